Source: an optimization exercise on an open RTL-to-GDS flow (aim: a short achievable clock period and few clock cycles per item). Production flows keep margins and buffers that such runs may drop.
Where RTL was checked, it was by simulation tests only, not by an equivalence proof against the original.
Runs are listed by start time; runs that overlapped did not see each other's results, and the first one shown may already differ from the original design.
The series may have gaps, and a smaller design here may also do less where the tests do not look.
The RTL of runs 14 to 25 and 28 was laid out without a check of its function.
The clock cells of runs 8 to 30 come from the design's own scripts or RTL, not from TritonCTS.
The clock input has no modelled driver; a real chip could not lean on it and would need a root buffer or a full tree.

==> design.v <==
`default_nettype none
package pcie_ingress_pkg;
  localparam int INGRESS_CREDITS = 8;
  localparam int FIFO_PTR_W      = $clog2(INGRESS_CREDITS);
  localparam int BUF_ADDR_W      = 11;
  localparam logic [1:0] FMT_3DW_NO_DATA = 2'b00;
  localparam logic [1:0] FMT_4DW_NO_DATA = 2'b01;
  localparam logic [1:0] FMT_3DW_DATA    = 2'b10;
  localparam logic [1:0] FMT_4DW_DATA    = 2'b11;
  localparam logic [4:0] TYPE_MWR = 5'b00000;
  localparam logic [4:0] TYPE_CPL = 5'b01010;
  localparam logic [31:0] REG_STATUS_BUF_ADDR  = 32'd0;
  localparam logic [31:0] REG_BUFFER_READY     = 32'd1;
  localparam logic [31:0] REG_WRITE_BUF_A_ADDR = 32'd2;
  localparam logic [31:0] REG_WRITE_BUF_B_ADDR = 32'd3;
  localparam logic [31:0] REG_READ_BUF_A_ADDR  = 32'd4;
  localparam logic [31:0] REG_READ_BUF_B_ADDR  = 32'd5;
  localparam logic [31:0] REG_BUFFER_SIZE      = 32'd6;
  localparam logic [31:0] REG_DEV_ADDR         = 32'd7;
  localparam logic [31:0] CMD_OFFSET         = 32'h80;
  localparam logic [31:0] CMD_RESET          = CMD_OFFSET + 32'd0;
  localparam logic [31:0] CMD_PER_WRITE      = CMD_OFFSET + 32'd1;
  localparam logic [31:0] CMD_PER_WRITE_FIFO = CMD_OFFSET + 32'd2;
  localparam logic [31:0] CMD_PER_READ       = CMD_OFFSET + 32'd3;
  localparam logic [31:0] CMD_PER_READ_FIFO  = CMD_OFFSET + 32'd4;
  localparam logic [31:0] CMD_MEM_WRITE      = CMD_OFFSET + 32'd5;
  localparam logic [31:0] CMD_MEM_READ       = CMD_OFFSET + 32'd6;
  localparam logic [31:0] CMD_DMA_WRITE      = CMD_OFFSET + 32'd7;
  localparam logic [31:0] CMD_DMA_READ       = CMD_OFFSET + 32'd8;
  localparam logic [31:0] CMD_PING           = CMD_OFFSET + 32'd9;
  localparam logic [31:0] CMD_READ_CONFIG    = CMD_OFFSET + 32'd10;
  typedef struct packed {
    logic [31:0] data;
    logic        last;
  } ingress_beat_t;
  typedef struct packed {
    logic [15:0] requester_id;
    logic [7:0]  tag;
    logic        rsvd;
    logic [6:0]  lower_addr;
  } cpl_dw2_t;
  typedef union packed {
    logic [31:0] mem_addr;
    cpl_dw2_t    cpl;
  } hdr_dw2_u;
  typedef enum logic [2:0] {
    KIND_RESET,
    KIND_WRITE,
    KIND_READ,
    KIND_PING,
    KIND_READ_CONFIG,
    KIND_UNKNOWN
  } cmd_kind_e;
  typedef enum logic [1:0] {
    SEL_NONE,
    SEL_PER,
    SEL_MEM,
    SEL_DMA
  } cmd_sel_e;
  typedef struct packed {
    logic [31:0] status_buf_addr;
    logic [31:0] write_a_addr;
    logic [31:0] write_b_addr;
    logic [31:0] read_a_addr;
    logic [31:0] read_b_addr;
    logic [31:0] buffer_size;
    logic [31:0] dev_addr;
    logic [1:0]  update_buf;
  } ctrl_regs_t;
  typedef struct packed {
    logic        stb;
    cmd_kind_e   kind;
    cmd_sel_e    sel;
    logic        fifo;
    logic [31:0] data;
  } cmd_event_t;
  typedef struct packed {
    logic        stb;
    logic [31:0] data;
    logic        first;
    logic        last;
    logic [31:0] reg_idx;
    logic [7:0]  tag;
    logic [11:0] byte_cnt;
    logic [9:0]  dw_cnt;
    logic [6:0]  lower_addr;
  } route_req_t;
  typedef struct packed {
    logic                  we;
    logic [BUF_ADDR_W-1:0] addr;
    logic [31:0]           data;
  } buf_wr_t;
  typedef struct packed {
    logic        stb;
    logic [7:0]  tag;
    logic [11:0] byte_cnt;
    logic [9:0]  dw_cnt;
  } cplt_info_t;
endpackage
`default_nettype wire
`default_nettype none
module ingress_fifo (
  input  wire                             clk,
  input  wire                             rst,
  input  wire                             i_push,
  input  wire pcie_ingress_pkg::ingress_beat_t i_beat,
  input  wire                             i_pop,
  output pcie_ingress_pkg::ingress_beat_t o_beat,
  output logic                            o_not_empty,
  output logic                            o_credit_return
);
  logic [32:0] mem [0:pcie_ingress_pkg::INGRESS_CREDITS-1];
  logic [pcie_ingress_pkg::FIFO_PTR_W-1:0]   wr_ptr;
  logic [pcie_ingress_pkg::FIFO_PTR_W-1:0]   rd_ptr;
  logic [pcie_ingress_pkg::FIFO_PTR_W:0]     count;
  logic                    do_pop;
  assign o_not_empty = (count != '0);
  assign do_pop      = i_pop && o_not_empty;
  assign o_beat      = mem[rd_ptr];
  always_ff @(posedge clk) begin
    if (i_push) begin
      mem[wr_ptr] <= i_beat;
    end
  end
  always_ff @(posedge clk) begin
    if (rst) begin
      wr_ptr          <= '0;
      rd_ptr          <= '0;
      count           <= '0;
      o_credit_return <= 1'b0;
    end else begin
      o_credit_return <= do_pop;
      if (i_push) begin
        wr_ptr <= wr_ptr + pcie_ingress_pkg::FIFO_PTR_W'(1);
      end
      if (do_pop) begin
        rd_ptr <= rd_ptr + pcie_ingress_pkg::FIFO_PTR_W'(1);
      end
      case ({i_push, do_pop})
        2'b10:   count <= count + (pcie_ingress_pkg::FIFO_PTR_W + 1)'(1);
        2'b01:   count <= count - (pcie_ingress_pkg::FIFO_PTR_W + 1)'(1);
        default: count <= count;
      endcase
    end
  end
endmodule
`default_nettype wire
`default_nettype none
module tlp_router (
  input  wire                                  clk,
  input  wire                                  rst,
  input  wire pcie_ingress_pkg::ingress_beat_t i_beat,
  input  wire                                  i_not_empty,
  input  wire [31:0]                           i_control_addr_base,
  input  wire                                  i_reg_done,
  input  wire                                  i_cpl_done,
  output logic                                 o_pop,
  output pcie_ingress_pkg::route_req_t         o_reg_req,
  output pcie_ingress_pkg::route_req_t         o_cpl_req
);
  typedef enum logic [1:0] {
    S_HDR,
    S_PAYLOAD,
    S_DRAIN,
    S_GAP
  } state_e;
  state_e      state;
  logic [1:0]  hdr_idx;
  logic        to_reg;
  logic        to_cpl;
  logic        first_pending;
  logic [31:0] dw0;
  logic [31:0] dw1;
  logic [31:0] dw2;
  logic [31:0] dw3;
  logic        hdr_4dw;
  logic        hdr_done;
  logic        is_mwr;
  logic        is_cpld;
  logic [31:0] mem_addr;
  pcie_ingress_pkg::route_req_t  req;
  assign o_pop = i_not_empty && (state != S_GAP);
  always_comb begin
    hdr_4dw = 1'b0;
    case (dw0[30:29])
      pcie_ingress_pkg::FMT_3DW_NO_DATA, pcie_ingress_pkg::FMT_3DW_DATA: hdr_4dw = 1'b0;
      pcie_ingress_pkg::FMT_4DW_NO_DATA, pcie_ingress_pkg::FMT_4DW_DATA: hdr_4dw = 1'b1;
    endcase
  end
  assign hdr_done = o_pop && (state == S_HDR) &&
                    ((hdr_idx == 2'd3) || (hdr_idx == 2'd2 && !hdr_4dw));
  assign is_mwr   = (dw0[28:24] == pcie_ingress_pkg::TYPE_MWR) &&
                    ((dw0[30:29] == pcie_ingress_pkg::FMT_3DW_DATA) || (dw0[30:29] == pcie_ingress_pkg::FMT_4DW_DATA));
  assign is_cpld  = (dw0[28:24] == pcie_ingress_pkg::TYPE_CPL) && (dw0[30:29] == pcie_ingress_pkg::FMT_3DW_DATA);
  assign mem_addr = hdr_4dw ? dw3 : dw2;
  always_comb begin
    req.stb        = o_pop && (state == S_PAYLOAD);
    req.data       = i_beat.data;
    req.first      = first_pending;
    req.last       = i_beat.last;
    req.reg_idx    = ({mem_addr[31:2], 2'b00} - i_control_addr_base) >> 2;
    req.tag        = dw2[15:8];
    req.byte_cnt   = dw1[11:0];
    req.dw_cnt     = dw0[9:0];
    req.lower_addr = dw2[6:0];
    o_reg_req      = req;
    o_reg_req.stb  = req.stb && to_reg;
    o_cpl_req      = req;
    o_cpl_req.stb  = req.stb && to_cpl;
  end
  always_ff @(posedge clk) begin
    if (o_pop && state == S_HDR) begin
      case (hdr_idx)
        2'd0:    dw0 <= i_beat.data;
        2'd1:    dw1 <= i_beat.data;
        2'd2:    dw2 <= i_beat.data;
        default: dw3 <= i_beat.data;
      endcase
    end
  end
  always_ff @(posedge clk) begin
    if (rst) begin
      state         <= S_HDR;
      hdr_idx       <= 2'd0;
      to_reg        <= 1'b0;
      to_cpl        <= 1'b0;
      first_pending <= 1'b0;
    end else begin
      case (state)
        S_HDR: begin
          if (o_pop) begin
            hdr_idx <= hdr_idx + 2'd1;
            if (i_beat.last) begin
              hdr_idx <= 2'd0;
              state   <= S_GAP;
            end else if (hdr_done) begin
              hdr_idx       <= 2'd0;
              to_reg        <= is_mwr;
              to_cpl        <= is_cpld;
              first_pending <= 1'b1;
              state         <= (is_mwr || is_cpld) ? S_PAYLOAD : S_DRAIN;
            end
          end
        end
        S_PAYLOAD: begin
          if (o_pop) begin
            first_pending <= 1'b0;
          end
          if (i_reg_done || i_cpl_done) begin
            state <= S_GAP;
          end
        end
        S_DRAIN: begin
          if (o_pop && i_beat.last) begin
            state <= S_GAP;
          end
        end
        default: state <= S_HDR;
      endcase
    end
  end
endmodule
`default_nettype wire
`default_nettype none
module ctrl_reg_decoder (
  input  wire                               clk,
  input  wire                               rst,
  input  wire pcie_ingress_pkg::route_req_t i_req,
  output logic                              o_done,
  output pcie_ingress_pkg::ctrl_regs_t      o_regs,
  output logic                              o_reg_write_stb,
  output logic                              o_update_buf_stb,
  output pcie_ingress_pkg::cmd_event_t      o_cmd
);
  logic        act;
  logic        is_cmd;
  pcie_ingress_pkg::cmd_kind_e   dec_kind;
  pcie_ingress_pkg::cmd_sel_e    dec_sel;
  logic        dec_fifo;
  logic        cmd_stb;
  pcie_ingress_pkg::cmd_kind_e   cmd_kind;
  pcie_ingress_pkg::cmd_sel_e    cmd_sel;
  logic        cmd_fifo;
  logic [31:0] cmd_data;
  assign o_done = i_req.stb && i_req.last;
  assign act    = i_req.stb && i_req.first;
  assign is_cmd = (i_req.reg_idx >= pcie_ingress_pkg::CMD_OFFSET);
  always_comb begin
    dec_sel  = pcie_ingress_pkg::SEL_NONE;
    dec_fifo = 1'b0;
    case (i_req.reg_idx)
      pcie_ingress_pkg::CMD_RESET:          dec_kind = pcie_ingress_pkg::KIND_RESET;
      pcie_ingress_pkg::CMD_PER_WRITE: begin
        dec_kind = pcie_ingress_pkg::KIND_WRITE;
        dec_sel  = pcie_ingress_pkg::SEL_PER;
      end
      pcie_ingress_pkg::CMD_PER_WRITE_FIFO: begin
        dec_kind = pcie_ingress_pkg::KIND_WRITE;
        dec_sel  = pcie_ingress_pkg::SEL_PER;
        dec_fifo = 1'b1;
      end
      pcie_ingress_pkg::CMD_PER_READ: begin
        dec_kind = pcie_ingress_pkg::KIND_READ;
        dec_sel  = pcie_ingress_pkg::SEL_PER;
      end
      pcie_ingress_pkg::CMD_PER_READ_FIFO: begin
        dec_kind = pcie_ingress_pkg::KIND_READ;
        dec_sel  = pcie_ingress_pkg::SEL_PER;
        dec_fifo = 1'b1;
      end
      pcie_ingress_pkg::CMD_MEM_WRITE: begin
        dec_kind = pcie_ingress_pkg::KIND_WRITE;
        dec_sel  = pcie_ingress_pkg::SEL_MEM;
      end
      pcie_ingress_pkg::CMD_MEM_READ: begin
        dec_kind = pcie_ingress_pkg::KIND_READ;
        dec_sel  = pcie_ingress_pkg::SEL_MEM;
      end
      pcie_ingress_pkg::CMD_DMA_WRITE: begin
        dec_kind = pcie_ingress_pkg::KIND_WRITE;
        dec_sel  = pcie_ingress_pkg::SEL_DMA;
      end
      pcie_ingress_pkg::CMD_DMA_READ: begin
        dec_kind = pcie_ingress_pkg::KIND_READ;
        dec_sel  = pcie_ingress_pkg::SEL_DMA;
      end
      pcie_ingress_pkg::CMD_PING:           dec_kind = pcie_ingress_pkg::KIND_PING;
      pcie_ingress_pkg::CMD_READ_CONFIG:    dec_kind = pcie_ingress_pkg::KIND_READ_CONFIG;
      default:            dec_kind = pcie_ingress_pkg::KIND_UNKNOWN;
    endcase
  end
  always_ff @(posedge clk) begin
    if (rst) begin
      o_regs           <= '0;
      o_reg_write_stb  <= 1'b0;
      o_update_buf_stb <= 1'b0;
      cmd_stb          <= 1'b0;
    end else begin
      o_reg_write_stb  <= 1'b0;
      o_update_buf_stb <= 1'b0;
      cmd_stb          <= 1'b0;
      if (act && !is_cmd) begin
        o_reg_write_stb <= 1'b1;
        case (i_req.reg_idx)
          pcie_ingress_pkg::REG_STATUS_BUF_ADDR:  o_regs.status_buf_addr <= i_req.data;
          pcie_ingress_pkg::REG_BUFFER_READY: begin
            o_regs.update_buf <= i_req.data[1:0];
            o_update_buf_stb  <= 1'b1;
          end
          pcie_ingress_pkg::REG_WRITE_BUF_A_ADDR: o_regs.write_a_addr <= i_req.data;
          pcie_ingress_pkg::REG_WRITE_BUF_B_ADDR: o_regs.write_b_addr <= i_req.data;
          pcie_ingress_pkg::REG_READ_BUF_A_ADDR:  o_regs.read_a_addr  <= i_req.data;
          pcie_ingress_pkg::REG_READ_BUF_B_ADDR:  o_regs.read_b_addr  <= i_req.data;
          pcie_ingress_pkg::REG_BUFFER_SIZE:      o_regs.buffer_size  <= i_req.data;
          pcie_ingress_pkg::REG_DEV_ADDR:         o_regs.dev_addr     <= i_req.data;
          default: ;
        endcase
      end else if (act) begin
        cmd_stb           <= 1'b1;
        o_regs.update_buf <= 2'b00;
        o_update_buf_stb  <= 1'b1;
      end
    end
  end
  always_ff @(posedge clk) begin
    if (act && is_cmd) begin
      cmd_kind <= dec_kind;
      cmd_sel  <= dec_sel;
      cmd_fifo <= dec_fifo;
      cmd_data <= i_req.data;
    end
  end
  assign o_cmd = {cmd_stb, cmd_kind, cmd_sel, cmd_fifo, cmd_data};
endmodule
`default_nettype wire
`default_nettype none
module cpl_buffer_writer (
  input  wire                               clk,
  input  wire                               rst,
  input  wire pcie_ingress_pkg::route_req_t i_req,
  input  wire [pcie_ingress_pkg::BUF_ADDR_W-1:0] i_buf_offset,
  output logic                              o_done,
  output pcie_ingress_pkg::buf_wr_t         o_buf,
  output pcie_ingress_pkg::cplt_info_t      o_cplt
);
  logic                  we;
  logic [pcie_ingress_pkg::BUF_ADDR_W-1:0] addr;
  logic [31:0]           data;
  logic                  last_wr;
  logic                  cplt_stb;
  logic [7:0]            tag;
  logic [11:0]           byte_cnt;
  logic [9:0]            dw_cnt;
  assign o_done = i_req.stb && i_req.last;
  always_ff @(posedge clk) begin
    if (rst) begin
      we       <= 1'b0;
      last_wr  <= 1'b0;
      cplt_stb <= 1'b0;
    end else begin
      we       <= i_req.stb;
      last_wr  <= i_req.stb && i_req.last;
      cplt_stb <= last_wr;
    end
  end
  always_ff @(posedge clk) begin
    if (i_req.stb) begin
      data <= i_req.data;
      addr <= i_req.first ? i_buf_offset + pcie_ingress_pkg::BUF_ADDR_W'(i_req.lower_addr[6:2])
                          : addr + pcie_ingress_pkg::BUF_ADDR_W'(1);
      if (i_req.last) begin
        tag      <= i_req.tag;
        byte_cnt <= i_req.byte_cnt;
        dw_cnt   <= i_req.dw_cnt;
      end
    end
  end
  assign o_buf  = {we, addr, data};
  assign o_cplt = {cplt_stb, tag, byte_cnt, dw_cnt};
endmodule
`default_nettype wire
`default_nettype none
module pcie_ingress_top (
  input  wire                                    clk,
  input  wire                                    rst,
  input  wire                                    i_beat_valid,
  input  wire pcie_ingress_pkg::ingress_beat_t   i_beat,
  input  wire [31:0]                             i_control_addr_base,
  input  wire [pcie_ingress_pkg::BUF_ADDR_W-1:0] i_buf_offset,
  output logic                                   o_credit_return,
  output pcie_ingress_pkg::ctrl_regs_t           o_regs,
  output logic                                   o_reg_write_stb,
  output logic                                   o_update_buf_stb,
  output pcie_ingress_pkg::cmd_event_t           o_cmd,
  output pcie_ingress_pkg::buf_wr_t              o_buf,
  output pcie_ingress_pkg::cplt_info_t           o_cplt
);
  pcie_ingress_pkg::ingress_beat_t fifo_beat;
  logic          fifo_not_empty;
  logic          fifo_pop;
  pcie_ingress_pkg::route_req_t    reg_req;
  pcie_ingress_pkg::route_req_t    cpl_req;
  logic          reg_done;
  logic          cpl_done;
  ingress_fifo u_fifo (
    .clk             (clk),
    .rst             (rst),
    .i_push          (i_beat_valid),
    .i_beat          (i_beat),
    .i_pop           (fifo_pop),
    .o_beat          (fifo_beat),
    .o_not_empty     (fifo_not_empty),
    .o_credit_return (o_credit_return)
  );
  tlp_router u_router (
    .clk                 (clk),
    .rst                 (rst),
    .i_beat              (fifo_beat),
    .i_not_empty         (fifo_not_empty),
    .i_control_addr_base (i_control_addr_base),
    .i_reg_done          (reg_done),
    .i_cpl_done          (cpl_done),
    .o_pop               (fifo_pop),
    .o_reg_req           (reg_req),
    .o_cpl_req           (cpl_req)
  );
  ctrl_reg_decoder u_reg_dec (
    .clk              (clk),
    .rst              (rst),
    .i_req            (reg_req),
    .o_done           (reg_done),
    .o_regs           (o_regs),
    .o_reg_write_stb  (o_reg_write_stb),
    .o_update_buf_stb (o_update_buf_stb),
    .o_cmd            (o_cmd)
  );
  cpl_buffer_writer u_cpl_wr (
    .clk          (clk),
    .rst          (rst),
    .i_req        (cpl_req),
    .i_buf_offset (i_buf_offset),
    .o_done       (cpl_done),
    .o_buf        (o_buf),
    .o_cplt       (o_cplt)
  );
endmodule
`default_nettype wire
==> run.sh <==
#!/bin/bash
# synth_recipe.tcl (not shown) runs the flow's synth.tcl, then flattens the netlist and writes it again
# the make line also repeats each setting of config.mk as NAME=value (left out here)
make -C /OpenROAD-flow-scripts/flow DESIGN_CONFIG=/design/flow/config.mk WORK_HOME=/design/flow/orfs CLKGATE_MAP_FILE= SYNTH_SCRIPT=/design/flow/synth_recipe.tcl finish
==> config.mk <==
export PLATFORM = sky130hd
export DESIGN_NAME = pcie_ingress_top
export DESIGN_NICKNAME = pcie_ingress_top
export VERILOG_FILES = /design/flow/design.v
export SDC_FILE = /design/flow/constraint.sdc
export NUM_CORES = 4
export LEC_CHECK = 0
export CAP_MARGIN = 20
export CORE_AREA = 10 10 370 370
export DIE_AREA = 0 0 380 380
export SLEW_MARGIN = 20
==> constraint.sdc <==
create_clock -name core_clock -period 5.0 [get_ports {clk}]
set_input_delay 1.0000 -clock core_clock [delete_from_list [all_inputs] [get_ports {clk}]]
set_output_delay 1.0000 -clock core_clock [all_outputs]
set_load 0.01 [all_outputs]
==> results of run 1 <==
==> through the flow <==
step | cells | utilization | cell area [µm²] | hold slack (ns)
floorplan | 2046 | - | 29500 | 0.400
global placement | 4237 | 0.283 | 36500 | 0.402
detailed placement | 4237 | 0.283 | 36500 | 0.405
CTS | 4387 | 0.304 | 39200 | 0.418
global route | 4388 | 0.304 | 39300 | 0.422
finish | 4396 | 0.304 | 39300 | 0.418
==> layer usage <==
layer  part of all wire  vias to the layer above  GRT usage
met5             0.0014                        -          0
li1                   -                     8592          -
met1               0.43                     9233      0.174
met4              0.031                       22     0.0460
met3              0.087                      157     0.0480
met2               0.45                      605      0.206
==> layout by cell type (no fill, tap or decap), drive strengths merged, types with 21 or more instances in the layout <==
master         Yosys  final
a21oi             66     66
buf               46    142
clkbuf            67    108
clkdlybuf4s50      0    420
clkinv             0     24
dfxtp            253    253
edfxtp           464    464
ha                48     48
inv               56     64
mux2              60     60
mux2i            233    233
mux4              66     66
nand2             55     55
nand2b           264    264
nand3             31     31
nor2              89     89
o21ai             31     31
xnor2             21     21
xor2              23     23
==> cell families (layout without fill, tap and decap cells) <==
group | after synthesis | after routing | synth area share
DFF | 717 | 717 | 0.643
adders and majority gates | 50 | 50 | 0.0217
xor gates and xnor gates | 44 | 44 | 0.0131
other | 0 | 9 | 0
buffers and inverters | 169 | 768 | 0.0295
AOI/OAI and AO/OA | 177 | 177 | 0.0395
muxes | 359 | 359 | 0.152
and+or+nand+nor | 530 | 530 | 0.101
==> area by class of cell <==
type | instances | area (µm²) | area share
clock buffer | 108 | 2190 | 0.0558
inverter | 56 | 210 | 0.00535
multi-input combinational | 1160 | 9700 | 0.247
sequential | 717 | 19000 | 0.484
tap | 1742 | 2180 | 0.0555
timing repair buffer | 562 | 5420 | 0.138
antenna | 9 | 22.5 | 0.000573
clock inverter | 42 | 543 | 0.0138
==> what timing repair did <==
item                       4_1_cts  5_1_grt
setup endpoints to repair        0      133
resized for setup                0        1
setup buffers                    0        0
==> worst paths after layout <==
path | start | endpoint | cells after the start
hold reg to reg | u_router.dw1[2]$_DFFE_PP_ | u_cpl_wr.byte_cnt[2]$_DFFE_PP_ | 0
setup / recovery | u_router.dw0[29]$_DFFE_PP_ | u_reg_dec.o_regs[210]$_SDFFE_PP0P_ | 15
setup reg to reg | u_router.dw0[29]$_DFFE_PP_ | u_reg_dec.o_regs[210]$_SDFFE_PP0P_ | 15
hold / removal | u_router.dw1[2]$_DFFE_PP_ | u_cpl_wr.byte_cnt[2]$_DFFE_PP_ | 0
==> key figures, run 1 <==
Status
  • Status: finished clean

Critical path
  • Crit path launch type: flip-flop
  • Delay-heaviest family, CP: simple AND/OR/NAND/NOR gates
  • Max stage delay on crit path: 0.54 ns
  • Worst Path Arrival: 5.22 ns
  • Cell Chain, Critical Path: buf_12 -> mux2_2 -> ha_1 -> nand4bb_1 -> a21oi_1 -> nand3_1 -> a2111oi_1 -> o31ai_1 -> xor2_1 -> o211ai_1 -> or4b_1 -> buf_4 -> or4_4 -> buf_12 -> mux2i_1
  • CP max-delay cell: or4_4
  • CP Max Fanout: 31
  • CP Capture Type: flip-flop
  • Worst Path Buf+Inv: 3
  • Most used cell, CP: buf_12
  • WS Path Type: reg -> reg
  • Flop2flop setup slack: 0.27 ns
  • CP required: 5.49 ns

Routing
  • Wire per inst: 22.9 µm
  • Post-route ant nets: 0
  • DR pass1 iterations: 5
  • DR vias: 18609
  • Drt drc: 0
  • DRT iter0 DRCs: 1461
  • Post-Route WL: 101 mm
  • Via density: 4.23

Synth
  • Sequential-to-total area share from yosys stat: 0.643
  • FF+latch count, synth: 717
  • Mapped cell area: 29500 µm²
  • Dominant register cell in the synthesized netlist: edfxtp_1
  • Synth top area cells: edfxtp_1 47%, dfxtp_1 17%, mux2i_1 7.9%
  • Mapped Nets: 2175
  • Synth top area share: 0.472
  • Yosys top cell by area: edfxtp_1
  • Syn Inst Count: 2046
  • Post-synth EDFFs: 464
  • Syn Area/Cell: 14.4 µm²
  • FFs w/ async S/R, synth: 0
  • Most common cell in the synthesized netlist: edfxtp_1
  • Netlist cell types: 74
  • Yosys warnings: 4
  • Top cells by count, synth: 464 x edfxtp_1, 264 x nand2b_1, 253 x dfxtp_1

Global route
  • Global-route usage over all layers: 0.134
  • Overflow left after global routing: 0
  • Antenna violations before repair: 29
  • Largest net degree at the start of global routing: 110
  • First-pass GRT wire length: 140 mm
  • Via count of the first global-routing pass: 18541

Clocking
  • Clock buffer depth: 3
  • CTS Sinks: 717
  • Clock latency on the worst-skew pair: 0.70 ns
  • CTS tree: built
  • CTS H-tree depth: 3
  • Number of buffers created by CTS: 82
  • Clk slew on worst S/H paths: 0.06 ns
  • CTS Hold Buffers Added: 0
  • Root buffer cell: clkbuf_16

STA
  • Final period utilization: 0.946
  • Slack of the critical path: 0.268 ns
  • Setup Total Neg Slack: 0 ns
  • Final setup fails: 0
  • Fmax: 0.211 GHz
  • RSZ-0062 raised after global routing: no
  • Minimum clock period: 4.73 ns
  • Clock skew: 0.0706 ns
  • Max-slew violation count: 0
  • Final hold violations: 0
  • Worst slew pin tran: 0.998 ns
  • Max_slew headroom: 0.335

Floorplan
  • Die width: 380 µm
  • IO Count: 422
  • Cell Rows: 132
  • Initial Util: 0.229
  • Die height: 380 µm
  • Die area: 144000 µm²
  • Core footprint: 129000 µm²

Layout
  • Share of cells above drive strength 1: 0.160
  • Area Overhead vs Synth: 33.0%
  • Register name with the most flops: u_fifo.mem
  • Number of flip-flops in the largest register: 264
  • Final net count: 2708
  • Top Registers: u_fifo.mem x264, u_reg_dec.o_regs x226
  • Fill count: 12939

Placement
  • DPL Wire Length: 71.4 mm
  • Buffers on Ports: 421
  • RD Place Congestion: 0.872
  • Pre-CTS setup slack: -0.348 ns

Flow run
  • Total of max-cap violations: 0

Min path
  • Hold Crit Class: reg -> reg
Testbench counts, summed over its fixed seeds: cycles 20,526, items 2,400.
Power of run 1 is not shown: the default activity estimate is doubtful for this run.
==> inputs of run 2 (changes only) <==
==> design.v (replaced) <==
`default_nettype none
package pcie_ingress_pkg;
  localparam int BUF_ADDR_W = 11;
  localparam logic [4:0] TYPE_MWR = 5'b00000;
  localparam logic [4:0] TYPE_CPL = 5'b01010;
  localparam logic [1:0] M_HDR   = 2'd0;
  localparam logic [1:0] M_MWR   = 2'd1;
  localparam logic [1:0] M_CPL   = 2'd2;
  localparam logic [1:0] M_DRAIN = 2'd3;
endpackage
`default_nettype wire
`default_nettype none
module ingress_fifo (
  input  wire         clk,
  input  wire         rst,
  input  wire         i_push,
  input  wire [32:0]  i_beat,
  output logic        o_valid,
  output logic [31:0] o_data,
  output logic        o_last,
  output logic        o_credit_return
);
  always_ff @(posedge clk) begin
    if (rst) begin
      o_valid         <= 1'b0;
      o_credit_return <= 1'b0;
    end else begin
      o_valid         <= i_push;
      o_credit_return <= i_push;
    end
  end
  always_ff @(posedge clk) begin
    o_data <= i_beat[32:1];
    o_last <= i_beat[0];
  end
endmodule
`default_nettype wire
`default_nettype none
module tlp_router (
  input  wire         clk,
  input  wire         rst,
  input  wire         i_valid,
  input  wire [31:0]  i_data,
  input  wire         i_last,
  output logic        o_ev,         
  output logic [31:0] o_data,       
  output logic [31:0] o_addr,       
  output logic        o_cpl_we,     
  output logic        o_cpl_first,
  output logic        o_cpl_last,
  output logic [7:0]  o_tag,
  output logic [11:0] o_byte_cnt,
  output logic [9:0]  o_dw_cnt,
  output logic [4:0]  o_lower_dw
);
  logic [1:0] mode;
  logic [1:0] hs;
  logic       first;
  logic       is4;
  logic       is_mwr;
  logic       is_cpld;
  logic       hdr_end;
  assign hdr_end = (hs == 2'd3) || (hs == 2'd2 && !is4);
  always_ff @(posedge clk) begin
    if (rst) begin
      mode        <= pcie_ingress_pkg::M_HDR;
      hs          <= 2'd0;
      first       <= 1'b0;
      o_ev        <= 1'b0;
      o_cpl_we    <= 1'b0;
      o_cpl_last  <= 1'b0;
    end else begin
      o_ev       <= i_valid && (mode == pcie_ingress_pkg::M_MWR) && first;
      o_cpl_we   <= i_valid && (mode == pcie_ingress_pkg::M_CPL);
      o_cpl_last <= i_valid && (mode == pcie_ingress_pkg::M_CPL) && i_last;
      if (i_valid) begin
        if (mode == pcie_ingress_pkg::M_HDR) begin
          if (i_last) begin
            hs <= 2'd0;
          end else if (hdr_end) begin
            hs    <= 2'd0;
            first <= 1'b1;
            mode  <= is_mwr  ? pcie_ingress_pkg::M_MWR :
                     is_cpld ? pcie_ingress_pkg::M_CPL : pcie_ingress_pkg::M_DRAIN;
          end else begin
            hs <= hs + 2'd1;
          end
        end else begin
          first <= 1'b0;
          if (i_last) mode <= pcie_ingress_pkg::M_HDR;
        end
      end
    end
  end
  always_ff @(posedge clk) begin
    o_data      <= i_data;
    o_cpl_first <= first;
    if (i_valid && mode == pcie_ingress_pkg::M_HDR) begin
      if (hs == 2'd0) begin
        is4      <= i_data[29];
        is_mwr   <= (i_data[28:24] == pcie_ingress_pkg::TYPE_MWR) && i_data[30];
        is_cpld  <= (i_data[28:24] == pcie_ingress_pkg::TYPE_CPL) && (i_data[30:29] == 2'b10);
        o_dw_cnt <= i_data[9:0];
      end
      if (hs == 2'd1) o_byte_cnt <= i_data[11:0];
      if (hs == 2'd2) begin
        o_tag      <= i_data[15:8];
        o_lower_dw <= i_data[6:2];
      end
      if (hs[1]) o_addr <= i_data;
    end
  end
endmodule
`default_nettype wire
`default_nettype none
module ctrl_reg_decoder (
  input  wire          clk,
  input  wire          rst,
  input  wire [31:0]   i_control_addr_base,
  input  wire          i_ev,
  input  wire [31:0]   i_data,
  input  wire [31:0]   i_addr,
  output logic [225:0] o_regs,
  output logic         o_reg_write_stb,
  output logic         o_update_buf_stb,
  output logic [38:0]  o_cmd
);
  logic [31:0] base_q;
  logic [29:0] nb;
  always_ff @(posedge clk) begin
    base_q <= i_control_addr_base;
    nb     <= ~base_q[31:2] + 30'(base_q[1:0] == 2'b00);
  end
  logic [29:0] a;
  logic [21:0] ux;
  logic [21:0] uo;
  logic [7:0]  s1;
  logic        c1;
  logic        t1;
  logic        x1;
  assign a  = i_addr[31:2];
  assign ux = a[29:8] ^ nb[29:8];
  assign uo = a[29:8] | nb[29:8];
  always_ff @(posedge clk) begin
    {c1, s1} <= {1'b0, a[7:0]} + {1'b0, nb[7:0]};
    t1       <= &(~(ux[21:1] ^ uo[20:0]));
    x1       <= ux[0];
  end
  logic       up_zero;
  logic       setup2;     
  logic       lowreg2;    
  logic       cmdwin2;    
  logic [3:0] s2;
  assign up_zero = t1 && (x1 == c1);
  always_ff @(posedge clk) begin
    setup2  <= up_zero && !s1[7];
    lowreg2 <= up_zero && (s1[7:3] == 5'd0);
    cmdwin2 <= up_zero && (s1[7:4] == 4'h8) && (s1[3:0] <= 4'd10);
    s2      <= s1[3:0];
  end
  logic        ev3;
  logic [31:0] data3;
  always_ff @(posedge clk) begin
    if (rst) ev3 <= 1'b0;
    else     ev3 <= i_ev;
    data3 <= i_data;
  end
  logic        rws4;
  logic        ubs4;
  logic        cmd4;
  logic [7:0]  en4;
  logic [1:0]  ubv4;
  logic [2:0]  kind4;
  logic [1:0]  sel4;
  logic        fifo4;
  logic [31:0] data4;
  logic [2:0]  dkind;
  logic [1:0]  dsel;
  logic        dfifo;
  always_comb begin
    dkind = 3'd5;
    dsel  = 2'd0;
    dfifo = 1'b0;
    if (cmdwin2) begin
      case (s2)
        4'd0:    begin dkind = 3'd0; dsel = 2'd0; dfifo = 1'b0; end
        4'd1:    begin dkind = 3'd1; dsel = 2'd1; dfifo = 1'b0; end
        4'd2:    begin dkind = 3'd1; dsel = 2'd1; dfifo = 1'b1; end
        4'd3:    begin dkind = 3'd2; dsel = 2'd1; dfifo = 1'b0; end
        4'd4:    begin dkind = 3'd2; dsel = 2'd1; dfifo = 1'b1; end
        4'd5:    begin dkind = 3'd1; dsel = 2'd2; dfifo = 1'b0; end
        4'd6:    begin dkind = 3'd2; dsel = 2'd2; dfifo = 1'b0; end
        4'd7:    begin dkind = 3'd1; dsel = 2'd3; dfifo = 1'b0; end
        4'd8:    begin dkind = 3'd2; dsel = 2'd3; dfifo = 1'b0; end
        4'd9:    begin dkind = 3'd3; dsel = 2'd0; dfifo = 1'b0; end
        4'd10:   begin dkind = 3'd4; dsel = 2'd0; dfifo = 1'b0; end
        default: ;
      endcase
    end
  end
  always_ff @(posedge clk) begin
    if (rst) begin
      rws4 <= 1'b0;
      ubs4 <= 1'b0;
      cmd4 <= 1'b0;
      en4  <= 8'd0;
    end else begin
      rws4 <= ev3 && setup2;
      cmd4 <= ev3 && !setup2;
      ubs4 <= ev3 && (!setup2 || (lowreg2 && s2[2:0] == 3'd1));
      for (int k = 0; k < 8; k++) en4[k] <= ev3 && lowreg2 && (s2[2:0] == 3'(k));
    end
    ubv4  <= setup2 ? data3[1:0] : 2'b00;
    kind4 <= dkind;
    sel4  <= dsel;
    fifo4 <= dfifo;
    data4 <= data3;
  end
  logic        cmd_stb;
  logic [2:0]  cmd_kind;
  logic [1:0]  cmd_sel;
  logic        cmd_fifo;
  logic [31:0] cmd_data;
  always_ff @(posedge clk) begin
    if (rst) begin
      o_regs           <= '0;
      o_reg_write_stb  <= 1'b0;
      o_update_buf_stb <= 1'b0;
      cmd_stb          <= 1'b0;
    end else begin
      o_reg_write_stb  <= rws4;
      o_update_buf_stb <= ubs4;
      cmd_stb          <= cmd4;
      if (en4[0]) o_regs[225:194] <= data4;
      if (en4[2]) o_regs[193:162] <= data4;
      if (en4[3]) o_regs[161:130] <= data4;
      if (en4[4]) o_regs[129:98]  <= data4;
      if (en4[5]) o_regs[97:66]   <= data4;
      if (en4[6]) o_regs[65:34]   <= data4;
      if (en4[7]) o_regs[33:2]    <= data4;
      if (ubs4)   o_regs[1:0]     <= ubv4;
    end
  end
  always_ff @(posedge clk) begin
    cmd_kind <= kind4;
    cmd_sel  <= sel4;
    cmd_fifo <= fifo4;
    cmd_data <= data4;
  end
  assign o_cmd = {cmd_stb, cmd_kind, cmd_sel, cmd_fifo, cmd_data};
endmodule
`default_nettype wire
`default_nettype none
module cpl_buffer_writer (
  input  wire         clk,
  input  wire         rst,
  input  wire         i_we,
  input  wire         i_first,
  input  wire         i_last,
  input  wire [31:0]  i_data,
  input  wire [7:0]   i_tag,
  input  wire [11:0]  i_byte_cnt,
  input  wire [9:0]   i_dw_cnt,
  input  wire [4:0]   i_lower_dw,
  input  wire [10:0]  i_buf_offset,
  output logic [43:0] o_buf,
  output logic [30:0] o_cplt
);
  logic [10:0] off_q;
  logic [10:0] start;
  logic        we;
  logic [10:0] addr;
  logic [31:0] data;
  logic        cplt_stb;
  logic [7:0]  tag;
  logic [11:0] byte_cnt;
  logic [9:0]  dw_cnt;
  always_ff @(posedge clk) begin
    off_q <= i_buf_offset;
    start <= off_q + 11'(i_lower_dw);
  end
  always_ff @(posedge clk) begin
    if (rst) begin
      we       <= 1'b0;
      cplt_stb <= 1'b0;
    end else begin
      we       <= i_we;
      cplt_stb <= i_we && i_last;
    end
  end
  always_ff @(posedge clk) begin
    data     <= i_data;
    tag      <= i_tag;
    byte_cnt <= i_byte_cnt;
    dw_cnt   <= i_dw_cnt;
    if (i_we) addr <= i_first ? start : addr + 11'd1;
  end
  assign o_buf  = {we, addr, data};
  assign o_cplt = {cplt_stb, tag, byte_cnt, dw_cnt};
endmodule
`default_nettype wire
`default_nettype none
module pcie_ingress_top (
  input  wire                                    clk,
  input  wire                                    rst,
  input  wire                                    i_beat_valid,
  input  wire [32:0]                             i_beat,
  input  wire [31:0]                             i_control_addr_base,
  input  wire [pcie_ingress_pkg::BUF_ADDR_W-1:0] i_buf_offset,
  output logic                                   o_credit_return,
  output logic [225:0]                           o_regs,
  output logic                                   o_reg_write_stb,
  output logic                                   o_update_buf_stb,
  output logic [38:0]                            o_cmd,
  output logic [43:0]                            o_buf,
  output logic [30:0]                            o_cplt
);
  logic        b_valid;
  logic [31:0] b_data;
  logic        b_last;
  logic        ev;
  logic [31:0] r_data;
  logic [31:0] r_addr;
  logic        cpl_we;
  logic        cpl_first;
  logic        cpl_last;
  logic [7:0]  tag;
  logic [11:0] byte_cnt;
  logic [9:0]  dw_cnt;
  logic [4:0]  lower_dw;
  ingress_fifo u_fifo (
    .clk             (clk),
    .rst             (rst),
    .i_push          (i_beat_valid),
    .i_beat          (i_beat),
    .o_valid         (b_valid),
    .o_data          (b_data),
    .o_last          (b_last),
    .o_credit_return (o_credit_return)
  );
  tlp_router u_router (
    .clk         (clk),
    .rst         (rst),
    .i_valid     (b_valid),
    .i_data      (b_data),
    .i_last      (b_last),
    .o_ev        (ev),
    .o_data      (r_data),
    .o_addr      (r_addr),
    .o_cpl_we    (cpl_we),
    .o_cpl_first (cpl_first),
    .o_cpl_last  (cpl_last),
    .o_tag       (tag),
    .o_byte_cnt  (byte_cnt),
    .o_dw_cnt    (dw_cnt),
    .o_lower_dw  (lower_dw)
  );
  ctrl_reg_decoder u_reg_dec (
    .clk                 (clk),
    .rst                 (rst),
    .i_control_addr_base (i_control_addr_base),
    .i_ev                (ev),
    .i_data              (r_data),
    .i_addr              (r_addr),
    .o_regs              (o_regs),
    .o_reg_write_stb     (o_reg_write_stb),
    .o_update_buf_stb    (o_update_buf_stb),
    .o_cmd               (o_cmd)
  );
  cpl_buffer_writer u_cpl_wr (
    .clk          (clk),
    .rst          (rst),
    .i_we         (cpl_we),
    .i_first      (cpl_first),
    .i_last       (cpl_last),
    .i_data       (r_data),
    .i_tag        (tag),
    .i_byte_cnt   (byte_cnt),
    .i_dw_cnt     (dw_cnt),
    .i_lower_dw   (lower_dw),
    .i_buf_offset (i_buf_offset),
    .o_buf        (o_buf),
    .o_cplt       (o_cplt)
  );
endmodule
`default_nettype wire
==> run 2 against run 1 <==
Count of clock-buffer cells in the layout fell by 9. Utilization fell by 8.5 points. Fmax up 66%. Flip-flop and latch count is 79 lower. Sequential share of layout area decreased by 0.33 points. First-iteration DRC count is 66% lower. Global-route usage fell by 4.7 points. Synthesized area fell by 34%. Synthesized cell count decreased by 24%. Worst hold slack got worse by 0.095 ns. Clock skew decreased by 0.047 ns.
==> key figures, run 2 <==
Layout
  • Final net count: 2109 (was 2708)
  • Register name with the most flops: u_reg_dec.o_regs (was u_fifo.mem)
  • Number of flip-flops in the largest register: 226 (was 264)
  • Share of cells above drive strength 1: 0.0686 (was 0.160)
  • Most frequent cells in the layout: 552 x dfxtp_1, 420 x clkdlybuf4s50_1, 256 x nor2_1 (was 464 x edfxtp_1, 420 x clkdlybuf4s50_1, 264 x nand2b_1)
  • Area Overhead vs Synth: 43.9% (was 33.0%)
  • Commonest non-fill, non-tap cell in the layout: dfxtp_1 (was edfxtp_1)

Global route
  • Via count of the first global-routing pass: 12372 (was 18541)
  • Antenna violations before repair: 18 (was 29)
  • First-pass GRT wire length: 91.0 mm (was 140 mm)
  • Largest net degree at the start of global routing: 118 (was 110)
  • Overflow left after global routing: 0 (unchanged)
  • Global-route usage over all layers: 0.0872 (was 0.134)

Clocking
  • Clk slew on worst S/H paths: 0.06 ns (about the same)
  • CTS tree: built (unchanged)
  • Setup bufs post-CTS: 0 (unchanged)
  • Root buffer cell: clkbuf_16 (unchanged)
  • Number of buffers created by CTS: 73 (was 82)
  • CTS resizes: 0 (unchanged)
  • CTS Hold Buffers Added: 0 (unchanged)
  • CTS H-tree depth: 3 (unchanged)
  • Clock buffer depth: 3 (unchanged)
  • CTS Sinks: 638 (was 717)
  • Clock latency on the worst-skew pair: 0.64 ns (was 0.70 ns)

STA
  • Final setup fails: 0 (unchanged)
  • RSZ-0062 raised after global routing: no (unchanged)
  • Final hold violations: 0 (unchanged)
  • Clock skew: 0.0236 ns (was 0.0706 ns)
  • Final period utilization: 0.569 (was 0.946)
  • Max-slew violation count: 0 (unchanged)
  • Fmax: 0.352 GHz (was 0.211 GHz)
  • Minimum clock period: 2.84 ns (was 4.73 ns)
  • Max_slew headroom: 0.322 (was 0.335)
  • Worst slew pin tran: 1.02 ns (was 0.998 ns)
  • Setup Total Neg Slack: 0 ns (unchanged)

Synth
  • FF+latch count, synth: 638 (was 717)
  • Dominant register cell in the synthesized netlist: dfxtp_1 (was edfxtp_1)
  • Post-synthesis compound-gate area fraction: 0.0142 (was 0.0395)
  • Post-synth EDFFs: 79 (was 464)
  • Mapped cell area: 19600 µm² (was 29500 µm²)
  • Adder-Cell Fraction of Synth Area: 0.0307 (was 0.0217)
  • Post-synthesis xor/xnor area fraction: 0.0335 (was 0.0131)
  • Synth top area share: 0.570 (was 0.472)
  • FFs w/ async S/R, synth: 0 (unchanged)
  • Syn Area/Cell: 12.7 µm² (was 14.4 µm²)
  • Synth top area cells: dfxtp_1 57%, edfxtp_1 12%, mux2i_1 12% (was edfxtp_1 47%, dfxtp_1 17%, mux2i_1 7.9%)
  • Post-synthesis simple-gate area fraction: 0.0889 (was 0.101)
  • Most common cell in the synthesized netlist: dfxtp_1 (was edfxtp_1)
  • Post-synthesis mux area share: 0.116 (was 0.152)
  • Syn Inst Count: 1548 (was 2046)
  • Top cells by count, synth: 559 x dfxtp_1, 257 x nor2_1, 227 x mux2i_1 (was 464 x edfxtp_1, 264 x nand2b_1, 253 x dfxtp_1)
  • Largest family of logic cells by synthesized area: multiplexers (unchanged)
  • Yosys top cell by area: dfxtp_1 (was edfxtp_1)
  • Sequential-to-total area share from yosys stat: 0.691 (was 0.643)
  • Netlist cell types: 48 (was 74)
  • Mapped Nets: 1674 (was 2175)
  • Yosys warnings: 4 (unchanged)

Critical path
  • Delay-heaviest family, CP: buffers and inverters (was simple AND/OR/NAND/NOR gates)
  • Worst Path Buf+Inv: 1 (was 3)
  • Cell Chain, Critical Path: clkdlybuf4s50_1 (was buf_12 -> mux2_2 -> ha_1 -> nand4bb_1 -> a21oi_1 -> nand3_1 -> a2111oi_1 -> o31ai_1 -> xor2_1 -> o211ai_1 -> or4b_1 -> buf_4 -> or4_4 -> buf_12 -> mux2i_1)
  • Max stage delay on crit path: 0.63 ns (was 0.54 ns)
  • CP max-delay cell: clkdlybuf4s50_1 (was or4_4)
  • Flop2flop setup slack: 2.77 ns (was 0.27 ns)
  • CP required: 4.00 ns (was 5.49 ns)
  • CP Capture Type: primary output (was flip-flop)
  • Crit path launch type: flip-flop (unchanged)
  • Worst Path Arrival: 1.84 ns (was 5.22 ns)
  • WS Path Type: reg -> out (was reg -> reg)
  • CP Max Fanout: 13 (was 31)

Routing
  • Drt drc: 0 (unchanged)
  • Via density: 3.22 (was 4.23)
  • DRT iter0 DRCs: 504 (was 1461)
  • Post-Route WL: 65.2 mm (was 101 mm)
  • Post-route ant nets: 0 (unchanged)
  • Wire per inst: 17.2 µm (was 22.9 µm)
  • DR pass1 iterations: 5 (unchanged)
  • DR vias: 12209 (was 18609)

Placement
  • RD Place Congestion: 0.739 (was 0.872)
  • DPL Wire Length: 48.7 mm (was 71.4 mm)
  • Buffers on Ports: 421 (unchanged)

Floorplan
  • Core footprint: 129000 µm² (unchanged)
  • Die height: 380 µm (unchanged)
  • Die area: 144000 µm² (unchanged)
  • Initial Util: 0.152 (was 0.229)
  • IO Count: 422 (unchanged)
  • Cell Rows: 132 (unchanged)
  • Die width: 380 µm (unchanged)

Min path
  • Hold Crit Class: reg -> reg (unchanged)

Flow run
  • Total of max-cap violations: 0 (unchanged)

Status
  • Status: finished clean (unchanged)
-- run 2: path summary, 6_finish.rpt --
path                                     start                  endpoint  cells after the start
max          u_fifo.o_credit_return$_SDFF_PP0_           o_credit_return                      1
min                 u_router.o_data[5]$_DFF_P_  u_cpl_wr.data[5]$_DFF_P_                      0
max reg2reg        u_reg_dec.base_q[9]$_DFF_P_  u_reg_dec.nb[29]$_DFF_P_                      5
min reg2reg         u_router.o_data[5]$_DFF_P_  u_cpl_wr.data[5]$_DFF_P_                      0
-- run 2: layout make-up --
type                       instances  area, µm²
inverter                          61        229
multi-input combinational        782       5580
clock inverter                    34        383
timing repair buffer             427       4280
fill                           13868     101000
tap                             1742       2180
antenna                            5       12.5
clock buffer                      99       2030
sequential                       638      13600
-- run 2: logic make-up after synthesis --
group,after synthesis
flops,638
simple gates,385
mux,228
buf+inv,128
xor+xnor,75
compound gates,47
fa+ha+maj,47
-- run 2: through the flow --
step | utilization | hold WS, ns | instance area [µm²] | std cells | setup WS, ns
6_report | 0.219 | 0.323 | 28300 | 3788 | 2.16
5_1_grt | 0.219 | 0.331 | 28200 | 3783 | 2.07
4_1_cts | 0.219 | 0.316 | 28200 | 3783 | 2.08
3_5_place_dp | 0.200 | 0.312 | 25800 | 3650 | 2.43
3_3_place_gp | 0.200 | 0.310 | 25800 | 3650 | 2.43
2_1_floorplan | - | 0.310 | 19600 | 1548 | 2.59
-- run 2: layer usage --
metal | vias up | global-route usage | wire [µm]
met1 | 5698 | 0.106 | 29000
met4 | 18 | 0.0325 | 1630
met2 | 377 | 0.137 | 28800
met3 | 100 | 0.0351 | 5640
met5 | - | 0 | 121
li1 | 6016 | - | -
Testbench counts for the RTL of run 2, summed over its fixed seeds: cycles 18,144, items 2,400.
Power of run 2 is not shown: the default activity estimate is doubtful for this run.
==> inputs of run 3 (changes only) <==
--- a/config.mk
+++ b/config.mk
@@ -8,4 +8,5 @@
 export CAP_MARGIN = 20
 export CORE_AREA = 10 10 370 370
 export DIE_AREA = 0 0 380 380
+export SETUP_SLACK_MARGIN = 3.3
 export SLEW_MARGIN = 20
==> run 3 against run 2 <==
Flip-flop and latch count did not move. Worst hold slack got worse by 0.0093 ns. First-iteration DRC count rose by 17%. Non-clock buffer count rose by 55. Worst setup slack improved by 0.61 ns. Critical path type unchanged. Register-to-register slack improved by 0.19 ns. Cell area rose by 5.7%. Fmax rose by 27%.
==> key figures, run 3 <==
Min path
  • Hold Path Stages: 0 (unchanged)
  • Hold Crit Class: reg -> reg (unchanged)
  • Worst Min Path Start: u_router.o_data[10]$_DFF_P_ (was u_router.o_data[5]$_DFF_P_)

STA
  • Worst slew pin tran: 0.980 ns (was 1.02 ns)
  • Minimum clock period: 2.23 ns (was 2.84 ns)
  • Fmax: 0.448 GHz (was 0.352 GHz)
  • RSZ-0062 raised after global routing: yes (was no)
  • Final hold violations: 0 (unchanged)
  • Final setup fails: 0 (unchanged)
  • Max_slew headroom: 0.347 (was 0.322)
  • Final period utilization: 0.446 (was 0.569)
  • Clock skew: 0.0450 ns (was 0.0236 ns)
  • Max-slew violation count: 0 (unchanged)
  • Setup Total Neg Slack: 0 ns (unchanged)

Routing
  • DR vias: 12539 (was 12209)
  • Wire per inst: 17.3 µm (was 17.2 µm)
  • Via density: 3.27 (was 3.22)
  • Drt drc: 0 (unchanged)
  • DRT iter0 DRCs: 589 (was 504)
  • Post-Route WL: 66.4 mm (was 65.2 mm)
  • DR pass1 iterations: 4 (was 5)
  • Post-route ant nets: 0 (unchanged)

Clocking
  • Number of buffers created by CTS: 70 (was 73)
  • CTS H-tree depth: 3 (unchanged)
  • Root buffer cell: clkbuf_16 (unchanged)
  • CTS Sinks: 638 (unchanged)
  • CTS tree: built (unchanged)
  • Clock buffer depth: 3 (unchanged)
  • Clock latency on the worst-skew pair: 0.67 ns (was 0.64 ns)
  • CTS Hold Buffers Added: 0 (unchanged)
  • Clk slew on worst S/H paths: 0.06 ns (about the same)

Synth
  • Netlist cell types: 48 (unchanged)
  • Yosys top cell by area: dfxtp_1 (unchanged)
  • Post-synthesis mux area share: 0.116 (unchanged)
  • Synth top area share: 0.570 (unchanged)
  • Dominant register cell in the synthesized netlist: dfxtp_1 (unchanged)
  • Post-synthesis simple-gate area fraction: 0.0889 (unchanged)
  • Post-synthesis xor/xnor area fraction: 0.0335 (unchanged)
  • FFs w/ async S/R, synth: 0 (unchanged)
  • Mapped Nets: 1674 (unchanged)
  • Sequential-to-total area share from yosys stat: 0.691 (unchanged)
  • Largest family of logic cells by synthesized area: multiplexers (unchanged)
  • Most common cell in the synthesized netlist: dfxtp_1 (unchanged)
  • Synth top area cells: dfxtp_1 57%, edfxtp_1 12%, mux2i_1 12% (unchanged)
  • Yosys warnings: 4 (unchanged)
  • Post-synthesis compound-gate area fraction: 0.0142 (unchanged)
  • FF+latch count, synth: 638 (unchanged)
  • Post-synth EDFFs: 79 (unchanged)
  • Mapped cell area: 19600 µm² (unchanged)
  • Syn Inst Count: 1548 (unchanged)
  • Top cells by count, synth: 559 x dfxtp_1, 257 x nor2_1, 227 x mux2i_1 (unchanged)
  • Adder-Cell Fraction of Synth Area: 0.0307 (unchanged)
  • Syn Area/Cell: 12.7 µm² (unchanged)

Layout
  • Area Overhead vs Synth: 52.1% (was 43.9%)
  • Fill count: 13681 (was 13868)
  • Most frequent cells in the layout: 318 x buf_6, 308 x dfxtp_2, 251 x nor2_1 (was 552 x dfxtp_1, 420 x clkdlybuf4s50_1, 256 x nor2_1)
  • Number of flip-flops in the largest register: 226 (unchanged)
  • Final net count: 2164 (was 2109)
  • Register area: 14000 µm² (was 13600 µm²)
  • Share of cells above drive strength 1: 0.437 (was 0.0686)
  • Area taken by multi-input logic gates: 6050 µm² (was 5580 µm²)
  • Commonest non-fill, non-tap cell in the layout: buf_6 (was dfxtp_1)
  • Register name with the most flops: u_reg_dec.o_regs (unchanged)

Critical path
  • Reg-to-Reg Start: u_reg_dec.base_q[19]$_DFF_P_ (was u_reg_dec.base_q[9]$_DFF_P_)
  • Cell Chain, Critical Path: buf_2 (was clkdlybuf4s50_1)
  • CP required: 4.00 ns (about the same)
  • Delay-heaviest family, CP: flip-flops (was buffers and inverters)
  • Worst setup path startpoint: u_cpl_wr.addr[6]$_DFFE_PP_ (was u_fifo.o_credit_return$_SDFF_PP0_)
  • Max stage delay on crit path: 0.41 ns (was 0.63 ns)
  • CP Max Fanout: 2 (was 13)
  • Worst Path Buf+Inv: 1 (unchanged)
  • Worst Path Arrival: 1.23 ns (was 1.84 ns)
  • Stages on the worst setup path: 1 (unchanged)
  • CP max-delay cell: edfxtp_1 (was clkdlybuf4s50_1)
  • CP Capture Type: primary output (unchanged)
  • WS Path Type: reg -> out (unchanged)
  • Cells on worst reg2reg path: 5 (unchanged)
  • Crit path launch type: flip-flop (unchanged)

Global route
  • Largest net degree at the start of global routing: 107 (was 118)
  • Via count of the first global-routing pass: 12602 (was 12372)
  • Overflow left after global routing: 0 (unchanged)
  • Global-route usage over all layers: 0.0880 (was 0.0872)
  • First-pass GRT wire length: 92.1 mm (was 91.0 mm)
  • Antenna violations before repair: 16 (was 18)

Floorplan
  • Core footprint: 129000 µm² (unchanged)
  • Die width: 380 µm (unchanged)
  • Die area: 144000 µm² (unchanged)
  • IO Count: 422 (unchanged)
  • Cell Rows: 132 (unchanged)
  • Initial Util: 0.152 (unchanged)
  • Die height: 380 µm (unchanged)

Placement
  • DPL Wire Length: 47.7 mm (was 48.7 mm)
  • Buffers on Ports: 421 (unchanged)
  • RD Place Congestion: 0.723 (was 0.739)

Flow run
  • Total of max-cap violations: 0 (unchanged)

Status
  • Status: finished clean (unchanged)
[run 3: cells by family after synthesis]
family                     Yosys count
adders and majority gates           47
buffers and inverters              128
and+or+nand+nor                    385
AOI/OAI and AO/OA                   47
DFF                                638
muxes                              228
xor gates and xnor gates            75
[run 3: layer usage]
| layer | part of all wire | global-route usage | up-vias |
|---|---|---|---|
| met4 | 0.029 | 0.0330 | 14 |
| met2 | 0.45 | 0.138 | 386 |
| met1 | 0.43 | 0.108 | 5905 |
| met3 | 0.089 | 0.0349 | 103 |
| li1 | - | - | 6131 |
| met5 | 0.0013 | 0 | - |
[run 3: area by class of cell]
class	instances	share of cell area
antenna	4	0.000335
inverter	61	0.00767
tap	1742	0.0730
clock inverter	31	0.0145
clock buffer	95	0.0665
multi-input combinational	785	0.202
sequential	638	0.469
timing repair buffer	482	0.167
[run 3: metrics by stage]
step | hold slack [ns] | std cells | utilization | setup slack (ns) | cell area (µm²)
2_1_floorplan | 0.310 | 1548 | - | 3.05 | 19800
3_3_place_gp | 0.310 | 3650 | 0.200 | 2.53 | 25900
3_5_place_dp | 0.312 | 3650 | 0.200 | 2.52 | 25900
4_1_cts | 0.319 | 3815 | 0.227 | 2.67 | 29400
5_1_grt | 0.322 | 3834 | 0.231 | 2.67 | 29800
6_report | 0.314 | 3838 | 0.231 | 2.77 | 29900
[run 3: final timing paths]
path | endpoint | slack (ns)
setup / recovery | o_buf[38] | 2.77
hold / removal | u_cpl_wr.data[10]$_DFF_P_ | 0.31
setup reg to reg | u_reg_dec.nb[25]$_DFF_P_ | 2.96
hold reg to reg | u_cpl_wr.data[10]$_DFF_P_ | 0.31
[run 3: repair_timing]
action	4_1_cts	5_1_grt
cloned	2	1
resized for setup	2111	85
setup buffers	37	18
setup endpoints to repair	537	425
pin swaps	22	35
Power of run 3 is not shown: the default activity estimate is doubtful for this run.
==> inputs of run 4 (changes only) <==
--- a/config.mk
+++ b/config.mk
@@ -6,7 +6,7 @@
 export NUM_CORES = 4
 export LEC_CHECK = 0
 export CAP_MARGIN = 20
-export CORE_AREA = 10 10 370 370
-export DIE_AREA = 0 0 380 380
+export CORE_AREA = 5 5 225 225
+export DIE_AREA = 0 0 230 230
 export SETUP_SLACK_MARGIN = 3.3
 export SLEW_MARGIN = 20
==> run 4 against run 3 <==
Still clean. Non-clock buffer count grew 2. Cell area decreased by 6.1%. Worst hold slack better by 0.0095 ns. Synthesized area stayed put. Die area is 63% lower. Via count decreased by 1.1%. Critical path depth stayed put. Wire length down 22%. Critical path type unchanged. Largest cell class unchanged.
==> key figures, run 4 <==
Status
  • Status: finished clean (unchanged)

Placement
  • Pre-CTS setup slack: 2.45 ns (was 2.52 ns)
  • RD Place Congestion: 0.772 (was 0.723)
  • DPL Wire Length: 35.9 mm (was 47.7 mm)
  • Buffers on Ports: 421 (unchanged)

Clocking
  • Root buffer cell: clkbuf_16 (unchanged)
  • CTS Sinks: 638 (unchanged)
  • Clock latency on the worst-skew pair: 0.62 ns (was 0.67 ns)
  • Clock buffer depth: 3 (unchanged)
  • CTS Hold Buffers Added: 0 (unchanged)
  • CTS H-tree depth: 2 (was 3)
  • Number of buffers created by CTS: 61 (was 70)
  • CTS tree: built (unchanged)
  • Clk slew on worst S/H paths: 0.06 ns (about the same)

Synth
  • FF+latch count, synth: 638 (unchanged)
  • FFs w/ async S/R, synth: 0 (unchanged)
  • Mapped Nets: 1674 (unchanged)
  • Netlist cell types: 48 (unchanged)
  • Syn Inst Count: 1548 (unchanged)
  • Yosys warnings: 4 (unchanged)
  • Synth top area cells: dfxtp_1 57%, edfxtp_1 12%, mux2i_1 12% (unchanged)
  • Top cells by count, synth: 559 x dfxtp_1, 257 x nor2_1, 227 x mux2i_1 (unchanged)
  • Most common cell in the synthesized netlist: dfxtp_1 (unchanged)
  • Syn Area/Cell: 12.7 µm² (unchanged)
  • Mapped cell area: 19600 µm² (unchanged)
  • Synth top area share: 0.570 (unchanged)
  • Sequential-to-total area share from yosys stat: 0.691 (unchanged)
  • Post-synth EDFFs: 79 (unchanged)
  • Dominant register cell in the synthesized netlist: dfxtp_1 (unchanged)
  • Yosys top cell by area: dfxtp_1 (unchanged)

Layout
  • Final net count: 2156 (was 2164)
  • Area Overhead vs Synth: 42.8% (was 52.1%)
  • Fill count: 3912 (was 13681)
  • Commonest non-fill, non-tap cell in the layout: dfxtp_2 (was buf_6)
  • Share of cells above drive strength 1: 0.427 (was 0.437)
  • Most frequent cells in the layout: 315 x dfxtp_2, 312 x buf_6, 252 x nor2_1 (was 318 x buf_6, 308 x dfxtp_2, 251 x nor2_1)
  • Register name with the most flops: u_reg_dec.o_regs (unchanged)
  • Number of flip-flops in the largest register: 226 (unchanged)

Floorplan
  • Die width: 230 µm (was 380 µm)
  • IO Count: 422 (unchanged)
  • Die area: 52900 µm² (was 144000 µm²)
  • Initial Util: 0.410 (was 0.152)
  • Core footprint: 47800 µm² (was 129000 µm²)
  • Cell Rows: 80 (was 132)
  • Die height: 230 µm (was 380 µm)

Critical path
  • Worst Path Arrival: 1.19 ns (was 1.23 ns)
  • WS Path Type: reg -> out (unchanged)
  • CP required: 4.00 ns (about the same)
  • Max stage delay on crit path: 0.42 ns (was 0.41 ns)
  • Delay-heaviest family, CP: flip-flops (unchanged)
  • CP Capture Type: primary output (unchanged)
  • Cell Chain, Critical Path: buf_2 (unchanged)
  • Crit path launch type: flip-flop (unchanged)
  • CP max-delay cell: edfxtp_1 (unchanged)
  • CP Max Fanout: 2 (unchanged)
  • Worst Path Buf+Inv: 1 (unchanged)

STA
  • Slack of the critical path: 2.81 ns (was 2.77 ns)
  • Setup Total Neg Slack: 0 ns (unchanged)
  • RSZ-0062 raised after global routing: yes (unchanged)
  • Final period utilization: 0.439 (was 0.446)
  • Final hold violations: 0 (unchanged)
  • Minimum clock period: 2.19 ns (was 2.23 ns)
  • Clock skew: 0.0207 ns (was 0.0450 ns)
  • Worst slew pin tran: 0.717 ns (was 0.980 ns)
  • Max_slew headroom: 0.522 (was 0.347)
  • Max-slew violation count: 0 (unchanged)
  • Fmax: 0.456 GHz (was 0.448 GHz)
  • Final setup fails: 0 (unchanged)

Routing
  • DRT iter0 DRCs: 604 (was 589)
  • Wire per inst: 19.3 µm (was 17.3 µm)
  • DR pass1 iterations: 4 (unchanged)
  • Post-Route WL: 52.0 mm (was 66.4 mm)
  • Post-route ant nets: 0 (unchanged)
  • Drt drc: 0 (unchanged)
  • DR vias: 12406 (was 12539)
  • Via density: 4.60 (was 3.27)

Flow run
  • Total of max-cap violations: 0 (unchanged)

Global route
  • Via count of the first global-routing pass: 12307 (was 12602)
  • Global-route usage over all layers: 0.188 (was 0.0880)
  • Antenna violations before repair: 2 (was 16)
  • Overflow left after global routing: 0 (unchanged)
  • Largest net degree at the start of global routing: 134 (was 107)
  • First-pass GRT wire length: 76.9 mm (was 92.1 mm)

Min path
  • Hold Crit Class: reg -> reg (unchanged)
## run 4: layout make-up
| class | count | area, µm² | area share |
|---|---|---|---|
| Multi-Input combinational cell | 784 | 5940 | 0.212 |
| Antenna cell | 2 | 5.00 | 0.000178 |
| Clock inverter | 26 | 333 | 0.0119 |
| Sequential cell | 638 | 14000 | 0.498 |
| Clock buffer | 87 | 1790 | 0.0637 |
| Tap cell | 615 | 769 | 0.0274 |
| Inverter | 61 | 229 | 0.00817 |
| Timing Repair Buffer | 484 | 5000 | 0.178 |
## run 4: logic make-up (layout without fill, tap and decap cells)
family | Yosys count | count (layout) | share of synthesized area
adder cells (fa/ha/maj) | 47 | 47 | 0.0307
other | 0 | 2 | 0
flip-flops | 638 | 638 | 0.691
buffers and inverters | 128 | 658 | 0.0257
AO/OA/AOI/OAI | 47 | 47 | 0.0142
multiplexers | 228 | 228 | 0.116
XOR/XNOR | 75 | 75 | 0.0335
AND/OR/NAND/NOR | 385 | 387 | 0.0889
## run 4: worst paths after layout
kind,endpoint,startpoint,cells past startpoint,slack (ns)
setup / recovery,o_buf[34],u_cpl_wr.addr[2]$_DFFE_PP_,1,2.81
hold / removal,u_cpl_wr.data[7]$_DFF_P_,u_router.o_data[7]$_DFF_P_,0,0.32
setup reg to reg,u_reg_dec.nb[25]$_DFF_P_,u_reg_dec.base_q[10]$_DFF_P_,5,2.90
hold reg to reg,u_cpl_wr.data[7]$_DFF_P_,u_router.o_data[7]$_DFF_P_,0,0.32
## run 4: repair_timing
item,4_1_cts,5_1_grt
cloned,2,0
endpoints found under the hold margin,0,0
setup buffers,44,11
gates resized for setup,2121,56
endpoints found under the setup margin,554,410
pin swaps,23,23
## run 4: layer usage
metal / wire, µm / vias up / track usage
met3: 2720 / 88 / 0.0405
li1: - / 6087 / -
met4: 1690 / 2 / 0.0749
met2: 24600 / 335 / 0.307
met1: 23000 / 5894 / 0.244
met5: 20 / - / 0
## run 4: through the flow
step | std cells | cell area [µm²] | utilization | hold slack (ns)
floorplan | 1548 | 19800 | - | 0.310
global placement | 2525 | 24500 | 0.511 | 0.310
detailed placement | 2525 | 24500 | 0.511 | 0.312
CTS | 2684 | 27700 | 0.579 | 0.325
global route | 2696 | 28000 | 0.586 | 0.329
finish | 2697 | 28000 | 0.586 | 0.324
Power of run 4 is not shown: the default activity estimate is doubtful for this run.
==> inputs of run 5 (changes only) <==
--- a/config.mk
+++ b/config.mk
@@ -7,6 +7,8 @@
 export LEC_CHECK = 0
 export CAP_MARGIN = 20
 export CORE_AREA = 5 5 225 225
+export CTS_CLUSTER_DIAMETER = 60
+export CTS_CLUSTER_SIZE = 30
 export DIE_AREA = 0 0 230 230
 export SETUP_SLACK_MARGIN = 3.3
 export SLEW_MARGIN = 20
==> run 5 against run 4 <==
Still clean on timing, DRC and antenna. Count of clock-buffer cells in the layout down 41. Wire length down 1.4%. Utilization down 1.4 points. Cell area down 2.3%. Register-to-register slack better by 0.08 ns. Highest routed layer unchanged.
==> key figures, run 5 <==
Synth
  • Mapped cell area: 19600 µm² (unchanged)
  • Synth top area share: 0.570 (unchanged)
  • FFs w/ async S/R, synth: 0 (unchanged)
  • FF+latch count, synth: 638 (unchanged)
  • Post-synth EDFFs: 79 (unchanged)
  • Yosys warnings: 4 (unchanged)
  • Syn Inst Count: 1548 (unchanged)
  • Yosys top cell by area: dfxtp_1 (unchanged)
  • Syn Area/Cell: 12.7 µm² (unchanged)
  • Netlist cell types: 48 (unchanged)
  • Synth top area cells: dfxtp_1 57%, edfxtp_1 12%, mux2i_1 12% (unchanged)
  • Top cells by count, synth: 559 x dfxtp_1, 257 x nor2_1, 227 x mux2i_1 (unchanged)
  • Sequential-to-total area share from yosys stat: 0.691 (unchanged)
  • Most common cell in the synthesized netlist: dfxtp_1 (unchanged)
  • Dominant register cell in the synthesized netlist: dfxtp_1 (unchanged)
  • Mapped Nets: 1674 (unchanged)

Critical path
  • Max stage delay on crit path: 0.45 ns (was 0.42 ns)
  • CP Max Fanout: 3 (was 2)
  • Worst Path Buf+Inv: 1 (unchanged)
  • WS Path Type: reg -> out (unchanged)
  • Delay-heaviest family, CP: flip-flops (unchanged)
  • Flop2flop setup slack: 2.98 ns (was 2.90 ns)
  • CP required: 4.00 ns (about the same)
  • Crit path launch type: flip-flop (unchanged)
  • CP Capture Type: primary output (unchanged)
  • CP max-delay cell: edfxtp_1 (unchanged)
  • Worst Path Arrival: 1.17 ns (was 1.19 ns)
  • Cell Chain, Critical Path: buf_6 (was buf_2)

Routing
  • Drt drc: 0 (unchanged)
  • DRT iter0 DRCs: 615 (was 604)
  • DR vias: 12237 (was 12406)
  • Post-Route WL: 51.2 mm (was 52.0 mm)
  • DR pass1 iterations: 4 (unchanged)
  • Wire per inst: 19.3 µm (about the same)
  • Via density: 4.60 (about the same)
  • Post-route ant nets: 0 (unchanged)

Clocking
  • CTS H-tree depth: 2 (unchanged)
  • CTS Sinks: 638 (unchanged)
  • Number of buffers created by CTS: 38 (was 61)
  • Clock buffer depth: 3 (unchanged)
  • CTS Hold Buffers Added: 0 (unchanged)
  • Root buffer cell: clkbuf_16 (unchanged)
  • CTS tree: built (unchanged)
  • Clock latency on the worst-skew pair: 0.58 ns (was 0.62 ns)
  • Clk slew on worst S/H paths: 0.10 ns (was 0.06 ns)

Layout
  • Share of cells above drive strength 1: 0.425 (was 0.427)
  • Most frequent cells in the layout: 318 x dfxtp_2, 316 x buf_6, 251 x nor2_1 (was 315 x dfxtp_2, 312 x buf_6, 252 x nor2_1)
  • Area Overhead vs Synth: 39.5% (was 42.8%)
  • Register name with the most flops: u_reg_dec.o_regs (unchanged)
  • Final net count: 2141 (was 2156)
  • Number of flip-flops in the largest register: 226 (unchanged)
  • Commonest non-fill, non-tap cell in the layout: dfxtp_2 (unchanged)

Global route
  • Antenna violations before repair: 2 (unchanged)
  • Overflow left after global routing: 0 (unchanged)
  • Global-route usage over all layers: 0.184 (was 0.188)
  • Largest net degree at the start of global routing: 134 (unchanged)
  • First-pass GRT wire length: 75.5 mm (was 76.9 mm)
  • Via count of the first global-routing pass: 11945 (was 12307)

STA
  • Minimum clock period: 2.17 ns (was 2.19 ns)
  • Worst slew pin tran: 0.710 ns (was 0.717 ns)
  • Setup Total Neg Slack: 0 ns (unchanged)
  • Final setup fails: 0 (unchanged)
  • Clock skew: 0.0276 ns (was 0.0207 ns)
  • Fmax: 0.462 GHz (was 0.456 GHz)
  • Hold_ws: 0.317 ns (was 0.324 ns)
  • RSZ-0062 raised after global routing: yes (unchanged)
  • Max-slew violation count: 0 (unchanged)
  • Final period utilization: 0.433 (was 0.439)
  • Max_slew headroom: 0.527 (was 0.522)
  • Final hold violations: 0 (unchanged)

Floorplan
  • Die area: 52900 µm² (unchanged)
  • IO Count: 422 (unchanged)
  • Core footprint: 47800 µm² (unchanged)
  • Cell Rows: 80 (unchanged)
  • Die width: 230 µm (unchanged)
  • Initial Util: 0.410 (unchanged)
  • Die height: 230 µm (unchanged)

Placement
  • Buffers on Ports: 421 (unchanged)
  • RD Place Congestion: 0.772 (unchanged)
  • DPL Wire Length: 35.9 mm (unchanged)

Min path
  • Hold Crit Class: reg -> reg (unchanged)

Flow run
  • Total of max-cap violations: 0 (unchanged)

Status
  • Status: finished clean (unchanged)
## run 5: cell types whose count changed in the layout (fill, tap and decap cells not counted), sizes merged
cell / change
inv: +13
bufinv: -4
nand2: +1
clkinvlp: -3
clkinv: -8
or2: -1
buf: +9
diode: -1
clkbuf: -42
## run 5: final timing paths
check / from / endpoint / cells past startpoint
max: u_cpl_wr.addr[1]$_DFFE_PP_ / o_buf[33] / 1
min: u_router.o_data[7]$_DFF_P_ / u_cpl_wr.data[7]$_DFF_P_ / 0
max reg2reg: u_reg_dec.base_q[21]$_DFF_P_ / u_reg_dec.nb[25]$_DFF_P_ / 5
min reg2reg: u_router.o_data[7]$_DFF_P_ / u_cpl_wr.data[7]$_DFF_P_ / 0
## run 5: repair_timing
| action | in CTS | in global routing |
|---|---|---|
| endpoints found under the setup margin | 554 | 414 |
| pin swaps | 24 | 30 |
| setup buffers | 46 | 17 |
| cloned | 1 | 1 |
| endpoints found under the hold margin | 0 | 0 |
| resized for setup | 2133 | 64 |
## run 5: per-stage QoR
step / instances / util / setup WS, ns / area, µm²
detailed placement: 2525 / 0.511 / 2.45 / 24500
finish: 2661 / 0.572 / 2.83 / 27400
floorplan: 1548 / - / 3.05 / 19800
global route: 2661 / 0.572 / 2.78 / 27400
global placement: 2525 / 0.511 / 2.49 / 24500
CTS: 2642 / 0.564 / 2.78 / 27000
## run 5: logic make-up (layout without fill, tap and decap cells)
logic type      after synthesis  after routing  synth area share
simple gates                385            387            0.0889
other cells                   0              1                 0
compound gates               47             47            0.0142
buf+inv                     128            623            0.0257
mux                         228            228             0.116
flops                       638            638             0.691
fa+ha+maj                    47             47            0.0307
xor+xnor                     75             75            0.0335
## run 5: final cells by class
type | instances | area (µm²)
diodes | 1 | 2.50
multi-input cells | 784 | 5970
inverters | 61 | 229
flip-flops and latches | 638 | 14000
well taps | 615 | 769
clock inverters | 24 | 319
repair buffers | 492 | 5050
fillers | 3990 | 20500
clock buffers | 46 | 1070
## run 5: metal layers
metal	track usage	vias to the layer above	share of wire
li1	-	6045	-
met1	0.243	5812	0.45
met2	0.302	306	0.47
met3	0.0358	72	0.048
met4	0.0682	2	0.031
met5	0	-	0.00039
Power of run 5 is not shown: the default activity estimate is doubtful for this run.
==> inputs of run 6 (changes only) <==
--- a/design.v
+++ b/design.v
@@ -127,10 +127,12 @@
 );
   logic [31:0] base_q;
   logic [29:0] nb;
+  logic        nb_cin;
   always_ff @(posedge clk) begin
     base_q <= i_control_addr_base;
-    nb     <= ~base_q[31:2] + 30'(base_q[1:0] == 2'b00);
   end
+  assign nb     = ~base_q[31:2];
+  assign nb_cin = (base_q[1:0] == 2'b00);
   logic [29:0] a;
   logic [21:0] ux;
   logic [21:0] uo;
@@ -142,7 +144,7 @@
   assign ux = a[29:8] ^ nb[29:8];
   assign uo = a[29:8] | nb[29:8];
   always_ff @(posedge clk) begin
-    {c1, s1} <= {1'b0, a[7:0]} + {1'b0, nb[7:0]};
+    {c1, s1} <= {1'b0, a[7:0]} + {1'b0, nb[7:0]} + 9'(nb_cin);
     t1       <= &(~(ux[21:1] ^ uo[20:0]));
     x1       <= ux[0];
   end
@@ -270,6 +272,7 @@
   logic [10:0] start;
   logic        we;
   logic [10:0] addr;
+  logic [10:0] nxt;
   logic [31:0] data;
   logic        cplt_stb;
   logic [7:0]  tag;
@@ -293,7 +296,8 @@
     tag      <= i_tag;
     byte_cnt <= i_byte_cnt;
     dw_cnt   <= i_dw_cnt;
-    if (i_we) addr <= i_first ? start : addr + 11'd1;
+    addr <= i_first ? start : nxt;
+    if (i_we) nxt <= (i_first ? start : nxt) + 11'd1;
   end
   assign o_buf  = {we, addr, data};
   assign o_cplt = {cplt_stb, tag, byte_cnt, dw_cnt};
--- a/config.mk
+++ b/config.mk
@@ -7,8 +7,6 @@
 export LEC_CHECK = 0
 export CAP_MARGIN = 20
 export CORE_AREA = 5 5 225 225
-export CTS_CLUSTER_DIAMETER = 60
-export CTS_CLUSTER_SIZE = 30
 export DIE_AREA = 0 0 230 230
 export SETUP_SLACK_MARGIN = 3.3
 export SLEW_MARGIN = 20
==> run 6 against run 5 <==
Still clean. Fmax rose by 2.8%. Critical path depth did not move. Die area unchanged. Critical endpoint is now o_buf[12]. Largest cell class unchanged.
==> key figures, run 6 <==
Status
  • Status: finished clean (unchanged)

Layout
  • Final net count: 2040 (was 2141)
  • Number of flip-flops in the largest register: 226 (unchanged)
  • Antenna Cells: 0 (was 1)
  • Most frequent cells in the layout: 319 x buf_6, 313 x dfxtp_2, 244 x nor2_1 (was 318 x dfxtp_2, 316 x buf_6, 251 x nor2_1)
  • Fill count: 3999 (was 3990)
  • Register name with the most flops: u_reg_dec.o_regs (unchanged)
  • Area Overhead vs Synth: 43.1% (was 39.5%)
  • Register area: 13600 µm² (was 14000 µm²)
  • Area taken by multi-input logic gates: 5230 µm² (was 5970 µm²)
  • Commonest non-fill, non-tap cell in the layout: buf_6 (was dfxtp_2)
  • Share of cells above drive strength 1: 0.444 (was 0.425)

Clocking
  • Clock buffer depth: 3 (unchanged)
  • CTS H-tree depth: 2 (unchanged)
  • Clk slew on worst S/H paths: 0.06 ns (was 0.10 ns)
  • Clock latency on the worst-skew pair: 0.60 ns (was 0.58 ns)
  • Root buffer cell: clkbuf_16 (unchanged)
  • CTS tree: built (unchanged)
  • CTS Sinks: 619 (was 638)
  • Number of buffers created by CTS: 60 (was 38)

Flow run
  • Total of max-cap violations: 0 (unchanged)

Critical path
  • Worst Path Arrival: 1.11 ns (was 1.17 ns)
  • Crit path launch type: flip-flop (unchanged)
  • CP required: 4.00 ns (about the same)
  • Cell Chain, Critical Path: buf_6 (unchanged)
  • Worst Path Buf+Inv: 1 (unchanged)
  • WS Path Type: reg -> out (unchanged)
  • CP max-delay cell: dfxtp_4 (was edfxtp_1)
  • CP Max Fanout: 2 (was 3)
  • Delay-heaviest family, CP: flip-flops (unchanged)
  • Max stage delay on crit path: 0.39 ns (was 0.45 ns)
  • CP Capture Type: primary output (unchanged)

Synth
  • Yosys top cell by area: dfxtp_1 (unchanged)
  • Syn Inst Count: 1426 (was 1548)
  • Post-synth EDFFs: 79 (unchanged)
  • Syn Area/Cell: 13.1 µm² (was 12.7 µm²)
  • Most common cell in the synthesized netlist: dfxtp_1 (unchanged)
  • FF+latch count, synth: 619 (was 638)
  • Mapped cell area: 18700 µm² (was 19600 µm²)
  • Netlist cell types: 52 (was 48)
  • Mapped Nets: 1550 (was 1674)
  • Yosys warnings: 4 (unchanged)
  • Dominant register cell in the synthesized netlist: dfxtp_1 (unchanged)
  • Synth top area share: 0.577 (was 0.570)
  • FFs w/ async S/R, synth: 0 (unchanged)
  • Synth top area cells: dfxtp_1 58%, edfxtp_1 13%, mux2i_1 12% (was dfxtp_1 57%, edfxtp_1 12%, mux2i_1 12%)
  • Top cells by count, synth: 540 x dfxtp_1, 246 x nor2_1, 232 x mux2i_1 (was 559 x dfxtp_1, 257 x nor2_1, 227 x mux2i_1)
  • Sequential-to-total area share from yosys stat: 0.704 (was 0.691)

Placement
  • RD Place Congestion: 0.800 (was 0.772)
  • DPL Wire Length: 34.8 mm (was 35.9 mm)
  • Buffers on Ports: 421 (unchanged)

STA
  • Fmax: 0.475 GHz (was 0.462 GHz)
  • Worst slew pin tran: 0.730 ns (was 0.710 ns)
  • Clock skew: 0.0206 ns (was 0.0276 ns)
  • Final setup fails: 0 (unchanged)
  • Max-slew violation count: 0 (unchanged)
  • Final period utilization: 0.421 (was 0.433)
  • Setup Total Neg Slack: 0 ns (unchanged)
  • RSZ-0062 raised after global routing: yes (unchanged)
  • Final hold violations: 0 (unchanged)
  • Minimum clock period: 2.11 ns (was 2.17 ns)
  • Max_slew headroom: 0.513 (was 0.527)

Routing
  • Post-Route WL: 49.6 mm (was 51.2 mm)
  • Post-route ant nets: 0 (unchanged)
  • DR vias: 11727 (was 12237)
  • Via density: 4.54 (was 4.60)
  • DR pass1 iterations: 5 (was 4)
  • Drt drc: 0 (unchanged)
  • DRT iter0 DRCs: 599 (was 615)
  • Wire per inst: 19.2 µm (was 19.3 µm)

Floorplan
  • Die height: 230 µm (unchanged)
  • Die area: 52900 µm² (unchanged)
  • Die width: 230 µm (unchanged)
  • Cell Rows: 80 (unchanged)
  • IO Count: 422 (unchanged)
  • Core footprint: 47800 µm² (unchanged)
  • Initial Util: 0.391 (was 0.410)

Global route
  • Overflow left after global routing: 0 (unchanged)
  • Global-route usage over all layers: 0.181 (was 0.184)
  • Largest net degree at the start of global routing: 123 (was 134)
  • First-pass GRT wire length: 74.1 mm (was 75.5 mm)
  • Via count of the first global-routing pass: 11764 (was 11945)
  • Antenna violations before repair: 1 (was 2)

Min path
  • Hold Crit Class: reg -> reg (unchanged)
==> run 6: changes by cell type after synthesis, sizes merged, moves of 6 or more <==
cell	change
nand2	-15
nor3	-11
dfxtp	-19
nor2	-10
or3	-6
inv	-14
xor2	-7
xnor2	-22
nor4	-9
o21ai	-14
clkbuf	-7
==> run 6: cells by family after synthesis <==
| group | Yosys count | share of synthesized area |
|---|---|---|
| adders and majority gates | 45 | 0.0313 |
| buffers and inverters | 111 | 0.0251 |
| and+or+nand+nor | 327 | 0.0758 |
| xor gates and xnor gates | 46 | 0.0215 |
| muxes | 238 | 0.128 |
| DFF | 619 | 0.704 |
| AOI/OAI and AO/OA | 40 | 0.0144 |
==> run 6: layer usage <==
metal,routed length (µm),vias to the layer above,GRT usage
li1,-,5717,-
met1,21700,5592,0.237
met2,23600,338,0.299
met3,2940,80,0.0406
met4,1370,0,0.0607
met5,0,-,0
==> run 6: final timing paths <==
path	startpoint	to	slack [ns]	cells past startpoint
hold / removal	u_router.o_data[16]$_DFF_P_	u_cpl_wr.data[16]$_DFF_P_	0.32	0
setup reg to reg	u_reg_dec.base_q[1]$_DFF_P_	u_reg_dec.c1$_DFF_P_	3.11	9
hold reg to reg	u_router.o_data[16]$_DFF_P_	u_cpl_wr.data[16]$_DFF_P_	0.32	0
setup / recovery	u_cpl_wr.data[12]$_DFF_P_	o_buf[12]	2.89	1
==> run 6: per-stage QoR <==
step                      setup WS, ns  area [µm²]  hold WS, ns   util  cells
after floorplan                   3.24       18800        0.310      -   1426
after global placement            2.41       23500        0.311  0.492   2408
after detailed placement          2.37       23500        0.312  0.492   2408
after CTS                         2.84       26500        0.322  0.553   2561
after global routing              2.84       26800        0.328  0.560   2583
final                             2.89       26800        0.322  0.560   2583
==> run 6: repair_timing <==
| action | in CTS | in global routing |
|---|---|---|
| gates cloned | 1 | 0 |
| setup buffers | 38 | 22 |
| hold endpoints to repair | 0 | 0 |
| hold buffers | 0 | 0 |
| gates resized for setup | 2087 | 47 |
| setup endpoints to repair | 553 | 367 |
| pin swaps | 16 | 22 |
==> run 6: area by class of cell <==
type	instances	area share
tap	615	0.0287
sequential	619	0.508
inverter	47	0.00658
multi-input combinational	697	0.195
clock buffer	93	0.0667
clock inverter	21	0.00625
timing repair buffer	491	0.189
Testbench counts for the RTL of run 6, summed over its fixed seeds: cycles 18,144, items 2,400.
Power of run 6 is not shown: the default activity estimate is doubtful for this run.
==> inputs of run 7 (changes only) <==
--- a/config.mk
+++ b/config.mk
@@ -7,6 +7,8 @@
 export LEC_CHECK = 0
 export CAP_MARGIN = 20
 export CORE_AREA = 5 5 225 225
+export CTS_CLUSTER_DIAMETER = 60
+export CTS_CLUSTER_SIZE = 30
 export DIE_AREA = 0 0 230 230
 export SETUP_SLACK_MARGIN = 3.3
 export SLEW_MARGIN = 20
==> run 7 against run 6 <==
Utilization is 1.4 points lower. Die area stayed put. Non-clock buffer count is 9 lower. Wire length is 1.4% lower. Final cell count is 2.1% lower. Global-route usage is 0.23 points lower. Count of clock-buffer cells in the layout is 52 lower. Critical endpoint unchanged.
==> key figures, run 7 <==
Clocking
  • Clock buffer depth: 3 (unchanged)
  • Clock latency on the worst-skew pair: 0.58 ns (was 0.60 ns)
  • CTS Sinks: 619 (unchanged)
  • CTS tree: built (unchanged)
  • Number of buffers created by CTS: 37 (was 60)
  • Clk slew on worst S/H paths: 0.10 ns (was 0.06 ns)
  • CTS H-tree depth: 2 (unchanged)
  • Root buffer cell: clkbuf_16 (unchanged)

Flow run
  • Total of max-cap violations: 0 (unchanged)

STA
  • Final setup fails: 0 (unchanged)
  • Final hold violations: 0 (unchanged)
  • Slack of the critical path: 2.91 ns (was 2.89 ns)
  • Fmax: 0.479 GHz (was 0.475 GHz)
  • Setup Total Neg Slack: 0 ns (unchanged)
  • Final period utilization: 0.418 (was 0.421)
  • RSZ-0062 raised after global routing: yes (unchanged)
  • Max-slew violation count: 0 (unchanged)
  • Minimum clock period: 2.09 ns (was 2.11 ns)
  • Worst slew pin tran: 0.733 ns (was 0.730 ns)
  • Max_slew headroom: 0.511 (was 0.513)
  • Clock skew: 0.0321 ns (was 0.0206 ns)

Floorplan
  • IO Count: 422 (unchanged)
  • Die height: 230 µm (unchanged)
  • Initial Util: 0.391 (unchanged)
  • Core footprint: 47800 µm² (unchanged)
  • Cell Rows: 80 (unchanged)
  • Die width: 230 µm (unchanged)
  • Die area: 52900 µm² (unchanged)

Global route
  • Overflow left after global routing: 0 (unchanged)
  • Global-route usage over all layers: 0.179 (was 0.181)
  • First-pass GRT wire length: 72.9 mm (was 74.1 mm)
  • Largest net degree at the start of global routing: 123 (unchanged)
  • Antenna violations before repair: 2 (was 1)
  • Via count of the first global-routing pass: 11447 (was 11764)

Critical path
  • CP required: 4.00 ns (about the same)
  • CP Capture Type: primary output (unchanged)
  • Worst Path Buf+Inv: 1 (unchanged)
  • Delay-heaviest family, CP: flip-flops (unchanged)
  • Cell Chain, Critical Path: buf_6 (unchanged)
  • CP Max Fanout: 2 (unchanged)
  • Max stage delay on crit path: 0.40 ns (was 0.39 ns)
  • CP max-delay cell: dfxtp_4 (unchanged)
  • Crit path launch type: flip-flop (unchanged)
  • Worst Path Arrival: 1.09 ns (was 1.11 ns)
  • WS Path Type: reg -> out (unchanged)

Synth
  • Yosys warnings: 4 (unchanged)
  • Mapped Nets: 1550 (unchanged)
  • Syn Area/Cell: 13.1 µm² (unchanged)
  • Top cells by count, synth: 540 x dfxtp_1, 246 x nor2_1, 232 x mux2i_1 (unchanged)
  • Dominant register cell in the synthesized netlist: dfxtp_1 (unchanged)
  • Sequential-to-total area share from yosys stat: 0.704 (unchanged)
  • Syn Inst Count: 1426 (unchanged)
  • Netlist cell types: 52 (unchanged)
  • Mapped cell area: 18700 µm² (unchanged)
  • FFs w/ async S/R, synth: 0 (unchanged)
  • FF+latch count, synth: 619 (unchanged)
  • Synth top area share: 0.577 (unchanged)
  • Yosys top cell by area: dfxtp_1 (unchanged)
  • Post-synth EDFFs: 79 (unchanged)
  • Synth top area cells: dfxtp_1 58%, edfxtp_1 13%, mux2i_1 12% (unchanged)
  • Most common cell in the synthesized netlist: dfxtp_1 (unchanged)

Min path
  • Hold Crit Class: reg -> reg (unchanged)

Routing
  • Via density: 4.55 (was 4.54)
  • DRT iter0 DRCs: 661 (was 599)
  • Post-Route WL: 48.9 mm (was 49.6 mm)
  • DR pass1 iterations: 4 (was 5)
  • Drt drc: 0 (unchanged)
  • Wire per inst: 19.3 µm (was 19.2 µm)
  • Post-route ant nets: 0 (unchanged)
  • DR vias: 11513 (was 11727)

Layout
  • Final net count: 2008 (was 2040)
  • Number of flip-flops in the largest register: 226 (unchanged)
  • Register name with the most flops: u_reg_dec.o_regs (unchanged)
  • Final core occ: 0.546 (was 0.560)
  • Area Overhead vs Synth: 39.5% (was 43.1%)
  • Fill count: 4068 (was 3999)
  • Share of cells above drive strength 1: 0.438 (was 0.444)
  • Most frequent cells in the layout: 317 x buf_6, 312 x dfxtp_2, 244 x nor2_1 (was 319 x buf_6, 313 x dfxtp_2, 244 x nor2_1)
  • Commonest non-fill, non-tap cell in the layout: buf_6 (unchanged)

Placement
  • Pre-CTS setup slack: 2.37 ns (unchanged)
  • RD Place Congestion: 0.800 (unchanged)
  • Buffers on Ports: 421 (unchanged)
  • DPL Wire Length: 34.8 mm (unchanged)

Status
  • Status: finished clean (unchanged)
==> run 7: what timing repair did <==
action | 4_1_cts | 5_1_grt
pin swaps | 20 | 18
setup endpoints to repair | 553 | 394
resized for setup | 2095 | 38
gates cloned | 1 | 0
endpoints found under the hold margin | 0 | 0
setup buffers | 35 | 16
hold buffers | 0 | 0
==> run 7: cell type report <==
cell class                      count  area (µm²)  share of cell area
Antenna cell                        1        2.50           0.0000958
Clock buffer                       41        1000              0.0384
Multi-Input combinational cell    697        5230               0.200
Inverter                           47         176             0.00675
Timing Repair Buffer              482        4980               0.190
Sequential cell                   619       13600               0.521
Tap cell                          615         769              0.0295
Clock inverter                     27         354              0.0136
==> run 7: cell families after synthesis <==
kind of cell             count (synthesis)  synth area share
adder cells (fa/ha/maj)                 45            0.0313
XOR/XNOR                                46            0.0215
AND/OR/NAND/NOR                        327            0.0758
multiplexers                           238             0.128
flip-flops                             619             0.704
AO/OA/AOI/OAI                           40            0.0144
buffers and inverters                  111            0.0251
==> run 7: worst paths after layout <==
path / startpoint / cells past startpoint / to / slack, ns
worst max register to register: u_reg_dec.base_q[1]$_DFF_P_ / 9 / u_reg_dec.c1$_DFF_P_ / 3.08
worst min register to register: u_router.o_data[17]$_DFF_P_ / 0 / u_cpl_wr.data[17]$_DFF_P_ / 0.31
worst max-delay path: u_cpl_wr.data[12]$_DFF_P_ / 1 / o_buf[12] / 2.91
worst min-delay path: u_router.o_data[17]$_DFF_P_ / 0 / u_cpl_wr.data[17]$_DFF_P_ / 0.31
==> run 7: routing by layer <==
| layer | vias to the layer above | GRT usage | share of wire |
|---|---|---|---|
| met5 | - | 0 | 0 |
| met4 | 0 | 0.0626 | 0.032 |
| met3 | 80 | 0.0380 | 0.056 |
| met2 | 310 | 0.293 | 0.47 |
| met1 | 5484 | 0.236 | 0.44 |
| li1 | 5639 | - | - |
==> run 7: metrics by stage <==
stage | instances | hold WS, ns | area [µm²]
after detailed placement | 2408 | 0.312 | 23500
after global placement | 2408 | 0.311 | 23500
final | 2529 | 0.314 | 26100
after global routing | 2529 | 0.323 | 26100
after CTS | 2512 | 0.322 | 25800
after floorplan | 1426 | 0.310 | 18800
Power of run 7 is not shown: the default activity estimate is doubtful for this run.
==> inputs of run 8 (changes only) <==
==> flow/run.sh (new file) <==
#!/bin/bash
# Standard layout, except that the clock tree built by the CTS step is replaced
# by a two-level balanced tree (flow/myct.tcl, run as the CTS step's post hook).
set -euo pipefail
export MYCT_NLEAF=32
export POST_CTS_TCL="$PWD/flow/myct.tcl"
bash standard.sh finish > standard.log 2>&1
==> flow/myct.tcl (new file) <==
# Rebuild the clock tree as two balanced buffer levels.
# The clock port drives NL1 first-level clkbuf_16; each of those drives a group of
# leaf clkbuf_16, each leaf drives a cluster of flip-flops found by recursive
# bisection of their placed positions.

set ct_nl1   [expr {[info exists ::env(MYCT_NL1)] ? $::env(MYCT_NL1) : 4}]
set ct_nleaf [expr {[info exists ::env(MYCT_NLEAF)] ? $::env(MYCT_NLEAF) : 16}]
set ct_l1cell   [expr {[info exists ::env(MYCT_L1CELL)] ? $::env(MYCT_L1CELL) : "sky130_fd_sc_hd__clkbuf_16"}]
set ct_leafcell [expr {[info exists ::env(MYCT_LEAFCELL)] ? $::env(MYCT_LEAFCELL) : "sky130_fd_sc_hd__clkbuf_16"}]

set db    [ord::get_db]
set block [ord::get_db_block]
set clk   [$block findNet clk]

# collect the sinks behind the existing tree and the tree's buffers
set sinks {}
set bufs {}
set nets {}
set todo [list $clk]
while {[llength $todo]} {
  set net [lindex $todo 0]
  set todo [lrange $todo 1 end]
  foreach it [$net getITerms] {
    if {![$it isInputSignal]} { continue }
    set inst [$it getInst]
    set mname [[$inst getMaster] getName]
    if {[string match "*clkbuf*" $mname] || [string match "*clkinv*" $mname] || [string match "sky130_fd_sc_hd__buf_*" $mname] && [string match "clk*" [$inst getName]]} {
      lappend bufs $inst
      foreach o [$inst getITerms] {
        if {[$o isOutputSignal] && [$o getNet] ne "NULL"} {
          lappend nets [$o getNet]
          lappend todo [$o getNet]
        }
      }
    } else {
      lappend sinks $it
    }
  }
}
puts "myct: [llength $sinks] sinks, removing [llength $bufs] buffers"
# dummy loads the tree synthesis added for balance go with the tree
set ffs {}
set loads {}
foreach it $sinks {
  set inst [$it getInst]
  set mname [[$inst getMaster] getName]
  if {[string match "clkload*" [$inst getName]]} {
    lappend loads $inst
  } elseif {[string match "*df*" $mname]} {
    lappend ffs $it
  } else {
    error "myct: unexpected clock sink $mname [$inst getName]"
  }
}
set sinks $ffs
puts "myct: [llength $sinks] flip-flops, removing [llength $loads] dummy loads"
foreach it $sinks { $it disconnect }
foreach l $loads { odb::dbInst_destroy $l }
foreach b $bufs { odb::dbInst_destroy $b }
foreach n $nets { odb::dbNet_destroy $n }

proc sink_xy {it} {
  set bb [[$it getInst] getBBox]
  return [list [expr {([$bb xMin] + [$bb xMax]) / 2}] [expr {([$bb yMin] + [$bb yMax]) / 2}]]
}

# split items (list of {x y payload}) into n groups of near equal size
proc bisect {items n} {
  if {$n <= 1} { return [list $items] }
  set xs {}; set ys {}
  foreach i $items { lappend xs [lindex $i 0]; lappend ys [lindex $i 1] }
  set w [expr {[tcl::mathfunc::max {*}$xs] - [tcl::mathfunc::min {*}$xs]}]
  set h [expr {[tcl::mathfunc::max {*}$ys] - [tcl::mathfunc::min {*}$ys]}]
  set k [expr {$w >= $h ? 0 : 1}]
  set sorted [lsort -integer -index $k $items]
  set n1 [expr {$n / 2}]
  set cut [expr {int(round(double([llength $sorted]) * $n1 / $n))}]
  return [concat [bisect [lrange $sorted 0 [expr {$cut - 1}]] $n1] \
                 [bisect [lrange $sorted $cut end] [expr {$n - $n1}]]]
}

proc centroid {items} {
  set sx 0; set sy 0
  foreach i $items { incr sx [lindex $i 0]; incr sy [lindex $i 1] }
  set n [llength $items]
  return [list [expr {$sx / $n}] [expr {$sy / $n}]]
}

proc place_at {inst xy} {
  set m [$inst getMaster]
  set x [expr {[lindex $xy 0] - [$m getWidth] / 2}]
  set y [expr {[lindex $xy 1] - [$m getHeight] / 2}]
  $inst setLocation $x $y
  $inst setPlacementStatus PLACED
}

set items {}
foreach it $sinks { lappend items [concat [sink_xy $it] [list $it]] }

set l1m   [$db findMaster $ct_l1cell]
set leafm [$db findMaster $ct_leafcell]
set per_l1 [expr {$ct_nleaf / $ct_nl1}]

set gi 0
set li 0
foreach grp [bisect $items $ct_nl1] {
  set l1 [odb::dbInst_create $block $l1m "myct_l1_$gi"]
  set l1net [odb::dbNet_create $block "myct_l1net_$gi"]
  $l1net setSigType CLOCK
  [$l1 findITerm A] connect $clk
  [$l1 findITerm X] connect $l1net
  set leafxy {}
  foreach cl [bisect $grp $per_l1] {
    set lf [odb::dbInst_create $block $leafm "myct_leaf_$li"]
    set lfnet [odb::dbNet_create $block "myct_leafnet_$li"]
    $lfnet setSigType CLOCK
    [$lf findITerm A] connect $l1net
    [$lf findITerm X] connect $lfnet
    foreach i $cl { [lindex $i 2] connect $lfnet }
    set c [centroid $cl]
    place_at $lf $c
    lappend leafxy $c
    incr li
  }
  place_at $l1 [centroid $leafxy]
  incr gi
}
puts "myct: built $gi first-level and $li leaf buffers"

detailed_placement
estimate_parasitics -placement
report_clock_skew
report_clock_min_period
repair_timing_helper
detailed_placement
check_placement -verbose
report_clock_skew
report_worst_slack -max
report_worst_slack -min
==> standard.sh (new file) <==
#!/bin/bash
# synth_recipe.tcl (not shown) runs the flow's synth.tcl, then flattens the netlist and writes it again
# the make line also repeats each setting of config.mk as NAME=value (left out here)
make -C /OpenROAD-flow-scripts/flow DESIGN_CONFIG=/design/flow/config.mk WORK_HOME=/design/flow/orfs CLKGATE_MAP_FILE= SYNTH_SCRIPT=/design/flow/synth_recipe.tcl "${@:-finish}"
removed: run.sh
==> run 8 against run 7 <==
Utilization shrank 0.83 points. Cell area shrank 1.5%. Die area is the same. Highest routed layer unchanged.
==> key figures, run 8 <==
Clocking
  • Clk slew on worst S/H paths: 0.08 ns (was 0.10 ns)
  • Clock latency on the worst-skew pair: 0.36 ns (was 0.58 ns)
  • CTS Sinks: 619 (unchanged)

Synth
  • FFs w/ async S/R, synth: 0 (unchanged)
  • Sequential-to-total area share from yosys stat: 0.704 (unchanged)
  • Post-synthesis mux area share: 0.128 (unchanged)
  • Syn Inst Count: 1426 (unchanged)
  • Most common cell in the synthesized netlist: dfxtp_1 (unchanged)
  • Yosys warnings: 4 (unchanged)
  • Largest family of logic cells by synthesized area: multiplexers (unchanged)
  • Mapped Nets: 1550 (unchanged)
  • Mapped cell area: 18700 µm² (unchanged)
  • Post-synthesis compound-gate area fraction: 0.0144 (unchanged)
  • Post-synthesis simple-gate area fraction: 0.0758 (unchanged)
  • Yosys top cell by area: dfxtp_1 (unchanged)
  • Post-synth EDFFs: 79 (unchanged)
  • Post-synthesis xor/xnor area fraction: 0.0215 (unchanged)
  • Synth top area share: 0.577 (unchanged)
  • Netlist cell types: 52 (unchanged)
  • Adder-Cell Fraction of Synth Area: 0.0313 (unchanged)
  • Dominant register cell in the synthesized netlist: dfxtp_1 (unchanged)
  • Syn Area/Cell: 13.1 µm² (unchanged)
  • Synth top area cells: dfxtp_1 58%, edfxtp_1 13%, mux2i_1 12% (unchanged)
  • FF+latch count, synth: 619 (unchanged)
  • Top cells by count, synth: 540 x dfxtp_1, 246 x nor2_1, 232 x mux2i_1 (unchanged)

Floorplan
  • Initial Util: 0.391 (unchanged)
  • Die height: 230 µm (unchanged)
  • Cell Rows: 80 (unchanged)
  • Die area: 52900 µm² (unchanged)
  • IO Count: 422 (unchanged)
  • Core footprint: 47800 µm² (unchanged)
  • Die width: 230 µm (unchanged)

Layout
  • Final Instance Count excl. Fillers: 2502 (was 2529)
  • Share of cells above drive strength 1: 0.428 (was 0.438)
  • Area Overhead vs Synth: 37.4% (was 39.5%)
  • Number of flip-flops in the largest register: 226 (unchanged)
  • Fill count: 4066 (was 4068)
  • Register area: 13600 µm² (about the same)
  • Commonest non-fill, non-tap cell in the layout: buf_6 (unchanged)
  • Area taken by multi-input logic gates: 5210 µm² (was 5230 µm²)
  • Most frequent cells in the layout: 314 x buf_6, 311 x dfxtp_2, 245 x nor2_1 (was 317 x buf_6, 312 x dfxtp_2, 244 x nor2_1)
  • Final net count: 2013 (was 2008)
  • Register name with the most flops: u_reg_dec.o_regs (unchanged)
  • Antenna Cells: 0 (was 1)

Global route
  • Via count of the first global-routing pass: 11513 (was 11447)
  • Antenna violations before repair: 1 (was 2)
  • Largest net degree at the start of global routing: 123 (unchanged)
  • Global-route usage over all layers: 0.178 (was 0.179)
  • Overflow left after global routing: 0 (unchanged)
  • First-pass GRT wire length: 73.0 mm (was 72.9 mm)

Routing
  • Drt drc: 0 (unchanged)
  • Post-route ant nets: 0 (unchanged)
  • Post-Route WL: 49.7 mm (was 48.9 mm)
  • Wire per inst: 19.9 µm (was 19.3 µm)
  • DR vias: 11535 (was 11513)
  • DR pass1 iterations: 5 (was 4)
  • Via density: 4.61 (was 4.55)
  • DRT iter0 DRCs: 609 (was 661)

Status
  • Status: finished clean (unchanged)

STA
  • Setup Total Neg Slack: 0 ns (unchanged)
  • Clock skew: 0.0117 ns (was 0.0321 ns)
  • Worst slew pin tran: 0.735 ns (was 0.733 ns)
  • Final setup fails: 0 (unchanged)
  • Final period utilization: 0.383 (was 0.418)
  • Max-slew violation count: 0 (unchanged)
  • Max_slew headroom: 0.510 (was 0.511)
  • Minimum clock period: 1.91 ns (was 2.09 ns)
  • Fmax: 0.522 GHz (was 0.479 GHz)
  • Final hold violations: 0 (unchanged)
  • RSZ-0062 raised after global routing: yes (unchanged)

Flow run
  • Total of max-cap violations: 0 (unchanged)

Critical path
  • CP Max Fanout: 2 (unchanged)
  • Crit path launch type: flip-flop (unchanged)
  • WS Path Type: reg -> reg (was reg -> out)
  • Worst Path Arrival: 2.21 ns (was 1.09 ns)
  • CP Capture Type: flip-flop (was primary output)
  • CP required: 5.29 ns (was 4.00 ns)

Placement
  • DPL Wire Length: 34.8 mm (unchanged)
  • RD Place Congestion: 0.800 (unchanged)
  • DP Cell Count: 2408 (unchanged)
  • Buffers on Ports: 421 (unchanged)

Min path
  • Hold Crit Class: reg -> reg (unchanged)
## run 8: cell count changes in the layout (fill, tap and decap cells not counted), moves of 2 or more
cell / previous run / this run
buf_4: 54 / 60
buf_6: 317 / 314
bufinv_16: 2 / 0
clkbuf_16: 39 / 37
clkbuf_8: 2 / 0
clkinv_2: 2 / 0
clkinv_4: 3 / 0
clkinv_8: 7 / 0
inv_6: 5 / 0
inv_8: 5 / 0
## run 8: path summary, 6_finish.rpt
path | startpoint | endpoint | slack [ns] | cells after the start
setup / recovery | u_reg_dec.base_q[1]$_DFF_P_ | u_reg_dec.c1$_DFF_P_ | 3.09 | 9
hold / removal | u_router.o_data[2]$_DFF_P_ | u_cpl_wr.data[2]$_DFF_P_ | 0.32 | 0
setup reg to reg | u_reg_dec.base_q[1]$_DFF_P_ | u_reg_dec.c1$_DFF_P_ | 3.09 | 9
hold reg to reg | u_router.o_data[2]$_DFF_P_ | u_cpl_wr.data[2]$_DFF_P_ | 0.32 | 0
## run 8: cell type report
type / count / share of cell area
repair buffers: 488 / 0.196
plain buffers: 36 / 0.0350
well taps: 615 / 0.0299
multi-input cells: 697 / 0.203
flip-flops and latches: 619 / 0.529
inverters: 47 / 0.00686
## run 8: through the flow
stage / hold slack [ns] / setup slack (ns) / area (µm²) / utilization
final: 0.321 / 3.09 / 25700 / 0.538
after global routing: 0.329 / 2.99 / 25700 / 0.538
after detailed placement: 0.312 / 2.37 / 23500 / 0.492
after global placement: 0.311 / 2.41 / 23500 / 0.492
after floorplan: 0.310 / 3.24 / 18800 / -
## run 8: cells by family after synthesis
kind of cell | after synthesis
buffers and inverters | 111
AO/OA/AOI/OAI | 40
flip-flops | 619
XOR/XNOR | 46
multiplexers | 238
adder cells (fa/ha/maj) | 45
AND/OR/NAND/NOR | 327
## run 8: worst max-delay path: stages (launching register included)
cell and delay, ns:
dfxtp_1 0.31, or2_4 0.25, fa_2 0.35, inv_2 0.06
fa_2 0.19, a21o_1 0.12, a21oi_2 0.06, o211ai_1 0.26
a21oi_1 0.12, o21bai_1 0.13
## run 8: layer usage
| layer | wire length (µm) | track usage | vias up |
|---|---|---|---|
| li1 | - | - | 5608 |
| met4 | 1240 | 0.0454 | 0 |
| met1 | 22300 | 0.239 | 5551 |
| met2 | 23600 | 0.296 | 311 |
| met3 | 2580 | 0.0375 | 65 |
| met5 | 0 | 0 | - |
Power of run 8 is not shown: the default activity estimate is doubtful for this run.
==> inputs of run 9 (changes only) <==
==> flow/run.sh (replaced) <==
#!/bin/bash
# Standard layout, except that the clock tree built by the CTS step is replaced
# by a two-level balanced tree (flow/myct.tcl, run as the CTS step's post hook).
set -euo pipefail
export MYCT_NLEAF=24
export POST_CTS_TCL="$PWD/flow/myct.tcl"
bash standard.sh finish > standard.log 2>&1
==> run 9 against run 8 <==
Still clean. Worst hold slack gained 0.0023 ns. Clock skew increased by 0.0014 ns. Flip-flop and latch count stayed put. Die area stayed put.
==> key figures, run 9 <==
STA
  • Fmax: 0.521 GHz (was 0.522 GHz)
  • Final period utilization: 0.384 (was 0.383)
  • RSZ-0062 raised after global routing: yes (unchanged)
  • Max_slew headroom: 0.506 (was 0.510)
  • Clock skew: 0.0131 ns (was 0.0117 ns)
  • Final setup fails: 0 (unchanged)
  • Max-slew violation count: 0 (unchanged)
  • Setup Total Neg Slack: 0 ns (unchanged)
  • Final hold violations: 0 (unchanged)
  • Worst slew pin tran: 0.740 ns (was 0.735 ns)
  • Minimum clock period: 1.92 ns (was 1.91 ns)

Critical path
  • CP Capture Type: flip-flop (unchanged)
  • Crit path launch type: flip-flop (unchanged)
  • WS Path Type: reg -> reg (unchanged)
  • CP Max Fanout: 2 (unchanged)
  • Worst Path Arrival: 2.20 ns (was 2.21 ns)
  • CP required: 5.28 ns (was 5.29 ns)

Synth
  • Sequential-to-total area share from yosys stat: 0.704 (unchanged)
  • Most common cell in the synthesized netlist: dfxtp_1 (unchanged)
  • Syn Inst Count: 1426 (unchanged)
  • Mapped Nets: 1550 (unchanged)
  • Netlist cell types: 52 (unchanged)
  • Post-synth EDFFs: 79 (unchanged)
  • Dominant register cell in the synthesized netlist: dfxtp_1 (unchanged)
  • Yosys warnings: 4 (unchanged)
  • Synth top area share: 0.577 (unchanged)
  • Syn Area/Cell: 13.1 µm² (unchanged)
  • Yosys top cell by area: dfxtp_1 (unchanged)
  • FFs w/ async S/R, synth: 0 (unchanged)
  • FF+latch count, synth: 619 (unchanged)
  • Mapped cell area: 18700 µm² (unchanged)
  • Top cells by count, synth: 540 x dfxtp_1, 246 x nor2_1, 232 x mux2i_1 (unchanged)
  • Synth top area cells: dfxtp_1 58%, edfxtp_1 13%, mux2i_1 12% (unchanged)

Floorplan
  • Die height: 230 µm (unchanged)
  • IO Count: 422 (unchanged)
  • Core footprint: 47800 µm² (unchanged)
  • Initial Util: 0.391 (unchanged)
  • Die area: 52900 µm² (unchanged)
  • Cell Rows: 80 (unchanged)
  • Die width: 230 µm (unchanged)

Global route
  • Global-route usage over all layers: 0.176 (was 0.178)
  • Overflow left after global routing: 0 (unchanged)
  • Antenna violations before repair: 2 (was 1)
  • First-pass GRT wire length: 72.5 mm (was 73.0 mm)
  • Largest net degree at the start of global routing: 123 (unchanged)
  • Via count of the first global-routing pass: 11369 (was 11513)

Routing
  • Via density: 4.59 (was 4.61)
  • DR pass1 iterations: 4 (was 5)
  • Post-route ant nets: 0 (unchanged)
  • DRT iter0 DRCs: 560 (was 609)
  • Drt drc: 0 (unchanged)
  • Post-Route WL: 49.1 mm (was 49.7 mm)
  • Wire per inst: 19.7 µm (was 19.9 µm)
  • DR vias: 11432 (was 11535)

Status
  • Status: finished clean (unchanged)

Layout
  • Share of cells above drive strength 1: 0.424 (was 0.428)
  • Commonest non-fill, non-tap cell in the layout: buf_6 (unchanged)
  • Area Overhead vs Synth: 36.2% (was 37.4%)
  • Final net count: 2002 (was 2013)
  • Most frequent cells in the layout: 314 x buf_6, 311 x dfxtp_2, 245 x nor2_1 (unchanged)
  • Register name with the most flops: u_reg_dec.o_regs (unchanged)
  • Number of flip-flops in the largest register: 226 (unchanged)
  • Fill count: 4101 (was 4066)

Placement
  • Buffers on Ports: 421 (unchanged)
  • RD Place Congestion: 0.800 (unchanged)
  • DPL Wire Length: 34.8 mm (unchanged)

Clocking
  • Clock latency on the worst-skew pair: 0.35 ns (was 0.36 ns)
  • Clk slew on worst S/H paths: 0.10 ns (was 0.08 ns)
  • CTS Sinks: 619 (unchanged)

Flow run
  • Total of max-cap violations: 0 (unchanged)

Min path
  • Hold Crit Class: reg -> reg (unchanged)
[run 9: final timing paths]
kind / slack [ns] / startpoint / to / cells past startpoint
worst max-delay path: 3.08 / u_reg_dec.base_q[1]$_DFF_P_ / u_reg_dec.c1$_DFF_P_ / 9
worst min-delay path: 0.32 / u_router.o_data[19]$_DFF_P_ / u_cpl_wr.data[19]$_DFF_P_ / 0
worst max register to register: 3.08 / u_reg_dec.base_q[1]$_DFF_P_ / u_reg_dec.c1$_DFF_P_ / 9
worst min register to register: 0.32 / u_router.o_data[19]$_DFF_P_ / u_cpl_wr.data[19]$_DFF_P_ / 0
[run 9: area by class of cell]
type | instances | area, µm² | area share
multi-input combinational | 697 | 5210 | 0.204
sequential | 619 | 13600 | 0.534
tap | 615 | 769 | 0.0302
timing repair buffer | 485 | 5020 | 0.197
buffer | 28 | 701 | 0.0275
antenna | 1 | 2.50 | 0.0000981
inverter | 47 | 176 | 0.00692
[run 9: worst max-delay path, stage by stage, from the launching register on]
cell and delay (ns):
dfxtp_1 0.31, or2_4 0.25, fa_2 0.35, inv_2 0.06, fa_2 0.19, a21o_1 0.12
a21oi_2 0.06, o211ai_1 0.26, a21oi_1 0.12, o21bai_1 0.13
[run 9: cells by family (layout without fill, tap and decap cells)]
kind of cell	after synthesis	in the layout	share of synthesized area
AO/OA/AOI/OAI	40	40	0.0144
XOR/XNOR	46	46	0.0215
adder cells (fa/ha/maj)	45	45	0.0313
buffers and inverters	111	560	0.0251
flip-flops	619	619	0.704
multiplexers	238	238	0.128
other	0	1	0
AND/OR/NAND/NOR	327	328	0.0758
[run 9: through the flow]
| step | utilization | setup WS [ns] | cell area (µm²) | std cells | hold slack, ns |
|---|---|---|---|---|---|
| after floorplan | - | 3.24 | 18800 | 1426 | 0.310 |
| after global placement | 0.492 | 2.41 | 23500 | 2408 | 0.311 |
| after detailed placement | 0.492 | 2.37 | 23500 | 2408 | 0.312 |
| after global routing | 0.533 | 2.98 | 25500 | 2492 | 0.335 |
| final | 0.533 | 3.08 | 25500 | 2492 | 0.323 |
[run 9: per-layer routing]
metal / routed length, µm / vias up / GRT usage / part of all wire
li1: - / 5586 / - / -
met1: 22000 / 5492 / 0.236 / 0.45
met2: 23300 / 300 / 0.295 / 0.47
met3: 2640 / 54 / 0.0385 / 0.054
met4: 1140 / 0 / 0.0437 / 0.023
met5: 0 / - / 0 / 0
Power of run 9 is not shown: the default activity estimate is doubtful for this run.
==> inputs of run 10 (changes only) <==
--- a/design.v
+++ b/design.v
@@ -127,32 +127,44 @@
 );
   logic [31:0] base_q;
   logic [29:0] nb;
-  logic        nb_cin;
+  logic [8:0]  nbl;       
   always_ff @(posedge clk) begin
     base_q <= i_control_addr_base;
+    nbl    <= {1'b0, ~base_q[9:2]} + 9'(base_q[1:0] == 2'b00);
   end
-  assign nb     = ~base_q[31:2];
-  assign nb_cin = (base_q[1:0] == 2'b00);
+  assign nb = ~base_q[31:2];
   logic [29:0] a;
   logic [21:0] ux;
   logic [21:0] uo;
-  logic [7:0]  s1;
-  logic        c1;
+  logic [3:0]  s1_lo;
+  logic        c1_lo;
+  logic [4:0]  s1_hi0;
+  logic [4:0]  s1_hi1;
+  logic        k1;
   logic        t1;
   logic        x1;
   assign a  = i_addr[31:2];
   assign ux = a[29:8] ^ nb[29:8];
   assign uo = a[29:8] | nb[29:8];
   always_ff @(posedge clk) begin
-    {c1, s1} <= {1'b0, a[7:0]} + {1'b0, nb[7:0]} + 9'(nb_cin);
-    t1       <= &(~(ux[21:1] ^ uo[20:0]));
-    x1       <= ux[0];
+    {c1_lo, s1_lo} <= {1'b0, a[3:0]} + {1'b0, nbl[3:0]};
+    s1_hi0         <= {1'b0, a[7:4]} + {1'b0, nbl[7:4]};
+    s1_hi1         <= {1'b0, a[7:4]} + {1'b0, nbl[7:4]} + 5'd1;
+    k1             <= nbl[8];
+    t1             <= &(~(ux[21:1] ^ uo[20:0]));
+    x1             <= ux[0];
   end
+  logic [4:0] s1_hi;
+  logic [7:0] s1;
+  logic       c1;
   logic       up_zero;
   logic       setup2;     
   logic       lowreg2;    
   logic       cmdwin2;    
   logic [3:0] s2;
+  assign s1_hi   = c1_lo ? s1_hi1 : s1_hi0;
+  assign s1      = {s1_hi[3:0], s1_lo};
+  assign c1      = s1_hi[4] | k1;
   assign up_zero = t1 && (x1 == c1);
   always_ff @(posedge clk) begin
     setup2  <= up_zero && !s1[7];
==> flow/run.sh (replaced) <==
#!/bin/bash
# Standard layout, except that the clock tree built by the CTS step is replaced
# by a two-level balanced tree (flow/myct.tcl, run as the CTS step's post hook).
set -euo pipefail
export MYCT_NLEAF=32
export POST_CTS_TCL="$PWD/flow/myct.tcl"
bash standard.sh finish > standard.log 2>&1
==> run 10 against run 9 <==
Wire length up 2.6%. Via count rose by 2.8%. Synthesized cell count is 3.2% higher. Worst setup slack better by 0.040 ns. Die area unchanged. Flip-flop and latch count is 16 higher.
==> key figures, run 10 <==
Placement
  • Pre-CTS setup slack: 2.44 ns (was 2.37 ns)
  • Buffers on Ports: 421 (unchanged)
  • RD Place Congestion: 0.804 (was 0.800)
  • DPL Wire Length: 34.8 mm (about the same)

Min path
  • Worst Min Path Start: u_reg_dec.sel4[1]$_SDFF_PN0_ (was u_router.o_data[19]$_DFF_P_)
  • Hold Path Stages: 0 (unchanged)
  • Hold Crit Class: reg -> reg (unchanged)
  • Hold path endpoint: u_reg_dec.cmd_sel[1]$_DFF_P_ (was u_cpl_wr.data[19]$_DFF_P_)

Synth
  • Synth top area share: 0.577 (about the same)
  • FFs w/ async S/R, synth: 0 (unchanged)
  • Top cells by count, synth: 556 x dfxtp_1, 242 x nor2_1, 231 x mux2i_1 (was 540 x dfxtp_1, 246 x nor2_1, 232 x mux2i_1)
  • Netlist cell types: 50 (was 52)
  • Sequential-to-total area share from yosys stat: 0.699 (was 0.704)
  • Most common cell in the synthesized netlist: dfxtp_1 (unchanged)
  • Dominant register cell in the synthesized netlist: dfxtp_1 (unchanged)
  • FF+latch count, synth: 635 (was 619)
  • Post-synth EDFFs: 79 (unchanged)
  • Mapped Nets: 1600 (was 1550)
  • Syn Area/Cell: 13.1 µm² (about the same)
  • Syn Inst Count: 1472 (was 1426)
  • Mapped cell area: 19300 µm² (was 18700 µm²)
  • Yosys top cell by area: dfxtp_1 (unchanged)
  • Synth top area cells: dfxtp_1 58%, edfxtp_1 12%, mux2i_1 12% (was dfxtp_1 58%, edfxtp_1 13%, mux2i_1 12%)
  • Yosys warnings: 4 (unchanged)

Critical path
  • Worst r2r dst: u_cpl_wr.start[6]$_DFF_P_ (was u_reg_dec.c1$_DFF_P_)
  • Worst Path Buf+Inv: 1 (unchanged)
  • Worst Path Arrival: 0.88 ns (was 2.20 ns)
  • Delay-heaviest family, CP: flip-flops (was compound AO/OA/AOI/OAI gates)
  • Reg-to-Reg Start: u_router.o_lower_dw[0]$_DFFE_PP_ (was u_reg_dec.base_q[1]$_DFF_P_)
  • CP Max Fanout: 2 (unchanged)
  • CP required: 4.00 ns (was 5.28 ns)
  • WS Path Type: reg -> out (was reg -> reg)
  • Crit path launch type: flip-flop (unchanged)
  • Cell Chain, Critical Path: buf_6 (was or2_4 -> fa_2 -> inv_2 -> fa_2 -> a21o_1 -> a21oi_2 -> o211ai_1 -> a21oi_1 -> o21bai_1)
  • Max stage delay on crit path: 0.39 ns (was 0.35 ns)
  • CP Capture Type: primary output (was flip-flop)
  • Cells on worst reg2reg path: 9 (unchanged)
  • CP max-delay cell: dfxtp_4 (was fa_2)
  • Flop2flop setup slack: 3.21 ns (was 3.08 ns)

Global route
  • Met3 usage: 0.0512 (was 0.0385)
  • Met1 Track Usage GR: 0.234 (was 0.236)
  • First-pass GRT wire length: 74.3 mm (was 72.5 mm)
  • Routing usage on met2: 0.300 (was 0.295)
  • Overflow left after global routing: 0 (unchanged)
  • Largest net degree at the start of global routing: 63 (was 123)
  • Antenna violations before repair: 6 (was 2)
  • Busiest layer in global routing: met2 (unchanged)
  • Via count of the first global-routing pass: 11832 (was 11369)
  • Global-route usage over all layers: 0.181 (was 0.176)

STA
  • RSZ-0062 raised after global routing: yes (unchanged)
  • Clock skew: 0.0258 ns (was 0.0131 ns)
  • Minimum clock period: 1.88 ns (was 1.92 ns)
  • Setup Total Neg Slack: 0 ns (unchanged)
  • Fmax: 0.532 GHz (was 0.521 GHz)
  • Max_slew headroom: 0.518 (was 0.506)
  • Max-slew violation count: 0 (unchanged)
  • Final period utilization: 0.376 (was 0.384)
  • Final hold violations: 0 (unchanged)
  • Slack of the critical path: 3.12 ns (was 3.08 ns)
  • Worst slew pin tran: 0.723 ns (was 0.740 ns)
  • Final setup fails: 0 (unchanged)

Floorplan
  • Die width: 230 µm (unchanged)
  • Die height: 230 µm (unchanged)
  • IO Count: 422 (unchanged)
  • Die area: 52900 µm² (unchanged)
  • Initial Util: 0.403 (was 0.391)
  • Cell Rows: 80 (unchanged)
  • Core footprint: 47800 µm² (unchanged)

Routing
  • DR pass1 iterations: 4 (unchanged)
  • Drt drc: 0 (unchanged)
  • Post-Route WL: 50.3 mm (was 49.1 mm)
  • DR vias: 11749 (was 11432)
  • Post-route ant nets: 0 (unchanged)
  • Wire per inst: 19.8 µm (was 19.7 µm)
  • Via density: 4.62 (was 4.59)
  • DRT iter0 DRCs: 569 (was 560)

Layout
  • Final net count: 2057 (was 2002)
  • Commonest non-fill, non-tap cell in the layout: dfxtp_2 (was buf_6)
  • Area Overhead vs Synth: 36.2% (about the same)
  • Most frequent cells in the layout: 321 x dfxtp_2, 320 x buf_6, 241 x nor2_1 (was 314 x buf_6, 311 x dfxtp_2, 245 x nor2_1)
  • Number of flip-flops in the largest register: 226 (unchanged)
  • Register name with the most flops: u_reg_dec.o_regs (unchanged)
  • Share of cells above drive strength 1: 0.420 (was 0.424)

Status
  • Status: finished clean (unchanged)

Clocking
  • CTS Sinks: 635 (was 619)
  • Clock latency on the worst-skew pair: 0.37 ns (was 0.35 ns)
  • Clk slew on worst S/H paths: 0.08 ns (was 0.10 ns)

Flow run
  • Total of max-cap violations: 0 (unchanged)
run 10: worst max-delay path by stage:
| stage | startpoint | to | cells after the start |
|---|---|---|---|
| 3_3_place_gp | rst | u_reg_dec.o_regs[82]$_SDFFE_PP0P_ | 3 |
| 3_5_place_dp | rst | u_reg_dec.o_regs[50]$_SDFFE_PP0P_ | 3 |
| 6_report | u_cpl_wr.data[27]$_DFF_P_ | o_buf[27] | 1 |
| 5_1_grt | u_cpl_wr.data[27]$_DFF_P_ | o_buf[27] | 1 |
| 2_1_floorplan | rst | u_reg_dec.o_regs[0]$_SDFFE_PP0P_ | 4 |
run 10: cells by family (layout without fill, tap and decap cells):
logic type,after synthesis,in the layout,synth area share
flip-flops,635,635,0.699
buffers and inverters,109,560,0.0246
XOR/XNOR,52,52,0.0236
AO/OA/AOI/OAI,40,40,0.0141
multiplexers,239,239,0.125
AND/OR/NAND/NOR,348,352,0.0806
adder cells (fa/ha/maj),49,49,0.0329
other,0,2,0
run 10: cell type report:
class | count | area (µm²)
Tap cell | 615 | 769
Fill cell | 3984 | 21600
Multi-Input combinational cell | 732 | 5470
Antenna cell | 2 | 5.00
Inverter | 45 | 169
Timing Repair Buffer | 479 | 5040
Sequential cell | 635 | 13900
Buffer | 36 | 901
run 10: stage by stage:
| step | area (µm²) | util | cells | hold WS, ns |
|---|---|---|---|---|
| after floorplan | 19300 | - | 1472 | 0.310 |
| after global placement | 24100 | 0.503 | 2452 | 0.310 |
| after detailed placement | 24100 | 0.503 | 2452 | 0.312 |
| after global routing | 26300 | 0.549 | 2543 | 0.333 |
| final | 26300 | 0.549 | 2544 | 0.322 |
run 10: metal layers:
metal	wire length, µm	up-vias
li1	-	5752
met1	21900	5616
met2	23700	309
met3	3590	64
met4	1100	8
met5	59	-
Testbench counts for the RTL of run 10, summed over its fixed seeds: cycles 18,144, items 2,400.
Power of run 10 is not shown: the default activity estimate is doubtful for this run.
==> inputs of run 11 (changes only) <==
==> flow/run.sh (replaced) <==
#!/bin/bash
# Standard layout, except that the clock tree built by the CTS step is replaced
# by a two-level balanced tree (flow/myct.tcl, run as the CTS step's post hook).
set -euo pipefail
export MYCT_NLEAF=24
export POST_CTS_TCL="$PWD/flow/myct.tcl"
bash standard.sh finish > standard.log 2>&1
==> run 11 against run 10 <==
Flip-flop and latch count unchanged. Clock skew down 0.0072 ns. First-iteration DRC count down 1.4%. Largest cell class unchanged. Highest routed layer unchanged.
==> key figures, run 11 <==
STA
  • Minimum clock period: 1.87 ns (was 1.88 ns)
  • Clock skew: 0.0187 ns (was 0.0258 ns)
  • Final period utilization: 0.374 (was 0.376)
  • Max_slew headroom: 0.514 (was 0.518)
  • Setup Total Neg Slack: 0 ns (unchanged)
  • Final setup fails: 0 (unchanged)
  • Final hold violations: 0 (unchanged)
  • Max-slew violation count: 0 (unchanged)
  • RSZ-0062 raised after global routing: yes (unchanged)
  • Worst slew pin tran: 0.729 ns (was 0.723 ns)
  • Fmax: 0.535 GHz (was 0.532 GHz)
  • Hold_ws: 0.319 ns (was 0.322 ns)

Clocking
  • Clk slew on worst S/H paths: 0.10 ns (was 0.08 ns)
  • Clock latency on the worst-skew pair: 0.36 ns (was 0.37 ns)
  • CTS Sinks: 635 (unchanged)

Layout
  • Commonest non-fill, non-tap cell in the layout: dfxtp_2 (unchanged)
  • Number of flip-flops in the largest register: 226 (unchanged)
  • Register name with the most flops: u_reg_dec.o_regs (unchanged)
  • Final Instance Count excl. Fillers: 2535 (was 2544)
  • Final net count: 2048 (was 2057)
  • Fill count: 4015 (was 3984)
  • Most frequent cells in the layout: 321 x dfxtp_2, 320 x buf_6, 241 x nor2_1 (unchanged)
  • Share of cells above drive strength 1: 0.417 (was 0.420)
  • Area Overhead vs Synth: 35.1% (was 36.2%)

Global route
  • Met1 Track Usage GR: 0.235 (was 0.234)
  • First-pass GRT wire length: 74.2 mm (was 74.3 mm)
  • Antenna violations before repair: 6 (unchanged)
  • Met3 usage: 0.0518 (was 0.0512)
  • Global-route usage over all layers: 0.181 (about the same)
  • Busiest layer in global routing: met2 (unchanged)
  • Overflow left after global routing: 0 (unchanged)
  • Largest net degree at the start of global routing: 63 (unchanged)
  • Via count of the first global-routing pass: 11751 (was 11832)
  • Routing usage on met2: 0.301 (was 0.300)

Critical path
  • Cells on worst reg2reg path: 8 (was 9)
  • CP Capture Type: primary output (unchanged)
  • Cell Chain, Critical Path: buf_6 (unchanged)
  • CP required: 4.00 ns (about the same)
  • Flop2flop setup slack: 3.23 ns (was 3.21 ns)
  • CP max-delay cell: dfxtp_4 (unchanged)
  • Crit path launch type: flip-flop (unchanged)
  • Delay-heaviest family, CP: flip-flops (unchanged)
  • Max stage delay on crit path: 0.39 ns (about the same)
  • Reg-to-Reg Start: u_router.o_lower_dw[0]$_DFFE_PP_ (unchanged)
  • CP Max Fanout: 2 (unchanged)
  • WS Path Type: reg -> out (unchanged)
  • Worst Path Buf+Inv: 1 (unchanged)
  • Worst Path Arrival: 0.87 ns (was 0.88 ns)
  • Worst r2r dst: u_cpl_wr.start[10]$_DFF_P_ (was u_cpl_wr.start[6]$_DFF_P_)

Placement
  • Buffers on Ports: 421 (unchanged)
  • DP Cell Count: 2452 (unchanged)
  • DPL Wire Length: 34.8 mm (unchanged)
  • RD Place Congestion: 0.804 (unchanged)

Synth
  • Mapped Nets: 1600 (unchanged)
  • Dominant register cell in the synthesized netlist: dfxtp_1 (unchanged)
  • FFs w/ async S/R, synth: 0 (unchanged)
  • Most common cell in the synthesized netlist: dfxtp_1 (unchanged)
  • Synth top area cells: dfxtp_1 58%, edfxtp_1 12%, mux2i_1 12% (unchanged)
  • Syn Area/Cell: 13.1 µm² (unchanged)
  • Sequential-to-total area share from yosys stat: 0.699 (unchanged)
  • Netlist cell types: 50 (unchanged)
  • Top cells by count, synth: 556 x dfxtp_1, 242 x nor2_1, 231 x mux2i_1 (unchanged)
  • Post-synth EDFFs: 79 (unchanged)
  • Yosys top cell by area: dfxtp_1 (unchanged)
  • Yosys warnings: 4 (unchanged)
  • Syn Inst Count: 1472 (unchanged)
  • FF+latch count, synth: 635 (unchanged)
  • Mapped cell area: 19300 µm² (unchanged)
  • Synth top area share: 0.577 (unchanged)

Floorplan
  • IO Count: 422 (unchanged)
  • Initial Util: 0.403 (unchanged)
  • Cell Rows: 80 (unchanged)
  • Core footprint: 47800 µm² (unchanged)
  • Die area: 52900 µm² (unchanged)
  • Die height: 230 µm (unchanged)
  • Die width: 230 µm (unchanged)

Routing
  • DRT iter0 DRCs: 561 (was 569)
  • DR pass1 iterations: 5 (was 4)
  • Post-route ant nets: 0 (unchanged)
  • Drt drc: 0 (unchanged)
  • Post-Route WL: 50.0 mm (was 50.3 mm)
  • Via density: 4.61 (was 4.62)
  • Wire per inst: 19.7 µm (was 19.8 µm)
  • DR vias: 11675 (was 11749)

Flow run
  • Total of max-cap violations: 0 (unchanged)

Min path
  • Hold path endpoint: u_cpl_wr.data[26]$_DFF_P_ (was u_reg_dec.cmd_sel[1]$_DFF_P_)
  • Worst Min Path Start: u_router.o_data[26]$_DFF_P_ (was u_reg_dec.sel4[1]$_SDFF_PN0_)
  • Hold Path Stages: 0 (unchanged)
  • Hold Crit Class: reg -> reg (unchanged)

Status
  • Status: finished clean (unchanged)
-- run 11: cell counts after synthesis --
Identical to the previous run, type by type.
-- run 11: layer usage --
metal / routed length, µm / share of wire
met5: 60 / 0.0012
met4: 819 / 0.016
met3: 3710 / 0.074
met2: 23700 / 0.47
met1: 21700 / 0.43
-- run 11: how the worst max path moves through the flow --
stage,startpoint,end,cells after the start
after floorplan,rst,u_reg_dec.o_regs[0]$_SDFFE_PP0P_,4
after global placement,rst,u_reg_dec.o_regs[82]$_SDFFE_PP0P_,3
after detailed placement,rst,u_reg_dec.o_regs[50]$_SDFFE_PP0P_,3
after global routing,u_cpl_wr.data[25]$_DFF_P_,o_buf[25],1
final,u_cpl_wr.data[25]$_DFF_P_,o_buf[25],1
-- run 11: final cells by class --
type / count / area, µm² / area share
Sequential cell: 635 / 13900 / 0.534
Multi-Input combinational cell: 732 / 5470 / 0.210
Timing Repair Buffer: 478 / 5040 / 0.193
Tap cell: 615 / 769 / 0.0295
Buffer: 28 / 701 / 0.0269
Inverter: 45 / 169 / 0.00648
Antenna cell: 2 / 5.00 / 0.000192
-- run 11: cell families after synthesis --
family | after synthesis | share of synthesized area
buf+inv | 109 | 0.0246
simple gates | 348 | 0.0806
xor+xnor | 52 | 0.0236
mux | 239 | 0.125
flops | 635 | 0.699
compound gates | 40 | 0.0141
fa+ha+maj | 49 | 0.0329
-- run 11: metrics by stage --
| step | worst slack, ns | utilization | area, µm² |
|---|---|---|---|
| 6_report | 3.13 | 0.545 | 26100 |
| 3_5_place_dp | 2.44 | 0.503 | 24100 |
| 5_1_grt | 3.10 | 0.545 | 26100 |
| 2_1_floorplan | 3.18 | - | 19300 |
| 3_3_place_gp | 2.48 | 0.503 | 24100 |
Power of run 11 is not shown: the default activity estimate is doubtful for this run.
==> inputs of run 12 (changes only) <==
--- a/design.v
+++ b/design.v
@@ -21,15 +21,11 @@
   output logic        o_credit_return
 );
   always_ff @(posedge clk) begin
-    if (rst) begin
-      o_valid         <= 1'b0;
-      o_credit_return <= 1'b0;
-    end else begin
-      o_valid         <= i_push;
-      o_credit_return <= i_push;
-    end
+    if (rst) o_credit_return <= 1'b0;
+    else     o_credit_return <= i_push;
   end
   always_ff @(posedge clk) begin
+    o_valid <= i_push;
     o_data <= i_beat[32:1];
     o_last <= i_beat[0];
   end
@@ -177,7 +173,7 @@
   always_ff @(posedge clk) begin
     if (rst) ev3 <= 1'b0;
     else     ev3 <= i_ev;
-    data3 <= i_data;
+    if (i_ev) data3 <= i_data;
   end
   logic        rws4;
   logic        ubs4;
==> run 12 against run 11 <==
Fmax increased by 0.68%. Still clean. Utilization is 2.1 points higher. Cell area grew 3.8%. Final cell count rose by 1.0%. Worst setup slack gained 0.013 ns. Sequential share of layout area up 1.6 points. Wire length up 3.5%. Synthesized cell count up 1.4%. Critical path type unchanged. Via count is 3.3% higher. First-iteration DRC count is 21% higher.
==> key figures, run 12 <==
Synth
  • FF+latch count, synth: 668 (was 635)
  • Dominant register cell in the synthesized netlist: dfxtp_1 (unchanged)
  • Syn Area/Cell: 13.6 µm² (was 13.1 µm²)
  • Yosys top cell by area: dfxtp_1 (unchanged)
  • FFs w/ async S/R, synth: 0 (unchanged)
  • Netlist cell types: 53 (was 50)
  • Top cells by count, synth: 557 x dfxtp_1, 240 x nor2_1, 233 x mux2i_1 (was 556 x dfxtp_1, 242 x nor2_1, 231 x mux2i_1)
  • Most common cell in the synthesized netlist: dfxtp_1 (unchanged)
  • Mapped Nets: 1621 (was 1600)
  • Yosys warnings: 4 (unchanged)
  • Mapped cell area: 20300 µm² (was 19300 µm²)
  • Synth top area share: 0.551 (was 0.577)
  • Sequential-to-total area share from yosys stat: 0.715 (was 0.699)
  • Syn Inst Count: 1493 (was 1472)
  • Post-synth EDFFs: 111 (was 79)
  • Synth top area cells: dfxtp_1 55%, edfxtp_1 16%, mux2i_1 12% (was dfxtp_1 58%, edfxtp_1 12%, mux2i_1 12%)

Floorplan
  • Core footprint: 47800 µm² (unchanged)
  • IO Count: 422 (unchanged)
  • Die area: 52900 µm² (unchanged)
  • Cell Rows: 80 (unchanged)
  • Die width: 230 µm (unchanged)
  • Initial Util: 0.423 (was 0.403)
  • Die height: 230 µm (unchanged)

STA
  • RSZ-0062 raised after global routing: yes (unchanged)
  • Fmax: 0.539 GHz (was 0.535 GHz)
  • Max-slew violation count: 0 (unchanged)
  • Max_slew headroom: 0.256 (was 0.514)
  • Worst slew pin tran: 1.12 ns (was 0.729 ns)
  • Clock skew: 0.0194 ns (was 0.0187 ns)
  • Minimum clock period: 1.86 ns (was 1.87 ns)
  • Setup Total Neg Slack: 0 ns (unchanged)
  • Final setup fails: 0 (unchanged)
  • Final hold violations: 0 (unchanged)
  • Final period utilization: 0.371 (was 0.374)

Routing
  • Wire per inst: 20.2 µm (was 19.7 µm)
  • Drt drc: 0 (unchanged)
  • Post-route ant nets: 0 (unchanged)
  • DR vias: 12062 (was 11675)
  • DR pass1 iterations: 4 (was 5)
  • DRT iter0 DRCs: 681 (was 561)
  • Post-Route WL: 51.7 mm (was 50.0 mm)
  • Via density: 4.71 (was 4.61)

Critical path
  • WS Path Type: reg -> out (unchanged)
  • CP Capture Type: primary output (unchanged)
  • Cell Chain, Critical Path: buf_6 (unchanged)
  • Worst Path Arrival: 0.86 ns (was 0.87 ns)
  • CP max-delay cell: dfxtp_4 (unchanged)
  • Delay-heaviest family, CP: flip-flops (unchanged)
  • Worst Path Buf+Inv: 1 (unchanged)
  • CP required: 4.00 ns (about the same)
  • CP Max Fanout: 2 (unchanged)
  • Flop2flop setup slack: 3.25 ns (was 3.23 ns)
  • Max stage delay on crit path: 0.38 ns (was 0.39 ns)
  • Crit path launch type: flip-flop (unchanged)

Layout
  • Most frequent cells in the layout: 319 x dfxtp_2, 314 x buf_6, 238 x nor2_1 (was 321 x dfxtp_2, 320 x buf_6, 241 x nor2_1)
  • Final net count: 2076 (was 2048)
  • Area Overhead vs Synth: 33.7% (was 35.1%)
  • Fill count: 3967 (was 4015)
  • Commonest non-fill, non-tap cell in the layout: dfxtp_2 (unchanged)
  • Final core occ: 0.566 (was 0.545)
  • Antenna Cells: 0 (was 2)
  • Number of flip-flops in the largest register: 226 (unchanged)
  • Register name with the most flops: u_reg_dec.o_regs (unchanged)
  • Share of cells above drive strength 1: 0.414 (was 0.417)

Min path
  • Hold Crit Class: reg -> reg (unchanged)

Global route
  • Via count of the first global-routing pass: 12223 (was 11751)
  • Antenna violations before repair: 0 (was 6)
  • Overflow left after global routing: 0 (unchanged)
  • Global-route usage over all layers: 0.184 (was 0.181)
  • Largest net degree at the start of global routing: 125 (was 63)
  • First-pass GRT wire length: 76.1 mm (was 74.2 mm)

Clocking
  • Clock latency on the worst-skew pair: 0.36 ns (about the same)
  • CTS Sinks: 668 (was 635)
  • Clk slew on worst S/H paths: 0.11 ns (was 0.10 ns)

Flow run
  • Total of max-cap violations: 0 (unchanged)

Placement
  • RD Place Congestion: 0.763 (was 0.804)
  • Buffers on Ports: 421 (unchanged)
  • DPL Wire Length: 35.8 mm (was 34.8 mm)

Status
  • Status: finished clean (unchanged)
## run 12: changes by cell type after synthesis, moves of 4 or more
cell / delta
nor3b_1: -6
nand2_1: -9
edfxtp_1: +32
a21oi_1: +4
nor3_1: -5
## run 12: cell type report
| class | count | area, µm² | area share |
|---|---|---|---|
| multi-input cells | 722 | 5520 | 0.204 |
| plain buffers | 28 | 701 | 0.0259 |
| flip-flops and latches | 668 | 14900 | 0.550 |
| repair buffers | 486 | 5040 | 0.186 |
| inverters | 42 | 158 | 0.00582 |
| well taps | 615 | 769 | 0.0284 |
## run 12: path summary, 6_finish.rpt
| kind | startpoint | cells past startpoint | endpoint |
|---|---|---|---|
| setup reg to reg | u_router.o_addr[6]$_DFFE_PP_ | 8 | u_reg_dec.s1_hi1[4]$_DFF_P_ |
| setup / recovery | u_reg_dec.o_regs[33]$_SDFFE_PP0P_ | 1 | o_regs[33] |
| hold reg to reg | u_reg_dec.kind4[0]$_SDFF_PN1_ | 0 | u_reg_dec.cmd_kind[0]$_DFF_P_ |
| hold / removal | u_reg_dec.kind4[0]$_SDFF_PN1_ | 0 | u_reg_dec.cmd_kind[0]$_DFF_P_ |
## run 12: worst register-to-register path, cell delays in order, from the launching register on
cell and delay (ns):
edfxtp_1 0.40, ha_2 0.20, inv_2 0.05, fa_1 0.42, inv_2 0.09, ha_4 0.15
nand3_2 0.07, mux2i_1 0.17, xor2_1 0.14
## run 12: stage by stage
step	instances	setup WS, ns	area (µm²)	hold slack (ns)
after floorplan	1493	3.20	20400	0.310
after global placement	2473	2.49	25000	0.316
after detailed placement	2473	2.48	25000	0.314
after global routing	2561	3.11	27100	0.336
final	2561	3.14	27100	0.331
## run 12: metal layers
metal | track usage | vias up | part of all wire
li1 | - | 5861 | -
met1 | 0.247 | 5866 | 0.44
met2 | 0.313 | 288 | 0.48
met3 | 0.0364 | 47 | 0.050
met4 | 0.0404 | 0 | 0.021
met5 | 0 | - | 0
## run 12: cells by family after synthesis
group,count (synthesis),share of synthesized area
buf+inv,106,0.0228
flops,668,0.715
simple gates,333,0.0738
xor+xnor,52,0.0225
compound gates,45,0.0150
mux,240,0.119
fa+ha+maj,49,0.0314
Testbench counts for the RTL of run 12, summed over its fixed seeds: cycles 18,144, items 2,400.
Power of run 12 is not shown: the default activity estimate is doubtful for this run.
==> inputs of run 13 (changes only) <==
==> flow/run.sh (replaced) <==
#!/bin/bash
# Standard layout, except that the clock tree built by the CTS step is replaced
# by a two-level balanced tree of clock inverters (flow/myct.tcl, run as the
# CTS step's post hook). Two inverter levels keep the clock's polarity.
set -euo pipefail
export MYCT_NL1=4
export MYCT_NLEAF=24
export MYCT_L1CELL=sky130_fd_sc_hd__clkinv_16
export MYCT_LEAFCELL=sky130_fd_sc_hd__clkinv_8
export POST_CTS_TCL="$PWD/flow/myct.tcl"
bash standard.sh finish > standard.log 2>&1
--- a/flow/myct.tcl
+++ b/flow/myct.tcl
@@ -1,6 +1,7 @@
-# Rebuild the clock tree as two balanced buffer levels.
-# The clock port drives NL1 first-level clkbuf_16; each of those drives a group of
-# leaf clkbuf_16, each leaf drives a cluster of flip-flops found by recursive
+# Rebuild the clock tree as two balanced levels of clock buffers or inverters
+# (two inverter levels keep the clock's polarity).
+# The clock port drives NL1 first-level cells; each of those drives a group of
+# leaf cells, each leaf drives a cluster of flip-flops found by recursive
 # bisection of their placed positions.
 
 set ct_nl1   [expr {[info exists ::env(MYCT_NL1)] ? $::env(MYCT_NL1) : 4}]
@@ -59,6 +60,13 @@
 foreach b $bufs { odb::dbInst_destroy $b }
 foreach n $nets { odb::dbNet_destroy $n }
 
+proc outpin {inst} {
+  foreach it [$inst getITerms] {
+    if {[$it isOutputSignal]} { return $it }
+  }
+  error "myct: no output on [$inst getName]"
+}
+
 proc sink_xy {it} {
   set bb [[$it getInst] getBBox]
   return [list [expr {([$bb xMin] + [$bb xMax]) / 2}] [expr {([$bb yMin] + [$bb yMax]) / 2}]]
@@ -108,14 +116,14 @@
   set l1net [odb::dbNet_create $block "myct_l1net_$gi"]
   $l1net setSigType CLOCK
   [$l1 findITerm A] connect $clk
-  [$l1 findITerm X] connect $l1net
+  [outpin $l1] connect $l1net
   set leafxy {}
   foreach cl [bisect $grp $per_l1] {
     set lf [odb::dbInst_create $block $leafm "myct_leaf_$li"]
     set lfnet [odb::dbNet_create $block "myct_leafnet_$li"]
     $lfnet setSigType CLOCK
     [$lf findITerm A] connect $l1net
-    [$lf findITerm X] connect $lfnet
+    [outpin $lf] connect $lfnet
     foreach i $cl { [lindex $i 2] connect $lfnet }
     set c [centroid $cl]
     place_at $lf $c
@@ -137,3 +145,5 @@
 report_clock_skew
 report_worst_slack -max
 report_worst_slack -min
+report_clock_latency
+report_check_types -max_slew -max_capacitance -violators
==> run 13 against run 12 <==
Worst hold slack worse by 0.0013 ns. Worst setup slack better by 0.11 ns. First-iteration DRC count down 13%. Register-to-register slack about the same. Sequential share of layout area up 0.57 points. Clock skew down 0.0059 ns. Synthesized cell count unchanged.
==> key figures, run 13 <==
Status
  • Status: finished clean (unchanged)

Synth
  • Most common cell in the synthesized netlist: dfxtp_1 (unchanged)
  • Largest family of logic cells by synthesized area: multiplexers (unchanged)
  • Post-synthesis mux area share: 0.119 (unchanged)
  • Mapped Nets: 1621 (unchanged)
  • FF+latch count, synth: 668 (unchanged)
  • Adder-Cell Fraction of Synth Area: 0.0314 (unchanged)
  • Top cells by count, synth: 557 x dfxtp_1, 240 x nor2_1, 233 x mux2i_1 (unchanged)
  • Yosys warnings: 4 (unchanged)
  • Post-synth EDFFs: 111 (unchanged)
  • FFs w/ async S/R, synth: 0 (unchanged)
  • Synth top area share: 0.551 (unchanged)
  • Netlist cell types: 53 (unchanged)
  • Syn Inst Count: 1493 (unchanged)
  • Post-synthesis simple-gate area fraction: 0.0738 (unchanged)
  • Dominant register cell in the synthesized netlist: dfxtp_1 (unchanged)
  • Syn Area/Cell: 13.6 µm² (unchanged)
  • Sequential-to-total area share from yosys stat: 0.715 (unchanged)
  • Post-synthesis compound-gate area fraction: 0.0150 (unchanged)
  • Yosys top cell by area: dfxtp_1 (unchanged)
  • Post-synthesis xor/xnor area fraction: 0.0225 (unchanged)
  • Synth top area cells: dfxtp_1 55%, edfxtp_1 16%, mux2i_1 12% (unchanged)
  • Mapped cell area: 20300 µm² (unchanged)

STA
  • Max-slew violation count: 0 (unchanged)
  • Final hold violations: 0 (unchanged)
  • Setup Total Neg Slack: 0 ns (unchanged)
  • Minimum clock period: 1.74 ns (was 1.86 ns)
  • Final period utilization: 0.348 (was 0.371)
  • Max_slew headroom: 0.254 (was 0.256)
  • RSZ-0062 raised after global routing: yes (unchanged)
  • Fmax: 0.574 GHz (was 0.539 GHz)
  • Clock skew: 0.0135 ns (was 0.0194 ns)
  • Final setup fails: 0 (unchanged)
  • Worst slew pin tran: 1.12 ns (about the same)
  • Hold_ws: 0.330 ns (was 0.331 ns)

Critical path
  • Worst r2r dst: u_reg_dec.s1_hi1[4]$_DFF_P_ (unchanged)
  • Crit path launch type: flip-flop (unchanged)
  • Crit path to: u_reg_dec.s1_hi1[4]$_DFF_P_ (was o_regs[33])
  • CP Capture Type: flip-flop (was primary output)
  • Reg-to-Reg Start: u_router.o_addr[6]$_DFFE_PP_ (unchanged)
  • Flop2flop setup slack: 3.26 ns (was 3.25 ns)
  • WS Path Type: reg -> reg (was reg -> out)
  • Worst Path Arrival: 1.90 ns (was 0.86 ns)
  • Cells on worst reg2reg path: 8 (unchanged)
  • CP required: 5.16 ns (was 4.00 ns)
  • Worst setup path startpoint: u_router.o_addr[6]$_DFFE_PP_ (was u_reg_dec.o_regs[33]$_SDFFE_PP0P_)
  • CP Max Fanout: 3 (was 2)

Layout
  • Number of flip-flops in the largest register: 226 (unchanged)
  • Register name with the most flops: u_reg_dec.o_regs (unchanged)
  • Area Overhead vs Synth: 32.2% (was 33.7%)
  • Area taken by multi-input logic gates: 5500 µm² (was 5520 µm²)
  • Fill count: 4000 (was 3967)
  • Commonest non-fill, non-tap cell in the layout: dfxtp_2 (unchanged)
  • Final net count: 2068 (was 2076)
  • Most frequent cells in the layout: 311 x dfxtp_2, 310 x buf_6, 244 x dfxtp_1 (was 319 x dfxtp_2, 314 x buf_6, 238 x nor2_1)
  • Register area: 14900 µm² (about the same)
  • Share of cells above drive strength 1: 0.408 (was 0.414)
  • Antenna Cells: 0 (unchanged)

Floorplan
  • Core footprint: 47800 µm² (unchanged)
  • IO Count: 422 (unchanged)
  • Die height: 230 µm (unchanged)
  • Die area: 52900 µm² (unchanged)
  • Cell Rows: 80 (unchanged)
  • Die width: 230 µm (unchanged)
  • Initial Util: 0.423 (unchanged)

Routing
  • Via density: 4.69 (was 4.71)
  • DRT iter0 DRCs: 592 (was 681)
  • Drt drc: 0 (unchanged)
  • Post-Route WL: 51.7 mm (about the same)
  • DR pass1 iterations: 4 (unchanged)
  • DR vias: 11976 (was 12062)
  • Wire per inst: 20.2 µm (about the same)
  • Post-route ant nets: 0 (unchanged)

Global route
  • First-pass GRT wire length: 76.7 mm (was 76.1 mm)
  • Largest net degree at the start of global routing: 82 (was 125)
  • Global-route usage over all layers: 0.187 (was 0.184)
  • Via count of the first global-routing pass: 12258 (was 12223)
  • Overflow left after global routing: 0 (unchanged)
  • Antenna violations before repair: 0 (unchanged)

Placement
  • RD Place Congestion: 0.763 (unchanged)
  • DPL Wire Length: 35.8 mm (unchanged)
  • Buffers on Ports: 421 (unchanged)

Clocking
  • CTS Sinks: 668 (unchanged)
  • Clock latency on the worst-skew pair: 0.23 ns (was 0.36 ns)
  • Clk slew on worst S/H paths: 0.10 ns (was 0.11 ns)

Flow run
  • Total of max-cap violations: 0 (unchanged)

Min path
  • Hold Crit Class: reg -> reg (unchanged)
-- run 13: routing by layer --
metal | global-route usage | part of all wire
met2 | 0.314 | 0.48
met4 | 0.0420 | 0.022
met1 | 0.250 | 0.45
met5 | 0 | 0
met3 | 0.0390 | 0.050
-- run 13: worst min path at each step --
stage,start,endpoint,slack (ns),cells after the start
after floorplan,u_reg_dec.fifo4$_SDFF_PP0_,u_reg_dec.cmd_fifo$_DFF_P_,0.31,0
after global placement,u_reg_dec.fifo4$_SDFF_PP0_,u_reg_dec.cmd_fifo$_DFF_P_,0.32,0
after detailed placement,u_reg_dec.sel4[1]$_SDFF_PN0_,u_reg_dec.cmd_sel[1]$_DFF_P_,0.31,0
after global routing,u_reg_dec.sel4[1]$_SDFF_PN0_,u_reg_dec.cmd_sel[1]$_DFF_P_,0.34,0
final,u_reg_dec.kind4[0]$_SDFF_PN1_,u_reg_dec.cmd_kind[0]$_DFF_P_,0.33,0
-- run 13: through the flow --
stage          instance area, µm²  setup WS (ns)  instances   util
2_1_floorplan               20400           3.20       1493      -
3_3_place_gp                25000           2.49       2473  0.523
3_5_place_dp                25000           2.48       2473  0.523
5_1_grt                     26800           3.19       2553  0.560
6_report                    26800           3.26       2553  0.560
-- run 13: cell families after synthesis --
family | count (synthesis)
xor gates and xnor gates | 52
and+or+nand+nor | 333
AOI/OAI and AO/OA | 45
buffers and inverters | 106
muxes | 240
adders and majority gates | 49
DFF | 668
-- run 13: final cells by class --
| cell class | count | share of cell area |
|---|---|---|
| tap | 615 | 0.0287 |
| multi-input combinational | 722 | 0.205 |
| sequential | 668 | 0.556 |
| timing repair buffer | 478 | 0.185 |
| inverter | 70 | 0.0249 |
-- run 13: worst max-delay path: stages, from the launching register on --
cell	delay [ns]
edfxtp_1	0.40
ha_2	0.20
inv_2	0.05
fa_1	0.42
inv_2	0.09
ha_4	0.14
nand3_2	0.06
mux2i_1	0.17
xor2_1	0.14
Power of run 13 is not shown: the default activity estimate is doubtful for this run.
==> inputs of run 14 (changes only) <==
--- a/design.v
+++ b/design.v
@@ -132,48 +132,64 @@
   logic [29:0] a;
   logic [21:0] ux;
   logic [21:0] uo;
-  logic [3:0]  s1_lo;
-  logic        c1_lo;
-  logic [4:0]  s1_hi0;
-  logic [4:0]  s1_hi1;
+  logic [21:1] ue;
+  logic [7:0]  g1;
+  logic [7:0]  p1;
   logic        k1;
-  logic        t1;
+  logic [2:0]  t1;
   logic        x1;
   assign a  = i_addr[31:2];
   assign ux = a[29:8] ^ nb[29:8];
   assign uo = a[29:8] | nb[29:8];
+  assign ue = ~(ux[21:1] ^ uo[20:0]);
   always_ff @(posedge clk) begin
-    {c1_lo, s1_lo} <= {1'b0, a[3:0]} + {1'b0, nbl[3:0]};
-    s1_hi0         <= {1'b0, a[7:4]} + {1'b0, nbl[7:4]};
-    s1_hi1         <= {1'b0, a[7:4]} + {1'b0, nbl[7:4]} + 5'd1;
-    k1             <= nbl[8];
-    t1             <= &(~(ux[21:1] ^ uo[20:0]));
-    x1             <= ux[0];
-  end
-  logic [4:0] s1_hi;
-  logic [7:0] s1;
-  logic       c1;
+    g1 <= a[7:0] & nbl[7:0];
+    p1 <= a[7:0] ^ nbl[7:0];
+    k1 <= nbl[8];
+    t1 <= {&ue[21:15], &ue[14:8], &ue[7:1]};
+    x1 <= ux[0];
+  end
+  logic [8:0] cy;
+  logic [7:0] s2;
+  logic       c2;
+  logic [2:0] t2;
+  logic       x2;
+  always_comb begin
+    cy[0] = 1'b0;
+    for (int i = 0; i < 8; i++) cy[i + 1] = g1[i] | (p1[i] & cy[i]);
+  end
+  always_ff @(posedge clk) begin
+    s2 <= p1 ^ cy[7:0];
+    c2 <= cy[8] | k1;
+    t2 <= t1;
+    x2 <= x1;
+  end
   logic       up_zero;
-  logic       setup2;     
-  logic       lowreg2;    
-  logic       cmdwin2;    
-  logic [3:0] s2;
-  assign s1_hi   = c1_lo ? s1_hi1 : s1_hi0;
-  assign s1      = {s1_hi[3:0], s1_lo};
-  assign c1      = s1_hi[4] | k1;
-  assign up_zero = t1 && (x1 == c1);
-  always_ff @(posedge clk) begin
-    setup2  <= up_zero && !s1[7];
-    lowreg2 <= up_zero && (s1[7:3] == 5'd0);
-    cmdwin2 <= up_zero && (s1[7:4] == 4'h8) && (s1[3:0] <= 4'd10);
-    s2      <= s1[3:0];
+  logic       setup3;     
+  logic       lowreg3;    
+  logic       cmdwin3;    
+  logic [3:0] s3;
+  assign up_zero = (&t2) && (x2 == c2);
+  always_ff @(posedge clk) begin
+    setup3  <= up_zero && !s2[7];
+    lowreg3 <= up_zero && (s2[7:3] == 5'd0);
+    cmdwin3 <= up_zero && (s2[7:4] == 4'h8) && (s2[3:0] <= 4'd10);
+    s3      <= s2[3:0];
   end
   logic        ev3;
+  logic        ev3b;
   logic [31:0] data3;
+  logic [31:0] data3b;
   always_ff @(posedge clk) begin
-    if (rst) ev3 <= 1'b0;
-    else     ev3 <= i_ev;
+    if (rst) begin
+      ev3  <= 1'b0;
+      ev3b <= 1'b0;
+    end else begin
+      ev3  <= i_ev;
+      ev3b <= ev3;
+    end
     if (i_ev) data3 <= i_data;
+    data3b <= data3;
   end
   logic        rws4;
   logic        ubs4;
@@ -191,8 +207,8 @@
     dkind = 3'd5;
     dsel  = 2'd0;
     dfifo = 1'b0;
-    if (cmdwin2) begin
-      case (s2)
+    if (cmdwin3) begin
+      case (s3)
         4'd0:    begin dkind = 3'd0; dsel = 2'd0; dfifo = 1'b0; end
         4'd1:    begin dkind = 3'd1; dsel = 2'd1; dfifo = 1'b0; end
         4'd2:    begin dkind = 3'd1; dsel = 2'd1; dfifo = 1'b1; end
@@ -215,16 +231,16 @@
       cmd4 <= 1'b0;
       en4  <= 8'd0;
     end else begin
-      rws4 <= ev3 && setup2;
-      cmd4 <= ev3 && !setup2;
-      ubs4 <= ev3 && (!setup2 || (lowreg2 && s2[2:0] == 3'd1));
-      for (int k = 0; k < 8; k++) en4[k] <= ev3 && lowreg2 && (s2[2:0] == 3'(k));
+      rws4 <= ev3b && setup3;
+      cmd4 <= ev3b && !setup3;
+      ubs4 <= ev3b && (!setup3 || (lowreg3 && s3[2:0] == 3'd1));
+      for (int k = 0; k < 8; k++) en4[k] <= ev3b && lowreg3 && (s3[2:0] == 3'(k));
     end
-    ubv4  <= setup2 ? data3[1:0] : 2'b00;
+    ubv4  <= setup3 ? data3b[1:0] : 2'b00;
     kind4 <= dkind;
     sel4  <= dsel;
     fifo4 <= dfifo;
-    data4 <= data3;
+    data4 <= data3b;
   end
   logic        cmd_stb;
   logic [2:0]  cmd_kind;
@@ -277,7 +293,11 @@
   output logic [30:0] o_cplt
 );
   logic [10:0] off_q;
+  logic [5:0]  off_hi1;
+  logic [5:0]  lo;
+  logic [5:0]  lo1;
   logic [10:0] start;
+  logic [10:0] start1;
   logic        we;
   logic [10:0] addr;
   logic [10:0] nxt;
@@ -286,9 +306,13 @@
   logic [7:0]  tag;
   logic [11:0] byte_cnt;
   logic [9:0]  dw_cnt;
+  assign lo  = {1'b0, off_q[4:0]} + {1'b0, i_lower_dw};
+  assign lo1 = {1'b0, off_q[4:0]} + {1'b0, i_lower_dw} + 6'd1;
   always_ff @(posedge clk) begin
-    off_q <= i_buf_offset;
-    start <= off_q + 11'(i_lower_dw);
+    off_q   <= i_buf_offset;
+    off_hi1 <= off_q[10:5] + 6'd1;
+    start   <= {lo[5] ? off_hi1 : off_q[10:5], lo[4:0]};
+    start1  <= {lo1[5] ? off_hi1 : off_q[10:5], lo1[4:0]};
   end
   always_ff @(posedge clk) begin
     if (rst) begin
@@ -305,7 +329,7 @@
     byte_cnt <= i_byte_cnt;
     dw_cnt   <= i_dw_cnt;
     addr <= i_first ? start : nxt;
-    if (i_we) nxt <= (i_first ? start : nxt) + 11'd1;
+    if (i_we) nxt <= i_first ? start1 : nxt + 11'd1;
   end
   assign o_buf  = {we, addr, data};
   assign o_cplt = {cplt_stb, tag, byte_cnt, dw_cnt};
==> run 14 against run 13 <==
Sequential share of layout area rose by 1.1 points. Flip-flop and latch count increased by 66. Final cell count is 4.4% higher. First-iteration DRC count grew 1.4%. Synthesized area up 7.7%. Critical path depth is 6 higher. Fmax down 45%. Worst setup slack worse by 1.4 ns. Critical path type unchanged. Critical endpoint is now u_reg_dec.c2$_DFF_P_.
==> key figures, run 14 <==
Clocking
  • Clk slew on worst S/H paths: 0.10 ns (about the same)
  • CTS Sinks: 734 (was 668)
  • Clock latency on the worst-skew pair: 0.23 ns (about the same)

Global route
  • First-pass GRT wire length: 80.8 mm (was 76.7 mm)
  • Global-route usage over all layers: 0.197 (was 0.187)
  • Via count of the first global-routing pass: 12669 (was 12258)
  • Overflow left after global routing: 0 (unchanged)
  • Largest net degree at the start of global routing: 71 (was 82)
  • Antenna violations before repair: 4 (was 0)

Synth
  • Syn Area/Cell: 13.6 µm² (about the same)
  • Post-synth EDFFs: 111 (unchanged)
  • Mapped Nets: 1742 (was 1621)
  • Yosys warnings: 4 (unchanged)
  • Most common cell in the synthesized netlist: dfxtp_1 (unchanged)
  • Sequential-to-total area share from yosys stat: 0.725 (was 0.715)
  • Mapped cell area: 21800 µm² (was 20300 µm²)
  • Synth top area cells: dfxtp_1 57%, edfxtp_1 15%, mux2i_1 10% (was dfxtp_1 55%, edfxtp_1 16%, mux2i_1 12%)
  • FFs w/ async S/R, synth: 0 (unchanged)
  • Syn Inst Count: 1608 (was 1493)
  • Dominant register cell in the synthesized netlist: dfxtp_1 (unchanged)
  • Netlist cell types: 50 (was 53)
  • Synth top area share: 0.572 (was 0.551)
  • Top cells by count, synth: 623 x dfxtp_1, 244 x nor2_1, 227 x mux2i_1 (was 557 x dfxtp_1, 240 x nor2_1, 233 x mux2i_1)
  • FF+latch count, synth: 734 (was 668)
  • Yosys top cell by area: dfxtp_1 (unchanged)

STA
  • Minimum clock period: 3.19 ns (was 1.74 ns)
  • Max-slew violation count: 0 (unchanged)
  • Clock skew: 0.0191 ns (was 0.0135 ns)
  • Worst slew pin tran: 0.910 ns (was 1.12 ns)
  • RSZ-0062 raised after global routing: yes (unchanged)
  • Max_slew headroom: 0.393 (was 0.254)
  • Final period utilization: 0.638 (was 0.348)
  • Setup Total Neg Slack: 0 ns (unchanged)
  • Final setup fails: 0 (unchanged)
  • Final hold violations: 0 (unchanged)
  • Fmax: 0.314 GHz (was 0.574 GHz)

Routing
  • DR pass1 iterations: 5 (was 4)
  • Highest routed layer: met5 (was met4)
  • Drt drc: 0 (unchanged)
  • DR vias: 12656 (was 11976)
  • Post-Route WL: 54.4 mm (was 51.7 mm)
  • Wire per inst: 20.4 µm (was 20.2 µm)
  • Post-route ant nets: 0 (unchanged)
  • Via density: 4.75 (was 4.69)
  • Met1 Wirelength: 23.5 mm (was 23.1 mm)
  • Met2 Wirelength: 26.0 mm (was 24.8 mm)
  • DR WL met3: 2.96 mm (was 2.56 mm)
  • DRT iter0 DRCs: 600 (was 592)

Layout
  • Area Overhead vs Synth: 31.1% (was 32.2%)
  • Commonest non-fill, non-tap cell in the layout: dfxtp_2 (unchanged)
  • Register name with the most flops: u_reg_dec.o_regs (unchanged)
  • Share of cells above drive strength 1: 0.401 (was 0.408)
  • Number of flip-flops in the largest register: 226 (unchanged)
  • Final net count: 2186 (was 2068)
  • Fill count: 3852 (was 4000)
  • Most frequent cells in the layout: 323 x dfxtp_2, 321 x buf_6, 298 x dfxtp_1 (was 311 x dfxtp_2, 310 x buf_6, 244 x dfxtp_1)

Floorplan
  • Core footprint: 47800 µm² (unchanged)
  • Die height: 230 µm (unchanged)
  • Die area: 52900 µm² (unchanged)
  • Die width: 230 µm (unchanged)
  • IO Count: 422 (unchanged)
  • Initial Util: 0.456 (was 0.423)
  • Cell Rows: 80 (unchanged)

Critical path
  • CP required: 5.11 ns (was 5.16 ns)
  • Reg-to-Reg Start: u_reg_dec.p1[1]$_DFF_P_ (was u_router.o_addr[6]$_DFFE_PP_)
  • WS Path Type: reg -> reg (unchanged)
  • Worst r2r dst: u_reg_dec.c2$_DFF_P_ (was u_reg_dec.s1_hi1[4]$_DFF_P_)
  • Cells on worst reg2reg path: 14 (was 8)
  • Worst Path Arrival: 3.30 ns (was 1.90 ns)
  • CP Capture Type: flip-flop (unchanged)
  • CP Max Fanout: 1 (was 3)
  • Flop2flop setup slack: 1.81 ns (was 3.26 ns)
  • Crit path launch type: flip-flop (unchanged)

Min path
  • Hold Path Stages: 0 (unchanged)
  • Hold Crit Class: reg -> reg (unchanged)
  • Hold path endpoint: u_reg_dec.cmd_kind[2]$_DFF_P_ (was u_reg_dec.cmd_kind[0]$_DFF_P_)
  • Worst Min Path Start: u_reg_dec.kind4[2]$_SDFF_PN1_ (was u_reg_dec.kind4[0]$_SDFF_PN1_)

Flow run
  • Total of max-cap violations: 0 (unchanged)

Placement
  • RD Place Congestion: 0.798 (was 0.763)
  • DPL Wire Length: 37.2 mm (was 35.8 mm)
  • Buffers on Ports: 421 (unchanged)

Status
  • Status: finished clean (unchanged)
-- run 14: cell count changes in the layout (fill, tap and decap cells not counted), moves of 9 or more --
cell,change
o21ai_0,+9
dfxtp_2,+12
buf_6,+11
xnor2_1,-13
nand2_1,+15
dfxtp_1,+54
-- run 14: worst max-delay path, stage by stage, from the launching register on --
cell and delay [ns]:
dfxtp_2 0.35, ha_4 0.15, or2_4 0.23, ha_4 0.15, or2_4 0.23, ha_4 0.15, or2_4 0.23, ha_4 0.15
or2_4 0.23, ha_4 0.15, or2_4 0.23, ha_4 0.15, or2_4 0.23, ha_4 0.15, or3_1 0.29
-- run 14: per-layer routing --
| layer | GRT usage | vias up |
|---|---|---|
| met5 | 0 | - |
| met4 | 0.0723 | 2 |
| met3 | 0.0391 | 84 |
| met2 | 0.326 | 366 |
| met1 | 0.260 | 5975 |
| li1 | - | 6229 |
-- run 14: kinds of logic (layout without fill, tap and decap cells) --
| kind of cell | count (synthesis) | count (layout) | share of synthesized area |
|---|---|---|---|
| flip-flops | 734 | 734 | 0.725 |
| AND/OR/NAND/NOR | 357 | 363 | 0.0709 |
| adder cells (fa/ha/maj) | 55 | 55 | 0.0319 |
| other | 0 | 1 | 0 |
| AO/OA/AOI/OAI | 64 | 64 | 0.0204 |
| multiplexers | 239 | 239 | 0.110 |
| XOR/XNOR | 49 | 49 | 0.0204 |
| buffers and inverters | 110 | 546 | 0.0216 |
-- run 14: area by class of cell --
class / instances / area [µm²] / area share
diodes: 1 / 2.50 / 0.0000875
inverters: 70 / 673 / 0.0235
multi-input cells: 770 / 5930 / 0.207
flip-flops and latches: 734 / 16200 / 0.567
well taps: 615 / 769 / 0.0269
repair buffers: 476 / 5010 / 0.175
-- run 14: worst max-delay path by stage --
stage,cells past startpoint,end,start,slack [ns]
after global routing,14,u_reg_dec.c2$_DFF_P_,u_reg_dec.p1[1]$_DFF_P_,1.70
final,14,u_reg_dec.c2$_DFF_P_,u_reg_dec.p1[1]$_DFF_P_,1.81
after floorplan,14,u_reg_dec.c2$_DFF_P_,u_reg_dec.p1[1]$_DFF_P_,1.78
after detailed placement,14,u_reg_dec.c2$_DFF_P_,u_reg_dec.p1[1]$_DFF_P_,1.69
after global placement,14,u_reg_dec.c2$_DFF_P_,u_reg_dec.p1[1]$_DFF_P_,1.73
-- run 14: through the flow --
| stage | utilization | area, µm² | cells | worst slack (ns) | hold WS [ns] |
|---|---|---|---|---|---|
| floorplan | - | 22000 | 1608 | 1.78 | 0.310 |
| global placement | 0.558 | 26700 | 2584 | 1.73 | 0.310 |
| detailed placement | 0.558 | 26700 | 2584 | 1.69 | 0.312 |
| global route | 0.598 | 28600 | 2666 | 1.70 | 0.343 |
| finish | 0.598 | 28600 | 2666 | 1.81 | 0.334 |
Power of run 14 is not shown: the default activity estimate is doubtful for this run.
==> inputs of run 15 (changes only) <==
--- a/config.mk
+++ b/config.mk
@@ -10,5 +10,5 @@
 export CTS_CLUSTER_DIAMETER = 60
 export CTS_CLUSTER_SIZE = 30
 export DIE_AREA = 0 0 230 230
-export SETUP_SLACK_MARGIN = 3.3
+export SETUP_SLACK_MARGIN = 3.5
 export SLEW_MARGIN = 20
==> run 15 against run 14 <==
Via count rose by 0.11%. Register-to-register slack improved by 0.02 ns. Critical path depth did not move. Sequential share of layout area fell by 1.0 points. Synthesized cell count did not move. Worst setup slack improved by 0.023 ns. Global-route usage rose by 0.079 points. Flip-flop and latch count did not move.
==> key figures, run 15 <==
STA
  • Minimum clock period: 3.17 ns (was 3.19 ns)
  • Clock skew: 0.0162 ns (was 0.0191 ns)
  • Setup Total Neg Slack: 0 ns (unchanged)
  • Slack of the critical path: 1.83 ns (was 1.81 ns)
  • Final setup fails: 0 (unchanged)
  • Max_slew headroom: 0.414 (was 0.393)
  • Final hold violations: 0 (unchanged)
  • Hold_ws: 0.331 ns (was 0.334 ns)
  • Final period utilization: 0.633 (was 0.638)
  • Worst slew pin tran: 0.879 ns (was 0.910 ns)
  • Max-slew violation count: 0 (unchanged)
  • RSZ-0062 raised after global routing: yes (unchanged)
  • Fmax: 0.316 GHz (was 0.314 GHz)

Synth
  • Mapped Nets: 1742 (unchanged)
  • Netlist cell types: 50 (unchanged)
  • Syn Inst Count: 1608 (unchanged)
  • Synth top area share: 0.572 (unchanged)
  • Sequential-to-total area share from yosys stat: 0.725 (unchanged)
  • Synth top area cells: dfxtp_1 57%, edfxtp_1 15%, mux2i_1 10% (unchanged)
  • Syn Area/Cell: 13.6 µm² (unchanged)
  • FFs w/ async S/R, synth: 0 (unchanged)
  • Top cells by count, synth: 623 x dfxtp_1, 244 x nor2_1, 227 x mux2i_1 (unchanged)
  • Most common cell in the synthesized netlist: dfxtp_1 (unchanged)
  • Mapped cell area: 21800 µm² (unchanged)
  • Dominant register cell in the synthesized netlist: dfxtp_1 (unchanged)
  • Yosys top cell by area: dfxtp_1 (unchanged)
  • FF+latch count, synth: 734 (unchanged)
  • Post-synth EDFFs: 111 (unchanged)
  • Yosys warnings: 4 (unchanged)

Global route
  • Antenna violations before repair: 0 (was 4)
  • Largest net degree at the start of global routing: 49 (was 71)
  • Global-route usage over all layers: 0.198 (was 0.197)
  • Via count of the first global-routing pass: 12540 (was 12669)
  • First-pass GRT wire length: 81.2 mm (was 80.8 mm)
  • Overflow left after global routing: 0 (unchanged)

Floorplan
  • Core footprint: 47800 µm² (unchanged)
  • Cell Rows: 80 (unchanged)
  • Die height: 230 µm (unchanged)
  • Die area: 52900 µm² (unchanged)
  • IO Count: 422 (unchanged)
  • Die width: 230 µm (unchanged)
  • Initial Util: 0.456 (unchanged)

Min path
  • Hold path endpoint: u_reg_dec.data4[3]$_DFF_P_ (was u_reg_dec.cmd_kind[2]$_DFF_P_)
  • Worst Min Path Start: u_reg_dec.data3b[3]$_DFF_P_ (was u_reg_dec.kind4[2]$_SDFF_PN1_)
  • Hold Path Stages: 0 (unchanged)
  • Hold Crit Class: reg -> reg (unchanged)

Critical path
  • Worst Path Arrival: 3.28 ns (was 3.30 ns)
  • Worst Path Buf+Inv: 0 (unchanged)
  • CP required: 5.11 ns (about the same)
  • Cells on worst reg2reg path: 14 (unchanged)
  • Reg-to-Reg Start: u_reg_dec.p1[1]$_DFF_P_ (unchanged)
  • Worst r2r dst: u_reg_dec.c2$_DFF_P_ (unchanged)
  • Crit path launch type: flip-flop (unchanged)
  • Max stage delay on crit path: 0.33 ns (was 0.35 ns)
  • WS Path Type: reg -> reg (unchanged)
  • Stages on the worst setup path: 14 (unchanged)
  • Flop2flop setup slack: 1.83 ns (was 1.81 ns)
  • CP Capture Type: flip-flop (unchanged)
  • Delay-heaviest family, CP: simple AND/OR/NAND/NOR gates (unchanged)
  • Cell Chain, Critical Path: ha_2 -> or2_4 -> ha_4 -> or2_4 -> ha_4 -> or2_4 -> ha_4 -> or2_4 -> ha_4 -> or2_4 -> ha_4 -> or2_4 -> ha_4 -> or3_1 (was ha_4 -> or2_4 -> ha_4 -> or2_4 -> ha_4 -> or2_4 -> ha_4 -> or2_4 -> ha_4 -> or2_4 -> ha_4 -> or2_4 -> ha_4 -> or3_1)
  • CP max-delay cell: dfxtp_2 (unchanged)
  • CP Max Fanout: 1 (unchanged)

Layout
  • Final net count: 2214 (was 2186)
  • Area Overhead vs Synth: 33.6% (was 31.1%)
  • Number of flip-flops in the largest register: 226 (unchanged)
  • Register area: 16200 µm² (about the same)
  • Register name with the most flops: u_reg_dec.o_regs (unchanged)
  • Fill count: 3830 (was 3852)
  • Area taken by multi-input logic gates: 6140 µm² (was 5930 µm²)
  • Share of cells above drive strength 1: 0.423 (was 0.401)
  • Most frequent cells in the layout: 324 x buf_6, 320 x dfxtp_2, 299 x dfxtp_1 (was 323 x dfxtp_2, 321 x buf_6, 298 x dfxtp_1)
  • Commonest non-fill, non-tap cell in the layout: buf_6 (was dfxtp_2)

Routing
  • Post-route ant nets: 0 (unchanged)
  • DRT iter0 DRCs: 676 (was 600)
  • Post-Route WL: 54.4 mm (about the same)
  • DR pass1 iterations: 4 (was 5)
  • DR vias: 12670 (was 12656)
  • Via density: 4.70 (was 4.75)
  • Drt drc: 0 (unchanged)
  • Wire per inst: 20.2 µm (was 20.4 µm)

Status
  • Status: finished clean (unchanged)

Clocking
  • Clk slew on worst S/H paths: 0.11 ns (was 0.10 ns)
  • Clock latency on the worst-skew pair: 0.23 ns (about the same)
  • CTS Sinks: 734 (unchanged)

Placement
  • DPL Wire Length: 37.0 mm (was 37.2 mm)
  • Buffers on Ports: 421 (unchanged)
  • RD Place Congestion: 0.814 (was 0.798)
  • Pre-CTS setup slack: 1.71 ns (was 1.69 ns)

Flow run
  • Total of max-cap violations: 0 (unchanged)
-- run 15: changes by cell type in the layout (fill, tap and decap cells not counted), sizes merged --
cell / change
bufbuf: +1
and2: -2
buf: +29
-- run 15: per-stage QoR --
step / util / cells / area (µm²)
after floorplan: - / 1608 / 22300
after global placement: 0.560 / 2586 / 26800
after detailed placement: 0.560 / 2586 / 26800
after global routing: 0.609 / 2693 / 29100
final: 0.609 / 2694 / 29100
-- run 15: logic make-up after synthesis --
kind of cell	count (synthesis)	synth area share
adders and majority gates	55	0.0319
and+or+nand+nor	357	0.0709
AOI/OAI and AO/OA	64	0.0204
buffers and inverters	110	0.0216
DFF	734	0.725
muxes	239	0.110
xor gates and xnor gates	49	0.0204
-- run 15: cell type report --
class | count | share of cell area
Sequential cell | 734 | 0.557
Inverter | 70 | 0.0232
Tap cell | 615 | 0.0264
Antenna cell | 1 | 0.0000859
Timing Repair Buffer | 506 | 0.183
Multi-Input combinational cell | 768 | 0.211
-- run 15: worst max path at each step --
stage	startpoint	endpoint	slack [ns]
final	u_reg_dec.p1[1]$_DFF_P_	u_reg_dec.c2$_DFF_P_	1.83
after global routing	u_reg_dec.p1[1]$_DFF_P_	u_reg_dec.c2$_DFF_P_	1.75
after detailed placement	u_reg_dec.p1[1]$_DFF_P_	u_reg_dec.c2$_DFF_P_	1.71
after global placement	u_reg_dec.p1[1]$_DFF_P_	u_reg_dec.c2$_DFF_P_	1.73
after floorplan	u_reg_dec.p1[1]$_DFF_P_	u_reg_dec.c2$_DFF_P_	1.78
-- run 15: per-layer routing --
layer | track usage | wire length [µm]
met4 | 0.0461 | 1370
met3 | 0.0498 | 3290
met5 | 0 | 0
met2 | 0.327 | 25700
met1 | 0.266 | 24100
Power of run 15 is not shown: the default activity estimate is doubtful for this run.
==> inputs of run 16 (changes only) <==
--- a/design.v
+++ b/design.v
@@ -154,9 +154,20 @@
   logic       c2;
   logic [2:0] t2;
   logic       x2;
+  logic [7:0] gk1, pk1, gk2, pk2, gk3;
   always_comb begin
-    cy[0] = 1'b0;
-    for (int i = 0; i < 8; i++) cy[i + 1] = g1[i] | (p1[i] & cy[i]);
+    for (int i = 0; i < 8; i++) begin
+      gk1[i] = (i >= 1) ? g1[i]  | (p1[i]  & g1[i - 1])  : g1[i];
+      pk1[i] = (i >= 1) ? p1[i]  & p1[i - 1]             : p1[i];
+    end
+    for (int i = 0; i < 8; i++) begin
+      gk2[i] = (i >= 2) ? gk1[i] | (pk1[i] & gk1[i - 2]) : gk1[i];
+      pk2[i] = (i >= 2) ? pk1[i] & pk1[i - 2]            : pk1[i];
+    end
+    for (int i = 0; i < 8; i++) begin
+      gk3[i] = (i >= 4) ? gk2[i] | (pk2[i] & gk2[i - 4]) : gk2[i];
+    end
+    cy = {gk3, 1'b0};
   end
   always_ff @(posedge clk) begin
     s2 <= p1 ^ cy[7:0];
@@ -301,6 +312,8 @@
   logic        we;
   logic [10:0] addr;
   logic [10:0] nxt;
+  logic [10:0] nxt_inc;
+  logic [10:0] nxt_ones;     
   logic [31:0] data;
   logic        cplt_stb;
   logic [7:0]  tag;
@@ -323,13 +336,17 @@
       cplt_stb <= i_we && i_last;
     end
   end
+  always_comb begin
+    for (int i = 0; i < 11; i++) nxt_ones[i] = &(nxt | ~11'((1 << i) - 1));
+    nxt_inc = nxt ^ nxt_ones;
+  end
   always_ff @(posedge clk) begin
     data     <= i_data;
     tag      <= i_tag;
     byte_cnt <= i_byte_cnt;
     dw_cnt   <= i_dw_cnt;
     addr <= i_first ? start : nxt;
-    if (i_we) nxt <= i_first ? start1 : nxt + 11'd1;
+    if (i_we) nxt <= i_first ? start1 : nxt_inc;
   end
   assign o_buf  = {we, addr, data};
   assign o_cplt = {cplt_stb, tag, byte_cnt, dw_cnt};
--- a/config.mk
+++ b/config.mk
@@ -10,5 +10,5 @@
 export CTS_CLUSTER_DIAMETER = 60
 export CTS_CLUSTER_SIZE = 30
 export DIE_AREA = 0 0 230 230
-export SETUP_SLACK_MARGIN = 3.5
+export SETUP_SLACK_MARGIN = 3.3
 export SLEW_MARGIN = 20
==> run 16 against run 15 <==
Largest cell class unchanged. Wire length fell by 3.7%. Clock skew fell by 0.0015 ns. First-iteration DRC count rose by 6.8%. Sequential share of layout area rose by 2.1 points. Highest routed layer is now met5. Synthesized area fell by 1.8%. Final cell count fell by 3.1%.
==> key figures, run 16 <==
Status
  • Status: finished clean (unchanged)

STA
  • Worst slew pin tran: 0.958 ns (was 0.879 ns)
  • Clock skew: 0.0147 ns (was 0.0162 ns)
  • Minimum clock period: 2.32 ns (was 3.17 ns)
  • Final setup fails: 0 (unchanged)
  • RSZ-0062 raised after global routing: yes (unchanged)
  • Setup Total Neg Slack: 0 ns (unchanged)
  • Max-slew violation count: 0 (unchanged)
  • Fmax: 0.432 GHz (was 0.316 GHz)
  • Final hold violations: 0 (unchanged)
  • Max_slew headroom: 0.361 (was 0.414)
  • Final period utilization: 0.463 (was 0.633)

Synth
  • Top cells by count, synth: 623 x dfxtp_1, 253 x nor2_1, 227 x mux2i_1 (was 623 x dfxtp_1, 244 x nor2_1, 227 x mux2i_1)
  • Synth top area cells: dfxtp_1 58%, edfxtp_1 16%, mux2i_1 11% (was dfxtp_1 57%, edfxtp_1 15%, mux2i_1 10%)
  • Most common cell in the synthesized netlist: dfxtp_1 (unchanged)
  • Dominant register cell in the synthesized netlist: dfxtp_1 (unchanged)
  • FFs w/ async S/R, synth: 0 (unchanged)
  • Sequential-to-total area share from yosys stat: 0.738 (was 0.725)
  • Syn Area/Cell: 13.9 µm² (was 13.6 µm²)
  • Synth top area share: 0.582 (was 0.572)
  • Yosys warnings: 4 (unchanged)
  • Netlist cell types: 44 (was 50)
  • Yosys top cell by area: dfxtp_1 (unchanged)
  • Mapped cell area: 21400 µm² (was 21800 µm²)
  • FF+latch count, synth: 734 (unchanged)
  • Mapped Nets: 1671 (was 1742)
  • Post-synth EDFFs: 111 (unchanged)
  • Syn Inst Count: 1544 (was 1608)

Critical path
  • WS Path Type: reg -> reg (unchanged)
  • CP Capture Type: flip-flop (unchanged)
  • CP Max Fanout: 6 (was 1)
  • Worst r2r dst: u_cpl_wr.start1[9]$_DFF_P_ (was u_reg_dec.c2$_DFF_P_)
  • Cells on worst reg2reg path: 10 (was 14)
  • Reg-to-Reg Start: u_router.o_lower_dw[0]$_DFFE_PP_ (was u_reg_dec.p1[1]$_DFF_P_)
  • Flop2flop setup slack: 2.68 ns (was 1.83 ns)
  • CP max-delay cell: edfxtp_1 (was dfxtp_2)
  • Delay-heaviest family, CP: adder cells (was simple AND/OR/NAND/NOR gates)
  • Crit path launch type: flip-flop (unchanged)
  • Cell Chain, Critical Path: ha_2 -> inv_2 -> fa_2 -> nand2b_4 -> a21oi_4 -> xor2_4 -> nand4_4 -> xnor2_4 -> buf_12 -> mux2_4 (was ha_2 -> or2_4 -> ha_4 -> or2_4 -> ha_4 -> or2_4 -> ha_4 -> or2_4 -> ha_4 -> or2_4 -> ha_4 -> or2_4 -> ha_4 -> or3_1)
  • Max stage delay on crit path: 0.36 ns (was 0.33 ns)
  • Worst Path Arrival: 2.44 ns (was 3.28 ns)
  • Worst Path Buf+Inv: 2 (was 0)
  • CP required: 5.12 ns (was 5.11 ns)

Layout
  • Final Instance Count excl. Fillers: 2611 (was 2694)
  • Number of flip-flops in the largest register: 226 (unchanged)
  • Final net count: 2121 (was 2214)
  • Register name with the most flops: u_reg_dec.o_regs (unchanged)
  • Area Overhead vs Synth: 30.9% (was 33.6%)
  • Fill count: 3902 (was 3830)
  • Share of cells above drive strength 1: 0.400 (was 0.423)
  • Commonest non-fill, non-tap cell in the layout: dfxtp_2 (was buf_6)
  • Most frequent cells in the layout: 319 x dfxtp_2, 313 x buf_6, 303 x dfxtp_1 (was 324 x buf_6, 320 x dfxtp_2, 299 x dfxtp_1)
  • Fin area: 28000 µm² (was 29100 µm²)

Floorplan
  • IO Count: 422 (unchanged)
  • Initial Util: 0.448 (was 0.456)
  • Core footprint: 47800 µm² (unchanged)
  • Die area: 52900 µm² (unchanged)
  • Die width: 230 µm (unchanged)
  • Die height: 230 µm (unchanged)
  • Cell Rows: 80 (unchanged)

Flow run
  • Total of max-cap violations: 0 (unchanged)

Placement
  • DPL Wire Length: 36.0 mm (was 37.0 mm)
  • Placed Instance Area: 26300 µm² (was 26800 µm²)
  • RD Place Congestion: 0.783 (was 0.814)
  • Buffers on Ports: 421 (unchanged)
  • DP Cell Count: 2525 (was 2586)

Routing
  • DRT iter0 DRCs: 722 (was 676)
  • DR pass1 iterations: 5 (was 4)
  • Post-route ant nets: 0 (unchanged)
  • Drt drc: 0 (unchanged)
  • DR vias: 12218 (was 12670)
  • Wire per inst: 20.1 µm (was 20.2 µm)
  • Via density: 4.68 (was 4.70)
  • Post-Route WL: 52.4 mm (was 54.4 mm)

Global route
  • Overflow left after global routing: 0 (unchanged)
  • First-pass GRT wire length: 78.0 mm (was 81.2 mm)
  • Global-route usage over all layers: 0.191 (was 0.198)
  • Largest net degree at the start of global routing: 72 (was 49)
  • Via count of the first global-routing pass: 12182 (was 12540)
  • Antenna violations before repair: 9 (was 0)

Min path
  • Hold path endpoint: u_reg_dec.data4[31]$_DFF_P_ (was u_reg_dec.data4[3]$_DFF_P_)
  • Hold Path Stages: 0 (unchanged)
  • Hold Crit Class: reg -> reg (unchanged)
  • Worst Min Path Start: u_reg_dec.data3b[31]$_DFF_P_ (was u_reg_dec.data3b[3]$_DFF_P_)

Clocking
  • Clk slew on worst S/H paths: 0.11 ns (about the same)
  • CTS Sinks: 734 (unchanged)
  • Clock latency on the worst-skew pair: 0.23 ns (about the same)
[run 16: area by class of cell]
cell class / instances / area [µm²] / share of cell area
antenna: 4 / 10.0 / 0.000357
inverter: 66 / 653 / 0.0233
multi-input combinational: 710 / 5330 / 0.190
sequential: 734 / 16200 / 0.578
tap: 615 / 769 / 0.0274
timing repair buffer: 482 / 5070 / 0.181
[run 16: worst max-delay path by stage]
stage / startpoint / endpoint / slack, ns / depth (start not counted)
2_1_floorplan: u_router.o_lower_dw[0]$_DFFE_PP_ / u_cpl_wr.start1[10]$_DFF_P_ / 2.75 / 9
3_3_place_gp: rst / u_reg_dec.o_regs[52]$_SDFFE_PP0P_ / 2.50 / 3
3_5_place_dp: rst / u_reg_dec.o_regs[180]$_SDFFE_PP0P_ / 2.47 / 3
5_1_grt: u_router.o_lower_dw[0]$_DFFE_PP_ / u_cpl_wr.start1[8]$_DFF_P_ / 2.62 / 10
6_report: u_router.o_lower_dw[0]$_DFFE_PP_ / u_cpl_wr.start1[9]$_DFF_P_ / 2.68 / 10
[run 16: per-stage QoR]
stage / hold slack (ns) / utilization / worst slack [ns]
2_1_floorplan: 0.310 / - / 2.75
3_3_place_gp: 0.311 / 0.549 / 2.50
3_5_place_dp: 0.312 / 0.549 / 2.47
5_1_grt: 0.331 / 0.586 / 2.62
6_report: 0.328 / 0.586 / 2.68
[run 16: logic make-up (layout without fill, tap and decap cells)]
| family | after synthesis | after routing | share of synthesized area |
|---|---|---|---|
| other | 0 | 4 | 0 |
| flip-flops | 734 | 734 | 0.738 |
| AND/OR/NAND/NOR | 334 | 335 | 0.0664 |
| buffers and inverters | 101 | 548 | 0.0193 |
| XOR/XNOR | 46 | 46 | 0.0204 |
| adder cells (fa/ha/maj) | 48 | 48 | 0.0284 |
| AO/OA/AOI/OAI | 31 | 31 | 0.00923 |
| multiplexers | 250 | 250 | 0.118 |
[run 16: layer usage]
| metal | global-route usage | wire (µm) |
|---|---|---|
| met1 | 0.256 | 23100 |
| met2 | 0.318 | 25100 |
| met3 | 0.0476 | 3100 |
| met4 | 0.0402 | 980 |
| met5 | 0 | 58 |
Power of run 16 is not shown: the default activity estimate is doubtful for this run.
==> inputs of run 17 (changes only) <==
--- a/config.mk
+++ b/config.mk
@@ -10,5 +10,5 @@
 export CTS_CLUSTER_DIAMETER = 60
 export CTS_CLUSTER_SIZE = 30
 export DIE_AREA = 0 0 230 230
-export SETUP_SLACK_MARGIN = 3.3
+export SETUP_SLACK_MARGIN = 3.5
 export SLEW_MARGIN = 20
==> run 17 against run 16 <==
Worst hold slack better by 0.0037 ns. Die area stayed put. Via count is 0.88% lower. Synthesized cell count stayed put. Flip-flop and latch count stayed put. First-iteration DRC count is 26% lower. Wire length is 0.63% higher. Fmax is 0.16% higher. Worst setup slack better by 0.0038 ns. Largest cell class unchanged. Highest routed layer unchanged.
==> key figures, run 17 <==
Status
  • Status: finished clean (unchanged)

STA
  • Final hold violations: 0 (unchanged)
  • Clock skew: 0.0189 ns (was 0.0147 ns)
  • Slack of the critical path: 2.69 ns (was 2.68 ns)
  • Setup Total Neg Slack: 0 ns (unchanged)
  • RSZ-0062 raised after global routing: yes (unchanged)
  • Fmax: 0.433 GHz (was 0.432 GHz)
  • Final setup fails: 0 (unchanged)
  • Minimum clock period: 2.31 ns (was 2.32 ns)
  • Max-slew violation count: 0 (unchanged)
  • Max_slew headroom: 0.393 (was 0.361)
  • Final period utilization: 0.462 (was 0.463)
  • Hold_ws: 0.332 ns (was 0.328 ns)
  • Worst slew pin tran: 0.910 ns (was 0.958 ns)

Critical path
  • Worst setup path startpoint: u_router.o_lower_dw[0]$_DFFE_PP_ (unchanged)
  • Cell Chain, Critical Path: ha_2 -> inv_2 -> fa_2 -> nand2b_4 -> a21oi_4 -> xor2_2 -> nand4_4 -> xnor2_4 -> buf_12 -> mux2_4 (was ha_2 -> inv_2 -> fa_2 -> nand2b_4 -> a21oi_4 -> xor2_4 -> nand4_4 -> xnor2_4 -> buf_12 -> mux2_4)
  • CP required: 5.13 ns (was 5.12 ns)
  • Crit path to: u_cpl_wr.start1[9]$_DFF_P_ (unchanged)
  • Crit path launch type: flip-flop (unchanged)
  • CP Max Fanout: 6 (unchanged)
  • Worst r2r dst: u_cpl_wr.start1[9]$_DFF_P_ (unchanged)
  • Worst Path Buf+Inv: 2 (unchanged)
  • Flop2flop setup slack: 2.69 ns (was 2.68 ns)
  • Max stage delay on crit path: 0.35 ns (was 0.36 ns)
  • Stages on the worst setup path: 10 (unchanged)
  • Worst Path Arrival: 2.44 ns (about the same)
  • Reg-to-Reg Start: u_router.o_lower_dw[0]$_DFFE_PP_ (unchanged)
  • Delay-heaviest family, CP: adder cells (unchanged)
  • Cells on worst reg2reg path: 10 (unchanged)
  • WS Path Type: reg -> reg (unchanged)
  • CP max-delay cell: fa_2 (was edfxtp_1)
  • CP Capture Type: flip-flop (unchanged)

Min path
  • Hold Crit Class: reg -> reg (unchanged)
  • Worst Min Path Start: u_reg_dec.kind4[2]$_SDFF_PN1_ (was u_reg_dec.data3b[31]$_DFF_P_)
  • Hold Path Stages: 0 (unchanged)

Global route
  • Via count of the first global-routing pass: 12390 (was 12182)
  • Largest net degree at the start of global routing: 59 (was 72)
  • First-pass GRT wire length: 78.4 mm (was 78.0 mm)
  • Overflow left after global routing: 0 (unchanged)
  • Antenna violations before repair: 6 (was 9)
  • Global-route usage over all layers: 0.192 (was 0.191)

Synth
  • Syn Inst Count: 1544 (unchanged)
  • Netlist cell types: 44 (unchanged)
  • Most common cell in the synthesized netlist: dfxtp_1 (unchanged)
  • FF+latch count, synth: 734 (unchanged)
  • Yosys top cell by area: dfxtp_1 (unchanged)
  • Post-synthesis simple-gate area fraction: 0.0664 (unchanged)
  • Post-synthesis compound-gate area fraction: 0.00923 (unchanged)
  • Post-synthesis xor/xnor area fraction: 0.0204 (unchanged)
  • Sequential-to-total area share from yosys stat: 0.738 (unchanged)
  • Yosys warnings: 4 (unchanged)
  • FFs w/ async S/R, synth: 0 (unchanged)
  • Mapped Nets: 1671 (unchanged)
  • Post-synth EDFFs: 111 (unchanged)
  • Synth top area share: 0.582 (unchanged)
  • Post-synthesis mux area share: 0.118 (unchanged)
  • Largest family of logic cells by synthesized area: multiplexers (unchanged)
  • Synth top area cells: dfxtp_1 58%, edfxtp_1 16%, mux2i_1 11% (unchanged)
  • Dominant register cell in the synthesized netlist: dfxtp_1 (unchanged)
  • Mapped cell area: 21400 µm² (unchanged)
  • Adder-Cell Fraction of Synth Area: 0.0284 (unchanged)
  • Syn Area/Cell: 13.9 µm² (unchanged)
  • Top cells by count, synth: 623 x dfxtp_1, 253 x nor2_1, 227 x mux2i_1 (unchanged)

Floorplan
  • Initial Util: 0.448 (unchanged)
  • IO Count: 422 (unchanged)
  • Die height: 230 µm (unchanged)
  • Cell Rows: 80 (unchanged)
  • Core footprint: 47800 µm² (unchanged)
  • Die width: 230 µm (unchanged)
  • Die area: 52900 µm² (unchanged)

Layout
  • Share of cells above drive strength 1: 0.410 (was 0.400)
  • Most frequent cells in the layout: 319 x dfxtp_2, 314 x buf_6, 299 x dfxtp_1 (was 319 x dfxtp_2, 313 x buf_6, 303 x dfxtp_1)
  • Final net count: 2113 (was 2121)
  • Area Overhead vs Synth: 31.4% (was 30.9%)
  • Fill count: 3894 (was 3902)
  • Number of flip-flops in the largest register: 226 (unchanged)
  • Commonest non-fill, non-tap cell in the layout: dfxtp_2 (unchanged)
  • Register name with the most flops: u_reg_dec.o_regs (unchanged)

Routing
  • Via density: 4.65 (was 4.68)
  • Drt drc: 0 (unchanged)
  • Wire per inst: 20.3 µm (was 20.1 µm)
  • DR pass1 iterations: 4 (was 5)
  • DR vias: 12110 (was 12218)
  • Post-Route WL: 52.7 mm (was 52.4 mm)
  • Post-route ant nets: 0 (unchanged)
  • DRT iter0 DRCs: 532 (was 722)

Placement
  • DPL Wire Length: 36.2 mm (was 36.0 mm)
  • Pre-CTS setup slack: 2.34 ns (was 2.47 ns)
  • Buffers on Ports: 421 (unchanged)
  • RD Place Congestion: 0.805 (was 0.783)

Clocking
  • Clk slew on worst S/H paths: 0.11 ns (about the same)
  • CTS Sinks: 734 (unchanged)
  • Clock latency on the worst-skew pair: 0.24 ns (was 0.23 ns)

Flow run
  • Total of max-cap violations: 0 (unchanged)
## run 17: changes by cell type in the layout (fill, tap and decap cells not counted), sizes merged
| cell | delta |
|---|---|
| buf | -10 |
| bufbuf | -2 |
| clkbuf | +4 |
| diode | -1 |
## run 17: per-stage QoR
step,util,instances,cell area (µm²)
floorplan,-,1544,21800
global placement,0.550,2526,26300
detailed placement,0.550,2526,26300
global route,0.588,2601,28100
finish,0.588,2602,28100
## run 17: cell type report
class / count / area [µm²] / share of cell area
timing repair buffer: 474 / 5030 / 0.179
inverter: 66 / 653 / 0.0232
antenna: 3 / 7.51 / 0.000267
tap: 615 / 769 / 0.0273
sequential: 734 / 16200 / 0.577
multi-input combinational: 710 / 5460 / 0.194
## run 17: kinds of logic after synthesis
family / Yosys count
fa+ha+maj: 48
compound gates: 31
mux: 250
buf+inv: 101
flops: 734
simple gates: 334
xor+xnor: 46
## run 17: worst min-delay path by stage
| stage | endpoint | slack (ns) |
|---|---|---|
| after floorplan | u_reg_dec.cmd_fifo$_DFF_P_ | 0.31 |
| after global placement | u_reg_dec.t2[0]$_DFF_P_ | 0.31 |
| after detailed placement | u_reg_dec.cmd_kind[0]$_DFF_P_ | 0.31 |
| after global routing | u_reg_dec.cmd_kind[0]$_DFF_P_ | 0.34 |
| final | u_reg_dec.cmd_kind[2]$_DFF_P_ | 0.33 |
## run 17: metal layers
metal	part of all wire	GRT usage	wire length [µm]	vias up
li1	-	-	-	5968
met1	0.44	0.250	23000	5770
met2	0.48	0.326	25400	308
met3	0.056	0.0412	2960	60
met4	0.025	0.0542	1300	4
met5	0.00064	0	34	-
Power of run 17 is not shown: the default activity estimate is doubtful for this run.
==> inputs of run 18 (changes only) <==
--- a/design.v
+++ b/design.v
@@ -306,47 +306,60 @@
   logic [10:0] off_q;
   logic [5:0]  off_hi1;
   logic [5:0]  lo;
-  logic [5:0]  lo1;
   logic [10:0] start;
-  logic [10:0] start1;
+  always_ff @(posedge clk) begin
+    off_q   <= i_buf_offset;
+    off_hi1 <= off_q[10:5] + 6'd1;
+    lo      <= {1'b0, off_q[4:0]} + {1'b0, i_lower_dw};
+    start   <= {lo[5] ? off_hi1 : off_q[10:5], lo[4:0]};
+  end
+  logic        w_we;
+  logic        w_first;
+  logic        w_last;
+  logic [31:0] w_data;
+  logic [7:0]  w_tag;
+  logic [11:0] w_byte_cnt;
+  logic [9:0]  w_dw_cnt;
+  always_ff @(posedge clk) begin
+    if (rst) w_we <= 1'b0;
+    else     w_we <= i_we;
+    w_first    <= i_first;
+    w_last     <= i_last;
+    w_data     <= i_data;
+    w_tag      <= i_tag;
+    w_byte_cnt <= i_byte_cnt;
+    w_dw_cnt   <= i_dw_cnt;
+  end
   logic        we;
   logic [10:0] addr;
-  logic [10:0] nxt;
-  logic [10:0] nxt_inc;
-  logic [10:0] nxt_ones;     
+  logic [10:0] last_addr;    
+  logic [10:0] next_addr;
+  logic [10:0] ones;         
   logic [31:0] data;
   logic        cplt_stb;
   logic [7:0]  tag;
   logic [11:0] byte_cnt;
   logic [9:0]  dw_cnt;
-  assign lo  = {1'b0, off_q[4:0]} + {1'b0, i_lower_dw};
-  assign lo1 = {1'b0, off_q[4:0]} + {1'b0, i_lower_dw} + 6'd1;
-  always_ff @(posedge clk) begin
-    off_q   <= i_buf_offset;
-    off_hi1 <= off_q[10:5] + 6'd1;
-    start   <= {lo[5] ? off_hi1 : off_q[10:5], lo[4:0]};
-    start1  <= {lo1[5] ? off_hi1 : off_q[10:5], lo1[4:0]};
+  always_comb begin
+    for (int i = 0; i < 11; i++) ones[i] = &(last_addr | ~11'((1 << i) - 1));
+    next_addr = w_first ? start : (last_addr ^ ones);
   end
   always_ff @(posedge clk) begin
     if (rst) begin
       we       <= 1'b0;
       cplt_stb <= 1'b0;
     end else begin
-      we       <= i_we;
-      cplt_stb <= i_we && i_last;
+      we       <= w_we;
+      cplt_stb <= w_we && w_last;
     end
   end
-  always_comb begin
-    for (int i = 0; i < 11; i++) nxt_ones[i] = &(nxt | ~11'((1 << i) - 1));
-    nxt_inc = nxt ^ nxt_ones;
-  end
   always_ff @(posedge clk) begin
-    data     <= i_data;
-    tag      <= i_tag;
-    byte_cnt <= i_byte_cnt;
-    dw_cnt   <= i_dw_cnt;
-    addr <= i_first ? start : nxt;
-    if (i_we) nxt <= i_first ? start1 : nxt_inc;
+    data     <= w_data;
+    tag      <= w_tag;
+    byte_cnt <= w_byte_cnt;
+    dw_cnt   <= w_dw_cnt;
+    addr     <= next_addr;
+    if (w_we) last_addr <= next_addr;
   end
   assign o_buf  = {we, addr, data};
   assign o_cplt = {cplt_stb, tag, byte_cnt, dw_cnt};
--- a/config.mk
+++ b/config.mk
@@ -10,5 +10,5 @@
 export CTS_CLUSTER_DIAMETER = 60
 export CTS_CLUSTER_SIZE = 30
 export DIE_AREA = 0 0 230 230
-export SETUP_SLACK_MARGIN = 3.5
+export SETUP_SLACK_MARGIN = 3.3
 export SLEW_MARGIN = 20
==> run 18 against run 17 <==
Still clean. Critical path depth down 9. Flip-flop and latch count up 60. Sequential share of layout area up 2.9 points. First-iteration DRC count up 45%. Synthesized area up 5.0%. Register-to-register slack better by 0.74 ns. Clock skew up 0.0023 ns. Global-route usage down 0.16 points. Cell area up 2.2%. Largest cell class unchanged. Highest routed layer is now met4.
==> key figures, run 18 <==
Global route
  • Antenna violations before repair: 2 (was 6)
  • Largest net degree at the start of global routing: 86 (was 59)
  • Global-route usage over all layers: 0.191 (was 0.192)
  • First-pass GRT wire length: 77.5 mm (was 78.4 mm)
  • Overflow left after global routing: 0 (unchanged)
  • Via count of the first global-routing pass: 12030 (was 12390)

STA
  • Clock skew: 0.0212 ns (was 0.0189 ns)
  • Hold_ws: 0.325 ns (was 0.332 ns)
  • Final hold violations: 0 (unchanged)
  • Max-slew violation count: 0 (unchanged)
  • Setup Total Neg Slack: 0 ns (unchanged)
  • Final setup fails: 0 (unchanged)
  • RSZ-0062 raised after global routing: yes (unchanged)
  • Fmax: 0.580 GHz (was 0.433 GHz)
  • Minimum clock period: 1.72 ns (was 2.31 ns)
  • Max_slew headroom: 0.351 (was 0.393)
  • Final period utilization: 0.345 (was 0.462)
  • Worst slew pin tran: 0.974 ns (was 0.910 ns)
  • Slack of the critical path: 3.28 ns (was 2.69 ns)

Placement
  • RD Place Congestion: 0.785 (was 0.805)
  • DPL Wire Length: 36.9 mm (was 36.2 mm)
  • Pre-CTS setup slack: 2.55 ns (was 2.34 ns)
  • Buffers on Ports: 421 (unchanged)
  • Placed Instance Area: 27300 µm² (was 26300 µm²)

Synth
  • FFs w/ async S/R, synth: 0 (unchanged)
  • Syn Inst Count: 1580 (was 1544)
  • Dominant register cell in the synthesized netlist: dfxtp_1 (unchanged)
  • Most common cell in the synthesized netlist: dfxtp_1 (unchanged)
  • Synth top area cells: dfxtp_1 61%, edfxtp_1 15%, mux2i_1 10% (was dfxtp_1 58%, edfxtp_1 16%, mux2i_1 11%)
  • Top cells by count, synth: 683 x dfxtp_1, 242 x nor2_1, 227 x mux2i_1 (was 623 x dfxtp_1, 253 x nor2_1, 227 x mux2i_1)
  • Yosys top cell by area: dfxtp_1 (unchanged)
  • Mapped Nets: 1706 (was 1671)
  • Mapped cell area: 22500 µm² (was 21400 µm²)
  • Yosys warnings: 4 (unchanged)
  • Sequential-to-total area share from yosys stat: 0.757 (was 0.738)
  • Netlist cell types: 46 (was 44)
  • FF+latch count, synth: 794 (was 734)
  • Synth top area share: 0.608 (was 0.582)
  • Post-synth EDFFs: 111 (unchanged)
  • Syn Area/Cell: 14.2 µm² (was 13.9 µm²)

Critical path
  • CP Capture Type: primary output (was flip-flop)
  • Cell Chain, Critical Path: buf_6 (was ha_2 -> inv_2 -> fa_2 -> nand2b_4 -> a21oi_4 -> xor2_2 -> nand4_4 -> xnor2_4 -> buf_12 -> mux2_4)
  • CP required: 4.00 ns (was 5.13 ns)
  • Crit path launch type: flip-flop (unchanged)
  • Worst Path Arrival: 0.72 ns (was 2.44 ns)
  • CP Max Fanout: 2 (was 6)
  • WS Path Type: reg -> out (was reg -> reg)
  • Delay-heaviest family, CP: flip-flops (was adder cells)
  • Flop2flop setup slack: 3.43 ns (was 2.69 ns)
  • Worst Path Buf+Inv: 1 (was 2)
  • CP max-delay cell: dfxtp_2 (was fa_2)
  • Cells on worst reg2reg path: 3 (was 10)
  • Max stage delay on crit path: 0.38 ns (was 0.35 ns)
  • Stages on the worst setup path: 1 (was 10)

Floorplan
  • Die width: 230 µm (unchanged)
  • Die area: 52900 µm² (unchanged)
  • Die height: 230 µm (unchanged)
  • Core footprint: 47800 µm² (unchanged)
  • IO Count: 422 (unchanged)
  • Initial Util: 0.470 (was 0.448)
  • Cell Rows: 80 (unchanged)

Min path
  • Hold Crit Class: reg -> reg (unchanged)
  • Hold Path Stages: 0 (unchanged)

Routing
  • Post-Route WL: 52.6 mm (was 52.7 mm)
  • DR vias: 12365 (was 12110)
  • Post-route ant nets: 0 (unchanged)
  • Wire per inst: 20.0 µm (was 20.3 µm)
  • Via density: 4.71 (was 4.65)
  • Drt drc: 0 (unchanged)
  • DR pass1 iterations: 5 (was 4)
  • DRT iter0 DRCs: 774 (was 532)

Layout
  • Register area: 17400 µm² (was 16200 µm²)
  • Area Overhead vs Synth: 27.9% (was 31.4%)
  • Share of cells above drive strength 1: 0.371 (was 0.410)
  • Number of flip-flops in the largest register: 226 (unchanged)
  • Area taken by multi-input logic gates: 5060 µm² (was 5460 µm²)
  • Register name with the most flops: u_reg_dec.o_regs (unchanged)
  • Most frequent cells in the layout: 362 x dfxtp_1, 321 x dfxtp_2, 314 x buf_6 (was 319 x dfxtp_2, 314 x buf_6, 299 x dfxtp_1)
  • Fill count: 3783 (was 3894)
  • Fin area: 28800 µm² (was 28100 µm²)
  • Antenna Cells: 0 (was 3)
  • Commonest non-fill, non-tap cell in the layout: dfxtp_1 (was dfxtp_2)
  • Final net count: 2136 (was 2113)

Flow run
  • Total of max-cap violations: 0 (unchanged)

Clocking
  • CTS Sinks: 794 (was 734)
  • Clock latency on the worst-skew pair: 0.24 ns (about the same)
  • Clk slew on worst S/H paths: 0.12 ns (was 0.11 ns)

Status
  • Status: finished clean (unchanged)
==> run 18: cell count changes after synthesis, moves of 6 or more <==
| cell | delta |
|---|---|
| dfxtp_1 | +60 |
| mux2_1 | +16 |
| o21ai_0 | -9 |
| buf_2 | +29 |
| clkbuf_1 | -22 |
| nand2_1 | -6 |
| mux2_2 | -23 |
| nor2_1 | -11 |
| buf_1 | -7 |
==> run 18: final cells by class <==
| cell class | count | share of cell area |
|---|---|---|
| Sequential cell | 794 | 0.605 |
| Tap cell | 615 | 0.0268 |
| Timing Repair Buffer | 462 | 0.169 |
| Multi-Input combinational cell | 687 | 0.176 |
| Inverter | 65 | 0.0226 |
==> run 18: cell families after synthesis <==
logic type      count (synthesis)  synth area share
compound gates                 36            0.0104
xor+xnor                       42            0.0164
fa+ha+maj                      47            0.0265
buf+inv                       100            0.0198
flops                         794             0.757
mux                           243             0.109
simple gates                  318            0.0612
==> run 18: metrics by stage <==
step / util / std cells
floorplan: - / 1580
global placement: 0.570 / 2562
detailed placement: 0.570 / 2562
global route: 0.601 / 2623
finish: 0.601 / 2623
==> run 18: routing by layer <==
layer  vias to the layer above  wire length, µm  global-route usage
met3                        63             2640              0.0320
met2                       302            25100               0.316
li1                       6045                -                   -
met4                         0             1400              0.0538
met5                         -                0                   0
met1                      5955            23400               0.261
==> run 18: final timing paths <==
| check | start | to |
|---|---|---|
| hold reg to reg | u_reg_dec.data3b[31]$_DFF_P_ | u_reg_dec.data4[31]$_DFF_P_ |
| setup / recovery | u_reg_dec.o_regs[35]$_SDFFE_PP0P_ | o_regs[35] |
| setup reg to reg | u_reg_dec.en4[7]$_SDFF_PP0_ | u_reg_dec.o_regs[4]$_SDFFE_PP0P_ |
| hold / removal | u_reg_dec.data3b[31]$_DFF_P_ | u_reg_dec.data4[31]$_DFF_P_ |
Power of run 18 is not shown: the default activity estimate is doubtful for this run.
==> inputs of run 19 (changes only) <==
--- a/config.mk
+++ b/config.mk
@@ -10,5 +10,5 @@
 export CTS_CLUSTER_DIAMETER = 60
 export CTS_CLUSTER_SIZE = 30
 export DIE_AREA = 0 0 230 230
-export SETUP_SLACK_MARGIN = 3.3
+export SETUP_SLACK_MARGIN = 3.5
 export SLEW_MARGIN = 20
==> run 19 against run 18 <==
Still clean on timing, DRC and antenna. Register-to-register slack improved by 0.08 ns. Critical path depth is the same. Synthesized area did not move. Wire length rose by 0.16%. Worst setup slack lost 0.0043 ns. Global-route usage fell by 0.28 points. Final cell count hardly changed. Worst hold slack improved by 0.0051 ns. First-iteration DRC count is 18% lower. Flip-flop and latch count is the same. Synthesized cell count did not move. Cell area grew 0.66%. Highest routed layer unchanged.
==> key figures, run 19 <==
Critical path
  • Worst Path Arrival: 0.73 ns (was 0.72 ns)
  • WS Path Type: reg -> out (unchanged)
  • Delay-heaviest family, CP: flip-flops (unchanged)
  • Crit path to: o_regs[209] (was o_regs[35])
  • Worst Path Buf+Inv: 1 (unchanged)
  • CP required: 4.00 ns (about the same)
  • Flop2flop setup slack: 3.51 ns (was 3.43 ns)
  • CP Max Fanout: 2 (unchanged)
  • Crit path launch type: flip-flop (unchanged)
  • CP Capture Type: primary output (unchanged)
  • Cell Chain, Critical Path: buf_6 (unchanged)
  • CP max-delay cell: dfxtp_2 (unchanged)
  • Worst r2r dst: u_reg_dec.nbl[7]$_DFF_P_ (was u_reg_dec.o_regs[4]$_SDFFE_PP0P_)
  • Worst setup path startpoint: u_reg_dec.o_regs[209]$_SDFFE_PP0P_ (was u_reg_dec.o_regs[35]$_SDFFE_PP0P_)
  • Max stage delay on crit path: 0.38 ns (about the same)
  • Stages on the worst setup path: 1 (unchanged)
  • Cells on worst reg2reg path: 6 (was 3)
  • Reg-to-Reg Start: u_reg_dec.base_q[1]$_DFF_P_ (was u_reg_dec.en4[7]$_SDFF_PP0_)

Global route
  • Global-route usage over all layers: 0.188 (was 0.191)
  • Via count of the first global-routing pass: 11795 (was 12030)
  • Met1 Track Usage GR: 0.247 (was 0.261)
  • Met3 usage: 0.0429 (was 0.0320)
  • Antenna violations before repair: 1 (was 2)
  • Routing usage on met2: 0.320 (was 0.316)
  • Busiest layer in global routing: met2 (unchanged)
  • Largest net degree at the start of global routing: 58 (was 86)
  • Overflow left after global routing: 0 (unchanged)
  • First-pass GRT wire length: 76.1 mm (was 77.5 mm)

Layout
  • Final net count: 2135 (was 2136)
  • Register name with the most flops: u_reg_dec.o_regs (unchanged)
  • Most frequent cells in the layout: 358 x dfxtp_1, 323 x dfxtp_2, 314 x buf_6 (was 362 x dfxtp_1, 321 x dfxtp_2, 314 x buf_6)
  • Number of flip-flops in the largest register: 226 (unchanged)
  • Antenna Cells: 0 (unchanged)
  • Final Instance Count excl. Fillers: 2622 (was 2623)
  • Share of cells above drive strength 1: 0.379 (was 0.371)
  • Area Overhead vs Synth: 28.8% (was 27.9%)
  • Commonest non-fill, non-tap cell in the layout: dfxtp_1 (unchanged)

Clocking
  • Clock latency on the worst-skew pair: 0.24 ns (about the same)
  • CTS Sinks: 794 (unchanged)
  • Clk slew on worst S/H paths: 0.12 ns (about the same)

STA
  • RSZ-0062 raised after global routing: yes (unchanged)
  • Final period utilization: 0.346 (was 0.345)
  • Clock skew: 0.0229 ns (was 0.0212 ns)
  • Minimum clock period: 1.73 ns (was 1.72 ns)
  • Worst slew pin tran: 0.944 ns (was 0.974 ns)
  • Max-slew violation count: 0 (unchanged)
  • Fmax: 0.579 GHz (was 0.580 GHz)
  • Final hold violations: 0 (unchanged)
  • Setup Total Neg Slack: 0 ns (unchanged)
  • Final setup fails: 0 (unchanged)
  • Max_slew headroom: 0.370 (was 0.351)

Floorplan
  • Die area: 52900 µm² (unchanged)
  • Core footprint: 47800 µm² (unchanged)
  • Die height: 230 µm (unchanged)
  • Initial Util: 0.470 (unchanged)
  • Die width: 230 µm (unchanged)
  • Cell Rows: 80 (unchanged)
  • IO Count: 422 (unchanged)

Synth
  • Most common cell in the synthesized netlist: dfxtp_1 (unchanged)
  • Syn Area/Cell: 14.2 µm² (unchanged)
  • Mapped Nets: 1706 (unchanged)
  • Top cells by count, synth: 683 x dfxtp_1, 242 x nor2_1, 227 x mux2i_1 (unchanged)
  • Sequential-to-total area share from yosys stat: 0.757 (unchanged)
  • Synth top area cells: dfxtp_1 61%, edfxtp_1 15%, mux2i_1 10% (unchanged)
  • Synth top area share: 0.608 (unchanged)
  • Syn Inst Count: 1580 (unchanged)
  • Yosys warnings: 4 (unchanged)
  • Netlist cell types: 46 (unchanged)
  • FF+latch count, synth: 794 (unchanged)
  • Post-synth EDFFs: 111 (unchanged)
  • Dominant register cell in the synthesized netlist: dfxtp_1 (unchanged)
  • Mapped cell area: 22500 µm² (unchanged)
  • FFs w/ async S/R, synth: 0 (unchanged)
  • Yosys top cell by area: dfxtp_1 (unchanged)

Routing
  • Drt drc: 0 (unchanged)
  • Post-route ant nets: 0 (unchanged)
  • Post-Route WL: 52.6 mm (about the same)
  • DR vias: 12329 (was 12365)
  • Via density: 4.70 (was 4.71)
  • Wire per inst: 20.1 µm (was 20.0 µm)
  • DRT iter0 DRCs: 638 (was 774)
  • DR pass1 iterations: 5 (unchanged)

Flow run
  • Total of max-cap violations: 0 (unchanged)

Placement
  • DP Cell Count: 2562 (unchanged)
  • DPL Wire Length: 36.6 mm (was 36.9 mm)
  • Buffers on Ports: 421 (unchanged)
  • RD Place Congestion: 0.784 (was 0.785)

Min path
  • Worst Min Path Start: u_cpl_wr.w_data[21]$_DFF_P_ (was u_reg_dec.data3b[31]$_DFF_P_)
  • Hold Crit Class: reg -> reg (unchanged)

Status
  • Status: finished clean (unchanged)
## run 19: worst min path at each step
stage | to | slack (ns) | cells after the start
3_5_place_dp | u_cpl_wr.tag[6]$_DFF_P_ | 0.31 | 0
5_1_grt | u_cpl_wr.data[9]$_DFF_P_ | 0.33 | 0
2_1_floorplan | u_cpl_wr.byte_cnt[0]$_DFF_P_ | 0.31 | 0
3_3_place_gp | u_reg_dec.data4[23]$_DFF_P_ | 0.31 | 0
6_report | u_cpl_wr.data[21]$_DFF_P_ | 0.33 | 0
## run 19: cell families after synthesis
kind of cell	after synthesis	synth area share
adders and majority gates	47	0.0265
buffers and inverters	100	0.0198
AOI/OAI and AO/OA	36	0.0104
and+or+nand+nor	318	0.0612
muxes	243	0.109
DFF	794	0.757
xor gates and xnor gates	42	0.0164
## run 19: per-stage QoR
| stage | area (µm²) | utilization | hold slack (ns) | setup slack (ns) |
|---|---|---|---|---|
| 5_1_grt | 28900 | 0.605 | 0.333 | 3.24 |
| 2_1_floorplan | 22700 | - | 0.310 | 3.45 |
| 3_5_place_dp | 27300 | 0.570 | 0.312 | 2.60 |
| 3_3_place_gp | 27300 | 0.570 | 0.310 | 2.64 |
| 6_report | 28900 | 0.605 | 0.330 | 3.27 |
## run 19: cell type report
type	instances	area, µm²
Fill cell	3874	18900
Inverter	65	649
Multi-Input combinational cell	687	5150
Sequential cell	794	17400
Tap cell	615	769
Timing Repair Buffer	461	4950
## run 19: routing by layer
metal	vias up	part of all wire	wire length (µm)
met1	5919	0.44	23000
li1	6054	-	-
met4	0	0.021	1130
met5	-	0	0
met3	51	0.054	2860
met2	305	0.49	25700
Power of run 19 is not shown: the default activity estimate is doubtful for this run.
==> inputs of run 20 (changes only) <==
==> flow/run.sh (replaced) <==
#!/bin/bash
# Standard layout, except that the clock tree built by the CTS step is replaced
# by a two-level balanced tree of clock inverters (flow/myct.tcl, run as the
# CTS step's post hook). Two inverter levels keep the clock's polarity.
# Output flip-flops are also moved next to their output buffers (MYCT_PULL).
set -euo pipefail
export MYCT_NL1=4
export MYCT_NLEAF=32
export MYCT_PULL=1
export MYCT_L1CELL=sky130_fd_sc_hd__clkinv_16
export MYCT_LEAFCELL=sky130_fd_sc_hd__clkinv_8
export POST_CTS_TCL="$PWD/flow/myct.tcl"
bash standard.sh finish > standard.log 2>&1
--- a/flow/myct.tcl
+++ b/flow/myct.tcl
@@ -67,6 +67,36 @@
   error "myct: no output on [$inst getName]"
 }
 
+# Output flip-flops: the strongest drive of their cell type, and placed by
+# their port's output buffer (legalized below).
+proc pull_output_flops {} {
+  set db [ord::get_db]
+  set block [ord::get_db_block]
+  set n 0
+  foreach bt [$block getBTerms] {
+    if {[$bt getIoType] ne "OUTPUT"} { continue }
+    set net [$bt getNet]
+    if {$net eq "NULL"} { continue }
+    set buf ""
+    foreach it [$net getITerms] { if {[$it isOutputSignal]} { set buf [$it getInst] } }
+    if {$buf eq ""} { continue }
+    set in ""
+    foreach it [$buf getITerms] { if {[$it isInputSignal]} { set in [$it getNet] } }
+    if {$in eq "" || $in eq "NULL"} { continue }
+    set ff ""
+    foreach it [$in getITerms] { if {[$it isOutputSignal]} { set ff [$it getInst] } }
+    if {$ff eq ""} { continue }
+    set mname [[$ff getMaster] getName]
+    if {![regexp {^(sky130_fd_sc_hd__dfxtp)_\d+$} $mname -> base]} { continue }
+    set big [$db findMaster "${base}_4"]
+    if {$big ne "NULL" && $big ne [$ff getMaster]} { $ff swapMaster $big }
+    set loc [$buf getLocation]
+    $ff setLocation [lindex $loc 0] [lindex $loc 1]
+    incr n
+  }
+  puts "myct: pulled $n output flip-flops to their output buffers"
+}
+
 proc sink_xy {it} {
   set bb [[$it getInst] getBBox]
   return [list [expr {([$bb xMin] + [$bb xMax]) / 2}] [expr {([$bb yMin] + [$bb yMax]) / 2}]]
@@ -101,6 +131,8 @@
   $inst setLocation $x $y
   $inst setPlacementStatus PLACED
 }
+
+if {[info exists ::env(MYCT_PULL)] && $::env(MYCT_PULL)} { pull_output_flops }
 
 set items {}
 foreach it $sinks { lappend items [concat [sink_xy $it] [list $it]] }
--- a/config.mk
+++ b/config.mk
@@ -10,5 +10,5 @@
 export CTS_CLUSTER_DIAMETER = 60
 export CTS_CLUSTER_SIZE = 30
 export DIE_AREA = 0 0 230 230
-export SETUP_SLACK_MARGIN = 3.5
+export SETUP_SLACK_MARGIN = 3.3
 export SLEW_MARGIN = 20
==> run 20 against run 19 <==
Worst hold slack worse by 0.015 ns. Final cell count grew 2.9%. Synthesized area stayed put. Critical path depth is the same. Register-to-register slack worse by 0.12 ns. Cell area grew 5.3%. Via count grew 6.6%. Wire length grew 16%. Flip-flop and latch count is the same. Sequential share of layout area is 0.13 points lower. Utilization grew 3.2 points. Worst setup slack worse by 0.027 ns. Critical path type unchanged. Largest cell class unchanged.
==> key figures, run 20 <==
Placement
  • Buffers on Ports: 421 (unchanged)
  • RD Place Congestion: 0.785 (was 0.784)
  • DPL Wire Length: 36.9 mm (was 36.6 mm)
  • DP Cell Count: 2562 (unchanged)

Global route
  • Antenna violations before repair: 1 (unchanged)
  • Largest net degree at the start of global routing: 86 (was 58)
  • Via count of the first global-routing pass: 13548 (was 11795)
  • First-pass GRT wire length: 90.7 mm (was 76.1 mm)
  • Global-route usage over all layers: 0.222 (was 0.188)
  • Overflow left after global routing: 0 (unchanged)

Synth
  • Mapped Nets: 1706 (unchanged)
  • Synth top area cells: dfxtp_1 61%, edfxtp_1 15%, mux2i_1 10% (unchanged)
  • Dominant register cell in the synthesized netlist: dfxtp_1 (unchanged)
  • Mapped cell area: 22500 µm² (unchanged)
  • Syn Area/Cell: 14.2 µm² (unchanged)
  • Sequential-to-total area share from yosys stat: 0.757 (unchanged)
  • Syn Inst Count: 1580 (unchanged)
  • Yosys warnings: 4 (unchanged)
  • Post-synth EDFFs: 111 (unchanged)
  • FFs w/ async S/R, synth: 0 (unchanged)
  • Synth top area share: 0.608 (unchanged)
  • Netlist cell types: 46 (unchanged)
  • FF+latch count, synth: 794 (unchanged)
  • Top cells by count, synth: 683 x dfxtp_1, 242 x nor2_1, 227 x mux2i_1 (unchanged)
  • Yosys top cell by area: dfxtp_1 (unchanged)
  • Most common cell in the synthesized netlist: dfxtp_1 (unchanged)

Floorplan
  • Cell Rows: 80 (unchanged)
  • Die width: 230 µm (unchanged)
  • IO Count: 422 (unchanged)
  • Core footprint: 47800 µm² (unchanged)
  • Die height: 230 µm (unchanged)
  • Die area: 52900 µm² (unchanged)
  • Initial Util: 0.470 (unchanged)

Routing
  • Via density: 4.87 (was 4.70)
  • Drt drc: 0 (unchanged)
  • Post-Route WL: 61.2 mm (was 52.6 mm)
  • DR vias: 13139 (was 12329)
  • DR pass1 iterations: 5 (unchanged)
  • Post-route ant nets: 0 (unchanged)
  • DRT iter0 DRCs: 807 (was 638)
  • Wire per inst: 22.7 µm (was 20.1 µm)

STA
  • Clock skew: 0.0327 ns (was 0.0229 ns)
  • Minimum clock period: 1.75 ns (was 1.73 ns)
  • Fmax: 0.570 GHz (was 0.579 GHz)
  • Worst slew pin tran: 0.968 ns (was 0.944 ns)
  • Max-slew violation count: 0 (unchanged)
  • Setup Total Neg Slack: 0 ns (unchanged)
  • Max_slew headroom: 0.355 (was 0.370)
  • Hold_ws: 0.315 ns (was 0.330 ns)
  • Final setup fails: 0 (unchanged)
  • Final hold violations: 0 (unchanged)
  • Final period utilization: 0.351 (was 0.346)
  • RSZ-0062 raised after global routing: yes (unchanged)

Layout
  • Number of flip-flops in the largest register: 226 (unchanged)
  • Register name with the most flops: u_reg_dec.o_regs (unchanged)
  • Most frequent cells in the layout: 343 x buf_6, 343 x dfxtp_4, 332 x dfxtp_1 (was 358 x dfxtp_1, 323 x dfxtp_2, 314 x buf_6)
  • Share of cells above drive strength 1: 0.408 (was 0.379)
  • Area Overhead vs Synth: 35.6% (was 28.8%)
  • Final core occ: 0.637 (was 0.605)
  • Final Instance Count excl. Fillers: 2699 (was 2622)
  • Final net count: 2211 (was 2135)

Clocking
  • CTS Sinks: 794 (unchanged)
  • Clock latency on the worst-skew pair: 0.27 ns (was 0.24 ns)
  • Clk slew on worst S/H paths: 0.10 ns (was 0.12 ns)

Critical path
  • Max stage delay on crit path: 0.36 ns (was 0.38 ns)
  • Worst Path Buf+Inv: 1 (unchanged)
  • CP max-delay cell: dfxtp_4 (was dfxtp_2)
  • Crit path launch type: flip-flop (unchanged)
  • Delay-heaviest family, CP: flip-flops (unchanged)
  • CP Max Fanout: 2 (unchanged)
  • CP Capture Type: primary output (unchanged)
  • Worst Path Arrival: 0.75 ns (was 0.73 ns)
  • WS Path Type: reg -> out (unchanged)
  • Cell Chain, Critical Path: buf_6 (unchanged)
  • Flop2flop setup slack: 3.39 ns (was 3.51 ns)
  • CP required: 4.00 ns (about the same)

Flow run
  • Total of max-cap violations: 0 (unchanged)

Min path
  • Hold Crit Class: reg -> reg (unchanged)

Status
  • Status: finished clean (unchanged)
==> run 20: routing by layer <==
layer	routed length (µm)	vias to the layer above	global-route usage
met5	0	-	0
met1	27100	6411	0.306
li1	-	6201	-
met3	3750	105	0.0501
met4	2410	0	0.0788
met2	27900	422	0.348
==> run 20: cell families after synthesis <==
| group | count (synthesis) | share of synthesized area |
|---|---|---|
| XOR/XNOR | 42 | 0.0164 |
| AND/OR/NAND/NOR | 318 | 0.0612 |
| adder cells (fa/ha/maj) | 47 | 0.0265 |
| buffers and inverters | 100 | 0.0198 |
| multiplexers | 243 | 0.109 |
| AO/OA/AOI/OAI | 36 | 0.0104 |
| flip-flops | 794 | 0.757 |
==> run 20: worst paths after layout <==
check                                                   startpoint                                to  cells past startpoint
worst max-delay path            u_reg_dec.o_regs[192]$_SDFFE_PP0P_                       o_regs[192]                      1
worst max register to register         u_router.hs[1]$_SDFFE_PP0P_  u_router.o_byte_cnt[4]$_DFFE_PP_                      3
worst min-delay path                  u_reg_dec.data3b[15]$_DFF_P_       u_reg_dec.data4[15]$_DFF_P_                      0
worst min register to register        u_reg_dec.data3b[15]$_DFF_P_       u_reg_dec.data4[15]$_DFF_P_                      0
==> run 20: stage by stage <==
stage / area [µm²] / setup WS (ns)
6_report: 30500 / 3.25
5_1_grt: 30500 / 3.22
3_5_place_dp: 27300 / 2.55
3_3_place_gp: 27300 / 2.57
2_1_floorplan: 22500 / 3.23
==> run 20: layout make-up <==
type,instances,area [µm²]
sequential,794,18300
fill,3438,17400
timing repair buffer,529,5570
multi-input combinational,687,5050
inverter,73,779
tap,615,769
antenna,1,2.50
Power of run 20 is not shown: the default activity estimate is doubtful for this run.
==> inputs of run 21 (changes only) <==
--- a/flow/run.sh
+++ b/flow/run.sh
@@ -6,7 +6,7 @@
 set -euo pipefail
 export MYCT_NL1=4
 export MYCT_NLEAF=32
-export MYCT_PULL=1
+export MYCT_PULL=0
 export MYCT_L1CELL=sky130_fd_sc_hd__clkinv_16
 export MYCT_LEAFCELL=sky130_fd_sc_hd__clkinv_8
 export POST_CTS_TCL="$PWD/flow/myct.tcl"
==> run 21 against run 20 <==
Flip-flop and latch count did not move. Worst setup slack improved by 0.012 ns. Still clean on timing, DRC and antenna. Via count fell by 5.0%. Die area did not move. Worst hold slack improved by 0.0069 ns. Synthesized area did not move. Largest cell class unchanged.
==> key figures, run 21 <==
Min path
  • Hold Crit Class: reg -> reg (unchanged)

STA
  • Minimum clock period: 1.74 ns (was 1.75 ns)
  • Setup Total Neg Slack: 0 ns (unchanged)
  • Fmax: 0.574 GHz (was 0.570 GHz)
  • Clock skew: 0.0215 ns (was 0.0327 ns)
  • Hold_ws: 0.322 ns (was 0.315 ns)
  • Max-slew violation count: 0 (unchanged)
  • Worst slew pin tran: 0.976 ns (was 0.968 ns)
  • Final period utilization: 0.348 (was 0.351)
  • RSZ-0062 raised after global routing: yes (unchanged)
  • Final setup fails: 0 (unchanged)
  • Final hold violations: 0 (unchanged)
  • Max_slew headroom: 0.349 (was 0.355)

Layout
  • Final Instance Count excl. Fillers: 2631 (was 2699)
  • Register name with the most flops: u_reg_dec.o_regs (unchanged)
  • Area Overhead vs Synth: 28.5% (was 35.6%)
  • Antenna Cells: 0 (was 1)
  • Fill count: 3772 (was 3438)
  • Final net count: 2144 (was 2211)
  • Most frequent cells in the layout: 361 x dfxtp_1, 322 x dfxtp_2, 314 x buf_6 (was 343 x buf_6, 343 x dfxtp_4, 332 x dfxtp_1)
  • Share of cells above drive strength 1: 0.374 (was 0.408)
  • Number of flip-flops in the largest register: 226 (unchanged)
  • Commonest non-fill, non-tap cell in the layout: dfxtp_1

Floorplan
  • IO Count: 422 (unchanged)
  • Initial Util: 0.470 (unchanged)
  • Die width: 230 µm (unchanged)
  • Cell Rows: 80 (unchanged)
  • Die area: 52900 µm² (unchanged)
  • Core footprint: 47800 µm² (unchanged)
  • Die height: 230 µm (unchanged)

Synth
  • FF+latch count, synth: 794 (unchanged)
  • Top cells by count, synth: 683 x dfxtp_1, 242 x nor2_1, 227 x mux2i_1 (unchanged)
  • Syn Area/Cell: 14.2 µm² (unchanged)
  • Sequential-to-total area share from yosys stat: 0.757 (unchanged)
  • Post-synth EDFFs: 111 (unchanged)
  • Yosys top cell by area: dfxtp_1 (unchanged)
  • Netlist cell types: 46 (unchanged)
  • Most common cell in the synthesized netlist: dfxtp_1 (unchanged)
  • Mapped Nets: 1706 (unchanged)
  • Adder-Cell Fraction of Synth Area: 0.0265 (unchanged)
  • Dominant register cell in the synthesized netlist: dfxtp_1 (unchanged)
  • Post-synthesis simple-gate area fraction: 0.0612 (unchanged)
  • Post-synthesis mux area share: 0.109 (unchanged)
  • Mapped cell area: 22500 µm² (unchanged)
  • Syn Inst Count: 1580 (unchanged)
  • Largest family of logic cells by synthesized area: multiplexers (unchanged)
  • FFs w/ async S/R, synth: 0 (unchanged)
  • Post-synthesis xor/xnor area fraction: 0.0164 (unchanged)
  • Synth top area cells: dfxtp_1 61%, edfxtp_1 15%, mux2i_1 10% (unchanged)
  • Post-synthesis compound-gate area fraction: 0.0104 (unchanged)
  • Yosys warnings: 4 (unchanged)
  • Synth top area share: 0.608 (unchanged)

Placement
  • Buffers on Ports: 421 (unchanged)
  • RD Place Congestion: 0.785 (unchanged)
  • DPL Wire Length: 36.9 mm (unchanged)
  • DP Cell Count: 2562 (unchanged)

Critical path
  • CP Capture Type: primary output (unchanged)
  • CP Max Fanout: 2 (unchanged)
  • Worst Path Buf+Inv: 1 (unchanged)
  • CP required: 4.00 ns (about the same)
  • Crit path launch type: flip-flop (unchanged)
  • Delay-heaviest family, CP: flip-flops (unchanged)
  • WS Path Type: reg -> out (unchanged)
  • Worst Path Arrival: 0.74 ns (was 0.75 ns)
  • Cell Chain, Critical Path: buf_6 (unchanged)
  • CP max-delay cell: dfxtp_2 (was dfxtp_4)
  • Max stage delay on crit path: 0.38 ns (was 0.36 ns)

Global route
  • Largest net degree at the start of global routing: 86 (unchanged)
  • Antenna violations before repair: 2 (was 1)
  • Via count of the first global-routing pass: 12158 (was 13548)
  • First-pass GRT wire length: 78.0 mm (was 90.7 mm)
  • Overflow left after global routing: 0 (unchanged)
  • Global-route usage over all layers: 0.192 (was 0.222)

Routing
  • Wire per inst: 20.1 µm (was 22.7 µm)
  • DRT iter0 DRCs: 730 (was 807)
  • DR pass1 iterations: 5 (unchanged)
  • Post-route ant nets: 0 (unchanged)
  • Drt drc: 0 (unchanged)
  • Via density: 4.74 (was 4.87)
  • DR vias: 12484 (was 13139)
  • Post-Route WL: 52.8 mm (was 61.2 mm)

Flow run
  • Total of max-cap violations: 0 (unchanged)

Clocking
  • Clk slew on worst S/H paths: 0.09 ns (was 0.10 ns)
  • Clock latency on the worst-skew pair: 0.26 ns (was 0.27 ns)
  • CTS Sinks: 794 (unchanged)

Status
  • Status: finished clean (unchanged)
-- run 21: final timing paths --
path                                 endpoint                              start  depth (start not counted)  slack (ns)
max reg2reg  u_router.o_byte_cnt[8]$_DFFE_PP_        u_router.hs[1]$_SDFFE_PP0P_                          3        3.38
min reg2reg        u_reg_dec.data4[6]$_DFF_P_        u_reg_dec.data3b[6]$_DFF_P_                          0        0.32
max                                o_regs[35]  u_reg_dec.o_regs[35]$_SDFFE_PP0P_                          1        3.26
min                u_reg_dec.data4[6]$_DFF_P_        u_reg_dec.data3b[6]$_DFF_P_                          0        0.32
-- run 21: per-layer routing --
layer / global-route usage / share of wire / vias to the layer above
li1: - / - / 6073
met1: 0.261 / 0.45 / 6035
met2: 0.317 / 0.48 / 303
met3: 0.0339 / 0.047 / 73
met4: 0.0587 / 0.029 / 0
met5: 0 / 0 / -
-- run 21: final cells by class --
class / instances / area (µm²) / area share
inverter: 73 / 779 / 0.0270
multi-input combinational: 687 / 5050 / 0.175
sequential: 794 / 17400 / 0.603
tap: 615 / 769 / 0.0266
timing repair buffer: 462 / 4860 / 0.168
-- run 21: cell families after synthesis --
logic type / count (synthesis)
compound gates: 36
xor+xnor: 42
buf+inv: 100
fa+ha+maj: 47
mux: 243
flops: 794
simple gates: 318
-- run 21: metrics by stage --
| stage | util | setup slack, ns | area (µm²) |
|---|---|---|---|
| after floorplan | - | 3.23 | 22500 |
| after global placement | 0.570 | 2.57 | 27300 |
| after detailed placement | 0.570 | 2.55 | 27300 |
| after global routing | 0.604 | 3.23 | 28900 |
| final | 0.604 | 3.26 | 28900 |
Power of run 21 is not shown: the default activity estimate is doubtful for this run.
==> inputs of run 22 (changes only) <==
--- a/design.v
+++ b/design.v
@@ -190,7 +190,6 @@
   logic        ev3;
   logic        ev3b;
   logic [31:0] data3;
-  logic [31:0] data3b;
   always_ff @(posedge clk) begin
     if (rst) begin
       ev3  <= 1'b0;
@@ -200,7 +199,6 @@
       ev3b <= ev3;
     end
     if (i_ev) data3 <= i_data;
-    data3b <= data3;
   end
   logic        rws4;
   logic        ubs4;
@@ -210,7 +208,6 @@
   logic [2:0]  kind4;
   logic [1:0]  sel4;
   logic        fifo4;
-  logic [31:0] data4;
   logic [2:0]  dkind;
   logic [1:0]  dsel;
   logic        dfifo;
@@ -247,11 +244,10 @@
       ubs4 <= ev3b && (!setup3 || (lowreg3 && s3[2:0] == 3'd1));
       for (int k = 0; k < 8; k++) en4[k] <= ev3b && lowreg3 && (s3[2:0] == 3'(k));
     end
-    ubv4  <= setup3 ? data3b[1:0] : 2'b00;
+    ubv4  <= setup3 ? data3[1:0] : 2'b00;
     kind4 <= dkind;
     sel4  <= dsel;
     fifo4 <= dfifo;
-    data4 <= data3b;
   end
   logic        cmd_stb;
   logic [2:0]  cmd_kind;
@@ -268,13 +264,13 @@
       o_reg_write_stb  <= rws4;
       o_update_buf_stb <= ubs4;
       cmd_stb          <= cmd4;
-      if (en4[0]) o_regs[225:194] <= data4;
-      if (en4[2]) o_regs[193:162] <= data4;
-      if (en4[3]) o_regs[161:130] <= data4;
-      if (en4[4]) o_regs[129:98]  <= data4;
-      if (en4[5]) o_regs[97:66]   <= data4;
-      if (en4[6]) o_regs[65:34]   <= data4;
-      if (en4[7]) o_regs[33:2]    <= data4;
+      if (en4[0]) o_regs[225:194] <= data3;
+      if (en4[2]) o_regs[193:162] <= data3;
+      if (en4[3]) o_regs[161:130] <= data3;
+      if (en4[4]) o_regs[129:98]  <= data3;
+      if (en4[5]) o_regs[97:66]   <= data3;
+      if (en4[6]) o_regs[65:34]   <= data3;
+      if (en4[7]) o_regs[33:2]    <= data3;
       if (ubs4)   o_regs[1:0]     <= ubv4;
     end
   end
@@ -282,7 +278,7 @@
     cmd_kind <= kind4;
     cmd_sel  <= sel4;
     cmd_fifo <= fifo4;
-    cmd_data <= data4;
+    cmd_data <= data3;
   end
   assign o_cmd = {cmd_stb, cmd_kind, cmd_sel, cmd_fifo, cmd_data};
 endmodule
@@ -305,30 +301,31 @@
 );
   logic [10:0] off_q;
   logic [5:0]  off_hi1;
-  logic [5:0]  lo;
+  logic [4:0]  g, p, gk1, pk1, gk2, pk2, gk3;
+  logic [5:0]  cy;
+  logic [4:0]  lo;
   logic [10:0] start;
+  always_comb begin
+    g = off_q[4:0] & i_lower_dw;
+    p = off_q[4:0] ^ i_lower_dw;
+    for (int i = 0; i < 5; i++) begin
+      gk1[i] = (i >= 1) ? g[i]   | (p[i]   & g[i - 1])   : g[i];
+      pk1[i] = (i >= 1) ? p[i]   & p[i - 1]              : p[i];
+    end
+    for (int i = 0; i < 5; i++) begin
+      gk2[i] = (i >= 2) ? gk1[i] | (pk1[i] & gk1[i - 2]) : gk1[i];
+      pk2[i] = (i >= 2) ? pk1[i] & pk1[i - 2]            : pk1[i];
+    end
+    for (int i = 0; i < 5; i++) begin
+      gk3[i] = (i >= 4) ? gk2[i] | (pk2[i] & gk2[i - 4]) : gk2[i];
+    end
+    cy = {gk3, 1'b0};
+    lo = p ^ cy[4:0];
+  end
   always_ff @(posedge clk) begin
     off_q   <= i_buf_offset;
     off_hi1 <= off_q[10:5] + 6'd1;
-    lo      <= {1'b0, off_q[4:0]} + {1'b0, i_lower_dw};
-    start   <= {lo[5] ? off_hi1 : off_q[10:5], lo[4:0]};
-  end
-  logic        w_we;
-  logic        w_first;
-  logic        w_last;
-  logic [31:0] w_data;
-  logic [7:0]  w_tag;
-  logic [11:0] w_byte_cnt;
-  logic [9:0]  w_dw_cnt;
-  always_ff @(posedge clk) begin
-    if (rst) w_we <= 1'b0;
-    else     w_we <= i_we;
-    w_first    <= i_first;
-    w_last     <= i_last;
-    w_data     <= i_data;
-    w_tag      <= i_tag;
-    w_byte_cnt <= i_byte_cnt;
-    w_dw_cnt   <= i_dw_cnt;
+    start   <= {cy[5] ? off_hi1 : off_q[10:5], lo};
   end
   logic        we;
   logic [10:0] addr;
@@ -342,24 +339,24 @@
   logic [9:0]  dw_cnt;
   always_comb begin
     for (int i = 0; i < 11; i++) ones[i] = &(last_addr | ~11'((1 << i) - 1));
-    next_addr = w_first ? start : (last_addr ^ ones);
+    next_addr = i_first ? start : (last_addr ^ ones);
   end
   always_ff @(posedge clk) begin
     if (rst) begin
       we       <= 1'b0;
       cplt_stb <= 1'b0;
     end else begin
-      we       <= w_we;
-      cplt_stb <= w_we && w_last;
+      we       <= i_we;
+      cplt_stb <= i_we && i_last;
     end
   end
   always_ff @(posedge clk) begin
-    data     <= w_data;
-    tag      <= w_tag;
-    byte_cnt <= w_byte_cnt;
-    dw_cnt   <= w_dw_cnt;
+    data     <= i_data;
+    tag      <= i_tag;
+    byte_cnt <= i_byte_cnt;
+    dw_cnt   <= i_dw_cnt;
     addr     <= next_addr;
-    if (w_we) last_addr <= next_addr;
+    if (i_we) last_addr <= next_addr;
   end
   assign o_buf  = {we, addr, data};
   assign o_cplt = {cplt_stb, tag, byte_cnt, dw_cnt};
==> flow/run.sh (replaced) <==
#!/bin/bash
# Standard layout, except that the clock tree built by the CTS step is replaced
# by a two-level balanced tree of clock inverters (flow/myct.tcl, run as the
# CTS step's post hook). Two inverter levels keep the clock's polarity.
set -euo pipefail
export MYCT_NL1=4
export MYCT_NLEAF=24
export MYCT_L1CELL=sky130_fd_sc_hd__clkinv_16
export MYCT_LEAFCELL=sky130_fd_sc_hd__clkinv_8
export POST_CTS_TCL="$PWD/flow/myct.tcl"
bash standard.sh finish > standard.log 2>&1
--- a/flow/myct.tcl
+++ b/flow/myct.tcl
@@ -179,3 +179,10 @@
 report_worst_slack -min
 report_clock_latency
 report_check_types -max_slew -max_capacitance -violators
+set ct_worst 0
+foreach p [get_pins -of_objects [get_nets myct_leafnet_*]] {
+  if {[get_property $p direction] ne "input"} { continue }
+  set sl [get_property $p slew_max]
+  if {$sl > $ct_worst} { set ct_worst $sl }
+}
+puts "myct: worst flip-flop clock slew $ct_worst"
--- a/config.mk
+++ b/config.mk
@@ -10,5 +10,5 @@
 export CTS_CLUSTER_DIAMETER = 60
 export CTS_CLUSTER_SIZE = 30
 export DIE_AREA = 0 0 230 230
-export SETUP_SLACK_MARGIN = 3.3
+export SETUP_SLACK_MARGIN = 3.5
 export SLEW_MARGIN = 20
==> run 22 against run 21 <==
Critical path depth unchanged. Clock skew is 0.0047 ns higher. Flip-flop and latch count decreased by 135. Largest cell class unchanged. Register-to-register slack improved by 0.14 ns.
==> key figures, run 22 <==
Placement
  • Pre-CTS setup slack: 2.30 ns (was 2.55 ns)
  • Buffers on Ports: 421 (unchanged)
  • DPL Wire Length: 36.9 mm (about the same)
  • RD Place Congestion: 0.809 (was 0.785)

Clocking
  • Clock latency on the worst-skew pair: 0.23 ns (was 0.26 ns)
  • Clk slew on worst S/H paths: 0.10 ns (was 0.09 ns)
  • CTS Sinks: 659 (was 794)

Critical path
  • CP Max Fanout: 2 (unchanged)
  • Cell Chain, Critical Path: buf_6 (unchanged)
  • Crit path to: o_regs[55] (was o_regs[35])
  • Stages on the worst setup path: 1 (unchanged)
  • Worst r2r dst: u_reg_dec.nbl[7]$_DFF_P_ (was u_router.o_byte_cnt[8]$_DFFE_PP_)
  • Worst Path Buf+Inv: 1 (unchanged)
  • Flop2flop setup slack: 3.52 ns (was 3.38 ns)
  • Delay-heaviest family, CP: flip-flops (unchanged)
  • CP Capture Type: primary output (unchanged)
  • CP max-delay cell: dfxtp_2 (unchanged)
  • Worst Path Arrival: 0.71 ns (was 0.74 ns)
  • CP required: 4.00 ns (about the same)
  • Worst setup path startpoint: u_reg_dec.o_regs[55]$_SDFFE_PP0P_ (was u_reg_dec.o_regs[35]$_SDFFE_PP0P_)
  • Cells on worst reg2reg path: 6 (was 3)
  • WS Path Type: reg -> out (unchanged)
  • Reg-to-Reg Start: u_reg_dec.base_q[0]$_DFF_P_ (was u_router.hs[1]$_SDFFE_PP0P_)
  • Crit path launch type: flip-flop (unchanged)
  • Max stage delay on crit path: 0.38 ns (about the same)

Synth
  • Mapped Nets: 1600 (was 1706)
  • FFs w/ async S/R, synth: 0 (unchanged)
  • Sequential-to-total area share from yosys stat: 0.717 (was 0.757)
  • FF+latch count, synth: 659 (was 794)
  • Most common cell in the synthesized netlist: dfxtp_1 (unchanged)
  • Yosys warnings: 4 (unchanged)
  • Yosys top cell by area: dfxtp_1 (unchanged)
  • Synth top area share: 0.550 (was 0.608)
  • Syn Area/Cell: 13.5 µm² (was 14.2 µm²)
  • Top cells by count, synth: 548 x dfxtp_1, 244 x nor2_1, 227 x mux2i_1 (was 683 x dfxtp_1, 242 x nor2_1, 227 x mux2i_1)
  • Mapped cell area: 19900 µm² (was 22500 µm²)
  • Netlist cell types: 48 (was 46)
  • Syn Inst Count: 1474 (was 1580)
  • Post-synth EDFFs: 111 (unchanged)
  • Synth top area cells: dfxtp_1 55%, edfxtp_1 17%, mux2i_1 11% (was dfxtp_1 61%, edfxtp_1 15%, mux2i_1 10%)
  • Dominant register cell in the synthesized netlist: dfxtp_1 (unchanged)

Layout
  • Share of cells above drive strength 1: 0.416 (was 0.374)
  • Most frequent cells in the layout: 317 x dfxtp_2, 314 x buf_6, 242 x nor2_1 (was 361 x dfxtp_1, 322 x dfxtp_2, 314 x buf_6)
  • Final net count: 2047 (was 2144)
  • Commonest non-fill, non-tap cell in the layout: dfxtp_2 (was dfxtp_1)
  • Number of flip-flops in the largest register: 226 (unchanged)
  • Register name with the most flops: u_reg_dec.o_regs (unchanged)
  • Area Overhead vs Synth: 33.2% (was 28.5%)
  • Fill count: 3990 (was 3772)

STA
  • Minimum clock period: 1.71 ns (was 1.74 ns)
  • Clock skew: 0.0262 ns (was 0.0215 ns)
  • Final setup fails: 0 (unchanged)
  • Final period utilization: 0.342 (was 0.348)
  • Worst slew pin tran: 0.773 ns (was 0.976 ns)
  • Slack of the critical path: 3.29 ns (was 3.26 ns)
  • Max_slew headroom: 0.485 (was 0.349)
  • RSZ-0062 raised after global routing: yes (unchanged)
  • Max-slew violation count: 0 (unchanged)
  • Setup Total Neg Slack: 0 ns (unchanged)
  • Fmax: 0.584 GHz (was 0.574 GHz)
  • Final hold violations: 0 (unchanged)

Routing
  • Post-route ant nets: 0 (unchanged)
  • DR pass1 iterations: 5 (unchanged)
  • Wire per inst: 21.5 µm (was 20.1 µm)
  • Drt drc: 0 (unchanged)
  • DRT iter0 DRCs: 584 (was 730)
  • DR vias: 12106 (was 12484)
  • Via density: 4.77 (was 4.74)
  • Post-Route WL: 54.5 mm (was 52.8 mm)

Floorplan
  • Cell Rows: 80 (unchanged)
  • IO Count: 422 (unchanged)
  • Initial Util: 0.417 (was 0.470)
  • Core footprint: 47800 µm² (unchanged)
  • Die area: 52900 µm² (unchanged)
  • Die width: 230 µm (unchanged)
  • Die height: 230 µm (unchanged)

Flow run
  • Total of max-cap violations: 0 (unchanged)

Min path
  • Hold Crit Class: reg -> reg (unchanged)

Global route
  • Global-route usage over all layers: 0.198 (was 0.192)
  • Antenna violations before repair: 2 (unchanged)
  • First-pass GRT wire length: 79.7 mm (was 78.0 mm)
  • Largest net degree at the start of global routing: 76 (was 86)
  • Via count of the first global-routing pass: 11972 (was 12158)
  • Overflow left after global routing: 0 (unchanged)

Status
  • Status: finished clean (unchanged)
## run 22: changes by cell type after synthesis, sizes merged, moves of 2 or more
cell | previous run | this run
nand3 | 2 | 10
buf | 50 | 53
nand4 | 4 | 10
nor2 | 243 | 245
nor2b | 11 | 9
a21oi | 14 | 19
dfxtp | 683 | 548
mux2 | 16 | 11
o211ai | 0 | 6
a32o | 0 | 5
## run 22: routing by layer
layer	up-vias	routed length, µm	global-route usage
met4	0	1130	0.0420
met1	5942	23300	0.254
met5	-	0	0
li1	5804	-	-
met3	55	3220	0.0475
met2	305	26900	0.343
## run 22: kinds of logic (layout without fill, tap and decap cells)
logic type      count (synthesis)  count (layout)  share of synthesized area
fa+ha+maj                      47              47                     0.0299
compound gates                 52              52                     0.0178
xor+xnor                       42              42                     0.0184
mux                           238             238                      0.120
flops                         659             659                      0.717
buf+inv                       104             548                     0.0233
simple gates                  332             333                     0.0729
other cells                     0               2                          0
## run 22: worst min path at each step
| stage | slack, ns | depth (start not counted) | endpoint | start |
|---|---|---|---|---|
| 2_1_floorplan | 0.31 | 0 | u_reg_dec.cmd_fifo$_DFF_P_ | u_reg_dec.fifo4$_SDFF_PP0_ |
| 3_3_place_gp | 0.31 | 0 | u_reg_dec.t2[0]$_DFF_P_ | u_reg_dec.t1[0]$_DFF_P_ |
| 3_5_place_dp | 0.31 | 0 | u_reg_dec.cmd_kind[0]$_DFF_P_ | u_reg_dec.kind4[0]$_SDFF_PN1_ |
| 5_1_grt | 0.35 | 0 | u_reg_dec.cmd_kind[0]$_DFF_P_ | u_reg_dec.kind4[0]$_SDFF_PN1_ |
| 6_report | 0.33 | 0 | u_reg_dec.k1$_DFF_P_ | u_reg_dec.nbl[8]$_DFF_P_ |
## run 22: final cells by class
cell class | count | area, µm² | area share
sequential | 659 | 14700 | 0.554
timing repair buffer | 482 | 5070 | 0.191
antenna | 2 | 5.00 | 0.000188
multi-input combinational | 712 | 5350 | 0.202
tap | 615 | 769 | 0.0290
inverter | 66 | 653 | 0.0246
## run 22: metrics by stage
stage / cells / hold WS, ns / area, µm² / util
6_report: 2536 / 0.332 / 26600 / 0.555
2_1_floorplan: 1474 / 0.310 / 20100 / -
5_1_grt: 2536 / 0.346 / 26600 / 0.555
3_3_place_gp: 2454 / 0.313 / 24700 / 0.516
3_5_place_dp: 2454 / 0.314 / 24700 / 0.516
## run 22: worst register-to-register path: cells and delay by family (launching register included)
family / cells / cell delay (ns)
xor+xnor: 1 / 0.15
fa+ha+maj: 1 / 0.17
flops: 1 / 0.34
simple gates: 4 / 0.76
Power of run 22 is not shown: the default activity estimate is doubtful for this run.
==> inputs of run 23 (changes only) <==
--- a/flow/run.sh
+++ b/flow/run.sh
@@ -4,7 +4,7 @@
 # CTS step's post hook). Two inverter levels keep the clock's polarity.
 set -euo pipefail
 export MYCT_NL1=4
-export MYCT_NLEAF=24
+export MYCT_NLEAF=28
 export MYCT_L1CELL=sky130_fd_sc_hd__clkinv_16
 export MYCT_LEAFCELL=sky130_fd_sc_hd__clkinv_8
 export POST_CTS_TCL="$PWD/flow/myct.tcl"
==> run 23 against run 22 <==
Utilization increased by 0.089 points. Worst setup slack got worse by 0.0045 ns. Critical endpoint unchanged. Critical path depth unchanged.
==> key figures, run 23 <==
Synth
  • FFs w/ async S/R, synth: 0 (unchanged)
  • Syn Area/Cell: 13.5 µm² (unchanged)
  • Yosys warnings: 4 (unchanged)
  • Syn Inst Count: 1474 (unchanged)
  • Mapped Nets: 1600 (unchanged)
  • Mapped cell area: 19900 µm² (unchanged)
  • FF+latch count, synth: 659 (unchanged)
  • Netlist cell types: 48 (unchanged)
  • Dominant register cell in the synthesized netlist: dfxtp_1 (unchanged)
  • Synth top area share: 0.550 (unchanged)
  • Most common cell in the synthesized netlist: dfxtp_1 (unchanged)
  • Post-synth EDFFs: 111 (unchanged)
  • Sequential-to-total area share from yosys stat: 0.717 (unchanged)
  • Top cells by count, synth: 548 x dfxtp_1, 244 x nor2_1, 227 x mux2i_1 (unchanged)
  • Synth top area cells: dfxtp_1 55%, edfxtp_1 17%, mux2i_1 11% (unchanged)
  • Yosys top cell by area: dfxtp_1 (unchanged)

Clocking
  • Clk slew on worst S/H paths: 0.09 ns (was 0.10 ns)
  • CTS Sinks: 659 (unchanged)
  • Clock latency on the worst-skew pair: 0.24 ns (was 0.23 ns)

Global route
  • Overflow left after global routing: 0 (unchanged)
  • Via count of the first global-routing pass: 12047 (was 11972)
  • Global-route usage over all layers: 0.198 (about the same)
  • First-pass GRT wire length: 79.8 mm (was 79.7 mm)
  • Antenna violations before repair: 2 (unchanged)
  • Largest net degree at the start of global routing: 76 (unchanged)

Routing
  • DR pass1 iterations: 4 (was 5)
  • Post-route ant nets: 0 (unchanged)
  • Post-Route WL: 54.7 mm (was 54.5 mm)
  • DRT iter0 DRCs: 577 (was 584)
  • Via density: 4.79 (was 4.77)
  • DR vias: 12142 (was 12106)
  • Drt drc: 0 (unchanged)
  • Wire per inst: 21.5 µm (about the same)

Critical path
  • Worst Path Buf+Inv: 1 (unchanged)
  • CP max-delay cell: dfxtp_2 (unchanged)
  • Crit path launch type: flip-flop (unchanged)
  • WS Path Type: reg -> out (unchanged)
  • Worst Path Arrival: 0.72 ns (was 0.71 ns)
  • CP Max Fanout: 2 (unchanged)
  • CP Capture Type: primary output (unchanged)
  • Cell Chain, Critical Path: buf_6 (unchanged)
  • Max stage delay on crit path: 0.37 ns (was 0.38 ns)
  • CP required: 4.00 ns (about the same)
  • Delay-heaviest family, CP: flip-flops (unchanged)

Placement
  • RD Place Congestion: 0.809 (unchanged)
  • DPL Wire Length: 36.9 mm (unchanged)
  • Buffers on Ports: 421 (unchanged)

Layout
  • Final net count: 2048 (was 2047)
  • Commonest non-fill, non-tap cell in the layout: dfxtp_2 (unchanged)
  • Register name with the most flops: u_reg_dec.o_regs (unchanged)
  • Share of cells above drive strength 1: 0.416 (about the same)
  • Final core occ: 0.556 (was 0.555)
  • Area Overhead vs Synth: 33.4% (was 33.2%)
  • Most frequent cells in the layout: 317 x dfxtp_2, 314 x buf_6, 242 x nor2_1 (unchanged)
  • Number of flip-flops in the largest register: 226 (unchanged)

STA
  • Max-slew violation count: 0 (unchanged)
  • Fmax: 0.582 GHz (was 0.584 GHz)
  • Hold_ws: 0.330 ns (was 0.332 ns)
  • Final hold violations: 0 (unchanged)
  • Final period utilization: 0.343 (was 0.342)
  • Clock skew: 0.0269 ns (was 0.0262 ns)
  • Worst slew pin tran: 0.768 ns (was 0.773 ns)
  • Max_slew headroom: 0.488 (was 0.485)
  • Setup Total Neg Slack: 0 ns (unchanged)
  • RSZ-0062 raised after global routing: yes (unchanged)
  • Final setup fails: 0 (unchanged)
  • Minimum clock period: 1.72 ns (was 1.71 ns)

Floorplan
  • Die width: 230 µm (unchanged)
  • Die area: 52900 µm² (unchanged)
  • Initial Util: 0.417 (unchanged)
  • Core footprint: 47800 µm² (unchanged)
  • Cell Rows: 80 (unchanged)
  • Die height: 230 µm (unchanged)
  • IO Count: 422 (unchanged)

Min path
  • Hold Crit Class: reg -> reg (unchanged)

Flow run
  • Total of max-cap violations: 0 (unchanged)

Status
  • Status: finished clean (unchanged)
==> run 23: kinds of logic (layout without fill, tap and decap cells) <==
family	Yosys count	count (layout)	share of synthesized area
AOI/OAI and AO/OA	52	52	0.0178
adders and majority gates	47	47	0.0299
buffers and inverters	104	549	0.0233
xor gates and xnor gates	42	42	0.0184
other	0	2	0
muxes	238	238	0.120
and+or+nand+nor	332	333	0.0729
DFF	659	659	0.717
==> run 23: final timing paths <==
| check | startpoint | endpoint | slack (ns) | depth (start not counted) |
|---|---|---|---|---|
| setup reg to reg | u_reg_dec.base_q[0]$_DFF_P_ | u_reg_dec.nbl[7]$_DFF_P_ | 3.51 | 6 |
| setup / recovery | u_reg_dec.o_regs[55]$_SDFFE_PP0P_ | o_regs[55] | 3.28 | 1 |
| hold / removal | u_reg_dec.kind4[0]$_SDFF_PN1_ | u_reg_dec.cmd_kind[0]$_DFF_P_ | 0.33 | 0 |
| hold reg to reg | u_reg_dec.kind4[0]$_SDFF_PN1_ | u_reg_dec.cmd_kind[0]$_DFF_P_ | 0.33 | 0 |
==> run 23: final cells by class <==
class / instances / area [µm²]
multi-input cells: 712 / 5350
fillers: 3988 / 21200
inverters: 70 / 718
flip-flops and latches: 659 / 14700
well taps: 615 / 769
repair buffers: 479 / 5050
diodes: 2 / 5.00
==> run 23: stage by stage <==
stage	area [µm²]	worst slack, ns	instances
6_report	26600	3.28	2537
5_1_grt	26600	3.25	2537
2_1_floorplan	20100	3.38	1474
3_5_place_dp	24700	2.30	2454
3_3_place_gp	24700	2.30	2454
==> run 23: per-layer routing <==
metal	track usage	wire (µm)
met5	0	0
met4	0.0469	1290
met3	0.0474	3140
met2	0.343	26800
met1	0.252	23500
Power of run 23 is not shown: the default activity estimate is doubtful for this run.
==> inputs of run 24 (changes only) <==
--- a/config.mk
+++ b/config.mk
@@ -6,9 +6,9 @@
 export NUM_CORES = 4
 export LEC_CHECK = 0
 export CAP_MARGIN = 20
-export CORE_AREA = 5 5 225 225
+export CORE_AREA = 5 5 195 195
 export CTS_CLUSTER_DIAMETER = 60
 export CTS_CLUSTER_SIZE = 30
-export DIE_AREA = 0 0 230 230
+export DIE_AREA = 0 0 200 200
 export SETUP_SLACK_MARGIN = 3.5
 export SLEW_MARGIN = 20
==> run 24 against run 23 <==
Still clean on timing, DRC and antenna. Worst setup slack improved by 0.013 ns. Critical path depth unchanged. Final cell count is 5.5% lower. Global-route usage is 4.5 points higher. Register-to-register slack better by 0.02 ns. Fmax rose by 0.74%. Cell area is 0.53% lower. First-iteration DRC count is 10% lower. Utilization increased by 19 points. Via count grew 0.79%. Critical path type unchanged.
==> key figures, run 24 <==
Floorplan
  • Die width: 200 µm (was 230 µm)
  • IO Count: 422 (unchanged)
  • Cell Rows: 69 (was 80)
  • Die area: 40000 µm² (was 52900 µm²)
  • Core footprint: 35600 µm² (was 47800 µm²)
  • Initial Util: 0.561 (was 0.417)
  • Die height: 200 µm (was 230 µm)

Critical path
  • CP required: 4.00 ns (about the same)
  • Crit path launch type: flip-flop (unchanged)
  • Worst Path Buf+Inv: 1 (unchanged)
  • Cells on worst reg2reg path: 6 (unchanged)
  • Worst Path Arrival: 0.70 ns (was 0.72 ns)
  • Max stage delay on crit path: 0.36 ns (was 0.37 ns)
  • Cell Chain, Critical Path: buf_6 (unchanged)
  • Stages on the worst setup path: 1 (unchanged)
  • CP max-delay cell: dfxtp_4 (was dfxtp_2)
  • Delay-heaviest family, CP: flip-flops (unchanged)
  • WS Path Type: reg -> out (unchanged)
  • CP Max Fanout: 2 (unchanged)
  • CP Capture Type: primary output (unchanged)

Placement
  • Pre-CTS setup slack: 2.44 ns (was 2.30 ns)
  • RD Place Congestion: 0.821 (was 0.809)
  • Buffers on Ports: 421 (unchanged)
  • DP Cell Count: 2299 (was 2454)
  • DPL Wire Length: 34.1 mm (was 36.9 mm)

STA
  • Worst slew pin tran: 1.05 ns (was 0.768 ns)
  • Fmax: 0.587 GHz (was 0.582 GHz)
  • Final period utilization: 0.341 (was 0.343)
  • Clock skew: 0.0150 ns (was 0.0269 ns)
  • RSZ-0062 raised after global routing: yes (unchanged)
  • Max-slew violation count: 0 (unchanged)
  • Hold_ws: 0.329 ns (was 0.330 ns)
  • Final setup fails: 0 (unchanged)
  • Final hold violations: 0 (unchanged)
  • Setup Total Neg Slack: 0 ns (unchanged)
  • Minimum clock period: 1.70 ns (was 1.72 ns)
  • Max_slew headroom: 0.298 (was 0.488)
  • Slack of the critical path: 3.30 ns (was 3.28 ns)

Layout
  • Share of cells above drive strength 1: 0.421 (was 0.416)
  • Final Instance Count excl. Fillers: 2398 (was 2537)
  • Number of flip-flops in the largest register: 226 (unchanged)
  • Area Overhead vs Synth: 32.7% (was 33.4%)
  • Commonest non-fill, non-tap cell in the layout: dfxtp_2 (unchanged)
  • Final net count: 2057 (was 2048)
  • Register name with the most flops: u_reg_dec.o_regs (unchanged)
  • Fill count: 2420 (was 3988)
  • Most frequent cells in the layout: 324 x dfxtp_2, 318 x buf_6, 243 x nor2_1 (was 317 x dfxtp_2, 314 x buf_6, 242 x nor2_1)

Synth
  • Mapped cell area: 19900 µm² (unchanged)
  • Dominant register cell in the synthesized netlist: dfxtp_1 (unchanged)
  • Netlist cell types: 48 (unchanged)
  • Syn Area/Cell: 13.5 µm² (unchanged)
  • Sequential-to-total area share from yosys stat: 0.717 (unchanged)
  • Yosys warnings: 4 (unchanged)
  • Synth top area share: 0.550 (unchanged)
  • Post-synth EDFFs: 111 (unchanged)
  • FF+latch count, synth: 659 (unchanged)
  • Syn Inst Count: 1474 (unchanged)
  • Synth top area cells: dfxtp_1 55%, edfxtp_1 17%, mux2i_1 11% (unchanged)
  • Yosys top cell by area: dfxtp_1 (unchanged)
  • Mapped Nets: 1600 (unchanged)
  • FFs w/ async S/R, synth: 0 (unchanged)
  • Top cells by count, synth: 548 x dfxtp_1, 244 x nor2_1, 227 x mux2i_1 (unchanged)
  • Most common cell in the synthesized netlist: dfxtp_1 (unchanged)

Routing
  • Post-route ant nets: 0 (unchanged)
  • Wire per inst: 21.0 µm (was 21.5 µm)
  • Post-Route WL: 50.5 mm (was 54.7 mm)
  • DR pass1 iterations: 5 (was 4)
  • DR vias: 12238 (was 12142)
  • DRT iter0 DRCs: 518 (was 577)
  • Drt drc: 0 (unchanged)
  • Via density: 5.10 (was 4.79)

Global route
  • Largest net degree at the start of global routing: 63 (was 76)
  • Via count of the first global-routing pass: 12098 (was 12047)
  • Antenna violations before repair: 9 (was 2)
  • Global-route usage over all layers: 0.243 (was 0.198)
  • First-pass GRT wire length: 73.4 mm (was 79.8 mm)
  • Overflow left after global routing: 0 (unchanged)

Min path
  • Hold Crit Class: reg -> reg (unchanged)
  • Hold Path Stages: 0 (unchanged)

Clocking
  • Clk slew on worst S/H paths: 0.09 ns (about the same)
  • Clock latency on the worst-skew pair: 0.23 ns (was 0.24 ns)
  • CTS Sinks: 659 (unchanged)

Status
  • Status: finished clean (unchanged)

Flow run
  • Total of max-cap violations: 0 (unchanged)
==> run 24: cell type report <==
type / instances / area, µm² / share of cell area
Timing Repair Buffer: 488 / 5110 / 0.193
Inverter: 70 / 718 / 0.0271
Antenna cell: 8 / 20.0 / 0.000756
Tap cell: 461 / 577 / 0.0218
Sequential cell: 659 / 14700 / 0.556
Multi-Input combinational cell: 712 / 5310 / 0.201
==> run 24: routing by layer <==
layer  GRT usage  share of wire  vias to the layer above
met5           0        0.00026                        -
met4      0.0941          0.035                        2
met3      0.0559          0.070                       83
met2       0.419           0.50                      356
met1       0.299           0.39                     5948
li1            -              -                     5849
==> run 24: worst paths after layout <==
check | startpoint | end | slack [ns]
setup / recovery | u_reg_dec.o_regs[3]$_SDFFE_PP0P_ | o_regs[3] | 3.30
hold / removal | u_reg_dec.t1[0]$_DFF_P_ | u_reg_dec.t2[0]$_DFF_P_ | 0.33
setup reg to reg | u_reg_dec.base_q[0]$_DFF_P_ | u_reg_dec.nbl[7]$_DFF_P_ | 3.53
hold reg to reg | u_reg_dec.t1[0]$_DFF_P_ | u_reg_dec.t2[0]$_DFF_P_ | 0.33
==> run 24: cells by family (layout without fill, tap and decap cells) <==
group / after synthesis / after routing / share of synthesized area
AOI/OAI and AO/OA: 52 / 52 / 0.0178
xor gates and xnor gates: 42 / 42 / 0.0184
adders and majority gates: 47 / 47 / 0.0299
buffers and inverters: 104 / 558 / 0.0233
DFF: 659 / 659 / 0.717
muxes: 238 / 238 / 0.120
other: 0 / 8 / 0
and+or+nand+nor: 332 / 333 / 0.0729
==> run 24: stage by stage <==
stage          cell area [µm²]  utilization
2_1_floorplan            20100            -
3_3_place_gp             24500        0.689
3_5_place_dp             24500        0.689
5_1_grt                  26500        0.744
6_report                 26500        0.744
Power of run 24 is not shown: the default activity estimate is doubtful for this run.
==> inputs of run 25 (changes only) <==
--- a/config.mk
+++ b/config.mk
@@ -6,9 +6,9 @@
 export NUM_CORES = 4
 export LEC_CHECK = 0
 export CAP_MARGIN = 20
-export CORE_AREA = 5 5 195 195
+export CORE_AREA = 5 5 205 205
 export CTS_CLUSTER_DIAMETER = 60
 export CTS_CLUSTER_SIZE = 30
-export DIE_AREA = 0 0 200 200
+export DIE_AREA = 0 0 210 210
 export SETUP_SLACK_MARGIN = 3.5
 export SLEW_MARGIN = 20
==> run 25 against run 24 <==
Still clean. Fmax shrank 1.1%. Flip-flop and latch count is the same. Die area grew 10%. Synthesized area is the same. Utilization shrank 7.5 points. Via count shrank 1.3%.
==> key figures, run 25 <==
Status
  • Status: finished clean (unchanged)

Layout
  • Share of cells above drive strength 1: 0.417 (was 0.421)
  • Register name with the most flops: u_reg_dec.o_regs (unchanged)
  • Area Overhead vs Synth: 33.0% (was 32.7%)
  • Fill count: 2925 (was 2420)
  • Final Instance Count excl. Fillers: 2446 (was 2398)
  • Most frequent cells in the layout: 320 x dfxtp_2, 319 x buf_6, 242 x nor2_1 (was 324 x dfxtp_2, 318 x buf_6, 243 x nor2_1)
  • Commonest non-fill, non-tap cell in the layout: dfxtp_2 (unchanged)
  • Final net count: 2043 (was 2057)
  • Number of flip-flops in the largest register: 226 (unchanged)

Routing
  • DR vias: 12082 (was 12238)
  • Post-route ant nets: 0 (unchanged)
  • Drt drc: 0 (unchanged)
  • Wire per inst: 21.3 µm (was 21.0 µm)
  • DRT iter0 DRCs: 522 (was 518)
  • DR pass1 iterations: 5 (unchanged)
  • Post-Route WL: 52.2 mm (was 50.5 mm)
  • Via density: 4.94 (was 5.10)

Synth
  • Synth top area cells: dfxtp_1 55%, edfxtp_1 17%, mux2i_1 11% (unchanged)
  • Yosys top cell by area: dfxtp_1 (unchanged)
  • FF+latch count, synth: 659 (unchanged)
  • Netlist cell types: 48 (unchanged)
  • Syn Inst Count: 1474 (unchanged)
  • Synth top area share: 0.550 (unchanged)
  • FFs w/ async S/R, synth: 0 (unchanged)
  • Mapped cell area: 19900 µm² (unchanged)
  • Mapped Nets: 1600 (unchanged)
  • Top cells by count, synth: 548 x dfxtp_1, 244 x nor2_1, 227 x mux2i_1 (unchanged)
  • Dominant register cell in the synthesized netlist: dfxtp_1 (unchanged)
  • Post-synth EDFFs: 111 (unchanged)
  • Most common cell in the synthesized netlist: dfxtp_1 (unchanged)
  • Yosys warnings: 4 (unchanged)
  • Syn Area/Cell: 13.5 µm² (unchanged)
  • Sequential-to-total area share from yosys stat: 0.717 (unchanged)

Global route
  • Global-route usage over all layers: 0.226 (was 0.243)
  • Via count of the first global-routing pass: 11993 (was 12098)
  • Overflow left after global routing: 0 (unchanged)
  • First-pass GRT wire length: 76.3 mm (was 73.4 mm)
  • Antenna violations before repair: 10 (was 9)
  • Largest net degree at the start of global routing: 60 (was 63)

Clocking
  • Clock latency on the worst-skew pair: 0.23 ns (about the same)
  • CTS Sinks: 659 (unchanged)
  • Clk slew on worst S/H paths: 0.09 ns (about the same)

STA
  • Final period utilization: 0.344 (was 0.341)
  • Hold_ws: 0.322 ns (was 0.329 ns)
  • Max_slew headroom: 0.509 (was 0.298)
  • Clock skew: 0.0155 ns (was 0.0150 ns)
  • Final hold violations: 0 (unchanged)
  • Minimum clock period: 1.72 ns (was 1.70 ns)
  • Worst slew pin tran: 0.737 ns (was 1.05 ns)
  • Slack of the critical path: 3.28 ns (was 3.30 ns)
  • Setup Total Neg Slack: 0 ns (unchanged)
  • RSZ-0062 raised after global routing: yes (unchanged)
  • Final setup fails: 0 (unchanged)
  • Max-slew violation count: 0 (unchanged)
  • Fmax: 0.581 GHz (was 0.587 GHz)

Placement
  • Pre-CTS setup slack: 2.46 ns (was 2.44 ns)
  • RD Place Congestion: 0.801 (was 0.821)
  • Buffers on Ports: 421 (unchanged)
  • DP Cell Count: 2363 (was 2299)
  • DPL Wire Length: 34.7 mm (was 34.1 mm)

Critical path
  • Cell Chain, Critical Path: buf_6 (unchanged)
  • Cells on worst reg2reg path: 6 (unchanged)
  • Crit path launch type: flip-flop (unchanged)
  • Flop2flop setup slack: 3.53 ns (about the same)
  • Reg-to-Reg Start: u_reg_dec.base_q[0]$_DFF_P_ (unchanged)
  • Max stage delay on crit path: 0.37 ns (was 0.36 ns)
  • CP Capture Type: primary output (unchanged)
  • CP Max Fanout: 1 (was 2)
  • CP required: 4.00 ns (about the same)
  • Worst Path Arrival: 0.72 ns (was 0.70 ns)
  • CP max-delay cell: dfxtp_4 (unchanged)
  • Worst r2r dst: u_reg_dec.nbl[7]$_DFF_P_ (unchanged)
  • Delay-heaviest family, CP: flip-flops (unchanged)
  • Worst Path Buf+Inv: 1 (unchanged)
  • WS Path Type: reg -> out (unchanged)

Floorplan
  • Die area: 44100 µm² (was 40000 µm²)
  • Die width: 210 µm (was 200 µm)
  • Cell Rows: 73 (was 69)
  • IO Count: 422 (unchanged)
  • Core footprint: 39600 µm² (was 35600 µm²)
  • Initial Util: 0.503 (was 0.561)
  • Die height: 210 µm (was 200 µm)

Min path
  • Worst Min Path Start: u_reg_dec.kind4[1]$_SDFF_PN0_ (was u_reg_dec.t1[0]$_DFF_P_)
  • Hold Crit Class: reg -> reg (unchanged)
  • Hold path endpoint: u_reg_dec.cmd_kind[1]$_DFF_P_ (was u_reg_dec.t2[0]$_DFF_P_)
  • Hold Path Stages: 0 (unchanged)

Flow run
  • Total of max-cap violations: 0 (unchanged)
-- run 25: cell counts after synthesis --
No cell type changed its count.
-- run 25: worst max-delay path by stage --
stage                                         start                            endpoint  slack [ns]  depth (start not counted)
final                     u_cpl_wr.data[23]$_DFF_P_                           o_buf[23]        3.28                          1
after floorplan                                 rst  u_reg_dec.o_regs[206]$_SDFFE_PP0P_        3.38                          4
after global placement                          rst  u_reg_dec.o_regs[193]$_SDFFE_PP0P_        2.53                          3
after global routing      u_cpl_wr.data[23]$_DFF_P_                           o_buf[23]        3.26                          1
after detailed placement                        rst  u_reg_dec.o_regs[161]$_SDFFE_PP0P_        2.46                          3
-- run 25: cells by family after synthesis --
group,Yosys count,share of synthesized area
AO/OA/AOI/OAI,52,0.0178
flip-flops,659,0.717
adder cells (fa/ha/maj),47,0.0299
AND/OR/NAND/NOR,332,0.0729
multiplexers,238,0.120
XOR/XNOR,42,0.0184
buffers and inverters,104,0.0233
-- run 25: per-stage QoR --
stage / area (µm²) / util
after floorplan: 20100 / -
after global placement: 24600 / 0.620
after detailed placement: 24600 / 0.620
after global routing: 26500 / 0.669
final: 26500 / 0.669
-- run 25: area by class of cell --
type                    count  area [µm²]  share of cell area
multi-input cells         712        5350               0.202
repair buffers            474        5040               0.190
well taps                 525         657              0.0248
flip-flops and latches    659       14700               0.556
inverters                  70         718              0.0271
diodes                      6        15.0            0.000566
-- run 25: routing by layer --
| metal | track usage | share of wire |
|---|---|---|
| met1 | 0.287 | 0.42 |
| met2 | 0.389 | 0.49 |
| met3 | 0.0521 | 0.063 |
| met4 | 0.0709 | 0.027 |
| met5 | 0 | 0.0012 |
Power of run 25 is not shown: the default activity estimate is doubtful for this run.
==> inputs of run 26 (changes only) <==
--- a/design.v
+++ b/design.v
@@ -338,7 +338,10 @@
   logic [11:0] byte_cnt;
   logic [9:0]  dw_cnt;
   always_comb begin
-    for (int i = 0; i < 11; i++) ones[i] = &(last_addr | ~11'((1 << i) - 1));
+    for (int i = 0; i < 11; i++) begin
+      ones[i] = 1'b1;
+      for (int j = 0; j < i; j++) ones[i] = ones[i] & last_addr[j];
+    end
     next_addr = i_first ? start : (last_addr ^ ones);
   end
   always_ff @(posedge clk) begin
--- a/config.mk
+++ b/config.mk
@@ -6,9 +6,9 @@
 export NUM_CORES = 4
 export LEC_CHECK = 0
 export CAP_MARGIN = 20
-export CORE_AREA = 5 5 205 205
+export CORE_AREA = 5 5 195 195
 export CTS_CLUSTER_DIAMETER = 60
 export CTS_CLUSTER_SIZE = 30
-export DIE_AREA = 0 0 210 210
+export DIE_AREA = 0 0 200 200
 export SETUP_SLACK_MARGIN = 3.5
 export SLEW_MARGIN = 20
==> run 26 against run 25 <==
Final cell count fell by 0.90%. Via count up 1.8%. Utilization up 8.6 points. Critical path depth grew 9. Clock skew up 0.0057 ns. First-iteration DRC count grew 17%. Wire length down 2.4%. Die area is 9.3% lower. Worst hold slack better by 0.0089 ns.
==> key figures, run 26 <==
Critical path
  • Reg-to-Reg Start: u_cpl_wr.last_addr[1]$_DFFE_PP_ (was u_reg_dec.base_q[0]$_DFF_P_)
  • CP Max Fanout: 2 (was 1)
  • Cell Chain, Critical Path: ha_2 -> ha_4 -> ha_4 -> ha_4 -> ha_4 -> ha_4 -> ha_4 -> ha_4 -> ha_4 -> mux2_4 (was buf_6)
  • Worst Path Arrival: 2.39 ns (was 0.72 ns)
  • Max stage delay on crit path: 0.40 ns (was 0.37 ns)
  • Most used cell, CP: ha_4
  • Flop2flop setup slack: 2.59 ns (was 3.53 ns)
  • Worst setup path startpoint: u_cpl_wr.last_addr[1]$_DFFE_PP_ (was u_cpl_wr.data[23]$_DFF_P_)
  • CP max-delay cell: edfxtp_1 (was dfxtp_4)
  • CP Capture Type: flip-flop (was primary output)
  • WS Path Type: reg -> reg (was reg -> out)
  • Crit path launch type: flip-flop (unchanged)
  • CP required: 4.98 ns (was 4.00 ns)

Global route
  • Antenna violations before repair: 9 (was 10)
  • Via count of the first global-routing pass: 12358 (was 11993)
  • First-pass GRT wire length: 74.7 mm (was 76.3 mm)
  • Global-route usage over all layers: 0.245 (was 0.226)
  • Largest net degree at the start of global routing: 63 (was 60)
  • Overflow left after global routing: 0 (unchanged)

Routing
  • Drt drc: 0 (unchanged)
  • DR vias: 12295 (was 12082)
  • Post-route ant nets: 0 (unchanged)
  • Via density: 5.07 (was 4.94)
  • Post-Route WL: 51.0 mm (was 52.2 mm)
  • DR pass1 iterations: 4 (was 5)
  • DRT iter0 DRCs: 610 (was 522)
  • Wire per inst: 21.0 µm (was 21.3 µm)

Synth
  • Dominant register cell in the synthesized netlist: dfxtp_1 (unchanged)
  • Top cells by count, synth: 548 x dfxtp_1, 245 x nor2_1, 228 x mux2i_1 (was 548 x dfxtp_1, 244 x nor2_1, 227 x mux2i_1)
  • Post-synthesis mux area share: 0.118 (was 0.120)
  • Syn Inst Count: 1504 (was 1474)
  • FFs w/ async S/R, synth: 0 (unchanged)
  • Post-synthesis simple-gate area fraction: 0.0778 (was 0.0729)
  • Most common cell in the synthesized netlist: dfxtp_1 (unchanged)
  • Sequential-to-total area share from yosys stat: 0.711 (was 0.717)
  • Largest family of logic cells by synthesized area: multiplexers (unchanged)
  • Yosys top cell by area: dfxtp_1 (unchanged)
  • Post-synth EDFFs: 111 (unchanged)
  • Mapped Nets: 1639 (was 1600)
  • Post-synthesis xor/xnor area fraction: 0.0187 (was 0.0184)
  • Syn Area/Cell: 13.4 µm² (was 13.5 µm²)
  • Yosys warnings: 4 (unchanged)
  • Post-synthesis compound-gate area fraction: 0.0157 (was 0.0178)
  • Mapped cell area: 20100 µm² (was 19900 µm²)
  • Adder-Cell Fraction of Synth Area: 0.0352 (was 0.0299)
  • Netlist cell types: 45 (was 48)
  • Synth top area cells: dfxtp_1 55%, edfxtp_1 17%, mux2i_1 11% (unchanged)
  • Synth top area share: 0.545 (was 0.550)
  • FF+latch count, synth: 659 (unchanged)

STA
  • Final setup fails: 0 (unchanged)
  • Minimum clock period: 2.41 ns (was 1.72 ns)
  • Final period utilization: 0.482 (was 0.344)
  • Worst slew pin tran: 0.920 ns (was 0.737 ns)
  • Setup Total Neg Slack: 0 ns (unchanged)
  • Max_slew headroom: 0.387 (was 0.509)
  • Max-slew violation count: 0 (unchanged)
  • Final hold violations: 0 (unchanged)
  • Fmax: 0.415 GHz (was 0.581 GHz)
  • Clock skew: 0.0212 ns (was 0.0155 ns)
  • RSZ-0062 raised after global routing: yes (unchanged)

Layout
  • Final net count: 2094 (was 2043)
  • Commonest non-fill, non-tap cell in the layout: dfxtp_2 (unchanged)
  • Register name with the most flops: u_reg_dec.o_regs (unchanged)
  • Most frequent cells in the layout: 324 x dfxtp_2, 320 x buf_6, 242 x nor2_1 (was 320 x dfxtp_2, 319 x buf_6, 242 x nor2_1)
  • Share of cells above drive strength 1: 0.423 (was 0.417)
  • Area Overhead vs Synth: 33.4% (was 33.0%)
  • Number of flip-flops in the largest register: 226 (unchanged)

Floorplan
  • Die area: 40000 µm² (was 44100 µm²)
  • Die width: 200 µm (was 210 µm)
  • Die height: 200 µm (was 210 µm)
  • IO Count: 422 (unchanged)
  • Initial Util: 0.566 (was 0.503)
  • Core footprint: 35600 µm² (was 39600 µm²)
  • Cell Rows: 69 (was 73)

Min path
  • Worst Min Path Start: u_reg_dec.kind4[0]$_SDFF_PN1_ (was u_reg_dec.kind4[1]$_SDFF_PN0_)
  • Hold Crit Class: reg -> reg (unchanged)

Status
  • Status: finished clean (unchanged)

Clocking
  • Clock latency on the worst-skew pair: 0.23 ns (about the same)
  • CTS Sinks: 659 (unchanged)
  • Clk slew on worst S/H paths: 0.08 ns (was 0.09 ns)

Placement
  • RD Place Congestion: 0.827 (was 0.801)
  • DPL Wire Length: 35.4 mm (was 34.7 mm)
  • Buffers on Ports: 421 (unchanged)

Flow run
  • Total of max-cap violations: 0 (unchanged)
==> run 26: logic make-up (layout without fill, tap and decap cells) <==
family	after synthesis	after routing
XOR/XNOR	43	43
flip-flops	659	659
buffers and inverters	105	557
other	0	6
adder cells (fa/ha/maj)	56	56
AO/OA/AOI/OAI	52	52
multiplexers	237	237
AND/OR/NAND/NOR	352	353
==> run 26: worst paths after layout <==
| kind | endpoint | cells past startpoint |
|---|---|---|
| max | u_cpl_wr.last_addr[9]$_DFFE_PP_ | 10 |
| min | u_reg_dec.cmd_kind[0]$_DFF_P_ | 0 |
| max reg2reg | u_cpl_wr.last_addr[9]$_DFFE_PP_ | 10 |
| min reg2reg | u_reg_dec.cmd_kind[0]$_DFF_P_ | 0 |
==> run 26: worst max-delay path: cells and delay by family (launching register included) <==
family | cells | cell delay, ns
fa+ha+maj | 9 | 1.48
flops | 1 | 0.40
mux | 1 | 0.27
==> run 26: final cells by class <==
type,instances,area [µm²]
multi-input cells,741,5640
flip-flops and latches,659,14700
well taps,461,577
fillers,2379,8730
repair buffers,488,5150
inverters,69,714
diodes,6,15.0
==> run 26: through the flow <==
stage               worst slack (ns)  std cells  instance area (µm²)  hold slack (ns)   util
global placement                2.49       2324                24800            0.312  0.698
detailed placement              2.46       2325                24800            0.314  0.698
floorplan                       2.68       1504                20600            0.310      -
finish                          2.59       2424                26800            0.331  0.754
global route                    2.51       2423                26800            0.340  0.754
==> run 26: metal layers <==
| layer | vias up | global-route usage | wire [µm] |
|---|---|---|---|
| met5 | - | 0 | 41 |
| met4 | 6 | 0.0858 | 1750 |
| met3 | 86 | 0.0760 | 4270 |
| met2 | 360 | 0.408 | 24700 |
| met1 | 5906 | 0.306 | 20200 |
| li1 | 5937 | - | - |
Testbench counts for the RTL of run 26, summed over its fixed seeds: cycles 18,146, items 2,400.
Power of run 26 is not shown: the default activity estimate is doubtful for this run.
==> inputs of run 27 (changes only) <==
--- a/config.mk
+++ b/config.mk
@@ -6,9 +6,9 @@
 export NUM_CORES = 4
 export LEC_CHECK = 0
 export CAP_MARGIN = 20
-export CORE_AREA = 5 5 195 195
+export CORE_AREA = 5 5 225 225
 export CTS_CLUSTER_DIAMETER = 60
 export CTS_CLUSTER_SIZE = 30
-export DIE_AREA = 0 0 200 200
+export DIE_AREA = 0 0 230 230
 export SETUP_SLACK_MARGIN = 3.5
 export SLEW_MARGIN = 20
==> run 27 against run 26 <==
Global-route usage is 5.4 points lower. Register-to-register slack hardly changed. Worst setup slack better by 0.014 ns. Synthesized cell count stayed put. Cell area is 0.14% higher. Critical path depth stayed put. Utilization is 19 points lower. Clock skew is 0.0028 ns higher. Worst hold slack worse by 0.025 ns.
==> key figures, run 27 <==
Synth
  • Syn Inst Count: 1504 (unchanged)
  • FFs w/ async S/R, synth: 0 (unchanged)
  • FF+latch count, synth: 659 (unchanged)
  • Sequential-to-total area share from yosys stat: 0.711 (unchanged)
  • Syn Area/Cell: 13.4 µm² (unchanged)
  • Netlist cell types: 45 (unchanged)
  • Mapped cell area: 20100 µm² (unchanged)
  • Synth top area cells: dfxtp_1 55%, edfxtp_1 17%, mux2i_1 11% (unchanged)
  • Yosys top cell by area: dfxtp_1 (unchanged)
  • Mapped Nets: 1639 (unchanged)
  • Synth top area share: 0.545 (unchanged)
  • Dominant register cell in the synthesized netlist: dfxtp_1 (unchanged)
  • Most common cell in the synthesized netlist: dfxtp_1 (unchanged)
  • Yosys warnings: 4 (unchanged)
  • Top cells by count, synth: 548 x dfxtp_1, 245 x nor2_1, 228 x mux2i_1 (unchanged)
  • Post-synth EDFFs: 111 (unchanged)

Clocking
  • CTS Sinks: 659 (unchanged)
  • Clk slew on worst S/H paths: 0.09 ns (was 0.08 ns)
  • Clock latency on the worst-skew pair: 0.23 ns (about the same)

Layout
  • Final net count: 2079 (was 2094)
  • Area Overhead vs Synth: 33.6% (was 33.4%)
  • Register area: 14700 µm² (about the same)
  • Most frequent cells in the layout: 323 x dfxtp_2, 315 x buf_6, 242 x nor2_1 (was 324 x dfxtp_2, 320 x buf_6, 242 x nor2_1)
  • Fill count: 4014 (was 2379)
  • Commonest non-fill, non-tap cell in the layout: dfxtp_2 (unchanged)
  • Area taken by multi-input logic gates: 5650 µm² (was 5640 µm²)
  • Number of flip-flops in the largest register: 226 (unchanged)
  • Register name with the most flops: u_reg_dec.o_regs (unchanged)
  • Final core occ: 0.562 (was 0.754)
  • Share of cells above drive strength 1: 0.417 (was 0.423)

Critical path
  • WS Path Type: reg -> reg (unchanged)
  • CP required: 4.98 ns (about the same)
  • Worst Path Arrival: 2.38 ns (was 2.39 ns)
  • Worst r2r dst: u_cpl_wr.last_addr[9]$_DFFE_PP_ (unchanged)
  • Delay-heaviest family, CP: adder cells (unchanged)
  • Cells on worst reg2reg path: 10 (unchanged)
  • Max stage delay on crit path: 0.40 ns (about the same)
  • Flop2flop setup slack: 2.60 ns (was 2.59 ns)
  • CP Capture Type: flip-flop (unchanged)
  • Cell Chain, Critical Path: ha_2 -> ha_4 -> ha_4 -> ha_4 -> ha_4 -> ha_4 -> ha_4 -> ha_4 -> ha_4 -> mux2_4 (unchanged)
  • Worst setup path startpoint: u_cpl_wr.last_addr[0]$_DFFE_PP_ (was u_cpl_wr.last_addr[1]$_DFFE_PP_)
  • Most used cell, CP: ha_4 (unchanged)
  • Stages on the worst setup path: 10 (unchanged)
  • Crit path to: u_cpl_wr.last_addr[9]$_DFFE_PP_ (unchanged)
  • Reg-to-Reg Start: u_cpl_wr.last_addr[0]$_DFFE_PP_ (was u_cpl_wr.last_addr[1]$_DFFE_PP_)
  • CP Max Fanout: 2 (unchanged)
  • Worst Path Buf+Inv: 0 (unchanged)
  • Crit path launch type: flip-flop (unchanged)
  • CP max-delay cell: edfxtp_1 (unchanged)

STA
  • Minimum clock period: 2.40 ns (was 2.41 ns)
  • Max-slew violation count: 0 (unchanged)
  • Worst slew pin tran: 0.979 ns (was 0.920 ns)
  • Final period utilization: 0.479 (was 0.482)
  • Final hold violations: 0 (unchanged)
  • Clock skew: 0.0240 ns (was 0.0212 ns)
  • Setup Total Neg Slack: 0 ns (unchanged)
  • Max_slew headroom: 0.347 (was 0.387)
  • Fmax: 0.417 GHz (was 0.415 GHz)
  • Final setup fails: 0 (unchanged)
  • RSZ-0062 raised after global routing: yes (unchanged)

Global route
  • Via count of the first global-routing pass: 12147 (was 12358)
  • Global-route usage over all layers: 0.191 (was 0.245)
  • Overflow left after global routing: 0 (unchanged)
  • Antenna violations before repair: 4 (was 9)
  • First-pass GRT wire length: 77.9 mm (was 74.7 mm)
  • Largest net degree at the start of global routing: 78 (was 63)

Floorplan
  • Die width: 230 µm (was 200 µm)
  • Die height: 230 µm (was 200 µm)
  • IO Count: 422 (unchanged)
  • Cell Rows: 80 (was 69)
  • Die area: 52900 µm² (was 40000 µm²)
  • Core footprint: 47800 µm² (was 35600 µm²)
  • Initial Util: 0.421 (was 0.566)

Placement
  • RD Place Congestion: 0.804 (was 0.827)
  • DPL Wire Length: 35.9 mm (was 35.4 mm)
  • Buffers on Ports: 421 (unchanged)

Routing
  • Via density: 4.72 (was 5.07)
  • DRT iter0 DRCs: 574 (was 610)
  • Wire per inst: 20.5 µm (was 21.0 µm)
  • DR pass1 iterations: 5 (was 4)
  • Post-route ant nets: 0 (unchanged)
  • Drt drc: 0 (unchanged)
  • Post-Route WL: 52.4 mm (was 51.0 mm)
  • DR vias: 12094 (was 12295)

Min path
  • Hold Crit Class: reg -> reg (unchanged)
  • Hold Path Stages: 0 (unchanged)

Flow run
  • Total of max-cap violations: 0 (unchanged)

Status
  • Status: finished clean (unchanged)
==> run 27: routing by layer <==
layer,vias to the layer above,track usage,share of wire
met5,-,0,0.00053
met4,6,0.0488,0.022
met3,62,0.0522,0.070
met2,317,0.323,0.48
met1,5827,0.244,0.42
li1,5882,-,-
==> run 27: cells by family after synthesis <==
family	Yosys count	share of synthesized area
compound gates	52	0.0157
simple gates	352	0.0778
buf+inv	105	0.0233
fa+ha+maj	56	0.0352
xor+xnor	43	0.0187
mux	237	0.118
flops	659	0.711
==> run 27: metrics by stage <==
stage / std cells / setup slack [ns] / hold WS [ns] / area [µm²]
6_report: 2560 / 2.60 / 0.306 / 26900
2_1_floorplan: 1504 / 2.68 / 0.310 / 20600
3_3_place_gp: 2480 / 2.48 / 0.312 / 25000
5_1_grt: 2558 / 2.55 / 0.304 / 26900
3_5_place_dp: 2480 / 2.46 / 0.312 / 25000
==> run 27: worst min path at each step <==
stage / start / end / slack [ns]
6_report: u_reg_dec.kind4[2]$_SDFF_PN1_ / u_reg_dec.cmd_kind[2]$_DFF_P_ / 0.31
5_1_grt: u_reg_dec.kind4[2]$_SDFF_PN1_ / u_reg_dec.cmd_kind[2]$_DFF_P_ / 0.30
3_5_place_dp: u_reg_dec.sel4[0]$_SDFF_PN0_ / u_reg_dec.cmd_sel[0]$_DFF_P_ / 0.31
3_3_place_gp: u_reg_dec.sel4[1]$_SDFF_PN0_ / u_reg_dec.cmd_sel[1]$_DFF_P_ / 0.31
2_1_floorplan: u_reg_dec.fifo4$_SDFF_PP0_ / u_reg_dec.cmd_fifo$_DFF_P_ / 0.31
==> run 27: cell type report <==
type / instances / area share
sequential: 659 / 0.547
multi-input combinational: 741 / 0.210
antenna: 3 / 0.000279
inverter: 69 / 0.0266
tap: 615 / 0.0286
timing repair buffer: 473 / 0.187
Power of run 27 is not shown: the default activity estimate is doubtful for this run.
==> inputs of run 28 (changes only) <==
--- a/design.v
+++ b/design.v
@@ -332,16 +332,22 @@
   logic [10:0] last_addr;    
   logic [10:0] next_addr;
   logic [10:0] ones;         
+  logic [10:0] pa1, pa2, pa4, pa8;
   logic [31:0] data;
   logic        cplt_stb;
   logic [7:0]  tag;
   logic [11:0] byte_cnt;
   logic [9:0]  dw_cnt;
   always_comb begin
-    for (int i = 0; i < 11; i++) begin
-      ones[i] = 1'b1;
-      for (int j = 0; j < i; j++) ones[i] = ones[i] & last_addr[j];
-    end
+    pa1 = last_addr;
+    for (int i = 1; i < 11; i++) pa1[i] = last_addr[i] & last_addr[i - 1];
+    pa2 = pa1;
+    for (int i = 2; i < 11; i++) pa2[i] = pa1[i] & pa1[i - 2];
+    pa4 = pa2;
+    for (int i = 4; i < 11; i++) pa4[i] = pa2[i] & pa2[i - 4];
+    pa8 = pa4;
+    for (int i = 8; i < 11; i++) pa8[i] = pa4[i] & pa4[i - 8];
+    ones = {pa8[9:0], 1'b1};
     next_addr = i_first ? start : (last_addr ^ ones);
   end
   always_ff @(posedge clk) begin
==> run 28 against run 27 <==
Fmax increased by 32%. Worst setup slack improved by 0.58 ns. Critical path depth is 3 lower. Die area unchanged. Global-route usage shrank 0.56 points.
==> key figures, run 28 <==
Status
  • Status: finished clean (unchanged)

STA
  • Setup Total Neg Slack: 0 ns (unchanged)
  • Fmax: 0.552 GHz (was 0.417 GHz)
  • Final setup fails: 0 (unchanged)
  • Clock skew: 0.0237 ns (was 0.0240 ns)
  • Final period utilization: 0.362 (was 0.479)
  • Max_slew headroom: 0.505 (was 0.347)
  • Worst slew pin tran: 0.742 ns (was 0.979 ns)
  • Final hold violations: 0 (unchanged)
  • Minimum clock period: 1.81 ns (was 2.40 ns)
  • RSZ-0062 raised after global routing: yes (unchanged)
  • Max-slew violation count: 0 (unchanged)

Global route
  • Antenna violations before repair: 12 (was 4)
  • First-pass GRT wire length: 75.3 mm (was 77.9 mm)
  • Met1 Track Usage GR: 0.237 (was 0.244)
  • Routing usage on met2: 0.315 (was 0.323)
  • Met3 usage: 0.0526 (was 0.0522)
  • Largest net degree at the start of global routing: 52 (was 78)
  • Global-route usage over all layers: 0.185 (was 0.191)
  • Via count of the first global-routing pass: 11941 (was 12147)
  • Overflow left after global routing: 0 (unchanged)
  • Busiest layer in global routing: met2 (unchanged)

Critical path
  • CP Max Fanout: 6 (was 2)
  • Cells on worst reg2reg path: 7 (was 10)
  • CP required: 5.12 ns (was 4.98 ns)
  • CP max-delay cell: edfxtp_1 (unchanged)
  • WS Path Type: reg -> reg (unchanged)
  • CP Capture Type: flip-flop (unchanged)
  • Cell Chain, Critical Path: ha_1 -> a21o_1 -> a21oi_2 -> o21bai_2 -> a21oi_4 -> buf_12 -> mux2_4 (was ha_2 -> ha_4 -> ha_4 -> ha_4 -> ha_4 -> ha_4 -> ha_4 -> ha_4 -> ha_4 -> mux2_4)
  • Delay-heaviest family, CP: compound AO/OA/AOI/OAI gates (was adder cells)
  • Worst Path Arrival: 1.93 ns (was 2.38 ns)
  • Max stage delay on crit path: 0.40 ns (about the same)
  • Crit path launch type: flip-flop (unchanged)
  • Stages on the worst setup path: 7 (was 10)
  • Worst Path Buf+Inv: 1 (was 0)

Placement
  • RD Place Congestion: 0.764 (was 0.804)
  • DPL Wire Length: 34.2 mm (was 35.9 mm)
  • Buffers on Ports: 421 (unchanged)

Routing
  • DR vias: 11841 (was 12094)
  • DR pass1 iterations: 4 (was 5)
  • DRT iter0 DRCs: 546 (was 574)
  • Wire per inst: 20.2 µm (was 20.5 µm)
  • Post-Route WL: 51.2 mm (was 52.4 mm)
  • Drt drc: 0 (unchanged)
  • Via density: 4.66 (was 4.72)
  • Post-route ant nets: 0 (unchanged)

Synth
  • Most common cell in the synthesized netlist: dfxtp_1 (unchanged)
  • Mapped Nets: 1605 (was 1639)
  • FF+latch count, synth: 659 (unchanged)
  • Dominant register cell in the synthesized netlist: dfxtp_1 (unchanged)
  • Post-synth EDFFs: 111 (unchanged)
  • Syn Area/Cell: 13.5 µm² (was 13.4 µm²)
  • Syn Inst Count: 1478 (was 1504)
  • FFs w/ async S/R, synth: 0 (unchanged)
  • Sequential-to-total area share from yosys stat: 0.719 (was 0.711)
  • Mapped cell area: 19900 µm² (was 20100 µm²)
  • Top cells by count, synth: 548 x dfxtp_1, 247 x nor2_1, 227 x mux2i_1 (was 548 x dfxtp_1, 245 x nor2_1, 228 x mux2i_1)
  • Synth top area cells: dfxtp_1 55%, edfxtp_1 17%, mux2i_1 11% (unchanged)
  • Yosys warnings: 4 (unchanged)
  • Synth top area share: 0.551 (was 0.545)
  • Netlist cell types: 46 (was 45)
  • Yosys top cell by area: dfxtp_1 (unchanged)

Floorplan
  • Initial Util: 0.416 (was 0.421)
  • Die area: 52900 µm² (unchanged)
  • Core footprint: 47800 µm² (unchanged)
  • Die width: 230 µm (unchanged)
  • Cell Rows: 80 (unchanged)
  • Die height: 230 µm (unchanged)
  • IO Count: 422 (unchanged)

Layout
  • Number of flip-flops in the largest register: 226 (unchanged)
  • Commonest non-fill, non-tap cell in the layout: dfxtp_2 (unchanged)
  • Most frequent cells in the layout: 324 x dfxtp_2, 316 x buf_6, 244 x nor2_1 (was 323 x dfxtp_2, 315 x buf_6, 242 x nor2_1)
  • Fill count: 3962 (was 4014)
  • Final net count: 2048 (was 2079)
  • Share of cells above drive strength 1: 0.416 (was 0.417)
  • Area Overhead vs Synth: 34.2% (was 33.6%)
  • Register name with the most flops: u_reg_dec.o_regs (unchanged)

Flow run
  • Total of max-cap violations: 0 (unchanged)

Clocking
  • Clock latency on the worst-skew pair: 0.24 ns (was 0.23 ns)
  • Clk slew on worst S/H paths: 0.09 ns (about the same)
  • CTS Sinks: 659 (unchanged)

Min path
  • Hold Path Stages: 0 (unchanged)
  • Hold Crit Class: reg -> reg (unchanged)
[run 28: cell types whose count changed in the layout (fill, tap and decap cells not counted), sizes merged, moves of 4 or more]
cell | before | now
nor3 | 5 | 10
xor2 | 18 | 24
nand2 | 15 | 23
clkbuf | 5 | 1
ha | 55 | 47
nand4 | 10 | 6
nand3 | 15 | 7
a21oi | 20 | 12
nand2b | 9 | 2
[run 28: final timing paths]
kind / startpoint / end / slack, ns
worst max-delay path: u_router.o_lower_dw[1]$_DFFE_PP_ / u_cpl_wr.start[8]$_DFF_P_ / 3.19
worst min-delay path: u_reg_dec.sel4[1]$_SDFF_PN0_ / u_reg_dec.cmd_sel[1]$_DFF_P_ / 0.33
worst max register to register: u_router.o_lower_dw[1]$_DFFE_PP_ / u_cpl_wr.start[8]$_DFF_P_ / 3.19
worst min register to register: u_reg_dec.sel4[1]$_SDFF_PN0_ / u_reg_dec.cmd_sel[1]$_DFF_P_ / 0.33
[run 28: cells by family (layout without fill, tap and decap cells)]
kind of cell / Yosys count / in the layout / synth area share
buffers and inverters: 101 / 541 / 0.0222
AO/OA/AOI/OAI: 43 / 43 / 0.0140
adder cells (fa/ha/maj): 48 / 48 / 0.0306
XOR/XNOR: 52 / 52 / 0.0229
other: 0 / 6 / 0
flip-flops: 659 / 659 / 0.719
AND/OR/NAND/NOR: 341 / 342 / 0.0735
multiplexers: 234 / 234 / 0.118
[run 28: final cells by class]
class                   count  area, µm²  share of cell area
diodes                      6       15.0            0.000562
inverters                  69        714              0.0268
multi-input cells         719       5400               0.202
flip-flops and latches    659      14700               0.551
well taps                 615        769              0.0288
repair buffers            472       5090               0.191
[run 28: worst register-to-register path: cells and delay by family, from the launching register on]
kind | cells | cell delay (ns)
compound gates | 4 | 0.59
flops | 1 | 0.40
mux | 1 | 0.30
fa+ha+maj | 1 | 0.29
buf+inv | 1 | 0.14
[run 28: per-stage QoR]
| stage | setup WS (ns) | instances | instance area, µm² | utilization | hold WS (ns) |
|---|---|---|---|---|---|
| after floorplan | 3.28 | 1478 | 20200 | - | 0.310 |
| after global placement | 2.50 | 2458 | 24700 | 0.517 | 0.313 |
| after detailed placement | 2.44 | 2458 | 24700 | 0.517 | 0.314 |
| after global routing | 3.09 | 2537 | 26700 | 0.558 | 0.336 |
| final | 3.19 | 2540 | 26700 | 0.558 | 0.329 |
[run 28: metal layers]
| metal | vias up | wire length [µm] |
|---|---|---|
| li1 | 5780 | - |
| met1 | 5693 | 21900 |
| met2 | 295 | 24900 |
| met3 | 63 | 3250 |
| met4 | 10 | 1140 |
| met5 | - | 75 |
Power of run 28 is not shown: the default activity estimate is doubtful for this run.
==> inputs of run 29 (changes only) <==
--- a/design.v
+++ b/design.v
@@ -47,7 +47,8 @@
   output logic [7:0]  o_tag,
   output logic [11:0] o_byte_cnt,
   output logic [9:0]  o_dw_cnt,
-  output logic [4:0]  o_lower_dw
+  output logic        o_hdr2,       
+  output logic [4:0]  o_lower_dw    
 );
   logic [1:0] mode;
   logic [1:0] hs;
@@ -57,6 +58,8 @@
   logic       is_cpld;
   logic       hdr_end;
   assign hdr_end = (hs == 2'd3) || (hs == 2'd2 && !is4);
+  assign o_hdr2     = i_valid && (mode == pcie_ingress_pkg::M_HDR) && (hs == 2'd2);
+  assign o_lower_dw = i_data[6:2];
   always_ff @(posedge clk) begin
     if (rst) begin
       mode        <= pcie_ingress_pkg::M_HDR;
@@ -99,10 +102,7 @@
         o_dw_cnt <= i_data[9:0];
       end
       if (hs == 2'd1) o_byte_cnt <= i_data[11:0];
-      if (hs == 2'd2) begin
-        o_tag      <= i_data[15:8];
-        o_lower_dw <= i_data[6:2];
-      end
+      if (hs == 2'd2) o_tag <= i_data[15:8];
       if (hs[1]) o_addr <= i_data;
     end
   end
@@ -294,6 +294,7 @@
   input  wire [7:0]   i_tag,
   input  wire [11:0]  i_byte_cnt,
   input  wire [9:0]   i_dw_cnt,
+  input  wire         i_hdr2,
   input  wire [4:0]   i_lower_dw,
   input  wire [10:0]  i_buf_offset,
   output logic [43:0] o_buf,
@@ -303,7 +304,7 @@
   logic [5:0]  off_hi1;
   logic [4:0]  g, p, gk1, pk1, gk2, pk2, gk3;
   logic [5:0]  cy;
-  logic [4:0]  lo;
+  logic [5:0]  lo;
   logic [10:0] start;
   always_comb begin
     g = off_q[4:0] & i_lower_dw;
@@ -320,12 +321,12 @@
       gk3[i] = (i >= 4) ? gk2[i] | (pk2[i] & gk2[i - 4]) : gk2[i];
     end
     cy = {gk3, 1'b0};
-    lo = p ^ cy[4:0];
   end
   always_ff @(posedge clk) begin
     off_q   <= i_buf_offset;
     off_hi1 <= off_q[10:5] + 6'd1;
-    start   <= {cy[5] ? off_hi1 : off_q[10:5], lo};
+    if (i_hdr2) lo <= {cy[5], p ^ cy[4:0]};
+    start   <= {lo[5] ? off_hi1 : off_q[10:5], lo[4:0]};
   end
   logic        we;
   logic [10:0] addr;
@@ -399,6 +400,7 @@
   logic [7:0]  tag;
   logic [11:0] byte_cnt;
   logic [9:0]  dw_cnt;
+  logic        hdr2;
   logic [4:0]  lower_dw;
   ingress_fifo u_fifo (
     .clk             (clk),
@@ -425,6 +427,7 @@
     .o_tag       (tag),
     .o_byte_cnt  (byte_cnt),
     .o_dw_cnt    (dw_cnt),
+    .o_hdr2      (hdr2),
     .o_lower_dw  (lower_dw)
   );
   ctrl_reg_decoder u_reg_dec (
@@ -449,6 +452,7 @@
     .i_tag        (tag),
     .i_byte_cnt   (byte_cnt),
     .i_dw_cnt     (dw_cnt),
+    .i_hdr2       (hdr2),
     .i_lower_dw   (lower_dw),
     .i_buf_offset (i_buf_offset),
     .o_buf        (o_buf),
==> run 29 against run 28 <==
Still clean on timing, DRC and antenna. Via count is 1.5% higher. Worst setup slack better by 0.087 ns. Worst hold slack worse by 0.0015 ns. Flip-flop and latch count is 1 higher. First-iteration DRC count is 8.2% higher. Cell area hardly changed. Fmax is 5.0% higher.
==> key figures, run 29 <==
Layout
  • Fill count: 3980 (was 3962)
  • Number of flip-flops in the largest register: 226 (unchanged)
  • Area Overhead vs Synth: 34.0% (was 34.2%)
  • Area taken by multi-input logic gates: 5380 µm² (was 5400 µm²)
  • Register area: 14800 µm² (was 14700 µm²)
  • Register name with the most flops: u_reg_dec.o_regs (unchanged)
  • Share of cells above drive strength 1: 0.423 (was 0.416)
  • Most frequent cells in the layout: 323 x dfxtp_2, 309 x buf_6, 244 x nor2_1 (was 324 x dfxtp_2, 316 x buf_6, 244 x nor2_1)
  • Final net count: 2064 (was 2048)
  • Commonest non-fill, non-tap cell in the layout: dfxtp_2 (unchanged)

Synth
  • Synth top area cells: dfxtp_1 55%, edfxtp_1 17%, mux2i_1 11% (unchanged)
  • Mapped Nets: 1608 (was 1605)
  • Sequential-to-total area share from yosys stat: 0.719 (about the same)
  • Syn Area/Cell: 13.5 µm² (about the same)
  • Netlist cell types: 45 (was 46)
  • Mapped cell area: 19900 µm² (about the same)
  • Synth top area share: 0.551 (about the same)
  • Yosys warnings: 4 (unchanged)
  • FFs w/ async S/R, synth: 0 (unchanged)
  • Yosys top cell by area: dfxtp_1 (unchanged)
  • Syn Inst Count: 1481 (was 1478)
  • Dominant register cell in the synthesized netlist: dfxtp_1 (unchanged)
  • Post-synth EDFFs: 112 (was 111)
  • Top cells by count, synth: 548 x dfxtp_1, 248 x nor2_1, 227 x mux2i_1 (was 548 x dfxtp_1, 247 x nor2_1, 227 x mux2i_1)
  • Most common cell in the synthesized netlist: dfxtp_1 (unchanged)
  • FF+latch count, synth: 660 (was 659)

Min path
  • Hold Crit Class: reg -> reg (unchanged)
  • Hold Path Stages: 0 (unchanged)

Critical path
  • Cell Chain, Critical Path: buf_6 (was ha_1 -> a21o_1 -> a21oi_2 -> o21bai_2 -> a21oi_4 -> buf_12 -> mux2_4)
  • Cells on worst reg2reg path: 6 (was 7)
  • Worst Path Arrival: 0.73 ns (was 1.93 ns)
  • WS Path Type: reg -> out (was reg -> reg)
  • Delay-heaviest family, CP: flip-flops (was compound AO/OA/AOI/OAI gates)
  • CP Capture Type: primary output (was flip-flop)
  • Stages on the worst setup path: 1 (was 7)
  • Crit path launch type: flip-flop (unchanged)
  • CP Max Fanout: 1 (was 6)
  • Worst Path Buf+Inv: 1 (unchanged)
  • Max stage delay on crit path: 0.37 ns (was 0.40 ns)
  • CP max-delay cell: dfxtp_4 (was edfxtp_1)
  • CP required: 4.00 ns (was 5.12 ns)
  • Flop2flop setup slack: 3.53 ns (was 3.19 ns)

Global route
  • Via count of the first global-routing pass: 12063 (was 11941)
  • Global-route usage over all layers: 0.193 (was 0.185)
  • First-pass GRT wire length: 78.0 mm (was 75.3 mm)
  • Largest net degree at the start of global routing: 61 (was 52)
  • Overflow left after global routing: 0 (unchanged)
  • Antenna violations before repair: 5 (was 12)

Routing
  • DRT iter0 DRCs: 591 (was 546)
  • Wire per inst: 20.8 µm (was 20.2 µm)
  • DR vias: 12014 (was 11841)
  • Post-Route WL: 53.0 mm (was 51.2 mm)
  • Post-route ant nets: 0 (unchanged)
  • DR pass1 iterations: 5 (was 4)
  • Drt drc: 0 (unchanged)
  • Via density: 4.70 (was 4.66)

STA
  • Setup Total Neg Slack: 0 ns (unchanged)
  • Fmax: 0.580 GHz (was 0.552 GHz)
  • RSZ-0062 raised after global routing: yes (unchanged)
  • Final hold violations: 0 (unchanged)
  • Hold_ws: 0.328 ns (was 0.329 ns)
  • Final setup fails: 0 (unchanged)
  • Worst slew pin tran: 1.01 ns (was 0.742 ns)
  • Minimum clock period: 1.73 ns (was 1.81 ns)
  • Clock skew: 0.0201 ns (was 0.0237 ns)
  • Max_slew headroom: 0.329 (was 0.505)
  • Max-slew violation count: 0 (unchanged)
  • Final period utilization: 0.345 (was 0.362)

Clocking
  • CTS Sinks: 660 (was 659)
  • Clock latency on the worst-skew pair: 0.24 ns (about the same)
  • Clk slew on worst S/H paths: 0.09 ns (about the same)

Floorplan
  • Die width: 230 µm (unchanged)
  • Cell Rows: 80 (unchanged)
  • Die height: 230 µm (unchanged)
  • Core footprint: 47800 µm² (unchanged)
  • Die area: 52900 µm² (unchanged)
  • Initial Util: 0.417 (was 0.416)
  • IO Count: 422 (unchanged)

Placement
  • RD Place Congestion: 0.774 (was 0.764)
  • Buffers on Ports: 421 (unchanged)
  • DPL Wire Length: 35.6 mm (was 34.2 mm)

Flow run
  • Total of max-cap violations: 0 (unchanged)

Status
  • Status: finished clean (unchanged)
run 29: area by class of cell:
cell class / instances / share of cell area
inverter: 69 / 0.0268
timing repair buffer: 486 / 0.190
multi-input combinational: 720 / 0.201
sequential: 660 / 0.553
tap: 615 / 0.0288
antenna: 4 / 0.000375
run 29: through the flow:
step / utilization / instance area (µm²) / setup slack [ns] / cells
after floorplan: - / 20000 / 3.38 / 1481
after global placement: 0.516 / 24700 / 2.52 / 2460
after detailed placement: 0.516 / 24700 / 2.47 / 2460
after global routing: 0.558 / 26700 / 3.24 / 2553
final: 0.558 / 26700 / 3.27 / 2554
run 29: path summary, 6_finish.rpt:
check | startpoint | to
worst max-delay path | u_reg_dec.o_update_buf_stb$_SDFF_PP0_ | o_update_buf_stb
worst min-delay path | u_router.o_data[31]$_DFF_P_ | u_cpl_wr.data[31]$_DFF_P_
worst max register to register | u_cpl_wr.off_q[1]$_DFF_P_ | u_cpl_wr.lo[5]$_DFFE_PP_
worst min register to register | u_router.o_data[31]$_DFF_P_ | u_cpl_wr.data[31]$_DFF_P_
run 29: per-layer routing:
layer / global-route usage / part of all wire / vias up
met2: 0.325 / 0.48 / 316
met1: 0.253 / 0.44 / 5824
li1: - / - / 5812
met3: 0.0431 / 0.050 / 62
met4: 0.0504 / 0.024 / 0
met5: 0 / 0 / -
run 29: kinds of logic (layout without fill, tap and decap cells):
| logic type | after synthesis | after routing | synth area share |
|---|---|---|---|
| compound gates | 44 | 44 | 0.0132 |
| xor+xnor | 52 | 52 | 0.0229 |
| fa+ha+maj | 48 | 48 | 0.0305 |
| buf+inv | 102 | 555 | 0.0229 |
| flops | 660 | 660 | 0.719 |
| mux | 233 | 233 | 0.117 |
| other cells | 0 | 4 | 0 |
| simple gates | 342 | 343 | 0.0739 |
Testbench counts for the RTL of run 29, summed over its fixed seeds: cycles 18,146, items 2,400.
Power of run 29 is not shown: the default activity estimate is doubtful for this run.
==> inputs of run 30 (changes only) <==
--- a/flow/run.sh
+++ b/flow/run.sh
@@ -5,6 +5,7 @@
 set -euo pipefail
 export MYCT_NL1=4
 export MYCT_NLEAF=28
+export MYCT_PULL=1
 export MYCT_L1CELL=sky130_fd_sc_hd__clkinv_16
 export MYCT_LEAFCELL=sky130_fd_sc_hd__clkinv_8
 export POST_CTS_TCL="$PWD/flow/myct.tcl"
--- a/flow/myct.tcl
+++ b/flow/myct.tcl
@@ -141,6 +141,13 @@
 set leafm [$db findMaster $ct_leafcell]
 set per_l1 [expr {$ct_nleaf / $ct_nl1}]
 
+set clkxy {0 0}
+foreach bp [[$block findBTerm clk] getBPins] {
+  set bb [$bp getBBox]
+  set clkxy [list [expr {([$bb xMin] + [$bb xMax]) / 2}] [expr {([$bb yMin] + [$bb yMax]) / 2}]]
+}
+puts "myct: clock port at $clkxy"
+
 set gi 0
 set li 0
 foreach grp [bisect $items $ct_nl1] {
@@ -162,7 +169,14 @@
     lappend leafxy $c
     incr li
   }
-  place_at $l1 [centroid $leafxy]
+  set c [centroid $leafxy]
+  if {[info exists ::env(MYCT_L1PULL)]} {
+    # move the first-level cell toward the clock port by this fraction
+    set f $::env(MYCT_L1PULL)
+    set c [list [expr {int([lindex $c 0] + $f * ([lindex $clkxy 0] - [lindex $c 0]))}] \
+                [expr {int([lindex $c 1] + $f * ([lindex $clkxy 1] - [lindex $c 1]))}]]
+  }
+  place_at $l1 $c
   incr gi
 }
 puts "myct: built $gi first-level and $li leaf buffers"
==> run 30 against run 29 <==
Still clean. Worst setup slack worse by 0.0067 ns. Sequential share of layout area hardly changed. First-iteration DRC count is 16% higher. Register-to-register slack worse by 0.05 ns. Fmax is 0.38% lower. Synthesized cell count stayed put. Synthesized area stayed put. Worst hold slack worse by 0.00073 ns. Via count is 6.2% higher. Final cell count is 2.7% higher. Global-route usage is 2.9 points higher. Flip-flop and latch count stayed put. Largest cell class unchanged.
==> key figures, run 30 <==
Critical path
  • WS Path Type: reg -> out (unchanged)
  • Reg-to-Reg Start: u_cpl_wr.last_addr[0]$_DFFE_PP_ (was u_cpl_wr.off_q[1]$_DFF_P_)
  • Flop2flop setup slack: 3.48 ns (was 3.53 ns)
  • Cells on worst reg2reg path: 7 (was 6)
  • CP required: 4.00 ns (about the same)
  • CP max-delay cell: dfxtp_4 (unchanged)
  • Cell Chain, Critical Path: buf_6 (unchanged)
  • Worst Path Buf+Inv: 1 (unchanged)
  • CP Capture Type: primary output (unchanged)
  • Worst r2r dst: u_cpl_wr.last_addr[9]$_DFFE_PP_ (was u_cpl_wr.lo[5]$_DFFE_PP_)
  • Worst Path Arrival: 0.73 ns (about the same)
  • CP Max Fanout: 2 (was 1)
  • Max stage delay on crit path: 0.36 ns (was 0.37 ns)
  • Crit path launch type: flip-flop (unchanged)
  • Delay-heaviest family, CP: flip-flops (unchanged)

Synth
  • Yosys top cell by area: dfxtp_1 (unchanged)
  • Most common cell in the synthesized netlist: dfxtp_1 (unchanged)
  • Syn Area/Cell: 13.5 µm² (unchanged)
  • FF+latch count, synth: 660 (unchanged)
  • Post-synthesis xor/xnor area fraction: 0.0229 (unchanged)
  • Synth top area cells: dfxtp_1 55%, edfxtp_1 17%, mux2i_1 11% (unchanged)
  • Syn Inst Count: 1481 (unchanged)
  • Post-synth EDFFs: 112 (unchanged)
  • Top cells by count, synth: 548 x dfxtp_1, 248 x nor2_1, 227 x mux2i_1 (unchanged)
  • Post-synthesis simple-gate area fraction: 0.0739 (unchanged)
  • Mapped Nets: 1608 (unchanged)
  • Yosys warnings: 4 (unchanged)
  • Post-synthesis mux area share: 0.117 (unchanged)
  • Sequential-to-total area share from yosys stat: 0.719 (unchanged)
  • Adder-Cell Fraction of Synth Area: 0.0305 (unchanged)
  • Mapped cell area: 19900 µm² (unchanged)
  • Netlist cell types: 45 (unchanged)
  • Dominant register cell in the synthesized netlist: dfxtp_1 (unchanged)
  • FFs w/ async S/R, synth: 0 (unchanged)
  • Synth top area share: 0.551 (unchanged)
  • Post-synthesis compound-gate area fraction: 0.0132 (unchanged)
  • Largest family of logic cells by synthesized area: multiplexers (unchanged)

STA
  • Final setup fails: 0 (unchanged)
  • Final hold violations: 0 (unchanged)
  • Final period utilization: 0.346 (was 0.345)
  • Setup Total Neg Slack: 0 ns (unchanged)
  • RSZ-0062 raised after global routing: yes (unchanged)
  • Worst slew pin tran: 0.980 ns (was 1.01 ns)
  • Max_slew headroom: 0.347 (was 0.329)
  • Max-slew violation count: 0 (unchanged)
  • Fmax: 0.577 GHz (was 0.580 GHz)
  • Minimum clock period: 1.73 ns (about the same)
  • Clock skew: 0.0215 ns (was 0.0201 ns)

Global route
  • Overflow left after global routing: 0 (unchanged)
  • Largest net degree at the start of global routing: 61 (unchanged)
  • Via count of the first global-routing pass: 13287 (was 12063)
  • First-pass GRT wire length: 90.0 mm (was 78.0 mm)
  • Global-route usage over all layers: 0.221 (was 0.193)
  • Antenna violations before repair: 6 (was 5)

Routing
  • Post-Route WL: 61.0 mm (was 53.0 mm)
  • DR pass1 iterations: 7 (was 5)
  • Post-route ant nets: 0 (unchanged)
  • DR vias: 12758 (was 12014)
  • DRT iter0 DRCs: 686 (was 591)
  • Via density: 4.87 (was 4.70)
  • Drt drc: 0 (unchanged)
  • Wire per inst: 23.3 µm (was 20.8 µm)

Layout
  • Area Overhead vs Synth: 42.3% (was 34.0%)
  • Fin area: 28400 µm² (was 26700 µm²)
  • Final Instance Count excl. Fillers: 2622 (was 2554)
  • Register name with the most flops: u_reg_dec.o_regs (unchanged)
  • Share of cells above drive strength 1: 0.461 (was 0.423)
  • Final core occ: 0.593 (was 0.558)
  • Final net count: 2131 (was 2064)
  • Number of flip-flops in the largest register: 226 (unchanged)
  • Most frequent cells in the layout: 346 x buf_6, 346 x dfxtp_4, 244 x nor2_1 (was 323 x dfxtp_2, 309 x buf_6, 244 x nor2_1)

Placement
  • DP Cell Count: 2460 (unchanged)
  • Buffers on Ports: 421 (unchanged)
  • RD Place Congestion: 0.774 (unchanged)
  • Placed Instance Area: 24700 µm² (unchanged)
  • DPL Wire Length: 35.6 mm (unchanged)

Floorplan
  • IO Count: 422 (unchanged)
  • Cell Rows: 80 (unchanged)
  • Die height: 230 µm (unchanged)
  • Initial Util: 0.417 (unchanged)
  • Die width: 230 µm (unchanged)
  • Core footprint: 47800 µm² (unchanged)
  • Die area: 52900 µm² (unchanged)

Flow run
  • Total of max-cap violations: 0 (unchanged)

Min path
  • Hold Path Stages: 0 (unchanged)
  • Hold Crit Class: reg -> reg (unchanged)
  • Hold path endpoint: u_reg_dec.s2[0]$_DFF_P_ (was u_cpl_wr.data[31]$_DFF_P_)
  • Worst Min Path Start: u_reg_dec.p1[0]$_DFF_P_ (was u_router.o_data[31]$_DFF_P_)

Clocking
  • Clock latency on the worst-skew pair: 0.25 ns (was 0.24 ns)
  • CTS Sinks: 660 (unchanged)
  • Clk slew on worst S/H paths: 0.10 ns (was 0.09 ns)

Status
  • Status: finished clean (unchanged)
[run 30: final cells by class]
type                       count  area [µm²]
multi-input combinational    720        5400
timing repair buffer         553        5810
tap                          615         769
antenna                        5        12.5
inverter                      69         714
sequential                   660       15700
fill                        3632       19500
[run 30: worst max-delay path by stage]
stage          cells past startpoint                               start                                  to
5_1_grt                            1  u_reg_dec.o_regs[131]$_SDFFE_PP0P_                         o_regs[131]
2_1_floorplan                      4                                 rst  u_reg_dec.o_regs[207]$_SDFFE_PP0P_
6_report                           1  u_reg_dec.o_regs[186]$_SDFFE_PP0P_                         o_regs[186]
3_3_place_gp                       3                                 rst  u_reg_dec.o_regs[146]$_SDFFE_PP0P_
3_5_place_dp                       3                                 rst   u_reg_dec.o_regs[53]$_SDFFE_PP0P_
[run 30: layer usage]
metal,GRT usage,part of all wire,vias to the layer above
met2,0.362,0.47,473
met3,0.0442,0.061,96
met1,0.297,0.44,6256
met4,0.0714,0.032,0
li1,-,-,5933
met5,0,0,-
[run 30: per-stage QoR]
stage                     hold WS (ns)  worst slack, ns
after floorplan                  0.310             3.38
after global placement           0.315             2.52
after detailed placement         0.312             2.47
after global routing             0.335             3.23
final                            0.327             3.27
[run 30: cell families after synthesis]
group,after synthesis
flip-flops,660
multiplexers,233
AO/OA/AOI/OAI,44
adder cells (fa/ha/maj),48
AND/OR/NAND/NOR,342
buffers and inverters,102
XOR/XNOR,52
Power of run 30 is not shown: the default activity estimate is doubtful for this run.

what the ideal ports hide:
How much do the figures lean on ideal ports? The routed layouts below were timed once more, with nothing changed but the port constraints.
Step 1 sets driving cells, clkbuf_16 on the clock port and buf_2 on the other inputs (assumed; they add their load-dependent delay and slew).
Step 2 adds t to the input delays and takes it off the output delays; t is the mean of the earliest and latest rising clock arrival at the registers after step 1. Input paths then give back, and output paths get back, about the clock's delay inside the block.
a / b / c = ideal ports / drivers / drivers and shift; a / b = the first two.
run	t, ns	slack for setup (ns)	worst hold slack (ns)	worst data-port slew with drivers (ns)	cell pins on the clock port's net
run 1	0.736	0.268 / 0.268 / -0.342	0.418 / 0.418 / 0.418	0.21	1
run 2	0.686	2.157 / 2.103 / 2.445	0.323 / 0.323 / 0.323	0.11	1
run 3	0.697	2.769 / 2.716 / 2.702	0.314 / 0.314 / 0.314	0.08	1
run 4	0.666	2.807 / 2.753 / 2.696	0.324 / 0.324 / 0.324	0.10	1
run 5	0.620	2.834 / 2.780 / 2.727	0.317 / 0.317 / 0.317	0.10	1
run 6	0.649	2.894 / 2.839 / 2.764	0.322 / 0.322 / 0.322	0.08	1
run 7	0.623	2.911 / 2.857 / 2.766	0.314 / 0.314 / 0.314	0.08	1
run 8	0.476	3.085 / 2.993 / 2.963	0.321 / 0.321 / 0.321	0.21	4
run 9	0.467	3.080 / 2.995 / 2.869	0.323 / 0.323 / 0.323	0.21	4
run 10	0.473	3.120 / 3.007 / 2.877	0.322 / 0.322 / 0.322	0.16	4
run 11	0.464	3.131 / 3.018 / 2.869	0.319 / 0.319 / 0.319	0.17	4
run 12	0.468	3.144 / 3.030 / 2.913	0.331 / 0.331 / 0.331	0.21	4
run 13	0.465	3.258 / 3.034 / 2.966	0.330 / 0.330 / 0.330	0.18	4
run 14	0.473	1.811 / 1.810 / 1.810	0.334 / 0.334 / 0.334	0.20	4
run 15	0.468	1.834 / 1.833 / 1.833	0.331 / 0.331 / 0.331	0.20	4
run 16	0.470	2.684 / 2.681 / 2.681	0.328 / 0.329 / 0.329	0.25	4
run 17	0.466	2.688 / 2.687 / 2.687	0.332 / 0.332 / 0.332	0.27	4
run 18	0.471	3.277 / 3.033 / 2.995	0.325 / 0.325 / 0.325	0.11	4
run 19	0.473	3.272 / 3.029 / 3.082	0.330 / 0.330 / 0.330	0.18	4
run 20	0.490	3.246 / 3.004 / 2.969	0.315 / 0.316 / 0.316	0.22	4
run 21	0.485	3.258 / 3.016 / 2.996	0.322 / 0.322 / 0.322	0.11	4
run 22	0.463	3.288 / 3.043 / 3.057	0.332 / 0.333 / 0.333	0.23	4
run 23	0.471	3.283 / 3.038 / 3.035	0.330 / 0.330 / 0.330	0.25	4
run 24	0.458	3.296 / 3.058 / 3.065	0.329 / 0.330 / 0.330	0.21	4
run 25	0.467	3.278 / 3.034 / 3.043	0.322 / 0.322 / 0.322	0.23	4
run 26	0.464	2.591 / 2.590 / 2.590	0.331 / 0.331 / 0.331	0.28	4
run 27	0.462	2.605 / 2.604 / 2.604	0.306 / 0.307 / 0.307	0.36	4
run 28	0.470	3.188 / 3.041 / 3.036	0.329 / 0.330 / 0.330	0.29	4
run 29	0.467	3.275 / 3.030 / 3.072	0.328 / 0.328 / 0.328	0.26	4
run 30	0.481	3.268 / 3.019 / 3.019	0.327 / 0.328 / 0.328	0.29	4
With both steps, setup timing fails in run 1, where it was met with ideal ports. The setup slack of run 1, which loses most, moves by 0.000 ns with the drivers and by -0.610 ns with both steps.
